Background: an optimization exercise with open tools, aiming at a short achievable clock period and few clock cycles per item. Do not read the settings as production practice. Function was checked by simulation only, so behaviour that the tests miss may differ from the original. Order is by start time. A run may have started before the one above it ended, and the first run may already hold edits. The series may have gaps, and a smaller design here may also do less where the tests do not look. Power is estimated from default activity; no workload was simulated.

[flow/run.sh]
#!/bin/bash
# synth_recipe.tcl (not shown) runs the flow's synth.tcl, then flattens the netlist and writes it again
# the make line also repeats each setting of config.mk as NAME=value (left out here)
make -C /OpenROAD-flow-scripts/flow DESIGN_CONFIG=/design/flow/config.mk WORK_HOME=/design/flow/orfs CLKGATE_MAP_FILE= SYNTH_SCRIPT=/design/flow/synth_recipe.tcl finish
[flow/design.v]
`timescale 1ns/10ps
package isa_pkg;
    localparam int INSTR_W = 18;
    localparam int OPCODE_MSB = 17;
    localparam int OPCODE_LSB = 14;
    localparam int R1_LSB = 10;
    localparam int R2_LSB = 6;
    localparam int R3_LSB = 2;
    localparam int IMM_W = 6;          
    localparam int JUMP_TGT_LSB = 4;   
    typedef enum logic [OPCODE_MSB-OPCODE_LSB:0] {
        OP_ADD     = 4'b0000,
        OP_ADDI    = 4'b0001,
        OP_NOR     = 4'b0010,
        OP_CMP     = 4'b0011,
        OP_AND     = 4'b0100,
        OP_ANDI    = 4'b0101,
        OP_NAND    = 4'b0110,
        OP_ILLEGAL = 4'b0111,   
        OP_LD      = 4'b1000,
        OP_ST      = 4'b1001,
        OP_JE      = 4'b1010,   
        OP_JA      = 4'b1011,   
        OP_JB      = 4'b1100,   
        OP_JAE     = 4'b1101,   
        OP_JBE     = 4'b1110,   
        OP_JUMP    = 4'b1111    
    } opcode_e;
endpackage
`timescale 1ns/10ps
package core_pkg;
    localparam int WORD_W = 18;
    localparam int ADDR_W = 10;       
    localparam int REG_ADDR_W = 4;
    localparam int NUM_REGS = 16;
    typedef enum logic [3:0] {
        S_INIT   = 4'd0,
        S_FETCH  = 4'd1,
        S_DECODE = 4'd2,
        S_ALU    = 4'd3,
        S_CMP    = 4'd4,
        S_LD     = 4'd5,
        S_ST     = 4'd6,
        S_JUMP   = 4'd7,
        S_WRITE  = 4'd8
    } state_e;
    typedef enum logic [1:0] {
        ALU_ADD  = 2'b00,
        ALU_NOR  = 2'b01,
        ALU_AND  = 2'b10,
        ALU_NAND = 2'b11
    } alu_op_e;
endpackage
`timescale 1ns/10ps
module cpu_top (
    input  logic        clk,
    input  logic        reset,
    output logic [9:0]  instr_addr,
    input  logic [17:0] instr_data,
    output logic [9:0]  mem_addr,
    output logic [17:0] mem_wdata,
    output logic        mem_we,
    output logic        mem_re,
    input  logic [17:0] mem_rdata
);
    localparam int PD_LD   = 0;
    localparam int PD_ST   = 1;
    localparam int PD_CMP  = 2;
    localparam int PD_BR   = 3;
    localparam int PD_WR   = 4;    
    localparam int PD_IMM  = 5;
    localparam int PD_ALU  = 6;    
    localparam int PD_CM   = 8;    
    localparam int PD_RX   = 12;   
    localparam int PD_RY   = 16;   
    localparam int PD_W    = 20;
    function automatic logic [PD_W-1:0] predecode(input logic [17:0] w);
        logic [PD_W-1:0] p;
        logic [3:0] op;
        logic       cmp, st;
        op = w[17:14];
        cmp = (op == 4'b0011);
        st  = (op == 4'b1001);
        p = '0;
        p[PD_LD]  = (op == 4'b1000);
        p[PD_ST]  = st;
        p[PD_CMP] = cmp;
        p[PD_BR]  = op[3] && (op[3:1] != 3'b100);
        p[PD_WR]  = (op == 4'b0000) || (op == 4'b0001) || (op == 4'b0010) ||
                    (op == 4'b0100) || (op == 4'b0101) || (op == 4'b0110) ||
                    (op == 4'b1000);
        p[PD_IMM] = (op == 4'b0001) || (op == 4'b0101);
        case (op)
            4'b0010:          p[PD_ALU +: 2] = 2'd1;
            4'b0100, 4'b0101: p[PD_ALU +: 2] = 2'd2;
            4'b0110:          p[PD_ALU +: 2] = 2'd3;
            default:          p[PD_ALU +: 2] = 2'd0;
        endcase
        case (op)
            4'b1010: p[PD_CM +: 4] = 4'b0100;   
            4'b1011: p[PD_CM +: 4] = 4'b0001;   
            4'b1100: p[PD_CM +: 4] = 4'b0010;   
            4'b1101: p[PD_CM +: 4] = 4'b0101;   
            4'b1110: p[PD_CM +: 4] = 4'b1110;   
            4'b1111: p[PD_CM +: 4] = 4'b1111;   
            default: p[PD_CM +: 4] = 4'b0000;
        endcase
        p[PD_RX +: 4] = (cmp || st) ? w[13:10] : w[9:6];
        p[PD_RY +: 4] = cmp ? w[9:6] : w[5:2];
        predecode = p;
    endfunction
    logic [PD_W-1:0] pd_in;
    assign pd_in = predecode(instr_data);
    logic [9:0]  nxt_q;       
    logic [9:0]  pcI_q;       
    logic        vI_q;
    logic        selM_q, selD_q, selS_q, selN_q;
    logic [9:0]  redirM_q;    
    logic [9:0]  tgtD_q;      
    logic [17:0] ir_q;
    logic [PD_W-1:0] pd_q;
    logic [9:0]  pcD_q;
    logic        vD_q;
    logic        predD_q;     
    logic        fwdX_q, fwdY_q;
    logic        vE_q;
    logic [17:0] opX_q, opY_q;
    logic [1:0]  e_alu_q;
    logic        e_ld_q, e_st_q, e_cmp_q, e_wr_q;
    logic [3:0]  e_rd_q;
    logic        mis_q;       
    logic        z_q, c_q;
    logic        mem_we_q, mem_re_q;
    logic [9:0]  mem_addr_q;
    logic [17:0] wdata_q;
    logic [17:0] rf [16];
    always_comb begin
        instr_addr = ({10{selM_q}} & redirM_q) | ({10{selD_q}} & tgtD_q) |
                     ({10{selS_q}} & pcI_q)    | ({10{selN_q}} & nxt_q);
    end
    logic [17:0] alu_res, res;
    logic        eq, lt;
    always_comb begin
        case (e_alu_q)
            2'd0: alu_res = opX_q + opY_q;
            2'd1: alu_res = ~(opX_q | opY_q);
            2'd2: alu_res = opX_q & opY_q;
            default: alu_res = ~(opX_q & opY_q);
        endcase
    end
    assign res = e_ld_q ? mem_rdata : alu_res;
    assign eq  = (opX_q == opY_q);
    assign lt  = (opX_q < opY_q);
    logic z_n, c_n;
    assign z_n = (vE_q && e_cmp_q) ? eq : z_q;
    assign c_n = (vE_q && e_cmp_q) ? lt : c_q;
    logic mis, dred, stall;
    assign mis   = mis_q;
    assign dred  = vD_q && predD_q && !mis;
    assign stall = vD_q && pd_q[PD_LD] && vE_q && e_st_q;
    logic taken_n;
    assign taken_n = pd_q[PD_CM + {z_n, c_n}];
    logic vE_n, vD_n;
    assign vE_n = vD_q && !mis && !stall;
    assign vD_n = stall ? vD_q : (vI_q && !mis && !dred);
    logic mis_n;
    assign mis_n = vE_n && pd_q[PD_BR] && (taken_n != predD_q);
    logic [PD_W-1:0] pd_n;
    logic [17:0] ir_n;
    assign ir_n = stall ? ir_q : instr_data;
    assign pd_n = stall ? pd_q : pd_in;
    logic pred_in;
    assign pred_in = pd_in[PD_BR] && (pd_in[PD_CM +: 4] == 4'b1111 || instr_data[13:4] <= pcI_q);
    logic predD_n;
    assign predD_n = stall ? predD_q : pred_in;
    logic stall_n;
    assign stall_n = !stall && vD_n && pd_in[PD_LD] && vE_n && pd_q[PD_ST];
    logic [17:0] rfX, rfY, opX_n, opY_n;
    assign rfX = rf[pd_q[PD_RX +: 4]];
    assign rfY = rf[pd_q[PD_RY +: 4]];
    assign opX_n = fwdX_q ? res : rfX;
    assign opY_n = pd_q[PD_IMM] ? {12'd0, ir_q[5:0]} : (fwdY_q ? res : rfY);
    logic e_wr_n;
    assign e_wr_n = vE_n && pd_q[PD_WR];
    always_ff @(posedge clk or posedge reset) begin
        if (reset) begin
            nxt_q    <= '0;
            pcI_q    <= '0;
            vI_q     <= 1'b0;
            selM_q   <= 1'b0;
            selD_q   <= 1'b0;
            selS_q   <= 1'b0;
            selN_q   <= 1'b1;
            redirM_q <= '0;
            tgtD_q   <= '0;
            ir_q     <= '0;
            pd_q     <= '0;
            pcD_q    <= '0;
            vD_q     <= 1'b0;
            predD_q  <= 1'b0;
            fwdX_q   <= 1'b0;
            fwdY_q   <= 1'b0;
            vE_q     <= 1'b0;
            opX_q    <= '0;
            opY_q    <= '0;
            e_alu_q  <= '0;
            e_ld_q   <= 1'b0;
            e_st_q   <= 1'b0;
            e_cmp_q  <= 1'b0;
            e_wr_q   <= 1'b0;
            e_rd_q   <= '0;
            mis_q    <= 1'b0;
            z_q      <= 1'b0;
            c_q      <= 1'b0;
            mem_we_q <= 1'b0;
            mem_re_q <= 1'b0;
            mem_addr_q <= '0;
            wdata_q  <= '0;
        end else begin
            pcI_q  <= instr_addr;
            nxt_q  <= instr_addr + 10'd1;
            vI_q   <= stall ? vI_q : 1'b1;
            selM_q <= mis_n;
            selD_q <= !mis_n && !stall && vD_n && pred_in;
            selS_q <= stall_n;
            selN_q <= !mis_n && !(!stall && vD_n && pred_in) && !stall_n;
            redirM_q <= taken_n ? ir_q[13:4] : pcD_q + 10'd1;
            tgtD_q <= ir_n[13:4];
            if (!stall) begin
                ir_q  <= instr_data;
                pd_q  <= pd_in;
                pcD_q <= pcI_q;
            end
            vD_q    <= vD_n;
            predD_q <= predD_n;
            fwdX_q  <= e_wr_n && (ir_q[13:10] == pd_n[PD_RX +: 4]);
            fwdY_q  <= e_wr_n && (ir_q[13:10] == pd_n[PD_RY +: 4]);
            vE_q    <= vE_n;
            opX_q   <= opX_n;
            opY_q   <= opY_n;
            e_alu_q <= pd_q[PD_ALU +: 2];
            e_ld_q  <= pd_q[PD_LD];
            e_st_q  <= pd_q[PD_ST];
            e_cmp_q <= pd_q[PD_CMP];
            e_wr_q  <= e_wr_n;
            e_rd_q  <= ir_q[13:10];
            mis_q   <= mis_n;
            z_q     <= z_n;
            c_q     <= c_n;
            mem_we_q   <= vE_n && pd_q[PD_ST];
            mem_re_q   <= vD_n && pd_n[PD_LD] && !mis_n && !stall_n;
            mem_addr_q <= ((vE_n && pd_q[PD_ST]) || stall) ? ir_q[9:0] : instr_data[9:0];
            if (vE_n && pd_q[PD_ST]) wdata_q <= opX_n;
        end
    end
    always_ff @(posedge clk or posedge reset) begin
        if (reset) begin
            for (int i = 0; i < 16; i++) rf[i] <= '0;
        end else if (vE_q && e_wr_q) begin
            rf[e_rd_q] <= res;
        end
    end
    assign mem_we    = mem_we_q;
    assign mem_re    = mem_re_q;
    assign mem_addr  = mem_addr_q;
    assign mem_wdata = wdata_q;
endmodule
[flow/config.mk]
export PLATFORM = sky130hd
export DESIGN_NAME = cpu_top
export DESIGN_NICKNAME = cpu_top
export VERILOG_FILES = /design/flow/design.v
export SDC_FILE = /design/flow/constraint.sdc
export NUM_CORES = 4
export LEC_CHECK = 0
export CAP_MARGIN = 20
export CORE_MARGIN = 2
export CORE_UTILIZATION = 40
export SLEW_MARGIN = 20
[flow/constraint.sdc]
create_clock -name core_clock -period 6.0 [get_ports {clk}]
set_input_delay 1.2000 -clock core_clock [delete_from_list [all_inputs] [get_ports {clk}]]
set_output_delay 1.2000 -clock core_clock [all_outputs]
set_load 0.01 [all_outputs]
==> results of run 1 <==
==> cells in the mapped netlist, types with 5 or more instances <==
cell and number:
ha_1 66, a31oi_1 5, and2_1 5, a222oi_1 5, a21oi_1 78, o21ai_1 10
o21ai_0 320, nand3_1 58, a22o_1 31, a211oi_1 6, o2111ai_1 5, nor3b_1 6
a22oi_1 204, o211ai_1 5, nand4_1 40, nor3_1 27, a21o_1 13, mux2_2 37
and3_1 5, mux2i_1 36, xnor2_1 28, xor2_1 23, nand2_1 440, buf_1 7
or3_1 6, nand3b_1 5, clkbuf_1 155, nor2b_1 11, o31ai_1 8, nor2_1 87
o22ai_1 40, a221oi_1 36, nand2b_1 16, dfrtp_1 449, inv_1 69
==> power by group through the flow <==
stage	clock, µW	sequential [µW]	combinational, µW
global route	3170	5730	5430
global placement	0	5540	4700
CTS	3040	5540	4850
floorplan	0	5170	3200
detailed placement	0	5570	4830
finish	3000	5600	4910
==> final cells by class <==
cell class,count,area [µm²]
Timing Repair Buffer,143,1300
Tap cell,748,936
Sequential cell,450,11300
Clock buffer,73,1430
Inverter,71,270
Fill cell,5220,29500
Multi-Input combinational cell,1708,10400
Clock inverter,15,144
==> worst reg2reg max path: stages (launching register included) <==
cell,delay [ns]
dfrtp_1,0.37
inv_1,0.05
ha_1,0.41
or4_1,0.60
nor4_1,0.78
o311ai_1,0.28
a32oi_2,0.46
mux2i_1,0.23
mux2_2,0.42
mux2i_1,0.37
nor2_1,0.09
==> stage by stage <==
step	power, µW	utilization, %
6_report	13500	46.6
5_1_grt	14300	46.6
4_1_cts	13400	46.6
3_5_place_dp	10400	43.7
3_3_place_gp	10200	43.7
2_1_floorplan	8380	-
==> final timing paths <==
kind / startpoint / slack, ns / end
max: opX_q[14]$_DFF_PP0_ / 1.81 / selD_q$_DFF_PP0_
min: pd_q[2]$_DFFE_PP0N_ / 0.37 / e_cmp_q$_DFF_PP0_
max reg2reg: opX_q[14]$_DFF_PP0_ / 1.81 / selD_q$_DFF_PP0_
min reg2reg: pd_q[2]$_DFFE_PP0N_ / 0.37 / e_cmp_q$_DFF_PP0_
max in group asynchronous: reset / 4.01 / rf[8][8]$_DFFE_PP0P_
min in group asynchronous: reset / 1.22 / pcD_q[8]$_DFFE_PP0N_
==> metal layers <==
layer  part of all wire, %  global-route usage (%)  up-vias
met1                    41                    39.2     9699
met4                   5.0                    14.0        0
met3                   9.5                    6.18      281
li1                      -                       -     8655
met2                    44                    43.6     1126
met5                     0                       0        -
==> sequential cells by signal (all words and copies together), names as in the netlist, 2 cells and up <==
name and flops:
ir_q 5, opY_q 18, nxt_q 10, rf 288
redirM_q 10, tgtD_q 9, mem_addr_q 10, e_alu_q 2
wdata_q 18, opX_q 18, pd_q 20, pcD_q 10
e_rd_q 4, pcI_q 10
==> cell families (layout without fill, tap and decap cells) <==
| group | Yosys count | after routing | synth area share (%) |
|---|---|---|---|
| AOI/OAI and AO/OA | 794 | 794 | 22.5 |
| xor gates and xnor gates | 51 | 51 | 1.99 |
| adders and majority gates | 67 | 67 | 3.77 |
| buffers and inverters | 236 | 302 | 3.98 |
| DFF | 450 | 450 | 50.2 |
| muxes | 74 | 74 | 3.52 |
| and+or+nand+nor | 722 | 722 | 13.9 |
==> results_dict.tcl, run 1 <==
set metrics [dict create \
    dieArea_mm2 0.0579 \
    crit_path_max_fanout 20 \
    drive_above_1_share_pct 8.82 \
    pwr-share-clk_pct 22.2 \
    vdd_drop_max_mv 0.317 \
    synth_area_leaders "dfrtp_1 50%, nand2_1 7.4%, o21ai_0 7.1%" \
    rsz0062_at_grt "no" \
    seqPwrFrac_pct 41.4 \
    p_sw_share_pct 41.2 \
    cts.path.max_buffers 3 \
    startpoint_type "register" \
    post_cts_buffers 0 \
    cts_tree "built" \
    first_iter_violations 2453 \
    final_common_cell "dfrtp_1" \
    arrival_ns 4.66 \
    synth_area_per_cell_um2 9.36 \
    synth_top_area_share_pct 50.1 \
    die_x_um 241 \
    timing.critical_path.buf_inv 1 \
    total_leakage_power_uw 0.0115 \
    place_ws_ns 1.95 \
    syn-num-nets 2499 \
    start_util_pct 40.6 \
    fin_crit_ns 4.19 \
    dp_hpwl_um 52300 \
    grt_pass1_wl_um 124000 \
    clk_latency_ns 0.61 \
    synth_seq_cells 450 \
    comb_power_share_pct 36.4 \
    setup_tns_ns 0 \
    final_area_mm2 0.0257 \
    cts_resized 0 \
    core_mm2 0.0552 \
    critPathRequiredTime_ns 6.47 \
    timing.final.crit_share_pct 69.8 \
    rr_worst_depth 10 \
    clk_pin_slew_ns 0.06 \
    vias_per_cell 6.16 \
    finalNonFillerCells 3208 \
    cts_sinks 450 \
    async_flop_share_pct 100 \
    crit_path_max_incr_delay_ns 0.78 \
    path_common_cell "mux2i_1" \
    dp_cells 3120 \
    hold_violations 0 \
    num_rows 86 \
    drv_cap 0 \
    fin_ws_ns 1.81 \
    grt-ovfl-total 0 \
    synth_edf_count 0 \
    route.detailed.drc 0 \
    nets 2528 \
    setup_viol 0 \
    hold_class "reg2reg" \
    grt_max_degree 158 \
    drtPass1Iterations 6 \
    placed_area_mm2 0.0241 \
    critPathTopFamily "simple AND/OR/NAND/NOR gates" \
    crit_slowest_cell "nor4_1" \
    layout_common_cells "449 x dfrtp_1, 429 x nand2_1, 320 x o21ai_0" \
    grt_antenna_before_repair 1 \
    detail-route-antenna-nets 0 \
    power_density_mw_per_mm2 525 \
    globalplace.congestion 0.948 \
    critical_path_class "reg2reg" \
    port_buffers 77 \
    finalClockSkew_ns 0.0277 \
    synth_ff_type "dfrtp_1" \
    hold_path_depth 0 \
    cts_inserted_buffers 49 \
    grt_usage_pct 28.8 \
    syn_area_mm2 0.0224 \
    diodes 0 \
    netlist_instances 2394 \
    synth_top_area_cell "dfrtp_1" \
    critPathCaptureType "register" \
    holdWs_ns 0.372 \
    drt_wl_total_um 83300 \
    switchingPower_uw 5570 \
    tightest_slew_ns 1.09 \
    synth.yosys.seq_area_share_pct 50.2 \
    clockRootBuffer "clkbuf_16" \
    cellInternalPower_uw 7940 \
    die_y_um 241 \
    ys_warn_count 2 \
    dr_total_vias 19761 \
    avgRoutedWirePerCell_um 26.0 \
    htree_levels 2 \
    cp_num_cells 10 \
    yosysUniqueCellTypes 64 \
    grt_pass1_vias 19313 \
    report.final.slew_viol_count 0 \
    hold_buffers 0 \
    area_delta_synth_final_pct 14.7 \
    crit_chain "inv_1 > ha_1 > or4_1 > nor4_1 > o311ai_1 > a32oi_2 > mux2i_1 > mux2_2 > mux2i_1 > nor2_1" \
    outcome "complete, no violations" \
    ios 78 \
    slew-limit-headroom_pct 26.9 \
    fmax_mhz 239 \
]
Testbench counts, summed over its fixed seeds: cycles 98,180, instrs 84,944.
==> inputs of run 2 (changes only) <==
--- a/flow/config.mk
+++ b/flow/config.mk
@@ -5,7 +5,10 @@
 export SDC_FILE = /design/flow/constraint.sdc
 export NUM_CORES = 4
 export LEC_CHECK = 0
+export ABC_CLOCK_PERIOD_IN_PS = 2000
 export CAP_MARGIN = 20
 export CORE_MARGIN = 2
 export CORE_UTILIZATION = 40
+export GPL_TIMING_DRIVEN = 1
+export SETUP_SLACK_MARGIN = 4.0
 export SLEW_MARGIN = 20
==> results_dict.tcl, run 2 <==
set metrics [dict create \
    outcome "complete, no violations" \
    rr_worst_depth 13 \
    final_common_cell "dfrtp_1" \
    r2r_start "opY_q[3]$_DFF_PP0_" \
    syn-num-nets 2499 \
    hold_path_depth 0 \
    crit_chain "inv_2 > ha_4 > and2_4 > a221o_1 > o21a_1 > a221o_1 > a221o_1 > a221oi_2 > xnor2_2 > a221oi_4 > buf_6 > buf_12 > o31ai_2" \
    synth_ff_type "dfrtp_1" \
    synth_top_area_cell "dfrtp_1" \
    grt-ovfl-total 0 \
    ios 78 \
    r2r-end "wdata_q[17]$_DFFE_PP0P_" \
    vdd_drop_max_mv 0.346 \
    drtPass1Iterations 8 \
    largest_registers "rf x288, pd_q x20" \
    globalplace.congestion 0.923 \
    cts.path.max_buffers 3 \
    drv_cap 0 \
    yosysUniqueCellTypes 64 \
    core_mm2 0.0552 \
    path_common_cell "a221o_1" \
    fmax_mhz 298 \
    grt_pass1_vias 21227 \
    htree_levels 2 \
    largest_reg_flops 288 \
    grt_antenna_before_repair 0 \
    startpoint_type "register" \
    grt_max_degree 82 \
    die_x_um 241 \
    synth.yosys.seq_area_share_pct 50.2 \
    layout_common_cells "438 x dfrtp_1, 420 x nand2_1, 181 x a22oi_1" \
    timing.final.crit_share_pct 56.0 \
    holdPathEnd "e_cmp_q$_DFF_PP0_" \
    cts_sinks 450 \
    clk_latency_ns 0.61 \
    setup_tns_ns 0 \
    slew-limit-headroom_pct 37.2 \
    place_ws_ns 2.28 \
    die_y_um 241 \
    first_iter_violations 2918 \
    grt_use_met2_pct 46.5 \
    clk_pin_slew_ns 0.06 \
    dieArea_mm2 0.0579 \
    holdCritStartpoint "pd_q[2]$_DFFE_PP0N_" \
    critical_path_class "reg2reg" \
    holdWs_ns 0.372 \
    dp_hpwl_um 51200 \
    drt_wl_total_um 91800 \
    netlist_instances 2394 \
    critPathCaptureType "register" \
    rsz0062_at_grt "yes" \
    port_buffers 77 \
    synth_area_leaders "dfrtp_1 50%, nand2_1 7.4%, o21ai_0 7.1%" \
    clockRootBuffer "clkbuf_16" \
    final_area_mm2 0.0310 \
    crit_path_max_fanout 5 \
    nets 2805 \
    arrival_ns 3.81 \
    critPathRequiredTime_ns 6.45 \
    report.final.slew_viol_count 0 \
    dr_total_vias 21605 \
    total_leakage_power_uw 0.0139 \
    cts_inserted_buffers 50 \
    yosysMostFrequentCell "dfrtp_1" \
    num_rows 86 \
    hold_class "reg2reg" \
    grt_pass1_wl_um 135000 \
    synth_seq_cells 450 \
    async_flop_share_pct 100 \
    diodes 0 \
    drive_above_1_share_pct 32.0 \
    regMostFlops "rf" \
    power_density_mw_per_mm2 585 \
    start_util_pct 40.6 \
    yosys-top-cells-count "449 x dfrtp_1, 440 x nand2_1, 320 x o21ai_0, 204 x a22oi_1, 155 x clkbuf_1" \
    vias_per_cell 6.20 \
    synth_top_area_share_pct 50.1 \
    fin_crit_ns 3.36 \
    hold_buffers 0 \
    finalClockSkew_ns 0.0339 \
    crit_path_max_incr_delay_ns 0.38 \
    synth_area_per_cell_um2 9.36 \
    tightest_slew_ns 0.941 \
    grt_busiest_layer "met2" \
    detail-route-antenna-nets 0 \
    met3_usage_pct 7.83 \
    crit_slowest_cell "dfrtp_1" \
    hold_violations 0 \
    placed_area_mm2 0.0244 \
    fin_util_pct 56.2 \
    fin_ws_ns 2.64 \
    area_delta_synth_final_pct 38.5 \
    met1_usage_pct 40.9 \
    grt_usage_pct 31.2 \
    ys_warn_count 2 \
    synth_edf_count 0 \
    cts_tree "built" \
    avgRoutedWirePerCell_um 26.3 \
    route.detailed.drc 0 \
    r2r_setup_slack_ns 2.64 \
    setup_viol 0 \
    syn_area_mm2 0.0224 \
]
-- run 2: cell counts after synthesis --
Identical to the previous run, type by type.
-- run 2: how the worst max path moves through the flow --
| stage | startpoint | end | slack [ns] | cells after the start |
|---|---|---|---|---|
| 6_report | opY_q[3]$_DFF_PP0_ | wdata_q[17]$_DFFE_PP0P_ | 2.64 | 13 |
| 5_1_grt | opY_q[3]$_DFF_PP0_ | wdata_q[17]$_DFFE_PP0P_ | 2.55 | 13 |
| 4_1_cts | opX_q[4]$_DFF_PP0_ | wdata_q[17]$_DFFE_PP0P_ | 2.68 | 13 |
| 3_5_place_dp | opX_q[3]$_DFF_PP0_ | opX_q[17]$_DFF_PP0_ | 2.28 | 11 |
| 3_3_place_gp | opX_q[3]$_DFF_PP0_ | opX_q[17]$_DFF_PP0_ | 2.38 | 11 |
| 2_1_floorplan | reset | c_q$_DFF_PP0_ | -1.28 | 1 |
-- run 2: layout make-up --
type / count / area, µm²
multi-input cells: 1712 / 12400
fillers: 4654 / 24200
clock inverters: 13 / 159
clock buffers: 77 / 1490
repair buffers: 415 / 4480
inverters: 71 / 289
well taps: 748 / 936
flip-flops and latches: 450 / 11300
-- run 2: where the power goes --
group,switching (µW),internal [µW]
logic,4750,4690
registers,1250,4370
clock network,1290,1830
-- run 2: what timing repair did --
action,CTS,global route
gates cloned,15,6
pin swaps,104,69
resized for setup,678,201
endpoints found under the setup margin,767,549
setup buffers,214,43
-- run 2: kinds of logic (layout without fill, tap and decap cells) --
logic type | count (synthesis) | in the layout | share of synthesized area [%]
and+or+nand+nor | 722 | 724 | 13.9
muxes | 74 | 76 | 3.52
buffers and inverters | 236 | 576 | 3.98
xor gates and xnor gates | 51 | 51 | 1.99
AOI/OAI and AO/OA | 794 | 794 | 22.5
DFF | 450 | 450 | 50.2
adders and majority gates | 67 | 67 | 3.77
-- run 2: per-layer routing --
metal  up-vias  share of wire, %
met5         -                 0
met1     10595                39
met4         0               6.7
met3       351                11
li1       9301                 -
met2      1358                44
-- run 2: critical path: cells and delay by family (launching register included) --
family | cells | cell delay [ns]
compound gates | 7 | 1.92
buf+inv | 3 | 0.39
flops | 1 | 0.38
fa+ha+maj | 1 | 0.21
simple gates | 1 | 0.16
xor+xnor | 1 | 0.15
-- run 2: metrics by stage --
step                instances  power (µW)
floorplan                2394        8950
global placement         3118       10400
detailed placement       3118       10600
CTS                      3437       16900
global route             3486       19000
finish                   3486       18200
==> inputs of run 3 (changes only) <==
==> flow/design.v (replaced) <==
`timescale 1ns/10ps
package isa_pkg;
    localparam int INSTR_W = 18;
    localparam int OPCODE_MSB = 17;
    localparam int OPCODE_LSB = 14;
    localparam int R1_LSB = 10;
    localparam int R2_LSB = 6;
    localparam int R3_LSB = 2;
    localparam int IMM_W = 6;          
    localparam int JUMP_TGT_LSB = 4;   
    typedef enum logic [OPCODE_MSB-OPCODE_LSB:0] {
        OP_ADD     = 4'b0000,
        OP_ADDI    = 4'b0001,
        OP_NOR     = 4'b0010,
        OP_CMP     = 4'b0011,
        OP_AND     = 4'b0100,
        OP_ANDI    = 4'b0101,
        OP_NAND    = 4'b0110,
        OP_ILLEGAL = 4'b0111,   
        OP_LD      = 4'b1000,
        OP_ST      = 4'b1001,
        OP_JE      = 4'b1010,   
        OP_JA      = 4'b1011,   
        OP_JB      = 4'b1100,   
        OP_JAE     = 4'b1101,   
        OP_JBE     = 4'b1110,   
        OP_JUMP    = 4'b1111    
    } opcode_e;
endpackage
`timescale 1ns/10ps
package core_pkg;
    localparam int WORD_W = 18;
    localparam int ADDR_W = 10;       
    localparam int REG_ADDR_W = 4;
    localparam int NUM_REGS = 16;
    typedef enum logic [3:0] {
        S_INIT   = 4'd0,
        S_FETCH  = 4'd1,
        S_DECODE = 4'd2,
        S_ALU    = 4'd3,
        S_CMP    = 4'd4,
        S_LD     = 4'd5,
        S_ST     = 4'd6,
        S_JUMP   = 4'd7,
        S_WRITE  = 4'd8
    } state_e;
    typedef enum logic [1:0] {
        ALU_ADD  = 2'b00,
        ALU_NOR  = 2'b01,
        ALU_AND  = 2'b10,
        ALU_NAND = 2'b11
    } alu_op_e;
endpackage
`timescale 1ns/10ps
module cpu_top (
    input  logic        clk,
    input  logic        reset,
    output logic [9:0]  instr_addr,
    input  logic [17:0] instr_data,
    output logic [9:0]  mem_addr,
    output logic [17:0] mem_wdata,
    output logic        mem_we,
    output logic        mem_re,
    input  logic [17:0] mem_rdata
);
    localparam int PD_LD   = 0;
    localparam int PD_ST   = 1;
    localparam int PD_CMP  = 2;
    localparam int PD_BR   = 3;    
    localparam int PD_JMP  = 4;    
    localparam int PD_WR   = 5;    
    localparam int PD_IMM  = 6;
    localparam int PD_ADD  = 7;    
    localparam int PD_NOR  = 8;
    localparam int PD_AND  = 9;    
    localparam int PD_NAND = 10;
    localparam int PD_CM   = 11;   
    localparam int PD_RX   = 15;   
    localparam int PD_RY   = 19;   
    localparam int PD_W    = 23;
    function automatic logic [PD_W-1:0] predecode(input logic [17:0] w);
        logic [PD_W-1:0] p;
        logic [3:0] op;
        logic       cmp, st;
        op = w[17:14];
        cmp = (op == 4'b0011);
        st  = (op == 4'b1001);
        p = '0;
        p[PD_LD]   = (op == 4'b1000);
        p[PD_ST]   = st;
        p[PD_CMP]  = cmp;
        p[PD_BR]   = op[3] && (op[3:1] != 3'b100);
        p[PD_JMP]  = (op == 4'b1111);
        p[PD_WR]   = (op == 4'b0000) || (op == 4'b0001) || (op == 4'b0010) ||
                     (op == 4'b0100) || (op == 4'b0101) || (op == 4'b0110) ||
                     (op == 4'b1000);
        p[PD_IMM]  = (op == 4'b0001) || (op == 4'b0101);
        p[PD_ADD]  = (op == 4'b0000) || (op == 4'b0001);
        p[PD_NOR]  = (op == 4'b0010);
        p[PD_AND]  = (op == 4'b0100) || (op == 4'b0101);
        p[PD_NAND] = (op == 4'b0110);
        case (op)
            4'b1010: p[PD_CM +: 4] = 4'b0100;   
            4'b1011: p[PD_CM +: 4] = 4'b0001;   
            4'b1100: p[PD_CM +: 4] = 4'b0010;   
            4'b1101: p[PD_CM +: 4] = 4'b0101;   
            4'b1110: p[PD_CM +: 4] = 4'b1110;   
            4'b1111: p[PD_CM +: 4] = 4'b1111;   
            default: p[PD_CM +: 4] = 4'b0000;
        endcase
        p[PD_RX +: 4] = (cmp || st) ? w[13:10] : w[9:6];
        p[PD_RY +: 4] = cmp ? w[9:6] : w[5:2];
        predecode = p;
    endfunction
    function automatic logic reads_x(input logic [17:0] w, input logic [3:0] r);
        logic [3:0] op;
        logic       m1, m2;
        op = w[17:14];
        m1 = (w[13:10] == r);
        m2 = (w[9:6] == r);
        reads_x = ((op == 4'b0011) || (op == 4'b1001)) ? m1 : m2;
    endfunction
    function automatic logic reads_y(input logic [17:0] w, input logic [3:0] r);
        logic [3:0] op;
        logic       m2, m3;
        op = w[17:14];
        m2 = (w[9:6] == r);
        m3 = (w[5:2] == r);
        reads_y = (op == 4'b0011) ? m2 :
                  ((op == 4'b0001) || (op == 4'b0101)) ? 1'b0 : m3;
    endfunction
    function automatic logic [17:0] ks_add(input logic [17:0] a, input logic [17:0] b);
        logic [17:0] p, g, gg, pp, gn, pn;
        p = a ^ b;
        g = a & b;
        gg = g;
        pp = p;
        for (int l = 0; l < 5; l++) begin
            for (int i = 0; i < 18; i++) begin
                if (i >= (1 << l)) begin
                    gn[i] = gg[i] | (pp[i] & gg[i - (1 << l)]);
                    pn[i] = pp[i] & pp[i - (1 << l)];
                end else begin
                    gn[i] = gg[i];
                    pn[i] = pp[i];
                end
            end
            gg = gn;
            pp = pn;
        end
        ks_add = p ^ {gg[16:0], 1'b0};
    endfunction
    function automatic logic tree_lt(input logic [17:0] a, input logic [17:0] b);
        logic [17:0] lt, eq, ltn, eqn;
        lt = ~a & b;
        eq = ~(a ^ b);
        for (int l = 0; l < 5; l++) begin
            for (int i = 0; i < 18; i++) begin
                if (i >= (1 << l)) begin
                    ltn[i] = lt[i] | (eq[i] & lt[i - (1 << l)]);
                    eqn[i] = eq[i] & eq[i - (1 << l)];
                end else begin
                    ltn[i] = lt[i];
                    eqn[i] = eq[i];
                end
            end
            lt = ltn;
            eq = eqn;
        end
        tree_lt = lt[17];
    endfunction
    logic [PD_W-1:0] pd_in;
    assign pd_in = predecode(instr_data);
    logic [9:0]  nxt_q;       
    logic [9:0]  pcI_q;       
    logic        vI_q;
    logic        selM_q, selD_q, selS_q, selN_q;
    logic [9:0]  redirM_q;    
    logic [9:0]  tgtD_q;      
    logic [1:0]  bht [32];
    logic [17:0] ir_q;
    logic [PD_W-1:0] pd_q;
    logic [9:0]  pcD_q;
    logic        vD_q;
    logic        predD_q;     
    logic        fxe_q, fye_q;    
    logic        fxw_q, fyw_q;    
    logic        xs_q, ys_q;      
    logic        vE_q;
    logic [17:0] opX_q, opY_q;
    logic        e_add_q, e_nor_q, e_and_q, e_ld_q, e_st_q, e_cmp_q, e_wr_q;
    logic [3:0]  e_rd_q;
    logic        mis_q;       
    logic        e_cbr_q;     
    logic        e_tk_q;      
    logic [4:0]  e_bi_q;      
    logic        z_q, c_q;
    logic [17:0] res_q;
    logic        w_wr_q;
    logic [3:0]  w_rd_q;
    logic        mem_we_q, mem_re_q;
    logic [9:0]  mem_addr_q;
    logic [17:0] rf [16];
    always_comb begin
        instr_addr = ({10{selM_q}} & redirM_q) | ({10{selD_q}} & tgtD_q) |
                     ({10{selS_q}} & pcI_q)    | ({10{selN_q}} & nxt_q);
    end
    logic [17:0] sum, lres, res;
    logic        eq, lt;
    assign sum  = ks_add(opX_q, opY_q);
    assign lres = e_ld_q  ? mem_rdata :
                  e_nor_q ? ~(opX_q | opY_q) :
                  e_and_q ? (opX_q & opY_q) : ~(opX_q & opY_q);
    assign res  = e_add_q ? sum : lres;
    assign eq   = (opX_q == opY_q);
    assign lt   = tree_lt(opX_q, opY_q);
    logic z_n, c_n;
    assign z_n = (vE_q && e_cmp_q) ? eq : z_q;
    assign c_n = (vE_q && e_cmp_q) ? lt : c_q;
    logic mis, dred, stall;
    assign mis   = mis_q;
    assign dred  = vD_q && predD_q && !mis;
    assign stall = vD_q && pd_q[PD_LD] && vE_q && e_st_q;
    logic taken_n;
    assign taken_n = pd_q[PD_CM + {z_n, c_n}];
    logic vE_n, vD_n;
    assign vE_n = vD_q && !mis && !stall;
    assign vD_n = stall ? vD_q : (vI_q && !mis && !dred);
    logic mis_n;
    assign mis_n = vE_n && pd_q[PD_BR] && (taken_n != predD_q);
    logic [PD_W-1:0] pd_n;
    logic [17:0]     ir_n;
    assign ir_n = stall ? ir_q : instr_data;
    assign pd_n = stall ? pd_q : pd_in;
    logic bht_pred;
    assign bht_pred = bht[pcI_q[4:0]][1];
    logic pred_in;
    assign pred_in = pd_in[PD_JMP] || (pd_in[PD_BR] && bht_pred);
    logic stall_n;
    assign stall_n = !stall && vD_n && pd_in[PD_LD] && vE_n && pd_q[PD_ST];
    logic dsel_n;
    assign dsel_n = !stall && vD_n && pred_in;
    logic [17:0] rfX, rfY, oX, oY, opX_n, opY_n;
    assign rfX = rf[pd_q[PD_RX +: 4]];
    assign rfY = rf[pd_q[PD_RY +: 4]];
    assign oX  = fxe_q ? lres : (fxw_q ? res_q : rfX);
    assign oY  = pd_q[PD_IMM] ? {12'd0, ir_q[5:0]} :
                 fye_q ? lres : (fyw_q ? res_q : rfY);
    assign opX_n = xs_q ? sum : oX;
    assign opY_n = ys_q ? sum : oY;
    logic e_wr_n;
    assign e_wr_n = vE_n && pd_q[PD_WR];
    logic fxe_n, fye_n, fxw_n, fyw_n;
    assign fxe_n = e_wr_n && (stall ? 1'b0 : reads_x(instr_data, ir_q[13:10]));
    assign fye_n = e_wr_n && (stall ? 1'b0 : reads_y(instr_data, ir_q[13:10]));
    assign fxw_n = e_wr_q && (stall ? 1'b0 : reads_x(instr_data, e_rd_q));
    assign fyw_n = e_wr_q && (stall ? 1'b0 : reads_y(instr_data, e_rd_q));
    always_ff @(posedge clk or posedge reset) begin
        if (reset) begin
            nxt_q    <= '0;
            pcI_q    <= '0;
            vI_q     <= 1'b0;
            selM_q   <= 1'b0;
            selD_q   <= 1'b0;
            selS_q   <= 1'b0;
            selN_q   <= 1'b1;
            redirM_q <= '0;
            tgtD_q   <= '0;
            ir_q     <= '0;
            pd_q     <= '0;
            pcD_q    <= '0;
            vD_q     <= 1'b0;
            predD_q  <= 1'b0;
            fxe_q    <= 1'b0;
            fye_q    <= 1'b0;
            fxw_q    <= 1'b0;
            fyw_q    <= 1'b0;
            xs_q     <= 1'b0;
            ys_q     <= 1'b0;
            vE_q     <= 1'b0;
            opX_q    <= '0;
            opY_q    <= '0;
            e_add_q  <= 1'b0;
            e_nor_q  <= 1'b0;
            e_and_q  <= 1'b0;
            e_ld_q   <= 1'b0;
            e_st_q   <= 1'b0;
            e_cmp_q  <= 1'b0;
            e_wr_q   <= 1'b0;
            e_rd_q   <= '0;
            mis_q    <= 1'b0;
            e_cbr_q  <= 1'b0;
            e_tk_q   <= 1'b0;
            e_bi_q   <= '0;
            z_q      <= 1'b0;
            c_q      <= 1'b0;
            res_q    <= '0;
            w_wr_q   <= 1'b0;
            w_rd_q   <= '0;
            mem_we_q <= 1'b0;
            mem_re_q <= 1'b0;
            mem_addr_q <= '0;
        end else begin
            pcI_q  <= instr_addr;
            nxt_q  <= instr_addr + 10'd1;
            vI_q   <= stall ? vI_q : 1'b1;
            selM_q <= mis_n;
            selD_q <= !mis_n && dsel_n;
            selS_q <= stall_n;
            selN_q <= !mis_n && !dsel_n && !stall_n;
            redirM_q <= taken_n ? ir_q[13:4] : pcD_q + 10'd1;
            tgtD_q <= ir_n[13:4];
            if (!stall) begin
                ir_q    <= instr_data;
                pd_q    <= pd_in;
                pcD_q   <= pcI_q;
                predD_q <= pred_in;
            end
            vD_q  <= vD_n;
            fxe_q <= fxe_n;
            fye_q <= fye_n;
            fxw_q <= fxw_n;
            fyw_q <= fyw_n;
            xs_q  <= fxe_n && pd_q[PD_ADD];
            ys_q  <= fye_n && pd_q[PD_ADD];
            vE_q    <= vE_n;
            opX_q   <= opX_n;
            opY_q   <= opY_n;
            e_add_q <= pd_q[PD_ADD];
            e_nor_q <= pd_q[PD_NOR];
            e_and_q <= pd_q[PD_AND];
            e_ld_q  <= pd_q[PD_LD];
            e_st_q  <= pd_q[PD_ST];
            e_cmp_q <= pd_q[PD_CMP];
            e_wr_q  <= e_wr_n;
            e_rd_q  <= ir_q[13:10];
            mis_q   <= mis_n;
            e_cbr_q <= vE_n && pd_q[PD_BR] && !pd_q[PD_JMP];
            e_tk_q  <= taken_n;
            e_bi_q  <= pcD_q[4:0];
            z_q     <= z_n;
            c_q     <= c_n;
            res_q  <= res;
            w_wr_q <= e_wr_q;
            w_rd_q <= e_rd_q;
            mem_we_q   <= vE_n && pd_q[PD_ST];
            mem_re_q   <= vD_n && pd_n[PD_LD] && !mis_n && !stall_n;
            mem_addr_q <= ((vE_n && pd_q[PD_ST]) || stall) ? ir_q[9:0] : instr_data[9:0];
        end
    end
    always_ff @(posedge clk or posedge reset) begin
        if (reset) begin
            for (int i = 0; i < 32; i++) bht[i] <= 2'b10;
        end else if (e_cbr_q) begin
            if (e_tk_q) begin
                if (bht[e_bi_q] != 2'b11) bht[e_bi_q] <= bht[e_bi_q] + 2'b01;
            end else begin
                if (bht[e_bi_q] != 2'b00) bht[e_bi_q] <= bht[e_bi_q] - 2'b01;
            end
        end
    end
    always_ff @(posedge clk or posedge reset) begin
        if (reset) begin
            for (int i = 0; i < 16; i++) rf[i] <= '0;
        end else if (w_wr_q) begin
            rf[w_rd_q] <= res_q;
        end
    end
    assign mem_we    = mem_we_q;
    assign mem_re    = mem_re_q;
    assign mem_addr  = mem_addr_q;
    assign mem_wdata = opX_q;
endmodule
==> results_dict.tcl, run 3 <==
set metrics [dict create \
    outcome "complete, no violations" \
    async_flop_share_pct 100 \
    total_leakage_power_uw 0.0167 \
    netlist_instances 2640 \
    fin_ws_ns 3.00 \
    finalClockSkew_ns 0.0321 \
    synth_edf_count 0 \
    route.detailed.drc 0 \
    avgRoutedWirePerCell_um 28.6 \
    arrival_ns 3.54 \
    startpoint_type "register" \
    synth_mux_area_share_pct 15.8 \
    timing.critical_path.buf_inv 6 \
    hold_path_depth 0 \
    hold_buffers 0 \
    critPathRequiredTime_ns 6.54 \
    synth_top_area_share_pct 44.5 \
    detail-route-antenna-nets 0 \
    power_density_mw_per_mm2 485 \
    critPathCaptureType "register" \
    synth_seq_cells 533 \
    hold_class "reg2reg" \
    ys_warn_count 3 \
    place_ws_ns 2.04 \
    grt_pass1_vias 25697 \
    critPathTopFamily "buffers and inverters" \
    port_buffers 77 \
    synth_area_leaders "dfrtp_1 44%, mux2_2 13%, a22oi_1 4.6%" \
    fmax_mhz 333 \
    vdd_drop_max_mv 0.418 \
    start_util_pct 40.3 \
    cts.path.max_buffers 3 \
    syn-num-nets 2735 \
    cp_num_cells 15 \
    crit_path_max_incr_delay_ns 0.50 \
    yosysUniqueCellTypes 86 \
    critical_path_class "reg2reg" \
    area_delta_synth_final_pct 41.5 \
    nFillCells 5595 \
    diodes 0 \
    grt-ovfl-total 0 \
    synth-compound-area-share_pct 16.1 \
    clockRootBuffer "clkbuf_16" \
    hold_violations 0 \
    setup_viol 0 \
    crit_slowest_cell "dfrtp_2" \
    drtPass1Iterations 10 \
    grt_pass1_wl_um 167000 \
    htree_levels 2 \
    path_common_cell "buf_6" \
    drive_above_1_share_pct 47.3 \
    synthXorXnorAreaFrac_pct 2.36 \
    cts_sinks 533 \
    grt_usage_pct 30.2 \
    dp_hpwl_um 63300 \
    synth_simple_gate_area_share_pct 11.7 \
    clk_latency_ns 0.64 \
    vias_per_cell 6.41 \
    clk_pin_slew_ns 0.06 \
    tightest_slew_ns 1.12 \
    nets 3157 \
    largest_reg_flops 288 \
    yosysMostFrequentCell "dfrtp_1" \
    cts_inserted_buffers 57 \
    yosys-top-cells-count "500 x dfrtp_1, 315 x mux2_2, 259 x nand2_1, 173 x a22oi_1, 166 x clkbuf_1" \
    synth_area_per_cell_um2 10.7 \
    fin_crit_ns 3.00 \
    crit_chain "buf_8 > buf_6 > nor3b_4 > buf_6 > buf_6 > nand3_2 > o21ai_2 > nor4_4 > a31oi_4 > buf_6 > o21ai_4 > buf_6 > nand2_8 > nand3_4 > mux2_4" \
    grt_antenna_before_repair 2 \
    die_x_um 269 \
    grt_max_degree 68 \
    layout_common_cells "477 x dfrtp_1, 306 x mux2_2, 285 x buf_4" \
    synth_ff_type "dfrtp_1" \
    crit_path_max_fanout 8 \
    synthAdderAreaFrac_pct 2.56 \
    num_rows 97 \
    core_mm2 0.0699 \
    dr_total_vias 25941 \
    rr_worst_depth 15 \
    slew-limit-headroom_pct 25.6 \
    final_common_cell "dfrtp_1" \
    dieArea_mm2 0.0725 \
    synth.yosys.seq_area_share_pct 47.5 \
    regArea_mm2 0.0134 \
    fin_util_pct 57.0 \
    cts_tree "built" \
    synth_top_area_cell "dfrtp_1" \
    timing.final.crit_share_pct 50.0 \
    report.final.slew_viol_count 0 \
    ios 78 \
    drv_cap 0 \
    rsz0062_at_grt "yes" \
    die_y_um 269 \
    synth_comb_area_leader "compound AO/OA/AOI/OAI gates" \
    syn_area_mm2 0.0281 \
    multi_input_area_mm2 0.0170 \
    first_iter_violations 3253 \
    drt_wl_total_um 116000 \
    regMostFlops "rf" \
    globalplace.congestion 0.948 \
    largest_registers "rf x288, bht x64, pd_q x22" \
]
## run 3: where the power goes
group          switching, µW  total, µW  leakage, µW  internal [µW]
clock                   1570       3780     0.000986           2200
sequential              1950       7110      0.00639           5160
combinational           4080       8450      0.00934           4360
## run 3: path summary, 6_finish.rpt
check / from / end / slack [ns]
max: e_bi_q[4]$_DFF_PP0_ / bht[23][1]$_DFFE_PP1P_ / 3.00
min: pd_q[9]$_DFFE_PP0N_ / e_and_q$_DFF_PP0_ / 0.38
max reg2reg: e_bi_q[4]$_DFF_PP0_ / bht[23][1]$_DFFE_PP1P_ / 3.00
min reg2reg: pd_q[9]$_DFFE_PP0N_ / e_and_q$_DFF_PP0_ / 0.38
max in group asynchronous: reset / rf[0][15]$_DFFE_PP0P_ / 4.08
min in group asynchronous: reset / bht[15][0]$_DFFE_PP0P_ / 1.18
## run 3: cell families after synthesis
group	Yosys count
compound gates	652
simple gates	650
flops	533
mux	402
buf+inv	270
xor+xnor	76
fa+ha+maj	57
## run 3: cell type report
cell class | count | area share, %
repair inverters | 1 | 0.0126
inverters | 60 | 0.603
clock buffers | 82 | 4.22
clock inverters | 25 | 0.779
flip-flops and latches | 533 | 33.7
multi-input cells | 1844 | 42.7
well taps | 940 | 2.95
repair buffers | 565 | 15.1
## run 3: per-stage QoR
step / cell area [µm²] / hold WS [ns] / TNS (ns) / total power [µW] / instances
3_5_place_dp: 30800 / 0.366 / 0 / 12300 / 3509
4_1_cts: 37900 / 0.379 / 0 / 18000 / 3944
3_3_place_gp: 30800 / 0.369 / 0 / 12100 / 3509
5_1_grt: 39800 / 0.390 / 0 / 20100 / 4050
6_report: 39800 / 0.382 / 0 / 19300 / 4050
2_1_floorplan: 29300 / 0.352 / -1222.69 / 10400 / 2640
## run 3: timing repair
action,CTS,global route
setup buffers,302,102
endpoints found under the hold margin,0,0
pin swaps,203,177
resized for setup,722,227
endpoints found under the setup margin,941,347
cloned,26,4
## run 3: per-layer routing
layer	up-vias	track usage, %	routed length [µm]	part of all wire, %
met3	640	8.83	12900	11
met2	1755	46.2	51300	44
li1	10650	-	-	-
met4	2	18.9	9100	7.8
met5	-	0	11	0.0095
met1	12894	37.6	42600	37
## run 3: worst reg2reg max path, delay by kind of cell (launching register included)
family	cells	cell delay [ns]
compound gates	3	0.46
mux	1	0.30
simple gates	5	0.80
buf+inv	6	0.85
flops	1	0.50
Testbench counts for the RTL of run 3, summed over its fixed seeds: cycles 97,696, instrs 84,944.
==> inputs of run 4 (changes only) <==
--- a/flow/design.v
+++ b/flow/design.v
@@ -174,15 +174,22 @@
     logic [9:0]  nxt_q;       
     logic [9:0]  pcI_q;       
     logic        vI_q;
-    logic        selM_q, selD_q, selS_q, selN_q;
+    logic        selM_q, selD_q, selS_q, selB_q, selN_q;
     logic [9:0]  redirM_q;    
     logic [9:0]  tgtD_q;      
     logic [1:0]  bht [32];
+    logic        btb_v [8];
+    logic        btb_j [8];       
+    logic [6:0]  btb_tag [8];     
+    logic [9:0]  btb_tgt [8];
+    logic [9:0]  tgtB_q;          
     logic [17:0] ir_q;
     logic [PD_W-1:0] pd_q;
     logic [9:0]  pcD_q;
     logic        vD_q;
     logic        predD_q;     
+    logic        bpD_q;       
+    logic [9:0]  btgtD_q;     
     logic        fxe_q, fye_q;    
     logic        fxw_q, fyw_q;    
     logic        xs_q, ys_q;      
@@ -194,6 +201,11 @@
     logic        e_cbr_q;     
     logic        e_tk_q;      
     logic [4:0]  e_bi_q;      
+    logic        e_tbr_q;     
+    logic        e_bad_q;     
+    logic        e_jmp_q;
+    logic [9:0]  e_pc_q;
+    logic [9:0]  e_tgt_q;
     logic        z_q, c_q;
     logic [17:0] res_q;
     logic        w_wr_q;
@@ -203,7 +215,8 @@
     logic [17:0] rf [16];
     always_comb begin
         instr_addr = ({10{selM_q}} & redirM_q) | ({10{selD_q}} & tgtD_q) |
-                     ({10{selS_q}} & pcI_q)    | ({10{selN_q}} & nxt_q);
+                     ({10{selS_q}} & pcI_q)    | ({10{selB_q}} & tgtB_q) |
+                     ({10{selN_q}} & nxt_q);
     end
     logic [17:0] sum, lres, res;
     logic        eq, lt;
@@ -219,15 +232,17 @@
     assign c_n = (vE_q && e_cmp_q) ? lt : c_q;
     logic mis, dred, stall;
     assign mis   = mis_q;
-    assign dred  = vD_q && predD_q && !mis;
+    assign dred  = vD_q && predD_q && !bpD_q && !mis;
     assign stall = vD_q && pd_q[PD_LD] && vE_q && e_st_q;
     logic taken_n;
     assign taken_n = pd_q[PD_CM + {z_n, c_n}];
     logic vE_n, vD_n;
     assign vE_n = vD_q && !mis && !stall;
     assign vD_n = stall ? vD_q : (vI_q && !mis && !dred);
+    logic bad;
+    assign bad = bpD_q && (!pd_q[PD_BR] || ir_q[13:4] != btgtD_q);
     logic mis_n;
-    assign mis_n = vE_n && pd_q[PD_BR] && (taken_n != predD_q);
+    assign mis_n = vE_n && ((pd_q[PD_BR] && (taken_n != predD_q)) || bad);
     logic [PD_W-1:0] pd_n;
     logic [17:0]     ir_n;
     assign ir_n = stall ? ir_q : instr_data;
@@ -239,7 +254,12 @@
     logic stall_n;
     assign stall_n = !stall && vD_n && pd_in[PD_LD] && vE_n && pd_q[PD_ST];
     logic dsel_n;
-    assign dsel_n = !stall && vD_n && pred_in;
+    assign dsel_n = !stall && vD_n && pred_in && !selB_q;
+    logic [2:0] bix;
+    logic       hit;
+    assign bix = nxt_q[2:0];
+    assign hit = selN_q && btb_v[bix] && btb_tag[bix] == nxt_q[9:3] &&
+                 (btb_j[bix] || bht[nxt_q[4:0]][1]);
     logic [17:0] rfX, rfY, oX, oY, opX_n, opY_n;
     assign rfX = rf[pd_q[PD_RX +: 4]];
     assign rfY = rf[pd_q[PD_RY +: 4]];
@@ -263,7 +283,9 @@
             selM_q   <= 1'b0;
             selD_q   <= 1'b0;
             selS_q   <= 1'b0;
+            selB_q   <= 1'b0;
             selN_q   <= 1'b1;
+            tgtB_q   <= '0;
             redirM_q <= '0;
             tgtD_q   <= '0;
             ir_q     <= '0;
@@ -271,6 +293,8 @@
             pcD_q    <= '0;
             vD_q     <= 1'b0;
             predD_q  <= 1'b0;
+            bpD_q    <= 1'b0;
+            btgtD_q  <= '0;
             fxe_q    <= 1'b0;
             fye_q    <= 1'b0;
             fxw_q    <= 1'b0;
@@ -292,6 +316,11 @@
             e_cbr_q  <= 1'b0;
             e_tk_q   <= 1'b0;
             e_bi_q   <= '0;
+            e_tbr_q  <= 1'b0;
+            e_bad_q  <= 1'b0;
+            e_jmp_q  <= 1'b0;
+            e_pc_q   <= '0;
+            e_tgt_q  <= '0;
             z_q      <= 1'b0;
             c_q      <= 1'b0;
             res_q    <= '0;
@@ -307,14 +336,18 @@
             selM_q <= mis_n;
             selD_q <= !mis_n && dsel_n;
             selS_q <= stall_n;
-            selN_q <= !mis_n && !dsel_n && !stall_n;
+            selB_q <= !mis_n && !dsel_n && !stall_n && hit;
+            selN_q <= !mis_n && !dsel_n && !stall_n && !hit;
+            tgtB_q <= btb_tgt[bix];
             redirM_q <= taken_n ? ir_q[13:4] : pcD_q + 10'd1;
             tgtD_q <= ir_n[13:4];
             if (!stall) begin
                 ir_q    <= instr_data;
                 pd_q    <= pd_in;
                 pcD_q   <= pcI_q;
-                predD_q <= pred_in;
+                predD_q <= pred_in || selB_q;
+                bpD_q   <= selB_q;
+                btgtD_q <= tgtB_q;
             end
             vD_q  <= vD_n;
             fxe_q <= fxe_n;
@@ -338,6 +371,11 @@
             e_cbr_q <= vE_n && pd_q[PD_BR] && !pd_q[PD_JMP];
             e_tk_q  <= taken_n;
             e_bi_q  <= pcD_q[4:0];
+            e_tbr_q <= vE_n && pd_q[PD_BR] && taken_n;
+            e_bad_q <= vE_n && bpD_q && !pd_q[PD_BR];
+            e_jmp_q <= pd_q[PD_JMP];
+            e_pc_q  <= pcD_q;
+            e_tgt_q <= ir_q[13:4];
             z_q     <= z_n;
             c_q     <= c_n;
             res_q  <= res;
@@ -351,11 +389,35 @@
     always_ff @(posedge clk or posedge reset) begin
         if (reset) begin
             for (int i = 0; i < 32; i++) bht[i] <= 2'b10;
-        end else if (e_cbr_q) begin
-            if (e_tk_q) begin
-                if (bht[e_bi_q] != 2'b11) bht[e_bi_q] <= bht[e_bi_q] + 2'b01;
-            end else begin
-                if (bht[e_bi_q] != 2'b00) bht[e_bi_q] <= bht[e_bi_q] - 2'b01;
+        end else begin
+            for (int i = 0; i < 32; i++) begin
+                if (e_cbr_q && e_bi_q == 5'(i)) begin
+                    if (e_tk_q) bht[i] <= {bht[i][1] | bht[i][0], bht[i][1] | ~bht[i][0]};
+                    else        bht[i] <= {bht[i][1] & bht[i][0], bht[i][1] & ~bht[i][0]};
+                end
+            end
+        end
+    end
+    always_ff @(posedge clk or posedge reset) begin
+        if (reset) begin
+            for (int i = 0; i < 8; i++) begin
+                btb_v[i]   <= 1'b0;
+                btb_j[i]   <= 1'b0;
+                btb_tag[i] <= '0;
+                btb_tgt[i] <= '0;
+            end
+        end else begin
+            for (int i = 0; i < 8; i++) begin
+                if (e_pc_q[2:0] == 3'(i)) begin
+                    if (e_tbr_q) begin
+                        btb_v[i]   <= 1'b1;
+                        btb_j[i]   <= e_jmp_q;
+                        btb_tag[i] <= e_pc_q[9:3];
+                        btb_tgt[i] <= e_tgt_q;
+                    end else if (e_bad_q) begin
+                        btb_v[i]   <= 1'b0;
+                    end
+                end
             end
         end
     end
==> results_dict.tcl, run 4 <==
set metrics [dict create \
    drt_wl_total_um 138000 \
    drtPass1Iterations 10 \
    seqPwrFrac_pct 39.7 \
    outcome "complete, no violations" \
    rsz0062_at_grt "yes" \
    detail-route-antenna-nets 0 \
    grt_pass1_wl_um 201000 \
    clk_pin_slew_ns 0.06 \
    switchingPower_uw 8530 \
    pwr-share-clk_pct 21.9 \
    core_mm2 0.0918 \
    critPathCaptureType "register" \
    total_leakage_power_uw 0.0203 \
    fmax_mhz 301 \
    synth-compound-area-share_pct 14.9 \
    grt_use_met2_pct 43.7 \
    grt_max_degree 79 \
    vdd_drop_max_mv 0.272 \
    synth_area_leaders "dfrtp_1 46%, mux2_2 12%, a22oi_1 3.3%" \
    cellInternalPower_uw 13900 \
    nFillCells 7931 \
    area_delta_synth_final_pct 28.4 \
    critPathTopFamily "simple AND/OR/NAND/NOR gates" \
    drive_above_1_share_pct 35.4 \
    synth_seq_cells 721 \
    die_x_um 308 \
    timing.critical_path.buf_inv 2 \
    port_buffers 77 \
    async_flop_share_pct 100 \
    globalplace.congestion 0.946 \
    clk_latency_ns 0.65 \
    met1_usage_pct 36.7 \
    place_ws_ns 1.96 \
    num_rows 111 \
    arrival_ns 3.85 \
    slew-limit-headroom_pct 41.1 \
    grt_usage_pct 28.4 \
    dieArea_mm2 0.0951 \
    ios 78 \
    die_y_um 308 \
    final_common_cell "dfrtp_1" \
    p_sw_share_pct 38.0 \
    timing.final.crit_share_pct 55.4 \
    final_area_mm2 0.0476 \
    power_density_mw_per_mm2 472 \
    critical_path_class "reg2reg" \
    grt_busiest_layer "met2" \
    setup_viol 0 \
    grt_antenna_before_repair 0 \
    htree_levels 3 \
    finalClockSkew_ns 0.0194 \
    hold_class "reg2reg" \
    syn-num-nets 3540 \
    synth_top_area_share_pct 46.4 \
    largest_registers "rf x288, btb_tgt x80, bht x64" \
    syn_area_mm2 0.0371 \
    grt_pass1_vias 30371 \
    comb_power_share_pct 38.4 \
    placed_area_mm2 0.0398 \
    drv_cap 0 \
    synth_top_area_cell "dfrtp_1" \
    yosysUniqueCellTypes 89 \
    critPathRequiredTime_ns 6.53 \
    nets 3834 \
    synth_edf_count 0 \
    cts.path.max_buffers 3 \
    report.final.slew_viol_count 0 \
    avgRoutedWirePerCell_um 27.3 \
    crit_slowest_cell "or4_4" \
    yosysMostFrequentCell "dfrtp_1" \
    startpoint_type "register" \
    clockRootBuffer "clkbuf_16" \
    synth_area_per_cell_um2 10.8 \
    crit_path_max_incr_delay_ns 0.53 \
    holdWs_ns 0.387 \
    first_iter_violations 4051 \
    regMostFlops "rf" \
    route.detailed.drc 0 \
    cts_inserted_buffers 78 \
    hold_violations 0 \
    synthXorXnorAreaFrac_pct 2.01 \
    vias_per_cell 6.18 \
    synth.yosys.seq_area_share_pct 48.8 \
    hold_buffers 0 \
    dp_hpwl_um 81300 \
    synth_simple_gate_area_share_pct 11.4 \
    ys_warn_count 7 \
    synthAdderAreaFrac_pct 1.94 \
    synth_ff_type "dfrtp_1" \
    fin_crit_ns 3.32 \
    largest_reg_flops 288 \
    grt-ovfl-total 0 \
    synth_comb_area_leader "multiplexers" \
    layout_common_cells "663 x dfrtp_1, 398 x mux2_2, 310 x nand2_1" \
    fin_util_pct 51.9 \
    fin_ws_ns 2.68 \
    met3_usage_pct 6.32 \
    crit_chain "inv_2 > ha_4 > or4_4 > or4b_4 > o31a_1 > clkinv_2 > mux2_4 > nand4_1 > or3b_4 > or2_1" \
    cts_tree "built" \
    netlist_instances 3445 \
    tightest_slew_ns 0.870 \
    dr_total_vias 31173 \
    synth_mux_area_share_pct 17.5 \
    cts_sinks 721 \
    crit_path_max_fanout 5 \
    start_util_pct 40.4 \
    yosys-top-cells-count "688 x dfrtp_1, 400 x mux2_2, 324 x nand2_1, 234 x clkbuf_1, 181 x nor2_1" \
]
[run 4: changes by cell type after synthesis, sizes merged, moves of 23 or more]
cell	previous run	this run
dfrtp	500	688
mux2	340	470
a21oi	81	180
nor2	86	181
clkbuf	166	235
nand2	260	324
nand3	91	60
inv	58	87
buf	44	19
o21ai	133	158
mux2i	62	85
[run 4: final cells by class]
cell class | count | area (µm²) | area share [%]
diodes | 2 | 5.00 | 0.0105
well taps | 1243 | 1560 | 3.27
clock buffers | 119 | 2260 | 4.74
repair buffers | 465 | 5180 | 10.9
repair inverters | 1 | 5.00 | 0.0105
multi-input cells | 2383 | 19800 | 41.7
inverters | 89 | 343 | 0.720
flip-flops and latches | 721 | 18100 | 38.1
clock inverters | 22 | 302 | 0.633
[run 4: cell families (layout without fill, tap and decap cells)]
family | count (synthesis) | count (layout)
mux | 570 | 570
compound gates | 808 | 808
simple gates | 861 | 863
xor+xnor | 85 | 85
fa+ha+maj | 57 | 57
other cells | 0 | 2
flops | 721 | 721
buf+inv | 343 | 696
[run 4: what timing repair did]
| item | 4_1_cts | 5_1_grt |
|---|---|---|
| cloned | 16 | 1 |
| setup buffers | 214 | 82 |
| gates resized for setup | 586 | 144 |
| pin swaps | 155 | 137 |
| endpoints found under the setup margin | 1135 | 213 |
[run 4: final timing paths]
| kind | from | to | slack (ns) | depth (start not counted) |
|---|---|---|---|---|
| worst max-delay path | opX_q[17]$_DFF_PP0_ | mis_q$_DFF_PP0_ | 2.68 | 10 |
| worst min-delay path | e_wr_q$_DFF_PP0_ | w_wr_q$_DFF_PP0_ | 0.39 | 0 |
| worst max register to register | opX_q[17]$_DFF_PP0_ | mis_q$_DFF_PP0_ | 2.68 | 10 |
| worst min register to register | e_wr_q$_DFF_PP0_ | w_wr_q$_DFF_PP0_ | 0.39 | 0 |
| max in group asynchronous | reset | pd_q[22]$_DFFE_PP0N_ | 4.25 | 5 |
| min in group asynchronous | reset | btb_v[4]$_DFFE_PP0P_ | 0.91 | 2 |
[run 4: power by group through the flow]
stage	Clock, µW	Sequential (µW)	Combinational [µW]
after floorplan	0	7840	5090
after global placement	0	8800	6440
after detailed placement	0	8810	6530
after CTS	4970	8780	7890
after global routing	5170	9070	9170
final	4920	8920	8620
[run 4: per-layer routing]
layer  wire length, µm  up-vias
met5                 0        -
met4              9450        0
met3             12100      540
met2             61600     1773
met1             54500    15586
li1                  -    13274
[run 4: stage by stage]
stage | TNS, ns | std cells | total power, µW
global placement | 0 | 4589 | 15200
detailed placement | 0 | 4589 | 15300
finish | 0 | 5045 | 22500
CTS | 0 | 4960 | 21600
floorplan | -3547.93 | 3445 | 12900
global route | 0 | 5043 | 23400
Testbench counts for the RTL of run 4, summed over its fixed seeds: cycles 92,650, instrs 84,944.
==> inputs of run 5 (changes only) <==
--- a/flow/design.v
+++ b/flow/design.v
@@ -171,18 +171,15 @@
     endfunction
     logic [PD_W-1:0] pd_in;
     assign pd_in = predecode(instr_data);
-    logic [9:0]  nxt_q;       
+    logic [9:0]  fa_q;        
     logic [9:0]  pcI_q;       
     logic        vI_q;
-    logic        selM_q, selD_q, selS_q, selB_q, selN_q;
-    logic [9:0]  redirM_q;    
-    logic [9:0]  tgtD_q;      
+    logic        selB_q;      
     logic [1:0]  bht [32];
     logic        btb_v [8];
     logic        btb_j [8];       
     logic [6:0]  btb_tag [8];     
     logic [9:0]  btb_tgt [8];
-    logic [9:0]  tgtB_q;          
     logic [17:0] ir_q;
     logic [PD_W-1:0] pd_q;
     logic [9:0]  pcD_q;
@@ -213,11 +210,7 @@
     logic        mem_we_q, mem_re_q;
     logic [9:0]  mem_addr_q;
     logic [17:0] rf [16];
-    always_comb begin
-        instr_addr = ({10{selM_q}} & redirM_q) | ({10{selD_q}} & tgtD_q) |
-                     ({10{selS_q}} & pcI_q)    | ({10{selB_q}} & tgtB_q) |
-                     ({10{selN_q}} & nxt_q);
-    end
+    assign instr_addr = fa_q;
     logic [17:0] sum, lres, res;
     logic        eq, lt;
     assign sum  = ks_add(opX_q, opY_q);
@@ -257,9 +250,18 @@
     assign dsel_n = !stall && vD_n && pred_in && !selB_q;
     logic [2:0] bix;
     logic       hit;
-    assign bix = nxt_q[2:0];
-    assign hit = selN_q && btb_v[bix] && btb_tag[bix] == nxt_q[9:3] &&
-                 (btb_j[bix] || bht[nxt_q[4:0]][1]);
+    assign bix = fa_q[2:0];
+    assign hit = btb_v[bix] && btb_tag[bix] == fa_q[9:3] &&
+                 (btb_j[bix] || bht[fa_q[4:0]][1]);
+    logic [9:0] redir_n, fa_n;
+    assign redir_n = taken_n ? ir_q[13:4] : pcD_q + 10'd1;
+    always_comb begin
+        if (mis_n)        fa_n = redir_n;
+        else if (dsel_n)  fa_n = ir_n[13:4];
+        else if (stall_n) fa_n = fa_q;
+        else if (hit)     fa_n = btb_tgt[bix];
+        else              fa_n = fa_q + 10'd1;
+    end
     logic [17:0] rfX, rfY, oX, oY, opX_n, opY_n;
     assign rfX = rf[pd_q[PD_RX +: 4]];
     assign rfY = rf[pd_q[PD_RY +: 4]];
@@ -277,17 +279,10 @@
     assign fyw_n = e_wr_q && (stall ? 1'b0 : reads_y(instr_data, e_rd_q));
     always_ff @(posedge clk or posedge reset) begin
         if (reset) begin
-            nxt_q    <= '0;
+            fa_q     <= '0;
             pcI_q    <= '0;
             vI_q     <= 1'b0;
-            selM_q   <= 1'b0;
-            selD_q   <= 1'b0;
-            selS_q   <= 1'b0;
             selB_q   <= 1'b0;
-            selN_q   <= 1'b1;
-            tgtB_q   <= '0;
-            redirM_q <= '0;
-            tgtD_q   <= '0;
             ir_q     <= '0;
             pd_q     <= '0;
             pcD_q    <= '0;
@@ -330,24 +325,17 @@
             mem_re_q <= 1'b0;
             mem_addr_q <= '0;
         end else begin
-            pcI_q  <= instr_addr;
-            nxt_q  <= instr_addr + 10'd1;
+            fa_q   <= fa_n;
+            pcI_q  <= fa_q;
             vI_q   <= stall ? vI_q : 1'b1;
-            selM_q <= mis_n;
-            selD_q <= !mis_n && dsel_n;
-            selS_q <= stall_n;
             selB_q <= !mis_n && !dsel_n && !stall_n && hit;
-            selN_q <= !mis_n && !dsel_n && !stall_n && !hit;
-            tgtB_q <= btb_tgt[bix];
-            redirM_q <= taken_n ? ir_q[13:4] : pcD_q + 10'd1;
-            tgtD_q <= ir_n[13:4];
             if (!stall) begin
                 ir_q    <= instr_data;
                 pd_q    <= pd_in;
                 pcD_q   <= pcI_q;
                 predD_q <= pred_in || selB_q;
                 bpD_q   <= selB_q;
-                btgtD_q <= tgtB_q;
+                btgtD_q <= fa_q;
             end
             vD_q  <= vD_n;
             fxe_q <= fxe_n;
==> results_dict.tcl, run 5 <==
set metrics [dict create \
    outcome "complete, no violations" \
    die_x_um 304 \
    hold_class "reg2reg" \
    ios 78 \
    vias_per_cell 6.20 \
    rsz0062_at_grt "yes" \
    timing.final.crit_share_pct 56.5 \
    synth_seq_cells 698 \
    clk_pin_slew_ns 0.06 \
    cts_sinks 698 \
    netlist_instances 3342 \
    vdd_drop_max_mv 0.294 \
    yosys-top-cells-count "666 x dfrtp_1, 493 x mux2_2, 300 x nand2_1, 222 x clkbuf_1, 208 x a22oi_1" \
    drive_above_1_share_pct 36.8 \
    critical_path_class "reg2reg" \
    synth_top_area_cell "dfrtp_1" \
    port_buffers 77 \
    num_rows 109 \
    syn-num-nets 3444 \
    largest_registers "rf x288, btb_tgt x80, bht x64" \
    yosysMostFrequentCell "dfrtp_1" \
    nFillCells 7714 \
    hold_buffers 0 \
    slew-limit-headroom_pct 31.7 \
    drt_wl_total_um 129000 \
    detail-route-antenna-nets 0 \
    diodes 0 \
    critPathRequiredTime_ns 6.52 \
    async_flop_share_pct 100 \
    synth_top_area_share_pct 46.4 \
    synth_area_leaders "dfrtp_1 46%, mux2_2 15%, a22oi_1 4.3%" \
    dieArea_mm2 0.0923 \
    setup_viol 0 \
    total_leakage_power_uw 0.0192 \
    cts_inserted_buffers 75 \
    arrival_ns 3.90 \
    yosysUniqueCellTypes 79 \
    synth_ff_type "dfrtp_1" \
    crit_path_max_fanout 6 \
    drtPass1Iterations 8 \
    tightest_slew_ns 1.02 \
    finalNonFillerCells 4775 \
    dr_total_vias 29606 \
    clockRootBuffer "clkbuf_16" \
    nets 3653 \
    synth.yosys.seq_area_share_pct 48.7 \
    core_mm2 0.0886 \
    holdWs_ns 0.376 \
    area_delta_synth_final_pct 25.6 \
    largest_reg_flops 288 \
    power_density_mw_per_mm2 471 \
    report.final.slew_viol_count 0 \
    htree_levels 3 \
    grt_usage_pct 27.0 \
    fmax_mhz 295 \
    grt_pass1_vias 29036 \
    fin_crit_ns 3.39 \
    setup_tns_ns 0 \
    cts_tree "built" \
    dp_hpwl_um 72600 \
    hold_violations 0 \
    dp_cells 4393 \
    synth_edf_count 0 \
    layout_common_cells "637 x dfrtp_1, 483 x mux2_2, 294 x nand2_1" \
    avgRoutedWirePerCell_um 26.9 \
    final_common_cell "dfrtp_1" \
    fin_util_pct 50.9 \
    grt_pass1_wl_um 190000 \
    startpoint_type "register" \
    start_util_pct 40.5 \
    route.detailed.drc 0 \
    grt-ovfl-total 0 \
    clk_latency_ns 0.64 \
    drv_cap 0 \
    ys_warn_count 7 \
    finalClockSkew_ns 0.0178 \
    regMostFlops "rf" \
    grt_max_degree 113 \
    globalplace.congestion 0.902 \
    grt_antenna_before_repair 1 \
    synth_area_per_cell_um2 10.8 \
    critPathCaptureType "register" \
    die_y_um 304 \
    cts.path.max_buffers 3 \
    first_iter_violations 3535 \
    syn_area_mm2 0.0359 \
]
## run 5: changes by cell type in the layout (fill, tap and decap cells not counted), moves of 19 or more
cell,previous run,this run
a22oi_1,143,195
buf_12,61,42
buf_4,220,178
clkbuf_1,28,7
dfrtp_1,663,637
mux2_1,62,0
mux2_2,398,483
mux2i_1,84,59
nand4_1,31,63
nor2_1,162,139
## run 5: routing by layer
metal / vias up / GRT usage (%) / wire length (µm)
met5: - / 0 / 11
met4: 2 / 13.2 / 7050
met3: 388 / 6.11 / 11700
met2: 1554 / 42.3 / 58500
met1: 14917 / 35.4 / 51400
li1: 12745 / - / -
## run 5: logic make-up (layout without fill, tap and decap cells)
family,count (synthesis),after routing,synth area share [%]
xor+xnor,80,80,1.95
buf+inv,349,616,3.77
mux,556,557,17.3
simple gates,789,789,11.0
compound gates,806,806,15.0
fa+ha+maj,64,64,2.25
flops,698,698,48.7
## run 5: layout make-up
class	instances	area (µm²)	share of cell area, %
inverter	86	333	0.737
timing repair inverter	1	5.00	0.0111
clock buffer	97	2150	4.77
sequential	698	17600	38.9
clock inverter	39	444	0.984
timing repair buffer	393	4240	9.38
multi-input combinational	2296	18900	42.0
tap	1165	1460	3.23
## run 5: metrics by stage
stage / power, µW / setup slack [ns] / area, µm²
after floorplan: 12200 / -4.73 / 36600
after CTS: 20700 / 2.64 / 44400
after global routing: 22200 / 2.54 / 45100
after detailed placement: 14400 / 1.22 / 38300
after global placement: 14300 / 1.36 / 38300
final: 21300 / 2.61 / 45100
## run 5: worst paths after layout
| kind | start | end | slack [ns] | depth (start not counted) |
|---|---|---|---|---|
| min in group asynchronous | reset | rf[6][15]$_DFFE_PP0P_ | 1.12 | 2 |
| setup reg to reg | opX_q[16]$_DFF_PP0_ | fa_q[1]$_DFFE_PP0P_ | 2.61 | 9 |
| setup / recovery | opX_q[16]$_DFF_PP0_ | fa_q[1]$_DFFE_PP0P_ | 2.61 | 9 |
| hold / removal | pd_q[2]$_DFFE_PP0N_ | e_cmp_q$_DFF_PP0_ | 0.38 | 0 |
| max in group asynchronous | reset | rf[2][15]$_DFFE_PP0P_ | 4.09 | 5 |
| hold reg to reg | pd_q[2]$_DFFE_PP0N_ | e_cmp_q$_DFF_PP0_ | 0.38 | 0 |
## run 5: where the power goes
part           internal, µW  total (µW)  switching [µW]
sequential             6480        8470            1990
clock                  2930        4960            2030
combinational          3900        7840            3940
total                 13300       21300            7960
## run 5: timing repair
| action | CTS | global route |
|---|---|---|
| hold endpoints to repair | 0 | 0 |
| pin swaps | 95 | 79 |
| setup endpoints to repair | 1074 | 295 |
| setup buffers | 202 | 34 |
| cloned | 7 | 3 |
| gates resized for setup | 579 | 134 |
## run 5: worst max-delay path, stage by stage (launching register included)
cell,delay (ns)
dfrtp_1,0.41
inv_2,0.09
ha_4,0.20
or3_4,0.39
or4_4,0.53
o21ai_4,0.25
mux4_2,0.60
nand4b_1,0.26
nand3_4,0.22
mux2_4,0.31
Testbench counts for the RTL of run 5, summed over its fixed seeds: cycles 92,650, instrs 84,944.
==> inputs of run 6 (changes only) <==
--- a/flow/config.mk
+++ b/flow/config.mk
@@ -5,7 +5,7 @@
 export SDC_FILE = /design/flow/constraint.sdc
 export NUM_CORES = 4
 export LEC_CHECK = 0
-export ABC_CLOCK_PERIOD_IN_PS = 2000
+export ABC_CLOCK_PERIOD_IN_PS = 1000
 export CAP_MARGIN = 20
 export CORE_MARGIN = 2
 export CORE_UTILIZATION = 40
==> results_dict.tcl, run 6 <==
set metrics [dict create \
    critPathRequiredTime_ns 6.52 \
    avgRoutedWirePerCell_um 26.9 \
    htree_levels 3 \
    largest_registers "rf x288, btb_tgt x80, bht x64" \
    finalClockSkew_ns 0.0178 \
    crit_chain "inv_2 > ha_4 > or3_4 > or4_4 > o21ai_4 > mux4_2 > nand4b_1 > nand3_4 > mux2_4" \
    cts_tree "built" \
    grt_usage_pct 27.0 \
    port_buffers 77 \
    fin_ws_ns 2.61 \
    critPathTopFamily "simple AND/OR/NAND/NOR gates" \
    dieArea_mm2 0.0923 \
    die_y_um 304 \
    nets 3653 \
    arrival_ns 3.90 \
    start_util_pct 40.5 \
    syn-num-nets 3444 \
    die_x_um 304 \
    pwr-share-clk_pct 23.3 \
    setup_viol 0 \
    grt_pass1_wl_um 190000 \
    comb_power_share_pct 36.9 \
    detail-route-antenna-nets 0 \
    synth_edf_count 0 \
    area_delta_synth_final_pct 25.6 \
    critical_path_class "reg2reg" \
    grt-ovfl-total 0 \
    holdWs_ns 0.376 \
    regMostFlops "rf" \
    syn_area_mm2 0.0359 \
    globalplace.congestion 0.902 \
    diodes 0 \
    clockRootBuffer "clkbuf_16" \
    total_leakage_power_uw 0.0192 \
    fin_crit_ns 3.39 \
    cts.path.max_buffers 3 \
    dp_hpwl_um 72600 \
    power_density_mw_per_mm2 471 \
    place_ws_ns 1.22 \
    synth_top_area_cell "dfrtp_1" \
    crit_path_max_incr_delay_ns 0.60 \
    vias_per_cell 6.20 \
    nFillCells 7714 \
    final_common_cell "dfrtp_1" \
    drtPass1Iterations 8 \
    first_iter_violations 3535 \
    drv_cap 0 \
    drive_above_1_share_pct 36.8 \
    outcome "complete, no violations" \
    hold_buffers 0 \
    core_mm2 0.0886 \
    fmax_mhz 295 \
    timing.critical_path.buf_inv 1 \
    p_total_uw 21300 \
    startpoint_type "register" \
    cts_sinks 698 \
    grt_pass1_vias 29036 \
    num_rows 109 \
    synth_area_leaders "dfrtp_1 46%, mux2_2 15%, a22oi_1 4.3%" \
    drt_wl_total_um 129000 \
    vdd_drop_max_mv 0.294 \
    seqPwrFrac_pct 39.8 \
    route.detailed.drc 0 \
    synth_area_per_cell_um2 10.8 \
    synth_ff_type "dfrtp_1" \
    crit_slowest_cell "mux4_2" \
    crit_path_max_fanout 6 \
    placed_area_mm2 0.0383 \
    hold_violations 0 \
    timing.final.crit_share_pct 56.5 \
    switchingPower_uw 7960 \
    netlist_instances 3342 \
    report.final.slew_viol_count 0 \
    synth_seq_cells 698 \
    yosys-top-cells-count "666 x dfrtp_1, 493 x mux2_2, 300 x nand2_1, 222 x clkbuf_1, 208 x a22oi_1" \
    synth.yosys.seq_area_share_pct 48.7 \
    yosysMostFrequentCell "dfrtp_1" \
    dr_total_vias 29606 \
    hold_class "reg2reg" \
    grt_antenna_before_repair 1 \
    layout_common_cells "637 x dfrtp_1, 483 x mux2_2, 294 x nand2_1" \
    ios 78 \
    largest_reg_flops 288 \
    critPathCaptureType "register" \
    clk_latency_ns 0.64 \
    tightest_slew_ns 1.02 \
    synth_top_area_share_pct 46.4 \
    final_area_mm2 0.0451 \
    cellInternalPower_uw 13300 \
    slew-limit-headroom_pct 31.7 \
    p_sw_share_pct 37.5 \
    clk_pin_slew_ns 0.06 \
    cts_inserted_buffers 75 \
    ys_warn_count 7 \
    grt_max_degree 113 \
    yosysUniqueCellTypes 79 \
    rsz0062_at_grt "yes" \
    async_flop_share_pct 100 \
]
-- run 6: cell counts in the layout (fill, tap and decap cells not counted) --
No cell type changed its count.
-- run 6: per-stage QoR --
step           TNS [ns]  util [%]  instances
2_1_floorplan  -3213.64         -       3342
3_3_place_gp          0      43.2       4392
3_5_place_dp          0      43.2       4393
4_1_cts               0      50.1       4738
5_1_grt               0      50.9       4775
6_report              0      50.9       4775
-- run 6: what timing repair did --
action / CTS / global route
setup buffers: 202 / 34
cloned: 7 / 3
pin swaps: 95 / 79
setup endpoints to repair: 1074 / 295
resized for setup: 579 / 134
-- run 6: cell families after synthesis --
group / count (synthesis) / synth area share [%]
adders and majority gates: 64 / 2.25
muxes: 556 / 17.3
AOI/OAI and AO/OA: 806 / 15.0
DFF: 698 / 48.7
xor gates and xnor gates: 80 / 1.95
buffers and inverters: 349 / 3.77
and+or+nand+nor: 789 / 11.0
-- run 6: power by group through the flow --
stage / sequential, µW / combinational, µW / clock (µW)
2_1_floorplan: 7600 / 4620 / 0
3_3_place_gp: 8460 / 5800 / 0
3_5_place_dp: 8480 / 5890 / 0
4_1_cts: 8360 / 7300 / 5010
5_1_grt: 8670 / 8360 / 5210
6_report: 8470 / 7840 / 4960
-- run 6: path summary, 6_finish.rpt --
check,start,end,slack (ns),depth (start not counted)
worst max-delay path,opX_q[16]$_DFF_PP0_,fa_q[1]$_DFFE_PP0P_,2.61,9
worst min-delay path,pd_q[2]$_DFFE_PP0N_,e_cmp_q$_DFF_PP0_,0.38,0
worst max register to register,opX_q[16]$_DFF_PP0_,fa_q[1]$_DFFE_PP0P_,2.61,9
worst min register to register,pd_q[2]$_DFFE_PP0N_,e_cmp_q$_DFF_PP0_,0.38,0
max in group asynchronous,reset,rf[2][15]$_DFFE_PP0P_,4.09,5
min in group asynchronous,reset,rf[6][15]$_DFFE_PP0P_,1.12,2
-- run 6: area by class of cell --
class / count / area [µm²] / area share, %
clock buffer: 97 / 2150 / 4.77
clock inverter: 39 / 444 / 0.984
inverter: 86 / 333 / 0.737
multi-input combinational: 2296 / 18900 / 42.0
sequential: 698 / 17600 / 38.9
tap: 1165 / 1460 / 3.23
timing repair buffer: 393 / 4240 / 9.38
timing repair inverter: 1 / 5.00 / 0.0111
-- run 6: metal layers --
layer	global-route usage, %	share of wire (%)	vias up
li1	-	-	12745
met1	35.4	40	14917
met2	42.3	45	1554
met3	6.11	9.1	388
met4	13.2	5.5	2
met5	0	0.0086	-
==> inputs of run 7 (changes only) <==
--- a/flow/design.v
+++ b/flow/design.v
@@ -186,10 +186,11 @@
     logic        vD_q;
     logic        predD_q;     
     logic        bpD_q;       
+    logic [3:0]  mtD_q;       
     logic [9:0]  btgtD_q;     
-    logic        fxe_q, fye_q;    
-    logic        fxw_q, fyw_q;    
-    logic        xs_q, ys_q;      
+    logic        sxs_q, sxl_q, sxw_q;
+    logic        sys_q, syl_q, syw_q, simm_q;
+    logic [15:0] ohx_q, ohy_q;
     logic        vE_q;
     logic [17:0] opX_q, opY_q;
     logic        e_add_q, e_nor_q, e_and_q, e_ld_q, e_st_q, e_cmp_q, e_wr_q;
@@ -209,6 +210,7 @@
     logic [3:0]  w_rd_q;
     logic        mem_we_q, mem_re_q;
     logic [9:0]  mem_addr_q;
+    logic [17:0] wdata_q;
     logic [17:0] rf [16];
     assign instr_addr = fa_q;
     logic [17:0] sum, lres, res;
@@ -218,7 +220,7 @@
                   e_nor_q ? ~(opX_q | opY_q) :
                   e_and_q ? (opX_q & opY_q) : ~(opX_q & opY_q);
     assign res  = e_add_q ? sum : lres;
-    assign eq   = (opX_q == opY_q);
+    assign eq   = ~|(opX_q ^ opY_q);
     assign lt   = tree_lt(opX_q, opY_q);
     logic z_n, c_n;
     assign z_n = (vE_q && e_cmp_q) ? eq : z_q;
@@ -234,8 +236,10 @@
     assign vD_n = stall ? vD_q : (vI_q && !mis && !dred);
     logic bad;
     assign bad = bpD_q && (!pd_q[PD_BR] || ir_q[13:4] != btgtD_q);
-    logic mis_n;
-    assign mis_n = vE_n && ((pd_q[PD_BR] && (taken_n != predD_q)) || bad);
+    logic mis_f, mis_n;
+    assign mis_f = (vE_q && e_cmp_q) ? (eq ? mtD_q[2] : (lt ? mtD_q[1] : mtD_q[0])) :
+                                       mtD_q[{z_q, c_q}];
+    assign mis_n = vE_n && (mis_f || bad);
     logic [PD_W-1:0] pd_n;
     logic [17:0]     ir_n;
     assign ir_n = stall ? ir_q : instr_data;
@@ -262,14 +266,16 @@
         else if (hit)     fa_n = btb_tgt[bix];
         else              fa_n = fa_q + 10'd1;
     end
-    logic [17:0] rfX, rfY, oX, oY, opX_n, opY_n;
-    assign rfX = rf[pd_q[PD_RX +: 4]];
-    assign rfY = rf[pd_q[PD_RY +: 4]];
-    assign oX  = fxe_q ? lres : (fxw_q ? res_q : rfX);
-    assign oY  = pd_q[PD_IMM] ? {12'd0, ir_q[5:0]} :
-                 fye_q ? lres : (fyw_q ? res_q : rfY);
-    assign opX_n = xs_q ? sum : oX;
-    assign opY_n = ys_q ? sum : oY;
+    logic [17:0] opX_n, opY_n;
+    always_comb begin
+        opX_n = ({18{sxs_q}} & sum) | ({18{sxl_q}} & lres) | ({18{sxw_q}} & res_q);
+        opY_n = ({18{sys_q}} & sum) | ({18{syl_q}} & lres) | ({18{syw_q}} & res_q) |
+                ({18{simm_q}} & {12'd0, ir_q[5:0]});
+        for (int i = 0; i < 16; i++) begin
+            opX_n = opX_n | ({18{ohx_q[i]}} & rf[i]);
+            opY_n = opY_n | ({18{ohy_q[i]}} & rf[i]);
+        end
+    end
     logic e_wr_n;
     assign e_wr_n = vE_n && pd_q[PD_WR];
     logic fxe_n, fye_n, fxw_n, fyw_n;
@@ -289,13 +295,17 @@
             vD_q     <= 1'b0;
             predD_q  <= 1'b0;
             bpD_q    <= 1'b0;
+            mtD_q    <= '0;
             btgtD_q  <= '0;
-            fxe_q    <= 1'b0;
-            fye_q    <= 1'b0;
-            fxw_q    <= 1'b0;
-            fyw_q    <= 1'b0;
-            xs_q     <= 1'b0;
-            ys_q     <= 1'b0;
+            sxs_q    <= 1'b0;
+            sxl_q    <= 1'b0;
+            sxw_q    <= 1'b0;
+            sys_q    <= 1'b0;
+            syl_q    <= 1'b0;
+            syw_q    <= 1'b0;
+            simm_q   <= 1'b0;
+            ohx_q    <= '0;
+            ohy_q    <= '0;
             vE_q     <= 1'b0;
             opX_q    <= '0;
             opY_q    <= '0;
@@ -324,6 +334,7 @@
             mem_we_q <= 1'b0;
             mem_re_q <= 1'b0;
             mem_addr_q <= '0;
+            wdata_q    <= '0;
         end else begin
             fa_q   <= fa_n;
             pcI_q  <= fa_q;
@@ -334,16 +345,22 @@
                 pd_q    <= pd_in;
                 pcD_q   <= pcI_q;
                 predD_q <= pred_in || selB_q;
+                mtD_q   <= {4{pd_in[PD_BR]}} & (pd_in[PD_CM +: 4] ^ {4{pred_in || selB_q}});
                 bpD_q   <= selB_q;
                 btgtD_q <= fa_q;
             end
             vD_q  <= vD_n;
-            fxe_q <= fxe_n;
-            fye_q <= fye_n;
-            fxw_q <= fxw_n;
-            fyw_q <= fyw_n;
-            xs_q  <= fxe_n && pd_q[PD_ADD];
-            ys_q  <= fye_n && pd_q[PD_ADD];
+            sxs_q  <= fxe_n && pd_q[PD_ADD];
+            sxl_q  <= fxe_n && !pd_q[PD_ADD];
+            sxw_q  <= fxw_n && !fxe_n;
+            sys_q  <= fye_n && pd_q[PD_ADD];
+            syl_q  <= fye_n && !pd_q[PD_ADD];
+            syw_q  <= fyw_n && !fye_n;
+            simm_q <= pd_n[PD_IMM];
+            for (int i = 0; i < 16; i++) begin
+                ohx_q[i] <= (pd_n[PD_RX +: 4] == 4'(i)) && !fxe_n && !fxw_n;
+                ohy_q[i] <= (pd_n[PD_RY +: 4] == 4'(i)) && !fye_n && !fyw_n && !pd_n[PD_IMM];
+            end
             vE_q    <= vE_n;
             opX_q   <= opX_n;
             opY_q   <= opY_n;
@@ -372,6 +389,7 @@
             mem_we_q   <= vE_n && pd_q[PD_ST];
             mem_re_q   <= vD_n && pd_n[PD_LD] && !mis_n && !stall_n;
             mem_addr_q <= ((vE_n && pd_q[PD_ST]) || stall) ? ir_q[9:0] : instr_data[9:0];
+            if (pd_q[PD_ST]) wdata_q <= opX_n;
         end
     end
     always_ff @(posedge clk or posedge reset) begin
@@ -419,5 +437,5 @@
     assign mem_we    = mem_we_q;
     assign mem_re    = mem_re_q;
     assign mem_addr  = mem_addr_q;
-    assign mem_wdata = opX_q;
+    assign mem_wdata = wdata_q;
 endmodule
--- a/flow/config.mk
+++ b/flow/config.mk
@@ -5,7 +5,7 @@
 export SDC_FILE = /design/flow/constraint.sdc
 export NUM_CORES = 4
 export LEC_CHECK = 0
-export ABC_CLOCK_PERIOD_IN_PS = 1000
+export ABC_CLOCK_PERIOD_IN_PS = 2000
 export CAP_MARGIN = 20
 export CORE_MARGIN = 2
 export CORE_UTILIZATION = 40
==> results_dict.tcl, run 7 <==
set metrics [dict create \
    cts_inserted_buffers 83 \
    fin_util_pct 50.4 \
    grt_antenna_before_repair 3 \
    setup_viol 0 \
    synth_area_leaders "dfrtp_1 48%, mux2_2 16%, a22oi_1 4.3%" \
    report.final.slew_viol_count 0 \
    syn_area_mm2 0.0372 \
    first_iter_violations 3469 \
    regMostFlops "rf" \
    vias_per_cell 6.15 \
    hold_buffers 0 \
    ys_warn_count 7 \
    synth_ff_type "dfrtp_1" \
    nets 3671 \
    drtPass1Iterations 8 \
    htree_levels 3 \
    path_common_cell "buf_4" \
    num_rows 111 \
    synth_top_area_cell "dfrtp_1" \
    synth_edf_count 0 \
    critPathRequiredTime_ns 6.54 \
    total_leakage_power_uw 0.0200 \
    ios 78 \
    regArea_mm2 0.0189 \
    cts.path.max_buffers 3 \
    route.detailed.drc 0 \
    nFillCells 8173 \
    avgRoutedWirePerCell_um 27.6 \
    yosys-top-cells-count "720 x dfrtp_1, 521 x mux2_2, 285 x nand2_1, 212 x a22oi_1, 191 x nor2_1" \
    detail-route-antenna-nets 0 \
    async_flop_share_pct 100 \
    clockRootBuffer "clkbuf_16" \
    crit_path_max_incr_delay_ns 0.49 \
    dp_hpwl_um 77100 \
    largest_reg_flops 288 \
    grt_max_degree 130 \
    area_delta_synth_final_pct 24.6 \
    fmax_mhz 310 \
    netlist_instances 3329 \
    synth_seq_cells 752 \
    layout_common_cells "691 x dfrtp_1, 495 x mux2_2, 274 x nand2_1" \
    drt_wl_total_um 135000 \
    start_util_pct 40.4 \
    cts_tree "built" \
    grt_usage_pct 27.9 \
    timing.critical_path.buf_inv 5 \
    clk_pin_slew_ns 0.06 \
    multi_input_area_mm2 0.0186 \
    drive_above_1_share_pct 37.3 \
    grt_pass1_wl_um 197000 \
    diodes 0 \
    drv_cap 0 \
    cts_sinks 752 \
    outcome "complete, no violations" \
    yosysMostFrequentCell "dfrtp_1" \
    crit_chain "ha_4 > buf_4 > and3_4 > ha_4 > a222oi_1 > o2111ai_1 > o211ai_1 > nor3_2 > buf_4 > buf_6 > buf_4 > buf_4 > mux2i_1 > o211ai_1 > nand2_1" \
    slew-limit-headroom_pct 40.2 \
    place_ws_ns 1.68 \
    dr_total_vias 29990 \
    synth_top_area_share_pct 48.5 \
    power_density_mw_per_mm2 509 \
    timing.final.crit_share_pct 53.8 \
    yosysUniqueCellTypes 83 \
    r2r_setup_slack_ns 2.77 \
    hold_class "reg2reg" \
    tightest_slew_ns 0.896 \
    fin_crit_ns 3.23 \
    grt_pass1_vias 29666 \
    arrival_ns 3.77 \
    globalplace.congestion 0.906 \
    crit_path_max_fanout 5 \
    final_common_cell "dfrtp_1" \
    finalClockSkew_ns 0.0242 \
    critPathCaptureType "register" \
    vdd_drop_max_mv 0.240 \
    critPathTopFamily "compound AO/OA/AOI/OAI gates" \
    startpoint_type "register" \
    syn-num-nets 3431 \
    synth.yosys.seq_area_share_pct 50.7 \
    clk_latency_ns 0.66 \
    die_y_um 309 \
    dieArea_mm2 0.0954 \
    largest_registers "rf x288, btb_tgt x80, bht x64" \
    fin_ws_ns 2.77 \
    port_buffers 77 \
    core_mm2 0.0919 \
    hold_violations 0 \
    grt-ovfl-total 0 \
    rsz0062_at_grt "yes" \
    critical_path_class "reg2reg" \
    synth_area_per_cell_um2 11.2 \
    crit_slowest_cell "dfrtp_2" \
    die_x_um 309 \
]
[run 7: changes by cell type after synthesis, moves of 28 or more]
cell      change
clkbuf_1     -35
dfrtp_1      +54
nor2_1       +38
mux2_2       +28
a21oi_1      -63
a222oi_1     +29
o22ai_1      -35
a221o_1      +32
o21ai_0      -37
[run 7: stage by stage]
stage / instance area (µm²) / instances / power [µW] / setup TNS [ns] / hold slack (ns)
after floorplan: 37500 / 3329 / 13300 / -4029.84 / 0.352
after global placement: 39500 / 4481 / 15500 / 0 / 0.360
after detailed placement: 39500 / 4481 / 15600 / 0 / 0.363
after CTS: 45300 / 4816 / 22700 / 0 / 0.384
after global routing: 46300 / 4877 / 24600 / 0 / 0.404
final: 46300 / 4877 / 23600 / 0 / 0.384
[run 7: per-layer routing]
| layer | vias to the layer above | wire (µm) | GRT usage (%) |
|---|---|---|---|
| li1 | 12725 | - | - |
| met1 | 15111 | 53300 | 36.1 |
| met2 | 1664 | 60100 | 42.8 |
| met3 | 488 | 12600 | 6.54 |
| met4 | 2 | 8720 | 16.4 |
| met5 | - | 14 | 0 |
[run 7: cell type report]
cell class	instances	share of cell area, %
flip-flops and latches	752	40.8
multi-input cells	2246	40.1
repair buffers	394	8.72
clock buffers	121	5.27
well taps	1243	3.36
clock inverters	29	0.943
inverters	92	0.786
[run 7: logic make-up (layout without fill, tap and decap cells)]
group | count (synthesis) | after routing | share of synthesized area, %
and+or+nand+nor | 795 | 796 | 10.1
DFF | 752 | 752 | 50.7
AOI/OAI and AO/OA | 736 | 736 | 14.5
muxes | 563 | 563 | 16.9
buffers and inverters | 332 | 636 | 3.59
xor gates and xnor gates | 87 | 87 | 2.05
adders and majority gates | 64 | 64 | 2.17
[run 7: final timing paths]
kind                                           from               endpoint  depth (start not counted)
min in group asynchronous                     reset  bht[1][0]$_DFFE_PP0P_                          4
worst max register to register  fa_q[0]$_DFFE_PP0P_    fa_q[4]$_DFFE_PP0P_                         15
worst min-delay path            pd_q[8]$_DFFE_PP0N_      e_nor_q$_DFF_PP0_                          0
worst max-delay path            fa_q[0]$_DFFE_PP0P_    fa_q[4]$_DFFE_PP0P_                         15
worst min register to register  pd_q[8]$_DFFE_PP0N_      e_nor_q$_DFF_PP0_                          0
max in group asynchronous                     reset     opY_q[0]$_DFF_PP0_                          5
[run 7: what timing repair did]
action	CTS	global route
resized for setup	549	126
pin swaps	93	93
setup buffers	175	59
gates cloned	10	2
setup endpoints to repair	1134	500
[run 7: power breakdown]
| group | total [µW] | internal (µW) | switching [µW] | leakage [µW] |
|---|---|---|---|---|
| Sequential | 9070 | 7060 | 2010 | 0.00931 |
| Clock | 5470 | 3290 | 2180 | 0.00142 |
| Combinational | 9060 | 4630 | 4430 | 0.00925 |
| Total | 23600 | 15000 | 8620 | 0.0200 |
Testbench counts for the RTL of run 7, summed over its fixed seeds: cycles 92,650, instrs 84,944.
==> inputs of run 8 (changes only) <==
--- a/flow/design.v
+++ b/flow/design.v
@@ -188,9 +188,9 @@
     logic        bpD_q;       
     logic [3:0]  mtD_q;       
     logic [9:0]  btgtD_q;     
-    logic        sxs_q, sxl_q, sxw_q;
-    logic        sys_q, syl_q, syw_q, simm_q;
-    logic [15:0] ohx_q, ohy_q;
+    logic        fxe_q, fye_q;    
+    logic        fxw_q, fyw_q;    
+    logic        xs_q, ys_q;      
     logic        vE_q;
     logic [17:0] opX_q, opY_q;
     logic        e_add_q, e_nor_q, e_and_q, e_ld_q, e_st_q, e_cmp_q, e_wr_q;
@@ -266,16 +266,14 @@
         else if (hit)     fa_n = btb_tgt[bix];
         else              fa_n = fa_q + 10'd1;
     end
-    logic [17:0] opX_n, opY_n;
-    always_comb begin
-        opX_n = ({18{sxs_q}} & sum) | ({18{sxl_q}} & lres) | ({18{sxw_q}} & res_q);
-        opY_n = ({18{sys_q}} & sum) | ({18{syl_q}} & lres) | ({18{syw_q}} & res_q) |
-                ({18{simm_q}} & {12'd0, ir_q[5:0]});
-        for (int i = 0; i < 16; i++) begin
-            opX_n = opX_n | ({18{ohx_q[i]}} & rf[i]);
-            opY_n = opY_n | ({18{ohy_q[i]}} & rf[i]);
-        end
-    end
+    logic [17:0] rfX, rfY, oX, oY, opX_n, opY_n;
+    assign rfX = rf[pd_q[PD_RX +: 4]];
+    assign rfY = rf[pd_q[PD_RY +: 4]];
+    assign oX  = fxe_q ? lres : (fxw_q ? res_q : rfX);
+    assign oY  = pd_q[PD_IMM] ? {12'd0, ir_q[5:0]} :
+                 fye_q ? lres : (fyw_q ? res_q : rfY);
+    assign opX_n = xs_q ? sum : oX;
+    assign opY_n = ys_q ? sum : oY;
     logic e_wr_n;
     assign e_wr_n = vE_n && pd_q[PD_WR];
     logic fxe_n, fye_n, fxw_n, fyw_n;
@@ -297,15 +295,12 @@
             bpD_q    <= 1'b0;
             mtD_q    <= '0;
             btgtD_q  <= '0;
-            sxs_q    <= 1'b0;
-            sxl_q    <= 1'b0;
-            sxw_q    <= 1'b0;
-            sys_q    <= 1'b0;
-            syl_q    <= 1'b0;
-            syw_q    <= 1'b0;
-            simm_q   <= 1'b0;
-            ohx_q    <= '0;
-            ohy_q    <= '0;
+            fxe_q    <= 1'b0;
+            fye_q    <= 1'b0;
+            fxw_q    <= 1'b0;
+            fyw_q    <= 1'b0;
+            xs_q     <= 1'b0;
+            ys_q     <= 1'b0;
             vE_q     <= 1'b0;
             opX_q    <= '0;
             opY_q    <= '0;
@@ -350,17 +345,12 @@
                 btgtD_q <= fa_q;
             end
             vD_q  <= vD_n;
-            sxs_q  <= fxe_n && pd_q[PD_ADD];
-            sxl_q  <= fxe_n && !pd_q[PD_ADD];
-            sxw_q  <= fxw_n && !fxe_n;
-            sys_q  <= fye_n && pd_q[PD_ADD];
-            syl_q  <= fye_n && !pd_q[PD_ADD];
-            syw_q  <= fyw_n && !fye_n;
-            simm_q <= pd_n[PD_IMM];
-            for (int i = 0; i < 16; i++) begin
-                ohx_q[i] <= (pd_n[PD_RX +: 4] == 4'(i)) && !fxe_n && !fxw_n;
-                ohy_q[i] <= (pd_n[PD_RY +: 4] == 4'(i)) && !fye_n && !fyw_n && !pd_n[PD_IMM];
-            end
+            fxe_q <= fxe_n;
+            fye_q <= fye_n;
+            fxw_q <= fxw_n;
+            fyw_q <= fyw_n;
+            xs_q  <= fxe_n && pd_q[PD_ADD];
+            ys_q  <= fye_n && pd_q[PD_ADD];
             vE_q    <= vE_n;
             opX_q   <= opX_n;
             opY_q   <= opY_n;
==> results_dict.tcl, run 8 <==
set metrics [dict create \
    crit_chain "inv_2 > ha_4 > or4_4 > or3_4 > or4_4 > nand3_2 > mux2i_4 > o21ai_4 > inv_4 > or4_4 > o211ai_2" \
    arrival_ns 3.87 \
    htree_levels 3 \
    synth_top_area_cell "dfrtp_1" \
    dr_total_vias 31754 \
    rsz0062_at_grt "yes" \
    synth_seq_cells 720 \
    synth_top_area_share_pct 46.4 \
    globalplace.congestion 0.921 \
    cts_tree "built" \
    fin_crit_ns 3.30 \
    vias_per_cell 6.19 \
    route.detailed.drc 0 \
    report.final.slew_viol_count 0 \
    clk_latency_ns 0.65 \
    yosys-top-cells-count "688 x dfrtp_1, 481 x mux2_2, 340 x nand2_1, 232 x a22oi_1, 223 x clkbuf_1" \
    cts.path.max_buffers 3 \
    total_leakage_power_uw 0.0211 \
    largest_reg_flops 288 \
    drtPass1Iterations 7 \
    dieArea_mm2 0.0952 \
    finalNonFillerCells 5133 \
    num_rows 111 \
    synth_ff_type "dfrtp_1" \
    startpoint_type "register" \
    critPathRequiredTime_ns 6.57 \
    dp_hpwl_um 77600 \
    fin_ws_ns 2.70 \
    grt_antenna_before_repair 1 \
    synth_area_per_cell_um2 10.7 \
    yosysUniqueCellTypes 88 \
    hold_violations 0 \
    yosysMostFrequentCell "dfrtp_1" \
    layout_common_cells "655 x dfrtp_1, 466 x mux2_2, 328 x nand2_1" \
    outcome "complete, no violations" \
    final_common_cell "dfrtp_1" \
    dp_cells 4596 \
    ios 78 \
    grt_usage_pct 29.0 \
    ys_warn_count 7 \
    crit_path_max_fanout 4 \
    nets 3933 \
    place_ws_ns 1.33 \
    core_mm2 0.0918 \
    timing.final.crit_share_pct 55.0 \
    clockRootBuffer "clkbuf_16" \
    hold_class "reg2reg" \
    drv_cap 0 \
    start_util_pct 40.4 \
    critical_path_class "reg2reg" \
    largest_registers "rf x288, btb_tgt x80, bht x64" \
    crit_slowest_cell "or4_4" \
    diodes 0 \
    port_buffers 77 \
    drt_wl_total_um 141000 \
    setup_viol 0 \
    cts_inserted_buffers 79 \
    cts_sinks 720 \
    tightest_slew_ns 1.02 \
    drive_above_1_share_pct 40.3 \
    synth_edf_count 0 \
    syn-num-nets 3574 \
    slew-limit-headroom_pct 32.2 \
    crit_path_max_incr_delay_ns 0.54 \
    detail-route-antenna-nets 0 \
    async_flop_share_pct 100 \
    grt_pass1_vias 31567 \
    hold_buffers 0 \
    avgRoutedWirePerCell_um 27.5 \
    netlist_instances 3472 \
    synth_area_leaders "dfrtp_1 46%, mux2_2 15%, a22oi_1 4.7%" \
    grt_pass1_wl_um 207000 \
    path_common_cell "or4_4" \
    nFillCells 7708 \
    critPathTopFamily "simple AND/OR/NAND/NOR gates" \
    area_delta_synth_final_pct 32.2 \
    regMostFlops "rf" \
    critPathCaptureType "register" \
    die_y_um 309 \
    timing.critical_path.buf_inv 2 \
    finalClockSkew_ns 0.0311 \
    grt_max_degree 112 \
    synth.yosys.seq_area_share_pct 48.7 \
    first_iter_violations 4018 \
    syn_area_mm2 0.0371 \
    vdd_drop_max_mv 0.223 \
    die_x_um 309 \
    fmax_mhz 303 \
    clk_pin_slew_ns 0.06 \
    power_density_mw_per_mm2 462 \
    grt-ovfl-total 0 \
]
run 8: cell types whose count changed in the layout (fill, tap and decap cells not counted), sizes merged, moves of 18 or more:
cell    before  now
a221o       35    7
a222oi      52   19
nor2       192  146
dfrtp      720  688
o22ai        3   33
buf        360  502
nand2      285  340
o21ai      121  163
a21oi      109  158
mux2       521  481
nand3       72   54
mux2i       41   78
a22oi      212  232
run 8: cells by family (layout without fill, tap and decap cells):
logic type | Yosys count | after routing | synth area share (%)
AO/OA/AOI/OAI | 833 | 833 | 15.2
XOR/XNOR | 84 | 84 | 1.98
adder cells (fa/ha/maj) | 64 | 64 | 2.18
buffers and inverters | 370 | 787 | 3.84
flip-flops | 720 | 720 | 48.7
multiplexers | 562 | 562 | 16.9
AND/OR/NAND/NOR | 839 | 840 | 11.2
run 8: cell type report:
| type | instances | area (µm²) | share of cell area [%] |
|---|---|---|---|
| clock buffers | 114 | 2320 | 4.73 |
| flip-flops and latches | 720 | 18100 | 36.9 |
| repair buffers | 544 | 6100 | 12.4 |
| clock inverters | 26 | 329 | 0.671 |
| repair inverters | 1 | 5.00 | 0.0102 |
| well taps | 1243 | 1560 | 3.17 |
| multi-input cells | 2383 | 20200 | 41.2 |
| inverters | 102 | 398 | 0.811 |
run 8: what timing repair did:
action	CTS	global route
pin swaps	224	138
gates cloned	20	0
setup buffers	308	69
setup endpoints to repair	1044	719
endpoints found under the hold margin	0	0
resized for setup	743	191
run 8: layer usage:
layer | track usage [%] | vias to the layer above | wire length (µm) | part of all wire, %
met2 | 45.1 | 1821 | 63500 | 45
met4 | 16.9 | 0 | 9910 | 7.0
met3 | 6.84 | 626 | 13400 | 9.5
li1 | - | 13465 | - | -
met5 | 0 | - | 0 | 0
met1 | 36.9 | 15842 | 54300 | 38
run 8: stage by stage:
step	TNS (ns)	instance area [µm²]	util, %	hold slack, ns	total power, µW
2_1_floorplan	-3536.32	37700	-	0.352	12700
6_report	0	49000	53.4	0.392	22700
4_1_cts	0	47700	52.0	0.390	21700
5_1_grt	0	49000	53.4	0.400	23600
3_5_place_dp	0	39600	43.2	0.378	15000
3_3_place_gp	0	39600	43.2	0.358	14800
run 8: power by group:
part | total [µW] | internal, µW | leakage, µW | switching, µW
combinational | 8740 | 4350 | 0.0108 | 4400
sequential | 8860 | 6690 | 0.00893 | 2170
clock | 5050 | 2950 | 0.00130 | 2100
total | 22700 | 14000 | 0.0211 | 8670
run 8: worst paths after layout:
check | start | end | slack [ns] | cells after the start
max | opY_q[14]$_DFF_PP0_ | fa_q[1]$_DFFE_PP0P_ | 2.70 | 11
min | pd_q[2]$_DFFE_PP0N_ | e_cmp_q$_DFF_PP0_ | 0.39 | 0
max reg2reg | opY_q[14]$_DFF_PP0_ | fa_q[1]$_DFFE_PP0P_ | 2.70 | 11
min reg2reg | pd_q[2]$_DFFE_PP0N_ | e_cmp_q$_DFF_PP0_ | 0.39 | 0
max in group asynchronous | reset | wdata_q[16]$_DFFE_PP0P_ | 4.31 | 4
min in group asynchronous | reset | bht[4][0]$_DFFE_PP0P_ | 0.75 | 2
run 8: worst reg2reg max path, stage by stage, from the launching register on:
cell and delay (ns):
dfrtp_1 0.39, inv_2 0.07, ha_4 0.20, or4_4 0.54, or3_4 0.40, or4_4 0.46, nand3_2 0.12, mux2i_4 0.09
o21ai_4 0.26, inv_4 0.09, or4_4 0.52, o211ai_2 0.07
Testbench counts for the RTL of run 8, summed over its fixed seeds: cycles 92,650, instrs 84,944.
==> inputs of run 9 (changes only) <==
--- a/flow/design.v
+++ b/flow/design.v
@@ -175,6 +175,10 @@
     logic [9:0]  pcI_q;       
     logic        vI_q;
     logic        selB_q;      
+    logic        hit_q;       
+    logic [9:0]  tgtH_q;      
+    logic [9:0]  ia_nq;       
+    logic [9:0]  redir_q;     
     logic [1:0]  bht [32];
     logic        btb_v [8];
     logic        btb_j [8];       
@@ -188,9 +192,9 @@
     logic        bpD_q;       
     logic [3:0]  mtD_q;       
     logic [9:0]  btgtD_q;     
-    logic        fxe_q, fye_q;    
-    logic        fxw_q, fyw_q;    
-    logic        xs_q, ys_q;      
+    logic        sxs_q, sxl_q, sxw_q;
+    logic        sys_q, syl_q, syw_q, simm_q;
+    logic [15:0] ohx_q, ohy_q;
     logic        vE_q;
     logic [17:0] opX_q, opY_q;
     logic        e_add_q, e_nor_q, e_and_q, e_ld_q, e_st_q, e_cmp_q, e_wr_q;
@@ -210,9 +214,9 @@
     logic [3:0]  w_rd_q;
     logic        mem_we_q, mem_re_q;
     logic [9:0]  mem_addr_q;
-    logic [17:0] wdata_q;
+    logic [17:0] wd_nq;       
     logic [17:0] rf [16];
-    assign instr_addr = fa_q;
+    assign instr_addr = ~ia_nq;
     logic [17:0] sum, lres, res;
     logic        eq, lt;
     assign sum  = ks_add(opX_q, opY_q);
@@ -252,28 +256,34 @@
     assign stall_n = !stall && vD_n && pd_in[PD_LD] && vE_n && pd_q[PD_ST];
     logic dsel_n;
     assign dsel_n = !stall && vD_n && pred_in && !selB_q;
+    logic [9:0] seqa;
     logic [2:0] bix;
-    logic       hit;
-    assign bix = fa_q[2:0];
-    assign hit = btb_v[bix] && btb_tag[bix] == fa_q[9:3] &&
-                 (btb_j[bix] || bht[fa_q[4:0]][1]);
+    logic       hitL;
+    assign seqa = fa_q + 10'd1;
+    assign bix  = seqa[2:0];
+    assign hitL = btb_v[bix] && btb_tag[bix] == seqa[9:3] &&
+                  (btb_j[bix] || bht[seqa[4:0]][1]);
     logic [9:0] redir_n, fa_n;
+    logic       useq_n;
     assign redir_n = taken_n ? ir_q[13:4] : pcD_q + 10'd1;
     always_comb begin
-        if (mis_n)        fa_n = redir_n;
+        if (mis)          fa_n = redir_q;
         else if (dsel_n)  fa_n = ir_n[13:4];
         else if (stall_n) fa_n = fa_q;
-        else if (hit)     fa_n = btb_tgt[bix];
-        else              fa_n = fa_q + 10'd1;
+        else if (hit_q)   fa_n = tgtH_q;
+        else              fa_n = seqa;
+    end
+    assign useq_n = !mis && !dsel_n && !stall_n && !hit_q;
+    logic [17:0] opX_n, opY_n;
+    always_comb begin
+        opX_n = ({18{sxs_q}} & sum) | ({18{sxl_q}} & lres) | ({18{sxw_q}} & res_q);
+        opY_n = ({18{sys_q}} & sum) | ({18{syl_q}} & lres) | ({18{syw_q}} & res_q) |
+                ({18{simm_q}} & {12'd0, ir_q[5:0]});
+        for (int i = 0; i < 16; i++) begin
+            opX_n = opX_n | ({18{ohx_q[i]}} & rf[i]);
+            opY_n = opY_n | ({18{ohy_q[i]}} & rf[i]);
+        end
     end
-    logic [17:0] rfX, rfY, oX, oY, opX_n, opY_n;
-    assign rfX = rf[pd_q[PD_RX +: 4]];
-    assign rfY = rf[pd_q[PD_RY +: 4]];
-    assign oX  = fxe_q ? lres : (fxw_q ? res_q : rfX);
-    assign oY  = pd_q[PD_IMM] ? {12'd0, ir_q[5:0]} :
-                 fye_q ? lres : (fyw_q ? res_q : rfY);
-    assign opX_n = xs_q ? sum : oX;
-    assign opY_n = ys_q ? sum : oY;
     logic e_wr_n;
     assign e_wr_n = vE_n && pd_q[PD_WR];
     logic fxe_n, fye_n, fxw_n, fyw_n;
@@ -287,6 +297,10 @@
             pcI_q    <= '0;
             vI_q     <= 1'b0;
             selB_q   <= 1'b0;
+            hit_q    <= 1'b0;
+            tgtH_q   <= '0;
+            ia_nq    <= '1;
+            redir_q  <= '0;
             ir_q     <= '0;
             pd_q     <= '0;
             pcD_q    <= '0;
@@ -295,12 +309,15 @@
             bpD_q    <= 1'b0;
             mtD_q    <= '0;
             btgtD_q  <= '0;
-            fxe_q    <= 1'b0;
-            fye_q    <= 1'b0;
-            fxw_q    <= 1'b0;
-            fyw_q    <= 1'b0;
-            xs_q     <= 1'b0;
-            ys_q     <= 1'b0;
+            sxs_q    <= 1'b0;
+            sxl_q    <= 1'b0;
+            sxw_q    <= 1'b0;
+            sys_q    <= 1'b0;
+            syl_q    <= 1'b0;
+            syw_q    <= 1'b0;
+            simm_q   <= 1'b0;
+            ohx_q    <= '0;
+            ohy_q    <= '0;
             vE_q     <= 1'b0;
             opX_q    <= '0;
             opY_q    <= '0;
@@ -329,12 +346,16 @@
             mem_we_q <= 1'b0;
             mem_re_q <= 1'b0;
             mem_addr_q <= '0;
-            wdata_q    <= '0;
+            wd_nq      <= '1;
         end else begin
             fa_q   <= fa_n;
             pcI_q  <= fa_q;
-            vI_q   <= stall ? vI_q : 1'b1;
-            selB_q <= !mis_n && !dsel_n && !stall_n && hit;
+            ia_nq  <= ~fa_n;
+            vI_q   <= stall ? vI_q : !mis;
+            selB_q <= !mis && !dsel_n && !stall_n && hit_q;
+            hit_q  <= useq_n && hitL;
+            tgtH_q <= btb_tgt[bix];
+            redir_q <= redir_n;
             if (!stall) begin
                 ir_q    <= instr_data;
                 pd_q    <= pd_in;
@@ -345,12 +366,17 @@
                 btgtD_q <= fa_q;
             end
             vD_q  <= vD_n;
-            fxe_q <= fxe_n;
-            fye_q <= fye_n;
-            fxw_q <= fxw_n;
-            fyw_q <= fyw_n;
-            xs_q  <= fxe_n && pd_q[PD_ADD];
-            ys_q  <= fye_n && pd_q[PD_ADD];
+            sxs_q  <= fxe_n && pd_q[PD_ADD];
+            sxl_q  <= fxe_n && !pd_q[PD_ADD];
+            sxw_q  <= fxw_n && !fxe_n;
+            sys_q  <= fye_n && pd_q[PD_ADD];
+            syl_q  <= fye_n && !pd_q[PD_ADD];
+            syw_q  <= fyw_n && !fye_n;
+            simm_q <= pd_n[PD_IMM];
+            for (int i = 0; i < 16; i++) begin
+                ohx_q[i] <= (pd_n[PD_RX +: 4] == 4'(i)) && !fxe_n && !fxw_n;
+                ohy_q[i] <= (pd_n[PD_RY +: 4] == 4'(i)) && !fye_n && !fyw_n && !pd_n[PD_IMM];
+            end
             vE_q    <= vE_n;
             opX_q   <= opX_n;
             opY_q   <= opY_n;
@@ -379,7 +405,7 @@
             mem_we_q   <= vE_n && pd_q[PD_ST];
             mem_re_q   <= vD_n && pd_n[PD_LD] && !mis_n && !stall_n;
             mem_addr_q <= ((vE_n && pd_q[PD_ST]) || stall) ? ir_q[9:0] : instr_data[9:0];
-            if (pd_q[PD_ST]) wdata_q <= opX_n;
+            wd_nq      <= ~opX_n;
         end
     end
     always_ff @(posedge clk or posedge reset) begin
@@ -427,5 +453,5 @@
     assign mem_we    = mem_we_q;
     assign mem_re    = mem_re_q;
     assign mem_addr  = mem_addr_q;
-    assign mem_wdata = wdata_q;
+    assign mem_wdata = ~wd_nq;
 endmodule
==> results_dict.tcl, run 9 <==
set metrics [dict create \
    outcome "complete, no violations" \
    nFillCells 8397 \
    drv_cap 0 \
    route.detailed.drc 0 \
    regMostFlops "rf" \
    synth_seq_cells 783 \
    area_delta_synth_final_pct 24.8 \
    clockRootBuffer "clkbuf_16" \
    setup_viol 0 \
    dieArea_mm2 0.0980 \
    async_flop_share_pct 100 \
    fmax_mhz 351 \
    cts_inserted_buffers 88 \
    synth_ff_type "dfrtp_1" \
    detail-route-antenna-nets 0 \
    grt-ovfl-total 0 \
    hold_buffers 0 \
    setup_tns_ns 0 \
    r2r_start "opY_q[13]$_DFF_PP0_" \
    multi_input_area_mm2 0.0190 \
    r2r_setup_slack_ns 3.15 \
    dp_hpwl_um 76100 \
    total_leakage_power_uw 0.0208 \
    fin_crit_ns 2.85 \
    critPathRequiredTime_ns 6.53 \
    cts_tree "built" \
    avgRoutedWirePerCell_um 26.5 \
    port_buffers 77 \
    die_x_um 313 \
    num_rows 113 \
    grt_usage_pct 26.5 \
    synth_area_per_cell_um2 11.1 \
    rr_worst_depth 11 \
    hold_path_depth 0 \
    critPathCaptureType "register" \
    report.final.slew_viol_count 0 \
    power_density_mw_per_mm2 499 \
    nets 3745 \
    r2r-end "redir_q[9]$_DFF_PP0_" \
    p_total_uw 23800 \
    start_util_pct 40.3 \
    cts.path.max_buffers 3 \
    clk_latency_ns 0.66 \
    hold_class "reg2reg" \
    grt_pass1_wl_um 196000 \
    vias_per_cell 6.00 \
    arrival_ns 3.38 \
    largest_reg_flops 288 \
    grt_pass1_vias 30012 \
    clk_pin_slew_ns 0.06 \
    synth_top_area_share_pct 47.4 \
    layout_common_cells "695 x dfrtp_1, 471 x mux2_2, 326 x nand2_1" \
    startpoint_type "register" \
    slew-limit-headroom_pct 20.6 \
    drive_above_1_share_pct 37.6 \
    holdPathEnd "e_cmp_q$_DFF_PP0_" \
    dr_total_vias 29931 \
    tightest_slew_ns 1.19 \
    vdd_drop_max_mv 0.328 \
    netlist_instances 3443 \
    grt_antenna_before_repair 2 \
    syn_area_mm2 0.0382 \
    synth_top_area_cell "dfrtp_1" \
    hold_violations 0 \
    drtPass1Iterations 8 \
    crit_path_max_fanout 11 \
    finalClockSkew_ns 0.0225 \
    yosys-top-cells-count "723 x dfrtp_1, 489 x mux2_2, 346 x nand2_1, 226 x a22oi_1, 181 x nor2_1" \
    largest_registers "rf x288, btb_tgt x80, bht x64" \
    ys_warn_count 7 \
    final_common_cell "dfrtp_1" \
    die_y_um 313 \
    rsz0062_at_grt "yes" \
    htree_levels 3 \
    yosysMostFrequentCell "dfrtp_1" \
    critical_path_class "reg2reg" \
    drt_wl_total_um 132000 \
    yosysUniqueCellTypes 92 \
    regArea_mm2 0.0197 \
    ios 78 \
    holdCritStartpoint "pd_q[2]$_DFFE_PP0N_" \
    synth_edf_count 0 \
    cts_sinks 783 \
    timing.final.crit_share_pct 47.5 \
    first_iter_violations 3525 \
    synth.yosys.seq_area_share_pct 51.5 \
    syn-num-nets 3542 \
    grt_max_degree 123 \
    globalplace.congestion 0.861 \
    core_mm2 0.0949 \
    synth_area_leaders "dfrtp_1 47%, mux2_2 14%, a22oi_1 4.4%" \
]
==> run 9: report_power, final <==
part           switching (µW)  total, µW  internal, µW
Combinational            4420       8770          4350
Sequential               1910       9150          7240
Clock                    2310       5860          3540
Total                    8640      23800         15100
==> run 9: final cells by class <==
cell class	count	area share, %
repair buffers	349	7.75
clock buffers	124	5.36
well taps	1265	3.32
clock inverters	40	1.24
multi-input cells	2298	39.9
inverters	125	1.03
diodes	1	0.00525
repair inverters	1	0.0105
flip-flops and latches	783	41.3
==> run 9: routing by layer <==
metal,part of all wire (%),track usage (%)
met5,0.0099,0
met1,40,34.6
met3,8.0,5.56
met4,4.4,10.5
met2,47,43.1
==> run 9: timing repair <==
item / in CTS / in global routing
cloned: 8 / 4
resized for setup: 565 / 197
pin swaps: 93 / 73
setup buffers: 139 / 46
endpoints found under the setup margin: 1090 / 683
==> run 9: cell families (layout without fill, tap and decap cells) <==
family	after synthesis	count (layout)	synth area share (%)
AOI/OAI and AO/OA	756	756	14.1
xor gates and xnor gates	101	102	2.33
adders and majority gates	61	61	2.02
buffers and inverters	365	639	3.83
DFF	783	783	51.5
muxes	542	542	16.0
other	0	1	0
and+or+nand+nor	835	837	10.3
==> run 9: worst max path at each step <==
stage | start | slack [ns] | depth (start not counted) | endpoint
after CTS | opX_q[17]$_DFF_PP0_ | 3.13 | 11 | redir_q[9]$_DFF_PP0_
after global routing | opY_q[13]$_DFF_PP0_ | 3.09 | 11 | redir_q[9]$_DFF_PP0_
after detailed placement | instr_data[17] | 1.54 | 8 | ia_nq[0]$_DFF_PP1_
after global placement | instr_data[17] | 1.59 | 8 | ia_nq[6]$_DFF_PP1_
final | opY_q[13]$_DFF_PP0_ | 3.15 | 11 | redir_q[9]$_DFF_PP0_
after floorplan | reset | -5.89 | 1 | bht[0][0]$_DFFE_PP0P_
==> run 9: worst max-delay path, stage by stage, from the launching register on <==
cell	delay, ns
dfrtp_1	0.38
inv_2	0.06
ha_4	0.27
nor4_4	0.38
nand3_4	0.16
nor4b_4	0.25
buf_6	0.17
mux2_4	0.21
mux2i_4	0.25
mux2i_4	0.10
buf_12	0.16
mux2_1	0.32
==> run 9: per-stage QoR <==
| stage | std cells | utilization (%) | hold slack (ns) | cell area, µm² | setup WS, ns |
|---|---|---|---|---|---|
| 6_report | 4986 | 50.2 | 0.388 | 47700 | 3.15 |
| 5_1_grt | 4985 | 50.2 | 0.404 | 47700 | 3.09 |
| 4_1_cts | 4935 | 48.9 | 0.384 | 46400 | 3.13 |
| 3_5_place_dp | 4624 | 42.9 | 0.370 | 40700 | 1.54 |
| 3_3_place_gp | 4624 | 42.9 | 0.360 | 40700 | 1.59 |
| 2_1_floorplan | 3443 | - | 0.349 | 38600 | -5.89 |
Testbench counts for the RTL of run 9, summed over its fixed seeds: cycles 95,043, instrs 84,944.
==> inputs of run 10 (changes only) <==
==> flow/design.v: back to that of run 7 <==
==> flow/config.mk (replaced) <==
export PLATFORM = sky130hd
export DESIGN_NAME = cpu_top
export DESIGN_NICKNAME = cpu_top
export VERILOG_FILES = /design/flow/design.v
export SDC_FILE = /design/flow/constraint.sdc
export NUM_CORES = 4
export LEC_CHECK = 0
export CAP_MARGIN = 20
export CORE_MARGIN = 2
export CORE_UTILIZATION = 40
export GPL_TIMING_DRIVEN = 1
export SETUP_SLACK_MARGIN = 3.4
export SLEW_MARGIN = 20
==> results_dict.tcl, run 10 <==
set metrics [dict create \
    grt-ovfl-total 0 \
    yosys-top-cells-count "720 x dfrtp_1, 521 x mux2_2, 285 x nand2_1, 212 x a22oi_1, 191 x nor2_1" \
    finalClockSkew_ns 0.0201 \
    place_ws_ns 1.70 \
    holdWs_ns 0.393 \
    synth_ff_type "dfrtp_1" \
    crit_path_max_fanout 6 \
    area_delta_synth_final_pct 18.7 \
    tightest_slew_ns 1.29 \
    die_y_um 309 \
    comb_power_share_pct 36.5 \
    seqPwrFrac_pct 40.2 \
    cts_inserted_buffers 80 \
    avgRoutedWirePerCell_um 27.3 \
    synth_top_area_share_pct 48.5 \
    path_common_cell "ha_4" \
    timing.final.crit_share_pct 53.3 \
    hold_violations 0 \
    grt_pass1_wl_um 191000 \
    port_buffers 77 \
    clk_latency_ns 0.65 \
    route.detailed.drc 0 \
    yosysUniqueCellTypes 83 \
    vias_per_cell 6.12 \
    fin_util_pct 48.0 \
    critPathRequiredTime_ns 6.51 \
    startpoint_type "register" \
    cts.path.max_buffers 3 \
    detail-route-antenna-nets 0 \
    diodes 0 \
    globalplace.congestion 0.884 \
    outcome "complete, no violations" \
    synth_edf_count 0 \
    rsz0062_at_grt "yes" \
    dr_total_vias 29047 \
    grt_max_degree 155 \
    syn_area_mm2 0.0372 \
    clk_pin_slew_ns 0.06 \
    layout_common_cells "705 x dfrtp_1, 507 x mux2_2, 282 x nand2_1" \
    die_x_um 309 \
    drtPass1Iterations 9 \
    grt_pass1_vias 28922 \
    drive_above_1_share_pct 31.0 \
    report.final.slew_viol_count 0 \
    syn-num-nets 3431 \
    largest_registers "rf x288, btb_tgt x80, bht x64" \
    core_mm2 0.0919 \
    setup_viol 0 \
    start_util_pct 40.4 \
    switchingPower_uw 8320 \
    critPathCaptureType "register" \
    synth_area_per_cell_um2 11.2 \
    cts_tree "built" \
    final_common_cell "dfrtp_1" \
    power_density_mw_per_mm2 511 \
    crit_chain "ha_4 > ha_4 > buf_12 > a222oi_1 > a31oi_1 > xnor2_1 > nand4_1 > nor3_2 > buf_6 > buf_4 > mux2i_1 > o21ai_1 > a221o_1" \
    hold_class "reg2reg" \
    synth_seq_cells 752 \
    cellInternalPower_uw 14200 \
    num_rows 111 \
    synth_area_leaders "dfrtp_1 48%, mux2_2 16%, a22oi_1 4.3%" \
    synth.yosys.seq_area_share_pct 50.7 \
    drv_cap 0 \
    fin_crit_ns 3.20 \
    yosysMostFrequentCell "dfrtp_1" \
    largest_reg_flops 288 \
    total_leakage_power_uw 0.0189 \
    nets 3548 \
    first_iter_violations 3703 \
    drt_wl_total_um 130000 \
    p_sw_share_pct 36.9 \
    regMostFlops "rf" \
    async_flop_share_pct 100 \
    clockRootBuffer "clkbuf_16" \
    crit_slowest_cell "dfrtp_2" \
    critical_path_class "reg2reg" \
    vdd_drop_max_mv 0.283 \
    ys_warn_count 7 \
    timing.critical_path.buf_inv 3 \
    fmax_mhz 313 \
    synth_top_area_cell "dfrtp_1" \
    slew-limit-headroom_pct 14.3 \
    netlist_instances 3329 \
    grt_antenna_before_repair 2 \
    critPathTopFamily "compound AO/OA/AOI/OAI gates" \
    crit_path_max_incr_delay_ns 0.48 \
    dieArea_mm2 0.0954 \
    ios 78 \
    fin_ws_ns 2.80 \
    htree_levels 3 \
    arrival_ns 3.71 \
    dp_hpwl_um 77500 \
    grt_usage_pct 26.9 \
    pwr-share-clk_pct 23.3 \
    cts_sinks 752 \
]
## run 10: logic make-up (layout without fill, tap and decap cells)
kind of cell | count (synthesis) | count (layout) | synth area share, %
DFF | 752 | 752 | 50.7
buffers and inverters | 332 | 506 | 3.59
adders and majority gates | 64 | 64 | 2.17
and+or+nand+nor | 795 | 797 | 10.1
xor gates and xnor gates | 87 | 87 | 2.05
muxes | 563 | 563 | 16.9
AOI/OAI and AO/OA | 736 | 736 | 14.5
## run 10: worst register-to-register path, cell delays in order, from the launching register on
cell	delay (ns)
dfrtp_2	0.48
ha_4	0.22
ha_4	0.20
buf_12	0.15
a222oi_1	0.38
a31oi_1	0.16
xnor2_1	0.23
nand4_1	0.15
nor3_2	0.25
buf_6	0.17
buf_4	0.12
mux2i_1	0.19
o21ai_1	0.08
a221o_1	0.30
## run 10: routing by layer
layer / track usage, % / share of wire [%] / vias to the layer above
met3: 6.25 / 9.6 / 423
li1: - / - / 12477
met5: 0 / 0 / -
met4: 14.2 / 5.9 / 0
met1: 34.7 / 39 / 14668
met2: 42.2 / 45 / 1479
## run 10: path summary, 6_finish.rpt
path | startpoint | depth (start not counted) | slack (ns) | endpoint
setup / recovery | fa_q[0]$_DFFE_PP0P_ | 13 | 2.80 | fa_q[1]$_DFFE_PP0P_
hold / removal | pd_q[2]$_DFFE_PP0N_ | 0 | 0.39 | e_cmp_q$_DFF_PP0_
setup reg to reg | fa_q[0]$_DFFE_PP0P_ | 13 | 2.80 | fa_q[1]$_DFFE_PP0P_
hold reg to reg | pd_q[2]$_DFFE_PP0N_ | 0 | 0.39 | e_cmp_q$_DFF_PP0_
max in group asynchronous | reset | 3 | 3.67 | fa_q[6]$_DFFE_PP0P_
min in group asynchronous | reset | 2 | 1.08 | bht[2][0]$_DFFE_PP0P_
## run 10: metrics by stage
stage | setup TNS, ns | power [µW] | std cells | area (µm²)
2_1_floorplan | -4029.84 | 13200 | 3329 | 37400
3_3_place_gp | 0 | 15500 | 4484 | 39400
3_5_place_dp | 0 | 15600 | 4485 | 39400
4_1_cts | 0 | 21900 | 4724 | 43600
5_1_grt | 0 | 23600 | 4748 | 44100
6_report | 0 | 22500 | 4748 | 44100
## run 10: layout make-up
class,instances,area (µm²)
fillers,8367,47800
flip-flops and latches,752,18900
well taps,1243,1560
clock buffers,120,2420
clock inverters,21,325
inverters,92,349
repair buffers,273,2560
multi-input cells,2247,18100
## run 10: power by group through the flow
| stage | combinational (µW) | clock, µW | sequential [µW] |
|---|---|---|---|
| floorplan | 4990 | 0 | 8250 |
| global placement | 6360 | 0 | 9110 |
| detailed placement | 6470 | 0 | 9130 |
| CTS | 7660 | 5310 | 8960 |
| global route | 8790 | 5520 | 9280 |
| finish | 8230 | 5260 | 9050 |
## run 10: timing repair
item                                    4_1_cts  5_1_grt
cloned                                        6        1
resized for setup                           239      115
setup buffers                                92       23
pin swaps                                    66       55
hold buffers                                  0        0
endpoints found under the setup margin      142      136
Testbench counts for the RTL of run 10, summed over its fixed seeds: cycles 92,650, instrs 84,944.
==> inputs of run 11 (changes only) <==
--- a/flow/design.v
+++ b/flow/design.v
@@ -118,7 +118,8 @@
         op = w[17:14];
         m1 = (w[13:10] == r);
         m2 = (w[9:6] == r);
-        reads_x = ((op == 4'b0011) || (op == 4'b1001)) ? m1 : m2;
+        reads_x = ((op == 4'b0011) || (op == 4'b1001)) ? m1 :
+                  ((op[3] == 1'b0) && (op != 4'b0111)) ? m2 : 1'b0;
     endfunction
     function automatic logic reads_y(input logic [17:0] w, input logic [3:0] r);
         logic [3:0] op;
@@ -127,7 +128,7 @@
         m2 = (w[9:6] == r);
         m3 = (w[5:2] == r);
         reads_y = (op == 4'b0011) ? m2 :
-                  ((op == 4'b0001) || (op == 4'b0101)) ? 1'b0 : m3;
+                  ((op[3] == 1'b0) && (op[0] == 1'b0)) ? m3 : 1'b0;
     endfunction
     function automatic logic [17:0] ks_add(input logic [17:0] a, input logic [17:0] b);
         logic [17:0] p, g, gg, pp, gn, pn;
@@ -175,6 +176,10 @@
     logic [9:0]  pcI_q;       
     logic        vI_q;
     logic        selB_q;      
+    logic        hit_q;       
+    logic [9:0]  tgtH_q;      
+    logic [9:0]  ia_nq;       
+    logic [9:0]  redir_q;     
     logic [1:0]  bht [32];
     logic        btb_v [8];
     logic        btb_j [8];       
@@ -188,8 +193,9 @@
     logic        bpD_q;       
     logic [3:0]  mtD_q;       
     logic [9:0]  btgtD_q;     
-    logic        sxs_q, sxl_q, sxw_q;
-    logic        sys_q, syl_q, syw_q, simm_q;
+    logic        sxl_q, sxw_q;
+    logic        syl_q, syw_q, simm_q;
+    logic        stall_q;     
     logic [15:0] ohx_q, ohy_q;
     logic        vE_q;
     logic [17:0] opX_q, opY_q;
@@ -210,9 +216,9 @@
     logic [3:0]  w_rd_q;
     logic        mem_we_q, mem_re_q;
     logic [9:0]  mem_addr_q;
-    logic [17:0] wdata_q;
+    logic [17:0] wd_nq;       
     logic [17:0] rf [16];
-    assign instr_addr = fa_q;
+    assign instr_addr = ~ia_nq;
     logic [17:0] sum, lres, res;
     logic        eq, lt;
     assign sum  = ks_add(opX_q, opY_q);
@@ -228,7 +234,7 @@
     logic mis, dred, stall;
     assign mis   = mis_q;
     assign dred  = vD_q && predD_q && !bpD_q && !mis;
-    assign stall = vD_q && pd_q[PD_LD] && vE_q && e_st_q;
+    assign stall = stall_q;
     logic taken_n;
     assign taken_n = pd_q[PD_CM + {z_n, c_n}];
     logic vE_n, vD_n;
@@ -249,27 +255,34 @@
     logic pred_in;
     assign pred_in = pd_in[PD_JMP] || (pd_in[PD_BR] && bht_pred);
     logic stall_n;
-    assign stall_n = !stall && vD_n && pd_in[PD_LD] && vE_n && pd_q[PD_ST];
+    assign stall_n = !stall && vD_n && vE_n &&
+                     ((pd_in[PD_LD] && pd_q[PD_ST]) ||
+                      (pd_q[PD_ADD] && (reads_x(instr_data, ir_q[13:10]) ||
+                                        reads_y(instr_data, ir_q[13:10]))));
     logic dsel_n;
     assign dsel_n = !stall && vD_n && pred_in && !selB_q;
+    logic [9:0] seqa;
     logic [2:0] bix;
-    logic       hit;
-    assign bix = fa_q[2:0];
-    assign hit = btb_v[bix] && btb_tag[bix] == fa_q[9:3] &&
-                 (btb_j[bix] || bht[fa_q[4:0]][1]);
+    logic       hitL;
+    assign seqa = fa_q + 10'd1;
+    assign bix  = seqa[2:0];
+    assign hitL = btb_v[bix] && btb_tag[bix] == seqa[9:3] &&
+                  (btb_j[bix] || bht[seqa[4:0]][1]);
     logic [9:0] redir_n, fa_n;
+    logic       useq_n;
     assign redir_n = taken_n ? ir_q[13:4] : pcD_q + 10'd1;
     always_comb begin
-        if (mis_n)        fa_n = redir_n;
+        if (mis)          fa_n = redir_q;
         else if (dsel_n)  fa_n = ir_n[13:4];
         else if (stall_n) fa_n = fa_q;
-        else if (hit)     fa_n = btb_tgt[bix];
-        else              fa_n = fa_q + 10'd1;
+        else if (hit_q)   fa_n = tgtH_q;
+        else              fa_n = seqa;
     end
+    assign useq_n = !mis && !dsel_n && !stall_n && !hit_q;
     logic [17:0] opX_n, opY_n;
     always_comb begin
-        opX_n = ({18{sxs_q}} & sum) | ({18{sxl_q}} & lres) | ({18{sxw_q}} & res_q);
-        opY_n = ({18{sys_q}} & sum) | ({18{syl_q}} & lres) | ({18{syw_q}} & res_q) |
+        opX_n = ({18{sxl_q}} & lres) | ({18{sxw_q}} & res_q);
+        opY_n = ({18{syl_q}} & lres) | ({18{syw_q}} & res_q) |
                 ({18{simm_q}} & {12'd0, ir_q[5:0]});
         for (int i = 0; i < 16; i++) begin
             opX_n = opX_n | ({18{ohx_q[i]}} & rf[i]);
@@ -279,16 +292,20 @@
     logic e_wr_n;
     assign e_wr_n = vE_n && pd_q[PD_WR];
     logic fxe_n, fye_n, fxw_n, fyw_n;
-    assign fxe_n = e_wr_n && (stall ? 1'b0 : reads_x(instr_data, ir_q[13:10]));
-    assign fye_n = e_wr_n && (stall ? 1'b0 : reads_y(instr_data, ir_q[13:10]));
-    assign fxw_n = e_wr_q && (stall ? 1'b0 : reads_x(instr_data, e_rd_q));
-    assign fyw_n = e_wr_q && (stall ? 1'b0 : reads_y(instr_data, e_rd_q));
+    assign fxe_n = e_wr_n && reads_x(ir_n, ir_q[13:10]);
+    assign fye_n = e_wr_n && reads_y(ir_n, ir_q[13:10]);
+    assign fxw_n = e_wr_q && reads_x(ir_n, e_rd_q);
+    assign fyw_n = e_wr_q && reads_y(ir_n, e_rd_q);
     always_ff @(posedge clk or posedge reset) begin
         if (reset) begin
             fa_q     <= '0;
             pcI_q    <= '0;
             vI_q     <= 1'b0;
             selB_q   <= 1'b0;
+            hit_q    <= 1'b0;
+            tgtH_q   <= '0;
+            ia_nq    <= '1;
+            redir_q  <= '0;
             ir_q     <= '0;
             pd_q     <= '0;
             pcD_q    <= '0;
@@ -297,10 +314,9 @@
             bpD_q    <= 1'b0;
             mtD_q    <= '0;
             btgtD_q  <= '0;
-            sxs_q    <= 1'b0;
             sxl_q    <= 1'b0;
             sxw_q    <= 1'b0;
-            sys_q    <= 1'b0;
+            stall_q  <= 1'b0;
             syl_q    <= 1'b0;
             syw_q    <= 1'b0;
             simm_q   <= 1'b0;
@@ -334,12 +350,16 @@
             mem_we_q <= 1'b0;
             mem_re_q <= 1'b0;
             mem_addr_q <= '0;
-            wdata_q    <= '0;
+            wd_nq      <= '1;
         end else begin
             fa_q   <= fa_n;
             pcI_q  <= fa_q;
-            vI_q   <= stall ? vI_q : 1'b1;
-            selB_q <= !mis_n && !dsel_n && !stall_n && hit;
+            ia_nq  <= ~fa_n;
+            vI_q   <= stall ? vI_q : !mis;
+            selB_q <= !mis && !dsel_n && !stall_n && hit_q;
+            hit_q  <= useq_n && hitL;
+            tgtH_q <= btb_tgt[bix];
+            redir_q <= redir_n;
             if (!stall) begin
                 ir_q    <= instr_data;
                 pd_q    <= pd_in;
@@ -350,12 +370,11 @@
                 btgtD_q <= fa_q;
             end
             vD_q  <= vD_n;
-            sxs_q  <= fxe_n && pd_q[PD_ADD];
-            sxl_q  <= fxe_n && !pd_q[PD_ADD];
+            sxl_q  <= fxe_n;
             sxw_q  <= fxw_n && !fxe_n;
-            sys_q  <= fye_n && pd_q[PD_ADD];
-            syl_q  <= fye_n && !pd_q[PD_ADD];
+            syl_q  <= fye_n;
             syw_q  <= fyw_n && !fye_n;
+            stall_q <= stall_n;
             simm_q <= pd_n[PD_IMM];
             for (int i = 0; i < 16; i++) begin
                 ohx_q[i] <= (pd_n[PD_RX +: 4] == 4'(i)) && !fxe_n && !fxw_n;
@@ -389,7 +408,7 @@
             mem_we_q   <= vE_n && pd_q[PD_ST];
             mem_re_q   <= vD_n && pd_n[PD_LD] && !mis_n && !stall_n;
             mem_addr_q <= ((vE_n && pd_q[PD_ST]) || stall) ? ir_q[9:0] : instr_data[9:0];
-            if (pd_q[PD_ST]) wdata_q <= opX_n;
+            wd_nq      <= ~opX_n;
         end
     end
     always_ff @(posedge clk or posedge reset) begin
@@ -437,5 +456,5 @@
     assign mem_we    = mem_we_q;
     assign mem_re    = mem_re_q;
     assign mem_addr  = mem_addr_q;
-    assign mem_wdata = wdata_q;
+    assign mem_wdata = ~wd_nq;
 endmodule
--- a/flow/config.mk
+++ b/flow/config.mk
@@ -5,9 +5,10 @@
 export SDC_FILE = /design/flow/constraint.sdc
 export NUM_CORES = 4
 export LEC_CHECK = 0
+export ABC_CLOCK_PERIOD_IN_PS = 2000
 export CAP_MARGIN = 20
 export CORE_MARGIN = 2
 export CORE_UTILIZATION = 40
 export GPL_TIMING_DRIVEN = 1
-export SETUP_SLACK_MARGIN = 3.4
+export SETUP_SLACK_MARGIN = 4.0
 export SLEW_MARGIN = 20
==> results_dict.tcl, run 11 <==
set metrics [dict create \
    outcome "complete, no violations" \
    fmax_mhz 355 \
    regMostFlops "rf" \
    synth.yosys.seq_area_share_pct 51.7 \
    clockRootBuffer "clkbuf_16" \
    start_util_pct 40.3 \
    fin_crit_ns 2.81 \
    crit_path_max_incr_delay_ns 0.40 \
    finalClockSkew_ns 0.0283 \
    report.final.slew_viol_count 0 \
    r2r_start "opY_q[7]$_DFF_PP0_" \
    grt_pass1_vias 28837 \
    avgRoutedWirePerCell_um 26.7 \
    nets 3672 \
    cts_sinks 785 \
    crit_chain "inv_1 > ha_4 > nor4_4 > nand3b_1 > nor2_4 > o41ai_4 > buf_6 > a41oi_4 > mux2i_4 > buf_8 > mux2_4" \
    dp_cells 4549 \
    grt_antenna_before_repair 0 \
    detail-route-antenna-nets 0 \
    r2r-end "redir_q[9]$_DFF_PP0_" \
    first_iter_violations 3600 \
    tightest_slew_ns 0.847 \
    timing.final.crit_share_pct 46.9 \
    dieArea_mm2 0.0979 \
    grt_usage_pct 25.9 \
    setup_tns_ns 0 \
    hold_buffers 0 \
    clk_pin_slew_ns 0.06 \
    crit_slowest_cell "dfrtp_1" \
    arrival_ns 3.34 \
    power_density_mw_per_mm2 497 \
    vdd_drop_max_mv 0.324 \
    placed_area_mm2 0.0407 \
    crit_path_max_fanout 8 \
    setup_viol 0 \
    ios 78 \
    nFillCells 8297 \
    yosysUniqueCellTypes 83 \
    dp_hpwl_um 75200 \
    syn-num-nets 3463 \
    syn_area_mm2 0.0381 \
    drt_wl_total_um 131000 \
    hold_class "reg2reg" \
    vias_per_cell 6.07 \
    critPathCaptureType "register" \
    final_common_cell "dfrtp_1" \
    critical_path_class "reg2reg" \
    ys_warn_count 7 \
    rsz0062_at_grt "yes" \
    async_flop_share_pct 100 \
    holdCritStartpoint "pd_q[8]$_DFFE_PP0N_" \
    synth_simple_gate_area_share_pct 9.10 \
    grt-ovfl-total 0 \
    largest_registers "rf x288, btb_tgt x80, bht x64" \
    grt_pass1_wl_um 192000 \
    htree_levels 3 \
    netlist_instances 3364 \
    yosys-top-cells-count "725 x dfrtp_1, 515 x mux2_2, 247 x nand2_1, 208 x a22oi_1, 177 x clkbuf_1" \
    cts_inserted_buffers 87 \
    cts_tree "built" \
    drtPass1Iterations 7 \
    startpoint_type "register" \
    clk_latency_ns 0.66 \
    drive_above_1_share_pct 37.9 \
    area_delta_synth_final_pct 24.2 \
    synth_area_leaders "dfrtp_1 48%, mux2_2 15%, dfstp_2 4.1%" \
    die_y_um 313 \
    synth_top_area_share_pct 47.6 \
    die_x_um 313 \
    finalNonFillerCells 4903 \
    synth_comb_area_leader "multiplexers" \
    holdPathEnd "e_nor_q$_DFF_PP0_" \
    synth_mux_area_share_pct 16.8 \
    total_leakage_power_uw 0.0205 \
    slew-limit-headroom_pct 43.6 \
    num_rows 113 \
    globalplace.congestion 0.877 \
    synth_seq_cells 785 \
    hold_violations 0 \
    synthXorXnorAreaFrac_pct 2.48 \
    cts.path.max_buffers 3 \
    route.detailed.drc 0 \
    fin_util_pct 50.0 \
    multi_input_area_mm2 0.0189 \
    synth_area_per_cell_um2 11.3 \
    core_mm2 0.0947 \
    drv_cap 0 \
    hold_path_depth 0 \
    r2r_setup_slack_ns 3.19 \
    dr_total_vias 29738 \
    synth_ff_type "dfrtp_1" \
    synth_edf_count 0 \
    largest_reg_flops 288 \
    port_buffers 77 \
    yosysMostFrequentCell "dfrtp_1" \
    diodes 0 \
    regArea_mm2 0.0198 \
    rr_worst_depth 11 \
    layout_common_cells "702 x dfrtp_1, 494 x mux2_2, 234 x nand2_1" \
    critPathRequiredTime_ns 6.52 \
    final_area_mm2 0.0474 \
    synth_top_area_cell "dfrtp_1" \
    synth-compound-area-share_pct 14.1 \
    grt_max_degree 173 \
    synthAdderAreaFrac_pct 2.02 \
]
run 11: changes by cell type after synthesis, sizes merged, moves of 22 or more:
cell	previous run	this run
a221oi	42	67
dfstp	32	60
nor2	192	145
nand2	285	247
nand4	53	31
a221o	35	4
inv	91	144
run 11: area by class of cell:
cell class / count / area share [%]
Clock buffer: 131 / 5.58
Timing Repair Buffer: 353 / 7.67
Multi-Input combinational cell: 2201 / 40.0
Tap cell: 1265 / 3.34
Inverter: 145 / 1.17
Clock inverter: 23 / 0.557
Sequential cell: 785 / 41.7
run 11: worst max-delay path: cells and delay by family, from the launching register on:
| kind | cells | cell delay (ns) |
|---|---|---|
| DFF | 1 | 0.40 |
| adders and majority gates | 1 | 0.24 |
| muxes | 2 | 0.67 |
| and+or+nand+nor | 3 | 0.66 |
| AOI/OAI and AO/OA | 2 | 0.28 |
| buffers and inverters | 3 | 0.45 |
run 11: how the worst max path moves through the flow:
| stage | start | end | slack (ns) | cells after the start |
|---|---|---|---|---|
| 6_report | opY_q[7]$_DFF_PP0_ | redir_q[9]$_DFF_PP0_ | 3.19 | 11 |
| 3_3_place_gp | instr_data[14] | fa_q[0]$_DFF_PP0_ | 1.65 | 8 |
| 5_1_grt | opY_q[14]$_DFF_PP0_ | redir_q[1]$_DFF_PP0_ | 3.06 | 11 |
| 4_1_cts | opY_q[9]$_DFF_PP0_ | redir_q[7]$_DFF_PP0_ | 3.19 | 11 |
| 2_1_floorplan | reset | bht[0][0]$_DFFE_PP0P_ | -5.92 | 1 |
| 3_5_place_dp | instr_data[14] | fa_q[0]$_DFF_PP0_ | 1.61 | 8 |
run 11: repair_timing:
item / 4_1_cts / 5_1_grt
cloned: 9 / 7
endpoints found under the setup margin: 1193 / 620
setup buffers: 129 / 55
gates resized for setup: 520 / 191
pin swaps: 107 / 99
run 11: through the flow:
step	power [µW]	hold WS (ns)	setup WS (ns)
after floorplan	13400	0.349	-5.92
after global placement	15700	0.363	1.65
after detailed placement	15800	0.380	1.61
after CTS	22600	0.393	3.19
after global routing	24700	0.401	3.06
final	23500	0.397	3.19
run 11: kinds of logic (layout without fill, tap and decap cells):
logic type	Yosys count	count (layout)
flip-flops	785	785
XOR/XNOR	105	105
multiplexers	574	574
AND/OR/NAND/NOR	712	713
buffers and inverters	379	652
adder cells (fa/ha/maj)	61	61
AO/OA/AOI/OAI	748	748
run 11: layer usage:
| layer | up-vias | global-route usage, % | part of all wire [%] |
|---|---|---|---|
| met3 | 347 | 6.77 | 9.4 |
| met5 | - | 0 | 0 |
| met2 | 1525 | 40.5 | 46 |
| met1 | 15164 | 34.7 | 41 |
| li1 | 12702 | - | - |
| met4 | 0 | 9.44 | 4.1 |
run 11: where the power goes:
group	total, µW	internal, µW	switching (µW)
registers	9390	7330	2060
logic	8670	4390	4280
clock network	5480	3250	2230
Testbench counts for the RTL of run 11, summed over its fixed seeds: cycles 95,621, instrs 84,944.
==> inputs of run 12 (changes only) <==
--- a/flow/design.v
+++ b/flow/design.v
@@ -192,7 +192,6 @@
     logic        predD_q;     
     logic        bpD_q;       
     logic [3:0]  mtD_q;       
-    logic [9:0]  btgtD_q;     
     logic        sxl_q, sxw_q;
     logic        syl_q, syw_q, simm_q;
     logic        stall_q;     
@@ -202,12 +201,9 @@
     logic        e_add_q, e_nor_q, e_and_q, e_ld_q, e_st_q, e_cmp_q, e_wr_q;
     logic [3:0]  e_rd_q;
     logic        mis_q;       
-    logic        e_cbr_q;     
-    logic        e_tk_q;      
-    logic [4:0]  e_bi_q;      
-    logic        e_tbr_q;     
-    logic        e_bad_q;     
-    logic        e_jmp_q;
+    logic        e_br_q;      
+    logic        e_jmp_q;     
+    logic [3:0]  e_cm_q;      
     logic [9:0]  e_pc_q;
     logic [9:0]  e_tgt_q;
     logic        z_q, c_q;
@@ -231,6 +227,12 @@
     logic z_n, c_n;
     assign z_n = (vE_q && e_cmp_q) ? eq : z_q;
     assign c_n = (vE_q && e_cmp_q) ? lt : c_q;
+    logic bpbad;
+    assign bpbad = vI_q && selB_q && !(pd_in[PD_BR] && instr_data[13:4] == fa_q);
+    logic e_tk, e_cbr, e_tbr;
+    assign e_tk  = e_cm_q[{z_q, c_q}];
+    assign e_cbr = vE_q && e_br_q && !e_jmp_q;
+    assign e_tbr = vE_q && e_br_q && e_tk;
     logic mis, dred, stall;
     assign mis   = mis_q;
     assign dred  = vD_q && predD_q && !bpD_q && !mis;
@@ -239,13 +241,11 @@
     assign taken_n = pd_q[PD_CM + {z_n, c_n}];
     logic vE_n, vD_n;
     assign vE_n = vD_q && !mis && !stall;
-    assign vD_n = stall ? vD_q : (vI_q && !mis && !dred);
-    logic bad;
-    assign bad = bpD_q && (!pd_q[PD_BR] || ir_q[13:4] != btgtD_q);
+    assign vD_n = stall ? vD_q : (vI_q && !mis && !dred && !bpbad);
     logic mis_f, mis_n;
     assign mis_f = (vE_q && e_cmp_q) ? (eq ? mtD_q[2] : (lt ? mtD_q[1] : mtD_q[0])) :
                                        mtD_q[{z_q, c_q}];
-    assign mis_n = vE_n && (mis_f || bad);
+    assign mis_n = vE_n && mis_f;
     logic [PD_W-1:0] pd_n;
     logic [17:0]     ir_n;
     assign ir_n = stall ? ir_q : instr_data;
@@ -270,15 +270,16 @@
                   (btb_j[bix] || bht[seqa[4:0]][1]);
     logic [9:0] redir_n, fa_n;
     logic       useq_n;
-    assign redir_n = taken_n ? ir_q[13:4] : pcD_q + 10'd1;
+    assign redir_n = predD_q ? pcD_q + 10'd1 : ir_q[13:4];
     always_comb begin
         if (mis)          fa_n = redir_q;
         else if (dsel_n)  fa_n = ir_n[13:4];
+        else if (bpbad)   fa_n = pcI_q;
         else if (stall_n) fa_n = fa_q;
         else if (hit_q)   fa_n = tgtH_q;
         else              fa_n = seqa;
     end
-    assign useq_n = !mis && !dsel_n && !stall_n && !hit_q;
+    assign useq_n = !mis && !dsel_n && !bpbad && !stall_n && !hit_q;
     logic [17:0] opX_n, opY_n;
     always_comb begin
         opX_n = ({18{sxl_q}} & lres) | ({18{sxw_q}} & res_q);
@@ -311,9 +312,8 @@
             pcD_q    <= '0;
             vD_q     <= 1'b0;
             predD_q  <= 1'b0;
-            bpD_q    <= 1'b0;
             mtD_q    <= '0;
-            btgtD_q  <= '0;
+            bpD_q    <= 1'b0;
             sxl_q    <= 1'b0;
             sxw_q    <= 1'b0;
             stall_q  <= 1'b0;
@@ -334,12 +334,9 @@
             e_wr_q   <= 1'b0;
             e_rd_q   <= '0;
             mis_q    <= 1'b0;
-            e_cbr_q  <= 1'b0;
-            e_tk_q   <= 1'b0;
-            e_bi_q   <= '0;
-            e_tbr_q  <= 1'b0;
-            e_bad_q  <= 1'b0;
+            e_br_q   <= 1'b0;
             e_jmp_q  <= 1'b0;
+            e_cm_q   <= '0;
             e_pc_q   <= '0;
             e_tgt_q  <= '0;
             z_q      <= 1'b0;
@@ -355,8 +352,8 @@
             fa_q   <= fa_n;
             pcI_q  <= fa_q;
             ia_nq  <= ~fa_n;
-            vI_q   <= stall ? vI_q : !mis;
-            selB_q <= !mis && !dsel_n && !stall_n && hit_q;
+            vI_q   <= stall ? vI_q : (!mis && !bpbad);
+            selB_q <= !mis && !dsel_n && !bpbad && !stall_n && hit_q;
             hit_q  <= useq_n && hitL;
             tgtH_q <= btb_tgt[bix];
             redir_q <= redir_n;
@@ -365,9 +362,8 @@
                 pd_q    <= pd_in;
                 pcD_q   <= pcI_q;
                 predD_q <= pred_in || selB_q;
-                mtD_q   <= {4{pd_in[PD_BR]}} & (pd_in[PD_CM +: 4] ^ {4{pred_in || selB_q}});
                 bpD_q   <= selB_q;
-                btgtD_q <= fa_q;
+                mtD_q   <= {4{pd_in[PD_BR]}} & (pd_in[PD_CM +: 4] ^ {4{pred_in || selB_q}});
             end
             vD_q  <= vD_n;
             sxl_q  <= fxe_n;
@@ -392,12 +388,9 @@
             e_wr_q  <= e_wr_n;
             e_rd_q  <= ir_q[13:10];
             mis_q   <= mis_n;
-            e_cbr_q <= vE_n && pd_q[PD_BR] && !pd_q[PD_JMP];
-            e_tk_q  <= taken_n;
-            e_bi_q  <= pcD_q[4:0];
-            e_tbr_q <= vE_n && pd_q[PD_BR] && taken_n;
-            e_bad_q <= vE_n && bpD_q && !pd_q[PD_BR];
+            e_br_q  <= pd_q[PD_BR];
             e_jmp_q <= pd_q[PD_JMP];
+            e_cm_q  <= pd_q[PD_CM +: 4];
             e_pc_q  <= pcD_q;
             e_tgt_q <= ir_q[13:4];
             z_q     <= z_n;
@@ -416,8 +409,8 @@
             for (int i = 0; i < 32; i++) bht[i] <= 2'b10;
         end else begin
             for (int i = 0; i < 32; i++) begin
-                if (e_cbr_q && e_bi_q == 5'(i)) begin
-                    if (e_tk_q) bht[i] <= {bht[i][1] | bht[i][0], bht[i][1] | ~bht[i][0]};
+                if (e_cbr && e_pc_q[4:0] == 5'(i)) begin
+                    if (e_tk) bht[i] <= {bht[i][1] | bht[i][0], bht[i][1] | ~bht[i][0]};
                     else        bht[i] <= {bht[i][1] & bht[i][0], bht[i][1] & ~bht[i][0]};
                 end
             end
@@ -434,15 +427,16 @@
         end else begin
             for (int i = 0; i < 8; i++) begin
                 if (e_pc_q[2:0] == 3'(i)) begin
-                    if (e_tbr_q) begin
+                    if (e_tbr) begin
                         btb_v[i]   <= 1'b1;
                         btb_j[i]   <= e_jmp_q;
                         btb_tag[i] <= e_pc_q[9:3];
                         btb_tgt[i] <= e_tgt_q;
-                    end else if (e_bad_q) begin
-                        btb_v[i]   <= 1'b0;
                     end
                 end
+                if (bpbad && !(e_tbr && e_pc_q[2:0] == 3'(i)) && pcI_q[2:0] == 3'(i)) begin
+                    btb_v[i] <= 1'b0;
+                end
             end
         end
     end
==> flow/config.mk (replaced) <==
export PLATFORM = sky130hd
export DESIGN_NAME = cpu_top
export DESIGN_NICKNAME = cpu_top
export VERILOG_FILES = /design/flow/design.v
export SDC_FILE = /design/flow/constraint.sdc
export NUM_CORES = 4
export LEC_CHECK = 0
export CAP_MARGIN = 20
export CORE_MARGIN = 2
export CORE_UTILIZATION = 40
export GPL_TIMING_DRIVEN = 1
export SETUP_SLACK_MARGIN = 3.4
export SLEW_MARGIN = 20
==> results_dict.tcl, run 12 <==
set metrics [dict create \
    outcome "complete, no violations" \
    tightest_slew_ns 1.12 \
    drt_wl_total_um 131000 \
    largest_reg_flops 288 \
    r2r_setup_slack_ns 3.26 \
    synth.yosys.seq_area_share_pct 50.8 \
    netlist_instances 3392 \
    hold_buffers 0 \
    ys_warn_count 7 \
    yosys-top-cells-count "716 x dfrtp_1, 496 x mux2_2, 271 x nand2_1, 186 x a22oi_1, 171 x nor2_1" \
    port_buffers 77 \
    num_rows 113 \
    hold_path_depth 0 \
    fin_util_pct 47.4 \
    yosysMostFrequentCell "dfrtp_1" \
    slew-limit-headroom_pct 24.9 \
    total_leakage_power_uw 0.0195 \
    grt_pass1_wl_um 192000 \
    final_common_cell "dfrtp_1" \
    setup_viol 0 \
    rr_worst_depth 10 \
    grt_usage_pct 26.0 \
    dp_cells 4565 \
    layout_common_cells "702 x dfrtp_1, 492 x mux2_2, 269 x nand2_1" \
    critical_path_class "reg2reg" \
    globalplace.congestion 0.870 \
    drv_cap 0 \
    crit_path_max_incr_delay_ns 0.47 \
    cts_sinks 776 \
    async_flop_share_pct 100 \
    synth_ff_type "dfrtp_1" \
    grt-ovfl-total 0 \
    cts_tree "built" \
    cp_num_cells 10 \
    avgRoutedWirePerCell_um 27.4 \
    drive_above_1_share_pct 30.8 \
    yosysUniqueCellTypes 100 \
    dieArea_mm2 0.0984 \
    regMostFlops "rf" \
    clk_pin_slew_ns 0.06 \
    start_util_pct 40.4 \
    clk_latency_ns 0.69 \
    core_mm2 0.0950 \
    vias_per_cell 6.20 \
    startpoint_type "register" \
    timing.critical_path.buf_inv 2 \
    dr_total_vias 29734 \
    critPathTopFamily "compound AO/OA/AOI/OAI gates" \
    cts.path.max_buffers 3 \
    htree_levels 3 \
    ios 78 \
    crit_slowest_cell "dfrtp_2" \
    fmax_mhz 365 \
    detail-route-antenna-nets 0 \
    timing.final.crit_share_pct 45.7 \
    holdPathEnd "e_cm_q[0]$_DFF_PP0_" \
    first_iter_violations 4125 \
    synth_area_leaders "dfrtp_1 47%, mux2_2 15%, dfstp_2 4.1%" \
    holdCritStartpoint "pd_q[11]$_DFFE_PP0N_" \
    syn-num-nets 3491 \
    area_delta_synth_final_pct 17.3 \
    hold_class "reg2reg" \
    nets 3559 \
    holdWs_ns 0.377 \
    die_y_um 314 \
    synth_edf_count 0 \
    synth_area_per_cell_um2 11.3 \
    drtPass1Iterations 9 \
    dp_hpwl_um 77500 \
    synth_top_area_cell "dfrtp_1" \
    r2r-end "hit_q$_DFF_PP0_" \
    die_x_um 314 \
    crit_chain "buf_6 > ha_2 > buf_8 > a222oi_1 > mux2i_2 > nor2_2 > nor2_1 > a221oi_1 > o2111ai_1 > nor4_2" \
    arrival_ns 3.33 \
    clockRootBuffer "clkbuf_16" \
    report.final.slew_viol_count 0 \
    crit_path_max_fanout 42 \
    placed_area_mm2 0.0406 \
    route.detailed.drc 0 \
    vdd_drop_max_mv 0.320 \
    power_density_mw_per_mm2 509 \
    grt_antenna_before_repair 7 \
    final_area_mm2 0.0450 \
    synth_top_area_share_pct 46.7 \
    fin_crit_ns 2.74 \
    finalNonFillerCells 4797 \
    rsz0062_at_grt "yes" \
    grt_max_degree 112 \
    finalClockSkew_ns 0.0571 \
    grt_pass1_vias 28682 \
    critPathRequiredTime_ns 6.59 \
    cts_inserted_buffers 88 \
    critPathCaptureType "register" \
    syn_area_mm2 0.0384 \
    largest_registers "rf x288, btb_tgt x80, bht x64" \
    r2r_start "fa_q[0]$_DFF_PP0_" \
    synth_seq_cells 776 \
    hold_violations 0 \
]
[run 12: cell count changes after synthesis, moves of 16 or more]
cell	delta
a22oi_1	-22
inv_1	-16
xnor2_1	-22
nand2_1	+24
xor2_1	+17
clkbuf_1	-18
o21ai_0	-21
nor2_1	+26
mux2_2	-19
buf_2	+18
[run 12: cells by family (layout without fill, tap and decap cells)]
| kind of cell | Yosys count | after routing | synth area share, % |
|---|---|---|---|
| compound gates | 781 | 782 | 14.9 |
| xor+xnor | 102 | 104 | 2.50 |
| fa+ha+maj | 61 | 61 | 2.01 |
| buf+inv | 366 | 502 | 3.94 |
| flops | 776 | 776 | 50.8 |
| mux | 568 | 568 | 16.6 |
| other cells | 0 | 1 | 0 |
| simple gates | 738 | 738 | 9.28 |
[run 12: layout make-up]
cell class	count	area (µm²)
fill	8655	50000
timing repair buffer	213	2060
tap	1265	1580
sequential	776	19500
multi-input combinational	2253	18300
clock inverter	36	495
antenna	1	2.50
clock buffer	125	2560
inverter	128	497
[run 12: through the flow]
stage                TNS, ns  setup WS [ns]  total power, µW
CTS                        0           3.16            22000
detailed placement         0           1.66            15900
global route               0           3.24            24000
global placement           0           1.68            15800
floorplan           -4316.85          -5.80            13500
finish                     0           3.26            22900
[run 12: timing repair]
| item | CTS | global route |
|---|---|---|
| setup buffers | 25 | 35 |
| endpoints found under the setup margin | 286 | 88 |
| cloned | 3 | 7 |
| resized for setup | 257 | 135 |
| pin swaps | 8 | 28 |
[run 12: worst max-delay path by stage]
stage / from / endpoint / slack [ns]
after floorplan: reset / bht[0][0]$_DFFE_PP0P_ / -5.80
after CTS: fa_q[1]$_DFF_PP0_ / hit_q$_DFF_PP0_ / 3.16
after global placement: instr_data[17] / fa_q[4]$_DFF_PP0_ / 1.68
after detailed placement: instr_data[17] / fa_q[4]$_DFF_PP0_ / 1.66
final: fa_q[0]$_DFF_PP0_ / hit_q$_DFF_PP0_ / 3.26
after global routing: fa_q[1]$_DFF_PP0_ / hit_q$_DFF_PP0_ / 3.24
[run 12: report_power, final]
group / leakage, µW / switching, µW / internal [µW]
registers: 0.00956 / 2060 / 7230
clock network: 0.00149 / 2310 / 3340
logic: 0.00840 / 4230 / 3730
[run 12: metal layers]
metal	vias to the layer above	routed length, µm	track usage [%]
met5	-	136	0.919
met4	4	5120	9.59
met3	346	14500	6.59
met2	1736	56200	37.7
met1	15066	55600	37.2
li1	12582	-	-
Testbench counts for the RTL of run 12, summed over its fixed seeds: cycles 95,621, instrs 84,944.
==> inputs of run 13 (changes only) <==
--- a/flow/design.v
+++ b/flow/design.v
@@ -176,6 +176,7 @@
     logic [9:0]  pcI_q;       
     logic        vI_q;
     logic        selB_q;      
+    logic        bhtp_q;      
     logic        hit_q;       
     logic [9:0]  tgtH_q;      
     logic [9:0]  ia_nq;       
@@ -251,7 +252,7 @@
     assign ir_n = stall ? ir_q : instr_data;
     assign pd_n = stall ? pd_q : pd_in;
     logic bht_pred;
-    assign bht_pred = bht[pcI_q[4:0]][1];
+    assign bht_pred = bhtp_q;
     logic pred_in;
     assign pred_in = pd_in[PD_JMP] || (pd_in[PD_BR] && bht_pred);
     logic stall_n;
@@ -303,6 +304,7 @@
             pcI_q    <= '0;
             vI_q     <= 1'b0;
             selB_q   <= 1'b0;
+            bhtp_q   <= 1'b0;
             hit_q    <= 1'b0;
             tgtH_q   <= '0;
             ia_nq    <= '1;
@@ -351,6 +353,7 @@
         end else begin
             fa_q   <= fa_n;
             pcI_q  <= fa_q;
+            bhtp_q <= bht[fa_q[4:0]][1];
             ia_nq  <= ~fa_n;
             vI_q   <= stall ? vI_q : (!mis && !bpbad);
             selB_q <= !mis && !dsel_n && !bpbad && !stall_n && hit_q;
==> results_dict.tcl, run 13 <==
set metrics [dict create \
    async_flop_share_pct 100 \
    dieArea_mm2 0.0977 \
    hold_class "reg2reg" \
    synth_top_area_share_pct 47.1 \
    drt_wl_total_um 128000 \
    critPathCaptureType "register" \
    cts_tree "built" \
    critPathRequiredTime_ns 6.54 \
    grt_antenna_before_repair 2 \
    rr_worst_depth 9 \
    startpoint_type "primary input" \
    syn_area_mm2 0.0381 \
    cts_sinks 777 \
    grt_pass1_wl_um 190000 \
    finalNonFillerCells 4828 \
    yosysUniqueCellTypes 80 \
    regArea_mm2 0.0195 \
    start_util_pct 40.2 \
    hold_violations 0 \
    globalplace.congestion 0.888 \
    vdd_drop_max_mv 0.481 \
    vias_per_cell 6.10 \
    route.detailed.drc 0 \
    wl_met2_um 55400 \
    power_density_mw_per_mm2 496 \
    clk_latency_ns 0.68 \
    grt_max_degree 154 \
    num_rows 113 \
    rsz0062_at_grt "yes" \
    yosysMostFrequentCell "dfrtp_1" \
    largest_reg_flops 288 \
    setup_viol 0 \
    grt_pass1_vias 28723 \
    nets 3598 \
    yosys-top-cells-count "717 x dfrtp_1, 508 x mux2_2, 339 x nand2_1, 204 x a22oi_1, 182 x clkbuf_1" \
    cts.path.max_buffers 3 \
    detail-route-antenna-nets 0 \
    drv_cap 0 \
    synth_seq_cells 777 \
    multi_input_area_mm2 0.0181 \
    netlist_instances 3417 \
    final_common_cell "dfrtp_1" \
    drt-met1-wl_um 53900 \
    dp_cells 4610 \
    nFillCells 8703 \
    fin_ws_ns 3.09 \
    htree_levels 3 \
    critical_path_class "in2reg" \
    area_delta_synth_final_pct 17.5 \
    slew-limit-headroom_pct 22.1 \
    total_leakage_power_uw 0.0194 \
    layout_common_cells "706 x dfrtp_1, 500 x mux2_2, 328 x nand2_1" \
    hold_buffers 0 \
    holdWs_ns 0.375 \
    clk_pin_slew_ns 0.06 \
    dr_total_vias 29443 \
    diodes 0 \
    die_y_um 313 \
    timing.final.crit_share_pct 48.5 \
    grt_usage_pct 25.8 \
    grt-ovfl-total 0 \
    largest_registers "rf x288, btb_tgt x80, bht x64" \
    arrival_ns 3.45 \
    first_iter_violations 4045 \
    place_ws_ns 1.15 \
    synth_ff_type "dfrtp_1" \
    dp_hpwl_um 76500 \
    ys_warn_count 7 \
    syn-num-nets 3519 \
    drtPass1Iterations 10 \
    fin_util_pct 47.2 \
    synth.yosys.seq_area_share_pct 51.2 \
    outcome "complete, no violations" \
    finalClockSkew_ns 0.0323 \
    drive_above_1_share_pct 30.7 \
    fmax_mhz 344 \
    avgRoutedWirePerCell_um 26.5 \
    core_mm2 0.0947 \
    crit_path_max_fanout 6 \
    hold_path_depth 0 \
    cts_inserted_buffers 85 \
    report.final.slew_viol_count 0 \
    port_buffers 77 \
    wl_met3_um 14000 \
    fin_crit_ns 2.91 \
    synth_area_leaders "dfrtp_1 47%, mux2_2 15%, dfstp_2 4.1%" \
    synth_edf_count 0 \
    clockRootBuffer "clkbuf_16" \
    synth_area_per_cell_um2 11.1 \
    ios 78 \
    die_x_um 313 \
    synth_top_area_cell "dfrtp_1" \
    tightest_slew_ns 1.17 \
    highest_layer "met5" \
    regMostFlops "rf" \
]
[run 13: layer usage]
metal / global-route usage, % / vias to the layer above
met5: 0.677 / -
met4: 9.04 / 2
li1: - / 12636
met2: 37.9 / 1683
met1: 36.1 / 14802
met3: 7.60 / 320
[run 13: final timing paths]
check	from	endpoint	slack, ns
max reg2reg	ir_q[10]$_DFF_PP0_	fa_q[5]$_DFF_PP0_	3.11
max in group asynchronous	reset	opX_q[7]$_DFF_PP0_	3.65
max	instr_data[10]	fa_q[5]$_DFF_PP0_	3.09
min in group asynchronous	reset	btb_tgt[2][4]$_DFFE_PP0P_	1.08
min	e_wr_q$_DFF_PP0_	w_wr_q$_DFF_PP0_	0.37
min reg2reg	e_wr_q$_DFF_PP0_	w_wr_q$_DFF_PP0_	0.37
[run 13: cell families (layout without fill, tap and decap cells)]
group                    count (synthesis)  in the layout  synth area share, %
AO/OA/AOI/OAI                          759            759                 14.4
XOR/XNOR                               100            100                 2.30
adder cells (fa/ha/maj)                 64             64                 2.12
buffers and inverters                  359            505                 3.71
flip-flops                             777            777                 51.2
multiplexers                           565            565                 16.6
AND/OR/NAND/NOR                        793            793                 9.64
[run 13: layout make-up]
| cell class | instances | share of cell area (%) |
|---|---|---|
| Sequential cell | 777 | 43.7 |
| Timing Repair Buffer | 226 | 4.77 |
| Tap cell | 1265 | 3.54 |
| Clock inverter | 26 | 0.730 |
| Inverter | 125 | 1.06 |
| Clock buffer | 128 | 5.72 |
| Multi-Input combinational cell | 2281 | 40.5 |
[run 13: critical path: stages]
cell and delay, ns:
buf_2 0.14, xor2_2 0.19, nor4_4 0.31, a32o_2 0.26, o31ai_4 0.08, nor3_4 0.24, buf_12 0.15, mux2_4 0.29
mux2_4 0.28, a221o_1 0.30
[run 13: stage by stage]
step / total power (µW) / TNS (ns) / area, µm²
after global placement: 15800 / 0 / 40600
after global routing: 23300 / 0 / 44800
final: 22200 / 0 / 44800
after CTS: 21800 / 0 / 44200
after detailed placement: 15900 / 0 / 40600
after floorplan: 13400 / -4333.26 / 38400
[run 13: report_power, final]
group,internal [µW],switching [µW]
logic,3470,4150
registers,7200,1960
clock network,3200,2220
[run 13: timing repair]
item                       CTS  global route
setup buffers               41            20
setup endpoints to repair  279           178
pin swaps                   42            31
gates cloned                 1             2
gates resized for setup    338            78
Testbench counts for the RTL of run 13, summed over its fixed seeds: cycles 95,621, instrs 84,944.
==> inputs of run 14 (changes only) <==
--- a/flow/design.v
+++ b/flow/design.v
@@ -172,14 +172,14 @@
     endfunction
     logic [PD_W-1:0] pd_in;
     assign pd_in = predecode(instr_data);
-    logic [9:0]  fa_q;        
+    logic [9:0]  ia_q;        
+    logic [9:0]  seqa_q;      
     logic [9:0]  pcI_q;       
     logic        vI_q;
     logic        selB_q;      
     logic        bhtp_q;      
     logic        hit_q;       
     logic [9:0]  tgtH_q;      
-    logic [9:0]  ia_nq;       
     logic [9:0]  redir_q;     
     logic [1:0]  bht [32];
     logic        btb_v [8];
@@ -192,6 +192,7 @@
     logic        vD_q;
     logic        predD_q;     
     logic        bpD_q;       
+    logic        bpbD_q;      
     logic [3:0]  mtD_q;       
     logic        sxl_q, sxw_q;
     logic        syl_q, syw_q, simm_q;
@@ -213,9 +214,9 @@
     logic [3:0]  w_rd_q;
     logic        mem_we_q, mem_re_q;
     logic [9:0]  mem_addr_q;
-    logic [17:0] wd_nq;       
+    logic [17:0] wd_q;        
     logic [17:0] rf [16];
-    assign instr_addr = ~ia_nq;
+    assign instr_addr = ia_q;
     logic [17:0] sum, lres, res;
     logic        eq, lt;
     assign sum  = ks_add(opX_q, opY_q);
@@ -229,20 +230,21 @@
     assign z_n = (vE_q && e_cmp_q) ? eq : z_q;
     assign c_n = (vE_q && e_cmp_q) ? lt : c_q;
     logic bpbad;
-    assign bpbad = vI_q && selB_q && !(pd_in[PD_BR] && instr_data[13:4] == fa_q);
+    assign bpbad = vI_q && selB_q && !(pd_in[PD_BR] && instr_data[13:4] == ia_q);
     logic e_tk, e_cbr, e_tbr;
     assign e_tk  = e_cm_q[{z_q, c_q}];
     assign e_cbr = vE_q && e_br_q && !e_jmp_q;
     assign e_tbr = vE_q && e_br_q && e_tk;
-    logic mis, dred, stall;
+    logic mis, dred, stall, dbad;
     assign mis   = mis_q;
     assign dred  = vD_q && predD_q && !bpD_q && !mis;
+    assign dbad  = vD_q && bpbD_q && !mis;
     assign stall = stall_q;
     logic taken_n;
     assign taken_n = pd_q[PD_CM + {z_n, c_n}];
     logic vE_n, vD_n;
-    assign vE_n = vD_q && !mis && !stall;
-    assign vD_n = stall ? vD_q : (vI_q && !mis && !dred && !bpbad);
+    assign vE_n = vD_q && !mis && !stall && !dbad;
+    assign vD_n = stall ? vD_q : (vI_q && !mis && !dred && !dbad);
     logic mis_f, mis_n;
     assign mis_f = (vE_q && e_cmp_q) ? (eq ? mtD_q[2] : (lt ? mtD_q[1] : mtD_q[0])) :
                                        mtD_q[{z_q, c_q}];
@@ -256,31 +258,30 @@
     logic pred_in;
     assign pred_in = pd_in[PD_JMP] || (pd_in[PD_BR] && bht_pred);
     logic stall_n;
-    assign stall_n = !stall && vD_n && vE_n &&
+    assign stall_n = !stall && !bpbad && vD_n && vE_n &&
                      ((pd_in[PD_LD] && pd_q[PD_ST]) ||
                       (pd_q[PD_ADD] && (reads_x(instr_data, ir_q[13:10]) ||
                                         reads_y(instr_data, ir_q[13:10]))));
     logic dsel_n;
     assign dsel_n = !stall && vD_n && pred_in && !selB_q;
-    logic [9:0] seqa;
     logic [2:0] bix;
     logic       hitL;
-    assign seqa = fa_q + 10'd1;
-    assign bix  = seqa[2:0];
-    assign hitL = btb_v[bix] && btb_tag[bix] == seqa[9:3] &&
-                  (btb_j[bix] || bht[seqa[4:0]][1]);
-    logic [9:0] redir_n, fa_n;
+    assign bix  = seqa_q[2:0];
+    assign hitL = btb_v[bix] && btb_tag[bix] == seqa_q[9:3] &&
+                  (btb_j[bix] || bht[seqa_q[4:0]][1]);
+    logic [9:0] redir_n, fa_b, fa_n;
     logic       useq_n;
     assign redir_n = predD_q ? pcD_q + 10'd1 : ir_q[13:4];
     always_comb begin
-        if (mis)          fa_n = redir_q;
-        else if (dsel_n)  fa_n = ir_n[13:4];
-        else if (bpbad)   fa_n = pcI_q;
-        else if (stall_n) fa_n = fa_q;
-        else if (hit_q)   fa_n = tgtH_q;
-        else              fa_n = seqa;
+        if (mis)          fa_b = redir_q;
+        else if (dbad)    fa_b = pcD_q;
+        else if (hit_q)   fa_b = tgtH_q;
+        else              fa_b = seqa_q;
+        if (dsel_n)       fa_n = ir_n[13:4];
+        else if (stall_n) fa_n = ia_q;
+        else              fa_n = fa_b;
     end
-    assign useq_n = !mis && !dsel_n && !bpbad && !stall_n && !hit_q;
+    assign useq_n = !mis && !dbad && !dsel_n && !stall_n && !hit_q;
     logic [17:0] opX_n, opY_n;
     always_comb begin
         opX_n = ({18{sxl_q}} & lres) | ({18{sxw_q}} & res_q);
@@ -300,14 +301,14 @@
     assign fyw_n = e_wr_q && reads_y(ir_n, e_rd_q);
     always_ff @(posedge clk or posedge reset) begin
         if (reset) begin
-            fa_q     <= '0;
+            ia_q     <= '0;
+            seqa_q   <= 10'd1;
             pcI_q    <= '0;
             vI_q     <= 1'b0;
             selB_q   <= 1'b0;
             bhtp_q   <= 1'b0;
             hit_q    <= 1'b0;
             tgtH_q   <= '0;
-            ia_nq    <= '1;
             redir_q  <= '0;
             ir_q     <= '0;
             pd_q     <= '0;
@@ -316,6 +317,7 @@
             predD_q  <= 1'b0;
             mtD_q    <= '0;
             bpD_q    <= 1'b0;
+            bpbD_q   <= 1'b0;
             sxl_q    <= 1'b0;
             sxw_q    <= 1'b0;
             stall_q  <= 1'b0;
@@ -349,14 +351,14 @@
             mem_we_q <= 1'b0;
             mem_re_q <= 1'b0;
             mem_addr_q <= '0;
-            wd_nq      <= '1;
+            wd_q       <= '0;
         end else begin
-            fa_q   <= fa_n;
-            pcI_q  <= fa_q;
-            bhtp_q <= bht[fa_q[4:0]][1];
-            ia_nq  <= ~fa_n;
-            vI_q   <= stall ? vI_q : (!mis && !bpbad);
-            selB_q <= !mis && !dsel_n && !bpbad && !stall_n && hit_q;
+            ia_q   <= fa_n;
+            seqa_q <= fa_n + 10'd1;
+            pcI_q  <= ia_q;
+            bhtp_q <= bht[ia_q[4:0]][1];
+            vI_q   <= stall ? vI_q : (!mis && !dbad);
+            selB_q <= !mis && !dbad && !dsel_n && !stall_n && hit_q;
             hit_q  <= useq_n && hitL;
             tgtH_q <= btb_tgt[bix];
             redir_q <= redir_n;
@@ -366,6 +368,7 @@
                 pcD_q   <= pcI_q;
                 predD_q <= pred_in || selB_q;
                 bpD_q   <= selB_q;
+                bpbD_q  <= bpbad;
                 mtD_q   <= {4{pd_in[PD_BR]}} & (pd_in[PD_CM +: 4] ^ {4{pred_in || selB_q}});
             end
             vD_q  <= vD_n;
@@ -402,9 +405,9 @@
             w_wr_q <= e_wr_q;
             w_rd_q <= e_rd_q;
             mem_we_q   <= vE_n && pd_q[PD_ST];
-            mem_re_q   <= vD_n && pd_n[PD_LD] && !mis_n && !stall_n;
+            mem_re_q   <= vD_n && pd_n[PD_LD] && !mis_n && !stall_n && !(bpbad && !stall);
             mem_addr_q <= ((vE_n && pd_q[PD_ST]) || stall) ? ir_q[9:0] : instr_data[9:0];
-            wd_nq      <= ~opX_n;
+            if (pd_q[PD_ST]) wd_q <= opX_n;
         end
     end
     always_ff @(posedge clk or posedge reset) begin
@@ -437,7 +440,7 @@
                         btb_tgt[i] <= e_tgt_q;
                     end
                 end
-                if (bpbad && !(e_tbr && e_pc_q[2:0] == 3'(i)) && pcI_q[2:0] == 3'(i)) begin
+                if (dbad && !(e_tbr && e_pc_q[2:0] == 3'(i)) && pcD_q[2:0] == 3'(i)) begin
                     btb_v[i] <= 1'b0;
                 end
             end
@@ -453,5 +456,5 @@
     assign mem_we    = mem_we_q;
     assign mem_re    = mem_re_q;
     assign mem_addr  = mem_addr_q;
-    assign mem_wdata = ~wd_nq;
+    assign mem_wdata = wd_q;
 endmodule
==> results_dict.tcl, run 14 <==
set metrics [dict create \
    total_leakage_power_uw 0.0194 \
    synth_edf_count 0 \
    largest_reg_flops 288 \
    async_flop_share_pct 100 \
    report.final.slew_viol_count 0 \
    cts.path.max_buffers 3 \
    synth_area_per_cell_um2 11.4 \
    syn-num-nets 3415 \
    pwr-share-clk_pct 25.6 \
    largest_registers "rf x288, btb_tgt x80, bht x64" \
    yosys-top-cells-count "745 x dfrtp_1, 497 x mux2_2, 271 x nor2_1, 199 x nand2_1, 188 x a22oi_1" \
    drive_above_1_share_pct 31.7 \
    fmax_mhz 328 \
    final_common_cell "dfrtp_1" \
    hold_class "reg2reg" \
    fin_ws_ns 2.95 \
    start_util_pct 40.4 \
    power_density_mw_per_mm2 492 \
    synth_area_leaders "dfrtp_1 49%, mux2_2 15%, a22oi_1 3.7%" \
    timing.final.crit_share_pct 50.8 \
    clockRootBuffer "clkbuf_16" \
    critPathRequiredTime_ns 6.59 \
    cellInternalPower_uw 14200 \
    vias_per_cell 6.06 \
    grt-ovfl-total 0 \
    seqPwrFrac_pct 40.9 \
    ys_warn_count 7 \
    htree_levels 3 \
    path_common_cell "xor2_1" \
    detail-route-antenna-nets 0 \
    grt_usage_pct 26.3 \
    outcome "complete, no violations" \
    yosysMostFrequentCell "dfrtp_1" \
    drv_cap 0 \
    place_ws_ns 1.57 \
    drtPass1Iterations 8 \
    synth.yosys.seq_area_share_pct 51.8 \
    comb_power_share_pct 33.5 \
    syn_area_mm2 0.0377 \
    switchingPower_uw 8020 \
    port_buffers 77 \
    crit_path_max_fanout 4 \
    synth_ff_type "dfrtp_1" \
    dieArea_mm2 0.0967 \
    critical_path_class "in2reg" \
    fin_crit_ns 3.05 \
    num_rows 112 \
    rsz0062_at_grt "yes" \
    cts_sinks 778 \
    clk_latency_ns 0.67 \
    grt_antenna_before_repair 7 \
    crit_chain "buf_12 > xor2_1 > nor4_1 > nand4_1 > buf_4 > o21ai_1 > a21oi_1 > o31a_1 > a21oi_2 > nor4bb_4 > xor2_1" \
    route.detailed.drc 0 \
    ios 78 \
    p_total_uw 22200 \
    cts_inserted_buffers 85 \
    first_iter_violations 3467 \
    slew-limit-headroom_pct 22.1 \
    globalplace.congestion 0.944 \
    synth_seq_cells 778 \
    placed_area_mm2 0.0402 \
    regMostFlops "rf" \
    dp_hpwl_um 76600 \
    hold_buffers 0 \
    core_mm2 0.0933 \
    grt_pass1_vias 28563 \
    finalClockSkew_ns 0.0297 \
    dr_total_vias 28965 \
    grt_max_degree 102 \
    vdd_drop_max_mv 0.305 \
    crit_slowest_cell "nor4bb_4" \
    holdWs_ns 0.360 \
    die_y_um 311 \
    nets 3554 \
    final_area_mm2 0.0452 \
    crit_path_max_incr_delay_ns 0.39 \
    netlist_instances 3315 \
    synth_top_area_share_pct 49.5 \
    cts_tree "built" \
    hold_violations 0 \
    setup_viol 0 \
    yosysUniqueCellTypes 79 \
    startpoint_type "primary input" \
    fin_util_pct 48.4 \
    clk_pin_slew_ns 0.06 \
    synth_top_area_cell "dfrtp_1" \
    arrival_ns 3.64 \
    drt_wl_total_um 130000 \
    grt_pass1_wl_um 191000 \
    die_x_um 311 \
    tightest_slew_ns 1.17 \
    critPathCaptureType "register" \
    avgRoutedWirePerCell_um 27.2 \
    p_sw_share_pct 36.1 \
    area_delta_synth_final_pct 19.8 \
    layout_common_cells "728 x dfrtp_1, 497 x mux2_2, 244 x nor2_1" \
]
run 14: power by group through the flow:
stage               clock network, µW  registers (µW)  logic (µW)
finish                           5700            9070        7440
floorplan                           0            8370        4610
global route                     5990            9310        7960
CTS                              5770            9000        6980
detailed placement                  0            9100        6180
global placement                    0            9080        6080
run 14: cell families (layout without fill, tap and decap cells):
logic type / after synthesis / after routing / synth area share [%]
multiplexers: 583 / 583 / 17.5
flip-flops: 778 / 778 / 51.8
adder cells (fa/ha/maj): 62 / 62 / 2.08
other: 0 / 3 / 0
XOR/XNOR: 99 / 99 / 2.30
buffers and inverters: 316 / 527 / 3.28
AND/OR/NAND/NOR: 730 / 730 / 8.95
AO/OA/AOI/OAI: 747 / 747 / 14.2
run 14: worst max-delay path, delay by kind of cell:
family          cells  cell delay, ns
buf+inv             2            0.29
xor+xnor            2            0.32
compound gates      4            0.98
simple gates        3            0.84
run 14: path summary, 6_finish.rpt:
path,from,to,slack [ns],cells past startpoint
min in group asynchronous,reset,bht[23][0]$_DFFE_PP0P_,1.16,2
hold / removal,pd_q[9]$_DFFE_PP0N_,e_and_q$_DFF_PP0_,0.36,0
setup / recovery,instr_data[6],seqa_q[7]$_DFF_PP0_,2.95,11
setup reg to reg,ia_q[4]$_DFF_PP0_,seqa_q[7]$_DFF_PP0_,3.05,11
max in group asynchronous,reset,ir_q[12]$_DFF_PP0_,3.72,4
hold reg to reg,pd_q[9]$_DFFE_PP0N_,e_and_q$_DFF_PP0_,0.36,0
run 14: what timing repair did:
item | CTS | global route
cloned | 3 | 3
setup buffers | 69 | 40
pin swaps | 63 | 40
setup endpoints to repair | 265 | 147
gates resized for setup | 302 | 76
run 14: metal layers:
metal | part of all wire (%) | GRT usage [%] | vias up
li1 | - | - | 12461
met3 | 9.6 | 6.47 | 330
met4 | 4.4 | 10.7 | 4
met1 | 41 | 35.6 | 14624
met2 | 45 | 40.3 | 1546
met5 | 0.025 | 0.148 | -
run 14: through the flow:
step           setup TNS, ns  cells
3_3_place_gp               0   4505
4_1_cts                    0   4736
5_1_grt                    0   4780
2_1_floorplan       -4448.26   3315
3_5_place_dp               0   4505
6_report                   0   4783
run 14: layout make-up:
type,count,area (µm²)
diodes,3,7.51
clock buffers,127,2570
clock inverters,32,492
fillers,8377,48200
inverters,91,353
multi-input cells,2221,17900
flip-flops and latches,778,19500
well taps,1254,1570
repair buffers,276,2700
repair inverters,1,5.00
Testbench counts for the RTL of run 14, summed over its fixed seeds: cycles 95,621, instrs 84,944.
==> inputs of run 15 (changes only) <==
--- a/flow/config.mk
+++ b/flow/config.mk
@@ -7,7 +7,7 @@
 export LEC_CHECK = 0
 export CAP_MARGIN = 20
 export CORE_MARGIN = 2
-export CORE_UTILIZATION = 40
+export CORE_UTILIZATION = 55
 export GPL_TIMING_DRIVEN = 1
 export SETUP_SLACK_MARGIN = 3.4
 export SLEW_MARGIN = 20
==> results_dict.tcl, run 15 <==
set metrics [dict create \
    crit_path_max_fanout 4 \
    r2r_setup_slack_ns 3.16 \
    hold_class "reg2reg" \
    drive_above_1_share_pct 30.6 \
    start_util_pct 55.8 \
    port_buffers 77 \
    nFillCells 5249 \
    die_x_um 266 \
    grt_max_degree 155 \
    route.detailed.drc 0 \
    dr_total_vias 29117 \
    timing.final.crit_share_pct 49.3 \
    drtPass1Iterations 10 \
    total_leakage_power_uw 0.0191 \
    endpoint "seqa_q[9]$_DFF_PP0_" \
    synth_edf_count 0 \
    place_ws_ns 1.37 \
    globalplace.congestion 0.923 \
    synth_ff_type "dfrtp_1" \
    grt-ovfl-total 0 \
    regArea_mm2 0.0195 \
    nets 3501 \
    grt_usage_pct 36.9 \
    yosysUniqueCellTypes 79 \
    setup_viol 0 \
    fin_util_pct 65.2 \
    core_mm2 0.0675 \
    fmax_mhz 338 \
    cts_sinks 778 \
    die_y_um 266 \
    grt_pass1_wl_um 193000 \
    critPathRequiredTime_ns 6.50 \
    synth_area_leaders "dfrtp_1 49%, mux2_2 15%, a22oi_1 3.7%" \
    hold_path_depth 0 \
    synth_top_area_cell "dfrtp_1" \
    largest_registers "rf x288, btb_tgt x80, bht x64" \
    layout_common_cells "727 x dfrtp_1, 497 x mux2_2, 247 x nor2_1" \
    tightest_slew_ns 1.13 \
    largest_reg_flops 288 \
    hold_buffers 0 \
    avgRoutedWirePerCell_um 30.1 \
    critical_path_class "in2reg" \
    diodes 0 \
    yosys-top-cells-count "745 x dfrtp_1, 497 x mux2_2, 271 x nor2_1, 199 x nand2_1, 188 x a22oi_1" \
    arrival_ns 3.46 \
    clk_pin_slew_ns 0.06 \
    grt_antenna_before_repair 1 \
    finalNonFillerCells 4337 \
    yosysMostFrequentCell "dfrtp_1" \
    drv_cap 0 \
    htree_levels 3 \
    cts.path.max_buffers 3 \
    clk_latency_ns 0.63 \
    syn-num-nets 3415 \
    hold_violations 0 \
    detail-route-antenna-nets 0 \
    multi_input_area_mm2 0.0180 \
    startpoint "instr_data[3]" \
    regMostFlops "rf" \
    r2r-end "seqa_q[9]$_DFF_PP0_" \
    num_rows 95 \
    async_flop_share_pct 100 \
    vias_per_cell 6.71 \
    first_iter_violations 3636 \
    fin_crit_ns 2.96 \
    critPathCaptureType "register" \
    netlist_instances 3315 \
    cts_inserted_buffers 84 \
    synth_seq_cells 778 \
    rsz0062_at_grt "yes" \
    holdWs_ns 0.375 \
    slew-limit-headroom_pct 24.6 \
    report.final.slew_viol_count 0 \
    dp_cells 4114 \
    finalClockSkew_ns 0.0229 \
    cts_tree "built" \
    r2r_start "predD_q$_DFFE_PP0N_" \
    dp_hpwl_um 80200 \
    area_delta_synth_final_pct 16.8 \
    rr_worst_depth 11 \
    synth.yosys.seq_area_share_pct 51.8 \
    grt_pass1_vias 29607 \
    ys_warn_count 7 \
    outcome "complete, no violations" \
    clockRootBuffer "clkbuf_16" \
    setup_tns_ns 0 \
    ios 78 \
    synth_top_area_share_pct 49.5 \
    vdd_drop_max_mv 0.610 \
    synth_area_per_cell_um2 11.4 \
    final_common_cell "dfrtp_1" \
    syn_area_mm2 0.0377 \
    drt_wl_total_um 131000 \
    dieArea_mm2 0.0706 \
    power_density_mw_per_mm2 499 \
    startpoint_type "primary input" \
    fin_ws_ns 3.04 \
]
run 15: cell count changes in the layout (fill, tap and decap cells not counted), sizes merged:
cell,previous run,this run
clkbuf,129,120
diode,3,0
dlygate4sd2,28,30
inv,89,87
clkinv,19,18
bufbuf,3,1
bufinv,10,11
buf,216,165
run 15: stage by stage:
step	cell area, µm²	power [µW]
floorplan	38000	13000
detailed placement	39600	15500
global route	44000	22900
finish	44000	22000
global placement	39600	15200
CTS	43500	21500
run 15: repair_timing:
item / CTS / global route
pin swaps: 43 / 38
setup buffers: 49 / 23
cloned: 1 / 1
resized for setup: 279 / 87
endpoints found under the setup margin: 287 / 79
run 15: layout make-up:
| class | instances | share of cell area [%] |
|---|---|---|
| multi-input combinational | 2221 | 40.9 |
| clock buffer | 118 | 5.59 |
| clock inverter | 31 | 1.01 |
| timing repair buffer | 225 | 4.77 |
| tap | 873 | 2.48 |
| sequential | 778 | 44.4 |
| inverter | 91 | 0.827 |
run 15: worst min-delay path by stage:
stage                              startpoint           endpoint  slack (ns)
after global routing      pd_q[8]$_DFFE_PP0N_  e_nor_q$_DFF_PP0_        0.39
final                     pd_q[3]$_DFFE_PP0N_   e_br_q$_DFF_PP0_        0.37
after floorplan           pd_q[2]$_DFFE_PP0N_  e_cmp_q$_DFF_PP0_        0.35
after CTS                 pd_q[3]$_DFFE_PP0N_   e_br_q$_DFF_PP0_        0.38
after detailed placement  pd_q[3]$_DFFE_PP0N_   e_br_q$_DFF_PP0_        0.36
after global placement    pd_q[3]$_DFFE_PP0N_   e_br_q$_DFF_PP0_        0.36
run 15: worst max-delay path, cell delays in order:
cell	delay, ns
dlygate4sd2_1	0.36
xnor2_1	0.16
nand3_1	0.11
o22a_4	0.27
and3_4	0.21
or4_4	0.54
o221a_4	0.16
nand4_1	0.13
buf_6	0.13
nor4b_4	0.04
xor2_1	0.14
run 15: where the power goes:
part / internal (µW) / total (µW) / switching [µW]
registers: 7210 / 9230 / 2030
logic: 3350 / 7250 / 3900
clock network: 3330 / 5500 / 2170
run 15: logic make-up after synthesis:
logic type | synth area share [%]
flops | 51.8
simple gates | 8.95
xor+xnor | 2.30
mux | 17.5
compound gates | 14.2
buf+inv | 3.28
fa+ha+maj | 2.08
run 15: layer usage:
metal  vias to the layer above  global-route usage, %  part of all wire [%]
met5                         -                      0                     0
met4                         0                   22.8                   7.3
met3                       469                   8.28                   8.4
met2                      1577                   59.8                    47
met1                     14764                   45.0                    37
li1                      12307                      -                     -
==> inputs of run 16 (changes only) <==
--- a/flow/design.v
+++ b/flow/design.v
@@ -186,6 +186,10 @@
     logic        btb_j [8];       
     logic [6:0]  btb_tag [8];     
     logic [9:0]  btb_tgt [8];
+    logic        lp_conf [8];
+    logic [2:0]  lp_trip [8];
+    logic [2:0]  lp_cnt [8];
+    logic [7:0]  lp_exit;         
     logic [17:0] ir_q;
     logic [PD_W-1:0] pd_q;
     logic [9:0]  pcD_q;
@@ -205,6 +209,7 @@
     logic        mis_q;       
     logic        e_br_q;      
     logic        e_jmp_q;     
+    logic        e_back_q;    
     logic [3:0]  e_cm_q;      
     logic [9:0]  e_pc_q;
     logic [9:0]  e_tgt_q;
@@ -268,8 +273,15 @@
     logic       hitL;
     assign bix  = seqa_q[2:0];
     assign hitL = btb_v[bix] && btb_tag[bix] == seqa_q[9:3] &&
-                  (btb_j[bix] || bht[seqa_q[4:0]][1]);
-    logic [9:0] redir_n, fa_b, fa_n;
+                  (btb_j[bix] || (lp_conf[bix] ? !lp_exit[bix] : bht[seqa_q[4:0]][1]));
+    always_comb begin
+        for (int i = 0; i < 8; i++) lp_exit[i] = lp_conf[i] && (lp_cnt[i] == lp_trip[i]);
+    end
+    logic [2:0] fix;
+    logic       lpk;
+    assign fix = ia_q[2:0];
+    assign lpk = btb_v[fix] && btb_tag[fix] == ia_q[9:3] && lp_conf[fix];
+    logic [9:0] redir_n, fa_b, fa_n, sq_b, sq_n;
     logic       useq_n;
     assign redir_n = predD_q ? pcD_q + 10'd1 : ir_q[13:4];
     always_comb begin
@@ -277,9 +289,13 @@
         else if (dbad)    fa_b = pcD_q;
         else if (hit_q)   fa_b = tgtH_q;
         else              fa_b = seqa_q;
-        if (dsel_n)       fa_n = ir_n[13:4];
+        sq_b = fa_b + 10'd1;
+        if (dsel_n)       fa_n = instr_data[13:4];
         else if (stall_n) fa_n = ia_q;
         else              fa_n = fa_b;
+        if (dsel_n)       sq_n = instr_data[13:4] + 10'd1;
+        else if (stall_n) sq_n = seqa_q;
+        else              sq_n = sq_b;
     end
     assign useq_n = !mis && !dbad && !dsel_n && !stall_n && !hit_q;
     logic [17:0] opX_n, opY_n;
@@ -339,6 +355,7 @@
             e_rd_q   <= '0;
             mis_q    <= 1'b0;
             e_br_q   <= 1'b0;
+            e_back_q <= 1'b0;
             e_jmp_q  <= 1'b0;
             e_cm_q   <= '0;
             e_pc_q   <= '0;
@@ -354,9 +371,9 @@
             wd_q       <= '0;
         end else begin
             ia_q   <= fa_n;
-            seqa_q <= fa_n + 10'd1;
+            seqa_q <= sq_n;
             pcI_q  <= ia_q;
-            bhtp_q <= bht[ia_q[4:0]][1];
+            bhtp_q <= lpk ? !lp_exit[fix] : bht[ia_q[4:0]][1];
             vI_q   <= stall ? vI_q : (!mis && !dbad);
             selB_q <= !mis && !dbad && !dsel_n && !stall_n && hit_q;
             hit_q  <= useq_n && hitL;
@@ -395,6 +412,7 @@
             e_rd_q  <= ir_q[13:10];
             mis_q   <= mis_n;
             e_br_q  <= pd_q[PD_BR];
+            e_back_q <= ir_q[13:4] <= pcD_q;
             e_jmp_q <= pd_q[PD_JMP];
             e_cm_q  <= pd_q[PD_CM +: 4];
             e_pc_q  <= pcD_q;
@@ -429,6 +447,9 @@
                 btb_j[i]   <= 1'b0;
                 btb_tag[i] <= '0;
                 btb_tgt[i] <= '0;
+                lp_conf[i] <= 1'b0;
+                lp_trip[i] <= '0;
+                lp_cnt[i]  <= '0;
             end
         end else begin
             for (int i = 0; i < 8; i++) begin
@@ -439,6 +460,22 @@
                         btb_tag[i] <= e_pc_q[9:3];
                         btb_tgt[i] <= e_tgt_q;
                     end
+                    if (btb_v[i] && btb_tag[i] == e_pc_q[9:3]) begin
+                        if (e_cbr && e_back_q) begin
+                            if (e_tk) begin
+                                if (lp_cnt[i] == 3'd7) lp_conf[i] <= 1'b0;
+                                else lp_cnt[i] <= lp_cnt[i] + 3'd1;
+                            end else begin
+                                lp_trip[i] <= lp_cnt[i];
+                                lp_cnt[i]  <= '0;
+                                lp_conf[i] <= (lp_cnt[i] != 3'd7);
+                            end
+                        end
+                    end else if (e_tbr) begin
+                        lp_conf[i] <= 1'b0;
+                        lp_trip[i] <= '0;
+                        lp_cnt[i]  <= 3'd1;
+                    end
                 end
                 if (dbad && !(e_tbr && e_pc_q[2:0] == 3'(i)) && pcD_q[2:0] == 3'(i)) begin
                     btb_v[i] <= 1'b0;
==> results_dict.tcl, run 16 <==
set metrics [dict create \
    p_sw_share_pct 38.1 \
    cts_tree "built" \
    synth_area_leaders "dfrtp_1 47%, mux2_2 14%, a22oi_1 3.4%" \
    yosysMostFrequentCell "dfrtp_1" \
    hold_class "reg2reg" \
    nets 4006 \
    met1_usage_pct 46.4 \
    vdd_drop_max_mv 0.280 \
    rsz0062_at_grt "yes" \
    drtPass1Iterations 6 \
    htree_levels 3 \
    critPathCaptureType "register" \
    async_flop_share_pct 100 \
    nFillCells 5902 \
    cellInternalPower_uw 15200 \
    largest_reg_flops 288 \
    layout_common_cells "774 x dfrtp_1, 522 x mux2_2, 231 x nor2_1" \
    synth.yosys.seq_area_share_pct 49.3 \
    final_common_cell "dfrtp_1" \
    globalplace.congestion 0.944 \
    crit_chain "ha_4 > inv_2 > fa_2 > nand2b_4 > a21oi_4 > nor2_4 > a21oi_4 > o31ai_4 > a21oi_2 > o211a_1 > or3_4 > a31o_4" \
    first_iter_violations 3657 \
    pwr-share-clk_pct 24.2 \
    tightest_slew_ns 1.13 \
    report.final.slew_viol_count 0 \
    crit_path_max_incr_delay_ns 0.44 \
    total_leakage_power_uw 0.0213 \
    path_common_cell "a21oi_4" \
    die_y_um 282 \
    cts.path.max_buffers 3 \
    die_x_um 282 \
    start_util_pct 55.8 \
    crit_slowest_cell "dfrtp_2" \
    yosys-top-cells-count "802 x dfrtp_1, 530 x mux2_2, 260 x nor2_1, 234 x nand2_1, 194 x a22oi_1" \
    grt_busiest_layer "met2" \
    met3_usage_pct 8.34 \
    switchingPower_uw 9340 \
    grt_pass1_vias 34180 \
    ys_warn_count 10 \
    synth_top_area_cell "dfrtp_1" \
    yosysUniqueCellTypes 77 \
    startpoint_type "register" \
    slew-limit-headroom_pct 24.4 \
    fin_crit_ns 2.67 \
    ios 78 \
    finalClockSkew_ns 0.0227 \
    arrival_ns 3.20 \
    core_mm2 0.0762 \
    grt_usage_pct 37.7 \
    route.detailed.drc 0 \
    clk_latency_ns 0.66 \
    hold_buffers 0 \
    critPathTopFamily "compound AO/OA/AOI/OAI gates" \
    power_density_mw_per_mm2 498 \
    cts_sinks 835 \
    avgRoutedWirePerCell_um 29.8 \
    hold_violations 0 \
    syn_area_mm2 0.0425 \
    drive_above_1_share_pct 28.4 \
    netlist_instances 3804 \
    synth_seq_cells 835 \
    largest_registers "rf x288, btb_tgt x80, bht x64" \
    fin_util_pct 64.6 \
    timing.final.crit_share_pct 44.5 \
    dr_total_vias 33567 \
    grt_use_met2_pct 59.4 \
    synth_edf_count 0 \
    port_buffers 77 \
    regMostFlops "rf" \
    num_rows 101 \
    finalNonFillerCells 4991 \
    drt_wl_total_um 149000 \
    timing.critical_path.buf_inv 1 \
    synth_area_per_cell_um2 11.2 \
    synth_top_area_share_pct 47.2 \
    critPathRequiredTime_ns 6.53 \
    fmax_mhz 375 \
    clockRootBuffer "clkbuf_16" \
    setup_viol 0 \
    dp_cells 4728 \
    dp_hpwl_um 91900 \
    grt-ovfl-total 0 \
    comb_power_share_pct 35.6 \
    grt_max_degree 149 \
    drv_cap 0 \
    area_delta_synth_final_pct 15.8 \
    cts_inserted_buffers 91 \
    clk_pin_slew_ns 0.06 \
    vias_per_cell 6.73 \
    seqPwrFrac_pct 40.2 \
    dieArea_mm2 0.0795 \
    crit_path_max_fanout 3 \
    critical_path_class "reg2reg" \
    grt_antenna_before_repair 4 \
    syn-num-nets 3930 \
    outcome "complete, no violations" \
    synth_ff_type "dfrtp_1" \
    grt_pass1_wl_um 221000 \
    detail-route-antenna-nets 0 \
]
run 16: path summary, 6_finish.rpt:
check | from | endpoint | cells after the start | slack, ns
setup reg to reg | opY_q[0]$_DFF_PP0_ | res_q[16]$_DFF_PP0_ | 12 | 3.33
min in group asynchronous | reset | rf[6][17]$_DFFE_PP0P_ | 2 | 0.92
setup / recovery | opY_q[0]$_DFF_PP0_ | res_q[16]$_DFF_PP0_ | 12 | 3.33
hold / removal | pd_q[12]$_DFFE_PP0N_ | e_cm_q[1]$_DFF_PP0_ | 0 | 0.38
hold reg to reg | pd_q[12]$_DFFE_PP0N_ | e_cm_q[1]$_DFF_PP0_ | 0 | 0.38
max in group asynchronous | reset | ia_q[4]$_DFFE_PP0P_ | 4 | 3.66
run 16: what timing repair did:
item                       in CTS  in global routing
setup buffers                  61                 22
gates cloned                    4                  1
pin swaps                      28                 38
setup endpoints to repair     224                127
resized for setup             245                102
run 16: through the flow:
step	total power [µW]	hold slack, ns	instance area, µm²	TNS [ns]	setup WS, ns
after floorplan	14300	0.349	42800	-5439.49	-6.64
after global placement	17000	0.365	44400	0	1.61
after detailed placement	17300	0.370	44400	0	1.58
after CTS	24100	0.381	48700	0	3.32
after global routing	25600	0.400	49200	0	3.28
final	24500	0.381	49200	0	3.33
run 16: power groups by stage:
| stage | sequential (µW) | combinational, µW | clock [µW] |
|---|---|---|---|
| finish | 9860 | 8720 | 5940 |
| global route | 10100 | 9260 | 6260 |
| CTS | 9790 | 8250 | 6010 |
| detailed placement | 9940 | 7310 | 0 |
| global placement | 9840 | 7150 | 0 |
| floorplan | 8830 | 5470 | 0 |
run 16: layer usage:
metal	vias to the layer above	share of wire [%]
li1	14132	-
met1	17032	38
met2	1819	46
met3	584	8.2
met4	0	8.3
met5	-	0
run 16: area by class of cell:
| cell class | count | area, µm² | area share (%) |
|---|---|---|---|
| well taps | 1030 | 1290 | 2.62 |
| inverters | 102 | 398 | 0.808 |
| repair buffers | 241 | 2350 | 4.78 |
| multi-input cells | 2609 | 21000 | 42.7 |
| diodes | 8 | 20.0 | 0.0407 |
| clock inverters | 33 | 482 | 0.979 |
| clock buffers | 133 | 2670 | 5.42 |
| flip-flops and latches | 835 | 21000 | 42.6 |
run 16: kinds of logic (layout without fill, tap and decap cells):
family	count (synthesis)	in the layout	synth area share [%]
multiplexers	649	649	17.7
AND/OR/NAND/NOR	812	812	8.84
flip-flops	835	835	49.3
XOR/XNOR	183	183	3.77
AO/OA/AOI/OAI	877	877	14.5
other	0	8	0
buffers and inverters	360	509	3.36
adder cells (fa/ha/maj)	88	88	2.61
Testbench counts for the RTL of run 16, summed over its fixed seeds: cycles 93,623, instrs 84,944.
==> inputs of run 17 (changes only) <==
--- a/flow/config.mk
+++ b/flow/config.mk
@@ -7,7 +7,7 @@
 export LEC_CHECK = 0
 export CAP_MARGIN = 20
 export CORE_MARGIN = 2
-export CORE_UTILIZATION = 55
+export CORE_UTILIZATION = 65
 export GPL_TIMING_DRIVEN = 1
 export SETUP_SLACK_MARGIN = 3.4
 export SLEW_MARGIN = 20
==> results_dict.tcl, run 17 <==
set metrics [dict create \
    dp_cells 4557 \
    synth_seq_cells 835 \
    die_x_um 260 \
    nFillCells 4326 \
    hold_path_depth 0 \
    largest_registers "rf x288, btb_tgt x80, bht x64" \
    fmax_mhz 368 \
    crit_path_max_fanout 4 \
    cts.path.max_buffers 3 \
    syn_area_mm2 0.0425 \
    synth_simple_gate_area_share_pct 8.84 \
    clockRootBuffer "clkbuf_16" \
    grt_antenna_before_repair 3 \
    htree_levels 3 \
    core_mm2 0.0646 \
    avgRoutedWirePerCell_um 30.1 \
    critPathCaptureType "register" \
    drt_wl_total_um 144000 \
    regMostFlops "rf" \
    grt-ovfl-total 0 \
    total_leakage_power_uw 0.0211 \
    yosys-top-cells-count "802 x dfrtp_1, 530 x mux2_2, 260 x nor2_1, 234 x nand2_1, 194 x a22oi_1" \
    grt_usage_pct 42.5 \
    globalplace.congestion 0.954 \
    port_buffers 77 \
    area_delta_synth_final_pct 14.4 \
    crit_path_max_incr_delay_ns 0.42 \
    finalClockSkew_ns 0.0133 \
    pwr-share-clk_pct 23.6 \
    synth_edf_count 0 \
    detail-route-antenna-nets 0 \
    startpoint_type "register" \
    seqPwrFrac_pct 41.0 \
    setup_viol 0 \
    cp_num_cells 11 \
    rr_worst_depth 11 \
    synth_comb_area_leader "multiplexers" \
    p_sw_share_pct 38.2 \
    hold_violations 0 \
    dp_hpwl_um 87600 \
    dr_total_vias 34014 \
    outcome "complete, no violations" \
    ios 78 \
    synth_ff_type "dfrtp_1" \
    dieArea_mm2 0.0674 \
    synth_top_area_cell "dfrtp_1" \
    cts_tree "built" \
    power_density_mw_per_mm2 495 \
    nets 3990 \
    drtPass1Iterations 9 \
    hold_buffers 0 \
    first_iter_violations 4480 \
    netlist_instances 3804 \
    drive_above_1_share_pct 28.0 \
    synth_area_per_cell_um2 11.2 \
    grt_pass1_vias 33832 \
    die_y_um 260 \
    layout_common_cells "775 x dfrtp_1, 523 x mux2_2, 233 x nor2_1" \
    timing.final.crit_share_pct 45.3 \
    holdWs_ns 0.377 \
    synth_mux_area_share_pct 17.7 \
    num_rows 93 \
    synthAdderAreaFrac_pct 2.61 \
    cellInternalPower_uw 14900 \
    drv_cap 0 \
    grt_pass1_wl_um 213000 \
    timing.critical_path.buf_inv 1 \
    synth.yosys.seq_area_share_pct 49.3 \
    tightest_slew_ns 1.24 \
    route.detailed.drc 0 \
    ys_warn_count 10 \
    switchingPower_uw 9210 \
    vias_per_cell 7.11 \
    crit_chain "buf_4 > ha_1 > a21oi_1 > o22a_1 > a221o_1 > a221oi_4 > a211oi_4 > a21oi_1 > xor2_1 > nand2_1 > o21ai_4" \
    final_common_cell "dfrtp_1" \
    async_flop_share_pct 100 \
    cts_inserted_buffers 87 \
    cts_sinks 835 \
    setup_tns_ns 0 \
    synth_area_leaders "dfrtp_1 47%, mux2_2 14%, a22oi_1 3.4%" \
    multi_input_area_mm2 0.0210 \
    largest_reg_flops 288 \
    yosysMostFrequentCell "dfrtp_1" \
    slew-limit-headroom_pct 16.5 \
    finalNonFillerCells 4787 \
    synth_top_area_share_pct 47.2 \
    hold_class "reg2reg" \
    comb_power_share_pct 35.4 \
    fin_crit_ns 2.72 \
    p_total_uw 24100 \
    critical_path_class "reg2reg" \
    grt_max_degree 148 \
    synthXorXnorAreaFrac_pct 3.77 \
    path_common_cell "a21oi_1" \
    clk_pin_slew_ns 0.06 \
    report.final.slew_viol_count 0 \
    clk_latency_ns 0.64 \
    vdd_drop_max_mv 0.350 \
    critPathRequiredTime_ns 6.51 \
    critPathTopFamily "compound AO/OA/AOI/OAI gates" \
    yosysUniqueCellTypes 77 \
    arrival_ns 3.23 \
    synth-compound-area-share_pct 14.5 \
    regArea_mm2 0.0210 \
    crit_slowest_cell "dfrtp_1" \
    syn-num-nets 3930 \
    fin_util_pct 75.3 \
    rsz0062_at_grt "yes" \
    start_util_pct 65.8 \
]
run 17: worst reg2reg max path, cell delays in order, from the launching register on:
cell      delay [ns]
dfrtp_1         0.42
buf_4           0.14
ha_1            0.24
a21oi_1         0.08
o22a_1          0.25
a221o_1         0.36
a221oi_4        0.31
a211oi_4        0.13
a21oi_1         0.20
xor2_1          0.16
nand2_1         0.11
o21ai_4         0.19
run 17: area by class of cell:
cell class	instances	share of cell area, %
tap	855	2.20
inverter	102	0.818
timing repair buffer	228	4.51
clock inverter	34	0.903
clock buffer	122	5.29
sequential	835	43.2
multi-input combinational	2609	43.1
timing repair inverter	1	0.0103
antenna	1	0.00515
run 17: cells by family (layout without fill, tap and decap cells):
group	after synthesis	in the layout
buffers and inverters	360	487
adder cells (fa/ha/maj)	88	88
AO/OA/AOI/OAI	877	877
multiplexers	649	649
other	0	1
XOR/XNOR	183	183
flip-flops	835	835
AND/OR/NAND/NOR	812	812
run 17: power by group through the flow:
stage                     registers [µW]  logic [µW]  clock network [µW]
after floorplan                     8830        5470                   0
after global placement              9780        6980                   0
after detailed placement            9920        7180                   0
after CTS                           9750        8000                5720
after global routing               10100        9000                5920
final                               9880        8520                5680
run 17: metal layers:
metal,vias up,GRT usage (%),wire length [µm]
met1,16840,52.4,51100
met4,2,29.1,12200
li1,14111,-,-
met2,2334,66.1,65300
met5,-,0,12
met3,727,11.0,15500
run 17: metrics by stage:
| stage | worst slack [ns] | instance area [µm²] |
|---|---|---|
| after floorplan | -6.64 | 42800 |
| after global placement | 1.64 | 44200 |
| after detailed placement | 1.61 | 44200 |
| after CTS | 3.30 | 48200 |
| after global routing | 3.21 | 48600 |
| final | 3.28 | 48600 |
run 17: worst paths after layout:
kind	slack (ns)	startpoint	end
max in group asynchronous	3.57	reset	stall_q$_DFF_PP0_
min in group asynchronous	1.14	reset	rf[7][9]$_DFFE_PP0P_
setup reg to reg	3.28	opY_q[3]$_DFF_PP0_	res_q[17]$_DFF_PP0_
setup / recovery	3.28	opY_q[3]$_DFF_PP0_	res_q[17]$_DFF_PP0_
hold reg to reg	0.38	pd_q[14]$_DFFE_PP0N_	e_cm_q[3]$_DFF_PP0_
hold / removal	0.38	pd_q[14]$_DFFE_PP0N_	e_cm_q[3]$_DFF_PP0_
run 17: timing repair:
action                     4_1_cts  5_1_grt
pin swaps                       25       24
setup buffers                   52       15
setup endpoints to repair      228      167
gates cloned                     3        3
gates resized for setup        225      103
==> inputs of run 18 (changes only) <==
--- a/flow/config.mk
+++ b/flow/config.mk
@@ -7,7 +7,7 @@
 export LEC_CHECK = 0
 export CAP_MARGIN = 20
 export CORE_MARGIN = 2
-export CORE_UTILIZATION = 65
+export CORE_UTILIZATION = 55
 export GPL_TIMING_DRIVEN = 1
-export SETUP_SLACK_MARGIN = 3.4
+export SETUP_SLACK_MARGIN = 3.0
 export SLEW_MARGIN = 20
==> results_dict.tcl, run 18 <==
set metrics [dict create \
    outcome "complete, no violations" \
    finalNonFillerCells 4921 \
    total_leakage_power_uw 0.0207 \
    grt_pass1_wl_um 217000 \
    globalplace.congestion 0.910 \
    synth_top_area_share_pct 47.2 \
    critPathTopFamily "buffers and inverters" \
    switchingPower_uw 8930 \
    synth_seq_cells 835 \
    final_common_cell "dfrtp_1" \
    wl_met2_um 67400 \
    crit_path_max_incr_delay_ns 0.60 \
    drive_above_1_share_pct 24.4 \
    yosysUniqueCellTypes 77 \
    avgRoutedWirePerCell_um 30.1 \
    synth_area_leaders "dfrtp_1 47%, mux2_2 14%, a22oi_1 3.4%" \
    crit_path_max_fanout 1 \
    timing.critical_path.buf_inv 1 \
    final_area_mm2 0.0480 \
    p_sw_share_pct 37.8 \
    dp_hpwl_um 91200 \
    yosysMostFrequentCell "dfrtp_1" \
    fin_util_pct 63.0 \
    dr_total_vias 32895 \
    critPathCaptureType "output port" \
    nets 3946 \
    report.final.slew_viol_count 0 \
    rsz0062_at_grt "no" \
    critPathRequiredTime_ns 4.80 \
    slew-limit-headroom_pct 23.8 \
    cts_sinks 835 \
    dieArea_mm2 0.0795 \
    diodes 0 \
    grt_antenna_before_repair 4 \
    vias_per_cell 6.68 \
    detail-route-antenna-nets 0 \
    dp_cells 4730 \
    wl_met3_um 13200 \
    start_util_pct 55.8 \
    critical_path_class "reg2out" \
    grt_max_degree 171 \
    syn_area_mm2 0.0425 \
    cts_tree "built" \
    synth_edf_count 0 \
    clk_latency_ns 0.67 \
    clockRootBuffer "clkbuf_16" \
    synth_area_per_cell_um2 11.2 \
    hold_buffers 0 \
    cts.path.max_buffers 3 \
    drt_wl_total_um 148000 \
    crit_chain "clkdlybuf4s50_1" \
    htree_levels 3 \
    startpoint_type "register" \
    cellInternalPower_uw 14700 \
    vdd_drop_max_mv 0.295 \
    placed_area_mm2 0.0443 \
    core_mm2 0.0762 \
    die_y_um 282 \
    port_buffers 77 \
    setup_viol 0 \
    route.detailed.drc 0 \
    highest_layer "met5" \
    grt_usage_pct 37.2 \
    pwr-share-clk_pct 24.7 \
    fmax_mhz 339 \
    drtPass1Iterations 8 \
    regMostFlops "rf" \
    syn-num-nets 3930 \
    synth_top_area_cell "dfrtp_1" \
    clk_pin_slew_ns 0.06 \
    crit_slowest_cell "clkdlybuf4s50_1" \
    ios 78 \
    arrival_ns 1.75 \
    synth.yosys.seq_area_share_pct 49.3 \
    finalClockSkew_ns 0.0354 \
    ys_warn_count 10 \
    hold_violations 0 \
    largest_registers "rf x288, btb_tgt x80, bht x64" \
    timing.final.crit_share_pct 49.1 \
    cts_inserted_buffers 91 \
    area_delta_synth_final_pct 13.0 \
    grt_pass1_vias 33328 \
    seqPwrFrac_pct 41.9 \
    synth_ff_type "dfrtp_1" \
    async_flop_share_pct 100 \
    nFillCells 6136 \
    comb_power_share_pct 33.4 \
    tightest_slew_ns 1.14 \
    die_x_um 282 \
    netlist_instances 3804 \
    yosys-top-cells-count "802 x dfrtp_1, 530 x mux2_2, 260 x nor2_1, 234 x nand2_1, 194 x a22oi_1" \
    fin_crit_ns 2.95 \
    drv_cap 0 \
    num_rows 101 \
    power_density_mw_per_mm2 492 \
    hold_class "reg2reg" \
    grt-ovfl-total 0 \
    first_iter_violations 3724 \
    layout_common_cells "785 x dfrtp_1, 528 x mux2_2, 247 x nor2_1" \
    drt-met1-wl_um 55800 \
    largest_reg_flops 288 \
]
run 18: area by class of cell:
type / instances / area (µm²) / area share (%)
inverter: 102 / 398 / 0.829
timing repair buffer: 181 / 1810 / 3.77
sequential: 835 / 21000 / 43.7
clock inverter: 27 / 408 / 0.850
multi-input combinational: 2609 / 20400 / 42.6
clock buffer: 137 / 2680 / 5.59
tap: 1030 / 1290 / 2.68
run 18: path summary, 6_finish.rpt:
check	from	end	slack [ns]	cells past startpoint
max in group asynchronous	reset	stall_q$_DFF_PP0_	3.43	3
min in group asynchronous	reset	rf[2][11]$_DFFE_PP0P_	1.05	2
hold reg to reg	pd_q[8]$_DFFE_PP0N_	e_nor_q$_DFF_PP0_	0.37	0
setup / recovery	mem_addr_q[0]$_DFF_PP0_	mem_addr[0]	3.05	1
setup reg to reg	seqa_q[2]$_DFFE_PP0P_	seqa_q[9]$_DFFE_PP0P_	3.08	10
hold / removal	pd_q[8]$_DFFE_PP0N_	e_nor_q$_DFF_PP0_	0.37	0
run 18: cell families after synthesis:
logic type      Yosys count  share of synthesized area [%]
compound gates          877                           14.5
flops                   835                           49.3
fa+ha+maj                88                           2.61
simple gates            812                           8.84
mux                     649                           17.7
buf+inv                 360                           3.36
xor+xnor                183                           3.77
run 18: what timing repair did:
item	in CTS	in global routing
cloned	3	0
setup buffers	13	11
endpoints found under the hold margin	0	0
endpoints found under the setup margin	123	64
pin swaps	1	3
resized for setup	59	48
run 18: per-stage QoR:
| stage | power, µW | hold slack, ns | TNS, ns | setup slack (ns) |
|---|---|---|---|---|
| global route | 24700 | 0.381 | 0 | 2.96 |
| CTS | 23300 | 0.374 | 0 | 2.95 |
| finish | 23600 | 0.373 | 0 | 3.05 |
| global placement | 16900 | 0.363 | 0 | 1.63 |
| detailed placement | 17200 | 0.359 | 0 | 1.62 |
| floorplan | 14300 | 0.349 | -5439.49 | -6.64 |
run 18: power by group through the flow:
| stage | clock (µW) | sequential (µW) | combinational [µW] |
|---|---|---|---|
| after floorplan | 0 | 8830 | 5430 |
| after CTS | 5900 | 9810 | 7580 |
| after global placement | 0 | 9810 | 7080 |
| final | 5830 | 9890 | 7900 |
| after detailed placement | 0 | 9910 | 7250 |
| after global routing | 6150 | 10100 | 8440 |
run 18: per-layer routing:
layer | global-route usage [%] | up-vias
met1 | 46.3 | 16533
li1 | - | 13997
met2 | 58.1 | 1833
met4 | 25.5 | 2
met3 | 8.37 | 530
met5 | 0.244 | -
==> inputs of run 19 (changes only) <==
--- a/flow/config.mk
+++ b/flow/config.mk
@@ -9,5 +9,5 @@
 export CORE_MARGIN = 2
 export CORE_UTILIZATION = 55
 export GPL_TIMING_DRIVEN = 1
-export SETUP_SLACK_MARGIN = 3.0
+export SETUP_SLACK_MARGIN = 3.8
 export SLEW_MARGIN = 20
==> results_dict.tcl, run 19 <==
set metrics [dict create \
    setup_viol 0 \
    p_total_uw 25500 \
    cellInternalPower_uw 15600 \
    crit_path_max_fanout 5 \
    tightest_slew_ns 1.19 \
    synth.yosys.seq_area_share_pct 49.3 \
    seqPwrFrac_pct 38.7 \
    detail-route-antenna-nets 0 \
    crit_path_max_incr_delay_ns 0.43 \
    globalplace.congestion 0.955 \
    async_flop_share_pct 100 \
    pwr-share-clk_pct 21.9 \
    layout_common_cells "759 x dfrtp_1, 511 x mux2_2, 240 x buf_4" \
    synth_top_area_cell "dfrtp_1" \
    fmax_mhz 367 \
    drtPass1Iterations 9 \
    clk_pin_slew_ns 0.06 \
    final_common_cell "dfrtp_1" \
    grt-ovfl-total 0 \
    finalNonFillerCells 5147 \
    grt_pass1_wl_um 227000 \
    fin_util_pct 68.2 \
    dieArea_mm2 0.0795 \
    rsz0062_at_grt "yes" \
    cts_inserted_buffers 90 \
    ys_warn_count 10 \
    nFillCells 5580 \
    largest_registers "rf x288, btb_tgt x80, bht x64" \
    port_buffers 77 \
    syn_area_mm2 0.0425 \
    finalClockSkew_ns 0.0348 \
    hold_violations 0 \
    netlist_instances 3804 \
    htree_levels 3 \
    outcome "complete, no violations" \
    grt_max_degree 97 \
    slew-limit-headroom_pct 20.6 \
    critical_path_class "reg2reg" \
    dp_cells 4730 \
    path_common_cell "a21oi_4" \
    crit_slowest_cell "dfrtp_1" \
    yosysMostFrequentCell "dfrtp_1" \
    critPathCaptureType "register" \
    cts_sinks 835 \
    grt_pass1_vias 34262 \
    drive_above_1_share_pct 36.7 \
    fin_ws_ns 3.28 \
    dp_hpwl_um 91500 \
    core_mm2 0.0762 \
    switchingPower_uw 9950 \
    clockRootBuffer "clkbuf_16" \
    p_sw_share_pct 39.0 \
    dr_total_vias 34906 \
    die_x_um 282 \
    synth_area_leaders "dfrtp_1 47%, mux2_2 14%, a22oi_1 3.4%" \
    arrival_ns 3.25 \
    drv_cap 0 \
    report.final.slew_viol_count 0 \
    first_iter_violations 4768 \
    vdd_drop_max_mv 0.356 \
    yosysUniqueCellTypes 77 \
    area_delta_synth_final_pct 22.3 \
    synth_area_per_cell_um2 11.2 \
    largest_reg_flops 288 \
    ios 78 \
    yosys-top-cells-count "802 x dfrtp_1, 530 x mux2_2, 260 x nor2_1, 234 x nand2_1, 194 x a22oi_1" \
    holdWs_ns 0.378 \
    cts_tree "built" \
    crit_chain "inv_2 > ha_4 > buf_4 > nand3_1 > a21oi_4 > nor2_4 > a21oi_4 > o31ai_4 > a21oi_2 > o211a_1 > or3_4 > a31o_4" \
    synth_ff_type "dfrtp_1" \
    cts.path.max_buffers 3 \
    power_density_mw_per_mm2 491 \
    grt_antenna_before_repair 4 \
    drt_wl_total_um 157000 \
    critPathRequiredTime_ns 6.53 \
    place_ws_ns 1.25 \
    route.detailed.drc 0 \
    timing.final.crit_share_pct 45.4 \
    die_y_um 282 \
    vias_per_cell 6.78 \
    nets 4165 \
    start_util_pct 55.8 \
    avgRoutedWirePerCell_um 30.5 \
    num_rows 101 \
    hold_class "reg2reg" \
    fin_crit_ns 2.72 \
    clk_latency_ns 0.67 \
    comb_power_share_pct 39.4 \
    regMostFlops "rf" \
    grt_usage_pct 39.0 \
    synth_seq_cells 835 \
    synth_top_area_share_pct 47.2 \
    syn-num-nets 3930 \
    synth_edf_count 0 \
    total_leakage_power_uw 0.0224 \
    startpoint_type "register" \
]
-- run 19: cell counts after synthesis --
Identical to the previous run, type by type.
-- run 19: power by group through the flow --
| stage | clock network (µW) | logic (µW) | registers, µW |
|---|---|---|---|
| final | 5600 | 10100 | 9870 |
| after global placement | 0 | 7180 | 9860 |
| after CTS | 5650 | 9110 | 9730 |
| after global routing | 5900 | 10500 | 10100 |
| after detailed placement | 0 | 7340 | 9940 |
| after floorplan | 0 | 5560 | 8830 |
-- run 19: final cells by class --
| cell class | count | area (µm²) | area share [%] |
|---|---|---|---|
| multi-input cells | 2610 | 22200 | 42.8 |
| flip-flops and latches | 835 | 21000 | 40.5 |
| repair buffers | 399 | 4090 | 7.86 |
| clock buffers | 132 | 2610 | 5.02 |
| well taps | 1030 | 1290 | 2.48 |
| inverters | 102 | 403 | 0.775 |
| clock inverters | 35 | 327 | 0.628 |
| diodes | 3 | 7.51 | 0.0144 |
| repair inverters | 1 | 5.00 | 0.00963 |
-- run 19: worst paths after layout --
kind                                            from                      to  slack (ns)  depth (start not counted)
min in group asynchronous                      reset  rf[10][17]$_DFFE_PP0P_        1.16                          2
worst max-delay path              opY_q[3]$_DFF_PP0_     res_q[16]$_DFF_PP0_        3.28                         12
worst min-delay path            pd_q[14]$_DFFE_PP0N_     e_cm_q[3]$_DFF_PP0_        0.38                          0
worst min register to register  pd_q[14]$_DFFE_PP0N_     e_cm_q[3]$_DFF_PP0_        0.38                          0
max in group asynchronous                      reset   bht[9][1]$_DFFE_PP1P_        3.86                          5
worst max register to register    opY_q[3]$_DFF_PP0_     res_q[16]$_DFF_PP0_        3.28                         12
-- run 19: stage by stage --
stage	cell area, µm²	TNS, ns
CTS	50200	0
global placement	44500	0
detailed placement	44500	0
finish	52000	0
floorplan	42900	-5439.49
global route	52000	0
-- run 19: cell families (layout without fill, tap and decap cells) --
family          Yosys count  after routing  synth area share [%]
xor+xnor                183            183                  3.77
other cells               0              3                     0
mux                     649            649                  17.7
compound gates          877            877                  14.5
flops                   835            835                  49.3
buf+inv                 360            669                  3.36
simple gates            812            813                  8.84
fa+ha+maj                88             88                  2.61
-- run 19: critical path, delay by kind of cell, from the launching register on --
family                   cells  cell delay [ns]
flip-flops                   1             0.43
AND/OR/NAND/NOR              3             0.58
adder cells (fa/ha/maj)      1             0.27
buffers and inverters        2             0.22
AO/OA/AOI/OAI                6             1.08
-- run 19: repair_timing --
item                                    4_1_cts  5_1_grt
pin swaps                                    86       96
gates cloned                                 14        4
setup buffers                               137       92
gates resized for setup                     584      227
hold buffers                                  0        0
endpoints found under the setup margin     1124      547
-- run 19: metal layers --
layer  up-vias  wire, µm  track usage [%]
met5         -        14                0
met4         2     13600             27.8
met2      2113     72400             61.6
met3       655     14100             8.20
li1      14500         -                -
met1     17636     56900             47.7
==> inputs of run 20 (changes only) <==
--- a/flow/design.v
+++ b/flow/design.v
@@ -214,7 +214,12 @@
     logic [9:0]  e_pc_q;
     logic [9:0]  e_tgt_q;
     logic        z_q, c_q;
-    logic [17:0] res_q;
+    logic [17:0] sum_q;       
+    logic [17:0] lres_q;      
+    logic        w_add_q;
+    logic [17:0] res_w;
+    logic        dirS_q;      
+    logic        useq_q;      
     logic        w_wr_q;
     logic [3:0]  w_rd_q;
     logic        mem_we_q, mem_re_q;
@@ -222,13 +227,13 @@
     logic [17:0] wd_q;        
     logic [17:0] rf [16];
     assign instr_addr = ia_q;
-    logic [17:0] sum, lres, res;
+    logic [17:0] sum, lres;
     logic        eq, lt;
     assign sum  = ks_add(opX_q, opY_q);
     assign lres = e_ld_q  ? mem_rdata :
                   e_nor_q ? ~(opX_q | opY_q) :
                   e_and_q ? (opX_q & opY_q) : ~(opX_q & opY_q);
-    assign res  = e_add_q ? sum : lres;
+    assign res_w = w_add_q ? sum_q : lres_q;
     assign eq   = ~|(opX_q ^ opY_q);
     assign lt   = tree_lt(opX_q, opY_q);
     logic z_n, c_n;
@@ -277,10 +282,9 @@
     always_comb begin
         for (int i = 0; i < 8; i++) lp_exit[i] = lp_conf[i] && (lp_cnt[i] == lp_trip[i]);
     end
-    logic [2:0] fix;
-    logic       lpk;
-    assign fix = ia_q[2:0];
-    assign lpk = btb_v[fix] && btb_tag[fix] == ia_q[9:3] && lp_conf[fix];
+    logic       lpk, dirS;
+    assign lpk  = btb_v[bix] && btb_tag[bix] == seqa_q[9:3] && lp_conf[bix];
+    assign dirS = lpk ? !lp_exit[bix] : bht[seqa_q[4:0]][1];
     logic [9:0] redir_n, fa_b, fa_n, sq_b, sq_n;
     logic       useq_n;
     assign redir_n = predD_q ? pcD_q + 10'd1 : ir_q[13:4];
@@ -300,8 +304,8 @@
     assign useq_n = !mis && !dbad && !dsel_n && !stall_n && !hit_q;
     logic [17:0] opX_n, opY_n;
     always_comb begin
-        opX_n = ({18{sxl_q}} & lres) | ({18{sxw_q}} & res_q);
-        opY_n = ({18{syl_q}} & lres) | ({18{syw_q}} & res_q) |
+        opX_n = ({18{sxl_q}} & lres) | ({18{sxw_q}} & res_w);
+        opY_n = ({18{syl_q}} & lres) | ({18{syw_q}} & res_w) |
                 ({18{simm_q}} & {12'd0, ir_q[5:0]});
         for (int i = 0; i < 16; i++) begin
             opX_n = opX_n | ({18{ohx_q[i]}} & rf[i]);
@@ -362,7 +366,11 @@
             e_tgt_q  <= '0;
             z_q      <= 1'b0;
             c_q      <= 1'b0;
-            res_q    <= '0;
+            sum_q    <= '0;
+            lres_q   <= '0;
+            w_add_q  <= 1'b0;
+            dirS_q   <= 1'b0;
+            useq_q   <= 1'b0;
             w_wr_q   <= 1'b0;
             w_rd_q   <= '0;
             mem_we_q <= 1'b0;
@@ -373,7 +381,9 @@
             ia_q   <= fa_n;
             seqa_q <= sq_n;
             pcI_q  <= ia_q;
-            bhtp_q <= lpk ? !lp_exit[fix] : bht[ia_q[4:0]][1];
+            bhtp_q <= useq_q ? dirS_q : bht[ia_q[4:0]][1];
+            dirS_q <= dirS;
+            useq_q <= useq_n;
             vI_q   <= stall ? vI_q : (!mis && !dbad);
             selB_q <= !mis && !dbad && !dsel_n && !stall_n && hit_q;
             hit_q  <= useq_n && hitL;
@@ -419,7 +429,9 @@
             e_tgt_q <= ir_q[13:4];
             z_q     <= z_n;
             c_q     <= c_n;
-            res_q  <= res;
+            sum_q  <= sum;
+            lres_q <= lres;
+            w_add_q <= e_add_q;
             w_wr_q <= e_wr_q;
             w_rd_q <= e_rd_q;
             mem_we_q   <= vE_n && pd_q[PD_ST];
@@ -487,7 +499,7 @@
         if (reset) begin
             for (int i = 0; i < 16; i++) rf[i] <= '0;
         end else if (w_wr_q) begin
-            rf[w_rd_q] <= res_q;
+            rf[w_rd_q] <= res_w;
         end
     end
     assign mem_we    = mem_we_q;
--- a/flow/config.mk
+++ b/flow/config.mk
@@ -9,5 +9,5 @@
 export CORE_MARGIN = 2
 export CORE_UTILIZATION = 55
 export GPL_TIMING_DRIVEN = 1
-export SETUP_SLACK_MARGIN = 3.8
+export SETUP_SLACK_MARGIN = 3.4
 export SLEW_MARGIN = 20
==> results_dict.tcl, run 20 <==
set metrics [dict create \
    hold_class "reg2reg" \
    arrival_ns 3.30 \
    synth.yosys.seq_area_share_pct 51.0 \
    drt-met1-wl_um 55200 \
    yosys-top-cells-count "823 x dfrtp_1, 399 x nor2_1, 347 x nand2_1, 314 x a21oi_1, 252 x o21ai_0" \
    synth_top_area_share_pct 49.0 \
    r2r-end "mem_re_q$_DFF_PP0_" \
    grt-ovfl-total 0 \
    first_iter_violations 3904 \
    crit_path_max_fanout 7 \
    ys_warn_count 10 \
    layout_common_cells "800 x dfrtp_1, 373 x nor2_1, 339 x nand2_1" \
    startpoint_type "register" \
    htree_levels 3 \
    total_leakage_power_uw 0.0214 \
    cts.path.max_buffers 3 \
    crit_path_max_incr_delay_ns 0.53 \
    setup_tns_ns 0 \
    grt_usage_pct 37.2 \
    placed_area_mm2 0.0440 \
    grt_pass1_wl_um 217000 \
    clk_latency_ns 0.66 \
    detail-route-antenna-nets 0 \
    p_total_uw 24200 \
    cts_inserted_buffers 93 \
    setup_viol 0 \
    num_rows 101 \
    yosysMostFrequentCell "dfrtp_1" \
    start_util_pct 55.5 \
    synth_ff_type "dfrtp_1" \
    critPathRequiredTime_ns 6.55 \
    dp_cells 4918 \
    synth_area_per_cell_um2 10.4 \
    port_buffers 77 \
    crit_chain "inv_2 > ha_4 > or4_4 > a311o_1 > a31oi_4 > nor4b_2 > o31ai_2 > o21ai_2 > nor4_2" \
    drt_wl_total_um 147000 \
    synth_top_area_cell "dfrtp_1" \
    wl_met3_um 11900 \
    highest_layer "met5" \
    crit_slowest_cell "or4_4" \
    avgRoutedWirePerCell_um 28.4 \
    multi_input_area_mm2 0.0199 \
    timing.critical_path.buf_inv 1 \
    vias_per_cell 6.62 \
    clockRootBuffer "clkbuf_16" \
    report.final.slew_viol_count 0 \
    cts_sinks 856 \
    power_density_mw_per_mm2 497 \
    fin_crit_ns 2.75 \
    drive_above_1_share_pct 19.9 \
    slew-limit-headroom_pct 25.6 \
    grt_pass1_vias 33869 \
    ios 78 \
    dr_total_vias 34302 \
    critPathTopFamily "compound AO/OA/AOI/OAI gates" \
    wl_met2_um 68500 \
    r2r_setup_slack_ns 3.25 \
    drtPass1Iterations 9 \
    startpoint "opY_q[9]$_DFF_PP0_" \
    dp_hpwl_um 89700 \
    r2r_start "opY_q[9]$_DFF_PP0_" \
    cp_num_cells 9 \
    critical_path_class "reg2reg" \
    synth_seq_cells 856 \
    yosysUniqueCellTypes 83 \
    fin_ws_ns 3.25 \
    synth_edf_count 0 \
    critPathCaptureType "register" \
    grt_antenna_before_repair 6 \
    rr_worst_depth 9 \
    area_delta_synth_final_pct 15.9 \
    final_area_mm2 0.0488 \
    synth_area_leaders "dfrtp_1 49%, mux2_2 6.4%, a21oi_1 3.7%" \
    die_y_um 281 \
    largest_registers "rf x288, btb_tgt x80, bht x64" \
    nets 4250 \
    final_common_cell "dfrtp_1" \
    vdd_drop_max_mv 0.303 \
    outcome "complete, no violations" \
    regMostFlops "rf" \
    clk_pin_slew_ns 0.06 \
    place_ws_ns 1.53 \
    timing.final.crit_share_pct 45.9 \
    finalNonFillerCells 5182 \
    dieArea_mm2 0.0787 \
    core_mm2 0.0758 \
    syn-num-nets 4188 \
    regArea_mm2 0.0215 \
    hold_violations 0 \
    async_flop_share_pct 100 \
    diodes 0 \
    grt_max_degree 156 \
    rsz0062_at_grt "yes" \
    endpoint "mem_re_q$_DFF_PP0_" \
    route.detailed.drc 0 \
    drv_cap 0 \
    nFillCells 6014 \
    fmax_mhz 363 \
    tightest_slew_ns 1.12 \
    syn_area_mm2 0.0421 \
    finalClockSkew_ns 0.0218 \
    largest_reg_flops 288 \
    globalplace.congestion 0.930 \
    die_x_um 281 \
    netlist_instances 4062 \
    cts_tree "built" \
]
[run 20: changes by cell type in the layout (fill, tap and decap cells not counted), moves of 70 or more]
cell	change
nor2_1	+183
a21oi_1	+141
mux2_2	-285
a22oi_1	-70
buf_4	-97
o21ai_0	+125
nand2_1	+141
[run 20: worst register-to-register path, delay by kind of cell, from the launching register on]
kind / cells / cell delay (ns)
AOI/OAI and AO/OA: 4 / 1.01
and+or+nand+nor: 3 / 0.90
DFF: 1 / 0.43
adders and majority gates: 1 / 0.22
buffers and inverters: 1 / 0.09
[run 20: worst min path at each step]
stage                                 start                 to  slack (ns)  depth (start not counted)
after floorplan           e_add_q$_DFF_PP0_  w_add_q$_DFF_PP0_        0.33                          0
after global placement    e_add_q$_DFF_PP0_  w_add_q$_DFF_PP0_        0.33                          0
final                     e_add_q$_DFF_PP0_  w_add_q$_DFF_PP0_        0.35                          0
after CTS                 e_add_q$_DFF_PP0_  w_add_q$_DFF_PP0_        0.35                          0
after global routing      e_add_q$_DFF_PP0_  w_add_q$_DFF_PP0_        0.36                          0
after detailed placement  e_add_q$_DFF_PP0_  w_add_q$_DFF_PP0_        0.34                          0
[run 20: final cells by class]
type,count,area share (%)
timing repair buffer,255,5.04
tap,978,2.51
clock buffer,149,5.89
clock inverter,26,0.847
sequential,856,44.1
multi-input combinational,2819,40.8
inverter,99,0.795
[run 20: repair_timing]
item / in CTS / in global routing
hold buffers: 0 / 0
setup endpoints to repair: 302 / 120
resized for setup: 233 / 76
pin swaps: 18 / 21
setup buffers: 56 / 25
gates cloned: 5 / 2
[run 20: cells by family after synthesis]
group                    Yosys count  share of synthesized area [%]
AND/OR/NAND/NOR                 1064                           11.4
AO/OA/AOI/OAI                   1134                           18.0
flip-flops                       856                           51.0
XOR/XNOR                         180                           3.75
buffers and inverters            389                           3.75
multiplexers                     351                           9.45
adder cells (fa/ha/maj)           88                           2.64
[run 20: where the power goes]
group	leakage, µW	switching [µW]	internal, µW
clock network	0.00160	2430	3710
logic	0.00913	4680	3530
registers	0.0107	2050	7810
[run 20: layer usage]
metal,GRT usage (%),up-vias
li1,-,14798
met1,46.3,17111
met2,59.5,1839
met3,6.44,552
met4,25.6,2
met5,0,-
[run 20: metrics by stage]
stage	hold slack (ns)	util (%)
finish	0.353	64.3
global route	0.364	64.3
CTS	0.354	63.5
detailed placement	0.340	58.0
global placement	0.332	58.0
floorplan	0.331	-
Testbench counts for the RTL of run 20, summed over its fixed seeds: cycles 93,623, instrs 84,944.
==> inputs of run 21 (changes only) <==
--- a/flow/config.mk
+++ b/flow/config.mk
@@ -8,6 +8,8 @@
 export CAP_MARGIN = 20
 export CORE_MARGIN = 2
 export CORE_UTILIZATION = 55
+export CTS_CLUSTER_DIAMETER = 80
+export CTS_CLUSTER_SIZE = 20
 export GPL_TIMING_DRIVEN = 1
 export SETUP_SLACK_MARGIN = 3.4
 export SLEW_MARGIN = 20
==> results_dict.tcl, run 21 <==
set metrics [dict create \
    synth_edf_count 0 \
    finalClockSkew_ns 0.0337 \
    final_common_cell "dfrtp_1" \
    synthXorXnorAreaFrac_pct 3.75 \
    cts_tree "built" \
    arrival_ns 3.26 \
    port_buffers 77 \
    rsz0062_at_grt "yes" \
    dr_total_vias 33795 \
    fin_crit_ns 2.70 \
    critPathCaptureType "register" \
    hold_violations 0 \
    die_y_um 281 \
    netlist_instances 4062 \
    nFillCells 6212 \
    dieArea_mm2 0.0787 \
    critical_path_class "in2reg" \
    slew-limit-headroom_pct 23.8 \
    clockRootBuffer "clkbuf_16" \
    drive_above_1_share_pct 18.1 \
    synth-compound-area-share_pct 18.0 \
    first_iter_violations 3618 \
    synth_area_per_cell_um2 10.4 \
    detail-route-antenna-nets 0 \
    core_mm2 0.0758 \
    fmax_mhz 370 \
    timing.critical_path.buf_inv 2 \
    start_util_pct 55.5 \
    yosysUniqueCellTypes 83 \
    syn-num-nets 4188 \
    hold_class "reg2reg" \
    synth_top_area_share_pct 49.0 \
    synth_area_leaders "dfrtp_1 49%, mux2_2 6.4%, a21oi_1 3.7%" \
    report.final.slew_viol_count 0 \
    grt_pass1_vias 33334 \
    crit_chain "clkdlybuf4s15_2 > xnor2_1 > nand4_1 > o21ai_2 > a221oi_4 > nor2_4 > buf_12 > or4b_4 > a311oi_2" \
    syn_area_mm2 0.0421 \
    grt_usage_pct 36.7 \
    htree_levels 2 \
    drv_cap 0 \
    grt_antenna_before_repair 2 \
    diodes 0 \
    setup_viol 0 \
    vias_per_cell 6.66 \
    cts_sinks 856 \
    critPathRequiredTime_ns 6.56 \
    drt_wl_total_um 145000 \
    crit_path_max_fanout 14 \
    route.detailed.drc 0 \
    grt-ovfl-total 0 \
    critPathTopFamily "simple AND/OR/NAND/NOR gates" \
    wl_met2_um 67800 \
    synth_seq_cells 856 \
    synth.yosys.seq_area_share_pct 51.0 \
    synth_ff_type "dfrtp_1" \
    cts.path.max_buffers 3 \
    synth_comb_area_leader "compound AO/OA/AOI/OAI gates" \
    startpoint_type "primary input" \
    avgRoutedWirePerCell_um 28.7 \
    vdd_drop_max_mv 0.281 \
    drt-met1-wl_um 55000 \
    power_density_mw_per_mm2 460 \
    dp_hpwl_um 89700 \
    grt_pass1_wl_um 215000 \
    grt_max_degree 156 \
    synth_simple_gate_area_share_pct 11.4 \
    cts_inserted_buffers 51 \
    timing.final.crit_share_pct 45.0 \
    layout_common_cells "799 x dfrtp_1, 374 x nor2_1, 339 x nand2_1" \
    yosys-top-cells-count "823 x dfrtp_1, 399 x nor2_1, 347 x nand2_1, 314 x a21oi_1, 252 x o21ai_0" \
    yosysMostFrequentCell "dfrtp_1" \
    drtPass1Iterations 8 \
    crit_path_max_incr_delay_ns 0.51 \
    ys_warn_count 10 \
    largest_registers "rf x288, btb_tgt x80, bht x64" \
    highest_layer "met4" \
    crit_slowest_cell "or4b_4" \
    fin_ws_ns 3.30 \
    fin_util_pct 61.7 \
    clk_latency_ns 0.66 \
    num_rows 101 \
    outcome "complete, no violations" \
    globalplace.congestion 0.930 \
    die_x_um 281 \
    async_flop_share_pct 100 \
    synth_top_area_cell "dfrtp_1" \
    synth_mux_area_share_pct 9.45 \
    regMostFlops "rf" \
    wl_met3_um 11200 \
    setup_tns_ns 0 \
    nets 4200 \
    p_total_uw 21500 \
    total_leakage_power_uw 0.0205 \
    ios 78 \
    tightest_slew_ns 1.14 \
    area_delta_synth_final_pct 11.3 \
    place_ws_ns 1.53 \
    synthAdderAreaFrac_pct 2.64 \
    clk_pin_slew_ns 0.09 \
    largest_reg_flops 288 \
]
-- run 21: cell count changes in the layout (fill, tap and decap cells not counted), sizes merged --
cell	previous run	this run
clkinvlp	5	2
inv	101	103
bufbuf	3	1
bufinv	10	0
clkbuf	151	68
buf	186	179
clkinv	9	6
clkdlybuf4s18	1	0
nand4b	3	2
clkdlybuf4s15	7	8
-- run 21: cell families after synthesis --
logic type	Yosys count
AO/OA/AOI/OAI	1134
XOR/XNOR	180
adder cells (fa/ha/maj)	88
buffers and inverters	389
flip-flops	856
multiplexers	351
AND/OR/NAND/NOR	1064
-- run 21: metal layers --
metal	vias to the layer above	GRT usage [%]
met1	16947	46.3
li1	14623	-
met3	546	6.11
met4	0	24.4
met5	-	0
met2	1679	58.6
-- run 21: where the power goes --
group,internal (µW),total [µW],switching [µW]
Clock,1640,3670,2030
Combinational,3410,7990,4570
Sequential,7800,9850,2050
Total,12900,21500,8660
-- run 21: final cells by class --
cell class                      instances  area (µm²)  area share (%)
Multi-Input combinational cell       2818       19800            42.3
Clock buffer                           64        1390            2.96
Sequential cell                       856       21500            46.0
Inverter                               99         388           0.829
Tap cell                              978        1220            2.62
Timing Repair Buffer                  248        2390            5.11
Clock inverter                         12        96.3           0.206
-- run 21: through the flow --
stage / std cells / area, µm² / hold WS (ns)
floorplan: 4062 / 42400 / 0.331
global route: 5075 / 46800 / 0.369
finish: 5075 / 46800 / 0.360
detailed placement: 4918 / 44000 / 0.340
global placement: 4917 / 43900 / 0.332
CTS: 5055 / 46300 / 0.359
-- run 21: repair_timing --
item / 4_1_cts / 5_1_grt
resized for setup: 218 / 76
setup buffers: 59 / 15
hold buffers: 0 / 0
setup endpoints to repair: 306 / 124
gates cloned: 2 / 4
pin swaps: 18 / 18
-- run 21: final timing paths --
check                                       from               endpoint  slack [ns]  cells after the start
hold / removal                 e_add_q$_DFF_PP0_      w_add_q$_DFF_PP0_        0.36                      0
setup / recovery                   instr_data[5]        hit_q$_DFF_PP0_        3.30                      9
setup reg to reg           seqa_q[0]$_DFFE_PP1P_        hit_q$_DFF_PP0_        3.31                      9
min in group asynchronous                  reset  rf[3][15]$_DFFE_PP0P_        0.91                      2
hold reg to reg                e_add_q$_DFF_PP0_      w_add_q$_DFF_PP0_        0.36                      0
max in group asynchronous                  reset      stall_q$_DFF_PP0_        3.73                      4
==> inputs of run 22 (changes only) <==
==> flow/design.v: back to that of run 16 <==
--- a/flow/config.mk
+++ b/flow/config.mk
@@ -8,8 +8,7 @@
 export CAP_MARGIN = 20
 export CORE_MARGIN = 2
 export CORE_UTILIZATION = 55
-export CTS_CLUSTER_DIAMETER = 80
-export CTS_CLUSTER_SIZE = 20
+export GPL_ROUTABILITY_DRIVEN = 0
 export GPL_TIMING_DRIVEN = 1
 export SETUP_SLACK_MARGIN = 3.4
 export SLEW_MARGIN = 20
==> results_dict.tcl, run 22 <==
set metrics [dict create \
    outcome "complete, no violations" \
    hold_buffers 0 \
    drt_wl_total_um 149000 \
    dp_hpwl_um 91000 \
    htree_levels 3 \
    syn_area_mm2 0.0425 \
    timing.critical_path.buf_inv 1 \
    core_mm2 0.0762 \
    netlist_instances 3804 \
    synth_seq_cells 835 \
    hold_class "reg2reg" \
    cts_inserted_buffers 89 \
    final_common_cell "dfrtp_1" \
    grt_usage_pct 37.5 \
    hold_violations 0 \
    startpoint_type "register" \
    grt_pass1_wl_um 220000 \
    clockRootBuffer "clkbuf_16" \
    path_common_cell "a21oi_2" \
    grt_pass1_vias 33950 \
    grt_antenna_before_repair 6 \
    finalNonFillerCells 4985 \
    async_flop_share_pct 100 \
    fin_crit_ns 2.73 \
    fmax_mhz 366 \
    route.detailed.drc 0 \
    synth_area_leaders "dfrtp_1 47%, mux2_2 14%, a22oi_1 3.4%" \
    die_x_um 282 \
    yosysMostFrequentCell "dfrtp_1" \
    crit_chain "ha_2 > inv_2 > fa_2 > nand2b_4 > a21oi_4 > nor2_2 > a21oi_2 > o31ai_4 > a21oi_2 > o211a_1 > or3_4 > a31o_4" \
    fin_util_pct 64.6 \
    grt-ovfl-total 0 \
    area_delta_synth_final_pct 15.8 \
    nets 4006 \
    layout_common_cells "772 x dfrtp_1, 521 x mux2_2, 230 x nor2_1" \
    synth_edf_count 0 \
    synth_top_area_share_pct 47.2 \
    drtPass1Iterations 9 \
    syn-num-nets 3930 \
    rsz0062_at_grt "yes" \
    cts_sinks 835 \
    holdWs_ns 0.377 \
    setup_viol 0 \
    start_util_pct 55.8 \
    dr_total_vias 33609 \
    yosysUniqueCellTypes 77 \
    synth_ff_type "dfrtp_1" \
    die_y_um 282 \
    crit_slowest_cell "dfrtp_1" \
    timing.final.crit_share_pct 45.5 \
    drive_above_1_share_pct 28.7 \
    synth_top_area_cell "dfrtp_1" \
    critPathCaptureType "register" \
    dieArea_mm2 0.0795 \
    startpoint "opY_q[0]$_DFF_PP0_" \
    synth.yosys.seq_area_share_pct 49.3 \
    avgRoutedWirePerCell_um 30.0 \
    holdCritStartpoint "pd_q[2]$_DFFE_PP0N_" \
    grt_max_degree 153 \
    report.final.slew_viol_count 0 \
    r2r_setup_slack_ns 3.27 \
    num_rows 101 \
    finalClockSkew_ns 0.0196 \
    port_buffers 77 \
    crit_path_max_incr_delay_ns 0.42 \
    ios 78 \
    drv_cap 0 \
    clk_pin_slew_ns 0.06 \
    critPathRequiredTime_ns 6.52 \
    vias_per_cell 6.74 \
    crit_path_max_fanout 3 \
    setup_tns_ns 0 \
    arrival_ns 3.24 \
    largest_reg_flops 288 \
    total_leakage_power_uw 0.0213 \
    r2r_start "opY_q[0]$_DFF_PP0_" \
    dp_cells 4725 \
    clk_latency_ns 0.66 \
    vdd_drop_max_mv 0.312 \
    tightest_slew_ns 1.18 \
    ys_warn_count 10 \
    synth_area_per_cell_um2 11.2 \
    critPathTopFamily "compound AO/OA/AOI/OAI gates" \
    slew-limit-headroom_pct 20.9 \
    cts.path.max_buffers 3 \
    largest_registers "rf x288, btb_tgt x80, bht x64" \
    first_iter_violations 3761 \
    critical_path_class "reg2reg" \
    cts_tree "built" \
    regMostFlops "rf" \
    detail-route-antenna-nets 0 \
    power_density_mw_per_mm2 495 \
    yosys-top-cells-count "802 x dfrtp_1, 530 x mux2_2, 260 x nor2_1, 234 x nand2_1, 194 x a22oi_1" \
]
run 22: layout make-up:
type                       instances  area (µm²)
clock inverter                    29         323
sequential                       835       21000
clock buffer                     134        2710
fill                            5921       27000
inverter                         102         398
tap                             1030        1290
antenna                            3        7.51
timing repair buffer             243        2440
multi-input combinational       2609       21000
run 22: worst register-to-register path, stage by stage (launching register included):
cell,delay [ns]
dfrtp_1,0.42
ha_2,0.21
inv_2,0.05
fa_2,0.19
nand2b_4,0.14
a21oi_4,0.07
nor2_2,0.16
a21oi_2,0.10
o31ai_4,0.23
a21oi_2,0.13
o211a_1,0.27
or3_4,0.34
a31o_4,0.29
run 22: logic make-up after synthesis:
family | Yosys count | share of synthesized area [%]
compound gates | 877 | 14.5
xor+xnor | 183 | 3.77
fa+ha+maj | 88 | 2.61
buf+inv | 360 | 3.36
flops | 835 | 49.3
mux | 649 | 17.7
simple gates | 812 | 8.84
run 22: power by group:
group / leakage, µW / switching (µW) / internal, µW / total (µW)
Combinational: 0.00932 / 4690 / 4070 / 8760
Clock: 0.00152 / 2380 / 3340 / 5720
Sequential: 0.0105 / 2300 / 7580 / 9870
Total: 0.0213 / 9360 / 15000 / 24300
run 22: timing repair:
action | 4_1_cts | 5_1_grt
endpoints found under the setup margin | 217 | 376
hold endpoints to repair | 0 | 0
gates cloned | 5 | 4
pin swaps | 27 | 42
setup buffers | 58 | 27
resized for setup | 264 | 114
run 22: final timing paths:
| path | end | cells past startpoint |
|---|---|---|
| hold / removal | e_cmp_q$_DFF_PP0_ | 0 |
| max in group asynchronous | e_pc_q[6]$_DFF_PP0_ | 4 |
| hold reg to reg | e_cmp_q$_DFF_PP0_ | 0 |
| setup / recovery | res_q[16]$_DFF_PP0_ | 12 |
| min in group asynchronous | rf[2][17]$_DFFE_PP0P_ | 2 |
| setup reg to reg | res_q[16]$_DFF_PP0_ | 12 |
run 22: metal layers:
metal,vias to the layer above,wire (µm),share of wire [%],track usage [%]
li1,14146,-,-,-
met1,16967,55100,37,45.7
met2,1860,68500,46,59.3
met3,628,13300,8.9,8.63
met4,8,12600,8.4,26.0
met5,-,53,0.035,0.183
run 22: per-stage QoR:
| step | setup WS (ns) | area [µm²] | total power (µW) |
|---|---|---|---|
| finish | 3.27 | 49200 | 24300 |
| CTS | 3.31 | 48500 | 23700 |
| global placement | 1.48 | 44400 | 17000 |
| global route | 3.22 | 49200 | 25400 |
| detailed placement | 1.43 | 44400 | 17200 |
| floorplan | -6.64 | 42800 | 14300 |
Testbench counts for the RTL of run 22, summed over its fixed seeds: cycles 93,623, instrs 84,944.
==> inputs of run 23 (changes only) <==
--- a/flow/config.mk
+++ b/flow/config.mk
@@ -8,7 +8,7 @@
 export CAP_MARGIN = 20
 export CORE_MARGIN = 2
 export CORE_UTILIZATION = 55
-export GPL_ROUTABILITY_DRIVEN = 0
 export GPL_TIMING_DRIVEN = 1
+export PLACE_DENSITY = 0.75
 export SETUP_SLACK_MARGIN = 3.4
 export SLEW_MARGIN = 20
==> results_dict.tcl, run 23 <==
set metrics [dict create \
    cts.path.max_buffers 3 \
    clk_latency_ns 0.67 \
    setup_viol 0 \
    netlist_instances 3804 \
    cts_tree "built" \
    async_flop_share_pct 100 \
    power_density_mw_per_mm2 500 \
    synth_seq_cells 835 \
    drt_wl_total_um 142000 \
    grt_usage_pct 35.3 \
    synth-compound-area-share_pct 14.5 \
    dr_total_vias 34344 \
    clk_pin_slew_ns 0.06 \
    nFillCells 5536 \
    regMostFlops "rf" \
    htree_levels 3 \
    route.detailed.drc 0 \
    tightest_slew_ns 1.32 \
    yosys-top-cells-count "802 x dfrtp_1, 530 x mux2_2, 260 x nor2_1, 234 x nand2_1, 194 x a22oi_1" \
    critPathRequiredTime_ns 6.55 \
    synth_comb_area_leader "multiplexers" \
    yosysUniqueCellTypes 77 \
    drv_cap 0 \
    critPathCaptureType "register" \
    nets 4021 \
    wl_met3_um 16600 \
    grt_antenna_before_repair 5 \
    rsz0062_at_grt "yes" \
    fin_util_pct 64.9 \
    die_y_um 282 \
    synthXorXnorAreaFrac_pct 3.77 \
    critical_path_class "reg2reg" \
    ios 78 \
    drive_above_1_share_pct 29.2 \
    synth_edf_count 0 \
    total_leakage_power_uw 0.0214 \
    largest_reg_flops 288 \
    timing.final.crit_share_pct 46.8 \
    largest_registers "rf x288, btb_tgt x80, bht x64" \
    detail-route-antenna-nets 0 \
    slew-limit-headroom_pct 11.8 \
    synth_area_leaders "dfrtp_1 47%, mux2_2 14%, a22oi_1 3.4%" \
    synth_ff_type "dfrtp_1" \
    drt-met1-wl_um 52100 \
    placed_area_mm2 0.0445 \
    syn_area_mm2 0.0425 \
    final_common_cell "dfrtp_1" \
    crit_path_max_fanout 6 \
    syn-num-nets 3930 \
    hold_violations 0 \
    cts_inserted_buffers 88 \
    grt-ovfl-total 0 \
    report.final.slew_viol_count 0 \
    wl_met2_um 62200 \
    seqPwrFrac_pct 39.9 \
    hold_buffers 0 \
    fmax_mhz 356 \
    synth_mux_area_share_pct 17.7 \
    layout_common_cells "774 x dfrtp_1, 521 x mux2_2, 236 x nor2_1" \
    avgRoutedWirePerCell_um 28.5 \
    highest_layer "met5" \
    setup_tns_ns 0 \
    synth_area_per_cell_um2 11.2 \
    grt_pass1_wl_um 209000 \
    p_sw_share_pct 38.1 \
    area_delta_synth_final_pct 16.4 \
    start_util_pct 55.8 \
    first_iter_violations 4844 \
    synth_top_area_cell "dfrtp_1" \
    synthAdderAreaFrac_pct 2.61 \
    clockRootBuffer "clkbuf_16" \
    port_buffers 77 \
    finalClockSkew_ns 0.0282 \
    dieArea_mm2 0.0795 \
    vdd_drop_max_mv 0.330 \
    dp_hpwl_um 82700 \
    fin_crit_ns 2.81 \
    outcome "complete, no violations" \
    die_x_um 282 \
    vias_per_cell 6.87 \
    num_rows 101 \
    grt_pass1_vias 33299 \
    cts_sinks 835 \
    startpoint_type "register" \
    switchingPower_uw 9410 \
    cellInternalPower_uw 15300 \
    synth_simple_gate_area_share_pct 8.84 \
    synth.yosys.seq_area_share_pct 49.3 \
    drtPass1Iterations 10 \
    hold_class "reg2reg" \
    ys_warn_count 10 \
    arrival_ns 3.36 \
    yosysMostFrequentCell "dfrtp_1" \
    core_mm2 0.0762 \
    pwr-share-clk_pct 24.4 \
    globalplace.congestion 0.941 \
    final_area_mm2 0.0495 \
    synth_top_area_share_pct 47.2 \
    grt_max_degree 150 \
    comb_power_share_pct 35.7 \
    p_total_uw 24700 \
]
==> run 23: cell families (layout without fill, tap and decap cells) <==
logic type	count (synthesis)	count (layout)
xor+xnor	183	183
flops	835	835
fa+ha+maj	88	88
buf+inv	360	525
mux	649	649
compound gates	877	877
simple gates	812	813
other cells	0	1
==> run 23: area by class of cell <==
cell class / instances / area, µm² / area share [%]
inverter: 102 / 398 / 0.805
timing repair buffer: 257 / 2440 / 4.93
antenna: 1 / 2.50 / 0.00506
multi-input combinational: 2610 / 21100 / 42.7
tap: 1030 / 1290 / 2.61
clock buffer: 126 / 2630 / 5.31
clock inverter: 39 / 582 / 1.18
timing repair inverter: 1 / 5.00 / 0.0101
sequential: 835 / 21000 / 42.4
==> run 23: path summary, 6_finish.rpt <==
kind                                     start                   endpoint  slack [ns]  cells past startpoint
max reg2reg                 opX_q[3]$_DFF_PP0_        res_q[17]$_DFF_PP0_        3.19                     11
min reg2reg                pd_q[8]$_DFFE_PP0N_          e_nor_q$_DFF_PP0_        0.39                      0
min in group asynchronous                reset      rf[8][16]$_DFFE_PP0P_        1.03                      2
min                        pd_q[8]$_DFFE_PP0N_          e_nor_q$_DFF_PP0_        0.39                      0
max in group asynchronous                reset  btb_tgt[6][3]$_DFFE_PP0P_        3.67                      4
max                         opX_q[3]$_DFF_PP0_        res_q[17]$_DFF_PP0_        3.19                     11
==> run 23: power by group through the flow <==
stage	Clock, µW	Combinational, µW	Sequential, µW
floorplan	0	5470	8830
global placement	0	6910	9770
detailed placement	0	7080	9830
CTS	6050	8070	9710
global route	6290	9250	10000
finish	6030	8830	9870
==> run 23: repair_timing <==
action,CTS,global route
setup endpoints to repair,218,104
resized for setup,247,133
setup buffers,64,29
cloned,6,0
pin swaps,28,50
==> run 23: per-stage QoR <==
step                      hold WS, ns  worst slack [ns]  instances
after floorplan                 0.349             -6.64       3804
after CTS                       0.382              3.26       4971
after global placement          0.358              1.39       4736
final                           0.387              3.19       5001
after global routing            0.396              3.14       5000
after detailed placement        0.365              1.32       4736
==> run 23: metal layers <==
| metal | GRT usage, % | vias up |
|---|---|---|
| li1 | - | 14197 |
| met1 | 45.4 | 16954 |
| met2 | 53.0 | 2450 |
| met3 | 9.66 | 735 |
| met4 | 22.3 | 8 |
| met5 | 0 | - |
==> run 23: worst max-delay path, cell delays in order, from the launching register on <==
cell	delay, ns
dfrtp_1	0.35
inv_1	0.09
ha_4	0.33
nand4_1	0.16
o22a_1	0.28
a221o_1	0.40
a221oi_4	0.32
a211oi_2	0.15
a21oi_2	0.17
xor2_1	0.15
nand2_1	0.12
o21ai_4	0.17
==> inputs of run 24 (changes only) <==
--- a/flow/config.mk
+++ b/flow/config.mk
@@ -7,8 +7,7 @@
 export LEC_CHECK = 0
 export CAP_MARGIN = 20
 export CORE_MARGIN = 2
-export CORE_UTILIZATION = 55
+export CORE_UTILIZATION = 50
 export GPL_TIMING_DRIVEN = 1
-export PLACE_DENSITY = 0.75
-export SETUP_SLACK_MARGIN = 3.4
+export SETUP_SLACK_MARGIN = 3.5
 export SLEW_MARGIN = 20
==> results_dict.tcl, run 24 <==
set metrics [dict create \
    grt-ovfl-total 0 \
    synth.yosys.seq_area_share_pct 49.3 \
    netlist_instances 3804 \
    grt_max_degree 140 \
    switchingPower_uw 9470 \
    clockRootBuffer "clkbuf_16" \
    synth_top_area_cell "dfrtp_1" \
    fin_util_pct 59.8 \
    syn_area_mm2 0.0425 \
    critical_path_class "reg2reg" \
    ios 78 \
    dieArea_mm2 0.0873 \
    holdPathEnd "e_cmp_q$_DFF_PP0_" \
    p_sw_share_pct 38.1 \
    drtPass1Iterations 9 \
    rr_worst_depth 11 \
    outcome "complete, no violations" \
    port_buffers 77 \
    yosysUniqueCellTypes 77 \
    grt_pass1_wl_um 224000 \
    comb_power_share_pct 36.2 \
    synth_edf_count 0 \
    timing.final.crit_share_pct 44.5 \
    synth_area_per_cell_um2 11.2 \
    seqPwrFrac_pct 39.7 \
    start_util_pct 50.6 \
    synth_area_leaders "dfrtp_1 47%, mux2_2 14%, a22oi_1 3.4%" \
    drt_wl_total_um 153000 \
    fin_crit_ns 2.67 \
    power_density_mw_per_mm2 496 \
    synth_top_area_share_pct 47.2 \
    detail-route-antenna-nets 0 \
    slew-limit-headroom_pct 19.6 \
    drv_cap 0 \
    ys_warn_count 10 \
    first_iter_violations 4073 \
    r2r-end "res_q[17]$_DFF_PP0_" \
    route.detailed.drc 0 \
    grt_pass1_vias 34198 \
    yosysMostFrequentCell "dfrtp_1" \
    dp_hpwl_um 93100 \
    grt_antenna_before_repair 3 \
    grt_usage_pct 34.8 \
    globalplace.congestion 0.921 \
    regMostFlops "rf" \
    critPathRequiredTime_ns 6.55 \
    cellInternalPower_uw 15400 \
    final_common_cell "dfrtp_1" \
    nets 4064 \
    critPathCaptureType "register" \
    r2r_start "opY_q[6]$_DFF_PP0_" \
    tightest_slew_ns 1.21 \
    die_y_um 296 \
    arrival_ns 3.22 \
    hold_class "reg2reg" \
    setup_viol 0 \
    die_x_um 296 \
    hold_buffers 0 \
    synth_ff_type "dfrtp_1" \
    hold_path_depth 0 \
    hold_violations 0 \
    async_flop_share_pct 100 \
    holdCritStartpoint "pd_q[2]$_DFFE_PP0N_" \
    synth_seq_cells 835 \
    avgRoutedWirePerCell_um 29.7 \
    htree_levels 3 \
    fmax_mhz 374 \
    rsz0062_at_grt "yes" \
    cts_inserted_buffers 92 \
    yosys-top-cells-count "802 x dfrtp_1, 530 x mux2_2, 260 x nor2_1, 234 x nand2_1, 194 x a22oi_1" \
    cts.path.max_buffers 3 \
    core_mm2 0.0840 \
    clk_pin_slew_ns 0.06 \
    pwr-share-clk_pct 24.1 \
    startpoint_type "register" \
    largest_reg_flops 288 \
    area_delta_synth_final_pct 18.1 \
    r2r_setup_slack_ns 3.33 \
    layout_common_cells "770 x dfrtp_1, 521 x mux2_2, 224 x nand2_1, 224 x nor2_1, 192 x a22oi_1" \
    holdWs_ns 0.375 \
    cts_tree "built" \
    report.final.slew_viol_count 0 \
    crit_path_max_fanout 6 \
    clk_latency_ns 0.67 \
    nFillCells 6782 \
    syn-num-nets 3930 \
    num_rows 106 \
    total_leakage_power_uw 0.0216 \
    vias_per_cell 6.58 \
    dr_total_vias 33887 \
    drive_above_1_share_pct 31.5 \
    finalClockSkew_ns 0.0269 \
    cts_sinks 835 \
    largest_registers "rf x288, btb_tgt x80, bht x64" \
    vdd_drop_max_mv 0.270 \
]
## run 24: power groups by stage
stage	clock network, µW	registers (µW)	logic [µW]
after floorplan	0	8830	5490
after global placement	0	9820	7190
after detailed placement	0	9930	7370
after CTS	6060	9760	8390
after global routing	6300	10100	9550
final	6000	9870	9010
## run 24: timing repair
| item | 4_1_cts | 5_1_grt |
|---|---|---|
| setup buffers | 66 | 57 |
| gates resized for setup | 388 | 143 |
| pin swaps | 30 | 50 |
| endpoints found under the setup margin | 348 | 190 |
| cloned | 4 | 5 |
## run 24: cell type report
| cell class | instances | area, µm² | area share, % |
|---|---|---|---|
| multi-input combinational | 2612 | 21300 | 42.5 |
| sequential | 835 | 21000 | 41.9 |
| timing repair buffer | 295 | 2800 | 5.59 |
| clock buffer | 132 | 2760 | 5.49 |
| tap | 1134 | 1420 | 2.83 |
| clock inverter | 39 | 462 | 0.920 |
| inverter | 102 | 398 | 0.793 |
| antenna | 3 | 7.51 | 0.0150 |
## run 24: worst max-delay path by stage
stage	startpoint	to	slack (ns)	cells after the start
final	opY_q[6]$_DFF_PP0_	res_q[17]$_DFF_PP0_	3.33	11
after global routing	opY_q[2]$_DFF_PP0_	res_q[17]$_DFF_PP0_	3.29	11
after CTS	ia_q[1]$_DFFE_PP0P_	instr_addr[1]	3.33	2
after detailed placement	instr_data[17]	ia_q[4]$_DFFE_PP0P_	1.29	8
after global placement	instr_data[17]	seqa_q[4]$_DFFE_PP0P_	1.42	9
after floorplan	reset	bht[0][0]$_DFFE_PP0P_	-6.64	1
## run 24: cells by family (layout without fill, tap and decap cells)
kind of cell / after synthesis / after routing / synth area share, %
xor gates and xnor gates: 183 / 183 / 3.77
muxes: 649 / 649 / 17.7
and+or+nand+nor: 812 / 815 / 8.84
buffers and inverters: 360 / 568 / 3.36
AOI/OAI and AO/OA: 877 / 877 / 14.5
adders and majority gates: 88 / 88 / 2.61
other: 0 / 3 / 0
DFF: 835 / 835 / 49.3
## run 24: per-layer routing
| metal | track usage [%] | wire length (µm) | vias to the layer above |
|---|---|---|---|
| met5 | 0 | 13 | - |
| met2 | 53.9 | 69500 | 1912 |
| met3 | 7.75 | 13700 | 598 |
| li1 | - | - | 14265 |
| met1 | 43.5 | 57500 | 17110 |
| met4 | 23.9 | 12100 | 2 |
## run 24: through the flow
stage / setup TNS (ns) / instance area [µm²] / power (µW) / std cells / setup WS [ns]
floorplan: -5439.49 / 42800 / 14300 / 3804 / -6.64
global placement: 0 / 44700 / 17000 / 4845 / 1.42
detailed placement: 0 / 44700 / 17300 / 4846 / 1.29
CTS: 0 / 49300 / 24200 / 5087 / 3.33
global route: 0 / 50200 / 25900 / 5150 / 3.29
finish: 0 / 50200 / 24900 / 5152 / 3.33
## run 24: critical path, cell delays in order (launching register included)
cell	delay [ns]
dfrtp_1	0.43
inv_1	0.10
ha_4	0.31
o21a_1	0.12
o21ai_2	0.09
a221o_1	0.41
a221oi_2	0.32
a211oi_2	0.16
a21oi_2	0.16
xor2_1	0.15
nand2_1	0.11
o21ai_4	0.19
==> inputs of run 25 (changes only) <==
--- a/flow/config.mk
+++ b/flow/config.mk
@@ -7,7 +7,7 @@
 export LEC_CHECK = 0
 export CAP_MARGIN = 20
 export CORE_MARGIN = 2
-export CORE_UTILIZATION = 50
+export CORE_UTILIZATION = 60
 export GPL_TIMING_DRIVEN = 1
-export SETUP_SLACK_MARGIN = 3.5
+export SETUP_SLACK_MARGIN = 3.3
 export SLEW_MARGIN = 20
==> results_dict.tcl, run 25 <==
set metrics [dict create \
    synth_area_leaders "dfrtp_1 47%, mux2_2 14%, a22oi_1 3.4%" \
    num_rows 97 \
    fmax_mhz 368 \
    drv_cap 0 \
    vdd_drop_max_mv 0.344 \
    syn_area_mm2 0.0425 \
    htree_levels 3 \
    holdCritStartpoint "pd_q[8]$_DFFE_PP0N_" \
    regMostFlops "rf" \
    total_leakage_power_uw 0.0212 \
    yosysUniqueCellTypes 77 \
    hold_path_depth 0 \
    fin_ws_ns 3.28 \
    yosysMostFrequentCell "dfrtp_1" \
    final_common_cell "dfrtp_1" \
    hold_violations 0 \
    core_mm2 0.0700 \
    dieArea_mm2 0.0730 \
    grt_usage_pct 39.6 \
    wl_met2_um 66100 \
    fin_util_pct 69.7 \
    die_y_um 270 \
    drive_above_1_share_pct 27.7 \
    vias_per_cell 6.91 \
    r2r_setup_slack_ns 3.28 \
    start_util_pct 60.7 \
    cts_tree "built" \
    ys_warn_count 10 \
    rsz0062_at_grt "yes" \
    cts_sinks 835 \
    clk_pin_slew_ns 0.06 \
    area_delta_synth_final_pct 14.9 \
    largest_reg_flops 288 \
    clockRootBuffer "clkbuf_16" \
    synth_area_per_cell_um2 11.2 \
    rr_worst_depth 7 \
    r2r-end "mem_re_q$_DFF_PP0_" \
    globalplace.congestion 0.955 \
    cts.path.max_buffers 3 \
    syn-num-nets 3930 \
    crit_chain "inv_1 > ha_1 > nor4_1 > nand4_1 > or4_1 > mux2i_4 > o211a_1" \
    slew-limit-headroom_pct 26.8 \
    critPathCaptureType "register" \
    arrival_ns 3.25 \
    holdPathEnd "e_nor_q$_DFF_PP0_" \
    synth_top_area_cell "dfrtp_1" \
    p_total_uw 24400 \
    synth_seq_cells 835 \
    synth_top_area_share_pct 47.2 \
    yosys-top-cells-count "802 x dfrtp_1, 530 x mux2_2, 260 x nor2_1, 234 x nand2_1, 194 x a22oi_1" \
    avgRoutedWirePerCell_um 29.8 \
    r2r_start "opY_q[12]$_DFF_PP0_" \
    port_buffers 77 \
    drt-met1-wl_um 53600 \
    highest_layer "met5" \
    wl_met3_um 13000 \
    nFillCells 5222 \
    grt-ovfl-total 0 \
    startpoint_type "register" \
    first_iter_violations 4336 \
    report.final.slew_viol_count 0 \
    async_flop_share_pct 100 \
    setup_viol 0 \
    dp_hpwl_um 89900 \
    nets 3991 \
    finalClockSkew_ns 0.0231 \
    crit_path_max_incr_delay_ns 0.58 \
    synth_ff_type "dfrtp_1" \
    layout_common_cells "777 x dfrtp_1, 523 x mux2_2, 237 x nor2_1" \
    critPathRequiredTime_ns 6.53 \
    netlist_instances 3804 \
    fin_crit_ns 2.72 \
    timing.final.crit_share_pct 45.3 \
    grt_pass1_wl_um 216000 \
    place_ws_ns 1.57 \
    outcome "complete, no violations" \
    synth_edf_count 0 \
    grt_pass1_vias 33802 \
    drtPass1Iterations 8 \
    drt_wl_total_um 145000 \
    detail-route-antenna-nets 0 \
    crit_slowest_cell "or4_1" \
    die_x_um 270 \
    ios 78 \
    hold_class "reg2reg" \
    critical_path_class "reg2reg" \
    synth.yosys.seq_area_share_pct 49.3 \
    grt_max_degree 143 \
    cts_inserted_buffers 90 \
    crit_path_max_fanout 6 \
    dr_total_vias 33719 \
    route.detailed.drc 0 \
    power_density_mw_per_mm2 499 \
    tightest_slew_ns 1.10 \
    grt_antenna_before_repair 6 \
    clk_latency_ns 0.66 \
    hold_buffers 0 \
    largest_registers "rf x288, btb_tgt x80, bht x64" \
]
## run 25: changes by cell type in the layout (fill, tap and decap cells not counted), sizes merged, moves of 2 or more
| cell | change |
|---|---|
| nand4bb | -3 |
| clkinvlp | +2 |
| dlygate4sd2 | +39 |
| diode | -2 |
| buf | -103 |
| bufinv | +4 |
| clkbuf | -13 |
## run 25: how the worst max path moves through the flow
stage	startpoint	depth (start not counted)	slack, ns	endpoint
after floorplan	reset	1	-6.64	bht[0][0]$_DFFE_PP0P_
after global placement	instr_data[16]	11	1.63	seqa_q[9]$_DFFE_PP0P_
after detailed placement	instr_data[16]	11	1.57	seqa_q[9]$_DFFE_PP0P_
after CTS	opY_q[0]$_DFF_PP0_	12	3.26	res_q[16]$_DFF_PP0_
after global routing	seqa_q[0]$_DFFE_PP1P_	8	3.22	hit_q$_DFF_PP0_
final	opY_q[12]$_DFF_PP0_	7	3.28	mem_re_q$_DFF_PP0_
## run 25: cells by family (layout without fill, tap and decap cells)
group	Yosys count	in the layout	share of synthesized area, %
other cells	0	1	0
simple gates	812	812	8.84
buf+inv	360	498	3.36
flops	835	835	49.3
compound gates	877	877	14.5
mux	649	649	17.7
fa+ha+maj	88	88	2.61
xor+xnor	183	183	3.77
## run 25: area by class of cell
class | count | area, µm² | area share (%)
antenna | 1 | 2.50 | 0.00513
clock buffer | 125 | 2610 | 5.34
clock inverter | 44 | 606 | 1.24
inverter | 102 | 395 | 0.810
multi-input combinational | 2609 | 20900 | 42.8
sequential | 835 | 21000 | 43.0
tap | 940 | 1180 | 2.41
timing repair buffer | 227 | 2170 | 4.44
## run 25: critical path, delay by kind of cell (launching register included)
family	cells	cell delay, ns
and+or+nand+nor	3	1.22
DFF	1	0.45
adders and majority gates	1	0.35
muxes	1	0.26
AOI/OAI and AO/OA	1	0.24
buffers and inverters	1	0.07
## run 25: repair_timing
| action | 4_1_cts | 5_1_grt |
|---|---|---|
| gates resized for setup | 185 | 88 |
| pin swaps | 21 | 18 |
| setup buffers | 41 | 25 |
| cloned | 3 | 1 |
| endpoints found under the setup margin | 218 | 98 |
## run 25: power by group
group	total (µW)	leakage [µW]	switching, µW	internal, µW
Combinational	8460	0.00910	4540	3920
Sequential	9900	0.0105	2340	7570
Clock	6010	0.00157	2400	3610
## run 25: per-layer routing
metal  vias to the layer above  track usage, %
li1                      14120               -
met1                     16949            49.3
met2                      1990            60.8
met3                       652            9.22
met4                         8            28.6
met5                         -               0
## run 25: per-stage QoR
step | area [µm²] | setup TNS (ns) | hold slack (ns) | std cells
6_report | 48800 | 0 | 0.379 | 4883
5_1_grt | 48800 | 0 | 0.392 | 4882
4_1_cts | 48300 | 0 | 0.380 | 4856
2_1_floorplan | 42700 | -5439.49 | 0.349 | 3804
3_5_place_dp | 44300 | 0 | 0.367 | 4643
3_3_place_gp | 44300 | 0 | 0.363 | 4643
==> inputs of run 26 (changes only) <==
==> flow/design.v: back to that of run 20 <==
--- a/flow/config.mk
+++ b/flow/config.mk
@@ -7,7 +7,7 @@
 export LEC_CHECK = 0
 export CAP_MARGIN = 20
 export CORE_MARGIN = 2
-export CORE_UTILIZATION = 60
+export CORE_UTILIZATION = 50
 export GPL_TIMING_DRIVEN = 1
-export SETUP_SLACK_MARGIN = 3.3
+export SETUP_SLACK_MARGIN = 3.5
 export SLEW_MARGIN = 20
==> results_dict.tcl, run 26 <==
set metrics [dict create \
    clk_latency_ns 0.68 \
    power_density_mw_per_mm2 496 \
    clk_pin_slew_ns 0.06 \
    cellInternalPower_uw 15400 \
    crit_path_max_fanout 2 \
    grt_pass1_wl_um 214000 \
    async_flop_share_pct 100 \
    p_sw_share_pct 37.3 \
    fin_crit_ns 2.69 \
    dr_total_vias 33539 \
    regArea_mm2 0.0215 \
    report.final.slew_viol_count 0 \
    outcome "complete, no violations" \
    crit_chain "inv_2 > ha_4 > or4_4 > a311o_1 > a31oi_4 > buf_6 > o31a_1 > o31ai_2 > o21ai_2 > buf_4" \
    fmax_mhz 371 \
    synth.yosys.seq_area_share_pct 51.0 \
    tightest_slew_ns 1.12 \
    setup_viol 0 \
    nFillCells 7005 \
    die_x_um 294 \
    nets 4291 \
    grt-ovfl-total 0 \
    drt_wl_total_um 144000 \
    clockRootBuffer "clkbuf_16" \
    grt_max_degree 129 \
    route.detailed.drc 0 \
    cts_sinks 856 \
    yosysMostFrequentCell "dfrtp_1" \
    netlist_instances 4062 \
    place_ws_ns 1.57 \
    grt_pass1_vias 32810 \
    largest_registers "rf x288, btb_tgt x80, bht x64" \
    crit_path_max_incr_delay_ns 0.54 \
    slew-limit-headroom_pct 25.2 \
    synth_edf_count 0 \
    core_mm2 0.0834 \
    switchingPower_uw 9180 \
    num_rows 106 \
    dp_hpwl_um 86700 \
    finalClockSkew_ns 0.0216 \
    regMostFlops "rf" \
    fin_ws_ns 3.31 \
    avgRoutedWirePerCell_um 27.1 \
    pwr-share-clk_pct 25.9 \
    timing.critical_path.buf_inv 3 \
    first_iter_violations 3519 \
    finalNonFillerCells 5323 \
    startpoint_type "register" \
    critPathRequiredTime_ns 6.60 \
    hold_violations 0 \
    cts.path.max_buffers 3 \
    vias_per_cell 6.30 \
    synth_ff_type "dfrtp_1" \
    start_util_pct 50.4 \
    hold_class "reg2reg" \
    dieArea_mm2 0.0864 \
    critPathTopFamily "compound AO/OA/AOI/OAI gates" \
    port_buffers 77 \
    drv_cap 0 \
    layout_common_cells "798 x dfrtp_1, 371 x nor2_1, 338 x nand2_1" \
    syn_area_mm2 0.0421 \
    comb_power_share_pct 34.1 \
    rsz0062_at_grt "yes" \
    critPathCaptureType "register" \
    grt_usage_pct 33.2 \
    htree_levels 3 \
    synth_seq_cells 856 \
    yosys-top-cells-count "823 x dfrtp_1, 399 x nor2_1, 347 x nand2_1, 314 x a21oi_1, 252 x o21ai_0" \
    cts_inserted_buffers 94 \
    grt_antenna_before_repair 2 \
    ios 78 \
    drtPass1Iterations 6 \
    multi_input_area_mm2 0.0200 \
    critical_path_class "reg2reg" \
    synth_top_area_share_pct 49.0 \
    drive_above_1_share_pct 21.9 \
    synth_top_area_cell "dfrtp_1" \
    cts_tree "built" \
    arrival_ns 3.29 \
    globalplace.congestion 0.874 \
    final_common_cell "dfrtp_1" \
    die_y_um 294 \
    area_delta_synth_final_pct 17.8 \
    fin_util_pct 59.4 \
    yosysUniqueCellTypes 83 \
    ys_warn_count 10 \
    vdd_drop_max_mv 0.304 \
    seqPwrFrac_pct 40.0 \
    dp_cells 5027 \
    timing.final.crit_share_pct 44.9 \
    crit_slowest_cell "or4_4" \
    detail-route-antenna-nets 0 \
    total_leakage_power_uw 0.0217 \
    synth_area_per_cell_um2 10.4 \
    largest_reg_flops 288 \
    syn-num-nets 4188 \
    synth_area_leaders "dfrtp_1 49%, mux2_2 6.4%, a21oi_1 3.7%" \
]
==> run 26: changes by cell type after synthesis, sizes merged, moves of 38 or more <==
| cell | delta |
|---|---|
| a22o | +45 |
| nand2 | +113 |
| nor2 | +142 |
| nand3 | -38 |
| a221oi | +44 |
| o21ai | +108 |
| mux2 | -290 |
| a22oi | -71 |
| a21oi | +124 |
==> run 26: final timing paths <==
check                                        start  slack [ns]              endpoint  depth (start not counted)
worst min register to register   e_add_q$_DFF_PP0_        0.34     w_add_q$_DFF_PP0_                          0
min in group asynchronous                    reset        0.92  rf[4][8]$_DFFE_PP0P_                          2
worst min-delay path             e_add_q$_DFF_PP0_        0.34     w_add_q$_DFF_PP0_                          0
max in group asynchronous                    reset        3.66       mis_q$_DFF_PP0_                          4
worst max-delay path            opY_q[9]$_DFF_PP0_        3.31       mis_q$_DFF_PP0_                         10
worst max register to register  opY_q[9]$_DFF_PP0_        3.31       mis_q$_DFF_PP0_                         10
==> run 26: power groups by stage <==
| stage | Clock [µW] | Combinational [µW] | Sequential, µW |
|---|---|---|---|
| 2_1_floorplan | 0 | 5220 | 9030 |
| 3_3_place_gp | 0 | 6930 | 9910 |
| 3_5_place_dp | 0 | 7040 | 9940 |
| 4_1_cts | 6440 | 8030 | 9750 |
| 5_1_grt | 6680 | 9050 | 10000 |
| 6_report | 6370 | 8390 | 9830 |
==> run 26: metal layers <==
metal  share of wire, %  wire length [µm]  track usage, %
met3                8.3             12000            6.44
met4                6.5              9300            19.0
met5              0.018                26               0
met1                 40             57300            43.4
met2                 46             65600            51.7
==> run 26: final cells by class <==
cell class / count / area share, %
flip-flops and latches: 856 / 43.4
repair buffers: 295 / 5.71
diodes: 1 / 0.00505
clock buffers: 134 / 5.64
inverters: 99 / 0.798
well taps: 1080 / 2.73
multi-input cells: 2819 / 40.5
clock inverters: 39 / 1.22
==> run 26: worst register-to-register path: stages, from the launching register on <==
cell	delay [ns]
dfrtp_1	0.42
inv_2	0.09
ha_4	0.20
or4_4	0.54
a311o_1	0.32
a31oi_4	0.25
buf_6	0.13
o31a_1	0.16
o31ai_2	0.08
o21ai_2	0.27
buf_4	0.18
==> run 26: cells by family (layout without fill, tap and decap cells) <==
kind of cell | after synthesis | in the layout | share of synthesized area, %
adders and majority gates | 88 | 88 | 2.64
muxes | 351 | 351 | 9.45
buffers and inverters | 389 | 567 | 3.75
xor gates and xnor gates | 180 | 180 | 3.75
AOI/OAI and AO/OA | 1134 | 1134 | 18.0
DFF | 856 | 856 | 51.0
and+or+nand+nor | 1064 | 1066 | 11.4
other | 0 | 1 | 0
==> run 26: timing repair <==
item | in CTS | in global routing
setup buffers | 85 | 27
resized for setup | 345 | 94
hold buffers | 0 | 0
pin swaps | 28 | 22
gates cloned | 7 | 2
setup endpoints to repair | 311 | 214
==> run 26: stage by stage <==
| step | total power (µW) | instance area [µm²] | setup TNS [ns] | hold WS, ns |
|---|---|---|---|---|
| 4_1_cts | 24200 | 49000 | 0 | 0.347 |
| 6_report | 24600 | 49500 | 0 | 0.345 |
| 5_1_grt | 25800 | 49500 | 0 | 0.363 |
| 2_1_floorplan | 14300 | 42400 | -5827.58 | 0.331 |
| 3_5_place_dp | 17000 | 44200 | 0 | 0.335 |
| 3_3_place_gp | 16800 | 44100 | 0 | 0.332 |
Testbench counts for the RTL of run 26, summed over its fixed seeds: cycles 93,623, instrs 84,944.
==> inputs of run 27 (changes only) <==
--- a/flow/config.mk
+++ b/flow/config.mk
@@ -7,7 +7,7 @@
 export LEC_CHECK = 0
 export CAP_MARGIN = 20
 export CORE_MARGIN = 2
-export CORE_UTILIZATION = 50
+export CORE_UTILIZATION = 60
 export GPL_TIMING_DRIVEN = 1
-export SETUP_SLACK_MARGIN = 3.5
+export SETUP_SLACK_MARGIN = 3.3
 export SLEW_MARGIN = 20
==> results_dict.tcl, run 27 <==
set metrics [dict create \
    outcome "complete, no violations" \
    cts_inserted_buffers 90 \
    grt_pass1_wl_um 215000 \
    drtPass1Iterations 9 \
    fin_util_pct 69.0 \
    pwr-share-clk_pct 24.5 \
    avgRoutedWirePerCell_um 28.4 \
    drt_wl_total_um 145000 \
    dp_hpwl_um 88300 \
    synth_area_per_cell_um2 10.4 \
    final_common_cell "dfrtp_1" \
    arrival_ns 3.23 \
    place_ws_ns 1.61 \
    holdWs_ns 0.348 \
    p_sw_share_pct 38.3 \
    clk_latency_ns 0.65 \
    rsz0062_at_grt "yes" \
    met3_usage_pct 9.25 \
    crit_slowest_cell "or4b_4" \
    switchingPower_uw 9090 \
    fmax_mhz 371 \
    grt_max_degree 147 \
    grt-ovfl-total 0 \
    drive_above_1_share_pct 18.3 \
    fin_crit_ns 2.69 \
    regMostFlops "rf" \
    r2r_setup_slack_ns 3.32 \
    dieArea_mm2 0.0722 \
    die_y_um 269 \
    finalNonFillerCells 5096 \
    hold_violations 0 \
    synth_edf_count 0 \
    port_buffers 77 \
    syn-num-nets 4188 \
    critical_path_class "in2reg" \
    crit_chain "dlygate4sd2_1 > xnor2_1 > nand4_1 > o21ai_2 > a221oi_4 > nor2_4 > or4b_4 > a311oi_2" \
    syn_area_mm2 0.0421 \
    dp_cells 4874 \
    globalplace.congestion 0.978 \
    yosysUniqueCellTypes 83 \
    cts_sinks 856 \
    start_util_pct 60.4 \
    power_density_mw_per_mm2 494 \
    synth_area_leaders "dfrtp_1 49%, mux2_2 6.4%, a21oi_1 3.7%" \
    synth.yosys.seq_area_share_pct 51.0 \
    nets 4208 \
    synth_seq_cells 856 \
    vdd_drop_max_mv 0.358 \
    num_rows 97 \
    crit_path_max_fanout 6 \
    timing.final.crit_share_pct 44.9 \
    synth_ff_type "dfrtp_1" \
    cts.path.max_buffers 3 \
    clockRootBuffer "clkbuf_16" \
    route.detailed.drc 0 \
    grt_usage_pct 40.1 \
    grt_use_met2_pct 63.2 \
    hold_buffers 0 \
    netlist_instances 4062 \
    multi_input_area_mm2 0.0198 \
    nFillCells 5361 \
    met1_usage_pct 49.0 \
    vias_per_cell 6.74 \
    drv_cap 0 \
    yosys-top-cells-count "823 x dfrtp_1, 399 x nor2_1, 347 x nand2_1, 314 x a21oi_1, 252 x o21ai_0" \
    total_leakage_power_uw 0.0211 \
    clk_pin_slew_ns 0.07 \
    finalClockSkew_ns 0.0201 \
    detail-route-antenna-nets 0 \
    dr_total_vias 34364 \
    grt_pass1_vias 34210 \
    htree_levels 3 \
    die_x_um 269 \
    slew-limit-headroom_pct 26.4 \
    setup_viol 0 \
    grt_busiest_layer "met2" \
    fin_ws_ns 3.31 \
    crit_path_max_incr_delay_ns 0.52 \
    ios 78 \
    timing.critical_path.buf_inv 1 \
    hold_class "reg2reg" \
    report.final.slew_viol_count 0 \
    startpoint_type "primary input" \
    critPathCaptureType "register" \
    critPathRequiredTime_ns 6.54 \
    regArea_mm2 0.0215 \
    core_mm2 0.0697 \
    critPathTopFamily "simple AND/OR/NAND/NOR gates" \
    largest_reg_flops 288 \
    async_flop_share_pct 100 \
    seqPwrFrac_pct 41.7 \
    first_iter_violations 4326 \
    ys_warn_count 10 \
    tightest_slew_ns 1.10 \
    cts_tree "built" \
    largest_registers "rf x288, btb_tgt x80, bht x64" \
    yosysMostFrequentCell "dfrtp_1" \
    area_delta_synth_final_pct 14.2 \
    cellInternalPower_uw 14600 \
    synth_top_area_cell "dfrtp_1" \
    grt_antenna_before_repair 2 \
    layout_common_cells "801 x dfrtp_1, 378 x nor2_1, 338 x nand2_1" \
    comb_power_share_pct 33.8 \
    synth_top_area_share_pct 49.0 \
]
-- run 27: cell counts after synthesis --
No cell type changed its count.
-- run 27: cell type report --
class	count	area share [%]
diodes	2	0.0104
clock buffers	136	5.64
clock inverters	28	0.732
inverters	99	0.797
multi-input cells	2820	41.2
flip-flops and latches	856	44.8
well taps	940	2.45
repair buffers	215	4.39
-- run 27: routing by layer --
metal	up-vias	wire, µm	share of wire (%)
met5	-	13	0.0090
met2	2006	67200	46
met1	17016	52100	36
li1	14704	-	-
met3	636	13300	9.2
met4	2	12000	8.3
-- run 27: what timing repair did --
action | CTS | global route
setup buffers | 32 | 18
cloned | 4 | 2
gates resized for setup | 186 | 62
endpoints found under the setup margin | 254 | 182
pin swaps | 10 | 11
-- run 27: cell families after synthesis --
logic type | count (synthesis) | synth area share, %
AO/OA/AOI/OAI | 1134 | 18.0
XOR/XNOR | 180 | 3.75
adder cells (fa/ha/maj) | 88 | 2.64
buffers and inverters | 389 | 3.75
flip-flops | 856 | 51.0
multiplexers | 351 | 9.45
AND/OR/NAND/NOR | 1064 | 11.4
-- run 27: final timing paths --
check | start | endpoint | cells after the start
worst max-delay path | instr_data[13] | hit_q$_DFF_PP0_ | 8
worst min-delay path | e_add_q$_DFF_PP0_ | w_add_q$_DFF_PP0_ | 0
worst max register to register | opY_q[8]$_DFF_PP0_ | mem_re_q$_DFF_PP0_ | 10
worst min register to register | e_add_q$_DFF_PP0_ | w_add_q$_DFF_PP0_ | 0
max in group asynchronous | reset | seqa_q[1]$_DFFE_PP0P_ | 3
min in group asynchronous | reset | rf[14][15]$_DFFE_PP0P_ | 2
-- run 27: through the flow --
stage               TNS (ns)  instance area [µm²]  total power, µW
floorplan           -5827.58                42400            14200
global placement           0                43800            16600
detailed placement         0                43800            16900
CTS                        0                47500            23200
global route               0                48000            24800
finish                     0                48000            23700
-- run 27: power by group through the flow --
| stage | Sequential (µW) | Combinational [µW] | Clock [µW] |
|---|---|---|---|
| 3_5_place_dp | 10000 | 6930 | 0 |
| 6_report | 9890 | 8020 | 5810 |
| 2_1_floorplan | 9030 | 5200 | 0 |
| 5_1_grt | 10100 | 8600 | 6100 |
| 3_3_place_gp | 9900 | 6700 | 0 |
| 4_1_cts | 9800 | 7510 | 5860 |
==> inputs of run 28 (changes only) <==
--- a/flow/design.v
+++ b/flow/design.v
@@ -181,6 +181,7 @@
     logic        hit_q;       
     logic [9:0]  tgtH_q;      
     logic [9:0]  redir_q;     
+    logic [9:0]  redir1_q;    
     logic [1:0]  bht [32];
     logic        btb_v [8];
     logic        btb_j [8];       
@@ -293,7 +294,9 @@
         else if (dbad)    fa_b = pcD_q;
         else if (hit_q)   fa_b = tgtH_q;
         else              fa_b = seqa_q;
-        sq_b = fa_b + 10'd1;
+        if (mis)          sq_b = redir1_q;
+        else if (dbad)    sq_b = pcD_q + 10'd1;
+        else              sq_b = (hit_q ? tgtH_q : seqa_q) + 10'd1;
         if (dsel_n)       fa_n = instr_data[13:4];
         else if (stall_n) fa_n = ia_q;
         else              fa_n = fa_b;
@@ -330,6 +333,7 @@
             hit_q    <= 1'b0;
             tgtH_q   <= '0;
             redir_q  <= '0;
+            redir1_q <= 10'd1;
             ir_q     <= '0;
             pd_q     <= '0;
             pcD_q    <= '0;
@@ -389,6 +393,7 @@
             hit_q  <= useq_n && hitL;
             tgtH_q <= btb_tgt[bix];
             redir_q <= redir_n;
+            redir1_q <= redir_n + 10'd1;
             if (!stall) begin
                 ir_q    <= instr_data;
                 pd_q    <= pd_in;
--- a/flow/config.mk
+++ b/flow/config.mk
@@ -7,7 +7,7 @@
 export LEC_CHECK = 0
 export CAP_MARGIN = 20
 export CORE_MARGIN = 2
-export CORE_UTILIZATION = 60
+export CORE_UTILIZATION = 50
 export GPL_TIMING_DRIVEN = 1
-export SETUP_SLACK_MARGIN = 3.3
+export SETUP_SLACK_MARGIN = 3.5
 export SLEW_MARGIN = 20
==> results_dict.tcl, run 28 <==
set metrics [dict create \
    outcome "complete, no violations" \
    r2r_start "seqa_q[0]$_DFFE_PP1P_" \
    rsz0062_at_grt "yes" \
    globalplace.congestion 0.897 \
    grt_pass1_wl_um 218000 \
    ios 78 \
    yosysUniqueCellTypes 89 \
    clk_pin_slew_ns 0.06 \
    timing.final.crit_share_pct 45.0 \
    synth_top_area_share_pct 48.6 \
    cts_tree "built" \
    syn-num-nets 4264 \
    area_delta_synth_final_pct 17.5 \
    startpoint_type "register" \
    rr_worst_depth 10 \
    critPathRequiredTime_ns 6.61 \
    fmax_mhz 370 \
    cts.path.max_buffers 3 \
    startpoint "seqa_q[0]$_DFFE_PP1P_" \
    ys_warn_count 10 \
    regMostFlops "rf" \
    synth_edf_count 0 \
    synth.yosys.seq_area_share_pct 50.7 \
    core_mm2 0.0850 \
    holdWs_ns 0.353 \
    drive_above_1_share_pct 21.7 \
    hold_class "reg2reg" \
    die_y_um 297 \
    syn_area_mm2 0.0428 \
    fin_crit_ns 2.70 \
    r2r-end "hit_q$_DFF_PP0_" \
    nFillCells 7150 \
    die_x_um 297 \
    r2r_setup_slack_ns 3.30 \
    route.detailed.drc 0 \
    dr_total_vias 34139 \
    critPathCaptureType "register" \
    grt_antenna_before_repair 1 \
    detail-route-antenna-nets 0 \
    fin_ws_ns 3.30 \
    cts_inserted_buffers 94 \
    largest_registers "rf x288, btb_tgt x80, bht x64" \
    power_density_mw_per_mm2 484 \
    holdCritStartpoint "e_add_q$_DFF_PP0_" \
    drt_wl_total_um 148000 \
    setup_viol 0 \
    report.final.slew_viol_count 0 \
    vdd_drop_max_mv 0.340 \
    drtPass1Iterations 6 \
    grt-ovfl-total 0 \
    clockRootBuffer "clkbuf_16" \
    finalClockSkew_ns 0.0176 \
    drv_cap 0 \
    hold_buffers 0 \
    vias_per_cell 6.28 \
    slew-limit-headroom_pct 19.9 \
    critical_path_class "reg2reg" \
    start_util_pct 50.4 \
    synth_area_leaders "dfrtp_1 49%, mux2_2 5.8%, a21oi_1 4.0%" \
    grt_pass1_vias 33528 \
    dp_hpwl_um 90400 \
    cts_sinks 866 \
    grt_usage_pct 33.5 \
    grt_max_degree 180 \
    port_buffers 77 \
    synth_ff_type "dfrtp_1" \
    clk_latency_ns 0.68 \
    yosysMostFrequentCell "dfrtp_1" \
    synth_area_per_cell_um2 10.3 \
    crit_path_max_fanout 6 \
    place_ws_ns 1.44 \
    synth_seq_cells 866 \
    nets 4342 \
    hold_violations 0 \
    arrival_ns 3.31 \
    first_iter_violations 3637 \
    layout_common_cells "800 x dfrtp_1, 382 x nor2_1, 337 x a21oi_1" \
    yosys-top-cells-count "832 x dfrtp_1, 402 x nor2_1, 342 x a21oi_1, 295 x nand2_1, 223 x o21ai_0" \
    total_leakage_power_uw 0.0218 \
    holdPathEnd "w_add_q$_DFF_PP0_" \
    tightest_slew_ns 1.20 \
    num_rows 107 \
    hold_path_depth 0 \
    htree_levels 3 \
    async_flop_share_pct 100 \
    largest_reg_flops 288 \
    netlist_instances 4136 \
    dieArea_mm2 0.0880 \
    avgRoutedWirePerCell_um 27.2 \
    final_common_cell "dfrtp_1" \
    synth_top_area_cell "dfrtp_1" \
]
-- run 28: cell count changes in the layout (fill, tap and decap cells not counted), sizes merged, moves of 10 or more --
cell         delta
dlygate4sd2    -45
a21oi          +28
clkbuf         +10
nand2          -45
a211oi         +16
o21ai          -34
nor3           +24
a22o           -11
mux2           -19
inv            +29
buf            +92
-- run 28: worst max-delay path by stage --
stage                                        to  slack, ns  cells past startpoint
after detailed placement  seqa_q[6]$_DFFE_PP0P_       1.44                      7
after global placement    seqa_q[6]$_DFFE_PP0P_       1.49                      7
after floorplan           bht[0][0]$_DFFE_PP0P_      -7.08                      1
after CTS                      dirS_q$_DFF_PP0_       3.31                      9
final                           hit_q$_DFF_PP0_       3.30                     10
after global routing           dirS_q$_DFF_PP0_       3.27                     10
-- run 28: per-layer routing --
| metal | vias to the layer above | part of all wire [%] | global-route usage [%] |
|---|---|---|---|
| met1 | 16919 | 39 | 43.1 |
| met4 | 2 | 7.1 | 20.1 |
| met3 | 470 | 8.2 | 6.07 |
| met2 | 1599 | 46 | 52.9 |
| met5 | - | 0.0054 | 0.277 |
| li1 | 15149 | - | - |
-- run 28: layout make-up --
cell class                      instances  area (µm²)  share of cell area [%]
Multi-Input combinational cell       2847       20700                    41.2
Timing Repair Buffer                  277        2690                    5.35
Tap cell                             1144        1430                    2.85
Clock inverter                         40         459                   0.913
Inverter                              127         488                   0.970
Antenna cell                            1        2.50                 0.00498
Clock buffer                          134        2710                    5.40
Timing Repair inverter                  1        5.00                 0.00995
Sequential cell                       866       21800                    43.3
-- run 28: stage by stage --
step           cell area, µm²  cells  setup TNS [ns]  utilization (%)  total power (µW)
6_report                50300   5437               0             59.2             24400
5_1_grt                 50300   5436               0             59.2             25500
4_1_cts                 49400   5395               0             58.1             23800
3_5_place_dp            45000   5159               0             52.9             17100
3_3_place_gp            45000   5159               0             52.9             16900
2_1_floorplan           43200   4136        -6012.64                -             14300
-- run 28: critical path, stage by stage (launching register included) --
cell	delay, ns
dfstp_4	0.71
buf_6	0.16
buf_6	0.12
mux2i_4	0.27
o21ai_2	0.08
a221oi_2	0.29
mux2i_1	0.22
nand4_1	0.14
buf_4	0.17
nor3_4	0.26
o311a_1	0.21
-- run 28: cells by family after synthesis --
group	count (synthesis)	share of synthesized area [%]
AOI/OAI and AO/OA	1167	18.4
and+or+nand+nor	1063	11.4
DFF	866	50.7
buffers and inverters	423	4.01
muxes	335	8.94
xor gates and xnor gates	192	3.93
adders and majority gates	90	2.65
-- run 28: repair_timing --
item	CTS	global route
pin swaps	20	40
setup buffers	58	36
gates cloned	4	3
resized for setup	358	159
endpoints found under the setup margin	355	343
-- run 28: power by group --
part           switching (µW)  internal (µW)  total (µW)
logic                    4920           3630        8550
clock network            2510           3470        5980
registers                2000           7820        9820
Testbench counts for the RTL of run 28, summed over its fixed seeds: cycles 93,623, instrs 84,944.
==> inputs of run 29 (changes only) <==
==> flow/design.v: back to that of run 16 <==
==> flow/flow/run.sh (new file) <==
#!/bin/bash
# The standard layout, with the synthesis step that maps adders to the
# library's half- and full-adder cells turned off, so that ABC maps the
# adder, comparator and incrementers as plain logic.
set -e
cp standard.sh standard_sh.log
export ADDER_MAP_FILE=
bash standard.sh > standard.log 2>&1
==> flow/standard.sh (new file) <==
#!/bin/bash
# synth_recipe.tcl (not shown) runs the flow's synth.tcl, then flattens the netlist and writes it again
# the make line also repeats each setting of config.mk as NAME=value (left out here)
make -C /OpenROAD-flow-scripts/flow DESIGN_CONFIG=/design/flow/config.mk WORK_HOME=/design/flow/orfs CLKGATE_MAP_FILE= SYNTH_SCRIPT=/design/flow/synth_recipe.tcl "${@:-finish}"
removed: flow/run.sh
==> results_dict.tcl, run 29 <==
set metrics [dict create \
    final_common_cell "dfrtp_1" \
    slew-limit-headroom_pct 27.9 \
    cts_tree "built" \
    ios 78 \
    endpoint "seqa_q[9]$_DFFE_PP0P_" \
    synth_seq_cells 835 \
    dr_total_vias 33938 \
    fin_util_pct 59.4 \
    first_iter_violations 4165 \
    crit_path_max_fanout 7 \
    clk_pin_slew_ns 0.06 \
    synth_top_area_cell "dfrtp_1" \
    rr_worst_depth 8 \
    largest_registers "rf x288, btb_tgt x80, bht x64" \
    nFillCells 6784 \
    startpoint_type "primary input" \
    power_density_mw_per_mm2 488 \
    grt-ovfl-total 0 \
    startpoint "instr_data[16]" \
    start_util_pct 50.4 \
    yosysUniqueCellTypes 83 \
    fin_crit_ns 2.72 \
    dieArea_mm2 0.0863 \
    fmax_mhz 368 \
    vdd_drop_max_mv 0.281 \
    synth_edf_count 0 \
    detail-route-antenna-nets 0 \
    outcome "complete, no violations" \
    ys_warn_count 10 \
    arrival_ns 3.31 \
    critPathRequiredTime_ns 6.59 \
    crit_chain "buf_12 > o21a_1 > o211a_4 > nand2b_4 > buf_4 > o221ai_4 > or4_4 > or4_1 > nand3_1" \
    num_rows 106 \
    grt_antenna_before_repair 2 \
    syn_area_mm2 0.0420 \
    crit_slowest_cell "or4_4" \
    synth_area_per_cell_um2 11.0 \
    rsz0062_at_grt "yes" \
    yosys-top-cells-count "802 x dfrtp_1, 502 x mux2_2, 296 x nor2_1, 260 x nand2_1, 209 x clkbuf_1" \
    cts_inserted_buffers 93 \
    drtPass1Iterations 10 \
    report.final.slew_viol_count 0 \
    area_delta_synth_final_pct 17.9 \
    r2r-end "seqa_q[9]$_DFFE_PP0P_" \
    grt_usage_pct 34.4 \
    drv_cap 0 \
    vias_per_cell 6.66 \
    route.detailed.drc 0 \
    dp_hpwl_um 90900 \
    grt_max_degree 154 \
    largest_reg_flops 288 \
    htree_levels 3 \
    yosysMostFrequentCell "dfrtp_1" \
    critical_path_class "in2reg" \
    holdWs_ns 0.385 \
    hold_class "reg2reg" \
    clk_latency_ns 0.69 \
    cts_sinks 835 \
    tightest_slew_ns 1.08 \
    crit_path_max_incr_delay_ns 0.56 \
    regMostFlops "rf" \
    finalClockSkew_ns 0.0431 \
    clockRootBuffer "clkbuf_16" \
    netlist_instances 3835 \
    synth.yosys.seq_area_share_pct 49.8 \
    critPathCaptureType "register" \
    synth_area_leaders "dfrtp_1 48%, mux2_2 13%, a22oi_1 3.7%" \
    grt_pass1_wl_um 222000 \
    globalplace.congestion 0.941 \
    synth_top_area_share_pct 47.8 \
    layout_common_cells "763 x dfrtp_1, 498 x mux2_2, 258 x nor2_1" \
    synth_ff_type "dfrtp_1" \
    die_y_um 294 \
    hold_buffers 0 \
    timing.final.crit_share_pct 45.3 \
    port_buffers 77 \
    setup_viol 0 \
    r2r_start "seqa_q[1]$_DFFE_PP0P_" \
    die_x_um 294 \
    core_mm2 0.0834 \
    drt_wl_total_um 150000 \
    cts.path.max_buffers 3 \
    total_leakage_power_uw 0.0206 \
    async_flop_share_pct 100 \
    drive_above_1_share_pct 30.0 \
    grt_pass1_vias 34278 \
    hold_violations 0 \
    nets 3975 \
    r2r_setup_slack_ns 3.35 \
    syn-num-nets 3873 \
    avgRoutedWirePerCell_um 29.5 \
]
-- run 29: cell types whose count changed in the layout (fill, tap and decap cells not counted), sizes merged, moves of 49 or more --
cell	before	now
a22o	128	79
a22oi	129	208
ha	89	0
mux2	221	502
o21ai	226	158
a21oi	342	173
nand3	62	116
nor2	404	296
inv	128	66
-- run 29: worst min-delay path by stage --
stage,from,endpoint,cells past startpoint
after floorplan,pd_q[2]$_DFFE_PP0N_,e_cmp_q$_DFF_PP0_,0
after global placement,pd_q[8]$_DFFE_PP0N_,e_nor_q$_DFF_PP0_,0
after detailed placement,pd_q[8]$_DFFE_PP0N_,e_nor_q$_DFF_PP0_,0
after CTS,pd_q[11]$_DFFE_PP0N_,e_cm_q[0]$_DFF_PP0_,0
after global routing,pd_q[11]$_DFFE_PP0N_,e_cm_q[0]$_DFF_PP0_,0
final,pd_q[8]$_DFFE_PP0N_,e_nor_q$_DFF_PP0_,0
-- run 29: power breakdown --
part / leakage (µW) / switching (µW) / internal (µW)
sequential: 0.0104 / 2400 / 7540
combinational: 0.00866 / 4390 / 3940
clock: 0.00153 / 2450 / 3430
total: 0.0206 / 9250 / 14900
-- run 29: cell type report --
cell class / count / area (µm²) / share of cell area, %
inverter: 69 / 297 / 0.599
clock inverter: 31 / 414 / 0.836
timing repair inverter: 1 / 5.00 / 0.0101
sequential: 835 / 21000 / 42.4
multi-input combinational: 2656 / 20800 / 42.1
clock buffer: 138 / 2710 / 5.47
tap: 1080 / 1350 / 2.73
timing repair buffer: 281 / 2890 / 5.84
antenna: 1 / 2.50 / 0.00505
-- run 29: cells by family (layout without fill, tap and decap cells) --
kind of cell,count (synthesis),after routing,synth area share (%)
xor gates and xnor gates,202,202,4.21
and+or+nand+nor,918,918,10.1
other,0,1,0
DFF,835,835,49.8
AOI/OAI and AO/OA,889,889,14.9
muxes,626,627,17.2
adders and majority gates,20,20,0.486
buffers and inverters,345,520,3.22
-- run 29: critical path: cells and delay by family --
| kind | cells | cell delay [ns] |
|---|---|---|
| buffers and inverters | 2 | 0.31 |
| AO/OA/AOI/OAI | 3 | 0.60 |
| AND/OR/NAND/NOR | 4 | 1.21 |
-- run 29: timing repair --
item / 4_1_cts / 5_1_grt
setup buffers: 74 / 36
gates resized for setup: 414 / 99
pin swaps: 44 / 43
cloned: 9 / 6
endpoints found under the setup margin: 419 / 311
-- run 29: per-stage QoR --
step	power (µW)	area, µm²	setup TNS [ns]	instances	setup slack [ns]
finish	24200	49500	0	5092	3.28
CTS	23600	48700	0	5049	3.27
global route	25200	49500	0	5091	3.25
global placement	16500	44000	0	4797	1.22
floorplan	14100	42300	-5439.49	3835	-6.64
detailed placement	16800	44000	0	4797	1.21
-- run 29: per-layer routing --
| layer | vias to the layer above | routed length, µm | global-route usage, % |
|---|---|---|---|
| met5 | - | 0 | 0 |
| met2 | 1881 | 69700 | 54.4 |
| met3 | 480 | 13300 | 7.08 |
| met1 | 17226 | 56700 | 43.2 |
| met4 | 0 | 10500 | 22.1 |
| li1 | 14351 | - | - |
Testbench counts for the RTL of run 29, summed over its fixed seeds: cycles 93,623, instrs 84,944.
==> inputs of run 30 (changes only) <==
--- a/flow/design.v
+++ b/flow/design.v
@@ -174,6 +174,7 @@
     assign pd_in = predecode(instr_data);
     logic [9:0]  ia_q;        
     logic [9:0]  seqa_q;      
+    logic [9:0]  seqa_r;      
     logic [9:0]  pcI_q;       
     logic        vI_q;
     logic        selB_q;      
@@ -181,7 +182,10 @@
     logic        hit_q;       
     logic [9:0]  tgtH_q;      
     logic [9:0]  redir_q;     
+    logic [9:0]  redir1_q;    
+    logic [9:0]  redir1_r;    
     logic [1:0]  bht [32];
+    logic [1:0]  bht_r [32];      
     logic        btb_v [8];
     logic        btb_j [8];       
     logic [6:0]  btb_tag [8];     
@@ -214,7 +218,12 @@
     logic [9:0]  e_pc_q;
     logic [9:0]  e_tgt_q;
     logic        z_q, c_q;
-    logic [17:0] res_q;
+    logic [17:0] sum_q;       
+    logic [17:0] lres_q;      
+    logic        w_add_q;
+    logic [17:0] res_w;
+    logic        dirS_q;      
+    logic        useq_q;      
     logic        w_wr_q;
     logic [3:0]  w_rd_q;
     logic        mem_we_q, mem_re_q;
@@ -222,13 +231,13 @@
     logic [17:0] wd_q;        
     logic [17:0] rf [16];
     assign instr_addr = ia_q;
-    logic [17:0] sum, lres, res;
+    logic [17:0] sum, lres;
     logic        eq, lt;
     assign sum  = ks_add(opX_q, opY_q);
     assign lres = e_ld_q  ? mem_rdata :
                   e_nor_q ? ~(opX_q | opY_q) :
                   e_and_q ? (opX_q & opY_q) : ~(opX_q & opY_q);
-    assign res  = e_add_q ? sum : lres;
+    assign res_w = w_add_q ? sum_q : lres_q;
     assign eq   = ~|(opX_q ^ opY_q);
     assign lt   = tree_lt(opX_q, opY_q);
     logic z_n, c_n;
@@ -271,16 +280,20 @@
     assign dsel_n = !stall && vD_n && pred_in && !selB_q;
     logic [2:0] bix;
     logic       hitL;
+    assign seqa_q   = seqa_r ^ 10'd1;
+    always_comb begin
+        for (int i = 0; i < 32; i++) bht[i] = bht_r[i] ^ 2'b10;
+    end
+    assign redir1_q = redir1_r ^ 10'd1;
     assign bix  = seqa_q[2:0];
     assign hitL = btb_v[bix] && btb_tag[bix] == seqa_q[9:3] &&
                   (btb_j[bix] || (lp_conf[bix] ? !lp_exit[bix] : bht[seqa_q[4:0]][1]));
     always_comb begin
         for (int i = 0; i < 8; i++) lp_exit[i] = lp_conf[i] && (lp_cnt[i] == lp_trip[i]);
     end
-    logic [2:0] fix;
-    logic       lpk;
-    assign fix = ia_q[2:0];
-    assign lpk = btb_v[fix] && btb_tag[fix] == ia_q[9:3] && lp_conf[fix];
+    logic       lpk, dirS;
+    assign lpk  = btb_v[bix] && btb_tag[bix] == seqa_q[9:3] && lp_conf[bix];
+    assign dirS = lpk ? !lp_exit[bix] : bht[seqa_q[4:0]][1];
     logic [9:0] redir_n, fa_b, fa_n, sq_b, sq_n;
     logic       useq_n;
     assign redir_n = predD_q ? pcD_q + 10'd1 : ir_q[13:4];
@@ -289,7 +302,9 @@
         else if (dbad)    fa_b = pcD_q;
         else if (hit_q)   fa_b = tgtH_q;
         else              fa_b = seqa_q;
-        sq_b = fa_b + 10'd1;
+        if (mis)          sq_b = redir1_q;
+        else if (dbad)    sq_b = pcD_q + 10'd1;
+        else              sq_b = (hit_q ? tgtH_q : seqa_q) + 10'd1;
         if (dsel_n)       fa_n = instr_data[13:4];
         else if (stall_n) fa_n = ia_q;
         else              fa_n = fa_b;
@@ -300,8 +315,8 @@
     assign useq_n = !mis && !dbad && !dsel_n && !stall_n && !hit_q;
     logic [17:0] opX_n, opY_n;
     always_comb begin
-        opX_n = ({18{sxl_q}} & lres) | ({18{sxw_q}} & res_q);
-        opY_n = ({18{syl_q}} & lres) | ({18{syw_q}} & res_q) |
+        opX_n = ({18{sxl_q}} & lres) | ({18{sxw_q}} & res_w);
+        opY_n = ({18{syl_q}} & lres) | ({18{syw_q}} & res_w) |
                 ({18{simm_q}} & {12'd0, ir_q[5:0]});
         for (int i = 0; i < 16; i++) begin
             opX_n = opX_n | ({18{ohx_q[i]}} & rf[i]);
@@ -318,7 +333,7 @@
     always_ff @(posedge clk or posedge reset) begin
         if (reset) begin
             ia_q     <= '0;
-            seqa_q   <= 10'd1;
+            seqa_r   <= '0;
             pcI_q    <= '0;
             vI_q     <= 1'b0;
             selB_q   <= 1'b0;
@@ -326,6 +341,7 @@
             hit_q    <= 1'b0;
             tgtH_q   <= '0;
             redir_q  <= '0;
+            redir1_r <= '0;
             ir_q     <= '0;
             pd_q     <= '0;
             pcD_q    <= '0;
@@ -362,7 +378,11 @@
             e_tgt_q  <= '0;
             z_q      <= 1'b0;
             c_q      <= 1'b0;
-            res_q    <= '0;
+            sum_q    <= '0;
+            lres_q   <= '0;
+            w_add_q  <= 1'b0;
+            dirS_q   <= 1'b0;
+            useq_q   <= 1'b0;
             w_wr_q   <= 1'b0;
             w_rd_q   <= '0;
             mem_we_q <= 1'b0;
@@ -371,14 +391,17 @@
             wd_q       <= '0;
         end else begin
             ia_q   <= fa_n;
-            seqa_q <= sq_n;
+            seqa_r <= sq_n ^ 10'd1;
             pcI_q  <= ia_q;
-            bhtp_q <= lpk ? !lp_exit[fix] : bht[ia_q[4:0]][1];
+            bhtp_q <= useq_q ? dirS_q : bht[ia_q[4:0]][1];
+            dirS_q <= dirS;
+            useq_q <= useq_n;
             vI_q   <= stall ? vI_q : (!mis && !dbad);
             selB_q <= !mis && !dbad && !dsel_n && !stall_n && hit_q;
             hit_q  <= useq_n && hitL;
             tgtH_q <= btb_tgt[bix];
             redir_q <= redir_n;
+            redir1_r <= (redir_n + 10'd1) ^ 10'd1;
             if (!stall) begin
                 ir_q    <= instr_data;
                 pd_q    <= pd_in;
@@ -419,7 +442,9 @@
             e_tgt_q <= ir_q[13:4];
             z_q     <= z_n;
             c_q     <= c_n;
-            res_q  <= res;
+            sum_q  <= sum;
+            lres_q <= lres;
+            w_add_q <= e_add_q;
             w_wr_q <= e_wr_q;
             w_rd_q <= e_rd_q;
             mem_we_q   <= vE_n && pd_q[PD_ST];
@@ -430,12 +455,12 @@
     end
     always_ff @(posedge clk or posedge reset) begin
         if (reset) begin
-            for (int i = 0; i < 32; i++) bht[i] <= 2'b10;
+            for (int i = 0; i < 32; i++) bht_r[i] <= 2'b00;   
         end else begin
             for (int i = 0; i < 32; i++) begin
                 if (e_cbr && e_pc_q[4:0] == 5'(i)) begin
-                    if (e_tk) bht[i] <= {bht[i][1] | bht[i][0], bht[i][1] | ~bht[i][0]};
-                    else        bht[i] <= {bht[i][1] & bht[i][0], bht[i][1] & ~bht[i][0]};
+                    if (e_tk) bht_r[i] <= {~(bht[i][1] | bht[i][0]), bht[i][1] | ~bht[i][0]};
+                    else      bht_r[i] <= {~(bht[i][1] & bht[i][0]), bht[i][1] & ~bht[i][0]};
                 end
             end
         end
@@ -487,7 +512,7 @@
         if (reset) begin
             for (int i = 0; i < 16; i++) rf[i] <= '0;
         end else if (w_wr_q) begin
-            rf[w_rd_q] <= res_q;
+            rf[w_rd_q] <= res_w;
         end
     end
     assign mem_we    = mem_we_q;
==> flow/run.sh (new file) <==
#!/bin/bash
# synth_recipe.tcl (not shown) runs the flow's synth.tcl, then flattens the netlist and writes it again
# the make line also repeats each setting of config.mk as NAME=value (left out here)
make -C /OpenROAD-flow-scripts/flow DESIGN_CONFIG=/design/flow/config.mk WORK_HOME=/design/flow/orfs CLKGATE_MAP_FILE= SYNTH_SCRIPT=/design/flow/synth_recipe.tcl finish
removed: flow/flow/run.sh
removed: flow/standard.sh
==> results_dict.tcl, run 30 <==
set metrics [dict create \
    dr_total_vias 33773 \
    yosysUniqueCellTypes 83 \
    yosysMostFrequentCell "dfrtp_1" \
    layout_common_cells "834 x dfrtp_1, 340 x nor2_1, 338 x nand2_1" \
    netlist_instances 4128 \
    syn_area_mm2 0.0426 \
    start_util_pct 50.2 \
    finalClockSkew_ns 0.0307 \
    total_leakage_power_uw 0.0219 \
    critPathCaptureType "output port" \
    hold_path_depth 0 \
    synth_top_area_share_pct 50.8 \
    critical_path_class "reg2out" \
    hold_class "reg2reg" \
    timing.final.crit_share_pct 42.6 \
    area_delta_synth_final_pct 17.0 \
    holdPathEnd "w_add_q$_DFF_PP0_" \
    startpoint_type "register" \
    globalplace.congestion 0.887 \
    num_rows 107 \
    dp_cells 5139 \
    drt_wl_total_um 144000 \
    final_common_cell "dfrtp_1" \
    finalNonFillerCells 5423 \
    core_mm2 0.0849 \
    yosys-top-cells-count "865 x dfrtp_1, 362 x nor2_1, 347 x nand2_1, 317 x o21ai_0, 314 x a21oi_1" \
    power_density_mw_per_mm2 494 \
    htree_levels 3 \
    nets 4338 \
    crit_slowest_cell "dfrtp_2" \
    grt_pass1_vias 32728 \
    port_buffers 77 \
    grt_usage_pct 32.5 \
    clk_latency_ns 0.69 \
    report.final.slew_viol_count 0 \
    synth_seq_cells 865 \
    crit_path_max_fanout 2 \
    synth_edf_count 0 \
    grt-ovfl-total 0 \
    drv_cap 0 \
    hold_buffers 0 \
    syn-num-nets 4256 \
    cts_inserted_buffers 95 \
    synth.yosys.seq_area_share_pct 50.8 \
    r2r-end "ia_q[0]$_DFFE_PP0P_" \
    fin_crit_ns 2.56 \
    avgRoutedWirePerCell_um 26.6 \
    cts_tree "built" \
    detail-route-antenna-nets 0 \
    regMostFlops "rf" \
    p_total_uw 24600 \
    setup_viol 0 \
    fmax_mhz 391 \
    cts_sinks 865 \
    grt_max_degree 150 \
    cts.path.max_buffers 3 \
    async_flop_share_pct 100 \
    route.detailed.drc 0 \
    ios 78 \
    drive_above_1_share_pct 20.7 \
    fin_util_pct 58.8 \
    dp_hpwl_um 87500 \
    rsz0062_at_grt "yes" \
    vdd_drop_max_mv 0.330 \
    synth_area_per_cell_um2 10.3 \
    ys_warn_count 11 \
    outcome "complete, no violations" \
    first_iter_violations 3427 \
    critPathRequiredTime_ns 4.80 \
    largest_reg_flops 288 \
    rr_worst_depth 9 \
    grt_antenna_before_repair 1 \
    r2r_start "ia_q[3]$_DFFE_PP0P_" \
    slew-limit-headroom_pct 22.4 \
    tightest_slew_ns 1.16 \
    drtPass1Iterations 6 \
    crit_path_max_incr_delay_ns 0.42 \
    hold_violations 0 \
    clk_pin_slew_ns 0.06 \
    holdCritStartpoint "e_add_q$_DFF_PP0_" \
    holdWs_ns 0.353 \
    r2r_setup_slack_ns 3.47 \
    arrival_ns 1.36 \
    largest_registers "rf x288, btb_tgt x80, bht_r x64" \
    dieArea_mm2 0.0876 \
    vias_per_cell 6.23 \
    grt_pass1_wl_um 212000 \
    synth_ff_type "dfrtp_1" \
    crit_chain "buf_12 > buf_6" \
    synth_area_leaders "dfrtp_1 51%, mux2_2 6.0%, o21ai_0 3.7%" \
    synth_top_area_cell "dfrtp_1" \
    die_y_um 296 \
    clockRootBuffer "clkbuf_16" \
    die_x_um 296 \
]
## run 30: cell count changes in the layout (fill, tap and decap cells not counted), moves of 35 or more
| cell | before | now |
|---|---|---|
| inv_1 | 59 | 94 |
| ha_1 | 0 | 77 |
| nand3_1 | 114 | 58 |
| nand2_1 | 251 | 338 |
| xor2_1 | 56 | 92 |
| a21oi_1 | 167 | 305 |
| a22o_1 | 79 | 136 |
| o21ai_0 | 133 | 293 |
| a221oi_1 | 51 | 93 |
| a22oi_1 | 207 | 123 |
| mux2_2 | 498 | 224 |
| nor2_1 | 258 | 340 |
| dfrtp_1 | 763 | 834 |
| xnor2_1 | 135 | 92 |
## run 30: how the worst max path moves through the flow
stage / startpoint / to / slack (ns) / cells past startpoint
global route: instr_data[9] / ia_q[0]$_DFFE_PP0P_ / 3.37 / 10
detailed placement: instr_data[17] / register / 1.51 / 9
CTS: z_q$_DFFE_PP0P_ / btb_tgt[3][7]$_DFFE_PP0P_ / 3.30 / 6
floorplan: reset / async pin / -7.09 / 1
finish: ia_q[0]$_DFFE_PP0P_ / instr_addr[0] / 3.44 / 2
global placement: instr_data[17] / ia_q[0]$_DFFE_PP0P_ / 1.55 / 9
## run 30: metrics by stage
| step | worst slack, ns | instance area (µm²) | TNS [ns] |
|---|---|---|---|
| 2_1_floorplan | -7.09 | 42900 | -6132.78 |
| 3_3_place_gp | 1.55 | 44600 | 0 |
| 3_5_place_dp | 1.51 | 44600 | 0 |
| 4_1_cts | 3.30 | 48700 | 0 |
| 5_1_grt | 3.37 | 49900 | 0 |
| 6_report | 3.44 | 49900 | 0 |
## run 30: metal layers
layer	part of all wire (%)	global-route usage (%)	up-vias
met4	6.2	17.5	0
met1	40	42.9	16809
met5	0	0.277	-
met3	7.3	5.43	421
met2	46	51.5	1468
li1	-	-	15075
## run 30: layout make-up
cell class / count / area [µm²]
Inverter: 102 / 390
Clock buffer: 139 / 2820
Fill cell: 7347 / 35000
Timing Repair inverter: 1 / 5.00
Clock inverter: 26 / 350
Sequential cell: 865 / 21700
Multi-Input combinational cell: 2862 / 20400
Tap cell: 1144 / 1430
Timing Repair Buffer: 283 / 2780
Antenna cell: 1 / 2.50
## run 30: power breakdown
| part | internal [µW] | switching, µW | total, µW |
|---|---|---|---|
| registers | 7940 | 1990 | 9930 |
| logic | 3750 | 4940 | 8700 |
| clock network | 3510 | 2490 | 6000 |
## run 30: cell families (layout without fill, tap and decap cells)
group	Yosys count	count (layout)	synth area share [%]
compound gates	1209	1209	18.6
simple gates	1041	1041	11.0
flops	865	865	50.8
buf+inv	401	551	3.84
mux	329	329	9.16
xor+xnor	193	193	3.96
fa+ha+maj	90	90	2.66
other cells	0	1	0
## run 30: timing repair
| item | in CTS | in global routing |
|---|---|---|
| endpoints found under the setup margin | 413 | 608 |
| gates cloned | 5 | 7 |
| setup buffers | 53 | 52 |
| gates resized for setup | 327 | 164 |
| pin swaps | 20 | 45 |
## run 30: worst max-delay path, delay by kind of cell (launching register included)
kind | cells | cell delay [ns]
DFF | 1 | 0.42
buffers and inverters | 2 | 0.25
Testbench counts for the RTL of run 30, summed over its fixed seeds: cycles 93,623, instrs 84,944.
==> inputs of run 31 (changes only) <==
--- a/flow/design.v
+++ b/flow/design.v
@@ -173,6 +173,7 @@
     logic [PD_W-1:0] pd_in;
     assign pd_in = predecode(instr_data);
     logic [9:0]  ia_q;        
+    logic [9:0]  fa_q;        
     logic [9:0]  seqa_q;      
     logic [9:0]  seqa_r;      
     logic [9:0]  pcI_q;       
@@ -244,7 +245,7 @@
     assign z_n = (vE_q && e_cmp_q) ? eq : z_q;
     assign c_n = (vE_q && e_cmp_q) ? lt : c_q;
     logic bpbad;
-    assign bpbad = vI_q && selB_q && !(pd_in[PD_BR] && instr_data[13:4] == ia_q);
+    assign bpbad = vI_q && selB_q && !(pd_in[PD_BR] && instr_data[13:4] == fa_q);
     logic e_tk, e_cbr, e_tbr;
     assign e_tk  = e_cm_q[{z_q, c_q}];
     assign e_cbr = vE_q && e_br_q && !e_jmp_q;
@@ -306,7 +307,7 @@
         else if (dbad)    sq_b = pcD_q + 10'd1;
         else              sq_b = (hit_q ? tgtH_q : seqa_q) + 10'd1;
         if (dsel_n)       fa_n = instr_data[13:4];
-        else if (stall_n) fa_n = ia_q;
+        else if (stall_n) fa_n = fa_q;
         else              fa_n = fa_b;
         if (dsel_n)       sq_n = instr_data[13:4] + 10'd1;
         else if (stall_n) sq_n = seqa_q;
@@ -333,6 +334,7 @@
     always_ff @(posedge clk or posedge reset) begin
         if (reset) begin
             ia_q     <= '0;
+            fa_q     <= 10'h200;
             seqa_r   <= '0;
             pcI_q    <= '0;
             vI_q     <= 1'b0;
@@ -391,9 +393,10 @@
             wd_q       <= '0;
         end else begin
             ia_q   <= fa_n;
+            fa_q   <= fa_n;
             seqa_r <= sq_n ^ 10'd1;
             pcI_q  <= ia_q;
-            bhtp_q <= useq_q ? dirS_q : bht[ia_q[4:0]][1];
+            bhtp_q <= useq_q ? dirS_q : bht[fa_q[4:0]][1];
             dirS_q <= dirS;
             useq_q <= useq_n;
             vI_q   <= stall ? vI_q : (!mis && !dbad);
==> results_dict.tcl, run 31 <==
set metrics [dict create \
    critPathCaptureType "register" \
    grt-ovfl-total 0 \
    synth.yosys.seq_area_share_pct 50.7 \
    holdCritStartpoint "pd_q[12]$_DFFE_PP0N_" \
    synth_seq_cells 866 \
    hold_class "reg2reg" \
    avgRoutedWirePerCell_um 27.7 \
    grt_max_degree 143 \
    report.final.slew_viol_count 0 \
    die_x_um 296 \
    cts_sinks 866 \
    core_mm2 0.0849 \
    clk_latency_ns 0.68 \
    rsz0062_at_grt "yes" \
    r2r_setup_slack_ns 3.30 \
    final_common_cell "dfrtp_1" \
    netlist_instances 4167 \
    ios 78 \
    ys_warn_count 11 \
    layout_common_cells "834 x dfrtp_1, 353 x nor2_1, 336 x nand2_1" \
    detail-route-antenna-nets 0 \
    drt_wl_total_um 151000 \
    rr_worst_depth 9 \
    hold_path_depth 0 \
    crit_path_max_fanout 7 \
    dieArea_mm2 0.0878 \
    cts_inserted_buffers 96 \
    clk_pin_slew_ns 0.06 \
    synth_edf_count 0 \
    holdPathEnd "e_cm_q[1]$_DFF_PP0_" \
    vias_per_cell 6.30 \
    dp_hpwl_um 91100 \
    multi_input_area_mm2 0.0206 \
    place_ws_ns 1.71 \
    startpoint_type "register" \
    synth_top_area_cell "dfrtp_1" \
    htree_levels 3 \
    fmax_mhz 370 \
    timing.final.crit_share_pct 45.0 \
    slew-limit-headroom_pct 13.2 \
    start_util_pct 50.3 \
    regArea_mm2 0.0217 \
    r2r-end "hit_q$_DFF_PP0_" \
    clockRootBuffer "clkbuf_16" \
    yosysUniqueCellTypes 87 \
    r2r_start "seqa_r[2]$_DFFE_PP0P_" \
    power_density_mw_per_mm2 497 \
    dr_total_vias 34444 \
    synth_top_area_share_pct 50.7 \
    num_rows 107 \
    grt_usage_pct 34.3 \
    critPathRequiredTime_ns 6.57 \
    critical_path_class "reg2reg" \
    yosysMostFrequentCell "dfrtp_1" \
    nFillCells 7273 \
    syn-num-nets 4295 \
    route.detailed.drc 0 \
    first_iter_violations 3580 \
    nets 4369 \
    hold_violations 0 \
    tightest_slew_ns 1.30 \
    setup_tns_ns 0 \
    yosys-top-cells-count "865 x dfrtp_1, 381 x nor2_1, 347 x nand2_1, 314 x a21oi_1, 240 x o21ai_0" \
    syn_area_mm2 0.0427 \
    synth_area_per_cell_um2 10.2 \
    outcome "complete, no violations" \
    synth_ff_type "dfrtp_1" \
    grt_pass1_wl_um 222000 \
    setup_viol 0 \
    fin_ws_ns 3.30 \
    port_buffers 77 \
    regMostFlops "rf" \
    cts_tree "built" \
    die_y_um 296 \
    finalClockSkew_ns 0.0255 \
    arrival_ns 3.27 \
    synth_area_leaders "dfrtp_1 51%, mux2_2 3.9%, a21oi_1 3.7%" \
    area_delta_synth_final_pct 18.2 \
    largest_registers "rf x288, btb_tgt x80, bht_r x64" \
    drv_cap 0 \
    globalplace.congestion 0.892 \
    grt_pass1_vias 33792 \
    total_leakage_power_uw 0.0220 \
    grt_antenna_before_repair 2 \
    cts.path.max_buffers 3 \
    async_flop_share_pct 100 \
    drtPass1Iterations 8 \
    drive_above_1_share_pct 19.1 \
    fin_crit_ns 2.70 \
    vdd_drop_max_mv 0.356 \
    largest_reg_flops 288 \
    p_total_uw 25100 \
]
[run 31: cell count changes after synthesis, moves of 11 or more]
cell	change
o21ai_0	-77
buf_2	-20
xnor2_1	+26
clkbuf_1	+35
mux2_1	+79
buf_1	-11
o21ai_1	+68
nor2_1	+19
xor2_1	-22
mux2_2	-80
[run 31: repair_timing]
action / CTS / global route
cloned: 6 / 2
pin swaps: 43 / 38
endpoints found under the setup margin: 383 / 430
gates resized for setup: 400 / 124
hold buffers: 0 / 0
setup buffers: 66 / 32
[run 31: cell type report]
cell class,count,area share [%]
diodes,2,0.00992
clock buffers,128,5.40
clock inverters,51,1.35
inverters,107,0.811
multi-input cells,2882,40.9
flip-flops and latches,866,43.1
well taps,1144,2.84
repair buffers,288,5.67
[run 31: how the worst max path moves through the flow]
stage	slack, ns	startpoint	endpoint	cells past startpoint
final	3.30	seqa_r[2]$_DFFE_PP0P_	hit_q$_DFF_PP0_	9
after global routing	3.25	seqa_r[2]$_DFFE_PP0P_	hit_q$_DFF_PP0_	9
after CTS	3.40	seqa_r[1]$_DFFE_PP0P_	hit_q$_DFF_PP0_	9
after detailed placement	1.71	instr_data[16]	seqa_r[5]$_DFFE_PP0P_	9
after global placement	1.74	instr_data[16]	seqa_r[5]$_DFFE_PP0P_	9
after floorplan	-7.10	reset	async pin	1
[run 31: worst max-delay path, stage by stage (launching register included)]
cell       delay [ns]
dfrtp_2          0.49
buf_12           0.18
mux4_2           0.55
xnor2_2          0.20
nand4_1          0.22
o31ai_2          0.11
nand4_1          0.18
nor4_4           0.35
inv_2            0.11
a2111oi_4        0.19
[run 31: cells by family after synthesis]
kind of cell             after synthesis  synth area share (%)
AO/OA/AOI/OAI                       1202                  18.5
AND/OR/NAND/NOR                     1065                  11.2
flip-flops                           866                  50.7
buffers and inverters                420                  4.05
multiplexers                         327                  8.85
XOR/XNOR                             197                  4.04
adder cells (fa/ha/maj)               90                  2.65
[run 31: per-stage QoR]
step	util, %	hold slack, ns	cells	instance area (µm²)
floorplan	-	0.331	4167	43000
global placement	52.7	0.360	5176	44700
detailed placement	52.8	0.363	5178	44800
CTS	58.5	0.380	5429	49600
global route	59.4	0.391	5466	50500
finish	59.5	0.377	5468	50500
[run 31: per-layer routing]
metal | vias to the layer above | wire [µm] | GRT usage (%)
met4 | 2 | 11500 | 21.1
li1 | 15170 | - | -
met1 | 17172 | 57500 | 41.9
met3 | 516 | 11900 | 7.40
met5 | - | 13 | 0
met2 | 1584 | 70400 | 55.6
[run 31: where the power goes]
part           total [µW]  switching [µW]  internal [µW]
Combinational        8860            5060           3800
Sequential           9890            2030           7870
Clock                6340            2540           3800
Total               25100            9630          15500
Testbench counts for the RTL of run 31, summed over its fixed seeds: cycles 93,623, instrs 84,944.
==> inputs of run 32 (changes only) <==
--- a/flow/config.mk
+++ b/flow/config.mk
@@ -9,5 +9,5 @@
 export CORE_MARGIN = 2
 export CORE_UTILIZATION = 50
 export GPL_TIMING_DRIVEN = 1
-export SETUP_SLACK_MARGIN = 3.5
+export SETUP_SLACK_MARGIN = 3.6
 export SLEW_MARGIN = 20
==> results_dict.tcl, run 32 <==
set metrics [dict create \
    grt_usage_pct 34.3 \
    setup_viol 0 \
    synth_edf_count 0 \
    globalplace.congestion 0.885 \
    cts.path.max_buffers 3 \
    holdCritStartpoint "pd_q[12]$_DFFE_PP0N_" \
    critical_path_class "reg2reg" \
    yosysUniqueCellTypes 87 \
    hold_violations 0 \
    p_total_uw 25300 \
    synth_simple_gate_area_share_pct 11.2 \
    cts_inserted_buffers 96 \
    area_delta_synth_final_pct 19.7 \
    fin_crit_ns 2.67 \
    synth_area_per_cell_um2 10.2 \
    num_rows 107 \
    r2r-end "hit_q$_DFF_PP0_" \
    synth_seq_cells 866 \
    diodes 0 \
    layout_common_cells "834 x dfrtp_1, 350 x nor2_1, 329 x nand2_1" \
    regMostFlops "rf" \
    die_x_um 296 \
    grt_pass1_vias 33755 \
    synthXorXnorAreaFrac_pct 4.04 \
    grt_busiest_layer "met2" \
    synth_ff_type "dfrtp_1" \
    core_mm2 0.0849 \
    crit_path_max_fanout 13 \
    grt-ovfl-total 0 \
    endpoint "hit_q$_DFF_PP0_" \
    route.detailed.drc 0 \
    grt_pass1_wl_um 222000 \
    nets 4424 \
    finalClockSkew_ns 0.0240 \
    critPathCaptureType "register" \
    critPathRequiredTime_ns 6.57 \
    dr_total_vias 34629 \
    largest_reg_flops 288 \
    cts_tree "built" \
    timing.final.crit_share_pct 44.4 \
    total_leakage_power_uw 0.0224 \
    synth-compound-area-share_pct 18.5 \
    detail-route-antenna-nets 0 \
    die_y_um 296 \
    synth_top_area_share_pct 50.7 \
    synthAdderAreaFrac_pct 2.65 \
    met3_usage_pct 6.48 \
    clk_pin_slew_ns 0.06 \
    htree_levels 3 \
    outcome "complete, no violations" \
    drv_cap 0 \
    startpoint_type "register" \
    clockRootBuffer "clkbuf_16" \
    fmax_mhz 375 \
    synth_comb_area_leader "compound AO/OA/AOI/OAI gates" \
    cts_sinks 866 \
    ys_warn_count 11 \
    synth.yosys.seq_area_share_pct 50.7 \
    avgRoutedWirePerCell_um 27.3 \
    clk_latency_ns 0.68 \
    grt_antenna_before_repair 1 \
    synth_top_area_cell "dfrtp_1" \
    rr_worst_depth 9 \
    synth_area_leaders "dfrtp_1 51%, mux2_2 3.9%, a21oi_1 3.7%" \
    dieArea_mm2 0.0878 \
    first_iter_violations 3663 \
    yosysMostFrequentCell "dfrtp_1" \
    ios 78 \
    syn_area_mm2 0.0427 \
    port_buffers 77 \
    yosys-top-cells-count "865 x dfrtp_1, 381 x nor2_1, 347 x nand2_1, 314 x a21oi_1, 240 x o21ai_0" \
    synth_mux_area_share_pct 8.85 \
    grt_max_degree 173 \
    dp_hpwl_um 90700 \
    fin_util_pct 60.2 \
    netlist_instances 4167 \
    drtPass1Iterations 8 \
    report.final.slew_viol_count 0 \
    r2r_start "seqa_r[2]$_DFFE_PP0P_" \
    syn-num-nets 4295 \
    nFillCells 7074 \
    hold_class "reg2reg" \
    vias_per_cell 6.27 \
    r2r_setup_slack_ns 3.33 \
    drive_above_1_share_pct 21.1 \
    final_area_mm2 0.0511 \
    arrival_ns 3.24 \
    vdd_drop_max_mv 0.282 \
    finalNonFillerCells 5520 \
    startpoint "seqa_r[2]$_DFFE_PP0P_" \
    rsz0062_at_grt "yes" \
    tightest_slew_ns 1.26 \
    largest_registers "rf x288, btb_tgt x80, bht_r x64" \
    met1_usage_pct 43.5 \
    final_common_cell "dfrtp_1" \
    async_flop_share_pct 100 \
    start_util_pct 50.3 \
    dp_cells 5176 \
    grt_use_met2_pct 54.7 \
    slew-limit-headroom_pct 16.0 \
    drt_wl_total_um 151000 \
    power_density_mw_per_mm2 495 \
    placed_area_mm2 0.0447 \
]
==> run 32: cell counts after synthesis <==
Identical to the previous run, type by type.
==> run 32: cell families (layout without fill, tap and decap cells) <==
family          Yosys count  count (layout)
compound gates         1202            1202
buf+inv                 420             629
flops                   866             866
simple gates           1065            1065
xor+xnor                197             197
mux                     327             327
fa+ha+maj                90              90
==> run 32: stage by stage <==
| step | setup WS, ns | TNS [ns] | hold slack [ns] |
|---|---|---|---|
| 2_1_floorplan | -7.10 | -6147.88 | 0.331 |
| 3_3_place_gp | 1.69 | 0 | 0.362 |
| 3_5_place_dp | 1.66 | 0 | 0.364 |
| 4_1_cts | 3.37 | 0 | 0.379 |
| 5_1_grt | 3.25 | 0 | 0.385 |
| 6_report | 3.33 | 0 | 0.377 |
==> run 32: timing repair <==
item,CTS,global route
setup buffers,92,63
hold buffers,0,0
gates resized for setup,465,183
pin swaps,42,87
setup endpoints to repair,405,547
gates cloned,4,3
==> run 32: critical path, cell delays in order, from the launching register on <==
cell,delay (ns)
dfrtp_4,0.56
buf_12,0.19
nor2b_1,0.35
nand2_4,0.24
nor2_1,0.18
nor2_1,0.07
mux2_2,0.30
nor4_4,0.36
inv_2,0.11
a2111oi_4,0.18
==> run 32: how the worst min path moves through the flow <==
stage / endpoint / slack [ns] / cells after the start
6_report: e_cm_q[1]$_DFF_PP0_ / 0.38 / 0
5_1_grt: e_cm_q[1]$_DFF_PP0_ / 0.39 / 0
4_1_cts: e_cm_q[1]$_DFF_PP0_ / 0.38 / 0
3_5_place_dp: e_cm_q[3]$_DFF_PP0_ / 0.36 / 0
3_3_place_gp: e_cm_q[1]$_DFF_PP0_ / 0.36 / 0
2_1_floorplan: w_add_q$_DFF_PP0_ / 0.33 / 0
==> run 32: power breakdown <==
| part | internal, µW | switching [µW] | leakage [µW] | total [µW] |
|---|---|---|---|---|
| clock network | 3680 | 2530 | 0.00163 | 6200 |
| logic | 4040 | 5170 | 0.0100 | 9200 |
| registers | 7870 | 2010 | 0.0108 | 9880 |
==> run 32: metal layers <==
metal | routed length [µm] | part of all wire (%)
met4 | 10700 | 7.1
met5 | 13 | 0.0086
met2 | 70300 | 47
met1 | 57900 | 38
met3 | 12000 | 8.0
==> run 32: layout make-up <==
| class | instances | area (µm²) | area share [%] |
|---|---|---|---|
| clock buffer | 137 | 2790 | 5.45 |
| clock inverter | 41 | 528 | 1.03 |
| inverter | 107 | 418 | 0.817 |
| multi-input combinational | 2881 | 20800 | 40.7 |
| sequential | 866 | 21700 | 42.5 |
| tap | 1144 | 1430 | 2.80 |
| timing repair buffer | 343 | 3410 | 6.67 |
| timing repair inverter | 1 | 5.00 | 0.00979 |
==> inputs of run 33 (changes only) <==
--- a/flow/design.v
+++ b/flow/design.v
@@ -334,7 +334,7 @@
     always_ff @(posedge clk or posedge reset) begin
         if (reset) begin
             ia_q     <= '0;
-            fa_q     <= 10'h200;
+            fa_q     <= 10'h3ff;
             seqa_r   <= '0;
             pcI_q    <= '0;
             vI_q     <= 1'b0;
--- a/flow/config.mk
+++ b/flow/config.mk
@@ -9,5 +9,5 @@
 export CORE_MARGIN = 2
 export CORE_UTILIZATION = 50
 export GPL_TIMING_DRIVEN = 1
-export SETUP_SLACK_MARGIN = 3.6
+export SETUP_SLACK_MARGIN = 3.5
 export SLEW_MARGIN = 20
==> results_dict.tcl, run 33 <==
set metrics [dict create \
    die_x_um 297 \
    num_rows 107 \
    cts.path.max_buffers 3 \
    drv_cap 0 \
    placed_area_mm2 0.0450 \
    synth_ff_type "dfrtp_1" \
    critical_path_class "reg2reg" \
    fin_crit_ns 2.63 \
    dr_total_vias 34071 \
    synth_top_area_share_pct 50.4 \
    globalplace.congestion 0.912 \
    largest_reg_flops 288 \
    vias_per_cell 6.25 \
    slew-limit-headroom_pct 28.7 \
    synth_area_per_cell_um2 10.4 \
    grt_antenna_before_repair 1 \
    grt_pass1_wl_um 215000 \
    cts_tree "built" \
    setup_tns_ns 0 \
    syn-num-nets 4267 \
    die_y_um 297 \
    report.final.slew_viol_count 0 \
    layout_common_cells "843 x dfrtp_1, 347 x nor2_1, 331 x nand2_1" \
    clk_latency_ns 0.68 \
    first_iter_violations 3529 \
    port_buffers 77 \
    synth_top_area_cell "dfrtp_1" \
    dp_hpwl_um 88800 \
    largest_registers "rf x288, btb_tgt x80, bht_r x64" \
    area_delta_synth_final_pct 16.9 \
    rr_worst_depth 8 \
    route.detailed.drc 0 \
    ys_warn_count 11 \
    setup_viol 0 \
    final_common_cell "dfrtp_1" \
    fmax_mhz 380 \
    grt_pass1_vias 33420 \
    syn_area_mm2 0.0430 \
    final_area_mm2 0.0502 \
    startpoint_type "register" \
    power_density_mw_per_mm2 489 \
    drtPass1Iterations 8 \
    arrival_ns 3.20 \
    clockRootBuffer "clkbuf_16" \
    yosysMostFrequentCell "dfrtp_1" \
    ios 78 \
    async_flop_share_pct 100 \
    grt-ovfl-total 0 \
    start_util_pct 50.5 \
    synth.yosys.seq_area_share_pct 51.0 \
    avgRoutedWirePerCell_um 26.8 \
    yosys-top-cells-count "865 x dfrtp_1, 374 x nor2_1, 336 x nand2_1, 313 x a21oi_1, 307 x o21ai_0" \
    drive_above_1_share_pct 21.0 \
    nets 4352 \
    nFillCells 7272 \
    yosysUniqueCellTypes 91 \
    timing.final.crit_share_pct 43.9 \
    crit_path_max_fanout 10 \
    tightest_slew_ns 1.07 \
    r2r-end "dirS_q$_DFF_PP0_" \
    grt_max_degree 137 \
    detail-route-antenna-nets 0 \
    rsz0062_at_grt "yes" \
    netlist_instances 4139 \
    r2r_setup_slack_ns 3.37 \
    hold_class "reg2reg" \
    outcome "complete, no violations" \
    grt_usage_pct 32.3 \
    synth_seq_cells 875 \
    synth_edf_count 0 \
    clk_pin_slew_ns 0.06 \
    synth_area_leaders "dfrtp_1 50%, mux2_2 6.0%, a21oi_1 3.6%" \
    htree_levels 3 \
    cts_sinks 875 \
    total_leakage_power_uw 0.0220 \
    regMostFlops "rf" \
    endpoint "dirS_q$_DFF_PP0_" \
    cts_inserted_buffers 98 \
    dieArea_mm2 0.0883 \
    critPathRequiredTime_ns 6.56 \
    hold_violations 0 \
    vdd_drop_max_mv 0.334 \
    core_mm2 0.0851 \
    finalClockSkew_ns 0.0195 \
    critPathCaptureType "register" \
    drt_wl_total_um 146000 \
]
## run 33: cell count changes after synthesis, sizes merged, moves of 10 or more
| cell | delta |
|---|---|
| a211oi | +12 |
| a221oi | -15 |
| a22oi | +30 |
| clkbuf | -13 |
| nand3 | -19 |
| nor3 | -14 |
| xnor2 | -16 |
| xor2 | +10 |
## run 33: cell families (layout without fill, tap and decap cells)
logic type	after synthesis	in the layout	synth area share, %
multiplexers	331	332	9.05
XOR/XNOR	191	191	3.89
other	0	1	0
AND/OR/NAND/NOR	1033	1033	10.9
adder cells (fa/ha/maj)	90	90	2.64
buffers and inverters	401	566	3.86
flip-flops	875	875	51.0
AO/OA/AOI/OAI	1218	1218	18.7
## run 33: timing repair
action,CTS,global route
hold buffers,0,0
pin swaps,32,49
cloned,6,3
setup buffers,64,34
gates resized for setup,314,140
setup endpoints to repair,377,332
## run 33: critical path, stage by stage, from the launching register on
cell	delay, ns
dfrtp_4	0.58
buf_4	0.18
bufbuf_16	0.28
mux4_2	0.30
mux2i_2	0.21
xor2_1	0.18
o211ai_1	0.15
nor4_2	0.27
mux2_2	0.36
## run 33: area by class of cell
cell class              count  area [µm²]  area share [%]
repair buffers            280        2530            5.05
inverters                 103         398           0.792
repair inverters            2        12.5          0.0249
well taps                1144        1430            2.85
flip-flops and latches    875       22000            43.7
clock buffers             141        2780            5.54
clock inverters            40         492           0.979
multi-input cells        2864       20600            41.0
diodes                      1        2.50         0.00498
## run 33: worst min path at each step
| stage | from | end | depth (start not counted) |
|---|---|---|---|
| 6_report | e_add_q$_DFF_PP0_ | w_add_q$_DFF_PP0_ | 0 |
| 5_1_grt | e_add_q$_DFF_PP0_ | w_add_q$_DFF_PP0_ | 0 |
| 4_1_cts | e_add_q$_DFF_PP0_ | w_add_q$_DFF_PP0_ | 0 |
| 3_5_place_dp | e_add_q$_DFF_PP0_ | w_add_q$_DFF_PP0_ | 0 |
| 3_3_place_gp | e_add_q$_DFF_PP0_ | w_add_q$_DFF_PP0_ | 0 |
| 2_1_floorplan | e_add_q$_DFF_PP0_ | w_add_q$_DFF_PP0_ | 0 |
## run 33: routing by layer
layer | routed length (µm) | global-route usage (%) | vias up | share of wire (%)
li1 | - | - | 15160 | -
met2 | 67200 | 51.2 | 1550 | 46
met1 | 58200 | 42.1 | 16905 | 40
met3 | 11300 | 5.71 | 456 | 7.7
met4 | 9380 | 17.8 | 0 | 6.4
met5 | 0 | 0 | - | 0
## run 33: metrics by stage
| step | setup WS (ns) | total power (µW) | hold WS [ns] | utilization (%) | cells |
|---|---|---|---|---|---|
| 2_1_floorplan | -7.22 | 14700 | 0.331 | - | 4139 |
| 3_3_place_gp | 1.66 | 17200 | 0.334 | 52.9 | 5158 |
| 3_5_place_dp | 1.68 | 17400 | 0.335 | 52.9 | 5159 |
| 4_1_cts | 3.40 | 24100 | 0.348 | 58.0 | 5410 |
| 5_1_grt | 3.30 | 25800 | 0.364 | 59.0 | 5449 |
| 6_report | 3.37 | 24600 | 0.347 | 59.0 | 5450 |
## run 33: report_power, final
group | switching, µW | internal, µW
registers | 2160 | 8050
clock network | 2530 | 3620
logic | 4660 | 3550
Testbench counts for the RTL of run 33, summed over its fixed seeds: cycles 93,623, instrs 84,944.
==> inputs of run 34 (changes only) <==
--- a/flow/design.v
+++ b/flow/design.v
@@ -287,14 +287,29 @@
     end
     assign redir1_q = redir1_r ^ 10'd1;
     assign bix  = seqa_q[2:0];
-    assign hitL = btb_v[bix] && btb_tag[bix] == seqa_q[9:3] &&
-                  (btb_j[bix] || (lp_conf[bix] ? !lp_exit[bix] : bht[seqa_q[4:0]][1]));
+    logic [7:0] bsel, bmatch;
+    logic       bdir;
     always_comb begin
-        for (int i = 0; i < 8; i++) lp_exit[i] = lp_conf[i] && (lp_cnt[i] == lp_trip[i]);
+        for (int i = 0; i < 8; i++) begin
+            bsel[i]   = (bix == 3'(i));
+            bmatch[i] = bsel[i] && btb_v[i] && (btb_tag[i] == seqa_q[9:3]);
+        end
+    end
+    assign bdir = bht[seqa_q[4:0]][1];
+    assign hitL = |(bmatch & ({btb_j[7], btb_j[6], btb_j[5], btb_j[4],
+                               btb_j[3], btb_j[2], btb_j[1], btb_j[0]} |
+                              lpdir | ({8{bdir}} & ~lpconf)));
+    logic [7:0] lpconf, lpdir;
+    always_comb begin
+        for (int i = 0; i < 8; i++) begin
+            lp_exit[i] = lp_conf[i] && (lp_cnt[i] == lp_trip[i]);
+            lpconf[i]  = lp_conf[i];
+            lpdir[i]   = lp_conf[i] && !lp_exit[i];
+        end
     end
     logic       lpk, dirS;
-    assign lpk  = btb_v[bix] && btb_tag[bix] == seqa_q[9:3] && lp_conf[bix];
-    assign dirS = lpk ? !lp_exit[bix] : bht[seqa_q[4:0]][1];
+    assign lpk  = |(bmatch & lpconf);
+    assign dirS = lpk ? |(bmatch & lpdir) : bdir;
     logic [9:0] redir_n, fa_b, fa_n, sq_b, sq_n;
     logic       useq_n;
     assign redir_n = predD_q ? pcD_q + 10'd1 : ir_q[13:4];
==> results_dict.tcl, run 34 <==
set metrics [dict create \
    outcome "complete, no violations" \
    route.detailed.drc 0 \
    ios 78 \
    grt_usage_pct 32.3 \
    synth_area_per_cell_um2 10.3 \
    avgRoutedWirePerCell_um 26.4 \
    vdd_drop_max_mv 0.286 \
    cellInternalPower_uw 15300 \
    final_common_cell "dfrtp_1" \
    dp_hpwl_um 89600 \
    area_delta_synth_final_pct 17.1 \
    synth_edf_count 0 \
    seqPwrFrac_pct 41.5 \
    p_sw_share_pct 38.0 \
    startpoint_type "register" \
    drt_wl_total_um 145000 \
    fin_crit_ns 2.54 \
    report.final.slew_viol_count 0 \
    hold_violations 0 \
    yosys-top-cells-count "865 x dfrtp_1, 362 x nor2_1, 329 x nand2_1, 317 x a21oi_1, 304 x o21ai_0" \
    cts_sinks 875 \
    first_iter_violations 3416 \
    synth_ff_type "dfrtp_1" \
    synth_area_leaders "dfrtp_1 50%, mux2_2 5.8%, a21oi_1 3.7%" \
    p_total_uw 24600 \
    arrival_ns 3.10 \
    power_density_mw_per_mm2 490 \
    num_rows 107 \
    port_buffers 77 \
    detail-route-antenna-nets 0 \
    slew-limit-headroom_pct 24.0 \
    syn-num-nets 4316 \
    fmax_mhz 394 \
    drtPass1Iterations 6 \
    cts.path.max_buffers 3 \
    rsz0062_at_grt "yes" \
    layout_common_cells "840 x dfrtp_1, 329 x nor2_1, 323 x nand2_1" \
    comb_power_share_pct 33.4 \
    synth_top_area_cell "dfrtp_1" \
    critPathRequiredTime_ns 6.56 \
    switchingPower_uw 9360 \
    globalplace.congestion 0.904 \
    largest_reg_flops 288 \
    clk_pin_slew_ns 0.06 \
    tightest_slew_ns 1.14 \
    synth.yosys.seq_area_share_pct 51.0 \
    clk_latency_ns 0.68 \
    nets 4392 \
    setup_viol 0 \
    grt_pass1_wl_um 216000 \
    total_leakage_power_uw 0.0218 \
    dieArea_mm2 0.0882 \
    syn_area_mm2 0.0429 \
    synth_seq_cells 875 \
    r2r_setup_slack_ns 3.46 \
    htree_levels 3 \
    netlist_instances 4188 \
    largest_registers "rf x288, btb_tgt x80, bht_r x64" \
    critPathCaptureType "register" \
    timing.final.crit_share_pct 42.3 \
    drive_above_1_share_pct 20.1 \
    ys_warn_count 11 \
    start_util_pct 50.4 \
    die_y_um 297 \
    dr_total_vias 34202 \
    core_mm2 0.0851 \
    critical_path_class "reg2reg" \
    hold_buffers 0 \
    setup_tns_ns 0 \
    grt_pass1_vias 33415 \
    yosysUniqueCellTypes 86 \
    crit_path_max_fanout 6 \
    async_flop_share_pct 100 \
    grt_antenna_before_repair 1 \
    grt-ovfl-total 0 \
    synth_top_area_share_pct 50.4 \
    yosysMostFrequentCell "dfrtp_1" \
    clockRootBuffer "clkbuf_16" \
    cts_inserted_buffers 96 \
    pwr-share-clk_pct 25.1 \
    vias_per_cell 6.24 \
    hold_class "reg2reg" \
    regMostFlops "rf" \
    drv_cap 0 \
    cts_tree "built" \
    die_x_um 297 \
    grt_max_degree 137 \
    finalClockSkew_ns 0.0205 \
]
## run 34: worst max-delay path, cell delays in order (launching register included)
cell       delay, ns
dfrtp_4         0.44
buf_6           0.12
buf_12          0.12
buf_8           0.13
nand2_1         0.05
or3_1           0.41
nor4_4          0.26
nand2_2         0.15
a31oi_4         0.23
a2111oi_4       0.09
buf_4           0.17
a311oi_2        0.25
## run 34: layout make-up
| class | instances | area [µm²] |
|---|---|---|
| flip-flops and latches | 875 | 22000 |
| clock buffers | 136 | 2830 |
| inverters | 114 | 442 |
| fillers | 7340 | 34900 |
| clock inverters | 35 | 457 |
| repair buffers | 278 | 2660 |
| repair inverters | 1 | 5.00 |
| well taps | 1144 | 1430 |
| multi-input cells | 2898 | 20500 |
| diodes | 1 | 2.50 |
## run 34: path summary, 6_finish.rpt
path | startpoint | cells past startpoint | end
min in group asynchronous | reset | 2 | rf[5][7]$_DFFE_PP0P_
setup / recovery | register | 11 | hit_q$_DFF_PP0_
hold reg to reg | e_add_q$_DFF_PP0_ | 0 | w_add_q$_DFF_PP0_
max in group asynchronous | reset | 4 | pcD_q[1]$_DFFE_PP0N_
setup reg to reg | register | 11 | hit_q$_DFF_PP0_
hold / removal | e_add_q$_DFF_PP0_ | 0 | w_add_q$_DFF_PP0_
## run 34: repair_timing
item / 4_1_cts / 5_1_grt
endpoints found under the setup margin: 324 / 400
pin swaps: 36 / 46
setup buffers: 54 / 39
gates resized for setup: 348 / 119
gates cloned: 4 / 3
## run 34: through the flow
stage / setup WS (ns) / utilization (%) / hold WS (ns) / instances / cell area, µm²
floorplan: -7.22 / - / 0.331 / 4188 / 43300
global placement: 1.66 / 53.0 / 0.337 / 5205 / 45100
detailed placement: 1.62 / 53.0 / 0.336 / 5207 / 45100
CTS: 3.41 / 58.2 / 0.350 / 5436 / 49500
global route: 3.39 / 59.0 / 0.374 / 5481 / 50300
finish: 3.46 / 59.0 / 0.349 / 5482 / 50300
## run 34: cell families (layout without fill, tap and decap cells)
kind of cell | Yosys count | after routing | synth area share (%)
simple gates | 1057 | 1058 | 11.2
fa+ha+maj | 90 | 90 | 2.64
other cells | 0 | 1 | 0
mux | 296 | 296 | 7.67
buf+inv | 416 | 564 | 3.94
xor+xnor | 246 | 246 | 5.02
flops | 875 | 875 | 51.0
compound gates | 1208 | 1208 | 18.5
## run 34: per-layer routing
metal  up-vias  track usage (%)  routed length, µm
met5         -                0                  0
met1     16974             42.2              57900
met3       456             5.08              10300
met2      1513             52.3              68100
li1      15259                -                  -
met4         0             16.4               8590
## run 34: power by group through the flow
stage | Sequential (µW) | Clock (µW) | Combinational (µW)
after CTS | 10100 | 6250 | 7770
after floorplan | 9270 | 0 | 5330
final | 10200 | 6180 | 8230
after global placement | 10200 | 0 | 7080
after global routing | 10400 | 6490 | 8960
after detailed placement | 10200 | 0 | 7210
Testbench counts for the RTL of run 34, summed over its fixed seeds: cycles 93,623, instrs 84,944.
==> inputs of run 35 (changes only) <==
--- a/flow/design.v
+++ b/flow/design.v
@@ -180,6 +180,7 @@
     logic        vI_q;
     logic        selB_q;      
     logic        bhtp_q;      
+    logic        hitL_q;      
     logic        hit_q;       
     logic [9:0]  tgtH_q;      
     logic [9:0]  redir_q;     
@@ -329,6 +330,7 @@
         else              sq_n = sq_b;
     end
     assign useq_n = !mis && !dbad && !dsel_n && !stall_n && !hit_q;
+    assign hit_q  = hitL_q && useq_q;
     logic [17:0] opX_n, opY_n;
     always_comb begin
         opX_n = ({18{sxl_q}} & lres) | ({18{sxw_q}} & res_w);
@@ -355,7 +357,7 @@
             vI_q     <= 1'b0;
             selB_q   <= 1'b0;
             bhtp_q   <= 1'b0;
-            hit_q    <= 1'b0;
+            hitL_q   <= 1'b0;
             tgtH_q   <= '0;
             redir_q  <= '0;
             redir1_r <= '0;
@@ -416,7 +418,7 @@
             useq_q <= useq_n;
             vI_q   <= stall ? vI_q : (!mis && !dbad);
             selB_q <= !mis && !dbad && !dsel_n && !stall_n && hit_q;
-            hit_q  <= useq_n && hitL;
+            hitL_q <= hitL;
             tgtH_q <= btb_tgt[bix];
             redir_q <= redir_n;
             redir1_r <= (redir_n + 10'd1) ^ 10'd1;
==> results_dict.tcl, run 35 <==
set metrics [dict create \
    holdWs_ns 0.354 \
    comb_power_share_pct 33.7 \
    yosys-top-cells-count "865 x dfrtp_1, 364 x nor2_1, 325 x nand2_1, 304 x a21oi_1, 287 x o21ai_0" \
    timing.final.crit_share_pct 41.7 \
    route.detailed.drc 0 \
    grt_usage_pct 31.9 \
    yosysUniqueCellTypes 90 \
    setup_viol 0 \
    cts_sinks 875 \
    vias_per_cell 6.22 \
    largest_registers "rf x288, btb_tgt x80, bht_r x64" \
    crit_path_max_fanout 2 \
    synth_seq_cells 875 \
    detail-route-antenna-nets 0 \
    synth_edf_count 0 \
    start_util_pct 50.5 \
    final_area_mm2 0.0502 \
    area_delta_synth_final_pct 16.6 \
    cts.path.max_buffers 3 \
    critPathCaptureType "output port" \
    avgRoutedWirePerCell_um 26.5 \
    largest_reg_flops 288 \
    async_flop_share_pct 100 \
    vdd_drop_max_mv 0.357 \
    diodes 0 \
    hold_class "reg2reg" \
    drive_above_1_share_pct 19.9 \
    pwr-share-clk_pct 24.7 \
    startpoint_type "register" \
    switchingPower_uw 9440 \
    synth.yosys.seq_area_share_pct 50.9 \
    report.final.slew_viol_count 0 \
    nets 4373 \
    port_buffers 77 \
    crit_chain "buf_6" \
    dieArea_mm2 0.0884 \
    drtPass1Iterations 8 \
    syn_area_mm2 0.0430 \
    drt_wl_total_um 145000 \
    outcome "complete, no violations" \
    rsz0062_at_grt "yes" \
    grt-ovfl-total 0 \
    drv_cap 0 \
    grt_max_degree 176 \
    grt_antenna_before_repair 0 \
    layout_common_cells "839 x dfrtp_1, 342 x nor2_1, 320 x nand2_1" \
    tightest_slew_ns 1.03 \
    fin_util_pct 58.9 \
    slew-limit-headroom_pct 31.1 \
    critPathRequiredTime_ns 4.80 \
    total_leakage_power_uw 0.0220 \
    cellInternalPower_uw 15300 \
    first_iter_violations 3502 \
    yosysMostFrequentCell "dfrtp_1" \
    die_x_um 297 \
    placed_area_mm2 0.0450 \
    synth_top_area_share_pct 50.3 \
    clockRootBuffer "clkbuf_16" \
    final_common_cell "dfrtp_1" \
    ios 78 \
    syn-num-nets 4298 \
    core_mm2 0.0853 \
    synth_ff_type "dfrtp_1" \
    cts_tree "built" \
    hold_violations 0 \
    globalplace.congestion 0.891 \
    grt_pass1_vias 32955 \
    synth_area_per_cell_um2 10.3 \
    crit_path_max_incr_delay_ns 0.47 \
    critPathTopFamily "flip-flops" \
    critical_path_class "reg2out" \
    fmax_mhz 400 \
    num_rows 107 \
    finalClockSkew_ns 0.0193 \
    synth_top_area_cell "dfrtp_1" \
    setup_tns_ns 0 \
    hold_buffers 0 \
    p_sw_share_pct 38.1 \
    seqPwrFrac_pct 41.6 \
    arrival_ns 1.30 \
    ys_warn_count 11 \
    htree_levels 3 \
    fin_crit_ns 2.50 \
    cts_inserted_buffers 96 \
    dp_hpwl_um 88700 \
    synth_area_leaders "dfrtp_1 50%, mux2_2 5.8%, a21oi_1 3.5%" \
    grt_pass1_wl_um 214000 \
    power_density_mw_per_mm2 493 \
    netlist_instances 4170 \
    clk_latency_ns 0.68 \
    dr_total_vias 33983 \
    clk_pin_slew_ns 0.06 \
    timing.critical_path.buf_inv 1 \
    regMostFlops "rf" \
    crit_slowest_cell "dfrtp_2" \
    die_y_um 297 \
]
-- run 35: timing repair --
item / 4_1_cts / 5_1_grt
cloned: 4 / 5
setup buffers: 44 / 53
setup endpoints to repair: 426 / 488
pin swaps: 21 / 34
resized for setup: 365 / 119
-- run 35: worst register-to-register path, cell delays in order (launching register included) --
cell	delay, ns
dfrtp_1	0.41
inv_2	0.08
ha_4	0.28
nor2b_1	0.05
o21bai_1	0.19
a21oi_2	0.09
o41ai_2	0.37
nand4_1	0.16
buf_6	0.17
mux2_4	0.31
mux2i_4	0.20
o211a_1	0.16
-- run 35: metrics by stage --
| stage | total power (µW) | cells | setup slack [ns] |
|---|---|---|---|
| global route | 26000 | 5466 | 3.29 |
| finish | 24700 | 5466 | 3.50 |
| floorplan | 14800 | 4170 | -7.22 |
| global placement | 17400 | 5184 | 1.86 |
| detailed placement | 17600 | 5184 | 1.74 |
| CTS | 24200 | 5407 | 3.29 |
-- run 35: area by class of cell --
class                           count  area, µm²
Inverter                          111        420
Fill cell                        7205      35100
Clock buffer                      136       2800
Sequential cell                   875      22000
Clock inverter                     39        463
Multi-Input combinational cell   2886      20400
Timing Repair Buffer              275       2710
Tap cell                         1144       1430
-- run 35: routing by layer --
layer | wire [µm] | vias up | track usage (%)
met3 | 10100 | 418 | 5.27
met5 | 0 | - | 0
met1 | 58200 | 16881 | 41.3
met2 | 67600 | 1466 | 51.3
met4 | 8840 | 0 | 17.3
li1 | - | 15218 | -
-- run 35: path summary, 6_finish.rpt --
kind	start	end	slack, ns	depth (start not counted)
worst max-delay path	ia_q[4]$_DFF_PP0_	instr_addr[4]	3.50	1
worst min register to register	e_add_q$_DFF_PP0_	w_add_q$_DFF_PP0_	0.35	0
max in group asynchronous	reset	bht_r[10][1]$_DFFE_PP0P_	3.67	4
worst min-delay path	e_add_q$_DFF_PP0_	w_add_q$_DFF_PP0_	0.35	0
min in group asynchronous	reset	rf[0][10]$_DFFE_PP0P_	0.83	2
worst max register to register	opY_q[1]$_DFF_PP0_	mem_re_q$_DFF_PP0_	3.50	11
-- run 35: logic make-up (layout without fill, tap and decap cells) --
family,count (synthesis),after routing,synth area share [%]
AOI/OAI and AO/OA,1195,1195,18.2
DFF,875,875,50.9
buffers and inverters,409,561,4.01
muxes,300,300,7.85
and+or+nand+nor,1055,1055,11.4
xor gates and xnor gates,246,246,5.01
adders and majority gates,90,90,2.63
-- run 35: power by group through the flow --
stage                     combinational [µW]  clock [µW]  sequential (µW)
final                                   8340        6120            10300
after CTS                               7840        6200            10200
after global routing                    9030        6440            10500
after detailed placement                7300           0            10300
after global placement                  7160           0            10300
after floorplan                         5440           0             9350
Testbench counts for the RTL of run 35, summed over its fixed seeds: cycles 93,623, instrs 84,944.
==> inputs of run 36 (changes only) <==
--- a/flow/design.v
+++ b/flow/design.v
@@ -180,7 +180,6 @@
     logic        vI_q;
     logic        selB_q;      
     logic        bhtp_q;      
-    logic        hitL_q;      
     logic        hit_q;       
     logic [9:0]  tgtH_q;      
     logic [9:0]  redir_q;     
@@ -330,7 +329,6 @@
         else              sq_n = sq_b;
     end
     assign useq_n = !mis && !dbad && !dsel_n && !stall_n && !hit_q;
-    assign hit_q  = hitL_q && useq_q;
     logic [17:0] opX_n, opY_n;
     always_comb begin
         opX_n = ({18{sxl_q}} & lres) | ({18{sxw_q}} & res_w);
@@ -357,7 +355,7 @@
             vI_q     <= 1'b0;
             selB_q   <= 1'b0;
             bhtp_q   <= 1'b0;
-            hitL_q   <= 1'b0;
+            hit_q    <= 1'b0;
             tgtH_q   <= '0;
             redir_q  <= '0;
             redir1_r <= '0;
@@ -418,7 +416,7 @@
             useq_q <= useq_n;
             vI_q   <= stall ? vI_q : (!mis && !dbad);
             selB_q <= !mis && !dbad && !dsel_n && !stall_n && hit_q;
-            hitL_q <= hitL;
+            hit_q  <= useq_n && hitL;
             tgtH_q <= btb_tgt[bix];
             redir_q <= redir_n;
             redir1_r <= (redir_n + 10'd1) ^ 10'd1;
--- a/flow/config.mk
+++ b/flow/config.mk
@@ -7,7 +7,7 @@
 export LEC_CHECK = 0
 export CAP_MARGIN = 20
 export CORE_MARGIN = 2
-export CORE_UTILIZATION = 50
+export CORE_UTILIZATION = 55
 export GPL_TIMING_DRIVEN = 1
-export SETUP_SLACK_MARGIN = 3.5
+export SETUP_SLACK_MARGIN = 3.4
 export SLEW_MARGIN = 20
==> results_dict.tcl, run 36 <==
set metrics [dict create \
    outcome "complete, no violations" \
    grt_busiest_layer "met2" \
    grt_pass1_wl_um 218000 \
    cellInternalPower_uw 14600 \
    report.final.slew_viol_count 0 \
    grt_max_degree 162 \
    clockRootBuffer "clkbuf_16" \
    regMostFlops "rf" \
    dp_hpwl_um 90600 \
    area_delta_synth_final_pct 14.0 \
    route.detailed.drc 0 \
    fmax_mhz 370 \
    dp_cells 5092 \
    critical_path_class "reg2reg" \
    num_rows 102 \
    pwr-share-clk_pct 24.7 \
    syn-num-nets 4316 \
    finalNonFillerCells 5311 \
    largest_registers "rf x288, btb_tgt x80, bht_r x64" \
    switchingPower_uw 9250 \
    synth.yosys.seq_area_share_pct 51.0 \
    die_x_um 283 \
    grt_antenna_before_repair 1 \
    critPathCaptureType "register" \
    met1_usage_pct 44.9 \
    layout_common_cells "840 x dfrtp_1, 339 x nor2_1, 324 x nand2_1" \
    rsz0062_at_grt "yes" \
    die_y_um 283 \
    htree_levels 3 \
    vias_per_cell 6.50 \
    power_density_mw_per_mm2 487 \
    hold_class "reg2reg" \
    drive_above_1_share_pct 17.2 \
    detail-route-antenna-nets 0 \
    nFillCells 6222 \
    largest_reg_flops 288 \
    setup_viol 0 \
    synth_edf_count 0 \
    final_common_cell "dfrtp_1" \
    cts_sinks 875 \
    avgRoutedWirePerCell_um 27.3 \
    synth_area_per_cell_um2 10.3 \
    nets 4320 \
    crit_path_max_fanout 19 \
    seqPwrFrac_pct 43.1 \
    hold_buffers 0 \
    yosys-top-cells-count "865 x dfrtp_1, 362 x nor2_1, 329 x nand2_1, 317 x a21oi_1, 304 x o21ai_0" \
    yosysUniqueCellTypes 86 \
    cts.path.max_buffers 3 \
    first_iter_violations 3603 \
    core_mm2 0.0773 \
    grt_usage_pct 36.0 \
    synth_area_leaders "dfrtp_1 50%, mux2_2 5.8%, a21oi_1 3.7%" \
    vdd_drop_max_mv 0.340 \
    rr_worst_depth 7 \
    synth_seq_cells 875 \
    dieArea_mm2 0.0803 \
    drt_wl_total_um 145000 \
    synth_ff_type "dfrtp_1" \
    cts_inserted_buffers 95 \
    arrival_ns 3.23 \
    port_buffers 77 \
    grt_use_met2_pct 58.4 \
    timing.final.crit_share_pct 45.0 \
    start_util_pct 55.5 \
    synth_top_area_cell "dfrtp_1" \
    critPathRequiredTime_ns 6.53 \
    synth_top_area_share_pct 50.4 \
    syn_area_mm2 0.0429 \
    startpoint_type "register" \
    ys_warn_count 11 \
    hold_violations 0 \
    dr_total_vias 34499 \
    drv_cap 0 \
    met3_usage_pct 6.78 \
    p_sw_share_pct 38.8 \
    comb_power_share_pct 32.1 \
    clk_latency_ns 0.67 \
    total_leakage_power_uw 0.0213 \
    drtPass1Iterations 8 \
    grt-ovfl-total 0 \
    tightest_slew_ns 1.22 \
    fin_util_pct 63.3 \
    yosysMostFrequentCell "dfrtp_1" \
    cts_tree "built" \
    clk_pin_slew_ns 0.06 \
    fin_crit_ns 2.70 \
    globalplace.congestion 0.967 \
    finalClockSkew_ns 0.0251 \
    slew-limit-headroom_pct 18.6 \
    ios 78 \
    grt_pass1_vias 34441 \
    async_flop_share_pct 100 \
    hold_path_depth 0 \
    netlist_instances 4188 \
]
==> run 36: routing by layer <==
metal,routed length [µm],vias to the layer above
li1,-,15097
met1,54900,17146
met2,68500,1731
met3,11500,523
met4,10200,2
met5,25,-
==> run 36: worst paths after layout <==
path / from / end / slack, ns
max: z_q$_DFFE_PP0P_ / btb_tag[0][4]$_DFFE_PP0P_ / 3.30
min: e_add_q$_DFF_PP0_ / w_add_q$_DFF_PP0_ / 0.35
max reg2reg: z_q$_DFFE_PP0P_ / btb_tag[0][4]$_DFFE_PP0P_ / 3.30
min reg2reg: e_add_q$_DFF_PP0_ / w_add_q$_DFF_PP0_ / 0.35
max in group asynchronous: reset / ia_q[2]$_DFF_PP0_ / 3.45
min in group asynchronous: reset / rf[10][7]$_DFFE_PP0P_ / 1.03
==> run 36: cell type report <==
cell class                 instances  area, µm²  area share, %
clock buffer                     128       2690           5.50
sequential                       875      22000           44.8
clock inverter                    46        452          0.923
tap                             1040       1300           2.66
timing repair buffer             208       1950           3.98
multi-input combinational       2898      20200           41.2
antenna                            2       5.00         0.0102
inverter                         114        435          0.889
==> run 36: cell families (layout without fill, tap and decap cells) <==
| kind of cell | Yosys count | in the layout | share of synthesized area, % |
|---|---|---|---|
| multiplexers | 296 | 296 | 7.67 |
| AND/OR/NAND/NOR | 1057 | 1058 | 11.2 |
| flip-flops | 875 | 875 | 51.0 |
| AO/OA/AOI/OAI | 1208 | 1208 | 18.5 |
| XOR/XNOR | 246 | 246 | 5.02 |
| adder cells (fa/ha/maj) | 90 | 90 | 2.64 |
| other | 0 | 2 | 0 |
| buffers and inverters | 416 | 496 | 3.94 |
==> run 36: per-stage QoR <==
stage                      TNS, ns  worst slack (ns)  instance area, µm²  total power (µW)  hold WS (ns)
after global routing             0              3.19               48900             25100         0.363
after floorplan           -6284.59             -7.22               43300             14600         0.331
final                            0              3.30               49000             23900         0.351
after CTS                        0              3.37               48600             23600         0.356
after global placement           0              1.74               44800             17100         0.340
after detailed placement         0              1.66               44800             17400         0.342
==> run 36: power groups by stage <==
stage               clock, µW  combinational (µW)  sequential (µW)
floorplan                   0                5330             9270
global placement            0                6910            10200
detailed placement          0                7120            10300
CTS                      5980                7450            10200
global route             6220                8350            10500
finish                   5900                7670            10300
==> run 36: timing repair <==
item / 4_1_cts / 5_1_grt
cloned: 4 / 1
endpoints found under the hold margin: 0 / 0
endpoints found under the setup margin: 228 / 360
pin swaps: 26 / 17
setup buffers: 26 / 12
gates resized for setup: 187 / 91
==> run 36: worst max-delay path, stage by stage (launching register included) <==
cell     delay (ns)
dfrtp_1        0.44
mux2i_1        0.14
nand2_1        0.14
o21ai_4        0.07
buf_4          0.26
nor2_2         0.50
nand2_2        0.55
mux2_2         0.45
Testbench counts for the RTL of run 36, summed over its fixed seeds: cycles 93,623, instrs 84,944.
==> inputs of run 37 (changes only) <==
--- a/flow/design.v
+++ b/flow/design.v
@@ -180,6 +180,7 @@
     logic        vI_q;
     logic        selB_q;      
     logic        bhtp_q;      
+    logic        hitL_q;      
     logic        hit_q;       
     logic [9:0]  tgtH_q;      
     logic [9:0]  redir_q;     
@@ -329,6 +330,7 @@
         else              sq_n = sq_b;
     end
     assign useq_n = !mis && !dbad && !dsel_n && !stall_n && !hit_q;
+    assign hit_q  = hitL_q && useq_q;
     logic [17:0] opX_n, opY_n;
     always_comb begin
         opX_n = ({18{sxl_q}} & lres) | ({18{sxw_q}} & res_w);
@@ -355,7 +357,7 @@
             vI_q     <= 1'b0;
             selB_q   <= 1'b0;
             bhtp_q   <= 1'b0;
-            hit_q    <= 1'b0;
+            hitL_q   <= 1'b0;
             tgtH_q   <= '0;
             redir_q  <= '0;
             redir1_r <= '0;
@@ -416,7 +418,7 @@
             useq_q <= useq_n;
             vI_q   <= stall ? vI_q : (!mis && !dbad);
             selB_q <= !mis && !dbad && !dsel_n && !stall_n && hit_q;
-            hit_q  <= useq_n && hitL;
+            hitL_q <= hitL;
             tgtH_q <= btb_tgt[bix];
             redir_q <= redir_n;
             redir1_r <= (redir_n + 10'd1) ^ 10'd1;
==> results_dict.tcl, run 37 <==
set metrics [dict create \
    drv_cap 0 \
    synth_top_area_share_pct 50.3 \
    placed_area_mm2 0.0449 \
    syn-num-nets 4298 \
    critPathTopFamily "simple AND/OR/NAND/NOR gates" \
    num_rows 102 \
    hold_class "reg2reg" \
    netlist_instances 4170 \
    drt_wl_total_um 148000 \
    port_buffers 77 \
    async_flop_share_pct 100 \
    crit_path_max_fanout 6 \
    synth_area_leaders "dfrtp_1 50%, mux2_2 5.8%, a21oi_1 3.5%" \
    critPathRequiredTime_ns 6.58 \
    synth_edf_count 0 \
    vias_per_cell 6.53 \
    critPathCaptureType "register" \
    synth_seq_cells 875 \
    final_area_mm2 0.0496 \
    area_delta_synth_final_pct 15.2 \
    synth_ff_type "dfrtp_1" \
    tightest_slew_ns 1.03 \
    drive_above_1_share_pct 18.3 \
    outcome "complete, no violations" \
    crit_path_max_incr_delay_ns 0.42 \
    timing.critical_path.buf_inv 3 \
    crit_chain "buf_4 > xor2_1 > nor4_4 > a211o_1 > a32oi_2 > nor3_4 > buf_12 > buf_12 > or4_4 > nand3_2" \
    start_util_pct 55.6 \
    layout_common_cells "842 x dfrtp_1, 342 x nor2_1, 321 x nand2_1" \
    path_common_cell "buf_12" \
    startpoint_type "primary input" \
    cts_sinks 875 \
    syn_area_mm2 0.0430 \
    timing.final.crit_share_pct 43.4 \
    die_x_um 284 \
    final_common_cell "dfrtp_1" \
    grt_pass1_vias 35047 \
    total_leakage_power_uw 0.0217 \
    route.detailed.drc 0 \
    vdd_drop_max_mv 0.350 \
    grt_max_degree 162 \
    rsz0062_at_grt "yes" \
    yosysMostFrequentCell "dfrtp_1" \
    cts_tree "built" \
    synth_top_area_cell "dfrtp_1" \
    ys_warn_count 11 \
    setup_tns_ns 0 \
    clockRootBuffer "clkbuf_16" \
    critical_path_class "in2reg" \
    dieArea_mm2 0.0805 \
    grt_usage_pct 36.5 \
    synth_area_per_cell_um2 10.3 \
    clk_latency_ns 0.67 \
    arrival_ns 3.18 \
    yosys-top-cells-count "865 x dfrtp_1, 364 x nor2_1, 325 x nand2_1, 304 x a21oi_1, 287 x o21ai_0" \
    setup_viol 0 \
    hold_violations 0 \
    dp_hpwl_um 91100 \
    crit_slowest_cell "or4_4" \
    synth.yosys.seq_area_share_pct 50.9 \
    avgRoutedWirePerCell_um 27.9 \
    report.final.slew_viol_count 0 \
    globalplace.congestion 0.939 \
    nets 4335 \
    dr_total_vias 34783 \
    die_y_um 284 \
    ios 78 \
    regMostFlops "rf" \
    clk_pin_slew_ns 0.06 \
    largest_registers "rf x288, btb_tgt x80, bht_r x64" \
    first_iter_violations 3713 \
    grt-ovfl-total 0 \
    largest_reg_flops 288 \
    power_density_mw_per_mm2 497 \
    fmax_mhz 384 \
    cts_inserted_buffers 94 \
    hold_buffers 0 \
    finalClockSkew_ns 0.0281 \
    fin_crit_ns 2.61 \
    slew-limit-headroom_pct 30.8 \
    yosysUniqueCellTypes 90 \
    drtPass1Iterations 6 \
    htree_levels 3 \
    fin_util_pct 64.0 \
    core_mm2 0.0775 \
    grt_antenna_before_repair 1 \
    grt_pass1_wl_um 222000 \
    detail-route-antenna-nets 0 \
    cts.path.max_buffers 3 \
    p_total_uw 24600 \
]
-- run 37: cell types whose count changed after synthesis, sizes merged, moves of 7 or more --
cell	before	now
buf	101	109
clkbuf	201	189
or3	16	9
a22o	142	127
a221oi	103	90
a22oi	112	123
a21oi	317	307
-- run 37: logic make-up (layout without fill, tap and decap cells) --
family	Yosys count	in the layout	synth area share (%)
muxes	300	300	7.85
adders and majority gates	90	90	2.63
AOI/OAI and AO/OA	1195	1195	18.2
DFF	875	875	50.9
other	0	1	0
and+or+nand+nor	1055	1056	11.4
buffers and inverters	409	520	4.01
xor gates and xnor gates	246	246	5.01
-- run 37: metal layers --
metal / part of all wire (%) / GRT usage (%)
met1: 37 / 44.4
met4: 6.8 / 22.5
met3: 8.6 / 7.50
met5: 0.0088 / 0
met2: 48 / 59.7
-- run 37: final cells by class --
class	count	area [µm²]
sequential	875	22000
timing repair buffer	237	2340
tap	1040	1300
fill	6172	27900
multi-input combinational	2887	20300
clock buffer	131	2730
antenna	1	2.50
clock inverter	40	563
timing repair inverter	1	5.00
inverter	111	420
-- run 37: final timing paths --
kind	startpoint	endpoint	slack (ns)	cells past startpoint
worst max-delay path	instr_data[13]	ia_q[9]$_DFF_PP0_	3.39	10
worst min-delay path	e_add_q$_DFF_PP0_	w_add_q$_DFF_PP0_	0.35	0
worst max register to register	opY_q[1]$_DFF_PP0_	mis_q$_DFF_PP0_	3.41	11
worst min register to register	e_add_q$_DFF_PP0_	w_add_q$_DFF_PP0_	0.35	0
max in group asynchronous	reset	rf[13][9]$_DFFE_PP0P_	3.81	5
min in group asynchronous	reset	rf[13][10]$_DFFE_PP0P_	1.09	3
-- run 37: repair_timing --
item                                    4_1_cts  5_1_grt
pin swaps                                    26       24
cloned                                        4        2
setup buffers                                41       18
endpoints found under the setup margin      195      430
endpoints found under the hold margin         0        0
gates resized for setup                     220      130
-- run 37: metrics by stage --
step                      instances  hold WS, ns  setup WS (ns)
after floorplan                4170        0.331          -7.22
after global placement         5085        0.335           1.30
after detailed placement       5085        0.339           1.23
after CTS                      5301        0.352           3.25
after global routing           5322        0.379           3.37
final                          5323        0.348           3.39
-- run 37: where the power goes --
| group | leakage, µW | switching (µW) | internal, µW | total [µW] |
|---|---|---|---|---|
| combinational | 0.00922 | 4670 | 3390 | 8060 |
| sequential | 0.0108 | 2290 | 8070 | 10400 |
| clock | 0.00161 | 2480 | 3730 | 6210 |
Testbench counts for the RTL of run 37, summed over its fixed seeds: cycles 93,623, instrs 84,944.
==> inputs of run 38 (changes only) <==
--- a/flow/design.v
+++ b/flow/design.v
@@ -260,7 +260,7 @@
     assign taken_n = pd_q[PD_CM + {z_n, c_n}];
     logic vE_n, vD_n;
     assign vE_n = vD_q && !mis && !stall && !dbad;
-    assign vD_n = stall ? vD_q : (vI_q && !mis && !dred && !dbad);
+    assign vD_n = (stall && !dbad) ? vD_q : (vI_q && !mis && !dred && !dbad);
     logic mis_f, mis_n;
     assign mis_f = (vE_q && e_cmp_q) ? (eq ? mtD_q[2] : (lt ? mtD_q[1] : mtD_q[0])) :
                                        mtD_q[{z_q, c_q}];
@@ -274,7 +274,7 @@
     logic pred_in;
     assign pred_in = pd_in[PD_JMP] || (pd_in[PD_BR] && bht_pred);
     logic stall_n;
-    assign stall_n = !stall && !bpbad && vD_n && vE_n &&
+    assign stall_n = !stall && vD_n && vE_n &&
                      ((pd_in[PD_LD] && pd_q[PD_ST]) ||
                       (pd_q[PD_ADD] && (reads_x(instr_data, ir_q[13:10]) ||
                                         reads_y(instr_data, ir_q[13:10]))));
@@ -416,7 +416,7 @@
             bhtp_q <= useq_q ? dirS_q : bht[fa_q[4:0]][1];
             dirS_q <= dirS;
             useq_q <= useq_n;
-            vI_q   <= stall ? vI_q : (!mis && !dbad);
+            vI_q   <= (stall && !dbad) ? vI_q : (!mis && !dbad);
             selB_q <= !mis && !dbad && !dsel_n && !stall_n && hit_q;
             hitL_q <= hitL;
             tgtH_q <= btb_tgt[bix];
--- a/flow/config.mk
+++ b/flow/config.mk
@@ -7,7 +7,7 @@
 export LEC_CHECK = 0
 export CAP_MARGIN = 20
 export CORE_MARGIN = 2
-export CORE_UTILIZATION = 55
+export CORE_UTILIZATION = 50
 export GPL_TIMING_DRIVEN = 1
-export SETUP_SLACK_MARGIN = 3.4
+export SETUP_SLACK_MARGIN = 3.5
 export SLEW_MARGIN = 20
==> results_dict.tcl, run 38 <==
set metrics [dict create \
    outcome "complete, no violations" \
    synth_edf_count 0 \
    synth_area_leaders "dfrtp_1 50%, mux2_2 5.7%, a21oi_1 3.6%" \
    critPathTopFamily "compound AO/OA/AOI/OAI gates" \
    hold_class "reg2reg" \
    regArea_mm2 0.0220 \
    grt_usage_pct 32.1 \
    report.final.slew_viol_count 0 \
    ios 78 \
    vias_per_cell 6.25 \
    r2r_setup_slack_ns 3.47 \
    multi_input_area_mm2 0.0206 \
    synth.yosys.seq_area_share_pct 50.7 \
    largest_registers "rf x288, btb_tgt x80, bht_r x64" \
    final_common_cell "dfrtp_1" \
    timing.critical_path.buf_inv 2 \
    critPathCaptureType "register" \
    crit_path_max_incr_delay_ns 0.41 \
    first_iter_violations 3747 \
    drtPass1Iterations 9 \
    setup_viol 0 \
    clk_latency_ns 0.68 \
    crit_slowest_cell "dfrtp_1" \
    fin_ws_ns 3.47 \
    cts_inserted_buffers 96 \
    cts.path.max_buffers 3 \
    layout_common_cells "835 x dfrtp_1, 351 x nor2_1, 304 x nand2_1" \
    total_leakage_power_uw 0.0221 \
    grt_antenna_before_repair 1 \
    dp_hpwl_um 88800 \
    yosys-top-cells-count "865 x dfrtp_1, 373 x nor2_1, 307 x a21oi_1, 306 x nand2_1, 279 x o21ai_0" \
    port_buffers 77 \
    crit_path_max_fanout 3 \
    async_flop_share_pct 100 \
    nFillCells 7302 \
    ys_warn_count 11 \
    die_y_um 298 \
    synth_area_per_cell_um2 10.4 \
    finalClockSkew_ns 0.0194 \
    place_ws_ns 1.83 \
    syn-num-nets 4299 \
    yosysMostFrequentCell "dfrtp_1" \
    dieArea_mm2 0.0887 \
    drt_wl_total_um 147000 \
    grt_pass1_wl_um 215000 \
    fmax_mhz 395 \
    dr_total_vias 34339 \
    largest_reg_flops 288 \
    drive_above_1_share_pct 20.8 \
    clockRootBuffer "clkbuf_16" \
    crit_chain "inv_2 > ha_4 > nor2b_1 > o21bai_1 > a211oi_2 > o41ai_2 > nand4_1 > buf_4 > mux2_2 > mux2i_4 > o211a_1" \
    synth_top_area_cell "dfrtp_1" \
    fin_crit_ns 2.53 \
    detail-route-antenna-nets 0 \
    critPathRequiredTime_ns 6.60 \
    avgRoutedWirePerCell_um 26.9 \
    fin_util_pct 59.2 \
    route.detailed.drc 0 \
    rsz0062_at_grt "yes" \
    die_x_um 298 \
    num_rows 107 \
    power_density_mw_per_mm2 488 \
    critical_path_class "reg2reg" \
    htree_levels 3 \
    syn_area_mm2 0.0432 \
    arrival_ns 3.13 \
    start_util_pct 50.5 \
    core_mm2 0.0854 \
    clk_pin_slew_ns 0.06 \
    regMostFlops "rf" \
    hold_violations 0 \
    slew-limit-headroom_pct 22.2 \
    nets 4392 \
    netlist_instances 4171 \
    cts_sinks 875 \
    cts_tree "built" \
    yosysUniqueCellTypes 100 \
    tightest_slew_ns 1.17 \
    area_delta_synth_final_pct 17.0 \
    startpoint_type "register" \
    grt_pass1_vias 33335 \
    synth_ff_type "dfrtp_1" \
    vdd_drop_max_mv 0.316 \
    timing.final.crit_share_pct 42.2 \
    drv_cap 0 \
    synth_top_area_share_pct 50.1 \
    globalplace.congestion 0.917 \
    grt-ovfl-total 0 \
    synth_seq_cells 875 \
    grt_max_degree 160 \
]
[run 38: cell types whose count changed in the layout (fill, tap and decap cells not counted), sizes merged, moves of 6 or more]
| cell | before | now |
|---|---|---|
| nand2 | 335 | 314 |
| dlygate4sd2 | 35 | 4 |
| a22o | 127 | 119 |
| a221oi | 90 | 82 |
| nor2 | 367 | 375 |
| nor3 | 73 | 67 |
| clkbuf | 133 | 140 |
| clkinv | 18 | 26 |
| buf | 171 | 247 |
| a22oi | 123 | 139 |
[run 38: final cells by class]
cell class / instances / share of cell area, %
diodes: 2 / 0.00991
clock buffers: 130 / 5.53
clock inverters: 48 / 1.11
inverters: 116 / 0.877
multi-input cells: 2880 / 40.7
flip-flops and latches: 875 / 43.5
well taps: 1144 / 2.83
repair buffers: 294 / 5.46
repair inverters: 1 / 0.00991
[run 38: per-layer routing]
| layer | GRT usage [%] | vias up | part of all wire [%] |
|---|---|---|---|
| met2 | 51.9 | 1552 | 47 |
| met3 | 5.19 | 456 | 7.6 |
| li1 | - | 15245 | - |
| met1 | 41.7 | 17084 | 40 |
| met4 | 17.3 | 2 | 6.3 |
| met5 | 0 | - | 0.0068 |
[run 38: path summary, 6_finish.rpt]
path	from	to	cells past startpoint
max reg2reg	opY_q[1]$_DFF_PP0_	mem_re_q$_DFF_PP0_	11
min in group asynchronous	reset	btb_j[6]$_DFFE_PP0P_	2
max	opY_q[1]$_DFF_PP0_	mem_re_q$_DFF_PP0_	11
max in group asynchronous	reset	seqa_r[6]$_DFFE_PP0P_	5
min reg2reg	e_add_q$_DFF_PP0_	w_add_q$_DFF_PP0_	0
min	e_add_q$_DFF_PP0_	w_add_q$_DFF_PP0_	0
[run 38: repair_timing]
item | in CTS | in global routing
pin swaps | 29 | 39
cloned | 3 | 7
hold buffers | 0 | 0
gates resized for setup | 320 | 139
setup buffers | 64 | 45
endpoints found under the setup margin | 446 | 513
[run 38: where the power goes]
group          switching [µW]  internal (µW)
logic                    4540           3530
registers                2250           8040
clock network            2540           3740
[run 38: logic make-up (layout without fill, tap and decap cells)]
logic type / Yosys count / in the layout / synth area share [%]
xor gates and xnor gates: 244 / 244 / 4.95
other: 0 / 2 / 0
and+or+nand+nor: 1045 / 1045 / 11.3
DFF: 875 / 875 / 50.7
buffers and inverters: 417 / 589 / 4.25
AOI/OAI and AO/OA: 1201 / 1201 / 18.3
adders and majority gates: 90 / 90 / 2.63
muxes: 299 / 300 / 7.90
[run 38: worst register-to-register path: stages (launching register included)]
cell	delay (ns)
dfrtp_1	0.41
inv_2	0.08
ha_4	0.27
nor2b_1	0.04
o21bai_1	0.19
a211oi_2	0.11
o41ai_2	0.40
nand4_1	0.13
buf_4	0.18
mux2_2	0.29
mux2i_4	0.18
o211a_1	0.18
[run 38: stage by stage]
step / hold WS (ns) / setup TNS, ns / power, µW / cells / instance area (µm²)
6_report: 0.359 / 0 / 24600 / 5490 / 50500
5_1_grt: 0.381 / 0 / 25900 / 5488 / 50500
4_1_cts: 0.364 / 0 / 24200 / 5432 / 49600
3_5_place_dp: 0.351 / 0 / 17300 / 5187 / 45100
3_3_place_gp: 0.349 / 0 / 17100 / 5186 / 45000
2_1_floorplan: 0.331 / -6284.59 / 14600 / 4171 / 43400
Testbench counts for the RTL of run 38, summed over its fixed seeds: cycles 93,623, instrs 84,944.
==> inputs of run 39 (changes only) <==
--- a/flow/design.v
+++ b/flow/design.v
@@ -260,7 +260,7 @@
     assign taken_n = pd_q[PD_CM + {z_n, c_n}];
     logic vE_n, vD_n;
     assign vE_n = vD_q && !mis && !stall && !dbad;
-    assign vD_n = (stall && !dbad) ? vD_q : (vI_q && !mis && !dred && !dbad);
+    assign vD_n = stall ? vD_q : (vI_q && !mis && !dred && !dbad);
     logic mis_f, mis_n;
     assign mis_f = (vE_q && e_cmp_q) ? (eq ? mtD_q[2] : (lt ? mtD_q[1] : mtD_q[0])) :
                                        mtD_q[{z_q, c_q}];
@@ -274,7 +274,7 @@
     logic pred_in;
     assign pred_in = pd_in[PD_JMP] || (pd_in[PD_BR] && bht_pred);
     logic stall_n;
-    assign stall_n = !stall && vD_n && vE_n &&
+    assign stall_n = !stall && !bpbad && vD_n && vE_n &&
                      ((pd_in[PD_LD] && pd_q[PD_ST]) ||
                       (pd_q[PD_ADD] && (reads_x(instr_data, ir_q[13:10]) ||
                                         reads_y(instr_data, ir_q[13:10]))));
@@ -416,7 +416,7 @@
             bhtp_q <= useq_q ? dirS_q : bht[fa_q[4:0]][1];
             dirS_q <= dirS;
             useq_q <= useq_n;
-            vI_q   <= (stall && !dbad) ? vI_q : (!mis && !dbad);
+            vI_q   <= stall ? vI_q : (!mis && !dbad);
             selB_q <= !mis && !dbad && !dsel_n && !stall_n && hit_q;
             hitL_q <= hitL;
             tgtH_q <= btb_tgt[bix];
--- a/flow/config.mk
+++ b/flow/config.mk
@@ -7,7 +7,7 @@
 export LEC_CHECK = 0
 export CAP_MARGIN = 20
 export CORE_MARGIN = 2
-export CORE_UTILIZATION = 50
+export CORE_UTILIZATION = 45
 export GPL_TIMING_DRIVEN = 1
 export SETUP_SLACK_MARGIN = 3.5
 export SLEW_MARGIN = 20
==> results_dict.tcl, run 39 <==
set metrics [dict create \
    synth_comb_area_leader "compound AO/OA/AOI/OAI gates" \
    fin_crit_ns 2.52 \
    htree_levels 3 \
    synth_simple_gate_area_share_pct 11.4 \
    holdPathEnd "w_add_q$_DFF_PP0_" \
    grt_busiest_layer "met2" \
    met3_usage_pct 4.96 \
    nFillCells 8318 \
    critPathTopFamily "simple AND/OR/NAND/NOR gates" \
    r2r_start "z_q$_DFFE_PP0P_" \
    grt_usage_pct 28.7 \
    grt_pass1_vias 33411 \
    grt-ovfl-total 0 \
    total_leakage_power_uw 0.0217 \
    synth_edf_count 0 \
    cts_sinks 875 \
    crit_chain "buf_2 > xor2_1 > nor3_1 > a211o_1 > a32oi_2 > nor3_4 > buf_6 > buf_12 > or4_4 > nand3_2" \
    drtPass1Iterations 8 \
    drv_cap 0 \
    vias_per_cell 6.07 \
    report.final.slew_viol_count 0 \
    dr_total_vias 33785 \
    crit_path_max_fanout 10 \
    startpoint_type "primary input" \
    power_density_mw_per_mm2 495 \
    start_util_pct 45.4 \
    synth_mux_area_share_pct 7.85 \
    layout_common_cells "836 x dfrtp_1, 343 x nor2_1, 321 x nand2_1" \
    finalClockSkew_ns 0.0306 \
    fmax_mhz 396 \
    critical_path_class "in2reg" \
    ios 78 \
    holdCritStartpoint "e_add_q$_DFF_PP0_" \
    place_ws_ns 1.71 \
    syn_area_mm2 0.0430 \
    drive_above_1_share_pct 19.9 \
    synthAdderAreaFrac_pct 2.63 \
    grt_max_degree 151 \
    synth_area_per_cell_um2 10.3 \
    route.detailed.drc 0 \
    vdd_drop_max_mv 0.313 \
    arrival_ns 3.17 \
    yosys-top-cells-count "865 x dfrtp_1, 364 x nor2_1, 325 x nand2_1, 304 x a21oi_1, 287 x o21ai_0" \
    dp_cells 5309 \
    timing.critical_path.buf_inv 3 \
    rsz0062_at_grt "yes" \
    yosysMostFrequentCell "dfrtp_1" \
    finalNonFillerCells 5570 \
    synth_ff_type "dfrtp_1" \
    netlist_instances 4170 \
    drt_wl_total_um 142000 \
    synth-compound-area-share_pct 18.2 \
    num_rows 113 \
    final_common_cell "dfrtp_1" \
    setup_viol 0 \
    cts_tree "built" \
    area_delta_synth_final_pct 16.0 \
    yosysUniqueCellTypes 90 \
    globalplace.congestion 0.901 \
    synthXorXnorAreaFrac_pct 5.01 \
    core_mm2 0.0949 \
    synth_top_area_cell "dfrtp_1" \
    clk_pin_slew_ns 0.07 \
    cts.path.max_buffers 3 \
    outcome "complete, no violations" \
    largest_registers "rf x288, btb_tgt x80, bht_r x64" \
    clk_latency_ns 0.70 \
    dp_hpwl_um 87500 \
    detail-route-antenna-nets 0 \
    dieArea_mm2 0.0981 \
    syn-num-nets 4298 \
    rr_worst_depth 5 \
    clockRootBuffer "clkbuf_16" \
    first_iter_violations 3516 \
    grt_use_met2_pct 46.1 \
    die_y_um 313 \
    synth.yosys.seq_area_share_pct 50.9 \
    die_x_um 313 \
    diodes 0 \
    r2r_setup_slack_ns 3.50 \
    largest_reg_flops 288 \
    cts_inserted_buffers 98 \
    grt_antenna_before_repair 0 \
    critPathCaptureType "register" \
    synth_top_area_share_pct 50.3 \
    crit_slowest_cell "or4_4" \
    synth_seq_cells 875 \
    avgRoutedWirePerCell_um 25.5 \
    hold_violations 0 \
    regMostFlops "rf" \
    critPathRequiredTime_ns 6.64 \
    ys_warn_count 11 \
    synth_area_leaders "dfrtp_1 50%, mux2_2 5.8%, a21oi_1 3.5%" \
    grt_pass1_wl_um 213000 \
    timing.final.crit_share_pct 42.1 \
    fin_ws_ns 3.48 \
    port_buffers 77 \
    met1_usage_pct 37.7 \
    crit_path_max_incr_delay_ns 0.41 \
    slew-limit-headroom_pct 25.6 \
    r2r-end "btb_tag[3][1]$_DFFE_PP0P_" \
    tightest_slew_ns 1.09 \
    async_flop_share_pct 100 \
    hold_path_depth 0 \
    hold_class "reg2reg" \
    nets 4351 \
]
-- run 39: cell types whose count changed after synthesis, sizes merged, moves of 6 or more --
cell	previous run	this run
a221oi	82	90
a22o	119	127
a22oi	139	123
clkbuf	195	189
nand2	314	335
nor2	375	367
nor3	67	73
-- run 39: how the worst max path moves through the flow --
stage | end | depth (start not counted) | from | slack [ns]
after floorplan | async pin | 1 | reset | -7.22
after global placement | ia_q[1]$_DFF_PP0_ | 7 | instr_data[15] | 1.75
after detailed placement | ia_q[4]$_DFF_PP0_ | 7 | instr_data[15] | 1.71
after CTS | instr_addr[4] | 1 | ia_q[4]$_DFF_PP0_ | 3.44
after global routing | ia_q[9]$_DFF_PP0_ | 10 | instr_data[7] | 3.44
final | ia_q[3]$_DFF_PP0_ | 10 | instr_data[7] | 3.48
-- run 39: cell type report --
| type | count | area (µm²) | area share [%] |
|---|---|---|---|
| clock inverter | 47 | 579 | 1.16 |
| multi-input combinational | 2887 | 20300 | 40.6 |
| timing repair buffer | 250 | 2220 | 4.45 |
| sequential | 875 | 22000 | 44.0 |
| clock buffer | 135 | 2850 | 5.72 |
| tap | 1265 | 1580 | 3.17 |
| inverter | 111 | 424 | 0.850 |
-- run 39: metrics by stage --
| step | area [µm²] | util [%] | setup TNS, ns | power (µW) | hold WS (ns) |
|---|---|---|---|---|---|
| after floorplan | 43300 | - | -6284.59 | 14800 | 0.331 |
| after global placement | 45200 | 47.6 | 0 | 17300 | 0.343 |
| after detailed placement | 45200 | 47.6 | 0 | 17500 | 0.367 |
| after CTS | 49200 | 51.8 | 0 | 24300 | 0.380 |
| after global routing | 49900 | 52.6 | 0 | 26000 | 0.379 |
| final | 49900 | 52.6 | 0 | 24700 | 0.375 |
-- run 39: repair_timing --
item	in CTS	in global routing
resized for setup	356	111
setup buffers	32	41
endpoints found under the setup margin	272	204
pin swaps	18	34
hold buffers	0	0
gates cloned	3	2
-- run 39: where the power goes --
part / leakage [µW] / switching, µW / internal, µW / total [µW]
clock network: 0.00169 / 2580 / 3810 / 6380
registers: 0.0108 / 2180 / 8080 / 10300
logic: 0.00922 / 4580 / 3470 / 8060
total: 0.0217 / 9340 / 15400 / 24700
-- run 39: logic make-up (layout without fill, tap and decap cells) --
family,after synthesis,in the layout
flip-flops,875,875
XOR/XNOR,246,246
AO/OA/AOI/OAI,1195,1195
multiplexers,300,300
buffers and inverters,409,543
adder cells (fa/ha/maj),90,90
AND/OR/NAND/NOR,1055,1056
-- run 39: metal layers --
layer	share of wire (%)	vias up	wire (µm)
met2	46	1424	66200
met3	7.1	420	10100
li1	-	15163	-
met4	5.6	0	7980
met1	41	16778	58000
met5	0	-	0
Testbench counts for the RTL of run 39, summed over its fixed seeds: cycles 93,623, instrs 84,944.
==> inputs of run 40 (changes only) <==
--- a/flow/config.mk
+++ b/flow/config.mk
@@ -7,7 +7,8 @@
 export LEC_CHECK = 0
 export CAP_MARGIN = 20
 export CORE_MARGIN = 2
-export CORE_UTILIZATION = 45
+export CORE_UTILIZATION = 50
 export GPL_TIMING_DRIVEN = 1
+export PLACE_DENSITY_LB_ADDON = 0.1
 export SETUP_SLACK_MARGIN = 3.5
 export SLEW_MARGIN = 20
==> results_dict.tcl, run 40 <==
set metrics [dict create \
    tightest_slew_ns 1.12 \
    largest_registers "rf x288, btb_tgt x80, bht_r x64" \
    synth_area_leaders "dfrtp_1 50%, mux2_2 5.8%, a21oi_1 3.5%" \
    cts_inserted_buffers 97 \
    fmax_mhz 397 \
    ios 78 \
    rr_worst_depth 11 \
    hold_buffers 0 \
    timing.final.crit_share_pct 42.0 \
    startpoint_type "register" \
    nFillCells 7261 \
    seqPwrFrac_pct 41.5 \
    grt_max_degree 156 \
    rsz0062_at_grt "yes" \
    cts_tree "built" \
    power_density_mw_per_mm2 500 \
    grt-ovfl-total 0 \
    grt_pass1_wl_um 215000 \
    globalplace.congestion 0.902 \
    grt_usage_pct 32.2 \
    hold_class "reg2reg" \
    first_iter_violations 3399 \
    drt-met1-wl_um 56700 \
    clk_pin_slew_ns 0.06 \
    regMostFlops "rf" \
    clk_latency_ns 0.67 \
    num_rows 107 \
    report.final.slew_viol_count 0 \
    syn_area_mm2 0.0430 \
    synth_top_area_cell "dfrtp_1" \
    finalClockSkew_ns 0.0276 \
    holdWs_ns 0.354 \
    hold_path_depth 0 \
    path_common_cell "o21ai_2" \
    yosys-top-cells-count "865 x dfrtp_1, 364 x nor2_1, 325 x nand2_1, 304 x a21oi_1, 287 x o21ai_0" \
    p_sw_share_pct 37.8 \
    syn-num-nets 4298 \
    avgRoutedWirePerCell_um 26.4 \
    synth_top_area_share_pct 50.3 \
    p_total_uw 24800 \
    grt_antenna_before_repair 0 \
    final_common_cell "dfrtp_1" \
    dieArea_mm2 0.0884 \
    placed_area_mm2 0.0450 \
    arrival_ns 3.09 \
    wl_met2_um 67500 \
    yosysMostFrequentCell "dfrtp_1" \
    outcome "complete, no violations" \
    comb_power_share_pct 32.4 \
    drv_cap 0 \
    async_flop_share_pct 100 \
    area_delta_synth_final_pct 15.3 \
    total_leakage_power_uw 0.0216 \
    yosysUniqueCellTypes 90 \
    critPathRequiredTime_ns 6.57 \
    netlist_instances 4170 \
    drt_wl_total_um 144000 \
    timing.critical_path.buf_inv 1 \
    grt_pass1_vias 33281 \
    vdd_drop_max_mv 0.404 \
    detail-route-antenna-nets 0 \
    dp_hpwl_um 88800 \
    slew-limit-headroom_pct 24.9 \
    synth_area_per_cell_um2 10.3 \
    layout_common_cells "840 x dfrtp_1, 339 x nor2_1, 320 x nand2_1" \
    crit_path_max_incr_delay_ns 0.47 \
    core_mm2 0.0853 \
    die_y_um 297 \
    critical_path_class "reg2reg" \
    start_util_pct 50.5 \
    cp_num_cells 11 \
    dr_total_vias 33734 \
    port_buffers 77 \
    wl_met3_um 11000 \
    cts_sinks 875 \
    crit_slowest_cell "or4b_1" \
    critPathTopFamily "compound AO/OA/AOI/OAI gates" \
    highest_layer "met4" \
    setup_viol 0 \
    route.detailed.drc 0 \
    hold_violations 0 \
    clockRootBuffer "clkbuf_16" \
    final_area_mm2 0.0496 \
    die_x_um 297 \
    critPathCaptureType "register" \
    crit_path_max_fanout 3 \
    largest_reg_flops 288 \
    fin_crit_ns 2.52 \
    drtPass1Iterations 6 \
    synth_edf_count 0 \
    fin_util_pct 58.2 \
    switchingPower_uw 9390 \
    synth_ff_type "dfrtp_1" \
    vias_per_cell 6.21 \
    drive_above_1_share_pct 18.9 \
    cts.path.max_buffers 3 \
    diodes 0 \
    nets 4329 \
    cellInternalPower_uw 15400 \
    pwr-share-clk_pct 26.1 \
    htree_levels 3 \
    synth_seq_cells 875 \
    synth.yosys.seq_area_share_pct 50.9 \
    ys_warn_count 11 \
    crit_chain "ha_4 > inv_2 > fa_2 > nor2b_1 > o21ai_1 > a21oi_2 > o21ai_2 > o21ai_2 > o41ai_2 > or4b_1 > o211ai_1" \
]
-- run 40: cell count changes in the layout (fill, tap and decap cells not counted), sizes merged, moves of 2 or more --
cell	previous run	this run
clkinvlp	9	7
buf	220	194
clkbuf	141	151
inv	115	113
bufinv	11	13
clkdlybuf4s15	3	5
clkinv	23	19
-- run 40: power groups by stage --
stage	clock network, µW	logic [µW]	registers, µW
final	6470	8050	10300
after global routing	6810	8760	10500
after detailed placement	0	7230	10300
after floorplan	0	5440	9350
after global placement	0	7090	10300
after CTS	6560	7650	10200
-- run 40: routing by layer --
metal  vias up  track usage, %
met4         0            16.5
li1      15145               -
met3       376            6.45
met5         -               0
met2      1471            51.9
met1     16742            41.2
-- run 40: layout make-up --
class | count | area, µm² | area share, %
flip-flops and latches | 875 | 22000 | 44.3
multi-input cells | 2887 | 20300 | 40.8
clock buffers | 142 | 2920 | 5.88
repair buffers | 229 | 2030 | 4.08
well taps | 1144 | 1430 | 2.88
clock inverters | 41 | 594 | 1.20
inverters | 111 | 420 | 0.847
-- run 40: per-stage QoR --
step                worst slack, ns   TNS, ns  cells
floorplan                     -7.22  -6284.59   4170
global placement               1.88         0   5182
detailed placement             1.86         0   5183
CTS                            3.33         0   5406
global route                   3.32         0   5429
finish                         3.48         0   5429
-- run 40: path summary, 6_finish.rpt --
check                           slack (ns)                from                endpoint
worst max-delay path                  3.48  opY_q[0]$_DFF_PP0_     sum_q[16]$_DFF_PP0_
worst min-delay path                  0.35   e_add_q$_DFF_PP0_       w_add_q$_DFF_PP0_
worst max register to register        3.48  opY_q[0]$_DFF_PP0_     sum_q[16]$_DFF_PP0_
worst min register to register        0.35   e_add_q$_DFF_PP0_       w_add_q$_DFF_PP0_
max in group asynchronous             3.71               reset     predD_q$_DFFE_PP0N_
min in group asynchronous             0.88               reset  rf[15][10]$_DFFE_PP0P_
-- run 40: kinds of logic after synthesis --
group           after synthesis  synth area share (%)
simple gates               1055                  11.4
flops                       875                  50.9
compound gates             1195                  18.2
buf+inv                     409                  4.01
fa+ha+maj                    90                  2.63
xor+xnor                    246                  5.01
mux                         300                  7.85
-- run 40: worst reg2reg max path, delay by kind of cell, from the launching register on --
family                     cells  cell delay [ns]
and+or+nand+nor                2             0.52
AOI/OAI and AO/OA              6             1.06
adders and majority gates      2             0.37
buffers and inverters          1             0.05
DFF                            1             0.43
-- run 40: timing repair --
| action | CTS | global route |
|---|---|---|
| setup buffers | 39 | 20 |
| resized for setup | 311 | 109 |
| gates cloned | 1 | 1 |
| endpoints found under the setup margin | 403 | 163 |
| pin swaps | 16 | 19 |
==> inputs of run 41 (changes only) <==
--- a/flow/config.mk
+++ b/flow/config.mk
@@ -8,7 +8,8 @@
 export CAP_MARGIN = 20
 export CORE_MARGIN = 2
 export CORE_UTILIZATION = 50
+export CTS_CLUSTER_DIAMETER = 60
+export CTS_CLUSTER_SIZE = 24
 export GPL_TIMING_DRIVEN = 1
-export PLACE_DENSITY_LB_ADDON = 0.1
 export SETUP_SLACK_MARGIN = 3.5
 export SLEW_MARGIN = 20
==> results_dict.tcl, run 41 <==
set metrics [dict create \
    outcome "complete, no violations" \
    fmax_mhz 397 \
    hold_violations 0 \
    syn_area_mm2 0.0430 \
    async_flop_share_pct 100 \
    dr_total_vias 33754 \
    rsz0062_at_grt "yes" \
    detail-route-antenna-nets 0 \
    switchingPower_uw 9570 \
    timing.final.crit_share_pct 42.0 \
    clk_pin_slew_ns 0.09 \
    seqPwrFrac_pct 42.7 \
    hold_class "reg2reg" \
    netlist_instances 4170 \
    drive_above_1_share_pct 19.3 \
    slew-limit-headroom_pct 26.5 \
    synth_edf_count 0 \
    largest_reg_flops 288 \
    grt_antenna_before_repair 0 \
    critical_path_class "reg2reg" \
    setup_viol 0 \
    layout_common_cells "839 x dfrtp_1, 341 x nor2_1, 319 x nand2_1" \
    p_sw_share_pct 39.8 \
    largest_registers "rf x288, btb_tgt x80, bht_r x64" \
    grt_pass1_wl_um 213000 \
    die_y_um 297 \
    holdWs_ns 0.355 \
    area_delta_synth_final_pct 15.2 \
    cts.path.max_buffers 3 \
    syn-num-nets 4298 \
    arrival_ns 3.13 \
    critPathRequiredTime_ns 6.61 \
    crit_chain "buf_6 > ha_4 > nor2b_1 > o21bai_1 > a21oi_2 > o41ai_2 > nand4_1 > buf_6 > mux2_4 > mux2i_4 > o211a_1" \
    timing.critical_path.buf_inv 2 \
    placed_area_mm2 0.0450 \
    path_common_cell "buf_6" \
    critPathCaptureType "register" \
    yosysMostFrequentCell "dfrtp_1" \
    tightest_slew_ns 1.10 \
    critPathTopFamily "compound AO/OA/AOI/OAI gates" \
    dieArea_mm2 0.0884 \
    crit_path_max_incr_delay_ns 0.41 \
    cts_sinks 875 \
    power_density_mw_per_mm2 485 \
    die_x_um 297 \
    fin_crit_ns 2.52 \
    clk_latency_ns 0.66 \
    htree_levels 3 \
    pwr-share-clk_pct 22.7 \
    grt_pass1_vias 32738 \
    p_total_uw 24000 \
    vias_per_cell 6.23 \
    synth_top_area_share_pct 50.3 \
    drt_wl_total_um 144000 \
    comb_power_share_pct 34.5 \
    setup_tns_ns 0 \
    first_iter_violations 3440 \
    ys_warn_count 11 \
    yosys-top-cells-count "865 x dfrtp_1, 364 x nor2_1, 325 x nand2_1, 304 x a21oi_1, 287 x o21ai_0" \
    synth_area_leaders "dfrtp_1 50%, mux2_2 5.8%, a21oi_1 3.5%" \
    cts_inserted_buffers 75 \
    clockRootBuffer "clkbuf_16" \
    grt_usage_pct 31.7 \
    synth.yosys.seq_area_share_pct 50.9 \
    globalplace.congestion 0.891 \
    grt-ovfl-total 0 \
    regMostFlops "rf" \
    ios 78 \
    final_area_mm2 0.0496 \
    finalClockSkew_ns 0.0365 \
    num_rows 107 \
    crit_slowest_cell "dfrtp_1" \
    avgRoutedWirePerCell_um 26.6 \
    report.final.slew_viol_count 0 \
    nets 4343 \
    drtPass1Iterations 5 \
    synth_ff_type "dfrtp_1" \
    synth_area_per_cell_um2 10.3 \
    cts_tree "built" \
    grt_max_degree 176 \
    crit_path_max_fanout 2 \
    hold_buffers 0 \
    synth_seq_cells 875 \
    vdd_drop_max_mv 0.364 \
    total_leakage_power_uw 0.0216 \
    start_util_pct 50.5 \
    dp_hpwl_um 88700 \
    yosysUniqueCellTypes 90 \
    route.detailed.drc 0 \
    port_buffers 77 \
    core_mm2 0.0853 \
    drv_cap 0 \
    final_common_cell "dfrtp_1" \
    startpoint_type "register" \
    synth_top_area_cell "dfrtp_1" \
    cellInternalPower_uw 14500 \
]
-- run 41: routing by layer --
layer  global-route usage (%)  vias up  wire, µm
li1                         -    15139         -
met5                        0        -         0
met2                     51.2     1461     67600
met3                     5.14      364     10400
met1                     41.1    16790     57600
met4                     17.0        0      8550
-- run 41: worst register-to-register path, stage by stage, from the launching register on --
cell and delay [ns]:
dfrtp_1 0.41, buf_6 0.13, ha_4 0.14, nor2b_1 0.13, o21bai_1 0.22, a21oi_2 0.08
o41ai_2 0.37, nand4_1 0.16, buf_6 0.17, mux2_4 0.31, mux2i_4 0.20, o211a_1 0.16
-- run 41: worst paths after layout --
| path | from | endpoint | slack (ns) | cells past startpoint |
|---|---|---|---|---|
| hold reg to reg | e_add_q$_DFF_PP0_ | w_add_q$_DFF_PP0_ | 0.36 | 0 |
| max in group asynchronous | reset | bhtp_q$_DFF_PP0_ | 3.69 | 4 |
| setup / recovery | opY_q[0]$_DFF_PP0_ | mem_re_q$_DFF_PP0_ | 3.48 | 11 |
| hold / removal | e_add_q$_DFF_PP0_ | w_add_q$_DFF_PP0_ | 0.36 | 0 |
| setup reg to reg | opY_q[0]$_DFF_PP0_ | mem_re_q$_DFF_PP0_ | 3.48 | 11 |
| min in group asynchronous | reset | rf[15][10]$_DFFE_PP0P_ | 0.86 | 2 |
-- run 41: cell families (layout without fill, tap and decap cells) --
| group | count (synthesis) | count (layout) | synth area share, % |
|---|---|---|---|
| other | 0 | 1 | 0 |
| muxes | 300 | 300 | 7.85 |
| adders and majority gates | 90 | 90 | 2.63 |
| DFF | 875 | 875 | 50.9 |
| xor gates and xnor gates | 246 | 246 | 5.01 |
| AOI/OAI and AO/OA | 1195 | 1195 | 18.2 |
| and+or+nand+nor | 1055 | 1055 | 11.4 |
| buffers and inverters | 409 | 513 | 4.01 |
-- run 41: cell type report --
| class | count | area, µm² |
|---|---|---|
| fill | 7246 | 35700 |
| clock inverter | 52 | 697 |
| sequential | 875 | 22000 |
| inverter | 111 | 420 |
| timing repair buffer | 266 | 2610 |
| tap | 1144 | 1430 |
| multi-input combinational | 2886 | 20400 |
| antenna | 1 | 2.50 |
| clock buffer | 84 | 2070 |
-- run 41: repair_timing --
action | in CTS | in global routing
setup buffers | 49 | 40
cloned | 3 | 5
endpoints found under the hold margin | 0 | 0
gates resized for setup | 329 | 135
endpoints found under the setup margin | 430 | 380
pin swaps | 22 | 30
-- run 41: power by group through the flow --
stage / combinational, µW / sequential (µW) / clock (µW)
floorplan: 5440 / 9350 / 0
global placement: 7160 / 10300 / 0
detailed placement: 7300 / 10300 / 0
CTS: 7870 / 10200 / 5550
global route: 8980 / 10500 / 5760
finish: 8300 / 10300 / 5460
-- run 41: metrics by stage --
step | setup WS, ns | utilization [%] | cells
2_1_floorplan | -7.22 | - | 4170
3_3_place_gp | 1.86 | 52.7 | 5184
3_5_place_dp | 1.74 | 52.7 | 5184
4_1_cts | 3.25 | 57.0 | 5372
5_1_grt | 3.32 | 58.1 | 5418
6_report | 3.48 | 58.1 | 5419
==> inputs of run 42 (changes only) <==
--- a/flow/design.v
+++ b/flow/design.v
@@ -188,14 +188,14 @@
     logic [9:0]  redir1_r;    
     logic [1:0]  bht [32];
     logic [1:0]  bht_r [32];      
-    logic        btb_v [8];
-    logic        btb_j [8];       
-    logic [6:0]  btb_tag [8];     
-    logic [9:0]  btb_tgt [8];
-    logic        lp_conf [8];
-    logic [2:0]  lp_trip [8];
-    logic [2:0]  lp_cnt [8];
-    logic [7:0]  lp_exit;         
+    logic        btb_v [16];
+    logic        btb_j [16];      
+    logic [5:0]  btb_tag [16];    
+    logic [9:0]  btb_tgt [16];
+    logic        lp_conf [16];
+    logic [2:0]  lp_trip [16];
+    logic [2:0]  lp_cnt [16];
+    logic [15:0] lp_exit;         
     logic [17:0] ir_q;
     logic [PD_W-1:0] pd_q;
     logic [9:0]  pcD_q;
@@ -280,29 +280,28 @@
                                         reads_y(instr_data, ir_q[13:10]))));
     logic dsel_n;
     assign dsel_n = !stall && vD_n && pred_in && !selB_q;
-    logic [2:0] bix;
+    logic [3:0] bix;
     logic       hitL;
     assign seqa_q   = seqa_r ^ 10'd1;
     always_comb begin
         for (int i = 0; i < 32; i++) bht[i] = bht_r[i] ^ 2'b10;
     end
     assign redir1_q = redir1_r ^ 10'd1;
-    assign bix  = seqa_q[2:0];
-    logic [7:0] bsel, bmatch;
+    assign bix  = seqa_q[3:0];
+    logic [15:0] bsel, bmatch, bj;
     logic       bdir;
     always_comb begin
-        for (int i = 0; i < 8; i++) begin
-            bsel[i]   = (bix == 3'(i));
-            bmatch[i] = bsel[i] && btb_v[i] && (btb_tag[i] == seqa_q[9:3]);
+        for (int i = 0; i < 16; i++) begin
+            bsel[i]   = (bix == 4'(i));
+            bmatch[i] = bsel[i] && btb_v[i] && (btb_tag[i] == seqa_q[9:4]);
+            bj[i]     = btb_j[i];
         end
     end
     assign bdir = bht[seqa_q[4:0]][1];
-    assign hitL = |(bmatch & ({btb_j[7], btb_j[6], btb_j[5], btb_j[4],
-                               btb_j[3], btb_j[2], btb_j[1], btb_j[0]} |
-                              lpdir | ({8{bdir}} & ~lpconf)));
-    logic [7:0] lpconf, lpdir;
+    assign hitL = |(bmatch & (bj | lpdir | ({16{bdir}} & ~lpconf)));
+    logic [15:0] lpconf, lpdir;
     always_comb begin
-        for (int i = 0; i < 8; i++) begin
+        for (int i = 0; i < 16; i++) begin
             lp_exit[i] = lp_conf[i] && (lp_cnt[i] == lp_trip[i]);
             lpconf[i]  = lp_conf[i];
             lpdir[i]   = lp_conf[i] && !lp_exit[i];
@@ -487,7 +486,7 @@
     end
     always_ff @(posedge clk or posedge reset) begin
         if (reset) begin
-            for (int i = 0; i < 8; i++) begin
+            for (int i = 0; i < 16; i++) begin
                 btb_v[i]   <= 1'b0;
                 btb_j[i]   <= 1'b0;
                 btb_tag[i] <= '0;
@@ -497,15 +496,15 @@
                 lp_cnt[i]  <= '0;
             end
         end else begin
-            for (int i = 0; i < 8; i++) begin
-                if (e_pc_q[2:0] == 3'(i)) begin
+            for (int i = 0; i < 16; i++) begin
+                if (e_pc_q[3:0] == 4'(i)) begin
                     if (e_tbr) begin
                         btb_v[i]   <= 1'b1;
                         btb_j[i]   <= e_jmp_q;
-                        btb_tag[i] <= e_pc_q[9:3];
+                        btb_tag[i] <= e_pc_q[9:4];
                         btb_tgt[i] <= e_tgt_q;
                     end
-                    if (btb_v[i] && btb_tag[i] == e_pc_q[9:3]) begin
+                    if (btb_v[i] && btb_tag[i] == e_pc_q[9:4]) begin
                         if (e_cbr && e_back_q) begin
                             if (e_tk) begin
                                 if (lp_cnt[i] == 3'd7) lp_conf[i] <= 1'b0;
@@ -522,7 +521,7 @@
                         lp_cnt[i]  <= 3'd1;
                     end
                 end
-                if (dbad && !(e_tbr && e_pc_q[2:0] == 3'(i)) && pcD_q[2:0] == 3'(i)) begin
+                if (dbad && !(e_tbr && e_pc_q[3:0] == 4'(i)) && pcD_q[3:0] == 4'(i)) begin
                     btb_v[i] <= 1'b0;
                 end
             end
--- a/flow/config.mk
+++ b/flow/config.mk
@@ -8,8 +8,6 @@
 export CAP_MARGIN = 20
 export CORE_MARGIN = 2
 export CORE_UTILIZATION = 50
-export CTS_CLUSTER_DIAMETER = 60
-export CTS_CLUSTER_SIZE = 24
 export GPL_TIMING_DRIVEN = 1
 export SETUP_SLACK_MARGIN = 3.5
 export SLEW_MARGIN = 20
==> results_dict.tcl, run 42 <==
set metrics [dict create \
    first_iter_violations 5396 \
    hold_class "reg2reg" \
    switchingPower_uw 11000 \
    tightest_slew_ns 1.17 \
    drv_cap 0 \
    grt_pass1_vias 39979 \
    cts_sinks 1067 \
    multi_input_area_mm2 0.0254 \
    netlist_instances 4945 \
    hold_buffers 0 \
    dieArea_mm2 0.108 \
    grt_pass1_wl_um 272000 \
    setup_tns_ns 0 \
    dr_total_vias 42346 \
    comb_power_share_pct 33.5 \
    vdd_drop_max_mv 0.311 \
    crit_chain "buf_12 > buf_4 > nor4bb_4 > buf_6 > nand4_1 > buf_4 > nor2_2 > o311ai_1 > nand4_1 > or3_4 > nor3b_2 > mux2i_1" \
    startpoint_type "register" \
    crit_path_max_fanout 4 \
    num_rows 118 \
    clk_pin_slew_ns 0.06 \
    outcome "complete, no violations" \
    nets 5268 \
    clk_latency_ns 0.74 \
    synth_top_area_cell "dfrtp_1" \
    synth_area_per_cell_um2 10.6 \
    grt_usage_pct 34.0 \
    ys_warn_count 11 \
    syn_area_mm2 0.0526 \
    globalplace.congestion 0.889 \
    yosysUniqueCellTypes 89 \
    yosysMostFrequentCell "dfrtp_1" \
    finalClockSkew_ns 0.0339 \
    core_mm2 0.104 \
    regMostFlops "rf" \
    fin_crit_ns 2.64 \
    dp_hpwl_um 115000 \
    rsz0062_at_grt "yes" \
    critPathCaptureType "register" \
    crit_slowest_cell "dfrtp_4" \
    crit_path_max_incr_delay_ns 0.52 \
    power_density_mw_per_mm2 470 \
    ios 78 \
    layout_common_cells "1028 x dfrtp_1, 365 x nand2_1, 342 x mux2_2" \
    htree_levels 3 \
    area_delta_synth_final_pct 18.1 \
    synth_top_area_share_pct 50.3 \
    hold_violations 0 \
    timing.final.crit_share_pct 43.9 \
    holdWs_ns 0.347 \
    vias_per_cell 6.41 \
    slew-limit-headroom_pct 22.0 \
    pwr-share-clk_pct 25.6 \
    clockRootBuffer "clkbuf_16" \
    detail-route-antenna-nets 0 \
    final_common_cell "dfrtp_1" \
    grt-ovfl-total 0 \
    die_x_um 328 \
    nFillCells 8603 \
    grt_antenna_before_repair 12 \
    die_y_um 328 \
    total_leakage_power_uw 0.0278 \
    synth_edf_count 0 \
    largest_registers "rf x288, btb_tgt x160, btb_tag x96" \
    drive_above_1_share_pct 23.5 \
    async_flop_share_pct 100 \
    start_util_pct 50.6 \
    largest_reg_flops 288 \
    synth_area_leaders "dfrtp_1 50%, mux2_2 7.4%, xnor2_1 3.2%" \
    synth_ff_type "dfrtp_1" \
    route.detailed.drc 0 \
    report.final.slew_viol_count 0 \
    cts.path.max_buffers 3 \
    synth_seq_cells 1067 \
    seqPwrFrac_pct 40.9 \
    setup_viol 0 \
    p_sw_share_pct 37.8 \
    drtPass1Iterations 8 \
    grt_max_degree 168 \
    regArea_mm2 0.0268 \
    cts_inserted_buffers 116 \
    cts_tree "built" \
    port_buffers 77 \
    arrival_ns 3.29 \
    drt_wl_total_um 185000 \
    cellInternalPower_uw 18200 \
    fmax_mhz 379 \
    yosys-top-cells-count "1057 x dfrtp_1, 379 x nand2_1, 368 x nor2_1, 345 x mux2_2, 316 x a21oi_1" \
    synth.yosys.seq_area_share_pct 50.8 \
    critPathRequiredTime_ns 6.65 \
    syn-num-nets 5087 \
    avgRoutedWirePerCell_um 28.1 \
    critical_path_class "reg2reg" \
]
run 42: cell count changes after synthesis, sizes merged, moves of 23 or more:
cell    delta
a22o      +54
xnor2     +57
clkbuf    +42
nand2     +50
a22oi     +45
mux2     +123
dfrtp    +192
nand4     +23
xor2      +46
run 42: power by group through the flow:
stage	logic, µW	registers (µW)	clock network, µW
3_3_place_gp	7900	12000	0
6_report	9780	12000	7470
5_1_grt	10500	12200	7850
2_1_floorplan	5980	11100	0
3_5_place_dp	8040	12000	0
4_1_cts	9070	11800	7560
run 42: critical path, delay by kind of cell, from the launching register on:
kind | cells | cell delay [ns]
buf+inv | 4 | 0.66
simple gates | 6 | 1.06
compound gates | 1 | 0.15
flops | 1 | 0.52
mux | 1 | 0.16
run 42: cells by family (layout without fill, tap and decap cells):
| kind of cell | after synthesis | count (layout) | share of synthesized area (%) |
|---|---|---|---|
| buffers and inverters | 460 | 730 | 3.77 |
| multiplexers | 418 | 421 | 8.86 |
| adder cells (fa/ha/maj) | 104 | 104 | 2.49 |
| AND/OR/NAND/NOR | 1204 | 1204 | 11.1 |
| flip-flops | 1067 | 1067 | 50.8 |
| XOR/XNOR | 349 | 349 | 5.81 |
| other | 0 | 4 | 0 |
| AO/OA/AOI/OAI | 1343 | 1343 | 17.2 |
run 42: layer usage:
metal | vias to the layer above | track usage, % | part of all wire (%)
met4 | 8 | 11.3 | 3.5
met5 | - | 0 | 0.029
met2 | 2210 | 48.6 | 42
met3 | 420 | 7.72 | 11
met1 | 21373 | 50.8 | 43
li1 | 18335 | - | -
run 42: final cells by class:
type,count,share of cell area [%]
Clock buffer,158,5.33
Tap cell,1380,2.78
Timing Repair inverter,1,0.00806
Multi-Input combinational cell,3421,40.9
Clock inverter,52,1.08
Timing Repair Buffer,407,6.07
Inverter,112,0.683
Antenna cell,4,0.0161
Sequential cell,1067,43.1
run 42: worst paths after layout:
kind / depth (start not counted) / endpoint / slack, ns / from
min: 0 / w_add_q$_DFF_PP0_ / 0.35 / e_add_q$_DFF_PP0_
max: 12 / dirS_q$_DFF_PP0_ / 3.36 / register
min reg2reg: 0 / w_add_q$_DFF_PP0_ / 0.35 / e_add_q$_DFF_PP0_
max reg2reg: 12 / dirS_q$_DFF_PP0_ / 3.36 / register
min in group asynchronous: 2 / btb_tgt[5][5]$_DFFE_PP0P_ / 1.06 / reset
max in group asynchronous: 4 / lp_trip[14][1]$_DFFE_PP0P_ / 3.86 / reset
run 42: repair_timing:
item	CTS	global route
endpoints found under the hold margin	0	0
gates resized for setup	436	193
setup endpoints to repair	570	575
pin swaps	33	78
gates cloned	8	3
setup buffers	103	72
run 42: through the flow:
stage                     worst slack (ns)  power [µW]  utilization [%]  instance area (µm²)  cells
after global placement                1.26       19900             52.9                55000   6201
after floorplan                      -9.91       17100                -                52800   4945
after global routing                  3.31       30600             59.8                62100   6599
final                                 3.36       29200             59.8                62100   6602
after CTS                             3.31       28400             58.4                60700   6523
after detailed placement              1.21       20000             52.9                55000   6202
Testbench counts for the RTL of run 42, summed over its fixed seeds: cycles 93,034, instrs 84,944.

[static timing again, ports no longer ideal]
The results above use ideal ports. As a check the final layouts listed here were re-extracted and re-timed, cells and wires unchanged. Step 1 sets driving cells, clkbuf_16 on the clock port and buf_2 on the other inputs (assumed; they add their load-dependent delay and slew). Step 2 also shifts input and output timing later by t, the mid clock arrival at the registers, as if the neighbouring blocks saw the same clock. Slacks: ideal ports / drivers / drivers and shift; pairs: ideal ports / drivers.
run	t (ns)	setup WS [ns]	worst setup path after step 2	pins driven straight from the clock port
run 1	0.655	1.810 / 1.810 / 1.810	register to register	1
run 2	0.652	2.639 / 2.639 / 2.639	register to register	1
run 3	0.690	3.000 / 3.000 / 3.000	register to register	1
run 4	0.706	2.676 / 2.646 / 2.676	register to register	1
run 5	0.697	2.612 / 2.612 / 2.612	register to register	1
run 6	0.697	2.612 / 2.612 / 2.612	register to register	1
run 7	0.720	2.775 / 2.775 / 2.507	input to register	1
run 8	0.715	2.701 / 2.701 / 2.328	input to register	1
run 9	0.720	3.148 / 3.148 / 2.883	input to register	1
run 10	0.702	2.805 / 2.805 / 2.357	input to register	1
run 11	0.708	3.187 / 3.187 / 2.628	input to register	1
run 12	0.730	3.258 / 3.258 / 2.758	input to register	1
run 13	0.724	3.092 / 3.109 / 2.391	input to register	1
run 14	0.720	2.953 / 2.863 / 2.143	input to register	1
run 15	0.684	3.044 / 3.067 / 2.383	input to register	1
run 16	0.718	3.332 / 3.301 / 2.751	input to register	1
run 17	0.700	3.284 / 3.284 / 2.807	input to register	1
run 18	0.719	3.053 / 2.986 / 2.465	input to register	1
run 19	0.722	3.275 / 3.275 / 2.771	input to register	1
run 20	0.718	3.248 / 3.248 / 2.674	input to register	1
run 21	0.716	3.300 / 3.308 / 2.634	input to register	1
run 22	0.720	3.271 / 3.261 / 2.794	input to register	1
run 23	0.726	3.195 / 3.195 / 2.642	input to register	1
run 24	0.733	3.330 / 3.261 / 2.773	input to register	1
run 25	0.718	3.281 / 3.276 / 2.573	input to register	1
run 26	0.730	3.307 / 3.307 / 2.660	input to register	1
run 27	0.716	3.307 / 3.267 / 2.642	input to register	1
run 28	0.738	3.300 / 3.300 / 2.828	input to register	1
run 29	0.735	3.280 / 3.283 / 2.548	input to register	1
run 30	0.746	3.443 / 3.371 / 2.742	input to register	1
run 31	0.744	3.298 / 3.298 / 2.755	input to register	1
run 32	0.743	3.334 / 3.334 / 2.821	input to register	1
run 33	0.740	3.367 / 3.367 / 2.776	input to register	1
run 34	0.740	3.462 / 3.453 / 2.819	input to register	1
run 35	0.742	3.499 / 3.427 / 2.725	input to register	1
run 36	0.724	3.299 / 3.299 / 2.764	input, reset recovery	1
run 37	0.721	3.394 / 3.369 / 2.705	input to register	1
run 38	0.734	3.471 / 3.432 / 2.803	input to register	1
run 39	0.762	3.475 / 3.417 / 2.714	input to register	1
run 40	0.730	3.482 / 3.449 / 2.835	input to register	1
run 41	0.720	3.482 / 3.426 / 2.823	input to register	1
run 42	0.794	3.365 / 3.365 / 2.633	input to register	1
After both steps setup and hold are still met in every run listed. The setup slack of run 14, which loses most, moves by -0.090 ns with the drivers and by -0.810 ns with both steps. Setup slack includes reset recovery checks.
